What follows belongs to an exercise in optimizing a design on an open flow for small area; a production flow would make more cautious choices.
In this exercise RTL edits were held to simulation tests only and were not proved equivalent to the original.
The runs stand in the order in which they began. Some may have run side by side, so a run need not build on the results above it, and the first need not be the original design.
Some runs may be left out. An edit can pass the tests and still lose a function that they never use.
No activity file was given, so power comes from the tool's default toggle rates.

<file path="design.v">
`timescale 1ns/100ps
module clustered_greens_rom (
  input  logic         clk,
  input  logic         rst,
  input  logic [7:0]   me,
  input  logic [23:0]  coords_x,
  input  logic [23:0]  coords_y,
  input  logic [23:0]  coords_z,
  output logic [255:0] rdata
);
  localparam int LAT = 7;
  function automatic logic [4:0] dsq(input logic [2:0] c);
    case (c)
      3'd0: dsq = 5'd0;
      3'd1, 3'd7: dsq = 5'd1;
      3'd2, 3'd6: dsq = 5'd4;
      3'd3, 3'd5: dsq = 5'd9;
      default: dsq = 5'd16;
    endcase
  endfunction
  function automatic logic [31:0] green(input logic [5:0] r2);
    logic [31:0] v;
    case (r2)
      6'd0: v = 32'h01000000;
      6'd4: v = 32'h00333333;
      6'd8: v = 32'h001c71c7;
      6'd12: v = 32'h0013b13b;
      6'd16: v = 32'h000f0f0f;
      6'd20: v = 32'h000c30c3;
      6'd24: v = 32'h000a3d70;
      6'd32: v = 32'h0007c1f0;
      6'd36: v = 32'h0006eb3e;
      6'd48: v = 32'h00053978;
      6'd1: v = 32'h00800000;
      6'd5: v = 32'h002aaaaa;
      6'd9: v = 32'h00199999;
      6'd13: v = 32'h00124924;
      6'd17: v = 32'h000e38e3;
      6'd21: v = 32'h000ba2e8;
      6'd25: v = 32'h0009d89d;
      6'd29: v = 32'h00088888;
      6'd33: v = 32'h00078787;
      6'd41: v = 32'h00061861;
      6'd2: v = 32'h00555555;
      6'd6: v = 32'h00249249;
      6'd10: v = 32'h001745d1;
      6'd14: v = 32'h00111111;
      6'd18: v = 32'h000d7943;
      6'd22: v = 32'h000b2164;
      6'd26: v = 32'h00097b42;
      6'd34: v = 32'h00075075;
      6'd3: v = 32'h00400000;
      6'd11: v = 32'h00155555;
      6'd19: v = 32'h000ccccc;
      6'd27: v = 32'h00092492;
      default: v = 32'h0;
    endcase
    green = v;
  endfunction
  logic [31:0] m_in;
  logic [2:0]  c_in;
  always_comb begin
    logic [5:0] r2;
    for (int p = 0; p < 8; p++) begin
      r2 = 6'(dsq(coords_x[3*p +: 3])) + 6'(dsq(coords_y[3*p +: 3])) + 6'(dsq(coords_z[3*p +: 3]));
      m_in[4*p +: 4] = r2[5:2];
    end
    c_in = {coords_z[0], coords_y[0], coords_x[0]};
  end
  logic [LAT-1:0][31:0] m_q;
  logic [LAT-1:0][2:0]  c_q;
  always_ff @(posedge clk) begin
    m_q[0] <= m_in;
    c_q[0] <= c_in;
    for (int i = 1; i < LAT; i++) begin
      m_q[i] <= m_q[i-1];
      c_q[i] <= c_q[i-1];
    end
  end
  always_comb begin
    logic [2:0] l;
    for (int p = 0; p < 8; p++) begin
      l = c_q[LAT-1] ^ 3'(p);
      rdata[32*p +: 32] = green({m_q[LAT-1][4*p +: 4], 2'(l[0]) + 2'(l[1]) + 2'(l[2])});
    end
  end
endmodule
</file>
<file path="run.sh">
#!/bin/bash
# synth_recipe.tcl (not shown) runs the flow's synth.tcl, then flattens the netlist and writes it again
# the make line also repeats each setting of config.mk as NAME=value (left out here)
make -C /OpenROAD-flow-scripts/flow DESIGN_CONFIG=/design/flow/config.mk WORK_HOME=/design/flow/orfs CLKGATE_MAP_FILE= SYNTH_SCRIPT=/design/flow/synth_recipe.tcl finish
</file>
<file path="config.mk">
export PLATFORM = sky130hd
export DESIGN_NAME = clustered_greens_rom
export DESIGN_NICKNAME = clustered_greens_rom
export VERILOG_FILES = /design/flow/design.v
export SDC_FILE = /design/flow/constraint.sdc
export NUM_CORES = 4
export LEC_CHECK = 0
export CAP_MARGIN = 20
export CORE_MARGIN = 2
export CORE_UTILIZATION = 40
export SLEW_MARGIN = 20
export SYNTH_MEMORY_MAX_BITS = 32768
</file>
<file path="constraint.sdc">
create_clock -name core_clock -period 3.0 [get_ports {clk}]
set_input_delay 0.6000 -clock core_clock [delete_from_list [all_inputs] [get_ports {clk}]]
set_output_delay 0.6000 -clock core_clock [all_outputs]
set_load 0.01 [all_outputs]
</file>
==> metrics.md, run 1 <==
| Metric | Value |
|---|---|
| Clock-pin slew on the worst setup and hold paths | `70 ps` |
| # port buffers | `272` |
| H-tree Lvls | `1` |
| Initial core utilization | `0.408` |
| Number of endpoints failing setup at the final stage | `192` |
| Number of max-cap violations | `0` |
| Fin Setup TNS | `-106,350 ps` |
| Max Root-Sink Buffers | `3` |
| Ys flop type | `dfxtp_1` |
| All-Layer GR Usage | `0.280` |
| RSZ-0062 raised after global routing | `true` |
| Distinct cells, synth | `93` |
| SO Faults | `negative setup slack` |
| WS Path Type | `flop to primary output` |
| Worst hold path class | `flop to flop` |
| Post-synth ARST share | `0` |
| Grt total ovfl | `0` |
| First drt pass iteration count | `7` |
| Most frequent cells in the layout | `buf_4, dfxtp_1, buf_6, nand2_1, buf_2` |
| Number of synthesized flops with an enable pin | `0` |
| CTS tree | `built` |
| Die W | `209 µm` |
| Internal power | `0.0114 W` |
| WP data required | `2400 ps` |
| Cell area after synthesis | `16,800 µm²` |
| Worst r2r src | `m_q[0]` |
| Die Y | `209 µm` |
| Worst skew pair latency | `550 ps` |
| Antenna cells | `0` |
| Synthesis-stage register bit count | `245` |
| Detail Route Antenna Nets | `0` |
| Slew of the pin with the lowest slew margin | `792 ps` |
| Hold depth | `0` |
| CP Launch Type | `flop` |
| CP arrival | `3160 ps` |
| Fmax | `266 MHz` |
| Power density cells | `686 nW/µm²` |
| DRT iter0 DRCs | `1,224` |
| Met2 Use GR | `0.475` |
| # clock sinks | `245` |
| Final Hold Vio Count | `0` |
| Die area | `43,500 µm²` |
| CORE AREA | `41,100 µm²` |
| Row cnt | `74` |
| Final worst-path setup slack | `-757 ps` |
| Period utilization | `1.25` |
| Proportion of layout cells with a drive suffix above 1 | `0.524` |
| Post-Synthesis Cells | `2,041` |
| Routed via count | `18,459` |
| Gr busiest metal | `met2` |
| Psw | `0.00826 W` |
| Clock Power Share | `0.161` |
| Seq pwr share | `0.217` |
| Via-to-Cell Ratio | `5.68` |
| Peak VDD IR | `468 µV` |
| Clock Root Buffer | `clkbuf_16` |
| Ys Warns | `1` |
| Initial antenna violation count | `1` |
| Fin crit period | `3760 ps` |
| Worst hold path endpoint | `m_q[180]` |
| Met3 Use GR | `0.0508` |
| Leakage power | `12.0 nW` |
| Routed WL | `65.7 mm` |
| HPWL Detailed | `43.8 mm` |
| Max Slew Vio Count | `0` |
| Core Util, Final | `0.698` |
| Combinational Power Share | `0.622` |
| Post-Syn Area per Cell | `8.21 µm²` |
| Sequential share of the synthesized area | `0.293` |
| Clock Skew | `10.2 ps` |
| Slew margin rel. | `0.471` |
| Pin count of the biggest net entering global routing | `49` |
| Vias in the first global route | `18,329` |
| Hold buffers post-CTS | `0` |
| Routability Congestion | `0.981` |
| Crit. Startpoint | `c_q[19]` |
| WL per Instance | `20.2 µm` |
| Power, Total | `0.0197 W` |
| Fin nets | `2,911` |
| Crit. End Element | `primary output` |
| I/O pins | `338` |
| R2R setup slack | `2520 ps` |
| First-pass GRT wire length | `99.3 mm` |
| Status | `failed layout checks` |
| Worst R2R End | `m_q[32]` |
| Area delta synth->final | `71.3%` |
| Most common cell after layout, fill and taps aside | `buf_4` |
| Met1 usage | `0.353` |
| Cts bufs inserted | `27` |
| Switch share | `0.420` |
| Pre-CTS worst setup slack | `-812 ps` |
| Hold Path Origin | `m_q[148]` |
| Residual DRC count | `0` |
| Max FO, Critical Path | `7` |
| Worst r2r path cells | `0` |
==> worst max-delay path by stage <==
stage / to / slack (ps) / cells after the start
CTS: rdata[168] / -750 / 14
global route: rdata[143] / -870 / 13
floorplan: rdata[192] / -440 / 8
finish: rdata[131] / -760 / 13
detailed placement: rdata[40] / -810 / 13
global placement: rdata[40] / -850 / 13
==> power groups by stage <==
stage	Combinational [W]	Sequential, W	Clock, W
finish	0.0122	0.00427	0.00316
global route	0.0129	0.00434	0.00337
CTS	0.0107	0.00426	0.00323
detailed placement	0.00941	0.00431	0
global placement	0.00949	0.00429	0
floorplan	0.00504	0.00410	0
==> flip-flops by register name (all words and copies together), names as in the netlist <==
name  cells
c_q      21
m_q     224
==> timing repair <==
item | in CTS | in global routing
setup endpoints to repair | 200 | 197
pin swaps | 280 | 239
setup buffers | 140 | 66
resized for setup | 1630 | 395
==> stage by stage <==
stage,hold WS [ps],std cells,area (µm²)
finish,315,3248,28700
detailed placement,312,3043,22200
CTS,315,3209,26700
global route,318,3248,28700
floorplan,309,2096,17200
global placement,310,3043,22200
==> metal layers <==
layer	vias up	wire length (µm)
met5	-	9
met4	2	2760
met3	206	4980
met2	931	31800
met1	8813	26200
li1	8507	-
==> logic make-up after synthesis <==
logic type | Yosys count | synth area share
XOR/XNOR | 40 | 0.0209
adder cells (fa/ha/maj) | 131 | 0.116
flip-flops | 245 | 0.293
buffers and inverters | 297 | 0.0941
AO/OA/AOI/OAI | 601 | 0.243
multiplexers | 38 | 0.0237
other | 1 | 0.000224
AND/OR/NAND/NOR | 688 | 0.210
==> critical path, cell delays in order (launching register included) <==
cell and delay [ps]:
dfxtp_4 360, inv_4 40, fa_2 630, clkinvlp_4 120, buf_12 150, buf_8 140
ha_4 170, buf_6 110, and2_4 180, buf_12 130, o21a_1 180, o21ai_2 140
o211ai_1 100, buf_2 150
==> synth_stat cells (40+ instances only) <==
library cell	instances	area, µm²
a21oi_1	130	651
buf_2	100	500
buf_4	73	548
dfxtp_1	245	4900
fa_1	40	801
ha_1	90	1130
inv_1	67	251
nand2_1	205	769
nand2b_1	70	438
nand3_1	52	260
nor2_1	123	462
nor2b_1	65	407
o21ai_0	103	515
==> layout make-up <==
cell class              instances  area, µm²
multi-input cells            1554      14800
repair buffers                790       7080
inverters                      81        368
clock inverters                12        121
clock buffers                  34        743
fillers                      3065      12400
well taps                     532        666
flip-flops and latches        245       4920
==> run 2, diff against run 1 <==
==> design.v (replaced) <==
`timescale 1ns/100ps
module clustered_greens_rom (
  input  logic         clk,
  input  logic         rst,
  input  logic [7:0]   me,
  input  logic [23:0]  coords_x,
  input  logic [23:0]  coords_y,
  input  logic [23:0]  coords_z,
  output logic [255:0] rdata
);
  logic [31:0] m_in;
  logic [2:0]  c_in;
  for (genvar p = 0; p < 8; p++) begin : g_enc
    grom_enc enc_i (
      .i ({coords_z[3*p +: 3], coords_y[3*p +: 3], coords_x[3*p +: 3]}),
      .o (m_in[4*p +: 4])
    );
  end
  assign c_in = {coords_z[0], coords_y[0], coords_x[0]};
  logic [5:0][31:0] m_q;
  logic [5:0][2:0]  c_q;
  logic [31:0]      m_6;
  logic             par_6;
  logic [3:0]       maj_6;
  always_ff @(posedge clk) begin
    m_q[0] <= m_in;
    c_q[0] <= c_in;
    for (int i = 1; i < 6; i++) begin
      m_q[i] <= m_q[i-1];
      c_q[i] <= c_q[i-1];
    end
    m_6   <= m_q[5];
    par_6 <= ^c_q[5];
    for (int p = 0; p < 4; p++) begin
      maj_6[p] <= ((c_q[5][0] ^ p[0]) & (c_q[5][1] ^ p[1])) |
                  ((c_q[5][0] ^ p[0]) & (c_q[5][2] ^ p[2])) |
                  ((c_q[5][1] ^ p[1]) & (c_q[5][2] ^ p[2]));
    end
  end
  logic [7:0][24:0] v;
  grom_dec_00 dec0 (.i({maj_6[0], par_6, m_6[ 3: 0]}), .o(v[0]));
  grom_dec_10 dec1 (.i({maj_6[1], par_6, m_6[ 7: 4]}), .o(v[1]));
  grom_dec_10 dec2 (.i({maj_6[2], par_6, m_6[11: 8]}), .o(v[2]));
  grom_dec_00 dec3 (.i({maj_6[3], par_6, m_6[15:12]}), .o(v[3]));
  grom_dec_11 dec4 (.i({maj_6[3], par_6, m_6[19:16]}), .o(v[4]));
  grom_dec_01 dec5 (.i({maj_6[2], par_6, m_6[23:20]}), .o(v[5]));
  grom_dec_01 dec6 (.i({maj_6[1], par_6, m_6[27:24]}), .o(v[6]));
  grom_dec_11 dec7 (.i({maj_6[0], par_6, m_6[31:28]}), .o(v[7]));
  for (genvar p = 0; p < 8; p++) begin : g_out
    assign rdata[32*p +: 32] = {7'd0, v[p]};
  end
endmodule
module grom_enc (input logic [8:0] i, output logic [3:0] o);
  wire i0 = i[0];
  wire i1 = i[1];
  wire i2 = i[2];
  wire i3 = i[3];
  wire i4 = i[4];
  wire i5 = i[5];
  wire i6 = i[6];
  wire i7 = i[7];
  wire i8 = i[8];
  wire o0;
  assign o[0] = o0;
  wire o1;
  assign o[1] = o1;
  wire o2;
  assign o[2] = o2;
  wire o3;
  assign o[3] = o3;
  wire new_n14, new_n15, new_n16, new_n17, new_n18, new_n19, new_n20, new_n21, new_n22, new_n24, new_n25, new_n26, new_n27, new_n28, new_n29, new_n30, new_n31, new_n32, new_n33, new_n34, new_n35, new_n36, new_n37, new_n38, new_n39, new_n41, new_n42, new_n43, new_n44, new_n45, new_n46;
  assign new_n14 = (~i4);   
  assign new_n15 = (~i3&~new_n14);   
  assign new_n16 = (~i1);   
  assign new_n17 = (~i0&~new_n16);   
  assign new_n18 = (~new_n15&~new_n17);   
  assign new_n19 = (~new_n15&~new_n18) | (~new_n17&~new_n18);   
  assign new_n20 = (~i6);   
  assign new_n21 = (~new_n20) | (~i7);   
  assign new_n22 = (~new_n19) | (~new_n21);   
  assign o0 = (~new_n19&~new_n21) | (~new_n22);   
  assign new_n24 = (~i2);   
  assign new_n25 = (~i1&~new_n24);   
  assign new_n26 = (~new_n16&~i2);   
  assign new_n27 = (new_n25&i0) | (new_n26&i0);   
  assign new_n28 = (~i7);   
  assign new_n29 = (~new_n28&~i8);   
  assign new_n30 = (~new_n28&~new_n29) | (~i8&~new_n29);   
  assign new_n31 = (~new_n20&~new_n30);   
  assign new_n32 = (~new_n27&~new_n31);   
  assign new_n33 = (~new_n15&~new_n17) | (~new_n22);   
  assign new_n34 = (~new_n27&~new_n32) | (~new_n27&~new_n33) | (~new_n31&~new_n32) | (~new_n31&~new_n33);   
  assign new_n35 = (~new_n14) | (~i5);   
  assign new_n36 = (new_n14&new_n35) | (i5&new_n35);   
  assign new_n37 = (~new_n36&i3);   
  assign new_n38 = (~new_n32&~new_n33);   
  assign new_n39 = (~new_n37&~new_n38) | (~new_n34);   
  assign o1 = (new_n34&new_n39) | (new_n37&new_n39);   
  assign new_n41 = (new_n28&i8&new_n20) | (new_n27&new_n31);   
  assign new_n42 = (~i3&~new_n35) | (~new_n39);   
  assign new_n43 = (~new_n41&~new_n42);   
  assign new_n44 = (~new_n41&~new_n43) | (~new_n42&~new_n43);   
  assign new_n45 = (i1) | (new_n24) | (i0);   
  assign new_n46 = (~new_n44) | (~new_n45);   
  assign o2 = (~new_n44&~new_n45) | (~new_n46);   
  assign o3 = (~new_n44&~new_n43) | (~new_n45&~new_n43);   
endmodule
module grom_dec_00 (input logic [5:0] i, output logic [24:0] o);
  wire i0 = i[0];
  wire i1 = i[1];
  wire i2 = i[2];
  wire i3 = i[3];
  wire i4 = i[4];
  wire i5 = i[5];
  wire o0;
  assign o[0] = o0;
  wire o1;
  assign o[1] = o1;
  wire o2;
  assign o[2] = o2;
  wire o3;
  assign o[3] = o3;
  wire o4;
  assign o[4] = o4;
  wire o5;
  assign o[5] = o5;
  wire o6;
  assign o[6] = o6;
  wire o7;
  assign o[7] = o7;
  wire o8;
  assign o[8] = o8;
  wire o9;
  assign o[9] = o9;
  wire o10;
  assign o[10] = o10;
  wire o11;
  assign o[11] = o11;
  wire o12;
  assign o[12] = o12;
  wire o13;
  assign o[13] = o13;
  wire o14;
  assign o[14] = o14;
  wire o15;
  assign o[15] = o15;
  wire o16;
  assign o[16] = o16;
  wire o17;
  assign o[17] = o17;
  wire o18;
  assign o[18] = o18;
  wire o19;
  assign o[19] = o19;
  wire o20;
  assign o[20] = o20;
  wire o21;
  assign o[21] = o21;
  wire o22;
  assign o[22] = o22;
  wire o23;
  assign o[23] = o23;
  wire o24;
  assign o[24] = o24;
  wire new_n100, new_n101, new_n102, new_n103, new_n105, new_n106, new_n107, new_n108, new_n109, new_n110, new_n111, new_n113, new_n114, new_n115, new_n116, new_n117, new_n118, new_n119, new_n120, new_n122, new_n123, new_n124, new_n125, new_n126, new_n127, new_n129, new_n130, new_n131, new_n133, new_n135, new_n137, new_n139, new_n141, new_n142, new_n144, new_n145, new_n146, new_n148, new_n150, new_n153, new_n156, new_n32, new_n33, new_n34, new_n35, new_n36, new_n37, new_n38, new_n39, new_n40, new_n41, new_n42, new_n43, new_n44, new_n45, new_n46, new_n47, new_n48, new_n49, new_n50, new_n51, new_n52, new_n53, new_n54, new_n55, new_n56, new_n57, new_n58, new_n59, new_n60, new_n61, new_n62, new_n63, new_n64, new_n65, new_n66, new_n67, new_n68, new_n69, new_n70, new_n71, new_n73, new_n74, new_n75, new_n76, new_n77, new_n78, new_n79, new_n80, new_n81, new_n82, new_n83, new_n84, new_n85, new_n86, new_n87, new_n89, new_n90, new_n91, new_n92, new_n93, new_n94, new_n95, new_n96, new_n97, new_n98, new_n99;
  assign new_n32 = (~i1);   
  assign new_n33 = (~i4);   
  assign new_n34 = (~i2);   
  assign new_n35 = (~i3&~i5);   
  assign new_n36 = (~new_n35);   
  assign new_n37 = (~new_n34&~new_n36);   
  assign new_n38 = (~i5);   
  assign new_n39 = (~i3) | (~new_n38) | (~new_n32);   
  assign new_n40 = (~i0&~i2);   
  assign new_n41 = (~new_n40);   
  assign new_n42 = (~new_n39&~new_n41&~new_n33);   
  assign new_n43 = (~new_n32&~new_n42) | (~new_n33&~new_n42) | (~new_n37&~new_n42);   
  assign new_n44 = (~new_n32&~new_n41);   
  assign new_n45 = (~new_n44);   
  assign new_n46 = (~new_n33&~new_n45&~i5);   
  assign new_n47 = (~i3) | (~new_n46);   
  assign new_n48 = (~i1&~new_n33);   
  assign new_n49 = (i3&new_n39) | (new_n48&new_n39);   
  assign new_n50 = (~new_n32) | (~new_n33) | (~new_n40);   
  assign new_n51 = (~i3);   
  assign new_n52 = (~new_n51) | (~i5);   
  assign new_n53 = (~new_n45&~new_n52) | (~new_n38&~new_n50);   
  assign new_n54 = (~i0);   
  assign new_n55 = (~new_n54) | (~i2);   
  assign new_n56 = (~i3&~new_n55);   
  assign new_n57 = (~new_n56);   
  assign new_n58 = (~new_n38&~new_n57);   
  assign new_n59 = (~new_n58);   
  assign new_n60 = (~i1&~new_n59);   
  assign new_n61 = (new_n53) | (new_n60);   
  assign new_n62 = (~new_n44&~new_n61);   
  assign new_n63 = (~new_n49&~new_n62);   
  assign new_n64 = (~new_n37);   
  assign new_n65 = (~new_n33&~new_n64);   
  assign new_n66 = (~i3&~i4&~new_n54);   
  assign new_n67 = (~new_n54&~new_n34);   
  assign new_n68 = (~new_n67);   
  assign new_n69 = (~new_n65&~new_n66) | (~new_n68);   
  assign new_n70 = (~new_n38&~new_n50) | (~new_n69);   
  assign new_n71 = (~new_n63&~new_n70);   
  assign o0 = (~new_n43) | (~new_n47) | (~new_n71);   
  assign new_n73 = (~i1) | (~new_n33) | (~new_n35);   
  assign new_n74 = (~i1&~new_n38);   
  assign new_n75 = (~i3&~i4);   
  assign new_n76 = (~new_n74) | (~new_n75);   
  assign new_n77 = (~new_n34&~new_n76);   
  assign new_n78 = (~new_n54&~i2);   
  assign new_n79 = (~new_n78);   
  assign new_n80 = (~new_n32) | (~new_n33) | (~new_n38);   
  assign new_n81 = (~new_n79&~new_n80);   
  assign new_n82 = (~new_n32) | (~new_n35) | (~i0);   
  assign new_n83 = (~new_n81&~new_n82) | (~new_n33&~new_n64);   
  assign new_n84 = (~new_n77&~new_n83);   
  assign new_n85 = (~i1&~new_n81) | (~new_n58&~new_n81);   
  assign new_n86 = (~i1&~new_n84) | (~new_n85);   
  assign new_n87 = (~new_n41) | (~new_n68) | (~new_n86);   
  assign o1 = (~i2&~new_n73) | (~new_n43) | (~new_n87);   
  assign new_n89 = (~new_n54) | (~i1) | (~new_n75);   
  assign new_n90 = (~i2&~new_n89);   
  assign new_n91 = (~new_n53&~new_n90);   
  assign new_n92 = (~i3) | (~new_n38) | (~new_n32) | (~new_n33);   
  assign new_n93 = (~new_n89&~i2) | (~new_n92&~i2);   
  assign new_n94 = (~new_n35&new_n93);   
  assign new_n95 = (~new_n68&~new_n76);   
  assign new_n96 = (~i1) | (~i4);   
  assign new_n97 = (~new_n36&~new_n96);   
  assign new_n98 = (~new_n97);   
  assign new_n99 = (~new_n40&~new_n67&~new_n98);   
  assign new_n100 = (~new_n60&~new_n81);   
  assign new_n101 = (~new_n75&~new_n100);   
  assign new_n102 = (~i0&~new_n43);   
  assign new_n103 = (~new_n95&~new_n99&~new_n101&~new_n102);   
  assign o2 = (~new_n91&~new_n94) | (~new_n103);   
  assign new_n105 = (~new_n55&~new_n80);   
  assign new_n106 = (~new_n79&~new_n73) | (~new_n78&~new_n98);   
  assign new_n107 = (~new_n79&~new_n76);   
  assign new_n108 = (~new_n107);   
  assign new_n109 = (~new_n32) | (~new_n35) | (~i0) | (~i4);   
  assign new_n110 = (~new_n108) | (~new_n109);   
  assign new_n111 = (new_n101) | (new_n106) | (new_n110);   
  assign o3 = (new_n105) | (new_n111);   
  assign new_n113 = (~i0&~new_n32&~new_n36);   
  assign new_n114 = (~new_n56&~new_n113);   
  assign new_n115 = (~new_n33&~new_n114);   
  assign new_n116 = (~new_n53&~new_n115);   
  assign new_n117 = (~i1&~new_n57) | (~new_n108);   
  assign new_n118 = (new_n69&new_n116) | (new_n117);   
  assign new_n119 = (~new_n67&~new_n92);   
  assign new_n120 = (~i2&~new_n119) | (~new_n113&~new_n119);   
  assign o4 = (~new_n118) | (~new_n120);   
  assign new_n122 = (~new_n36&~new_n79);   
  assign new_n123 = (~new_n33&~new_n40&~new_n122) | (~new_n50&~new_n36);   
  assign new_n124 = (~new_n51&~new_n50);   
  assign new_n125 = (~new_n48) | (~new_n37);   
  assign new_n126 = (~new_n47) | (~new_n125);   
  assign new_n127 = (~new_n122&~new_n124&~new_n95&~new_n126);   
  assign o5 = (~new_n120&~new_n123) | (~new_n127);   
  assign new_n129 = (~new_n66&~o4);   
  assign new_n130 = (i0&o4) | (new_n75&o4);   
  assign new_n131 = (~new_n61&~new_n126);   
  assign o6 = (~new_n129&~new_n130&~i1) | (~new_n89) | (~new_n131);   
  assign new_n133 = (~new_n39&~new_n41);   
  assign o7 = (new_n133) | (new_n90) | (new_n115) | (new_n83);   
  assign new_n135 = (~new_n74);   
  assign o8 = (~new_n135&~new_n49&~new_n107&~new_n123) | (~new_n67&~new_n49&~new_n107&~new_n123);   
  assign new_n137 = (~new_n102&~new_n110);   
  assign o9 = (~i4&~new_n85) | (~new_n137);   
  assign new_n139 = (~new_n54&~new_n42) | (~new_n33&~new_n42) | (~new_n37&~new_n42);   
  assign o10 = (~new_n52&~new_n116) | (~new_n139);   
  assign new_n141 = (~new_n81&~new_n122);   
  assign new_n142 = (~new_n56&~new_n105&~new_n46&~new_n97) | (~new_n96&~new_n105&~new_n46&~new_n97);   
  assign o11 = (~new_n75&~new_n141) | (~new_n142);   
  assign new_n144 = (~new_n55&~new_n92);   
  assign new_n145 = (~new_n59&~i4) | (~new_n82&~i4);   
  assign new_n146 = (~new_n113&~new_n144&~new_n145&~new_n70);   
  assign o12 = (~new_n96&~new_n131) | (~new_n146);   
  assign new_n148 = (~new_n67&~new_n73);   
  assign o13 = (new_n86) | (new_n148) | (new_n144);   
  assign new_n150 = (~i0&~i4&~new_n52);   
  assign o14 = (new_n99) | (new_n150) | (new_n93) | (new_n61);   
  assign o15 = (new_n133) | (new_n111);   
  assign new_n153 = (~new_n105&~new_n150&~new_n133&~new_n77);   
  assign o16 = (~new_n34&~new_n109) | (~new_n153) | (~new_n118);   
  assign o17 = (new_n94) | (~new_n127) | (~new_n139);   
  assign new_n156 = (~new_n117&~new_n119);   
  assign o18 = (~new_n43) | (~new_n47) | (~new_n91) | (~new_n156);   
  assign o19 = (~new_n84) | (~new_n114);   
  assign o20 = (new_n51&o8&new_n34);   
  assign o21 = (~i1&~new_n36&~new_n79) | (~new_n108);   
  assign o22 = (~i3&~new_n41&~new_n135);   
  assign o23 = (~i1&~new_n33&~new_n41&~new_n36);   
  assign o24 = (~new_n50&~new_n36);   
endmodule
module grom_dec_01 (input logic [5:0] i, output logic [24:0] o);
  wire i0 = i[0];
  wire i1 = i[1];
  wire i2 = i[2];
  wire i3 = i[3];
  wire i4 = i[4];
  wire i5 = i[5];
  wire o0;
  assign o[0] = o0;
  wire o1;
  assign o[1] = o1;
  wire o2;
  assign o[2] = o2;
  wire o3;
  assign o[3] = o3;
  wire o4;
  assign o[4] = o4;
  wire o5;
  assign o[5] = o5;
  wire o6;
  assign o[6] = o6;
  wire o7;
  assign o[7] = o7;
  wire o8;
  assign o[8] = o8;
  wire o9;
  assign o[9] = o9;
  wire o10;
  assign o[10] = o10;
  wire o11;
  assign o[11] = o11;
  wire o12;
  assign o[12] = o12;
  wire o13;
  assign o[13] = o13;
  wire o14;
  assign o[14] = o14;
  wire o15;
  assign o[15] = o15;
  wire o16;
  assign o[16] = o16;
  wire o17;
  assign o[17] = o17;
  wire o18;
  assign o[18] = o18;
  wire o19;
  assign o[19] = o19;
  wire o20;
  assign o[20] = o20;
  wire o21;
  assign o[21] = o21;
  wire o22;
  assign o[22] = o22;
  wire o23;
  assign o[23] = o23;
  wire o24;
  assign o[24] = o24;
  wire new_n100, new_n101, new_n102, new_n103, new_n104, new_n105, new_n106, new_n107, new_n108, new_n110, new_n111, new_n112, new_n113, new_n115, new_n116, new_n117, new_n118, new_n119, new_n120, new_n122, new_n123, new_n124, new_n125, new_n126, new_n127, new_n129, new_n130, new_n131, new_n133, new_n134, new_n135, new_n136, new_n138, new_n139, new_n142, new_n145, new_n146, new_n148, new_n149, new_n152, new_n153, new_n155, new_n156, new_n158, new_n160, new_n161, new_n164, new_n32, new_n33, new_n34, new_n35, new_n36, new_n37, new_n38, new_n39, new_n40, new_n41, new_n42, new_n43, new_n44, new_n45, new_n46, new_n47, new_n48, new_n49, new_n50, new_n51, new_n52, new_n53, new_n54, new_n55, new_n56, new_n57, new_n58, new_n59, new_n60, new_n61, new_n63, new_n64, new_n65, new_n66, new_n67, new_n68, new_n69, new_n70, new_n71, new_n72, new_n73, new_n74, new_n75, new_n76, new_n77, new_n78, new_n79, new_n80, new_n81, new_n82, new_n83, new_n84, new_n85, new_n86, new_n87, new_n88, new_n89, new_n90, new_n91, new_n92, new_n93, new_n95, new_n96, new_n97, new_n98, new_n99;
  assign new_n32 = (~i1&~i5);   
  assign new_n33 = (~new_n32);   
  assign new_n34 = (~i4);   
  assign new_n35 = (~i0&~i2);   
  assign new_n36 = (~new_n34) | (~new_n35);   
  assign new_n37 = (~new_n33&~new_n36);   
  assign new_n38 = (~i3&~i4);   
  assign new_n39 = (~new_n38);   
  assign new_n40 = (~i0);   
  assign new_n41 = (~new_n40&~i2);   
  assign new_n42 = (~new_n41);   
  assign new_n43 = (~i2);   
  assign new_n44 = (~i5);   
  assign new_n45 = (~i3&~new_n44);   
  assign new_n46 = (~i4) | (~new_n45);   
  assign new_n47 = (~new_n43&~new_n46);   
  assign new_n48 = (~new_n47);   
  assign new_n49 = (~i0&~new_n48) | (~new_n39&~new_n42);   
  assign new_n50 = (~i5&~new_n39);   
  assign new_n51 = (~new_n40) | (~new_n50);   
  assign new_n52 = (~i3);   
  assign new_n53 = (~i1);   
  assign new_n54 = (~i0&~new_n53);   
  assign new_n55 = (~i1&~new_n43&~new_n39);   
  assign new_n56 = (~i3) | (~new_n35);   
  assign new_n57 = (~new_n34&~new_n56);   
  assign new_n58 = (~new_n55&~new_n57);   
  assign new_n59 = (~new_n44&~new_n58);   
  assign new_n60 = (~new_n43&~new_n59) | (~new_n52&~new_n59) | (~new_n54&~new_n59);   
  assign new_n61 = (~i1&~new_n51) | (~new_n60);   
  assign o0 = (new_n37) | (new_n49) | (new_n61);   
  assign new_n63 = (~i0&~new_n43);   
  assign new_n64 = (~new_n52) | (~new_n63);   
  assign new_n65 = (~i4&~new_n64);   
  assign new_n66 = (~new_n45);   
  assign new_n67 = (~new_n53&~new_n66);   
  assign new_n68 = (~new_n40) | (~new_n67);   
  assign new_n69 = (~new_n64) | (~new_n68);   
  assign new_n70 = (~new_n39&~new_n42);   
  assign new_n71 = (~new_n54&~new_n32) | (~new_n38);   
  assign new_n72 = (~new_n71);   
  assign new_n73 = (~i1&~new_n66);   
  assign new_n74 = (~new_n73);   
  assign new_n75 = (~new_n40&~new_n74);   
  assign new_n76 = (~i4&~new_n69&~new_n55&~new_n47) | (~new_n75&~new_n69&~new_n55&~new_n47);   
  assign new_n77 = (~new_n65&~new_n72&~new_n76);   
  assign new_n78 = (new_n70&new_n67) | (new_n77&new_n67);   
  assign new_n79 = (~new_n69&~new_n78);   
  assign new_n80 = (~i1&~new_n64);   
  assign new_n81 = (~new_n80);   
  assign new_n82 = (~new_n53&~new_n46) | (~new_n81);   
  assign new_n83 = (~new_n79&~new_n82);   
  assign new_n84 = (~new_n83);   
  assign new_n85 = (~i5) | (~new_n55);   
  assign new_n86 = (~new_n51);   
  assign new_n87 = (~new_n41&~new_n63) | (~new_n86&~new_n73);   
  assign new_n88 = (~i1&~new_n44);   
  assign new_n89 = (~new_n88);   
  assign new_n90 = (~i4&~new_n89&~new_n42);   
  assign new_n91 = (~new_n57&~new_n65) | (~i5);   
  assign new_n92 = (~i1&~new_n91);   
  assign new_n93 = (~new_n90&~new_n92);   
  assign o1 = (~new_n65&~new_n84) | (~new_n85) | (~new_n87) | (~new_n93);   
  assign new_n95 = (~new_n44&~new_n90) | (~new_n80&~new_n90);   
  assign new_n96 = (~new_n38&~new_n95);   
  assign new_n97 = (~i1) | (~i4) | (~new_n52);   
  assign new_n98 = (~new_n41&~new_n63);   
  assign new_n99 = (~new_n44) | (~new_n35);   
  assign new_n100 = (new_n44&new_n99) | (new_n98&new_n99);   
  assign new_n101 = (~new_n97&~new_n100);   
  assign new_n102 = (~new_n44) | (~new_n55);   
  assign new_n103 = (~new_n75);   
  assign new_n104 = (~i0&~new_n43&~i4&~new_n89);   
  assign new_n105 = (~new_n65&~new_n104) | (~new_n66);   
  assign new_n106 = (~i4&~new_n103) | (~new_n68) | (~new_n105);   
  assign new_n107 = (~new_n37&~new_n49&~new_n106);   
  assign new_n108 = (~new_n36&~new_n107) | (~new_n40&~new_n102);   
  assign o2 = (new_n92) | (new_n96) | (new_n101) | (new_n108);   
  assign new_n110 = (~new_n42&~new_n66);   
  assign new_n111 = (~new_n70&~new_n110) | (~new_n53);   
  assign new_n112 = (~new_n75&~new_n111) | (~new_n34&~new_n103);   
  assign new_n113 = (new_n78) | (new_n112) | (new_n96);   
  assign o3 = (new_n104) | (new_n113);   
  assign new_n115 = (new_n50) | (new_n49);   
  assign new_n116 = (~i0&~new_n97) | (~new_n33&~new_n36);   
  assign new_n117 = (~new_n43&~new_n116) | (~new_n33&~new_n116) | (~new_n115&~new_n116);   
  assign new_n118 = (~new_n40&~new_n43&~new_n32) | (~new_n52&~new_n88);   
  assign new_n119 = (~new_n52&~i4&~new_n118);   
  assign new_n120 = (~new_n119);   
  assign o4 = (~new_n43&~new_n68) | (~new_n117) | (~new_n120);   
  assign new_n122 = (~i1&~new_n48);   
  assign new_n123 = (~new_n110&~new_n122);   
  assign new_n124 = (~new_n40&~new_n102) | (~new_n123);   
  assign new_n125 = (~i3&~new_n124) | (~new_n34&~new_n124) | (~new_n53&~new_n124) | (~new_n35&~new_n124);   
  assign new_n126 = (~new_n53&~new_n91);   
  assign new_n127 = (~new_n119&~new_n126);   
  assign o5 = (~new_n125) | (~new_n127);   
  assign new_n129 = (~new_n103&~new_n41) | (~new_n120&~new_n41);   
  assign new_n130 = (~new_n99&~new_n117) | (~i5&~new_n81);   
  assign new_n131 = (new_n122) | (new_n129) | (new_n130);   
  assign o6 = (new_n72) | (new_n126) | (new_n131);   
  assign new_n133 = (~new_n35);   
  assign new_n134 = (~new_n53) | (~new_n52);   
  assign new_n135 = (~i0) | (~new_n66);   
  assign new_n136 = (~new_n43&~new_n34) | (~new_n134&~new_n34) | (~new_n135&~new_n34);   
  assign o24 = (~new_n36&~new_n74);   
  assign new_n138 = (new_n118) | (new_n136) | (o24);   
  assign new_n139 = (~new_n77);   
  assign o7 = (~new_n133&~new_n116&~new_n138) | (~new_n139);   
  assign o8 = (~new_n112&~new_n138);   
  assign new_n142 = (~new_n90&~new_n92&~new_n112);   
  assign o9 = (~new_n53&~new_n105) | (~new_n142);   
  assign o19 = (~new_n76);   
  assign new_n145 = (~new_n52&~new_n88);   
  assign new_n146 = (~new_n61);   
  assign o10 = (~o19&~new_n145&~new_n146) | (~new_n64&~new_n115);   
  assign new_n148 = (~new_n90&~new_n110);   
  assign new_n149 = (~new_n65&~new_n104&~new_n82);   
  assign o11 = (~new_n53&~new_n91) | (~new_n38&~new_n148) | (~new_n149);   
  assign o12 = (~new_n53&~new_n34&~new_n60) | (~new_n107);   
  assign new_n152 = (~new_n106&~new_n124);   
  assign new_n153 = (~i1&~new_n152);   
  assign o13 = (new_n83) | (new_n153) | (new_n90);   
  assign new_n155 = (~i2&~new_n71) | (~new_n120);   
  assign new_n156 = (~new_n43) | (~new_n33) | (~new_n155);   
  assign o14 = (new_n86) | (new_n101) | (new_n130) | (~new_n156);   
  assign new_n158 = (~new_n56&~new_n89);   
  assign o15 = (new_n113) | (new_n158);   
  assign new_n160 = (~i0&~new_n158) | (~new_n122&~new_n158);   
  assign new_n161 = (~new_n44&~new_n104) | (~new_n55&~new_n104);   
  assign o16 = (~new_n51) | (~new_n160) | (~new_n161) | (~new_n117);   
  assign o17 = (~new_n108&~new_n156) | (~new_n91) | (~new_n125);   
  assign new_n164 = (~new_n59&~new_n80&~new_n155);   
  assign o18 = (~new_n99&~new_n117) | (~new_n164);   
  assign o20 = (new_n43&new_n52&o8);   
  assign o21 = (~new_n111);   
  assign o22 = (~new_n134&~new_n99);   
  assign o23 = (~i1&~new_n133&~new_n46);   
endmodule
module grom_dec_10 (input logic [5:0] i, output logic [24:0] o);
  wire i0 = i[0];
  wire i1 = i[1];
  wire i2 = i[2];
  wire i3 = i[3];
  wire i4 = i[4];
  wire i5 = i[5];
  wire o0;
  assign o[0] = o0;
  wire o1;
  assign o[1] = o1;
  wire o2;
  assign o[2] = o2;
  wire o3;
  assign o[3] = o3;
  wire o4;
  assign o[4] = o4;
  wire o5;
  assign o[5] = o5;
  wire o6;
  assign o[6] = o6;
  wire o7;
  assign o[7] = o7;
  wire o8;
  assign o[8] = o8;
  wire o9;
  assign o[9] = o9;
  wire o10;
  assign o[10] = o10;
  wire o11;
  assign o[11] = o11;
  wire o12;
  assign o[12] = o12;
  wire o13;
  assign o[13] = o13;
  wire o14;
  assign o[14] = o14;
  wire o15;
  assign o[15] = o15;
  wire o16;
  assign o[16] = o16;
  wire o17;
  assign o[17] = o17;
  wire o18;
  assign o[18] = o18;
  wire o19;
  assign o[19] = o19;
  wire o20;
  assign o[20] = o20;
  wire o21;
  assign o[21] = o21;
  wire o22;
  assign o[22] = o22;
  wire o23;
  assign o[23] = o23;
  wire o24;
  assign o[24] = o24;
  wire new_n100, new_n101, new_n102, new_n103, new_n104, new_n105, new_n106, new_n107, new_n108, new_n110, new_n111, new_n112, new_n114, new_n115, new_n116, new_n117, new_n118, new_n119, new_n121, new_n122, new_n123, new_n124, new_n125, new_n126, new_n128, new_n129, new_n130, new_n131, new_n132, new_n134, new_n135, new_n136, new_n137, new_n138, new_n139, new_n140, new_n142, new_n144, new_n145, new_n147, new_n149, new_n150, new_n151, new_n152, new_n154, new_n156, new_n157, new_n160, new_n163, new_n32, new_n33, new_n34, new_n35, new_n36, new_n37, new_n38, new_n39, new_n40, new_n41, new_n42, new_n43, new_n44, new_n45, new_n46, new_n47, new_n48, new_n49, new_n50, new_n51, new_n52, new_n53, new_n54, new_n55, new_n56, new_n58, new_n59, new_n60, new_n61, new_n62, new_n63, new_n64, new_n65, new_n66, new_n67, new_n68, new_n69, new_n70, new_n71, new_n72, new_n73, new_n74, new_n75, new_n76, new_n77, new_n78, new_n80, new_n81, new_n82, new_n83, new_n84, new_n85, new_n86, new_n87, new_n88, new_n89, new_n90, new_n91, new_n92, new_n93, new_n94, new_n95, new_n96, new_n97, new_n98;
  assign new_n32 = (~i5);   
  assign new_n33 = (~i1&~new_n32);   
  assign new_n34 = (~i2);   
  assign new_n35 = (~i4&~i1) | (~i4&~new_n34) | (~new_n33&~i1) | (~new_n33&~new_n34);   
  assign new_n36 = (~i0&~new_n34);   
  assign new_n37 = (~i3&~i5);   
  assign new_n38 = (~new_n37);   
  assign new_n39 = (~i4&~new_n38);   
  assign new_n40 = (~i4) | (~new_n33);   
  assign new_n41 = (~i0);   
  assign new_n42 = (~new_n41) | (~new_n34);   
  assign new_n43 = (~new_n40&~new_n42);   
  assign new_n44 = (~i4);   
  assign new_n45 = (~i3&~new_n44);   
  assign new_n46 = (~new_n45);   
  assign new_n47 = (~new_n41&~i2);   
  assign new_n48 = (~new_n47);   
  assign new_n49 = (~new_n46&~new_n48);   
  assign new_n50 = (~new_n41) | (~new_n34) | (~i3);   
  assign new_n51 = (~i4&~i5&~new_n50);   
  assign new_n52 = (~i1&~new_n38);   
  assign new_n53 = (~new_n52);   
  assign new_n54 = (~new_n34&~new_n44&~new_n53);   
  assign new_n55 = (new_n51) | (new_n54);   
  assign new_n56 = (~new_n36&~new_n43&~new_n49&~new_n55) | (~new_n39&~new_n43&~new_n49&~new_n55);   
  assign o0 = (~i0&~i3&~new_n35) | (~new_n56);   
  assign new_n58 = (~new_n51);   
  assign new_n59 = (~i1&~new_n58);   
  assign new_n60 = (~new_n54&~new_n59);   
  assign new_n61 = (~new_n36);   
  assign new_n62 = (~i1);   
  assign new_n63 = (~i3);   
  assign new_n64 = (~new_n63) | (~i5);   
  assign new_n65 = (new_n62&new_n40) | (new_n64&new_n40);   
  assign new_n66 = (~i3&~new_n61);   
  assign new_n67 = (~new_n62&~new_n38);   
  assign new_n68 = (~new_n67);   
  assign new_n69 = (~i0&~new_n68);   
  assign new_n70 = (~new_n66&~new_n69);   
  assign new_n71 = (~i1&~new_n34&~new_n46) | (~new_n70);   
  assign new_n72 = (~new_n65&new_n71);   
  assign new_n73 = (~new_n52&~new_n72);   
  assign new_n74 = (~new_n61&~new_n73) | (~new_n48&~new_n73);   
  assign new_n75 = (~new_n62) | (~i4) | (~new_n32);   
  assign new_n76 = (~new_n48&~new_n75);   
  assign new_n77 = (new_n34&new_n67&i4) | (new_n76);   
  assign new_n78 = (~new_n74&~new_n77);   
  assign o1 = (~new_n60) | (~new_n78);   
  assign new_n80 = (~new_n62&~new_n42) | (~new_n63&~new_n42);   
  assign new_n81 = (new_n63&i4&new_n80);   
  assign new_n82 = (~new_n41&~new_n34);   
  assign new_n83 = (~new_n82);   
  assign new_n84 = (~i3&~new_n40&~new_n83);   
  assign new_n85 = (~new_n66);   
  assign new_n86 = (~i1&~new_n85);   
  assign new_n87 = (~new_n45&~new_n37);   
  assign new_n88 = (new_n76&new_n87) | (new_n86&new_n87);   
  assign new_n89 = (~new_n65&~new_n84&~new_n88) | (~new_n81&~new_n84&~new_n88);   
  assign new_n90 = (~new_n63&~new_n75);   
  assign new_n91 = (~new_n90);   
  assign new_n92 = (~new_n41&~new_n53);   
  assign new_n93 = (~new_n92);   
  assign new_n94 = (~new_n34&~new_n93) | (~i0&~new_n91);   
  assign new_n95 = (~new_n60&~new_n94);   
  assign new_n96 = (~new_n39&~new_n90) | (~new_n36&~new_n47);   
  assign new_n97 = (~new_n62&~new_n96);   
  assign new_n98 = (~new_n95&~new_n97);   
  assign o2 = (~new_n42&~new_n65&~new_n81) | (~new_n89) | (~new_n98);   
  assign new_n100 = (~i3&~new_n40);   
  assign new_n101 = (~new_n47) | (~new_n100);   
  assign new_n102 = (~i4&~new_n93) | (~new_n101);   
  assign new_n103 = (~new_n42&~new_n65);   
  assign new_n104 = (~i4&~new_n70);   
  assign new_n105 = (~new_n103&~new_n104&~new_n49);   
  assign new_n106 = (~i2) | (~new_n39);   
  assign new_n107 = (~new_n105&~new_n68) | (~new_n106&~new_n68);   
  assign new_n108 = (new_n88) | (new_n102) | (new_n107);   
  assign o3 = (~new_n61&~new_n75) | (new_n108);   
  assign new_n110 = (~i1&~new_n85) | (~new_n101);   
  assign new_n111 = (~new_n105&~new_n110);   
  assign new_n112 = (~new_n91&~new_n82);   
  assign o4 = (i2&new_n69) | (new_n111) | (new_n112);   
  assign new_n114 = (~new_n46&~new_n61&~i5);   
  assign new_n115 = (new_n51) | (new_n114);   
  assign new_n116 = (~i1&~new_n44&~new_n50);   
  assign new_n117 = (~i1&~new_n106);   
  assign new_n118 = (~new_n84&~new_n116&~new_n117);   
  assign new_n119 = (~new_n38&~new_n48) | (~new_n118);   
  assign o5 = (i1&new_n115) | (new_n119) | (new_n112);   
  assign new_n121 = (~new_n62&~new_n58);   
  assign new_n122 = (~new_n94&~new_n121);   
  assign new_n123 = (~new_n62&~i4) | (~new_n66);   
  assign new_n124 = (~new_n32&~new_n123) | (~new_n42&~new_n65);   
  assign new_n125 = (i4&new_n69) | (new_n117);   
  assign new_n126 = (~new_n124&~new_n125&~new_n100);   
  assign o6 = (~new_n122) | (~new_n126);   
  assign new_n128 = (~new_n62) | (~new_n32);   
  assign new_n129 = (~new_n50&~new_n128);   
  assign new_n130 = (~new_n129&~new_n81);   
  assign new_n131 = (~i4&~new_n93) | (~new_n106);   
  assign new_n132 = (~new_n104&~new_n131);   
  assign o7 = (~new_n34&~new_n93) | (~new_n130) | (~new_n132);   
  assign new_n134 = (~new_n41) | (~new_n34) | (~new_n52);   
  assign new_n135 = (~i4&~new_n80) | (~new_n134);   
  assign new_n136 = (i2&new_n135) | (new_n68&new_n135);   
  assign new_n137 = (~i1&~new_n48);   
  assign new_n138 = (i3&new_n128) | (new_n137&new_n128);   
  assign new_n139 = (~new_n136&~new_n138);   
  assign new_n140 = (~new_n33&~new_n83) | (~new_n139);   
  assign o8 = (~new_n140);   
  assign new_n142 = (~new_n32&~new_n123);   
  assign o9 = (i1&new_n142) | (new_n76) | (new_n102) | (new_n95);   
  assign new_n144 = (~new_n103&~new_n104);   
  assign new_n145 = (~new_n59&~new_n114);   
  assign o10 = (~new_n64&~new_n144) | (~new_n145);   
  assign new_n147 = (~i1&~new_n121) | (~new_n39&~new_n121);   
  assign o11 = (~new_n96) | (~new_n147) | (~new_n123);   
  assign new_n149 = (~o0);   
  assign new_n150 = (~i1&~new_n67) | (~new_n44&~new_n67);   
  assign new_n151 = (~new_n61&~new_n91);   
  assign new_n152 = (~new_n45&~new_n151) | (~new_n36&~new_n151) | (~new_n56&~new_n151);   
  assign o12 = (~new_n149&~new_n150) | (~new_n56&~new_n115) | (~new_n152);   
  assign new_n154 = (new_n77) | (new_n151) | (new_n72);   
  assign o13 = (new_n92) | (new_n125) | (new_n154);   
  assign new_n156 = (~new_n81&~new_n112);   
  assign new_n157 = (~i2&~new_n156);   
  assign o14 = (new_n124) | (new_n157) | (new_n97);   
  assign o15 = (new_n129) | (new_n108);   
  assign new_n160 = (new_n72&new_n60) | (new_n94&new_n60);   
  assign o16 = (new_n111) | (new_n160) | (new_n95);   
  assign o17 = (new_n38&new_n157) | (new_n115) | (new_n119);   
  assign new_n163 = (~new_n55&~new_n103&~new_n110);   
  assign o18 = (~new_n156) | (~new_n163);   
  assign o19 = (new_n71) | (new_n131);   
  assign o20 = (~i3&~new_n140&~i2);   
  assign o21 = (~i1&~new_n48&~new_n87);   
  assign o22 = (~i1&~new_n42&~new_n64);   
  assign o23 = (~i4&~new_n134);   
  assign o24 = (~new_n44&~new_n134);   
endmodule
module grom_dec_11 (input logic [5:0] i, output logic [24:0] o);
  wire i0 = i[0];
  wire i1 = i[1];
  wire i2 = i[2];
  wire i3 = i[3];
  wire i4 = i[4];
  wire i5 = i[5];
  wire o0;
  assign o[0] = o0;
  wire o1;
  assign o[1] = o1;
  wire o2;
  assign o[2] = o2;
  wire o3;
  assign o[3] = o3;
  wire o4;
  assign o[4] = o4;
  wire o5;
  assign o[5] = o5;
  wire o6;
  assign o[6] = o6;
  wire o7;
  assign o[7] = o7;
  wire o8;
  assign o[8] = o8;
  wire o9;
  assign o[9] = o9;
  wire o10;
  assign o[10] = o10;
  wire o11;
  assign o[11] = o11;
  wire o12;
  assign o[12] = o12;
  wire o13;
  assign o[13] = o13;
  wire o14;
  assign o[14] = o14;
  wire o15;
  assign o[15] = o15;
  wire o16;
  assign o[16] = o16;
  wire o17;
  assign o[17] = o17;
  wire o18;
  assign o[18] = o18;
  wire o19;
  assign o[19] = o19;
  wire o20;
  assign o[20] = o20;
  wire o21;
  assign o[21] = o21;
  wire o22;
  assign o[22] = o22;
  wire o23;
  assign o[23] = o23;
  wire o24;
  assign o[24] = o24;
  wire new_n100, new_n102, new_n103, new_n104, new_n105, new_n106, new_n107, new_n108, new_n109, new_n110, new_n111, new_n113, new_n114, new_n115, new_n116, new_n117, new_n118, new_n119, new_n121, new_n122, new_n123, new_n124, new_n125, new_n126, new_n127, new_n128, new_n130, new_n131, new_n132, new_n133, new_n134, new_n136, new_n137, new_n138, new_n140, new_n141, new_n144, new_n147, new_n149, new_n150, new_n151, new_n153, new_n154, new_n156, new_n157, new_n158, new_n161, new_n164, new_n168, new_n32, new_n33, new_n34, new_n35, new_n36, new_n37, new_n38, new_n39, new_n40, new_n41, new_n42, new_n43, new_n44, new_n45, new_n46, new_n47, new_n48, new_n49, new_n50, new_n51, new_n52, new_n53, new_n54, new_n55, new_n56, new_n57, new_n58, new_n59, new_n60, new_n61, new_n62, new_n63, new_n64, new_n65, new_n66, new_n67, new_n68, new_n69, new_n70, new_n71, new_n72, new_n73, new_n74, new_n75, new_n76, new_n78, new_n79, new_n80, new_n81, new_n82, new_n83, new_n84, new_n85, new_n86, new_n87, new_n89, new_n90, new_n91, new_n92, new_n93, new_n94, new_n95, new_n96, new_n97, new_n99;
  assign new_n32 = (~i1);   
  assign new_n33 = (~i0&~i2);   
  assign new_n34 = (~new_n33);   
  assign new_n35 = (~new_n32&~new_n34);   
  assign new_n36 = (~i2);   
  assign new_n37 = (~i0&~new_n36);   
  assign new_n38 = (~new_n37);   
  assign new_n39 = (~i3&~new_n38);   
  assign new_n40 = (~new_n39);   
  assign new_n41 = (~i5&~new_n40);   
  assign new_n42 = (~new_n41);   
  assign new_n43 = (~new_n32) | (~new_n33) | (~i4);   
  assign new_n44 = (~i5&~new_n43);   
  assign new_n45 = (~new_n35);   
  assign new_n46 = (~i3);   
  assign new_n47 = (~i5);   
  assign new_n48 = (~new_n46) | (~new_n47);   
  assign new_n49 = (~new_n45&~new_n48);   
  assign new_n50 = (~new_n44&~new_n49);   
  assign new_n51 = (~i1&~new_n42) | (~new_n50);   
  assign new_n52 = (~new_n35&~new_n51);   
  assign new_n53 = (~i1&~new_n47);   
  assign new_n54 = (~i1&~i3&~i4) | (~new_n46&~new_n53);   
  assign new_n55 = (~new_n46) | (~i5);   
  assign new_n56 = (~i1&~new_n55);   
  assign new_n57 = (~i0) | (~new_n56);   
  assign new_n58 = (~i4) | (~new_n53);   
  assign new_n59 = (~new_n38&~new_n58);   
  assign new_n60 = (~i1&~new_n47&~new_n46&~new_n34);   
  assign new_n61 = (~new_n59&~new_n60);   
  assign new_n62 = (~new_n36&~new_n57) | (~new_n61);   
  assign new_n63 = (~i4&~new_n55);   
  assign new_n64 = (~i4&~new_n63) | (~new_n53&~new_n63) | (~i3&~new_n63);   
  assign new_n65 = (~new_n62) | (~new_n64);   
  assign new_n66 = (~i4);   
  assign new_n67 = (~new_n66) | (~i5);   
  assign new_n68 = (~new_n46&~new_n34&~new_n67);   
  assign new_n69 = (~new_n68);   
  assign new_n70 = (~new_n65) | (~new_n69);   
  assign new_n71 = (~i0);   
  assign new_n72 = (~new_n71&~i2);   
  assign new_n73 = (~new_n46) | (~i4) | (~new_n72);   
  assign new_n74 = (~new_n37&~new_n44) | (~new_n63&~new_n44);   
  assign new_n75 = (~new_n73) | (~new_n74);   
  assign new_n76 = (~new_n70&~new_n75);   
  assign o0 = (~new_n52&~new_n54) | (~new_n76);   
  assign new_n78 = (~new_n46) | (~i4) | (~i5) | (~i1);   
  assign new_n79 = (~new_n72);   
  assign new_n80 = (~new_n58&~new_n79);   
  assign new_n81 = (~i1&~new_n80) | (~new_n41&~new_n80);   
  assign new_n82 = (~new_n46) | (~i4) | (~new_n32) | (~new_n47);   
  assign new_n83 = (~new_n36&~new_n82);   
  assign new_n84 = (~new_n83);   
  assign new_n85 = (~new_n81) | (~new_n84);   
  assign new_n86 = (~new_n56&~new_n85);   
  assign new_n87 = (~new_n37&~new_n72);   
  assign o1 = (~new_n86&~new_n87) | (~i2&~new_n78) | (~new_n65);   
  assign new_n89 = (~new_n71) | (~i1);   
  assign new_n90 = (~i2) | (~new_n63);   
  assign new_n91 = (~new_n45&~new_n67);   
  assign new_n92 = (new_n66&new_n49) | (new_n91) | (new_n75);   
  assign new_n93 = (~new_n79&~new_n82);   
  assign new_n94 = (~new_n32&~new_n71&~new_n36) | (~new_n47&~new_n71&~new_n36);   
  assign new_n95 = (~new_n54&~new_n93&~new_n94);   
  assign new_n96 = (~new_n55&~new_n79);   
  assign new_n97 = (~new_n96);   
  assign o24 = (~new_n43&~new_n55);   
  assign new_n99 = (~new_n66&~o24) | (~new_n34&~o24) | (~new_n97&~o24);   
  assign new_n100 = (~new_n95) | (~new_n99);   
  assign o20 = (~i2&~i3&~new_n100);   
  assign new_n102 = (new_n92) | (~o20);   
  assign new_n103 = (~new_n89&~new_n90) | (~new_n102);   
  assign new_n104 = (~new_n57);   
  assign new_n105 = (~new_n104&~new_n65);   
  assign new_n106 = (~new_n71&~new_n84);   
  assign new_n107 = (~new_n66&~new_n44&~new_n106) | (~new_n49&~new_n44&~new_n106);   
  assign new_n108 = (~i1&~new_n42);   
  assign new_n109 = (~new_n46) | (~i4);   
  assign new_n110 = (~new_n108&~new_n80) | (~new_n109);   
  assign new_n111 = (~new_n107) | (~new_n110);   
  assign o2 = (i5&new_n103) | (new_n105) | (new_n111);   
  assign new_n113 = (~i2&~new_n78);   
  assign new_n114 = (~new_n63);   
  assign new_n115 = (~new_n32&~new_n114);   
  assign new_n116 = (new_n113&new_n102) | (new_n115&new_n102);   
  assign new_n117 = (~new_n93);   
  assign new_n118 = (~i4&~new_n57) | (~new_n117);   
  assign new_n119 = (new_n116) | (new_n118) | (~new_n110);   
  assign o3 = (new_n59) | (new_n119);   
  assign new_n121 = (~new_n89&~new_n55);   
  assign new_n122 = (~new_n71&~new_n36);   
  assign new_n123 = (~new_n46&~new_n58&~new_n122);   
  assign new_n124 = (~new_n39&~new_n121);   
  assign new_n125 = (~i4&~new_n124);   
  assign new_n126 = (~new_n44&~new_n49&~new_n125);   
  assign new_n127 = (~i1&~new_n40);   
  assign new_n128 = (~new_n73&~new_n127&~new_n93) | (~new_n126&~new_n127&~new_n93);   
  assign o4 = (i2&new_n121) | (new_n123) | (new_n128);   
  assign new_n130 = (~new_n66&~new_n55&~new_n38) | (~new_n69);   
  assign new_n131 = (~new_n96&~new_n106);   
  assign new_n132 = (~i1&~new_n90);   
  assign new_n133 = (~new_n132);   
  assign new_n134 = (~new_n46&~new_n43) | (~new_n131) | (~new_n133);   
  assign o5 = (i1&new_n130) | (new_n134) | (new_n123);   
  assign new_n136 = (~new_n45&~new_n67) | (~new_n130);   
  assign new_n137 = (new_n62&new_n136) | (new_n68&new_n136);   
  assign new_n138 = (~new_n51&~new_n137);   
  assign o6 = (~new_n89&~new_n109) | (~new_n133) | (~new_n82) | (~new_n138);   
  assign new_n140 = (~new_n45&~new_n109);   
  assign new_n141 = (~new_n57&~new_n95) | (~new_n90);   
  assign o7 = (new_n60) | (new_n140) | (new_n125) | (new_n141);   
  assign o8 = (~new_n100);   
  assign new_n144 = (~new_n105&~new_n118);   
  assign o9 = (~new_n66&~new_n81) | (~new_n144);   
  assign o10 = (~new_n48&~new_n126) | (~new_n136);   
  assign new_n147 = (~new_n91&~new_n115&~new_n127);   
  assign o11 = (~new_n64&~new_n79) | (~new_n38&~new_n100) | (~new_n147);   
  assign new_n149 = (~new_n42&~new_n66) | (~new_n57&~new_n66);   
  assign new_n150 = (~new_n46&~new_n58&~new_n38);   
  assign new_n151 = (new_n121) | (new_n150);   
  assign o12 = (new_n92) | (new_n149) | (new_n151);   
  assign new_n153 = (~new_n78&~new_n122);   
  assign new_n154 = (~new_n104&~new_n132&~new_n150&~new_n153);   
  assign o13 = (~new_n81) | (~new_n84) | (~new_n154);   
  assign new_n156 = (~i0&~new_n66&~new_n48);   
  assign new_n157 = (~new_n123&~new_n140);   
  assign new_n158 = (~new_n151&~new_n157);   
  assign o14 = (new_n51) | (new_n156) | (new_n158) | (new_n103);   
  assign o15 = (new_n60) | (new_n119);   
  assign new_n161 = (~new_n71&~new_n133) | (~new_n61);   
  assign o16 = (new_n83) | (new_n156) | (new_n161) | (new_n128);   
  assign o17 = (new_n134) | (new_n158) | (new_n130);   
  assign new_n164 = (~new_n127&~new_n93);   
  assign o18 = (new_n70) | (~new_n164) | (~new_n157) | (~new_n50);   
  assign o19 = (new_n39) | (new_n121) | (new_n141) | (new_n83);   
  assign o21 = (~i1&~new_n97) | (~new_n117);   
  assign new_n168 = (~new_n32) | (~new_n33);   
  assign o22 = (~new_n168&~new_n48);   
  assign o23 = (~new_n168&~new_n114);   
endmodule
==> flow/run.sh (new file) <==
#!/bin/bash
# Own flow: the standard layout (standard.sh) with one change in synthesis: ABC maps the
# combinational logic with flow/abc_area.script (area-oriented dch + amap) instead of ORFS's
# script. Registers, flattening, renaming, floorplan, placement, CTS and routing are standard.
set -euo pipefail
W=$PWD
{
  echo 'proc abc {args} {'
  echo '  set i [lsearch -exact $args -script]'
  echo "  if {\$i >= 0} { lset args [expr {\$i + 1}] $W/flow/abc_area.script }"
  echo '  yosys abc {*}$args'
  echo '}'
  echo '# adders stay plain logic for ABC'
  echo 'proc extract_fa {args} {}'
  cat synth_recipe.tcl
} > own_synth.tcl
bash standard.sh SYNTH_SCRIPT="$W/own_synth.tcl" synth > synth_make.log 2>&1
bash standard.sh SYNTH_SCRIPT="$W/own_synth.tcl" finish > layout_make.log 2>&1
==> flow/abc_area.script (new file) <==
strash
dch -f
amap
topo
stime -c
==> standard.sh (new file) <==
#!/bin/bash
# synth_recipe.tcl (not shown) runs the flow's synth.tcl, then flattens the netlist and writes it again
# the make line also repeats each setting of config.mk as NAME=value (left out here)
make -C /OpenROAD-flow-scripts/flow DESIGN_CONFIG=/design/flow/config.mk WORK_HOME=/design/flow/orfs CLKGATE_MAP_FILE= SYNTH_SCRIPT=/design/flow/synth_recipe.tcl "${@:-finish}"
--- a/config.mk
+++ b/config.mk
@@ -8,5 +8,4 @@
 export CAP_MARGIN = 20
 export CORE_MARGIN = 2
-export CORE_UTILIZATION = 40
+export CORE_UTILIZATION = 55
 export SLEW_MARGIN = 20
-export SYNTH_MEMORY_MAX_BITS = 32768
removed: run.sh
==> run 2 against run 1 <==
Compared with the run above: the flow now stops in 5_1_grt; synthesized cell count fell by 7.1%; area after synthesis is 19% lower.
==> metrics.md, run 2 <==
| Metric | Value |
|---|---|
| Status | `aborted with a tool error` |
| Exit stage | `5_1_grt` |
| First Err | `[ERROR GRT-0232] Routing congestion too high. Check the congestion heatmap in the GUI.` |
| I/O pins | `338 (unchanged)` |
| Cell area after synthesis | `13,500 µm² (-19%)` |
| H-tree Lvls | `1 (unchanged)` |
| # clock sinks | `247 (+0.82%)` |
| Yosys top cell area share | `0.366 (+0.0737)` |
| Post-synth ARST share | `0 (unchanged)` |
| Cts bufs inserted | `21 (-22%)` |
| HPWL Detailed | `35.0 mm (-20%)` |
| Number of synthesized flops with an enable pin | `0 (unchanged)` |
| Die W | `161 µm (-23%)` |
| Area after DPL | `18,300 µm² (-17%)` |
| Synth area leader | `dfxtp_1` |
| Post-Syn Area per Cell | `7.12 µm² (-13%)` |
| Most frequent cells after synthesis | `nor2_1, buf_4, dfxtp_1` |
| Synthesis-stage register bit count | `247 (+0.82%)` |
| Routability Congestion | `1.09 (+11%)` |
| Ys flop type | `dfxtp_1` |
| Cell count after placement | `2,744 (-9.8%)` |
| # port buffers | `272 (unchanged)` |
| Grt total ovfl | `2,562` |
| Hold buffers post-CTS | `0 (unchanged)` |
| Worst EP Category | `top-level output` |
| Main area contributors after synthesis | `dfxtp_1, buf_4, nor2_1, clkinv_1, o21ai_0` |
| All-Layer GR Usage | `1.02` |
| Post-Synthesis Cells | `1,896 (-7.1%)` |
| Sequential share of the synthesized area | `0.366 (+0.0737)` |
| Initial core utilization | `0.558 (+0.151)` |
| Pin count of the biggest net entering global routing | `27` |
| Clock Root Buffer | `clkbuf_16` |
| Top-count cell post-synth | `nor2_1` |
| Ys Warns | `1 (unchanged)` |
| Die Y | `161 µm (-23%)` |
| Row cnt | `57 (-23%)` |
| Max Root-Sink Buffers | `3 (unchanged)` |
| Worst setup endpoint GRT | `rdata[235]` |
| Distinct cells, synth | `46 (-51%)` |
[run 2: cell types whose count changed after synthesis, sizes merged, moves of 38 or more]
cell,delta
nand2b,-67
nor2b,-60
fa,-40
a21oi,-63
nor3,+38
ha,-90
buf,+69
inv,-76
nor2,+317
clkinv,+173
[run 2: routing by layer]
metal	overflow	track usage
met5	5	0.318
met4	512	1.17
met3	30	0.753
met2	1986	1.38
met1	29	0.894
[run 2: worst max-delay path by stage]
stage              from          to  slack (ps)  cells past startpoint
2_1_floorplan     par_6  rdata[143]        -260                     11
3_3_place_gp   maj_6[0]  rdata[239]        -450                     13
3_5_place_dp   maj_6[3]  rdata[143]        -560                     13
4_1_cts         m_6[23]  rdata[175]        -650                     11
[run 2: kinds of logic after synthesis]
logic type      count (synthesis)  synth area share
compound gates                384             0.179
other cells                     1          0.000278
flops                         247             0.366
buf+inv                       434             0.192
simple gates                  830             0.262
[run 2: per-stage QoR]
step                worst slack [ps]  utilization
floorplan                       -265            -
global placement                -452        0.759
detailed placement              -564        0.759
CTS                             -648        0.839
[run 2: power by group through the flow]
stage,sequential (W),clock [W],combinational [W]
2_1_floorplan,0.00394,0,0.00302
3_5_place_dp,0.00392,0,0.00527
4_1_cts,0.00388,0.00290,0.00567
3_3_place_gp,0.00390,0,0.00523
[run 2: timing repair]
item                                    CTS
gates resized for setup                 433
setup buffers                            63
endpoints found under the setup margin  179
pin swaps                                33
==> run 3, diff against run 2 <==
==> design.v (replaced) <==
`timescale 1ns/100ps
module clustered_greens_rom (
  input  logic         clk,
  input  logic         rst,
  input  logic [7:0]   me,
  input  logic [23:0]  coords_x,
  input  logic [23:0]  coords_y,
  input  logic [23:0]  coords_z,
  output logic [255:0] rdata
);
  logic [7:0][3:0] e_in;
  logic [23:0]     l_in;
  logic [3:0]      t_in;
  logic [2:0]      c_in;
  for (genvar p = 0; p < 8; p++) begin : g_enc
    grom_enc enc_i (
      .i ({coords_z[3*p +: 3], coords_y[3*p +: 3], coords_x[3*p +: 3]}),
      .o (e_in[p])
    );
    assign l_in[3*p +: 3] = e_in[p][2:0];
  end
  for (genvar j = 0; j < 4; j++) begin : g_pair
    assign t_in[j] = e_in[j][3] | e_in[7-j][3];
  end
  assign c_in = {coords_z[0], coords_y[0], coords_x[0]};
  logic [5:0][23:0] l_q;
  logic [5:0][3:0]  t_q;
  logic [4:0][2:0]  c_q;
  logic             par_5e, par_5o;
  logic [7:0]       maj_5;
  logic [7:0][24:0] v_5;
  logic [7:0][24:0] v_6;
  always_ff @(posedge clk) begin
    l_q[0] <= l_in;
    t_q[0] <= t_in;
    c_q[0] <= c_in;
    for (int i = 1; i < 6; i++) begin
      l_q[i] <= l_q[i-1];
      t_q[i] <= t_q[i-1];
    end
    for (int i = 1; i < 5; i++) c_q[i] <= c_q[i-1];
    par_5e <= ^c_q[4];
    par_5o <= ~^c_q[4];
    for (int q = 0; q < 8; q++) begin
      maj_5[q] <= ((c_q[4][0] ^ q[0]) & (c_q[4][1] ^ q[1])) |
                  ((c_q[4][0] ^ q[0]) & (c_q[4][2] ^ q[2])) |
                  ((c_q[4][1] ^ q[1]) & (c_q[4][2] ^ q[2]));
    end
    v_6 <= v_5;
  end
  logic [7:0] par_5;
  for (genvar p = 0; p < 8; p++) begin : g_dec
    if (p == 0 || p == 3 || p == 5 || p == 6) begin : g_even
      assign par_5[p] = par_5e;
    end else begin : g_odd
      assign par_5[p] = par_5o;
    end
    grom_dec_00 dec_i (.i({maj_5[p], par_5[p], t_q[5][p < 4 ? p : 7 - p], l_q[5][3*p +: 3]}), .o(v_5[p]));
    assign rdata[32*p +: 32] = {7'd0, v_6[p]};
  end
endmodule
module grom_enc (input logic [8:0] i, output logic [3:0] o);
  wire i0 = i[0];
  wire i1 = i[1];
  wire i2 = i[2];
  wire i3 = i[3];
  wire i4 = i[4];
  wire i5 = i[5];
  wire i6 = i[6];
  wire i7 = i[7];
  wire i8 = i[8];
  wire o0;
  assign o[0] = o0;
  wire o1;
  assign o[1] = o1;
  wire o2;
  assign o[2] = o2;
  wire o3;
  assign o[3] = o3;
  wire new_n14, new_n15, new_n16, new_n17, new_n18, new_n19, new_n20, new_n21, new_n22, new_n23, new_n24, new_n25, new_n26, new_n27, new_n28, new_n29, new_n30, new_n31, new_n32, new_n33, new_n34, new_n35, new_n36, new_n37, new_n38, new_n39, new_n40, new_n41, new_n42, new_n43, new_n44, new_n45, new_n47;
  assign new_n14 = (~i7);   
  assign new_n15 = (~i6&~new_n14);   
  assign new_n16 = (~i4);   
  assign new_n17 = (~i3&~new_n16);   
  assign new_n18 = (~i1);   
  assign new_n19 = (~i0&~new_n18);   
  assign new_n20 = (~new_n17) | (~new_n19);   
  assign new_n21 = (new_n17&new_n20) | (new_n19&new_n20);   
  assign new_n22 = (~new_n15) | (~new_n21);   
  assign new_n23 = (~new_n22);   
  assign new_n24 = (~new_n15&~new_n21);   
  assign new_n25 = (~i4&i5);   
  assign new_n26 = (~new_n16&~i5);   
  assign new_n27 = (~new_n25&~new_n26) | (~i3);   
  assign new_n28 = (~new_n25) | (~new_n27);   
  assign new_n29 = (~i2);   
  assign new_n30 = (~i1&~new_n29&~i0);   
  assign new_n31 = (~i8);   
  assign new_n32 = (~i7&~new_n31&~i6);   
  assign new_n33 = (~new_n30) | (~new_n32);   
  assign new_n34 = (~new_n30&~new_n32) | (~new_n33);   
  assign new_n35 = (~new_n28) | (~new_n34);   
  assign new_n36 = (~i6);   
  assign new_n37 = (~new_n14&~i7) | (~new_n14&~new_n31) | (~i8&~i7) | (~i8&~new_n31);   
  assign new_n38 = (~new_n36&~new_n37) | (~new_n22);   
  assign new_n39 = (~i1&~new_n29);   
  assign new_n40 = (~new_n18&~i2);   
  assign new_n41 = (~new_n39&~new_n40) | (~i0);   
  assign new_n42 = (~new_n20) | (~new_n27) | (~new_n41);   
  assign new_n43 = (~new_n27&~new_n41) | (~new_n42);   
  assign new_n44 = (new_n38&new_n42) | (new_n43&new_n42);   
  assign new_n45 = (~new_n35) | (~new_n44);   
  assign o0 = (~new_n23&~new_n24) | (~new_n45);   
  assign new_n47 = (~new_n38) | (~new_n43);   
  assign o1 = (~new_n38&~new_n43) | (~new_n47) | (~new_n45);   
  assign o2 = (new_n28&new_n35) | (new_n34&new_n35) | (new_n28&new_n44) | (new_n34&new_n44);   
  assign o3 = (~new_n28&~new_n34) | (~new_n33);   
endmodule
module grom_dec_00 (input logic [5:0] i, output logic [24:0] o);
  wire i0 = i[0];
  wire i1 = i[1];
  wire i2 = i[2];
  wire i3 = i[3];
  wire i4 = i[4];
  wire i5 = i[5];
  wire o0;
  assign o[0] = o0;
  wire o1;
  assign o[1] = o1;
  wire o2;
  assign o[2] = o2;
  wire o3;
  assign o[3] = o3;
  wire o4;
  assign o[4] = o4;
  wire o5;
  assign o[5] = o5;
  wire o6;
  assign o[6] = o6;
  wire o7;
  assign o[7] = o7;
  wire o8;
  assign o[8] = o8;
  wire o9;
  assign o[9] = o9;
  wire o10;
  assign o[10] = o10;
  wire o11;
  assign o[11] = o11;
  wire o12;
  assign o[12] = o12;
  wire o13;
  assign o[13] = o13;
  wire o14;
  assign o[14] = o14;
  wire o15;
  assign o[15] = o15;
  wire o16;
  assign o[16] = o16;
  wire o17;
  assign o[17] = o17;
  wire o18;
  assign o[18] = o18;
  wire o19;
  assign o[19] = o19;
  wire o20;
  assign o[20] = o20;
  wire o21;
  assign o[21] = o21;
  wire o22;
  assign o[22] = o22;
  wire o23;
  assign o[23] = o23;
  wire o24;
  assign o[24] = o24;
  wire new_n100, new_n101, new_n102, new_n103, new_n104, new_n105, new_n106, new_n107, new_n108, new_n109, new_n110, new_n112, new_n114, new_n115, new_n116, new_n117, new_n119, new_n120, new_n124, new_n126, new_n127, new_n129, new_n130, new_n131, new_n132, new_n133, new_n135, new_n140, new_n141, new_n143, new_n32, new_n33, new_n34, new_n35, new_n36, new_n37, new_n38, new_n39, new_n40, new_n41, new_n42, new_n43, new_n44, new_n45, new_n46, new_n47, new_n48, new_n49, new_n50, new_n51, new_n52, new_n53, new_n55, new_n56, new_n57, new_n58, new_n59, new_n60, new_n61, new_n62, new_n63, new_n64, new_n65, new_n66, new_n67, new_n68, new_n69, new_n70, new_n71, new_n73, new_n74, new_n75, new_n76, new_n77, new_n78, new_n79, new_n80, new_n81, new_n82, new_n83, new_n84, new_n85, new_n86, new_n87, new_n88, new_n90, new_n91, new_n92, new_n94, new_n95, new_n96, new_n97, new_n98;
  assign new_n32 = (~i1) | (~i5);   
  assign new_n33 = (i2) | (i3) | (i5);   
  assign new_n34 = (i4) | (~i0);   
  assign new_n35 = (~new_n32&~new_n34) | (~new_n33&~new_n34);   
  assign new_n36 = (~i0&~i4);   
  assign new_n37 = (~i5) | (~new_n36);   
  assign new_n38 = (~i1&~new_n37);   
  assign new_n39 = (~i2);   
  assign new_n40 = (~i1) | (~new_n39);   
  assign new_n41 = (~i0&~new_n40);   
  assign new_n42 = (~new_n35&~new_n38&~new_n41);   
  assign new_n43 = (~i0&i4);   
  assign new_n44 = (i3) | (i5);   
  assign new_n45 = (~i5&i3);   
  assign new_n46 = (~i2&~new_n45);   
  assign new_n47 = (~i2&~new_n46) | (~new_n44&~new_n46);   
  assign new_n48 = (~i1&~new_n44);   
  assign new_n49 = (~i2) | (~new_n48);   
  assign new_n50 = (~i1&~i2);   
  assign new_n51 = (~i5) | (~new_n50);   
  assign new_n52 = (~new_n49&~i4) | (~new_n51&~i4);   
  assign new_n53 = (~new_n43&~new_n52) | (~new_n47&~new_n52);   
  assign o0 = (~new_n42) | (~new_n53);   
  assign new_n55 = (i0&i4);   
  assign new_n56 = (i4) | (~i5) | (~i2);   
  assign new_n57 = (~new_n56);   
  assign new_n58 = (~i3) | (~i4);   
  assign new_n59 = (~i5&~new_n58) | (~new_n34);   
  assign new_n60 = (new_n50&new_n59);   
  assign new_n61 = (~new_n57&~new_n60) | (~new_n34);   
  assign new_n62 = (~i3&i1);   
  assign new_n63 = (~new_n44&~new_n40);   
  assign new_n64 = (~i4&~new_n63) | (~new_n40&~new_n63) | (~new_n62&~new_n63);   
  assign new_n65 = (~i3&~i4) | (i5);   
  assign new_n66 = (~new_n64&new_n65);   
  assign new_n67 = (i0) | (~i2);   
  assign new_n68 = (~new_n32&~new_n67);   
  assign new_n69 = (~i0) | (~new_n50);   
  assign new_n70 = (~i5&~new_n69);   
  assign new_n71 = (~new_n66&~new_n68&~new_n70);   
  assign o1 = (~new_n49&~new_n55) | (~new_n61) | (~new_n71);   
  assign new_n73 = (i5&new_n36);   
  assign new_n74 = (~i2) | (~new_n36);   
  assign new_n75 = (~i1&~new_n56) | (~new_n74);   
  assign new_n76 = (~new_n41) | (~new_n65);   
  assign new_n77 = (~new_n56&~new_n75) | (~new_n76);   
  assign new_n78 = (~new_n50) | (~new_n45);   
  assign new_n79 = (new_n75) | (~new_n78);   
  assign new_n80 = (~i5&~new_n63) | (~new_n50&~new_n63);   
  assign new_n81 = (~new_n36) | (~new_n80);   
  assign new_n82 = (~i1&~new_n39&~new_n44);   
  assign new_n83 = (~new_n73&~new_n77&~new_n79) | (~new_n81&~new_n82);   
  assign new_n84 = (~i0&~new_n63);   
  assign new_n85 = (new_n78&new_n84) | (i0&new_n49);   
  assign new_n86 = (~new_n45&~new_n67);   
  assign new_n87 = (new_n48&new_n55);   
  assign new_n88 = (~i4&~new_n86&~new_n87) | (~new_n40&~new_n86&~new_n87) | (~new_n62&~new_n86&~new_n87);   
  assign o19 = (~new_n85&~new_n45) | (~i1&~new_n56) | (~new_n88);   
  assign new_n90 = (~i1&~new_n48) | (~i5&~new_n48);   
  assign new_n91 = (i4&o19&new_n90);   
  assign new_n92 = (~new_n63&~new_n84) | (~new_n63&~new_n91) | (~new_n55&~new_n84) | (~new_n55&~new_n91);   
  assign o2 = (~new_n83) | (~new_n92);   
  assign new_n94 = (~new_n62&~new_n74);   
  assign new_n95 = (~new_n70&~new_n94);   
  assign new_n96 = (~new_n33) | (~new_n56);   
  assign new_n97 = (~new_n34&~new_n80);   
  assign new_n98 = (~new_n87&~new_n91&~new_n97);   
  assign o3 = (~new_n95&~new_n96) | (~new_n98);   
  assign new_n100 = (~i5&~new_n82&~new_n50&~new_n81);   
  assign new_n101 = (~i4) | (~new_n40);   
  assign new_n102 = (~new_n45) | (~new_n101);   
  assign new_n103 = (~i0&~new_n102);   
  assign new_n104 = (~new_n70&~new_n100&~new_n103);   
  assign new_n105 = (~new_n73&~new_n66) | (new_n96);   
  assign new_n106 = (i0) | (~i4);   
  assign new_n107 = (~new_n50) | (~new_n106) | (~new_n45);   
  assign new_n108 = (i5) | (~i3);   
  assign new_n109 = (~i1&~new_n35) | (~new_n43&~new_n35) | (~new_n108&~new_n35);   
  assign new_n110 = (~new_n105) | (~new_n107) | (~new_n109);   
  assign o4 = (~new_n39&~new_n104) | (new_n110);   
  assign new_n112 = (~i4&~new_n96) | (~i4&~i0) | (~new_n82&~new_n96) | (~new_n82&~i0);   
  assign o5 = (~new_n104) | (~new_n112);   
  assign new_n114 = (~i1&~new_n45&~new_n67);   
  assign new_n115 = (~new_n52&~new_n77&~new_n103&~new_n114);   
  assign new_n116 = (~new_n48) | (~new_n36);   
  assign new_n117 = (~new_n82&~new_n75) | (~new_n116);   
  assign o6 = (~new_n82&~new_n115) | (~new_n117);   
  assign new_n119 = (~i4) | (~o19);   
  assign new_n120 = (~i1) | (~new_n39) | (~new_n73);   
  assign o7 = (~new_n85) | (~new_n119) | (~new_n120);   
  assign o20 = (~i2&~new_n42&~new_n45) | (~new_n44&~new_n40);   
  assign o8 = (new_n79) | (o20);   
  assign new_n124 = (~new_n60&~new_n87);   
  assign o9 = (~new_n74&~new_n90) | (~new_n124);   
  assign new_n126 = (new_n42&new_n53&new_n67);   
  assign new_n127 = (~i5&~new_n50) | (~i4);   
  assign o10 = (~new_n126&~new_n127) | (~new_n44&~new_n74) | (~new_n105);   
  assign new_n129 = (~i4) | (~new_n32);   
  assign new_n130 = (~i2&~new_n129) | (~new_n45&~new_n129);   
  assign new_n131 = (~i4&~new_n46);   
  assign new_n132 = (~i0&~new_n62) | (~new_n50&~new_n62);   
  assign new_n133 = (~new_n65&~new_n132) | (~i0&~new_n50);   
  assign o11 = (new_n130&new_n133) | (new_n131&new_n133);   
  assign new_n135 = (~new_n101) | (~new_n120);   
  assign o12 = (~new_n48&~new_n135&~new_n126) | (~new_n48&~new_n44&~new_n126) | (~new_n36&~new_n135&~new_n126) | (~new_n36&~new_n44&~new_n126);   
  assign o13 = (~new_n71) | (~new_n117);   
  assign o14 = (new_n77) | (~new_n92) | (~new_n107) | (~new_n37);   
  assign o15 = (~new_n78) | (~new_n98);   
  assign new_n140 = (~new_n74&~new_n90);   
  assign new_n141 = (~new_n78&~new_n133) | (~new_n112&~new_n133);   
  assign o16 = (new_n104&new_n110) | (new_n140) | (new_n141) | (new_n94);   
  assign new_n143 = (~new_n41&~new_n79) | (~new_n47);   
  assign o17 = (~new_n112) | (~new_n120) | (~new_n143);   
  assign o18 = (~new_n78) | (~new_n115);   
  assign o21 = (~i2&~new_n45&~new_n124);   
  assign o22 = (~i0&~new_n51) | (~new_n58&~new_n51);   
  assign o23 = (~i1&~new_n33&~new_n106);   
  assign o24 = (~new_n33&~new_n81);   
endmodule
==> flow/run.sh (replaced) <==
#!/bin/bash
# Own flow: the standard layout (standard.sh) with two changes:
#  - synthesis: ABC maps the combinational logic with flow/abc_area.script instead of ORFS's
#    script, and Yosys's full-adder extraction is skipped (the logic is already gate-level);
#    registers, flattening and renaming are the standard synthesis's.
#  - placement: the port buffers are sky130_fd_sc_hd__buf_1 (every input and output port still
#    gets one) instead of the resizer's choice of a clkdlybuf4s50 delay cell.
set -euo pipefail
W=$PWD
{
  echo 'proc abc {args} {'
  echo '  set i [lsearch -exact $args -script]'
  echo "  if {\$i >= 0} { lset args [expr {\$i + 1}] $W/flow/abc_area.script }"
  echo '  yosys abc {*}$args'
  echo '}'
  echo '# adders stay plain logic for ABC'
  echo 'proc extract_fa {args} {}'
  cat synth_recipe.tcl
} > own_synth.tcl
export BUFFER_PORTS_ARGS="-buffer_cell sky130_fd_sc_hd__buf_1"
bash standard.sh SYNTH_SCRIPT="$W/own_synth.tcl" synth > synth_make.log 2>&1
bash standard.sh SYNTH_SCRIPT="$W/own_synth.tcl" finish > layout_make.log 2>&1
==> flow/abc_area.script (replaced) <==
strash
dch -f
amap
topo
upsize -D 2000
dnsize -D 2000
topo
stime -c
--- a/config.mk
+++ b/config.mk
@@ -8,4 +8,6 @@
 export CAP_MARGIN = 20
 export CORE_MARGIN = 2
-export CORE_UTILIZATION = 55
+export CORE_UTILIZATION = 45
+export GPL_TIMING_DRIVEN = 0
+export SETUP_SLACK_MARGIN = 0.15
 export SLEW_MARGIN = 20
==> run 3 against run 2 <==
Compared with the run above: the run now finishes clean; area after synthesis rose by 11%; synthesized cell count fell by 5.7%.
==> metrics.md, run 3 <==
| Metric | Value |
|---|---|
| Gr busiest metal | `met2` |
| Worst hold path class | `input port to flop` |
| Area delta synth->final | `21.2%` |
| # clock sinks | `393 (+59%)` |
| Initial antenna violation count | `0` |
| Fin Setup TNS | `0 ps` |
| Power density cells | `838 nW/µm²` |
| Period utilization | `0.931` |
| Layout filler cell count | `3,104` |
| Power, Total | `0.0152 W` |
| Row cnt | `66 (+16%)` |
| Initial core utilization | `0.458 (-0.100)` |
| Number of max-cap violations | `0` |
| Met1 usage | `0.298` |
| Proportion of layout cells with a drive suffix above 1 | `0.0727` |
| Met2 Use GR | `0.354` |
| Switch share | `0.322` |
| DRT iter0 DRCs | `1,254` |
| Fmax | `358 MHz` |
| Crit path cell chain | `nor2_1 -> clkinv_1 -> nor2_1 -> clkinv_1 -> nor2_1 -> clkinv_1 -> nand4_1 -> nor3_1 -> nor3_1 -> clkinv_1 -> or2_0` |
| Critical Path Most Common Cell | `clkinv_1` |
| Worst r2r src | `t_q[20]` |
| Leakage power | `7.10 nW` |
| Clock Skew | `17.2 ps` |
| Pin count of the biggest net entering global routing | `57` |
| R2R setup slack | `210 ps` |
| CP peak stage delay | `410 ps` |
| Residual DRC count | `0` |
| Seq pwr share | `0.449` |
| WP data required | `3420 ps` |
| Setup Buffers After CTS | `0 (-100%)` |
| Routability Congestion | `0.964 (-11%)` |
| Top Family by Delay on Critical Path | `simple AND/OR/NAND/NOR gates` |
| Combinational Power Share | `0.238` |
| Sequential cell area | `7870 µm²` |
| Most frequent cells in the layout | `dfxtp_1, nor2_1, buf_1, clkinv_1, nand2_1` |
| Routed WL | `40.6 mm` |
| Fin nets | `2,240` |
| Max Slew Vio Count | `0` |
| Most common cell after layout, fill and taps aside | `dfxtp_1` |
| CORE AREA | `32,600 µm²` |
| Clock-pin slew on the worst setup and hold paths | `60 ps` |
| Via-to-Cell Ratio | `5.28` |
| Peak VDD IR | `432 µV` |
| Die area | `34,600 µm²` |
| H-tree Lvls | `2 (+1)` |
| Most flop-heavy register | `v_6` |
| CP Launch Type | `flop` |
| Finished Cell Area | `18,100 µm²` |
| Sequential share of the synthesized area | `0.527 (+0.161)` |
| CTS tree | `built` |
| Yosys top cell area share | `0.527 (+0.161)` |
| Hold Path Origin | `coords_y[0]` |
| # port buffers | `272 (unchanged)` |
| Crit. Startpoint | `t_q[20]` |
| WHS | `225 ps` |
| Slew of the pin with the lowest slew margin | `635 ps` |
| Post-Synthesis Cells | `1,787 (-5.7%)` |
| Footprint of the multi-input gates | `6070 µm²` |
| Sum of buffers and inverters on the critical path | `4` |
| Clock Root Buffer | `clkbuf_16` |
| Main area contributors after synthesis | `dfxtp_1, nor2_1, clkinv_1, o21ai_0, nor3_1` |
| WL per Instance | `15.5 µm` |
| Psw | `0.00488 W` |
| First drt pass iteration count | `8` |
| Vias in the first global route | `12,486` |
| Synthesis-stage register bit count | `393 (+59%)` |
| Routed via count | `13,875` |
| Synth area leader | `dfxtp_1` |
| Largest register FFs | `200` |
| CP max-delay cell | `dfxtp_1` |
| RSZ-0062 raised after global routing | `true` |
| Cell area after synthesis | `14,900 µm² (+11%)` |
| HPWL Detailed | `30.9 mm (-12%)` |
| Post-Syn Area per Cell | `8.35 µm² (+17%)` |
| Cts bufs inserted | `40 (+90%)` |
| Max FO, Critical Path | `7` |
| Cell count after placement | `2,558 (-6.8%)` |
| Ys Warns | `1 (unchanged)` |
| All-Layer GR Usage | `0.226` |
| Most frequent cells after synthesis | `dfxtp_1, nor2_1, clkinv_1` |
| Top flop regs | `v_6: 200 flops, l_q: 144 flops, t_q: 24 flops` |
| Fin crit period | `2790 ps` |
| Crit. End Element | `flop` |
| Number of endpoints failing setup at the final stage | `0` |
| CP arrival | `3210 ps` |
| Detail Route Antenna Nets | `0` |
| Top-count cell post-synth | `dfxtp_1` |
| Grt total ovfl | `0` |
| Status | `no timing/DRC/antenna violations` |
| WS Path Type | `flop to flop` |
| Distinct cells, synth | `33 (-28%)` |
| Area after DPL | `16,800 µm² (-8.7%)` |
| Die Y | `186 µm (+16%)` |
| Finished Layout Cells | `2,629` |
| Ys flop type | `dfxtp_1` |
| Internal power | `0.0103 W` |
| Clock Power Share | `0.313` |
| Worst skew pair latency | `540 ps` |
| Slew margin rel. | `0.572` |
| Max Root-Sink Buffers | `3 (unchanged)` |
| Post-synth ARST share | `0 (unchanged)` |
| Met3 Use GR | `0.0502` |
| Number of synthesized flops with an enable pin | `0 (unchanged)` |
| Final Hold Vio Count | `0` |
| I/O pins | `338 (unchanged)` |
| First-pass GRT wire length | `62.9 mm` |
| Die W | `186 µm (+16%)` |
## run 3: cell families (layout without fill, tap and decap cells)
| group | Yosys count | after routing | share of synthesized area |
|---|---|---|---|
| buffers and inverters | 262 | 606 | 0.0835 |
| AOI/OAI and AO/OA | 371 | 371 | 0.167 |
| other | 1 | 57 | 0.000251 |
| DFF | 393 | 393 | 0.527 |
| and+or+nand+nor | 760 | 760 | 0.222 |
## run 3: final timing paths
kind              endpoint  cells past startpoint
hold / removal      c_q[1]                      1
hold reg to reg   l_q[140]                      0
setup reg to reg    v_6[5]                     11
setup / recovery    v_6[5]                     11
## run 3: final cells by class
class,count,share of cell area
Multi-Input combinational cell,1187,0.336
Timing Repair Buffer,274,0.0591
Clock inverter,21,0.0109
Tap cell,442,0.0306
Antenna cell,1,0.000138
Sequential cell,393,0.435
Inverter,206,0.0457
Buffer,56,0.0232
Clock buffer,49,0.0595
## run 3: what timing repair did
action,CTS,global route
hold endpoints to repair,0,0
endpoints found under the setup margin,5,54
hold buffers,0,0
gates cloned,0,0
gates resized for setup,3,22
## run 3: layer usage
metal	wire length, µm	part of all wire	up-vias
li1	-	-	6777
met1	17200	0.42	6143
met2	18000	0.44	816
met3	3800	0.094	139
met4	1650	0.041	0
met5	0	0	-
## run 3: power by group through the flow
| stage | logic [W] | clock network (W) | registers [W] |
|---|---|---|---|
| after floorplan | 0.00187 | 0 | 0.00717 |
| after global placement | 0.00356 | 0 | 0.00692 |
| after detailed placement | 0.00353 | 0 | 0.00691 |
| after CTS | 0.00355 | 0.00489 | 0.00681 |
| after global routing | 0.00400 | 0.00511 | 0.00691 |
| final | 0.00361 | 0.00475 | 0.00681 |
## run 3: per-stage QoR
stage,utilization,setup WS [ps]
after detailed placement,0.514,129
after global routing,0.554,4.13
after floorplan,-,801
after global placement,0.512,-236
after CTS,0.553,153
final,0.555,207
==> run 4, diff against run 3 <==
==> flow/abc_area.script (replaced) <==
strash
dch -f
amap
topo
stime -c
--- a/config.mk
+++ b/config.mk
@@ -8,5 +8,5 @@
 export CAP_MARGIN = 20
 export CORE_MARGIN = 2
-export CORE_UTILIZATION = 45
+export CORE_UTILIZATION = 55
 export GPL_TIMING_DRIVEN = 0
 export SETUP_SLACK_MARGIN = 0.15
==> run 4 against run 3 <==
Compared with the run above: critical endpoint is now v_6[155]; utilization is 12 points higher; cell count fell by 4.0%; global-route usage increased by 5.2 points; wire length is 1.0% higher; cell area decreased by 0.50%; die area fell by 18%; fmax grew 3.5%; via count is 2.5% higher; critical path depth is the same; sequential cell count stayed put; still clean on timing, DRC and antenna; clock skew shrank 4.3 ps.
==> metrics.md, run 4 <==
| Metric | Value |
|---|---|
| All-Layer GR Usage | `0.278 (+0.0518)` |
| Largest register FFs | `200 (unchanged)` |
| HPWL Detailed | `30.9 mm (about the same)` |
| Post-Syn Area per Cell | `8.29 µm² (-0.70%)` |
| Initial antenna violation count | `0 (unchanged)` |
| Sum of buffers and inverters on the critical path | `4 (unchanged)` |
| Pre-CTS worst setup slack | `-343 ps (-471 ps)` |
| # port buffers | `272 (unchanged)` |
| Clock Power Share | `0.333 (+0.020)` |
| # clock sinks | `393 (unchanged)` |
| Final Hold Vio Count | `0 (unchanged)` |
| Core Util, Final | `0.673 (+0.119)` |
| Die W | `168 µm (-9.7%)` |
| Crit. End Element | `flop` |
| CP max-delay cell | `dfxtp_2` |
| Switch share | `0.311 (-0.0114)` |
| Final worst-path setup slack | `302 ps (+94.5 ps)` |
| Psw | `0.00484 W (-0.90%)` |
| Initial core utilization | `0.555 (+0.0970)` |
| Fin nets | `2,239 (-0.045%)` |
| Synthesis-stage register bit count | `393 (unchanged)` |
| Slew of the pin with the lowest slew margin | `688 ps (+52.9 ps)` |
| Clock Root Buffer | `clkbuf_16` |
| Top Family by Delay on Critical Path | `simple AND/OR/NAND/NOR gates` |
| Slew margin rel. | `0.537 (-0.0350)` |
| Top-count cell post-synth | `dfxtp_1` |
| Vias in the first global route | `13,307 (+6.6%)` |
| Routed WL | `41.1 mm (+1.0%)` |
| First drt pass iteration count | `8 (unchanged)` |
| Most frequent cells in the layout | `dfxtp_1, nor2_1, buf_1, clkinv_1, nand2_1` |
| I/O pins | `338 (unchanged)` |
| Worst hold path class | `input port to flop` |
| Die area | `28,300 µm² (-18%)` |
| Combinational Power Share | `0.228 (-0.010)` |
| Grt total ovfl | `0 (unchanged)` |
| Routability Congestion | `0.981 (+1.8%)` |
| CORE AREA | `26,700 µm² (-18%)` |
| Post-synth ARST share | `0 (unchanged)` |
| Cell area after synthesis | `14,800 µm² (-0.70%)` |
| Max Root-Sink Buffers | `3 (unchanged)` |
| WP data required | `3400 ps (-20 ps)` |
| Pin count of the biggest net entering global routing | `57 (unchanged)` |
| WL per Instance | `16.3 µm (+5.2%)` |
| Antenna cells | `0 (-1)` |
| Via-to-Cell Ratio | `5.63 (+6.8%)` |
| Max FO, Critical Path | `7 (unchanged)` |
| Most frequent cells after synthesis | `dfxtp_1, nor2_1, clkinv_1` |
| Ys Warns | `1 (unchanged)` |
| Most flop-heavy register | `v_6` |
| First-pass GRT wire length | `64.7 mm (+2.7%)` |
| Top flop regs | `v_6: 200 flops, l_q: 144 flops, t_q: 24 flops` |
| Routed via count | `14,227 (+2.5%)` |
| CP arrival | `3100 ps (-110 ps)` |
| DRT iter0 DRCs | `1,606 (+28%)` |
| Area delta synth->final | `21.4%` |
| Number of synthesized flops with an enable pin | `0 (unchanged)` |
| Layout filler cell count | `2,168 (-30%)` |
| Peak VDD IR | `533 µV (+24%)` |
| Residual DRC count | `0 (unchanged)` |
| Power, Total | `0.0156 W (+2.7%)` |
| Clock-pin slew on the worst setup and hold paths | `60 ps (about the same)` |
| Leakage power | `7.14 nW (+0.56%)` |
| Critical Path Most Common Cell | `clkinv_1` |
| Distinct cells, synth | `27 (-18%)` |
| Period utilization | `0.899 (-0.0315)` |
| Main area contributors after synthesis | `dfxtp_1, nor2_1, clkinv_1, o21ai_0, nor3_1` |
| Seq pwr share | `0.439 (-0.010)` |
| Post-Synthesis Cells | `1,787 (unchanged)` |
| Die Y | `168 µm (-9.7%)` |
| Sequential share of the synthesized area | `0.531 (+0.00374)` |
| Crit path cell chain | `nor2_2 -> clkinv_1 -> nor2_1 -> clkinv_1 -> nor2_1 -> clkinv_1 -> nand4_1 -> nor3_1 -> nor3_1 -> clkinv_1 -> or2_0` |
| Row cnt | `60 (-9.1%)` |
| RSZ-0062 raised after global routing | `true` |
| Worst skew pair latency | `520 ps (-20 ps)` |
| Ys flop type | `dfxtp_1` |
| CTS tree | `built` |
| WS Path Type | `flop to flop` |
| Most common cell after layout, fill and taps aside | `dfxtp_1` |
| Footprint of the multi-input gates | `6020 µm² (-0.76%)` |
| Internal power | `0.0107 W (+4.5%)` |
| Fmax | `371 MHz (+3.5%)` |
| Sequential cell area | `7880 µm² (about the same)` |
| Clock Skew | `12.9 ps (-4.32 ps)` |
| Max Slew Vio Count | `0 (unchanged)` |
| Number of max-cap violations | `0 (unchanged)` |
| Cts bufs inserted | `40 (unchanged)` |
| Number of endpoints failing setup at the final stage | `0 (unchanged)` |
| H-tree Lvls | `2 (unchanged)` |
| Detail Route Antenna Nets | `0 (unchanged)` |
| Status | `no timing/DRC/antenna violations` |
| Fin crit period | `2700 ps (-94.5 ps)` |
| Power density cells | `866 nW/µm² (+3.3%)` |
| CP Launch Type | `flop` |
| Yosys top cell area share | `0.531 (+0.00374)` |
| Proportion of layout cells with a drive suffix above 1 | `0.0705 (-0.00222)` |
| Synth area leader | `dfxtp_1` |
| CP peak stage delay | `400 ps (about the same)` |
==> run 4: cell count changes in the layout (fill, tap and decap cells not counted), moves of 3 or more <==
cell and delta:
clkbuf_8 +4, o21ai_0 +16, o21ai_1 -16, o221ai_1 +7
clkbuf_1 -6, o221ai_2 -7, bufinv_16 +3
==> run 4: cell families after synthesis <==
kind of cell	after synthesis	synth area share
DFF	393	0.531
and+or+nand+nor	760	0.224
buffers and inverters	262	0.0805
AOI/OAI and AO/OA	371	0.165
other	1	0.000253
==> run 4: repair_timing <==
item | CTS | global route
pin swaps | 0 | 0
setup buffers | 0 | 0
gates resized for setup | 7 | 25
endpoints found under the setup margin | 78 | 58
hold buffers | 0 | 0
==> run 4: through the flow <==
| stage | instances | setup TNS [ps] | hold slack, ps | instance area (µm²) |
|---|---|---|---|---|
| 2_1_floorplan | 1842 | 0 | 310 | 15000 |
| 3_3_place_gp | 2455 | -161580 | 310 | 16500 |
| 3_5_place_dp | 2456 | -8190 | 312 | 16500 |
| 4_1_cts | 2525 | 0 | 224 | 17900 |
| 5_1_grt | 2525 | 0 | 230 | 18000 |
| 6_report | 2525 | 0 | 245 | 18000 |
==> run 4: area by class of cell <==
class	instances	area share
sequential	393	0.438
multi-input combinational	1187	0.335
timing repair buffer	273	0.0583
buffer	56	0.0234
tap	341	0.0237
clock buffer	47	0.0616
inverter	206	0.0437
clock inverter	22	0.0170
==> run 4: power by group through the flow <==
stage                     clock network (W)  registers, W  logic [W]
after CTS                           0.00529       0.00683    0.00346
after floorplan                           0       0.00717    0.00182
final                               0.00519       0.00684    0.00355
after detailed placement                  0       0.00692    0.00343
after global routing                0.00550       0.00692    0.00389
after global placement                    0       0.00691    0.00345
==> run 4: final timing paths <==
path                    start  endpoint  slack, ps  cells after the start
setup / recovery      t_q[21]  v_6[155]        300                     11
hold / removal    coords_y[0]    c_q[1]        250                      1
setup reg to reg      t_q[21]  v_6[155]        300                     11
hold reg to reg       l_q[42]   l_q[66]        320                      0
==> run 4: metal layers <==
layer  vias to the layer above  part of all wire  global-route usage
met3                       178              0.10              0.0642
met2                       963              0.45               0.454
met5                         -                 0                   0
li1                       6792                 -                   -
met1                      6294              0.41               0.354
met4                         0             0.044               0.121
==> run 5, diff against run 4 <==
--- a/flow/run.sh
+++ b/flow/run.sh
@@ -6,4 +6,6 @@
 #  - placement: the port buffers are sky130_fd_sc_hd__buf_1 (every input and output port still
 #    gets one) instead of the resizer's choice of a clkdlybuf4s50 delay cell.
+#  - clock tree: TritonCTS with smaller sink clusters of clkbuf_4/clkbuf_8 leaf buffers and no
+#    dummy loads; it is still a balanced tree from the clock port to every register.
 set -euo pipefail
 W=$PWD
@@ -19,4 +21,5 @@
 } > own_synth.tcl
 export BUFFER_PORTS_ARGS="-buffer_cell sky130_fd_sc_hd__buf_1"
+export CTS_ARGS="-sink_clustering_enable -repair_clock_nets -dont_use_dummy_load -sink_clustering_size 20 -sink_clustering_max_diameter 60 -buf_list {sky130_fd_sc_hd__clkbuf_4 sky130_fd_sc_hd__clkbuf_8}"
 bash standard.sh SYNTH_SCRIPT="$W/own_synth.tcl" synth > synth_make.log 2>&1
 bash standard.sh SYNTH_SCRIPT="$W/own_synth.tcl" finish > layout_make.log 2>&1
==> flow/abc_area.script (replaced) <==
strash
dch -f
amap
topo
upsize -D 2000
dnsize -D 2000
topo
stime -c
--- a/config.mk
+++ b/config.mk
@@ -8,5 +8,5 @@
 export CAP_MARGIN = 20
 export CORE_MARGIN = 2
-export CORE_UTILIZATION = 55
+export CORE_UTILIZATION = 45
 export GPL_TIMING_DRIVEN = 0
 export SETUP_SLACK_MARGIN = 0.15
==> run 5 against run 4 <==
Compared with the run above: wire length is 2.4% lower; setup slack got worse by 6.0 ps; worst hold slack lost 97 ps; combinational power up 1%; synthesized cell count is the same; die area is 23% higher; count of clock-buffer cells in the layout shrank 17; clock power decreased by 54%; register-to-register slack about the same; non-clock buffer count rose by 1; critical endpoint is now v_6[39]; largest cell class unchanged; largest power group unchanged.
==> metrics.md, run 5 <==
| Metric | Value |
|---|---|
| Status | `no timing/DRC/antenna violations` |
| Cell area after synthesis | `14,900 µm² (+0.71%)` |
| Routability Congestion | `0.964 (-1.7%)` |
| I/O pins | `338 (unchanged)` |
| Routed via count | `13,690 (-3.8%)` |
| WP data required | `3480 ps (+80 ps)` |
| Die Y | `186 µm (+11%)` |
| Finished Cell Area | `17,200 µm² (-4.2%)` |
| Fin nets | `2,230 (-0.40%)` |
| DRT iter0 DRCs | `1,089 (-32%)` |
| Top flop regs | `v_6: 200 flops, l_q: 144 flops, t_q: 24 flops` |
| Cts bufs inserted | `30 (-25%)` |
| Met3 WL | `3.58 mm (-13%)` |
| Yosys top cell area share | `0.527 (-0.00374)` |
| Mux contribution to synthesized area | `0 (unchanged)` |
| CP Launch Type | `flop` |
| Max FO, Critical Path | `6 (-1)` |
| Initial core utilization | `0.458 (-0.0970)` |
| WS Path Type | `flop to flop` |
| WL per Instance | `15.5 µm (-4.8%)` |
| Post-Syn Area per Cell | `8.35 µm² (+0.71%)` |
| Ys Warns | `1 (unchanged)` |
| First drt pass iteration count | `6 (-2)` |
| Number of synthesized flops with an enable pin | `0 (unchanged)` |
| Top-count cell post-synth | `dfxtp_1` |
| Main area contributors after synthesis | `dfxtp_1, nor2_1, clkinv_1, o21ai_0, nor3_1` |
| Uppermost routed layer | `met4` |
| Crit. End Element | `flop` |
| Most flop-heavy register | `v_6` |
| Largest family of logic cells by synthesized area | `simple AND/OR/NAND/NOR gates` |
| Number of max-cap violations | `0 (unchanged)` |
| Pin count of the biggest net entering global routing | `57 (unchanged)` |
| Via-to-Cell Ratio | `5.29 (-6.2%)` |
| Synthesis-stage register bit count | `393 (unchanged)` |
| Grt total ovfl | `0 (unchanged)` |
| Adder-cell share of the synthesized area | `0 (unchanged)` |
| # clock sinks | `393 (unchanged)` |
| Slew margin rel. | `0.517 (-0.0204)` |
| Vias in the first global route | `12,312 (-7.5%)` |
| Most common cell after layout, fill and taps aside | `dfxtp_1` |
| Worst skew pair latency | `600 ps (+80 ps)` |
| Distinct cells, synth | `33 (+22%)` |
| Simple-Gate Fraction of Synth Area | `0.222 (-0.00141)` |
| CTS tree | `built` |
| Post-Synthesis Cells | `1,787 (unchanged)` |
| WHS | `149 ps (-96.6 ps)` |
| Metal2 WL | `17.7 mm (-3.7%)` |
| Worst hold path class | `input port to flop` |
| Leakage power | `6.71 nW (-6.1%)` |
| Most frequent cells in the layout | `dfxtp_1, nor2_1, buf_1, clkinv_1, nand2_1` |
| Most frequent cells after synthesis | `dfxtp_1, nor2_1, clkinv_1` |
| Layout filler cell count | `3,160 (+46%)` |
| Max Slew Vio Count | `0 (unchanged)` |
| Clock Root Buffer | `clkbuf_8` |
| Compound-cell area share of the yosys netlist | `0.167 (+0.00219)` |
| # port buffers | `272 (unchanged)` |
| Power, Total | `0.0128 W (-18%)` |
| HPWL Detailed | `30.9 mm (about the same)` |
| Post-synth ARST share | `0 (unchanged)` |
| DRT met1 WL | `17.2 mm (+2.4%)` |
| Xor/xnor share of the synthesized area | `0 (unchanged)` |
| Peak VDD IR | `556 µV (+4.2%)` |
| Clock Skew | `66.5 ps (+53.7 ps)` |
| Power density cells | `741 nW/µm² (-14%)` |
| Ys flop type | `dfxtp_1` |
| Die area | `34,600 µm² (+23%)` |
| Max Root-Sink Buffers | `3 (unchanged)` |
| CP arrival | `3180 ps (+80 ps)` |
| Residual DRC count | `0 (unchanged)` |
| Row cnt | `66 (+10%)` |
| CORE AREA | `32,600 µm² (+22%)` |
| R2R setup slack | `300 ps (about the same)` |
| First-pass GRT wire length | `62.0 mm (-4.2%)` |
| Pre-CTS worst setup slack | `129 ps (+471 ps)` |
| Slew of the pin with the lowest slew margin | `717 ps (+29.3 ps)` |
| Area delta synth->final | `15.5%` |
| Number of endpoints failing setup at the final stage | `0 (unchanged)` |
| Proportion of layout cells with a drive suffix above 1 | `0.0592 (-0.0113)` |
| H-tree Lvls | `1 (-1)` |
| Initial antenna violation count | `0 (unchanged)` |
| Die W | `186 µm (+11%)` |
| Fmax | `370 MHz (-0.22%)` |
| Detail Route Antenna Nets | `0 (unchanged)` |
| Final Hold Vio Count | `0 (unchanged)` |
| Fin crit period | `2700 ps (+6.03 ps)` |
| All-Layer GR Usage | `0.221 (-0.0574)` |
| Largest register FFs | `200 (unchanged)` |
| Routed WL | `40.1 mm (-2.4%)` |
| Final worst-path setup slack | `296 ps (-6.03 ps)` |
| Synth area leader | `dfxtp_1` |
| Sequential share of the synthesized area | `0.527 (-0.00374)` |
| Period utilization | `0.901 (+0.00201)` |
| RSZ-0062 raised after global routing | `false` |
| Clock-pin slew on the worst setup and hold paths | `110 ps (+50 ps)` |
| Area after DPL | `16,800 µm² (+1.5%)` |
run 5: cell types whose count changed in the layout (fill, tap and decap cells not counted), sizes merged:
cell / before / now
inv: 5 / 2
clkinvlp: 4 / 0
clkbuf: 47 / 30
clkinv: 212 / 202
buf: 329 / 330
bufinv: 7 / 2
diode: 0 / 1
run 5: area by class of cell:
type	instances	area [µm²]	area share
sequential	393	7870	0.457
timing repair buffer	274	1070	0.0620
clock buffer	30	413	0.0240
inverter	206	826	0.0479
antenna	1	2.50	0.000145
multi-input combinational	1187	6080	0.353
buffer	56	420	0.0244
tap	442	553	0.0321
run 5: cell families after synthesis:
family / count (synthesis)
AO/OA/AOI/OAI: 371
flip-flops: 393
buffers and inverters: 262
other: 1
AND/OR/NAND/NOR: 760
run 5: per-stage QoR:
step                instances  utilization  TNS, ps
detailed placement       2558        0.514        0
floorplan                1842            -        0
CTS                      2588        0.527        0
global route             2588        0.528        0
finish                   2589        0.528        0
global placement         2556        0.512    -3180
run 5: timing repair:
action	CTS	global route
gates resized for setup	3	24
setup buffers	0	0
setup endpoints to repair	6	51
hold buffers	0	0
run 5: layer usage:
metal  global-route usage  vias up
met2                0.347      740
met3               0.0434      127
li1                     -     6718
met4               0.0923        0
met5                    0        -
met1                0.297     6105
run 5: worst max-delay path, cell delays in order (launching register included):
cell      delay [ps]
dfxtp_1          510
clkinv_1         280
nor3_2           320
clkinv_1         130
o21ai_0          470
o21ai_0          200
or2_0            260
or3_1            410
run 5: worst paths after layout:
| check | start | endpoint | cells after the start |
|---|---|---|---|
| max | l_q[125] | v_6[39] | 7 |
| min | coords_y[0] | c_q[1] | 1 |
| max reg2reg | l_q[125] | v_6[39] | 7 |
| min reg2reg | l_q[43] | l_q[67] | 0 |
run 5: report_power, final:
part | switching [W] | internal, W
clock network | 0.00148 | 0.000887
registers | 0.000470 | 0.00633
logic | 0.00241 | 0.00119
total | 0.00436 | 0.00841
==> run 6, diff against run 5 <==
==> design.v (replaced) <==
`timescale 1ns/100ps
module clustered_greens_rom (
  input  logic         clk,
  input  logic         rst,
  input  logic [7:0]   me,
  input  logic [23:0]  coords_x,
  input  logic [23:0]  coords_y,
  input  logic [23:0]  coords_z,
  output logic [255:0] rdata
);
  logic [7:0][3:0] e_in;
  logic [23:0]     l_in;
  logic [3:0]      t_in;
  logic [2:0]      c_in;
  for (genvar p = 0; p < 8; p++) begin : g_enc
    grom_enc enc_i (
      .i ({coords_z[3*p +: 3], coords_y[3*p +: 3], coords_x[3*p +: 3]}),
      .o (e_in[p])
    );
    assign l_in[3*p +: 3] = e_in[p][2:0];
  end
  for (genvar j = 0; j < 4; j++) begin : g_pair
    assign t_in[j] = e_in[j][3] | e_in[7-j][3];
  end
  assign c_in = {coords_z[0], coords_y[0], coords_x[0]};
  logic [5:0][23:0] l_q;
  logic [5:0][3:0]  t_q;
  logic [5:0][2:0]  c_q;
  logic [23:0]      l_6;
  logic [3:0]       t_6;
  logic [7:0]       x_6;
  logic [7:0]       maj_6;
  always_ff @(posedge clk) begin
    l_q[0] <= l_in;
    t_q[0] <= t_in;
    c_q[0] <= c_in;
    for (int i = 1; i < 6; i++) begin
      l_q[i] <= l_q[i-1];
      t_q[i] <= t_q[i-1];
      c_q[i] <= c_q[i-1];
    end
    l_6 <= l_q[5];
    t_6 <= t_q[5];
    for (int q = 0; q < 8; q++) begin
      x_6[q]   <= (^(c_q[5] ^ 3'(q))) ^ l_q[5][3*q];
      maj_6[q] <= ((c_q[5][0] ^ q[0]) & (c_q[5][1] ^ q[1])) |
                  ((c_q[5][0] ^ q[0]) & (c_q[5][2] ^ q[2])) |
                  ((c_q[5][1] ^ q[1]) & (c_q[5][2] ^ q[2]));
    end
  end
  logic [7:0][24:0] v;
  for (genvar p = 0; p < 8; p++) begin : g_dec
    grom_dec_x dec_i (.i({maj_6[p], x_6[p], t_6[p < 4 ? p : 7 - p], l_6[3*p +: 3]}), .o(v[p]));
  end
  for (genvar p = 0; p < 8; p++) begin : g_out
    assign rdata[32*p +: 32] = {7'd0, v[p]};
  end
endmodule
module grom_enc (input logic [8:0] i, output logic [3:0] o);
  wire i0 = i[0];
  wire i1 = i[1];
  wire i2 = i[2];
  wire i3 = i[3];
  wire i4 = i[4];
  wire i5 = i[5];
  wire i6 = i[6];
  wire i7 = i[7];
  wire i8 = i[8];
  wire o0;
  assign o[0] = o0;
  wire o1;
  assign o[1] = o1;
  wire o2;
  assign o[2] = o2;
  wire o3;
  assign o[3] = o3;
  wire new_n14, new_n15, new_n16, new_n17, new_n18, new_n19, new_n20, new_n21, new_n22, new_n23, new_n24, new_n25, new_n26, new_n27, new_n28, new_n29, new_n30, new_n31, new_n32, new_n33, new_n34, new_n35, new_n36, new_n37, new_n38, new_n39, new_n40, new_n41, new_n42, new_n43, new_n44, new_n45, new_n47;
  assign new_n14 = (~i7);   
  assign new_n15 = (~i6&~new_n14);   
  assign new_n16 = (~i4);   
  assign new_n17 = (~i3&~new_n16);   
  assign new_n18 = (~i1);   
  assign new_n19 = (~i0&~new_n18);   
  assign new_n20 = (~new_n17) | (~new_n19);   
  assign new_n21 = (new_n17&new_n20) | (new_n19&new_n20);   
  assign new_n22 = (~new_n15) | (~new_n21);   
  assign new_n23 = (~new_n22);   
  assign new_n24 = (~new_n15&~new_n21);   
  assign new_n25 = (~i4&i5);   
  assign new_n26 = (~new_n16&~i5);   
  assign new_n27 = (~new_n25&~new_n26) | (~i3);   
  assign new_n28 = (~new_n25) | (~new_n27);   
  assign new_n29 = (~i2);   
  assign new_n30 = (~i1&~new_n29&~i0);   
  assign new_n31 = (~i8);   
  assign new_n32 = (~i7&~new_n31&~i6);   
  assign new_n33 = (~new_n30) | (~new_n32);   
  assign new_n34 = (~new_n30&~new_n32) | (~new_n33);   
  assign new_n35 = (~new_n28) | (~new_n34);   
  assign new_n36 = (~i6);   
  assign new_n37 = (~new_n14&~i7) | (~new_n14&~new_n31) | (~i8&~i7) | (~i8&~new_n31);   
  assign new_n38 = (~new_n36&~new_n37) | (~new_n22);   
  assign new_n39 = (~i1&~new_n29);   
  assign new_n40 = (~new_n18&~i2);   
  assign new_n41 = (~new_n39&~new_n40) | (~i0);   
  assign new_n42 = (~new_n20) | (~new_n27) | (~new_n41);   
  assign new_n43 = (~new_n27&~new_n41) | (~new_n42);   
  assign new_n44 = (new_n38&new_n42) | (new_n43&new_n42);   
  assign new_n45 = (~new_n35) | (~new_n44);   
  assign o0 = (~new_n23&~new_n24) | (~new_n45);   
  assign new_n47 = (~new_n38) | (~new_n43);   
  assign o1 = (~new_n38&~new_n43) | (~new_n47) | (~new_n45);   
  assign o2 = (new_n28&new_n35) | (new_n34&new_n35) | (new_n28&new_n44) | (new_n34&new_n44);   
  assign o3 = (~new_n28&~new_n34) | (~new_n33);   
endmodule
module grom_dec_x (input logic [5:0] i, output logic [24:0] o);
  wire i0 = i[0];
  wire i1 = i[1];
  wire i2 = i[2];
  wire i3 = i[3];
  wire i4 = i[4];
  wire i5 = i[5];
  wire o0;
  assign o[0] = o0;
  wire o1;
  assign o[1] = o1;
  wire o2;
  assign o[2] = o2;
  wire o3;
  assign o[3] = o3;
  wire o4;
  assign o[4] = o4;
  wire o5;
  assign o[5] = o5;
  wire o6;
  assign o[6] = o6;
  wire o7;
  assign o[7] = o7;
  wire o8;
  assign o[8] = o8;
  wire o9;
  assign o[9] = o9;
  wire o10;
  assign o[10] = o10;
  wire o11;
  assign o[11] = o11;
  wire o12;
  assign o[12] = o12;
  wire o13;
  assign o[13] = o13;
  wire o14;
  assign o[14] = o14;
  wire o15;
  assign o[15] = o15;
  wire o16;
  assign o[16] = o16;
  wire o17;
  assign o[17] = o17;
  wire o18;
  assign o[18] = o18;
  wire o19;
  assign o[19] = o19;
  wire o20;
  assign o[20] = o20;
  wire o21;
  assign o[21] = o21;
  wire o22;
  assign o[22] = o22;
  wire o23;
  assign o[23] = o23;
  wire o24;
  assign o[24] = o24;
  wire new_n100, new_n101, new_n102, new_n103, new_n104, new_n105, new_n106, new_n108, new_n109, new_n110, new_n111, new_n113, new_n114, new_n115, new_n116, new_n117, new_n118, new_n119, new_n121, new_n122, new_n123, new_n125, new_n126, new_n127, new_n129, new_n131, new_n132, new_n135, new_n137, new_n139, new_n140, new_n143, new_n144, new_n145, new_n148, new_n149, new_n150, new_n151, new_n153, new_n155, new_n159, new_n32, new_n33, new_n34, new_n35, new_n36, new_n37, new_n38, new_n39, new_n40, new_n41, new_n42, new_n43, new_n44, new_n45, new_n46, new_n47, new_n48, new_n49, new_n50, new_n51, new_n52, new_n53, new_n54, new_n55, new_n56, new_n57, new_n59, new_n60, new_n61, new_n62, new_n63, new_n64, new_n65, new_n66, new_n67, new_n68, new_n69, new_n70, new_n71, new_n72, new_n73, new_n74, new_n75, new_n76, new_n77, new_n78, new_n79, new_n80, new_n81, new_n82, new_n83, new_n85, new_n86, new_n87, new_n88, new_n89, new_n90, new_n91, new_n92, new_n93, new_n94, new_n95, new_n96, new_n98, new_n99;
  assign new_n32 = (~i1) | (~i4) | (~i5);   
  assign new_n33 = (i5) | (~i3);   
  assign new_n34 = (i1) | (~i4);   
  assign new_n35 = (i0) | (new_n33) | (new_n34);   
  assign new_n36 = (i2) | (~i4);   
  assign new_n37 = (~i0&i1);   
  assign new_n38 = (i3) | (new_n36) | (new_n37);   
  assign new_n39 = (~i0&~i4);   
  assign new_n40 = (~i5&~new_n39) | (i2);   
  assign new_n41 = (~new_n32) | (~new_n35) | (~new_n38) | (~new_n40);   
  assign new_n42 = (~i5) | (~new_n39);   
  assign new_n43 = (~i1&i4);   
  assign new_n44 = (~i1&~i2);   
  assign new_n45 = (~i3&~i5&~new_n44);   
  assign new_n46 = (~new_n43) | (~new_n45);   
  assign new_n47 = (~i1&~new_n42) | (~new_n46);   
  assign new_n48 = (~i0&~new_n47) | (~i4&~new_n47) | (~new_n41&~new_n47);   
  assign new_n49 = (i0) | (~i1);   
  assign new_n50 = (~i3);   
  assign new_n51 = (~new_n50&~i5);   
  assign new_n52 = (~new_n51) | (~new_n44);   
  assign new_n53 = (~new_n52&~i0) | (~i5&~new_n49);   
  assign new_n54 = (i1) | (i3) | (i5);   
  assign new_n55 = (i0) | (~i2);   
  assign new_n56 = (~new_n54&~new_n55) | (~i2&~new_n49);   
  assign new_n57 = (~i4&~new_n56) | (~new_n53&~new_n56);   
  assign o0 = (~new_n48) | (~new_n57);   
  assign new_n59 = (~i2&~i5);   
  assign new_n60 = (~i2) | (~i5);   
  assign new_n61 = (~i1&new_n60) | (~new_n59&new_n60);   
  assign new_n62 = (~i0&~i4&~new_n61);   
  assign new_n63 = (~i1&~i2&~new_n33);   
  assign new_n64 = (~new_n54&~new_n55);   
  assign new_n65 = (~i3&~i5);   
  assign new_n66 = (~i2&i0);   
  assign new_n67 = (i4&new_n65&new_n66);   
  assign new_n68 = (~i4&~new_n64&~new_n67) | (~new_n63&~new_n64&~new_n67);   
  assign new_n69 = (~i3&i1);   
  assign new_n70 = (~i4) | (~new_n69);   
  assign new_n71 = (~i5&~new_n70);   
  assign new_n72 = (i2) | (~i0);   
  assign new_n73 = (~new_n55) | (~new_n72);   
  assign new_n74 = (i5&new_n43&new_n73);   
  assign new_n75 = (~i5&~new_n45) | (~new_n73&~new_n45);   
  assign new_n76 = (~new_n66&~new_n75);   
  assign new_n77 = (~i1) | (~i5);   
  assign new_n78 = (i4) | (~i5);   
  assign new_n79 = (~i0) | (~new_n78);   
  assign new_n80 = (~i2&~new_n44) | (~i2&~i0) | (~new_n39&~new_n44) | (~new_n39&~i0);   
  assign new_n81 = (~new_n77&~new_n80) | (~new_n79&~new_n80);   
  assign new_n82 = (~i4&~new_n81) | (~new_n76&~new_n81);   
  assign new_n83 = (new_n71) | (new_n74) | (new_n82);   
  assign o1 = (new_n62) | (~new_n68) | (~new_n83);   
  assign new_n85 = (~new_n33) | (~new_n78);   
  assign new_n86 = (~i2&~new_n85&i1);   
  assign new_n87 = (~i4) | (~new_n55);   
  assign new_n88 = (~new_n71&~new_n86) | (~new_n87);   
  assign new_n89 = (~new_n49&~new_n40);   
  assign new_n90 = (~new_n78) | (~new_n89);   
  assign new_n91 = (~new_n88) | (~new_n90);   
  assign new_n92 = (~i2) | (~new_n39);   
  assign new_n93 = (i3&new_n42) | (i3&i2) | (i5&new_n42) | (new_n92&new_n42) | (i5&i2) | (new_n92&i2);   
  assign new_n94 = (~i1&~new_n93);   
  assign new_n95 = (~new_n60&~new_n34) | (~new_n39&~new_n52);   
  assign new_n96 = (~new_n60&~new_n87);   
  assign o2 = (new_n91) | (new_n94) | (new_n95) | (new_n96);   
  assign new_n98 = (new_n54) | (~i0);   
  assign new_n99 = (~i2) | (~new_n69);   
  assign new_n100 = (~new_n98&~i4) | (~new_n99&~i4);   
  assign new_n101 = (~i0&~new_n74&~new_n71) | (~new_n100&~new_n74&~new_n71);   
  assign new_n102 = (~i4) | (~new_n51);   
  assign new_n103 = (~new_n54&~new_n43) | (~new_n102&~new_n43);   
  assign new_n104 = (new_n45&new_n103);   
  assign new_n105 = (~new_n33&~new_n80);   
  assign new_n106 = (~new_n104&~new_n105);   
  assign o3 = (~new_n101) | (~new_n106);   
  assign new_n108 = (~i0) | (~i1);   
  assign new_n109 = (~new_n61&~i4) | (~new_n108&~i4);   
  assign new_n110 = (~i0) | (~new_n77);   
  assign new_n111 = (~new_n59&~new_n110) | (~i0&~new_n34);   
  assign o4 = (~new_n103&~new_n109&~new_n111);   
  assign new_n113 = (~i5&~new_n49);   
  assign new_n114 = (~new_n52) | (~new_n98);   
  assign new_n115 = (~i2&~new_n114) | (~new_n113&~new_n114);   
  assign new_n116 = (~new_n65) | (~new_n66);   
  assign new_n117 = (~new_n49&~new_n102) | (~new_n116);   
  assign new_n118 = (~i0&~new_n46);   
  assign new_n119 = (~new_n96&~new_n105&~new_n117&~new_n118);   
  assign o5 = (~i4&~new_n115) | (~new_n119);   
  assign new_n121 = (~new_n37&new_n46) | (~new_n75&new_n46);   
  assign new_n122 = (~new_n39&~new_n96) | (~new_n54&~new_n96);   
  assign new_n123 = (~i0&~new_n74) | (~new_n104&~new_n74);   
  assign o6 = (~new_n121) | (~new_n122) | (~new_n123);   
  assign new_n125 = (~i4) | (~new_n76);   
  assign new_n126 = (~i0) | (~new_n100);   
  assign new_n127 = (i2) | (i4) | (new_n49);   
  assign o7 = (~i0&~new_n52) | (~new_n125) | (~new_n126) | (~new_n127);   
  assign new_n129 = (~i2&~new_n42) | (~new_n127);   
  assign o20 = (new_n67) | (new_n86) | (new_n129);   
  assign new_n131 = (~new_n34&~new_n60);   
  assign new_n132 = (~i0&~new_n67) | (~new_n131&~new_n67);   
  assign o8 = (o20) | (~new_n132) | (~new_n92) | (~new_n52);   
  assign o9 = (i4&new_n63) | (new_n81) | (new_n104);   
  assign new_n135 = (~new_n95&new_n32);   
  assign o10 = (~i0&~new_n135) | (~new_n93);   
  assign new_n137 = (~new_n44&~new_n69&i0);   
  assign o11 = (~new_n41&~new_n137);   
  assign new_n139 = (~new_n65&~new_n92);   
  assign new_n140 = (~new_n113&~new_n139);   
  assign o12 = (~new_n48) | (~new_n90) | (~new_n140);   
  assign o13 = (~i4&~new_n140) | (~new_n132) | (~new_n98) | (~new_n83);   
  assign new_n143 = (~new_n32&~new_n73);   
  assign new_n144 = (~new_n74&~new_n129&~new_n143);   
  assign new_n145 = (~i5&~new_n63&~new_n91) | (~i5&~new_n57&~new_n91) | (~new_n39&~new_n63&~new_n91) | (~new_n39&~new_n57&~new_n91);   
  assign o14 = (~new_n61&~new_n144) | (~new_n145);   
  assign o15 = (~new_n52) | (~new_n101);   
  assign new_n148 = (~new_n96&~new_n104);   
  assign new_n149 = (~i0&~new_n52) | (~new_n42) | (~new_n32);   
  assign new_n150 = (~i0&~new_n70);   
  assign new_n151 = (~new_n67&~new_n139&~new_n149&~new_n150);   
  assign o16 = (~new_n148) | (~new_n151);   
  assign new_n153 = (~new_n63&~new_n64&~new_n117);   
  assign o17 = (~new_n44&~new_n93) | (~new_n148) | (~new_n153);   
  assign new_n155 = (new_n52&new_n92) | (i1);   
  assign o18 = (~new_n121) | (~new_n144) | (~new_n155);   
  assign o19 = (new_n76) | (new_n62) | (new_n131) | (new_n100);   
  assign o21 = (~i1&~new_n72&~new_n85);   
  assign new_n159 = (~new_n50&~i4) | (~i0);   
  assign o22 = (i5&new_n44&new_n159);   
  assign o23 = (~i0&~new_n36&~new_n54);   
  assign o24 = (~new_n40&~new_n54);   
endmodule
--- a/flow/run.sh
+++ b/flow/run.sh
@@ -6,5 +6,5 @@
 #  - placement: the port buffers are sky130_fd_sc_hd__buf_1 (every input and output port still
 #    gets one) instead of the resizer's choice of a clkdlybuf4s50 delay cell.
-#  - clock tree: TritonCTS with smaller sink clusters of clkbuf_4/clkbuf_8 leaf buffers and no
+#  - clock tree: TritonCTS as standard but with no
 #    dummy loads; it is still a balanced tree from the clock port to every register.
 set -euo pipefail
@@ -21,5 +21,5 @@
 } > own_synth.tcl
 export BUFFER_PORTS_ARGS="-buffer_cell sky130_fd_sc_hd__buf_1"
-export CTS_ARGS="-sink_clustering_enable -repair_clock_nets -dont_use_dummy_load -sink_clustering_size 20 -sink_clustering_max_diameter 60 -buf_list {sky130_fd_sc_hd__clkbuf_4 sky130_fd_sc_hd__clkbuf_8}"
+export CTS_ARGS="-sink_clustering_enable -repair_clock_nets -dont_use_dummy_load"
 bash standard.sh SYNTH_SCRIPT="$W/own_synth.tcl" synth > synth_make.log 2>&1
 bash standard.sh SYNTH_SCRIPT="$W/own_synth.tcl" finish > layout_make.log 2>&1
==> flow/abc_area.script (replaced) <==
strash
&get -n
&b -d
&dch -f
&nf -p -R 1000
&put
topo
upsize -D 1100
dnsize -D 1100
topo
stime -c
--- a/config.mk
+++ b/config.mk
@@ -10,4 +10,4 @@
 export CORE_UTILIZATION = 45
 export GPL_TIMING_DRIVEN = 0
-export SETUP_SLACK_MARGIN = 0.15
+export SETUP_SLACK_MARGIN = 0.1
 export SLEW_MARGIN = 20
==> run 6 against run 5 <==
Compared with the run above: critical path depth is the same; clock skew shrank 37 ps; cell count increased by 0.77%; sequential cell count shrank 163; critical path type is now flop to primary output; total power increased by 2.6%; global-route usage is 0.30 points higher; largest power group is now combinational cells; clock power fell by 9.7%; wire length down 0.85%.
==> metrics.md, run 6 <==
| Metric | Value |
|---|---|
| Worst hold path class | `flop to flop` |
| Cell count after placement | `2,500 (-2.3%)` |
| H-tree Lvls | `1 (unchanged)` |
| Clock Skew | `30.0 ps (-36.5 ps)` |
| Max Slew Vio Count | `0 (unchanged)` |
| Peak VDD IR | `398 µV (-28%)` |
| Slew of the pin with the lowest slew margin | `603 ps (-114 ps)` |
| Via-to-Cell Ratio | `5.48 (+3.6%)` |
| Top flop regs | `l_q: 144 flops, l_6: 24 flops, t_q: 24 flops` |
| Crit. End Element | `primary output` |
| Routed via count | `14,299 (+4.4%)` |
| Pin count of the biggest net entering global routing | `27 (-53%)` |
| Row cnt | `63 (-4.5%)` |
| # port buffers | `272 (unchanged)` |
| Period utilization | `0.971 (+0.0695)` |
| Cell area after synthesis | `13,700 µm² (-8.4%)` |
| Final worst-path setup slack | `87.2 ps (-209 ps)` |
| Fin crit period | `2910 ps (+209 ps)` |
| Detail Route Antenna Nets | `0 (unchanged)` |
| Largest register FFs | `144 (-28%)` |
| Status | `no timing/DRC/antenna violations` |
| Clock Root Buffer | `clkbuf_16` |
| Number of endpoints failing setup at the final stage | `0 (unchanged)` |
| WL per Instance | `15.2 µm (-1.6%)` |
| First drt pass iteration count | `7 (+1)` |
| Main area contributors after synthesis | `dfxtp_1, buf_4, nand2_1, nor2_1, o21ai_0` |
| Final Hold Vio Count | `0 (unchanged)` |
| Vias in the first global route | `12,178 (-1.1%)` |
| Clock-pin slew on the worst setup and hold paths | `60 ps (-50 ps)` |
| Number of max-cap violations | `0 (unchanged)` |
| Leakage power | `7.60 nW (+13%)` |
| Fmax | `343 MHz (-7.2%)` |
| HPWL Detailed | `27.6 mm (-10%)` |
| CP Launch Type | `flop` |
| Synth area leader | `dfxtp_1` |
| Worst skew pair latency | `470 ps (-130 ps)` |
| First-pass GRT wire length | `59.6 mm (-3.8%)` |
| DRT iter0 DRCs | `1,700 (+56%)` |
| Initial core utilization | `0.459 (+0.00115)` |
| # clock sinks | `230 (-41%)` |
| CORE AREA | `29,800 µm² (-8.7%)` |
| Number of synthesized flops with an enable pin | `0 (unchanged)` |
| Pre-CTS worst setup slack | `-209 ps (-338 ps)` |
| Sequential share of the synthesized area | `0.337 (-0.190)` |
| Max Root-Sink Buffers | `3 (unchanged)` |
| Most frequent cells after synthesis | `nand2_1, buf_4, dfxtp_1` |
| Fin nets | `2,302 (+3.2%)` |
| Post-Synthesis Cells | `1,782 (-0.28%)` |
| Residual DRC count | `0 (unchanged)` |
| Initial antenna violation count | `0 (unchanged)` |
| CP arrival | `2310 ps (-870 ps)` |
| CTS tree | `built` |
| Synthesis-stage register bit count | `230 (-41%)` |
| Routed WL | `39.7 mm (-0.85%)` |
| Ys Warns | `1 (unchanged)` |
| Die W | `178 µm (-4.2%)` |
| All-Layer GR Usage | `0.224 (+0.00298)` |
| Cts bufs inserted | `21 (-30%)` |
| Die area | `31,800 µm² (-8.2%)` |
| Power density cells | `750 nW/µm² (+1.3%)` |
| Finished Layout Cells | `2,609 (+0.77%)` |
| Most common cell after layout, fill and taps aside | `buf_4` |
| Fin Setup TNS | `0 ps (unchanged)` |
| Proportion of layout cells with a drive suffix above 1 | `0.247 (+0.187)` |
| Distinct cells, synth | `53 (+61%)` |
| Area delta synth->final | `27.6%` |
| Post-synth ARST share | `0 (unchanged)` |
| Most frequent cells in the layout | `buf_4, buf_1, nand2_1, dfxtp_1, nor2_1` |
| Top-count cell post-synth | `nand2_1` |
| Max FO, Critical Path | `20 (+14)` |
| Routability Congestion | `0.962 (-0.24%)` |
| Slew margin rel. | `0.597 (+0.0799)` |
| Post-Syn Area per Cell | `7.67 µm² (-8.2%)` |
| WP data required | `2400 ps (-1080 ps)` |
| Most flop-heavy register | `l_q` |
| WS Path Type | `flop to primary output` |
| Grt total ovfl | `0 (unchanged)` |
| RSZ-0062 raised after global routing | `true` |
| Die Y | `178 µm (-4.2%)` |
| Ys flop type | `dfxtp_1` |
| I/O pins | `338 (unchanged)` |
| Yosys top cell area share | `0.337 (-0.190)` |
[run 6: kinds of logic (layout without fill, tap and decap cells)]
family                    Yosys count  count (layout)  synth area share
buffers and inverters             275             656             0.146
AOI/OAI and AO/OA                 336             336             0.154
and+or+nand+nor                   871             871             0.318
DFF                               230             230             0.337
xor gates and xnor gates           65              65            0.0416
other                               1              57          0.000274
muxes                               4               4           0.00293
[run 6: path summary, 6_finish.rpt]
kind                            depth (start not counted)  startpoint    endpoint  slack, ps
worst max-delay path                                    7    maj_6[4]  rdata[145]         90
worst min-delay path                                    0    l_q[104]    l_q[128]        310
worst max register to register                          5     c_q[15]      x_6[2]       1480
worst min register to register                          0    l_q[104]    l_q[128]        310
[run 6: critical path, stage by stage (launching register included)]
cell and delay [ps]:
dfxtp_4 500, nand2b_4 240, nor3_1 60, a211oi_1 400, and4_1 270, o21ai_0 110
buf_4 150, buf_1 120
[run 6: layout make-up]
| cell class | count | area [µm²] |
|---|---|---|
| Buffer | 256 | 1920 |
| Multi-Input combinational cell | 1332 | 7890 |
| Inverter | 19 | 101 |
| Timing Repair Buffer | 360 | 1750 |
| Antenna cell | 1 | 2.50 |
| Tap cell | 390 | 488 |
| Fill cell | 2833 | 12300 |
| Clock buffer | 21 | 526 |
| Sequential cell | 230 | 4770 |
[run 6: repair_timing]
action / 4_1_cts / 5_1_grt
endpoints found under the setup margin: 173 / 111
setup buffers: 33 / 54
gates resized for setup: 167 / 113
pin swaps: 4 / 14
hold buffers: 0 / 0
endpoints found under the hold margin: 0 / 0
[run 6: per-stage QoR]
| step | util | hold slack, ps | instance area [µm²] | total power (W) |
|---|---|---|---|---|
| 2_1_floorplan | - | 310 | 13900 | 0.00846 |
| 3_3_place_gp | 0.516 | 310 | 15400 | 0.0102 |
| 5_1_grt | 0.585 | 318 | 17400 | 0.0140 |
| 6_report | 0.586 | 310 | 17400 | 0.0131 |
| 4_1_cts | 0.559 | 304 | 16700 | 0.0126 |
| 3_5_place_dp | 0.517 | 312 | 15400 | 0.0101 |
[run 6: report_power, final]
part           leakage, nW  internal [W]  switching [W]
Combinational         5.39       0.00322        0.00354
Sequential            1.95       0.00364       0.000553
Clock                0.259       0.00123       0.000913
[run 6: layer usage]
layer | global-route usage | wire length (µm) | part of all wire
met5 | 0 | 0 | 0
met4 | 0.0644 | 1050 | 0.026
met3 | 0.0292 | 3660 | 0.092
met2 | 0.362 | 18400 | 0.46
met1 | 0.312 | 16700 | 0.42
==> run 7, diff against run 6 <==
--- a/flow/run.sh
+++ b/flow/run.sh
@@ -1,7 +1,9 @@
 #!/bin/bash
-# Own flow: the standard layout (standard.sh) with two changes:
+# Own flow: the standard layout (standard.sh) with these changes:
 #  - synthesis: ABC maps the combinational logic with flow/abc_area.script instead of ORFS's
 #    script, and Yosys's full-adder extraction is skipped (the logic is already gate-level);
 #    registers, flattening and renaming are the standard synthesis's.
+#  - floorplan: the buffers synthesis leaves (Yosys's insbuf on aliased nets) are removed
+#    (REMOVE_ABC_BUFFERS=1), as the standard flow does with timing-driven placement.
 #  - placement: the port buffers are sky130_fd_sc_hd__buf_1 (every input and output port still
 #    gets one) instead of the resizer's choice of a clkdlybuf4s50 delay cell.
@@ -23,3 +25,3 @@
 export CTS_ARGS="-sink_clustering_enable -repair_clock_nets -dont_use_dummy_load"
 bash standard.sh SYNTH_SCRIPT="$W/own_synth.tcl" synth > synth_make.log 2>&1
-bash standard.sh SYNTH_SCRIPT="$W/own_synth.tcl" finish > layout_make.log 2>&1
+bash standard.sh SYNTH_SCRIPT="$W/own_synth.tcl" REMOVE_ABC_BUFFERS=1 finish > layout_make.log 2>&1
==> run 7 against run 6 <==
Compared with the run above: largest power group unchanged; die area stayed put; wire length fell by 9.2%; critical endpoint is now rdata[240]; register-to-register slack improved by 60 ps; via count decreased by 8.2%; combinational power shrank 29%; first-iteration DRC count increased by 5.9%; largest cell class unchanged; count of clock-buffer cells in the layout up 2; sequential power increased by 3%.
==> metrics.md, run 7 <==
| Metric | Value |
|---|---|
| Routed via count | `13,124 (-8.2%)` |
| Grt total ovfl | `0 (unchanged)` |
| Internal power | `0.00677 W (-16%)` |
| Clock-pin slew on the worst setup and hold paths | `60 ps (about the same)` |
| Post-synth ARST share | `0 (unchanged)` |
| RSZ-0062 raised after global routing | `true` |
| Pin count of the biggest net entering global routing | `27 (unchanged)` |
| Worst R2R End | `x_6[2]` |
| Ys flop type | `dfxtp_1` |
| CP max-delay cell | `or4_1` |
| Fin crit period | `2860 ps (-55.6 ps)` |
| Final worst-path setup slack | `143 ps (+55.6 ps)` |
| Max Root-Sink Buffers | `3 (unchanged)` |
| Synth area leader | `dfxtp_1` |
| Slew margin rel. | `0.543 (-0.0539)` |
| Combinational Power Share | `0.419 (-0.097)` |
| Proportion of layout cells with a drive suffix above 1 | `0.102 (-0.145)` |
| Residual DRC count | `0 (unchanged)` |
| Crit path cell chain | `nand2b_1 -> o22ai_1 -> and2_2 -> or4_1 -> buf_1` |
| Largest register FFs | `144 (unchanged)` |
| Most frequent cells in the layout | `buf_1, nand2_1, dfxtp_1, nor2_1, o21ai_0` |
| Pre-CTS worst setup slack | `-72.5 ps (+137 ps)` |
| Slew of the pin with the lowest slew margin | `676 ps (+72.6 ps)` |
| Die W | `178 µm (unchanged)` |
| Footprint of the multi-input gates | `7610 µm² (-3.5%)` |
| WP data required | `2400 ps (about the same)` |
| DRT iter0 DRCs | `1,800 (+5.9%)` |
| Sum of buffers and inverters on the critical path | `1 (-1)` |
| Final Hold Vio Count | `0 (unchanged)` |
| Initial core utilization | `0.459 (unchanged)` |
| I/O pins | `338 (unchanged)` |
| Sequential share of the synthesized area | `0.337 (unchanged)` |
| Number of synthesized flops with an enable pin | `0 (unchanged)` |
| Met3 WL | `3.25 mm (-11%)` |
| WS Path Type | `flop to primary output` |
| Top flop regs | `l_q: 144 flops, l_6: 24 flops, t_q: 24 flops` |
| First drt pass iteration count | `6 (-1)` |
| WHS | `310 ps (+0.201 ps)` |
| Routability Congestion | `0.958 (-0.42%)` |
| Via-to-Cell Ratio | `5.67 (+3.4%)` |
| Main area contributors after synthesis | `dfxtp_1, buf_4, nand2_1, nor2_1, o21ai_0` |
| Max Slew Vio Count | `0 (unchanged)` |
| CTS tree | `built` |
| Clock Root Buffer | `clkbuf_16` |
| Die area | `31,800 µm² (unchanged)` |
| Cell count after placement | `2,244 (-10%)` |
| Top-count cell post-synth | `nand2_1` |
| Row cnt | `63 (unchanged)` |
| Worst r2r path cells | `5 (unchanged)` |
| Clock Power Share | `0.202 (+0.038)` |
| WL per Instance | `15.6 µm (+2.4%)` |
| Post-Synthesis Cells | `1,782 (unchanged)` |
| Initial antenna violation count | `3 (+3)` |
| Die Y | `178 µm (unchanged)` |
| Yosys top cell area share | `0.337 (unchanged)` |
| Detail Route Antenna Nets | `0 (unchanged)` |
| CP peak stage delay | `530 ps (+30 ps)` |
| CP arrival | `2260 ps (-50 ps)` |
| H-tree Lvls | `1 (unchanged)` |
| R2R setup slack | `1540 ps (+60 ps)` |
| Synthesis-stage register bit count | `230 (unchanged)` |
| Routed WL | `36.1 mm (-9.2%)` |
| Peak VDD IR | `339 µV (-15%)` |
| Switch share | `0.406 (+0.0232)` |
| Seq pwr share | `0.379 (+0.059)` |
| Clock Skew | `16.4 ps (-13.6 ps)` |
| Distinct cells, synth | `53 (unchanged)` |
| First-pass GRT wire length | `54.7 mm (-8.2%)` |
| # clock sinks | `230 (unchanged)` |
| Top Family by Delay on Critical Path | `simple AND/OR/NAND/NOR gates` |
| Hold Path Origin | `coords_z[0]` |
| Cell area after synthesis | `13,700 µm² (unchanged)` |
| Post-Syn Area per Cell | `7.67 µm² (unchanged)` |
| Number of endpoints failing setup at the final stage | `0 (unchanged)` |
| Uppermost routed layer | `met4` |
| Max FO, Critical Path | `19 (-5.0%)` |
| Most common cell after layout, fill and taps aside | `buf_1` |
| Power density cells | `763 nW/µm² (+1.7%)` |
| Fin nets | `2,006 (-13%)` |
| Ys Warns | `1 (unchanged)` |
| Psw | `0.00462 W (-7.7%)` |
| Status | `no timing/DRC/antenna violations` |
| Worst r2r src | `c_q[15]` |
| DRT met1 WL | `15.7 mm (-5.9%)` |
| Area delta synth->final | `9.19%` |
| Crit. End Element | `primary output` |
| Metal2 WL | `15.9 mm (-14%)` |
| HPWL Detailed | `26.1 mm (-5.7%)` |
| Worst skew pair latency | `480 ps (about the same)` |
| Number of max-cap violations | `0 (unchanged)` |
| All-Layer GR Usage | `0.204 (-0.0195)` |
| Period utilization | `0.952 (-0.0185)` |
| # port buffers | `272 (unchanged)` |
| Most flop-heavy register | `l_q` |
| Worst hold path endpoint | `c_q[2]` |
| Worst hold path class | `input port to flop` |
| Layout filler cell count | `2,964 (+4.6%)` |
| Cts bufs inserted | `23 (+9.5%)` |
| Leakage power | `6.02 nW (-21%)` |
| CORE AREA | `29,800 µm² (unchanged)` |
| Fmax | `350 MHz (+1.9%)` |
| Most frequent cells after synthesis | `nand2_1, buf_4, dfxtp_1` |
| Finished Layout Cells | `2,315 (-11%)` |
| Sequential cell area | `4770 µm² (unchanged)` |
| Hold depth | `1 (+1)` |
| Vias in the first global route | `11,193 (-8.1%)` |
| CP Launch Type | `flop` |
==> run 7: layout make-up <==
class | instances | area share
sequential | 230 | 0.320
antenna | 3 | 0.000503
timing repair buffer | 318 | 0.0926
clock buffer | 23 | 0.0386
multi-input combinational | 1332 | 0.510
inverter | 19 | 0.00595
tap | 390 | 0.0327
==> run 7: how the worst max path moves through the flow <==
| stage | depth (start not counted) | startpoint | to |
|---|---|---|---|
| finish | 5 | maj_6[7] | rdata[240] |
| global route | 8 | l_6[18] | rdata[205] |
| CTS | 7 | t_6[3] | rdata[106] |
| detailed placement | 7 | t_6[3] | rdata[106] |
| global placement | 7 | t_6[3] | rdata[106] |
| floorplan | 6 | t_6[3] | rdata[106] |
==> run 7: per-stage QoR <==
step / utilization / setup TNS (ps) / power (W) / instance area, µm²
CTS: 0.481 / 0 / 0.0111 / 14300
global placement: 0.452 / -138 / 0.00870 / 13500
global route: 0.501 / 0 / 0.0121 / 14900
finish: 0.501 / 0 / 0.0114 / 14900
detailed placement: 0.453 / -117 / 0.00865 / 13500
floorplan: - / 0 / 0.00702 / 12000
==> run 7: power by group through the flow <==
stage	Clock [W]	Combinational, W	Sequential, W
after floorplan	0	0.00291	0.00411
after global placement	0	0.00434	0.00436
after detailed placement	0	0.00429	0.00435
after CTS	0.00239	0.00436	0.00435
after global routing	0.00251	0.00523	0.00440
final	0.00230	0.00477	0.00432
==> run 7: cell families (layout without fill, tap and decap cells) <==
kind of cell    Yosys count  after routing  synth area share
xor+xnor                 65             65            0.0416
other cells               1             59          0.000274
simple gates            871            871             0.318
buf+inv                 275            360             0.146
mux                       4              4           0.00293
flops                   230            230             0.337
compound gates          336            336             0.154
==> run 7: metal layers <==
layer	vias to the layer above	track usage
met5	-	0
met4	0	0.0728
met3	139	0.0251
met2	836	0.315
met1	5895	0.293
li1	6254	-
==> run 7: worst reg2reg max path, cell delays in order, from the launching register on <==
cell,delay [ps]
dfxtp_1,380
nand2b_1,160
nand2_1,90
xnor2_2,390
buf_6,220
xor2_1,140
==> run 7: timing repair <==
action,4_1_cts,5_1_grt
setup buffers,1,44
gates resized for setup,113,85
hold buffers,0,0
setup endpoints to repair,162,110
pin swaps,0,6
==> run 8, diff against run 7 <==
==> design.v: back to that of run 3 <==
--- a/flow/run.sh
+++ b/flow/run.sh
@@ -8,5 +8,5 @@
 #  - placement: the port buffers are sky130_fd_sc_hd__buf_1 (every input and output port still
 #    gets one) instead of the resizer's choice of a clkdlybuf4s50 delay cell.
-#  - clock tree: TritonCTS as standard but with no
+#  - clock tree: TritonCTS with smaller sink clusters of clkbuf_4/clkbuf_8 leaf buffers and no
 #    dummy loads; it is still a balanced tree from the clock port to every register.
 set -euo pipefail
@@ -23,5 +23,5 @@
 } > own_synth.tcl
 export BUFFER_PORTS_ARGS="-buffer_cell sky130_fd_sc_hd__buf_1"
-export CTS_ARGS="-sink_clustering_enable -repair_clock_nets -dont_use_dummy_load"
+export CTS_ARGS="-sink_clustering_enable -repair_clock_nets -dont_use_dummy_load -sink_clustering_size 20 -sink_clustering_max_diameter 60 -buf_list {sky130_fd_sc_hd__clkbuf_4 sky130_fd_sc_hd__clkbuf_8}"
 bash standard.sh SYNTH_SCRIPT="$W/own_synth.tcl" synth > synth_make.log 2>&1
 bash standard.sh SYNTH_SCRIPT="$W/own_synth.tcl" REMOVE_ABC_BUFFERS=1 finish > layout_make.log 2>&1
==> flow/abc_area.script (replaced) <==
strash
dch -f
amap
topo
upsize -D 2000
dnsize -D 2000
topo
stime -c
--- a/config.mk
+++ b/config.mk
@@ -10,4 +10,4 @@
 export CORE_UTILIZATION = 45
 export GPL_TIMING_DRIVEN = 0
-export SETUP_SLACK_MARGIN = 0.1
+export SETUP_SLACK_MARGIN = 0.15
 export SLEW_MARGIN = 20
==> run 8 against run 7 <==
Compared with the run above: still clean; setup slack improved by 14 ps; synthesized cell count up 0.28%; cell area increased by 13%; count of clock-buffer cells in the layout increased by 6; via count grew 3.5%.
==> metrics.md, run 8 <==
| Metric | Value |
|---|---|
| Most frequent cells in the layout | `dfxtp_1, nor2_1, buf_1, clkinv_1, nand2_1` |
| Distinct cells, synth | `33 (-38%)` |
| Most common cell after layout, fill and taps aside | `dfxtp_1` |
| Post-Synthesis Cells | `1,787 (+0.28%)` |
| Proportion of layout cells with a drive suffix above 1 | `0.0369 (-0.0651)` |
| First drt pass iteration count | `6 (unchanged)` |
| Pin count of the biggest net entering global routing | `57 (+110%)` |
| Internal power | `0.00834 W (+23%)` |
| WP data required | `3470 ps (+1070 ps)` |
| Uppermost routed layer | `met4` |
| Ys flop type | `dfxtp_1` |
| Worst hold path class | `input port to flop` |
| Antenna cells | `0 (-3)` |
| Largest register FFs | `200 (+39%)` |
| Initial antenna violation count | `0 (-3)` |
| Fin crit period | `2840 ps (-14.4 ps)` |
| Detail Route Antenna Nets | `0 (unchanged)` |
| Top flop regs | `v_6: 200 flops, l_q: 144 flops, t_q: 24 flops` |
| Via-to-Cell Ratio | `5.37 (-5.3%)` |
| CTS tree | `built` |
| Synthesis-stage register bit count | `393 (+71%)` |
| Seq pwr share | `0.536 (+0.157)` |
| Die W | `186 µm (+4.4%)` |
| R2R setup slack | `160 ps (-1380 ps)` |
| Sequential share of the synthesized area | `0.527 (+0.190)` |
| CP arrival | `3310 ps (+1050 ps)` |
| Worst skew pair latency | `610 ps (+130 ps)` |
| Power density cells | `753 nW/µm² (-1.3%)` |
| H-tree Lvls | `1 (unchanged)` |
| Leakage power | `6.40 nW (+6.3%)` |
| WS Path Type | `flop to flop` |
| Post-Syn Area per Cell | `8.35 µm² (+8.9%)` |
| WHS | `179 ps (-131 ps)` |
| Clock Root Buffer | `clkbuf_8` |
| Yosys top cell area share | `0.527 (+0.190)` |
| First-pass GRT wire length | `61.8 mm (+13%)` |
| Power, Total | `0.0127 W (+11%)` |
| Fin Setup TNS | `0 ps (unchanged)` |
| Area delta synth->final | `12.8%` |
| DRT met1 WL | `17.7 mm (+13%)` |
| Synth area leader | `dfxtp_1` |
| Initial core utilization | `0.458 (-0.00115)` |
| Routed WL | `39.8 mm (+10%)` |
| Clock Skew | `70.3 ps (+53.9 ps)` |
| Max Root-Sink Buffers | `3 (unchanged)` |
| Max FO, Critical Path | `7 (-12)` |
| Routed via count | `13,583 (+3.5%)` |
| Die Y | `186 µm (+4.4%)` |
| CORE AREA | `32,600 µm² (+9.5%)` |
| Vias in the first global route | `12,271 (+9.6%)` |
| Metal2 WL | `17.1 mm (+7.7%)` |
| # port buffers | `272 (unchanged)` |
| Area after DPL | `16,300 µm² (+21%)` |
| Fmax | `352 MHz (+0.50%)` |
| Routability Congestion | `0.947 (-1.2%)` |
| Met3 WL | `3.71 mm (+14%)` |
| Most frequent cells after synthesis | `dfxtp_1, nor2_1, clkinv_1` |
| Number of max-cap violations | `0 (unchanged)` |
| Fin nets | `2,173 (+8.3%)` |
| Combinational Power Share | `0.279 (-0.140)` |
| Grt total ovfl | `0 (unchanged)` |
| WL per Instance | `15.7 µm (+0.77%)` |
| I/O pins | `338 (unchanged)` |
| Period utilization | `0.948 (-0.00478)` |
| All-Layer GR Usage | `0.219 (+0.0154)` |
| Number of synthesized flops with an enable pin | `0 (unchanged)` |
| Main area contributors after synthesis | `dfxtp_1, nor2_1, clkinv_1, o21ai_0, nor3_1` |
| DRT iter0 DRCs | `1,526 (-15%)` |
| Residual DRC count | `0 (unchanged)` |
| Ys Warns | `1 (unchanged)` |
| Crit. End Element | `flop` |
| CP Launch Type | `flop` |
| Number of endpoints failing setup at the final stage | `0 (unchanged)` |
| Final Hold Vio Count | `0 (unchanged)` |
| HPWL Detailed | `30.6 mm (+17%)` |
| Clock-pin slew on the worst setup and hold paths | `100 ps (+40 ps)` |
| Row cnt | `66 (+4.8%)` |
| Most flop-heavy register | `v_6` |
| Status | `no timing/DRC/antenna violations` |
| # clock sinks | `393 (+71%)` |
| Setup Buffers After CTS | `0 (-1)` |
| Switch share | `0.342 (-0.0632)` |
| Finished Cell Area | `16,800 µm² (+13%)` |
| Clock Power Share | `0.185 (-0.017)` |
| Post-synth ARST share | `0 (unchanged)` |
| Slew margin rel. | `0.579 (+0.0356)` |
| RSZ-0062 raised after global routing | `true` |
| Hold buffers post-CTS | `0 (unchanged)` |
| Peak VDD IR | `401 µV (+18%)` |
| Psw | `0.00434 W (-6.1%)` |
| Cell area after synthesis | `14,900 µm² (+9.2%)` |
| Max Slew Vio Count | `0 (unchanged)` |
| Top-count cell post-synth | `dfxtp_1` |
| Cts bufs inserted | `29 (+26%)` |
| Slew of the pin with the lowest slew margin | `626 ps (-50.5 ps)` |
| Die area | `34,600 µm² (+9.0%)` |
==> run 8: final timing paths <==
check,cells past startpoint,startpoint,to
setup reg to reg,11,t_q[22],v_6[55]
hold / removal,1,coords_y[0],c_q[1]
hold reg to reg,0,l_q[82],l_q[106]
setup / recovery,11,t_q[22],v_6[55]
==> run 8: metrics by stage <==
stage / utilization / setup WS [ps] / instances
CTS: 0.514 / 151 / 2531
floorplan: - / 801 / 1786
detailed placement: 0.501 / 132 / 2502
finish: 0.516 / 157 / 2531
global placement: 0.499 / -494 / 2500
global route: 0.516 / 78.6 / 2531
==> run 8: repair_timing <==
item | 4_1_cts | 5_1_grt
resized for setup | 2 | 34
pin swaps | 0 | 0
endpoints found under the setup margin | 3 | 55
hold endpoints to repair | 0 | 0
cloned | 0 | 0
==> run 8: layer usage <==
layer,vias up,global-route usage
met5,-,0
met4,0,0.0806
met3,121,0.0386
met2,843,0.344
met1,6015,0.304
li1,6604,-
==> run 8: logic make-up after synthesis <==
group / synth area share
flops: 0.527
other cells: 0.000251
buf+inv: 0.0835
simple gates: 0.222
compound gates: 0.167
==> run 8: power by group through the flow <==
stage	clock network [W]	logic (W)	registers (W)
2_1_floorplan	0	0.00182	0.00717
3_3_place_gp	0	0.00350	0.00691
3_5_place_dp	0	0.00346	0.00691
4_1_cts	0.00247	0.00348	0.00680
5_1_grt	0.00265	0.00394	0.00690
6_report	0.00235	0.00353	0.00679
==> run 8: layout make-up <==
| class | instances | area, µm² |
|---|---|---|
| repair buffers | 274 | 1080 |
| flip-flops and latches | 393 | 7870 |
| well taps | 442 | 553 |
| inverters | 206 | 826 |
| fillers | 3196 | 15800 |
| multi-input cells | 1187 | 6110 |
| clock buffers | 29 | 399 |
==> run 8: critical path, stage by stage (launching register included) <==
cell and delay [ps]:
dfxtp_1 450, nor2_2 220, clkinv_1 160, nor2_1 150, clkinv_1 200, nor2_1 270
clkinv_1 200, nand4_1 180, nor3_1 70, nor3_1 360, clkinv_1 150, or2_0 260
==> run 9, diff against run 8 <==
==> design.v: back to that of run 6 <==
--- a/flow/run.sh
+++ b/flow/run.sh
@@ -8,5 +8,5 @@
 #  - placement: the port buffers are sky130_fd_sc_hd__buf_1 (every input and output port still
 #    gets one) instead of the resizer's choice of a clkdlybuf4s50 delay cell.
-#  - clock tree: TritonCTS with smaller sink clusters of clkbuf_4/clkbuf_8 leaf buffers and no
+#  - clock tree: TritonCTS as standard but with no
 #    dummy loads; it is still a balanced tree from the clock port to every register.
 set -euo pipefail
@@ -23,5 +23,5 @@
 } > own_synth.tcl
 export BUFFER_PORTS_ARGS="-buffer_cell sky130_fd_sc_hd__buf_1"
-export CTS_ARGS="-sink_clustering_enable -repair_clock_nets -dont_use_dummy_load -sink_clustering_size 20 -sink_clustering_max_diameter 60 -buf_list {sky130_fd_sc_hd__clkbuf_4 sky130_fd_sc_hd__clkbuf_8}"
+export CTS_ARGS="-sink_clustering_enable -repair_clock_nets -dont_use_dummy_load"
 bash standard.sh SYNTH_SCRIPT="$W/own_synth.tcl" synth > synth_make.log 2>&1
 bash standard.sh SYNTH_SCRIPT="$W/own_synth.tcl" REMOVE_ABC_BUFFERS=1 finish > layout_make.log 2>&1
==> flow/abc_area.script (replaced) <==
strash
&get -n
&b -d
&dch -f
&nf -p -R 1000
&put
topo
upsize -D 1100
dnsize -D 1100
topo
stime -c
--- a/config.mk
+++ b/config.mk
@@ -8,6 +8,6 @@
 export CAP_MARGIN = 20
 export CORE_MARGIN = 2
-export CORE_UTILIZATION = 45
+export CORE_UTILIZATION = 55
 export GPL_TIMING_DRIVEN = 0
-export SETUP_SLACK_MARGIN = 0.15
+export SETUP_SLACK_MARGIN = 0.1
 export SLEW_MARGIN = 20
==> run 9 against run 8 <==
Compared with the run above: combinational power up 33%; count of clock-buffer cells in the layout down 9; area after synthesis is 8.4% lower; first-iteration DRC count up 25%; cell count decreased by 12%; sequential power is 36% lower; still clean on timing, DRC and antenna; fmax is 1.1% lower; cell area down 13%; worst hold slack gained 140 ps.
==> metrics.md, run 9 <==
| Metric | Value |
|---|---|
| Fmax | `348 MHz (-1.1%)` |
| Detail Route Antenna Nets | `0 (unchanged)` |
| Pin count of the biggest net entering global routing | `27 (-53%)` |
| Most common cell after layout, fill and taps aside | `buf_1` |
| First drt pass iteration count | `6 (unchanged)` |
| Post-Syn Area per Cell | `7.67 µm² (-8.2%)` |
| Top-count cell post-synth | `nand2_1` |
| WL per Instance | `15.4 µm (-1.8%)` |
| Leakage power | `5.92 nW (-7.5%)` |
| Most flop-heavy register | `l_q` |
| Sequential share of the synthesized area | `0.337 (-0.190)` |
| Fin crit period | `2870 ps (+30.4 ps)` |
| Number of max-cap violations | `0 (unchanged)` |
| Final worst-path setup slack | `127 ps (-30.4 ps)` |
| Yosys top cell area share | `0.337 (-0.190)` |
| Routed WL | `34.5 mm (-13%)` |
| Top flop regs | `l_q: 144 flops, l_6: 24 flops, t_q: 24 flops` |
| Most frequent cells after synthesis | `nand2_1, buf_4, dfxtp_1` |
| Initial core utilization | `0.560 (+0.103)` |
| Synthesis-stage register bit count | `230 (-41%)` |
| Cts bufs inserted | `20 (-31%)` |
| Row cnt | `57 (-14%)` |
| First-pass GRT wire length | `53.4 mm (-14%)` |
| Final Hold Vio Count | `0 (unchanged)` |
| Antenna cells | `0 (unchanged)` |
| HPWL Detailed | `24.6 mm (-20%)` |
| Die area | `26,100 µm² (-25%)` |
| Distinct cells, synth | `53 (+61%)` |
| Die W | `162 µm (-13%)` |
| Main area contributors after synthesis | `dfxtp_1, buf_4, nand2_1, nor2_1, o21ai_0` |
| DRT iter0 DRCs | `1,907 (+25%)` |
| Status | `no timing/DRC/antenna violations` |
| CP max-delay cell | `dfxtp_4` |
| Residual DRC count | `0 (unchanged)` |
| I/O pins | `338 (unchanged)` |
| CP arrival | `2270 ps (-1040 ps)` |
| Clock Root Buffer | `clkbuf_16` |
| Synth area leader | `dfxtp_1` |
| Routability Congestion | `0.952 (+0.55%)` |
| Initial antenna violation count | `0 (unchanged)` |
| CP Launch Type | `flop` |
| Number of endpoints failing setup at the final stage | `0 (unchanged)` |
| Post-synth ARST share | `0 (unchanged)` |
| Xor/xnor share of the synthesized area | `0.0416 (+0.0416)` |
| Finished Layout Cells | `2,235 (-12%)` |
| Via-to-Cell Ratio | `5.87 (+9.4%)` |
| Hold buffers post-CTS | `0 (unchanged)` |
| Worst skew pair latency | `460 ps (-150 ps)` |
| Mux contribution to synthesized area | `0.00293 (+0.00293)` |
| All-Layer GR Usage | `0.237 (+0.0178)` |
| Largest register FFs | `144 (-28%)` |
| Clock-pin slew on the worst setup and hold paths | `60 ps (-40 ps)` |
| Cell area after synthesis | `13,700 µm² (-8.4%)` |
| WS Path Type | `flop to primary output` |
| Routed via count | `13,123 (-3.4%)` |
| Pre-CTS worst setup slack | `-159 ps (-291 ps)` |
| Cell count after placement | `2,178 (-13%)` |
| Ys flop type | `dfxtp_1` |
| WP data required | `2400 ps (-1070 ps)` |
| # port buffers | `272 (unchanged)` |
| Vias in the first global route | `11,063 (-9.8%)` |
| # clock sinks | `230 (-41%)` |
| Simple-Gate Fraction of Synth Area | `0.318 (+0.0960)` |
| Max Root-Sink Buffers | `3 (unchanged)` |
| Period utilization | `0.958 (+0.0101)` |
| Area after DPL | `13,400 µm² (-18%)` |
| CORE AREA | `24,400 µm² (-25%)` |
| Ys Warns | `1 (unchanged)` |
| Largest family of logic cells by synthesized area | `simple AND/OR/NAND/NOR gates` |
| Slew margin rel. | `0.621 (+0.0421)` |
| Post-Synthesis Cells | `1,782 (-0.28%)` |
| CTS tree | `built` |
| Compound-cell area share of the yosys netlist | `0.154 (-0.0129)` |
| Finished Cell Area | `14,700 µm² (-13%)` |
| Crit path cell chain | `nor2_4 -> o21ai_0 -> nand4_1 -> a31oi_1 -> nand3b_1 -> buf_1` |
| Crit. End Element | `primary output` |
| Proportion of layout cells with a drive suffix above 1 | `0.0984 (+0.0615)` |
| Max Slew Vio Count | `0 (unchanged)` |
| CP peak stage delay | `510 ps (+60 ps)` |
| Worst hold path class | `flop to flop` |
| Grt total ovfl | `0 (unchanged)` |
| Fin nets | `1,995 (-8.2%)` |
| Number of synthesized flops with an enable pin | `0 (unchanged)` |
| H-tree Lvls | `1 (unchanged)` |
| Adder-cell share of the synthesized area | `0 (unchanged)` |
| Power density cells | `753 nW/µm² (about the same)` |
| Most frequent cells in the layout | `buf_1, nand2_1, dfxtp_1, nor2_1, o21ai_0` |
| RSZ-0062 raised after global routing | `true` |
| Max FO, Critical Path | `22 (+15)` |
| Area delta synth->final | `7.72%` |
| Slew of the pin with the lowest slew margin | `565 ps (-60.9 ps)` |
| Peak VDD IR | `340 µV (-15%)` |
| Clock Skew | `15.6 ps (-54.7 ps)` |
| Die Y | `162 µm (-13%)` |
## run 9: changes by cell type in the layout (fill, tap and decap cells not counted), sizes merged, moves of 44 or more
| cell | delta |
|---|---|
| nor2 | -227 |
| clkinv | -188 |
| dfxtp | -163 |
| nand2 | +126 |
| nand3 | +83 |
| nand2b | +74 |
| nor3 | -69 |
| nor2b | +59 |
| a21oi | +57 |
| or2 | -47 |
| xor2 | +44 |
## run 9: repair_timing
item | 4_1_cts | 5_1_grt
hold endpoints to repair | 0 | 0
gates resized for setup | 102 | 95
pin swaps | 1 | 7
setup buffers | 2 | 35
endpoints found under the setup margin | 160 | 102
## run 9: layer usage
layer  track usage  vias to the layer above  part of all wire
met5             0                        -                 0
met1         0.338                     5930              0.42
met3        0.0360                       95              0.10
met2         0.378                      866              0.46
li1              -                     6232                 -
met4        0.0623                        0             0.022
## run 9: logic make-up (layout without fill, tap and decap cells)
logic type,Yosys count,in the layout
and+or+nand+nor,871,871
muxes,4,4
AOI/OAI and AO/OA,336,336
other,1,56
DFF,230,230
xor gates and xnor gates,65,65
buffers and inverters,275,349
## run 9: worst paths after layout
check,to,slack (ps),startpoint,depth (start not counted)
worst min register to register,l_6[2],320,l_q[122],0
worst max register to register,x_6[6],1660,c_q[15],5
worst max-delay path,rdata[140],130,x_6[4],6
worst min-delay path,l_6[2],320,l_q[122],0
## run 9: power breakdown
group | internal (W) | switching (W)
logic | 0.00177 | 0.00292
registers | 0.00364 | 0.000691
clock network | 0.00117 | 0.000903
## run 9: layout make-up
type | count | area (µm²)
flip-flops and latches | 230 | 4770
inverters | 19 | 90.1
multi-input cells | 1332 | 7650
fillers | 2363 | 9670
repair buffers | 310 | 1310
clock buffers | 20 | 500
well taps | 324 | 405
## run 9: worst max-delay path: cells and delay by family, from the launching register on
kind,cells,cell delay (ps)
compound gates,2,710
flops,1,510
buf+inv,1,140
simple gates,3,440
## run 9: stage by stage
| stage | hold WS [ps] | util | TNS, ps | power (W) |
|---|---|---|---|---|
| after floorplan | 310 | - | 0 | 0.00702 |
| after global placement | 310 | 0.549 | -398 | 0.00859 |
| after detailed placement | 312 | 0.549 | -261 | 0.00858 |
| after CTS | 303 | 0.580 | 0 | 0.0108 |
| after global routing | 312 | 0.604 | 0 | 0.0118 |
| final | 318 | 0.604 | 0 | 0.0111 |
==> run 10, diff against run 9 <==
==> design.v (replaced) <==
`timescale 1ns/100ps
module clustered_greens_rom (
  input  logic         clk,
  input  logic         rst,
  input  logic [7:0]   me,
  input  logic [23:0]  coords_x,
  input  logic [23:0]  coords_y,
  input  logic [23:0]  coords_z,
  output logic [255:0] rdata
);
  logic [7:0][3:0] e_in;
  logic [23:0]     l_in;
  logic [3:0]      t_in;
  logic [2:0]      c_in;
  for (genvar p = 0; p < 8; p++) begin : g_enc
    logic [2:0] lane;
    assign lane = c_in ^ 3'(p);
    grom_enc enc_i (
      .i ({coords_z[3*p+1 +: 2], lane[2], coords_y[3*p+1 +: 2], lane[1], coords_x[3*p+1 +: 2], lane[0]}),
      .o (e_in[p])
    );
    assign l_in[3*p +: 3] = e_in[p][2:0];
  end
  for (genvar j = 0; j < 4; j++) begin : g_pair
    assign t_in[j] = e_in[j][3] | e_in[7-j][3];
  end
  assign c_in = {coords_z[0], coords_y[0], coords_x[0]};
  logic [5:0][23:0] l_q;
  logic [5:0][3:0]  t_q;
  logic [5:0][2:0]  c_q;
  logic [23:0]      l_6;
  logic [3:0]       t_6;
  logic [7:0]       x_6;
  logic [7:0]       maj_6;
  always_ff @(posedge clk) begin
    l_q[0] <= l_in;
    t_q[0] <= t_in;
    c_q[0] <= c_in;
    for (int i = 1; i < 6; i++) begin
      l_q[i] <= l_q[i-1];
      t_q[i] <= t_q[i-1];
      c_q[i] <= c_q[i-1];
    end
    l_6 <= l_q[5];
    t_6 <= t_q[5];
    for (int q = 0; q < 8; q++) begin
      x_6[q]   <= (^(c_q[5] ^ 3'(q))) ^ l_q[5][3*q];
      maj_6[q] <= ((c_q[5][0] ^ q[0]) & (c_q[5][1] ^ q[1])) |
                  ((c_q[5][0] ^ q[0]) & (c_q[5][2] ^ q[2])) |
                  ((c_q[5][1] ^ q[1]) & (c_q[5][2] ^ q[2]));
    end
  end
  logic [7:0][24:0] v;
  for (genvar p = 0; p < 8; p++) begin : g_dec
    grom_dec_x dec_i (.i({maj_6[p], x_6[p], t_6[p < 4 ? p : 7 - p], l_6[3*p +: 3]}), .o(v[p]));
  end
  for (genvar p = 0; p < 8; p++) begin : g_out
    assign rdata[32*p +: 32] = {7'd0, v[p]};
  end
endmodule
module grom_enc (input logic [8:0] i, output logic [3:0] o);
  wire i0 = i[0];
  wire i1 = i[1];
  wire i2 = i[2];
  wire i3 = i[3];
  wire i4 = i[4];
  wire i5 = i[5];
  wire i6 = i[6];
  wire i7 = i[7];
  wire i8 = i[8];
  wire o0;
  assign o[0] = o0;
  wire o1;
  assign o[1] = o1;
  wire o2;
  assign o[2] = o2;
  wire o3;
  assign o[3] = o3;
  wire new_n14, new_n15, new_n16, new_n17, new_n18, new_n19, new_n20, new_n21, new_n22, new_n23, new_n24, new_n25, new_n26, new_n27, new_n28, new_n29, new_n30, new_n31, new_n32, new_n33, new_n34, new_n35, new_n36, new_n37, new_n38, new_n39, new_n40, new_n41, new_n42, new_n43, new_n44, new_n45, new_n46, new_n48, new_n49;
  assign new_n14 = (~i6);   
  assign new_n15 = (~new_n14) | (~i7);   
  assign new_n16 = (~i1);   
  assign new_n17 = (~i0&~new_n16);   
  assign new_n18 = (~i4);   
  assign new_n19 = (~i3&~new_n18);   
  assign new_n20 = (~new_n17) | (~new_n19);   
  assign new_n21 = (~new_n17&~new_n19) | (~new_n20);   
  assign new_n22 = (~i8);   
  assign new_n23 = (~i7&~new_n22&~i6);   
  assign new_n24 = (~i2);   
  assign new_n25 = (~i1&~new_n24&~i0);   
  assign new_n26 = (~i5);   
  assign new_n27 = (~i4&~new_n26&~i3);   
  assign new_n28 = (~new_n25) | (~new_n27);   
  assign new_n29 = (new_n25&new_n28) | (new_n27&new_n28);   
  assign new_n30 = (~new_n23) | (~new_n29);   
  assign new_n31 = (new_n23&new_n30) | (new_n29&new_n30);   
  assign new_n32 = (~i1&~new_n24);   
  assign new_n33 = (~new_n16&~i2);   
  assign new_n34 = (~new_n32&~new_n33) | (~i0);   
  assign new_n35 = (~i4&~new_n26);   
  assign new_n36 = (~new_n18&~i5);   
  assign new_n37 = (~new_n35&~new_n36) | (~i3);   
  assign new_n38 = (~new_n15&~new_n21);   
  assign new_n39 = (~i7&~new_n22);   
  assign new_n40 = (~i7&~new_n39) | (~new_n22&~new_n39);   
  assign new_n41 = (~new_n14&~new_n40);   
  assign new_n42 = (~new_n38&~new_n41);   
  assign new_n43 = (~new_n20) | (~new_n37) | (~new_n34);   
  assign new_n44 = (~new_n34&~new_n37) | (~new_n43);   
  assign new_n45 = (~new_n42&~new_n44) | (~new_n34&~new_n37);   
  assign new_n46 = (~new_n31) | (~new_n45);   
  assign o0 = (~new_n15&~new_n38) | (~new_n21&~new_n38) | (~new_n46&~new_n38);   
  assign new_n48 = (~new_n42&~new_n44);   
  assign new_n49 = (~new_n42&~new_n48) | (~new_n44&~new_n48);   
  assign o1 = (new_n49) | (~new_n46);   
  assign o2 = (new_n31) | (new_n45);   
  assign o3 = (~new_n28) | (~new_n30);   
endmodule
module grom_dec_x (input logic [5:0] i, output logic [24:0] o);
  wire i0 = i[0];
  wire i1 = i[1];
  wire i2 = i[2];
  wire i3 = i[3];
  wire i4 = i[4];
  wire i5 = i[5];
  wire o0;
  assign o[0] = o0;
  wire o1;
  assign o[1] = o1;
  wire o2;
  assign o[2] = o2;
  wire o3;
  assign o[3] = o3;
  wire o4;
  assign o[4] = o4;
  wire o5;
  assign o[5] = o5;
  wire o6;
  assign o[6] = o6;
  wire o7;
  assign o[7] = o7;
  wire o8;
  assign o[8] = o8;
  wire o9;
  assign o[9] = o9;
  wire o10;
  assign o[10] = o10;
  wire o11;
  assign o[11] = o11;
  wire o12;
  assign o[12] = o12;
  wire o13;
  assign o[13] = o13;
  wire o14;
  assign o[14] = o14;
  wire o15;
  assign o[15] = o15;
  wire o16;
  assign o[16] = o16;
  wire o17;
  assign o[17] = o17;
  wire o18;
  assign o[18] = o18;
  wire o19;
  assign o[19] = o19;
  wire o20;
  assign o[20] = o20;
  wire o21;
  assign o[21] = o21;
  wire o22;
  assign o[22] = o22;
  wire o23;
  assign o[23] = o23;
  wire o24;
  assign o[24] = o24;
  wire new_n100, new_n101, new_n103, new_n104, new_n105, new_n106, new_n107, new_n108, new_n109, new_n110, new_n112, new_n113, new_n114, new_n115, new_n117, new_n118, new_n119, new_n120, new_n121, new_n123, new_n126, new_n128, new_n130, new_n132, new_n133, new_n134, new_n135, new_n136, new_n137, new_n139, new_n140, new_n142, new_n144, new_n145, new_n146, new_n151, new_n152, new_n154, new_n155, new_n158, new_n32, new_n33, new_n34, new_n35, new_n36, new_n37, new_n38, new_n39, new_n40, new_n41, new_n42, new_n43, new_n44, new_n45, new_n46, new_n47, new_n48, new_n49, new_n50, new_n51, new_n52, new_n53, new_n54, new_n55, new_n56, new_n57, new_n58, new_n59, new_n60, new_n61, new_n62, new_n63, new_n64, new_n65, new_n66, new_n67, new_n68, new_n69, new_n70, new_n72, new_n73, new_n74, new_n75, new_n76, new_n77, new_n79, new_n80, new_n81, new_n82, new_n83, new_n84, new_n85, new_n86, new_n88, new_n89, new_n90, new_n91, new_n92, new_n93, new_n94, new_n95, new_n96, new_n97, new_n98, new_n99;
  assign new_n32 = (~i1&~i3&~i5);   
  assign new_n33 = (i2&i4&new_n32);   
  assign new_n34 = (i1) | (i2);   
  assign new_n35 = (~i0) | (~i4) | (~i5);   
  assign new_n36 = (~new_n34&~new_n35);   
  assign new_n37 = (~i4&~i5);   
  assign new_n38 = (i2) | (~new_n37) | (~i1);   
  assign new_n39 = (~i0&~new_n38);   
  assign new_n40 = (~i0&~i4);   
  assign new_n41 = (~i5) | (~new_n40);   
  assign new_n42 = (~i2&~new_n41);   
  assign new_n43 = (~new_n36&~new_n39&~new_n42);   
  assign new_n44 = (~i3);   
  assign new_n45 = (~i1);   
  assign new_n46 = (~i0&~new_n45);   
  assign new_n47 = (~i3&~i5);   
  assign new_n48 = (~i0);   
  assign new_n49 = (~new_n48&~i2);   
  assign new_n50 = (~i4) | (~new_n47) | (~new_n49);   
  assign new_n51 = (~i1) | (~i4) | (~i5);   
  assign new_n52 = (~new_n50) | (~new_n41) | (~new_n51);   
  assign new_n53 = (~new_n44&~new_n52) | (~i4&~new_n52) | (~new_n46&~new_n52);   
  assign new_n54 = (~new_n43&~new_n46) | (~new_n53&~new_n46);   
  assign new_n55 = (~new_n33&~new_n54);   
  assign new_n56 = (~i1&~i2);   
  assign new_n57 = (~new_n44&~i5);   
  assign new_n58 = (~new_n56) | (~new_n57);   
  assign new_n59 = (~i2) | (~new_n40);   
  assign new_n60 = (new_n58&new_n59);   
  assign new_n61 = (~new_n37&~new_n60);   
  assign new_n62 = (~new_n48) | (~new_n56) | (~new_n57);   
  assign new_n63 = (~new_n39&~new_n61) | (new_n62);   
  assign new_n64 = (~new_n48) | (~i1);   
  assign new_n65 = (~i0&~i4) | (~i2);   
  assign new_n66 = (i5) | (new_n64) | (new_n65);   
  assign new_n67 = (~i2&~new_n64);   
  assign new_n68 = (~i0&i2);   
  assign new_n69 = (new_n32&new_n68);   
  assign new_n70 = (~new_n67&~new_n69);   
  assign o0 = (~new_n55) | (~new_n63) | (~new_n66) | (~new_n70);   
  assign new_n72 = (~i0) | (~new_n56);   
  assign new_n73 = (~i1) | (~i2);   
  assign new_n74 = (~new_n48) | (~i5);   
  assign new_n75 = (~new_n73&~new_n74) | (~i5&~new_n72);   
  assign new_n76 = (~new_n33&~new_n75);   
  assign new_n77 = (~new_n39&~new_n61&~new_n69);   
  assign o1 = (~new_n50) | (~new_n76) | (~new_n77);   
  assign new_n79 = (~new_n38&~i3) | (~new_n66&~i3);   
  assign new_n80 = (~i4&~new_n39) | (~i5&~new_n39) | (~new_n67&~new_n39);   
  assign new_n81 = (~new_n79&new_n80);   
  assign new_n82 = (~i2) | (~i4) | (~i5);   
  assign new_n83 = (~new_n82&~new_n46) | (~new_n40&~new_n58);   
  assign new_n84 = (~i2&~new_n42) | (~new_n47&~new_n42) | (~new_n40&~new_n42);   
  assign new_n85 = (~i1&~new_n84);   
  assign new_n86 = (~new_n83&~new_n85);   
  assign o2 = (~new_n81) | (~new_n86);   
  assign new_n88 = (~i2&~new_n46);   
  assign new_n89 = (~i3&~i5&~new_n88);   
  assign new_n90 = (~i5&~new_n89) | (~new_n68&~new_n89);   
  assign new_n91 = (new_n90) | (~i4);   
  assign new_n92 = (~new_n50) | (~new_n91);   
  assign new_n93 = (~new_n45) | (~new_n47);   
  assign new_n94 = (~i4&~new_n93);   
  assign new_n95 = (~i3&~i4&~new_n73);   
  assign new_n96 = (~new_n94&~new_n95) | (~i0);   
  assign new_n97 = (~new_n34&~new_n35) | (~new_n96);   
  assign new_n98 = (~new_n76&~new_n97) | (~new_n92&~new_n97);   
  assign new_n99 = (~new_n72) | (~new_n59);   
  assign new_n100 = (~new_n57) | (~new_n99);   
  assign new_n101 = (~i2) | (~new_n94);   
  assign o3 = (~new_n98) | (~new_n100) | (~new_n101);   
  assign new_n103 = (~i0&~i2);   
  assign new_n104 = (~i5);   
  assign new_n105 = (~i4&~new_n104);   
  assign new_n106 = (~i0&~new_n105) | (~i2&~new_n105) | (~new_n104&~new_n105);   
  assign new_n107 = (~new_n103&~new_n106);   
  assign new_n108 = (~i1) | (~i4) | (~new_n57);   
  assign new_n109 = (~new_n48&~i5) | (~i4) | (~new_n45);   
  assign new_n110 = (~new_n38) | (~new_n108) | (~new_n109);   
  assign o4 = (~new_n94&~new_n107&~new_n110);   
  assign new_n112 = (new_n48&new_n101) | (new_n82&new_n101);   
  assign new_n113 = (~i0&~new_n108) | (~new_n112) | (~new_n58);   
  assign new_n114 = (~new_n47&~new_n69&~new_n113) | (~new_n49&~new_n69&~new_n113);   
  assign new_n115 = (~new_n60&~o4);   
  assign o5 = (~new_n60&~new_n115) | (~new_n114&~new_n115);   
  assign new_n117 = (~new_n46) | (~new_n90);   
  assign new_n118 = (~new_n46&~new_n82);   
  assign new_n119 = (~new_n93&~new_n65);   
  assign new_n120 = (~i1&~new_n35);   
  assign new_n121 = (~new_n93&~new_n118&~new_n119&~new_n120) | (~new_n40&~new_n118&~new_n119&~new_n120);   
  assign o6 = (~new_n117) | (~new_n121);   
  assign new_n123 = (i2) | (i4) | (new_n64);   
  assign o7 = (~new_n62) | (~new_n91) | (~new_n96) | (~new_n123);   
  assign o20 = (~new_n53&~i2) | (~new_n81&~i2);   
  assign new_n126 = (~i2) | (~new_n120);   
  assign o8 = (o20) | (~new_n126) | (~new_n60);   
  assign new_n128 = (~i4&~new_n75) | (~new_n99);   
  assign o9 = (~new_n63) | (~new_n101) | (~new_n128);   
  assign new_n130 = (~new_n83&new_n51);   
  assign o10 = (~i0&~new_n130) | (~new_n84);   
  assign new_n132 = (~new_n44&~i5&~new_n109);   
  assign new_n133 = (~new_n44) | (~i4) | (~new_n88);   
  assign new_n134 = (~new_n51) | (~new_n133);   
  assign new_n135 = (~new_n45&~i3) | (~i0);   
  assign new_n136 = (~i5&~new_n40);   
  assign new_n137 = (~new_n136&~i2) | (~new_n56&~new_n135);   
  assign o11 = (~new_n132&~new_n134&~new_n137);   
  assign new_n139 = (~new_n47&~new_n59);   
  assign new_n140 = (~new_n104&~new_n139) | (~new_n46&~new_n139);   
  assign o12 = (~new_n55) | (~new_n80) | (~new_n140);   
  assign new_n142 = (new_n48&new_n50&new_n76&new_n126) | (new_n93&new_n50&new_n76&new_n126);   
  assign o13 = (~i4&~new_n140) | (~new_n142);   
  assign new_n144 = (~new_n41) | (~new_n58);   
  assign new_n145 = (~new_n39&~new_n144) | (~new_n63);   
  assign new_n146 = (~i1&~new_n35) | (~new_n118);   
  assign o14 = (~new_n81) | (~new_n145) | (~new_n146);   
  assign o15 = (~new_n58) | (~new_n98);   
  assign o16 = (~new_n47&~new_n59) | (~new_n62) | (~new_n112) | (~new_n53);   
  assign o17 = (~new_n56&~new_n84) | (~new_n114);   
  assign new_n151 = (~i1&~new_n60);   
  assign new_n152 = (~new_n33&~new_n151);   
  assign o18 = (~new_n43) | (~new_n117) | (~new_n146) | (~new_n152);   
  assign new_n154 = (~i1&~new_n82);   
  assign new_n155 = (~i0&~new_n95&~new_n154&~new_n39) | (~new_n94&~new_n95&~new_n154&~new_n39);   
  assign o19 = (~new_n90) | (~new_n155);   
  assign o21 = (~new_n105&~new_n72&~new_n57);   
  assign new_n158 = (~i3) | (~new_n105);   
  assign o22 = (~new_n74&~new_n34) | (~new_n158&~new_n34);   
  assign o23 = (i4&new_n32&new_n103);   
  assign o24 = (~i2&~new_n93&~new_n136);   
endmodule
--- a/config.mk
+++ b/config.mk
@@ -8,5 +8,5 @@
 export CAP_MARGIN = 20
 export CORE_MARGIN = 2
-export CORE_UTILIZATION = 55
+export CORE_UTILIZATION = 45
 export GPL_TIMING_DRIVEN = 0
 export SETUP_SLACK_MARGIN = 0.1
==> run 10 against run 9 <==
Compared with the run above: register-to-register slack got worse by 220 ps; count of clock-buffer cells in the layout is 2 higher; still clean; critical endpoint is now rdata[8]; cell area rose by 2.1%; wire length increased by 3.7%; cell count grew 3.7%; largest cell class unchanged.
==> metrics.md, run 10 <==
| Metric | Value |
|---|---|
| Status | `no timing/DRC/antenna violations` |
| Top-count cell post-synth | `buf_4` |
| HPWL Detailed | `24.9 mm (+1.2%)` |
| Ys flop type | `dfxtp_1` |
| Clock-pin slew on the worst setup and hold paths | `60 ps (about the same)` |
| Most flop-heavy register | `l_q` |
| Finished Layout Cells | `2,318 (+3.7%)` |
| Grt total ovfl | `0 (unchanged)` |
| Seq pwr share | `0.383 (-0.007)` |
| Ys Warns | `1 (unchanged)` |
| Die area | `30,900 µm² (+18%)` |
| Post-Syn Area per Cell | `7.47 µm² (-2.7%)` |
| Sequential share of the synthesized area | `0.347 (+0.0103)` |
| Clock Skew | `15.6 ps (-0.00250 ps)` |
| Routed via count | `13,039 (-0.64%)` |
| Clock Power Share | `0.205 (+0.018)` |
| RSZ-0062 raised after global routing | `true` |
| Most frequent cells after synthesis | `buf_4, nor2_1, dfxtp_1` |
| WHS | `310 ps (-8.07 ps)` |
| Max Slew Vio Count | `0 (unchanged)` |
| Worst hold path class | `flop to flop` |
| DRT iter0 DRCs | `1,798 (-5.7%)` |
| Power density cells | `723 nW/µm² (-4.0%)` |
| Leakage power | `6.02 nW (+1.6%)` |
| Most frequent cells in the layout | `buf_1, nand2_1, nor2_1, dfxtp_1, o21ai_0` |
| Residual DRC count | `0 (unchanged)` |
| Die W | `176 µm (+8.7%)` |
| Synth area leader | `dfxtp_1` |
| All-Layer GR Usage | `0.203 (-0.0346)` |
| WS Path Type | `flop to primary output` |
| Vias in the first global route | `11,043 (-0.18%)` |
| Power, Total | `0.0109 W (-1.9%)` |
| Worst R2R End | `x_6[1]` |
| Period utilization | `0.964 (+0.00646)` |
| Switch share | `0.399 (-0.00779)` |
| R2R setup slack | `1440 ps (-220 ps)` |
| CORE AREA | `28,900 µm² (+18%)` |
| H-tree Lvls | `1 (unchanged)` |
| Worst skew pair latency | `480 ps (+20 ps)` |
| Cell area after synthesis | `13,300 µm² (-3.0%)` |
| Yosys top cell area share | `0.347 (+0.0103)` |
| CTS tree | `built` |
| Slew margin rel. | `0.342 (-0.278)` |
| Synthesis-stage register bit count | `230 (unchanged)` |
| Worst r2r src | `c_q[15]` |
| CP arrival | `2290 ps (+20 ps)` |
| Internal power | `0.00654 W (-0.66%)` |
| Peak VDD IR | `453 µV (+33%)` |
| Final worst-path setup slack | `107 ps (-19.4 ps)` |
| Routability Congestion | `0.935 (-1.8%)` |
| Post-Synthesis Cells | `1,777 (-0.28%)` |
| Top flop regs | `l_q: 144 flops, l_6: 24 flops, t_q: 24 flops` |
| Hold buffers post-CTS | `0 (unchanged)` |
| Initial core utilization | `0.460 (-0.101)` |
| # port buffers | `251 (-7.7%)` |
| I/O pins | `338 (unchanged)` |
| Proportion of layout cells with a drive suffix above 1 | `0.154 (+0.0555)` |
| Post-synth ARST share | `0 (unchanged)` |
| First drt pass iteration count | `6 (unchanged)` |
| CP endpoint | `rdata[8]` |
| WL per Instance | `15.4 µm (about the same)` |
| Die Y | `176 µm (+8.7%)` |
| Max FO, Critical Path | `10 (-55%)` |
| Main area contributors after synthesis | `dfxtp_1, buf_4, nor2_1, nand2_1, o21ai_0` |
| Crit. End Element | `primary output` |
| Pin count of the biggest net entering global routing | `30 (+11%)` |
| # clock sinks | `230 (unchanged)` |
| Clock Root Buffer | `clkbuf_16` |
| First-pass GRT wire length | `53.3 mm (-0.18%)` |
| Crit. Startpoint | `x_6[0]` |
| WP data required | `2400 ps (about the same)` |
| Number of synthesized flops with an enable pin | `0 (unchanged)` |
| Fmax | `346 MHz (-0.67%)` |
| Worst r2r path cells | `5 (unchanged)` |
| Number of endpoints failing setup at the final stage | `0 (unchanged)` |
| Routed WL | `35.8 mm (+3.7%)` |
| Distinct cells, synth | `52 (-1.9%)` |
| Via-to-Cell Ratio | `5.63 (-4.2%)` |
| Number of max-cap violations | `0 (unchanged)` |
| Row cnt | `62 (+8.8%)` |
| Most common cell after layout, fill and taps aside | `buf_1` |
| Fin nets | `2,014 (+0.95%)` |
| Fin crit period | `2890 ps (+19.4 ps)` |
| Fin Setup TNS | `0 ps (unchanged)` |
| CP Launch Type | `flop` |
| Combinational Power Share | `0.413 (-0.010)` |
| Psw | `0.00434 W (-3.8%)` |
| Pre-CTS worst setup slack | `-230 ps (-70.9 ps)` |
| Final Hold Vio Count | `0 (unchanged)` |
| Cts bufs inserted | `22 (+10%)` |
| Slew of the pin with the lowest slew margin | `986 ps (+422 ps)` |
| Detail Route Antenna Nets | `0 (unchanged)` |
| Largest register FFs | `144 (unchanged)` |
| Initial antenna violation count | `4 (+4)` |
| Max Root-Sink Buffers | `3 (unchanged)` |
| Cell count after placement | `2,212 (+1.6%)` |
| Area delta synth->final | `13.4%` |
-- run 10: per-layer routing --
metal,GRT usage,routed length (µm)
met3,0.0227,3190
met1,0.281,14900
met5,0,0
met4,0.0754,1170
met2,0.325,16500
-- run 10: cell families after synthesis --
logic type,Yosys count,share of synthesized area
adders and majority gates,6,0.00453
xor gates and xnor gates,63,0.0416
and+or+nand+nor,860,0.308
DFF,230,0.347
buffers and inverters,294,0.156
AOI/OAI and AO/OA,323,0.143
other,1,0.000283
-- run 10: how the worst min path moves through the flow --
stage	from	end	slack (ps)	depth (start not counted)
3_5_place_dp	l_q[134]	l_6[14]	310	0
2_1_floorplan	c_q[7]	c_q[10]	310	0
4_1_cts	l_q[64]	l_q[88]	310	0
5_1_grt	l_q[64]	l_q[88]	310	0
3_3_place_gp	c_q[0]	c_q[3]	310	0
6_report	l_q[64]	l_q[88]	310	0
-- run 10: final cells by class --
| cell class | instances | area, µm² |
|---|---|---|
| Clock buffer | 22 | 551 |
| Multi-Input combinational cell | 1308 | 7440 |
| Tap cell | 384 | 480 |
| Timing Repair Buffer | 332 | 1600 |
| Sequential cell | 230 | 4770 |
| Antenna cell | 4 | 10.0 |
| Inverter | 38 | 191 |
| Fill cell | 2853 | 13800 |
-- run 10: what timing repair did --
item / 4_1_cts / 5_1_grt
gates resized for setup: 145 / 145
setup buffers: 5 / 75
pin swaps: 0 / 11
endpoints found under the setup margin: 162 / 96
-- run 10: critical path, cell delays in order, from the launching register on --
cell and delay [ps]:
dfxtp_4 380, buf_4 150, buf_4 130, and2_1 210, nand2_1 170, nand3_1 120
a31oi_1 230, a21oi_1 120, nand3b_1 170, buf_1 130
-- run 10: power groups by stage --
| stage | Sequential, W | Combinational, W | Clock (W) |
|---|---|---|---|
| after global routing | 0.00422 | 0.00490 | 0.00244 |
| final | 0.00416 | 0.00449 | 0.00223 |
| after CTS | 0.00420 | 0.00387 | 0.00232 |
| after floorplan | 0.00401 | 0.00254 | 0 |
| after global placement | 0.00422 | 0.00382 | 0 |
| after detailed placement | 0.00421 | 0.00378 | 0 |
-- run 10: through the flow --
stage,util,cell area [µm²]
5_1_grt,0.521,15000
3_5_place_dp,0.450,13000
4_1_cts,0.482,13900
2_1_floorplan,-,11600
3_3_place_gp,0.450,13000
6_report,0.521,15000
==> run 11, diff against run 10 <==
==> design.v (replaced) <==
`timescale 1ns/100ps
module clustered_greens_rom (
  input  logic         clk,
  input  logic         rst,
  input  logic [7:0]   me,
  input  logic [23:0]  coords_x,
  input  logic [23:0]  coords_y,
  input  logic [23:0]  coords_z,
  output logic [255:0] rdata
);
  logic [7:0][3:0] e_in;
  logic [23:0]     l_in;
  logic [3:0]      t_in;
  logic [2:0]      c_in;
  for (genvar p = 0; p < 8; p++) begin : g_enc
    logic [2:0] lane;
    assign lane = c_in ^ 3'(p);
    grom_enc enc_i (
      .i ({coords_z[3*p+1 +: 2], lane[2], coords_y[3*p+1 +: 2], lane[1], coords_x[3*p+1 +: 2], lane[0]}),
      .o (e_in[p])
    );
    assign l_in[3*p +: 3] = e_in[p][2:0];
  end
  for (genvar j = 0; j < 4; j++) begin : g_pair
    assign t_in[j] = e_in[j][3] | e_in[7-j][3];
  end
  assign c_in = {coords_z[0], coords_y[0], coords_x[0]};
  logic [5:0][23:0] l_q;
  logic [5:0][3:0]  t_q;
  logic [5:0][2:0]  c_q;
  logic [23:0]      l_6;
  logic [3:0]       t_6;
  logic [7:0]       x_6;
  logic [7:0]       maj_6;
  always_ff @(posedge clk) begin
    l_q[0] <= l_in;
    t_q[0] <= t_in;
    c_q[0] <= c_in;
    for (int i = 1; i < 6; i++) begin
      l_q[i] <= l_q[i-1];
      t_q[i] <= t_q[i-1];
      c_q[i] <= c_q[i-1];
    end
    l_6 <= l_q[5];
    t_6 <= t_q[5];
    for (int q = 0; q < 8; q++) begin
      x_6[q]   <= (^(c_q[5] ^ 3'(q))) ^ l_q[5][3*q];
      maj_6[q] <= ((c_q[5][0] ^ q[0]) & (c_q[5][1] ^ q[1])) |
                  ((c_q[5][0] ^ q[0]) & (c_q[5][2] ^ q[2])) |
                  ((c_q[5][1] ^ q[1]) & (c_q[5][2] ^ q[2]));
    end
  end
  logic [7:0][24:0] v;
  for (genvar p = 0; p < 8; p++) begin : g_dec
    grom_dec_x dec_i (.i({maj_6[p], x_6[p], t_6[p < 4 ? p : 7 - p], l_6[3*p +: 3]}), .o(v[p]));
  end
  for (genvar p = 0; p < 8; p++) begin : g_out
    assign rdata[32*p +: 32] = {7'd0, v[p]};
  end
endmodule
module grom_enc (input logic [8:0] i, output logic [3:0] o);
  wire i0 = i[0];
  wire i1 = i[1];
  wire i2 = i[2];
  wire i3 = i[3];
  wire i4 = i[4];
  wire i5 = i[5];
  wire i6 = i[6];
  wire i7 = i[7];
  wire i8 = i[8];
  wire o0;
  assign o[0] = o0;
  wire o1;
  assign o[1] = o1;
  wire o2;
  assign o[2] = o2;
  wire o3;
  assign o[3] = o3;
  wire new_n14, new_n15, new_n16, new_n17, new_n18, new_n19, new_n20, new_n21, new_n22, new_n23, new_n24, new_n25, new_n26, new_n27, new_n28, new_n29, new_n30, new_n31, new_n32, new_n33, new_n34, new_n35, new_n36, new_n37, new_n38, new_n39, new_n40, new_n41, new_n42, new_n43, new_n44, new_n45, new_n46, new_n48, new_n49;
  assign new_n14 = (~i6);   
  assign new_n15 = (~new_n14) | (~i7);   
  assign new_n16 = (~i1);   
  assign new_n17 = (~i0&~new_n16);   
  assign new_n18 = (~i4);   
  assign new_n19 = (~i3&~new_n18);   
  assign new_n20 = (~new_n17) | (~new_n19);   
  assign new_n21 = (~new_n17&~new_n19) | (~new_n20);   
  assign new_n22 = (~i8);   
  assign new_n23 = (~i7&~new_n22&~i6);   
  assign new_n24 = (~i2);   
  assign new_n25 = (~i1&~new_n24&~i0);   
  assign new_n26 = (~i5);   
  assign new_n27 = (~i4&~new_n26&~i3);   
  assign new_n28 = (~new_n25) | (~new_n27);   
  assign new_n29 = (new_n25&new_n28) | (new_n27&new_n28);   
  assign new_n30 = (~new_n23) | (~new_n29);   
  assign new_n31 = (new_n23&new_n30) | (new_n29&new_n30);   
  assign new_n32 = (~i1&~new_n24);   
  assign new_n33 = (~new_n16&~i2);   
  assign new_n34 = (~new_n32&~new_n33) | (~i0);   
  assign new_n35 = (~i4&~new_n26);   
  assign new_n36 = (~new_n18&~i5);   
  assign new_n37 = (~new_n35&~new_n36) | (~i3);   
  assign new_n38 = (~new_n15&~new_n21);   
  assign new_n39 = (~i7&~new_n22);   
  assign new_n40 = (~i7&~new_n39) | (~new_n22&~new_n39);   
  assign new_n41 = (~new_n14&~new_n40);   
  assign new_n42 = (~new_n38&~new_n41);   
  assign new_n43 = (~new_n20) | (~new_n37) | (~new_n34);   
  assign new_n44 = (~new_n34&~new_n37) | (~new_n43);   
  assign new_n45 = (~new_n42&~new_n44) | (~new_n34&~new_n37);   
  assign new_n46 = (~new_n31) | (~new_n45);   
  assign o0 = (~new_n15&~new_n38) | (~new_n21&~new_n38) | (~new_n46&~new_n38);   
  assign new_n48 = (~new_n42&~new_n44);   
  assign new_n49 = (~new_n42&~new_n48) | (~new_n44&~new_n48);   
  assign o1 = (new_n49) | (~new_n46);   
  assign o2 = (new_n31) | (new_n45);   
  assign o3 = (~new_n28) | (~new_n30);   
endmodule
module grom_dec_x (input logic [5:0] i, output logic [24:0] o);
  wire i0 = i[0];
  wire i1 = i[1];
  wire i2 = i[2];
  wire i3 = i[3];
  wire i4 = i[4];
  wire i5 = i[5];
  wire o0;
  assign o[0] = o0;
  wire o1;
  assign o[1] = o1;
  wire o2;
  assign o[2] = o2;
  wire o3;
  assign o[3] = o3;
  wire o4;
  assign o[4] = o4;
  wire o5;
  assign o[5] = o5;
  wire o6;
  assign o[6] = o6;
  wire o7;
  assign o[7] = o7;
  wire o8;
  assign o[8] = o8;
  wire o9;
  assign o[9] = o9;
  wire o10;
  assign o[10] = o10;
  wire o11;
  assign o[11] = o11;
  wire o12;
  assign o[12] = o12;
  wire o13;
  assign o[13] = o13;
  wire o14;
  assign o[14] = o14;
  wire o15;
  assign o[15] = o15;
  wire o16;
  assign o[16] = o16;
  wire o17;
  assign o[17] = o17;
  wire o18;
  assign o[18] = o18;
  wire o19;
  assign o[19] = o19;
  wire o20;
  assign o[20] = o20;
  wire o21;
  assign o[21] = o21;
  wire o22;
  assign o[22] = o22;
  wire o23;
  assign o[23] = o23;
  wire o24;
  assign o[24] = o24;
  wire new_n100, new_n101, new_n102, new_n104, new_n105, new_n106, new_n107, new_n108, new_n110, new_n111, new_n112, new_n113, new_n114, new_n115, new_n117, new_n118, new_n119, new_n120, new_n122, new_n123, new_n126, new_n128, new_n130, new_n132, new_n133, new_n134, new_n135, new_n136, new_n137, new_n139, new_n140, new_n142, new_n143, new_n145, new_n146, new_n149, new_n152, new_n154, new_n155, new_n157, new_n159, new_n32, new_n33, new_n34, new_n35, new_n36, new_n37, new_n38, new_n39, new_n40, new_n41, new_n42, new_n43, new_n44, new_n45, new_n46, new_n47, new_n48, new_n49, new_n50, new_n51, new_n52, new_n53, new_n54, new_n55, new_n56, new_n57, new_n58, new_n59, new_n60, new_n61, new_n62, new_n63, new_n64, new_n65, new_n66, new_n67, new_n68, new_n69, new_n70, new_n72, new_n73, new_n74, new_n75, new_n76, new_n77, new_n78, new_n79, new_n81, new_n82, new_n83, new_n84, new_n85, new_n86, new_n87, new_n88, new_n89, new_n90, new_n91, new_n93, new_n94, new_n95, new_n96, new_n97, new_n98, new_n99;
  assign new_n32 = (~i0) | (~i4) | (~i5);   
  assign new_n33 = (~i1&~i2&~new_n32);   
  assign new_n34 = (~i4&~i5);   
  assign new_n35 = (i2) | (~new_n34) | (~i1);   
  assign new_n36 = (~i0&~new_n35);   
  assign new_n37 = (i4) | (~i5);   
  assign new_n38 = (~i0&~i2&~new_n37);   
  assign new_n39 = (~new_n33&~new_n36&~new_n38);   
  assign new_n40 = (~i0&~new_n37);   
  assign new_n41 = (i1&i4&i5);   
  assign new_n42 = (i0) | (~i1);   
  assign new_n43 = (~i3);   
  assign new_n44 = (~new_n43) | (~i4);   
  assign new_n45 = (~new_n42&~new_n44);   
  assign new_n46 = (~i3&~i5);   
  assign new_n47 = (~i2&i0);   
  assign new_n48 = (~i4) | (~new_n46) | (~new_n47);   
  assign new_n49 = (~new_n40&~new_n41&~new_n45&new_n48);   
  assign new_n50 = (~i0&i1);   
  assign new_n51 = (~new_n39&~new_n50) | (~new_n49&~new_n50);   
  assign new_n52 = (i3) | (i5);   
  assign new_n53 = (~i1&~new_n52);   
  assign new_n54 = (~i2) | (~i4) | (~new_n53);   
  assign new_n55 = (~new_n51&new_n54);   
  assign new_n56 = (~i1&~i2);   
  assign new_n57 = (~new_n43&~i5);   
  assign new_n58 = (i4) | (~i2);   
  assign new_n59 = (~i0&~new_n58);   
  assign new_n60 = (~new_n56&~new_n59) | (~new_n57&~new_n59);   
  assign new_n61 = (~new_n34&~new_n60);   
  assign new_n62 = (~new_n56) | (~new_n57);   
  assign new_n63 = (~i0&~new_n62);   
  assign new_n64 = (~new_n36&~new_n61) | (~new_n63);   
  assign new_n65 = (i1) | (i3) | (i5);   
  assign new_n66 = (~i0&~new_n65&i2);   
  assign new_n67 = (~i0&~i4) | (~i2);   
  assign new_n68 = (i5) | (new_n42) | (new_n67);   
  assign new_n69 = (~i2&~new_n42) | (~new_n68);   
  assign new_n70 = (~new_n66&~new_n69);   
  assign o0 = (~new_n55) | (~new_n64) | (~new_n70);   
  assign new_n72 = (~i0) | (~new_n56);   
  assign new_n73 = (~i0&i5);   
  assign new_n74 = (i2&new_n73);   
  assign new_n75 = (~i1) | (~new_n74);   
  assign new_n76 = (~i5&~new_n72) | (~new_n75);   
  assign new_n77 = (new_n76) | (~new_n54);   
  assign new_n78 = (~new_n77&new_n48);   
  assign new_n79 = (~new_n36&~new_n61&~new_n66);   
  assign o1 = (~new_n78) | (~new_n79);   
  assign new_n81 = (~new_n35&~i3) | (~new_n68&~i3);   
  assign new_n82 = (~i0&~i2);   
  assign new_n83 = (~new_n82&~new_n36) | (~new_n41&~new_n36);   
  assign new_n84 = (~new_n81&new_n83);   
  assign new_n85 = (~i0&~i4);   
  assign new_n86 = (~i2) | (~i4) | (~i5);   
  assign new_n87 = (new_n86) | (~new_n42);   
  assign new_n88 = (~new_n85&~new_n62) | (~new_n87);   
  assign new_n89 = (~new_n46&~new_n38) | (~new_n59&~new_n38);   
  assign new_n90 = (~i1&~new_n89);   
  assign new_n91 = (~new_n88&~new_n90);   
  assign o2 = (~new_n84) | (~new_n91);   
  assign new_n93 = (~i0&~new_n59) | (~new_n56&~new_n59);   
  assign new_n94 = (~i4&~new_n65);   
  assign new_n95 = (~i2) | (~new_n94);   
  assign new_n96 = (~new_n74&~new_n46) | (~i2&~new_n50);   
  assign new_n97 = (new_n96) | (~i4);   
  assign new_n98 = (~new_n48&~new_n77) | (~new_n97&~new_n77);   
  assign new_n99 = (~i1) | (~new_n43);   
  assign new_n100 = (~new_n58&~new_n99);   
  assign new_n101 = (~new_n94&~new_n100) | (~i0);   
  assign new_n102 = (~new_n33&~new_n98&new_n101);   
  assign o3 = (~new_n43&~i5&~new_n93) | (~new_n95) | (~new_n102);   
  assign new_n104 = (~i5&i0);   
  assign new_n105 = (~i1&~new_n104&i4);   
  assign new_n106 = (~i1) | (~i4) | (~new_n57);   
  assign new_n107 = (~new_n37&~new_n82) | (~new_n106);   
  assign new_n108 = (~i2&~new_n107) | (~new_n104&~new_n107);   
  assign o4 = (~new_n94&~new_n105&new_n108&new_n35);   
  assign new_n110 = (~i0) | (~i2) | (~i4) | (~i5);   
  assign new_n111 = (~new_n95) | (~new_n110);   
  assign new_n112 = (~new_n46) | (~new_n47);   
  assign new_n113 = (~i0&~new_n106) | (~new_n62) | (~new_n112);   
  assign new_n114 = (~new_n66&~new_n111&~new_n113);   
  assign new_n115 = (~new_n60&~o4);   
  assign o5 = (~new_n60&~new_n115) | (~new_n114&~new_n115);   
  assign new_n117 = (~i1&~new_n32);   
  assign new_n118 = (~new_n50) | (~new_n96);   
  assign new_n119 = (~new_n65&~new_n67);   
  assign new_n120 = (~new_n65&~new_n119) | (~new_n85&~new_n119);   
  assign o6 = (new_n117) | (~new_n118) | (~new_n120) | (~new_n87);   
  assign new_n122 = (~i2&~i4&~new_n42);   
  assign new_n123 = (~new_n122&~new_n63);   
  assign o7 = (~new_n97) | (~new_n101) | (~new_n123);   
  assign o20 = (~new_n49&~i2) | (~new_n84&~i2);   
  assign new_n126 = (~i1&~new_n110) | (~new_n60);   
  assign o8 = (o20) | (new_n126);   
  assign new_n128 = (~i4&~new_n76) | (new_n93);   
  assign o9 = (~new_n64) | (~new_n95) | (~new_n128);   
  assign new_n130 = (~new_n41&~new_n88);   
  assign o10 = (~i0&~new_n130) | (~new_n89);   
  assign new_n132 = (~i2&~new_n50&~new_n44);   
  assign new_n133 = (~i5&~new_n85);   
  assign new_n134 = (~i0) | (~new_n99);   
  assign new_n135 = (~new_n56&~new_n134);   
  assign new_n136 = (~new_n57&~new_n135) | (~new_n105&~new_n135);   
  assign new_n137 = (~i2&~new_n133) | (~new_n136);   
  assign o11 = (~new_n41&~new_n132&~new_n137);   
  assign new_n139 = (~i5&~new_n42);   
  assign new_n140 = (~new_n52&~new_n139) | (~new_n59&~new_n139);   
  assign o12 = (~new_n55) | (~new_n83) | (~new_n140);   
  assign new_n142 = (~i1&~new_n86);   
  assign new_n143 = (~new_n53&~new_n142) | (~i0);   
  assign o13 = (~i4&~new_n140) | (~new_n143) | (~new_n78);   
  assign new_n145 = (~i0&~new_n37) | (~new_n62);   
  assign new_n146 = (~new_n36&~new_n145) | (~new_n64);   
  assign o14 = (~new_n87&~new_n117) | (~new_n146) | (~new_n84);   
  assign o15 = (~new_n62) | (~new_n102);   
  assign new_n149 = (~new_n52&~new_n63&~new_n111) | (~new_n59&~new_n63&~new_n111);   
  assign o16 = (~new_n49) | (~new_n149);   
  assign o17 = (~new_n56&~new_n89) | (~new_n114);   
  assign new_n152 = (i1&new_n87) | (new_n60&new_n87) | (i1&new_n117) | (new_n60&new_n117);   
  assign o18 = (~new_n54) | (~new_n39) | (~new_n118) | (~new_n152);   
  assign new_n154 = (~i0) | (~new_n94);   
  assign new_n155 = (~new_n36&~new_n100&~new_n142);   
  assign o19 = (~new_n96) | (~new_n154) | (~new_n155);   
  assign new_n157 = (~i4&i5);   
  assign o21 = (~new_n72&~new_n157&~new_n57);   
  assign new_n159 = (~i3&~new_n73) | (~new_n157&~new_n73);   
  assign o22 = (~i1&~i2&~new_n159);   
  assign o23 = (i4&new_n53&new_n82);   
  assign o24 = (~i2&~new_n65&~new_n133);   
endmodule
==> run 11 against run 10 <==
Compared with the run above: setup slack got worse by 24 ps; synthesized cell count grew 0.11%; global-route usage fell by 0.37 points; cell area decreased by 0.20%; first-iteration DRC count up 12%; critical path depth is the same; total power is essentially flat; fmax decreased by 0.82%; critical endpoint is now rdata[12].
==> metrics.md, run 11 <==
| Metric | Value |
|---|---|
| Clock-pin slew on the worst setup and hold paths | `60 ps (about the same)` |
| Ys Warns | `1 (unchanged)` |
| First-pass GRT wire length | `53.1 mm (-0.38%)` |
| # port buffers | `251 (unchanged)` |
| Routability Congestion | `0.960 (+2.7%)` |
| Grt total ovfl | `0 (unchanged)` |
| Post-synth ARST share | `0 (unchanged)` |
| Via-to-Cell Ratio | `5.58 (-0.83%)` |
| Top flop regs | `l_q: 144 flops, l_6: 24 flops, t_q: 24 flops` |
| Die Y | `177 µm (+0.63%)` |
| Most common cell after layout, fill and taps aside | `buf_1` |
| Number of synthesized flops with an enable pin | `0 (unchanged)` |
| Power density cells | `724 nW/µm² (+0.17%)` |
| Finished Layout Cells | `2,310 (-0.35%)` |
| Synthesis-stage register bit count | `230 (unchanged)` |
| Cts bufs inserted | `23 (+4.5%)` |
| Most frequent cells in the layout | `buf_1, nor2_1, dfxtp_1, nand2_1, o21ai_0` |
| Top-count cell post-synth | `nor2_1` |
| All-Layer GR Usage | `0.199 (-0.00366)` |
| Final worst-path setup slack | `83.5 ps (-23.9 ps)` |
| Max Root-Sink Buffers | `3 (unchanged)` |
| Leakage power | `6.03 nW (+0.15%)` |
| # clock sinks | `230 (unchanged)` |
| Max FO, Critical Path | `10 (unchanged)` |
| Detail Route Antenna Nets | `0 (unchanged)` |
| Distinct cells, synth | `60 (+15%)` |
| CP Launch Type | `flop` |
| Number of endpoints failing setup at the final stage | `0 (unchanged)` |
| Residual DRC count | `0 (unchanged)` |
| Slew margin rel. | `0.388 (+0.0458)` |
| Pin count of the biggest net entering global routing | `32 (+6.7%)` |
| Post-Syn Area per Cell | `7.55 µm² (+1.2%)` |
| Max Slew Vio Count | `0 (unchanged)` |
| WS Path Type | `flop to primary output` |
| Die W | `177 µm (+0.63%)` |
| Hold buffers post-CTS | `0 (unchanged)` |
| Fin crit period | `2920 ps (+23.9 ps)` |
| Row cnt | `63 (+1.6%)` |
| Crit. End Element | `primary output` |
| DRT iter0 DRCs | `2,009 (+12%)` |
| HPWL Detailed | `24.3 mm (-2.4%)` |
| Synth area leader | `dfxtp_1` |
| WP data required | `2400 ps (about the same)` |
| Final Hold Vio Count | `0 (unchanged)` |
| RSZ-0062 raised after global routing | `true` |
| Most frequent cells after synthesis | `nor2_1, buf_4, dfxtp_1` |
| Routed via count | `12,886 (-1.2%)` |
| H-tree Lvls | `1 (unchanged)` |
| Number of max-cap violations | `0 (unchanged)` |
| Routed WL | `35.3 mm (-1.4%)` |
| Peak VDD IR | `433 µV (-4.2%)` |
| Largest register FFs | `144 (unchanged)` |
| Main area contributors after synthesis | `dfxtp_1, buf_4, nor2_1, nand2_1, o21ai_0` |
| Area delta synth->final | `11.7%` |
| Vias in the first global route | `10,998 (-0.41%)` |
| Ys flop type | `dfxtp_1` |
| Initial core utilization | `0.455 (-0.00508)` |
| Antenna cells | `0 (-4)` |
| I/O pins | `338 (unchanged)` |
| Clock Skew | `17.9 ps (+2.34 ps)` |
| Period utilization | `0.972 (+0.00796)` |
| CP arrival | `2320 ps (+30 ps)` |
| Worst skew pair latency | `490 ps (about the same)` |
| Clock Root Buffer | `clkbuf_16` |
| Most flop-heavy register | `l_q` |
| Fmax | `343 MHz (-0.82%)` |
| Post-Synthesis Cells | `1,779 (+0.11%)` |
| First drt pass iteration count | `6 (unchanged)` |
| Pre-CTS worst setup slack | `-15.9 ps (+214 ps)` |
| CTS tree | `built` |
| Core Util, Final | `0.508 (-0.0134)` |
| Power, Total | `0.0109 W (about the same)` |
| Worst hold path class | `flop to flop` |
| Initial antenna violation count | `0 (-4)` |
| Fin nets | `2,004 (-0.50%)` |
| Sequential share of the synthesized area | `0.343 (-0.00446)` |
| Status | `no timing/DRC/antenna violations` |
| CORE AREA | `29,600 µm² (+2.4%)` |
| Cell count after placement | `2,220 (+0.36%)` |
| Slew of the pin with the lowest slew margin | `918 ps (-68.7 ps)` |
| Fin Setup TNS | `0 ps (unchanged)` |
| Proportion of layout cells with a drive suffix above 1 | `0.143 (-0.0107)` |
| Yosys top cell area share | `0.343 (-0.00446)` |
| Die area | `31,300 µm² (+1.3%)` |
| Cell area after synthesis | `13,400 µm² (+1.3%)` |
| WL per Instance | `15.3 µm (-1.1%)` |
| Layout filler cell count | `2,884 (+1.1%)` |
-- run 11: changes by cell type after synthesis, sizes merged, moves of 18 or more --
cell   previous run  this run
nand3           107        89
nor3             48        74
nor2b            17        45
a31oi            41         8
nand2           226       177
-- run 11: layer usage --
layer	vias up	wire, µm	global-route usage
li1	6188	-	-
met1	5771	15100	0.280
met2	802	15900	0.306
met3	125	3170	0.0311
met4	0	1040	0.0744
met5	-	0	0
-- run 11: layout make-up --
class | instances | area [µm²] | area share
repair buffers | 319 | 1490 | 0.0993
well taps | 390 | 488 | 0.0325
multi-input cells | 1322 | 7580 | 0.505
inverters | 26 | 111 | 0.00742
clock buffers | 23 | 576 | 0.0383
flip-flops and latches | 230 | 4770 | 0.318
-- run 11: through the flow --
| step | hold slack (ps) | instance area, µm² |
|---|---|---|
| after floorplan | 310 | 11700 |
| after global placement | 310 | 13200 |
| after detailed placement | 312 | 13200 |
| after CTS | 303 | 14200 |
| after global routing | 307 | 15000 |
| final | 303 | 15000 |
-- run 11: what timing repair did --
action,4_1_cts,5_1_grt
gates resized for setup,131,119
setup buffers,18,49
pin swaps,5,15
setup endpoints to repair,149,91
-- run 11: worst paths after layout --
check | start | endpoint | slack, ps | depth (start not counted)
max | l_6[0] | rdata[12] | 80 | 9
min | l_q[26] | l_q[50] | 300 | 0
max reg2reg | c_q[17] | x_6[4] | 1500 | 5
min reg2reg | l_q[26] | l_q[50] | 300 | 0
-- run 11: kinds of logic (layout without fill, tap and decap cells) --
logic type,count (synthesis),after routing,share of synthesized area
and+or+nand+nor,882,882,0.323
muxes,1,1,0.000838
xor gates and xnor gates,58,58,0.0378
adders and majority gates,6,6,0.00447
buffers and inverters,282,368,0.150
DFF,230,230,0.343
AOI/OAI and AO/OA,319,319,0.141
other,1,56,0.000279
-- run 11: where the power goes --
part           total [W]  switching [W]  internal (W)
Sequential       0.00414       0.000539       0.00360
Clock            0.00231       0.000965       0.00134
Combinational    0.00443        0.00277       0.00166
Total             0.0109        0.00427       0.00660
-- run 11: worst max-delay path: stages (launching register included) --
cell     delay, ps
dfxtp_4        390
inv_4           70
nand2_4        110
or3_4          140
nor2_4          40
buf_4          150
nor4_4         250
o21ai_1        130
or3_1          380
buf_2          160
==> run 12, diff against run 11 <==
==> design.v: back to that of run 6 <==
--- a/config.mk
+++ b/config.mk
@@ -8,5 +8,5 @@
 export CAP_MARGIN = 20
 export CORE_MARGIN = 2
-export CORE_UTILIZATION = 45
+export CORE_UTILIZATION = 62
 export GPL_TIMING_DRIVEN = 0
 export SETUP_SLACK_MARGIN = 0.1
==> run 12 against run 11 <==
Compared with the run above: synthesized cell count grew 0.17%; worst hold slack lost 15 ps; critical path depth shrank 1.
==> metrics.md, run 12 <==
| Metric | Value |
|---|---|
| Status | `no timing/DRC/antenna violations` |
| Fin nets | `1,979 (-1.2%)` |
| DRT met1 WL | `13.8 mm (-8.5%)` |
| Worst r2r path cells | `5 (unchanged)` |
| Hold depth | `1 (+1)` |
| Initial core utilization | `0.628 (+0.174)` |
| Leakage power | `5.83 nW (-3.2%)` |
| Most flop-heavy register | `l_q` |
| Final worst-path setup slack | `103 ps (+19.3 ps)` |
| First drt pass iteration count | `5 (-1)` |
| Ys flop type | `dfxtp_1` |
| Worst skew pair latency | `480 ps (about the same)` |
| Synthesis-stage register bit count | `230 (unchanged)` |
| Largest register FFs | `144 (unchanged)` |
| Vias in the first global route | `11,321 (+2.9%)` |
| Power, Total | `0.0111 W (+1.8%)` |
| Max Root-Sink Buffers | `3 (unchanged)` |
| DRT iter0 DRCs | `1,084 (-46%)` |
| Via-to-Cell Ratio | `5.98 (+7.2%)` |
| Grt total ovfl | `0 (unchanged)` |
| Metal2 WL | `16.2 mm (+1.5%)` |
| Post-Syn Area per Cell | `7.67 µm² (+1.6%)` |
| H-tree Lvls | `1 (unchanged)` |
| Number of max-cap violations | `0 (unchanged)` |
| Clock Skew | `29.5 ps (+11.5 ps)` |
| Most common cell after layout, fill and taps aside | `buf_1` |
| Die W | `152 µm (-14%)` |
| Area delta synth->final | `6.34%` |
| Die Y | `152 µm (-14%)` |
| Peak VDD IR | `446 µV (+2.9%)` |
| Post-Synthesis Cells | `1,782 (+0.17%)` |
| Detail Route Antenna Nets | `0 (unchanged)` |
| WP data required | `2400 ps (about the same)` |
| Synth area leader | `dfxtp_1` |
| All-Layer GR Usage | `0.270 (+0.0705)` |
| Number of synthesized flops with an enable pin | `0 (unchanged)` |
| Pin count of the biggest net entering global routing | `27 (-16%)` |
| Proportion of layout cells with a drive suffix above 1 | `0.0860 (-0.0572)` |
| Routed WL | `34.5 mm (-2.1%)` |
| Pre-CTS worst setup slack | `-48.6 ps (-32.7 ps)` |
| # clock sinks | `230 (unchanged)` |
| Top flop regs | `l_q: 144 flops, l_6: 24 flops, t_q: 24 flops` |
| WL per Instance | `15.8 µm (+3.8%)` |
| I/O pins | `338 (unchanged)` |
| # port buffers | `272 (+8.4%)` |
| Clock Root Buffer | `clkbuf_16` |
| Cts bufs inserted | `21 (-8.7%)` |
| RSZ-0062 raised after global routing | `true` |
| Residual DRC count | `0 (unchanged)` |
| Row cnt | `54 (-14%)` |
| Period utilization | `0.966 (-0.00643)` |
| Clock-pin slew on the worst setup and hold paths | `60 ps (about the same)` |
| Most frequent cells in the layout | `buf_1, nand2_1, dfxtp_1, nor2_1, o21ai_0` |
| CORE AREA | `21,800 µm² (-26%)` |
| Yosys top cell area share | `0.337 (-0.00580)` |
| Most frequent cells after synthesis | `nand2_1, buf_4, dfxtp_1` |
| Power density cells | `761 nW/µm² (+5.1%)` |
| Initial antenna violation count | `4 (+4)` |
| Max Slew Vio Count | `0 (unchanged)` |
| Max FO, Critical Path | `15 (+5)` |
| Final Hold Vio Count | `0 (unchanged)` |
| Routability Congestion | `0.983 (+2.4%)` |
| Fin crit period | `2900 ps (-19.3 ps)` |
| Sequential share of the synthesized area | `0.337 (-0.00580)` |
| Top-count cell post-synth | `nand2_1` |
| Uppermost routed layer | `met4` |
| CP Launch Type | `flop` |
| Distinct cells, synth | `53 (-12%)` |
| Met3 WL | `3.63 mm (+15%)` |
| CTS tree | `built` |
| Worst hold path class | `input port to flop` |
| Number of endpoints failing setup at the final stage | `0 (unchanged)` |
| Die area | `23,300 µm² (-26%)` |
| Post-synth ARST share | `0 (unchanged)` |
| First-pass GRT wire length | `54.8 mm (+3.2%)` |
| Slew of the pin with the lowest slew margin | `544 ps (-374 ps)` |
| HPWL Detailed | `24.5 mm (+0.87%)` |
| Main area contributors after synthesis | `dfxtp_1, buf_4, nand2_1, nor2_1, o21ai_0` |
| Routed via count | `13,031 (+1.1%)` |
| Ys Warns | `1 (unchanged)` |
| WS Path Type | `flop to primary output` |
| Cell area after synthesis | `13,700 µm² (+1.7%)` |
| Fmax | `345 MHz (+0.67%)` |
| CP arrival | `2300 ps (-20 ps)` |
| Crit. End Element | `primary output` |
| Slew margin rel. | `0.637 (+0.248)` |
-- run 12: worst paths after layout --
path                             startpoint  slack [ps]        to
worst min-delay path            coords_x[0]         290    c_q[0]
worst max-delay path                 l_6[2]         100  rdata[1]
worst min register to register       c_q[2]         300    c_q[5]
worst max register to register      c_q[17]        1590    x_6[2]
-- run 12: kinds of logic (layout without fill, tap and decap cells) --
group	Yosys count	after routing	share of synthesized area
AO/OA/AOI/OAI	336	336	0.154
AND/OR/NAND/NOR	871	871	0.318
other	1	60	0.000274
XOR/XNOR	65	65	0.0416
flip-flops	230	230	0.337
multiplexers	4	4	0.00293
buffers and inverters	275	333	0.146
-- run 12: final cells by class --
class	count	area, µm²
antenna	4	10.0
clock buffer	21	526
fill	1907	7220
inverter	19	87.6
multi-input combinational	1332	7600
sequential	230	4760
tap	280	350
timing repair buffer	293	1190
-- run 12: per-layer routing --
metal / up-vias / global-route usage
met5: - / 0
met4: 0 / 0.0811
met3: 90 / 0.0449
met2: 861 / 0.437
met1: 5879 / 0.371
li1: 6201 / -
-- run 12: per-stage QoR --
step           TNS [ps]  hold WS (ps)  utilization  area (µm²)  std cells
3_5_place_dp      -48.6           312        0.613       13300       2134
4_1_cts               0           274        0.647       14100       2155
3_3_place_gp       -133           310        0.613       13300       2133
6_report              0           288        0.668       14500       2179
2_1_floorplan         0           310            -       12000       1581
5_1_grt           -21.3           286        0.668       14500       2178
-- run 12: where the power goes --
part | internal (W) | leakage [nW] | switching (W)
sequential | 0.00364 | 1.95 | 0.000734
combinational | 0.00171 | 3.63 | 0.00284
clock | 0.00123 | 0.259 | 0.000917
-- run 12: repair_timing --
| action | in CTS | in global routing |
|---|---|---|
| hold buffers | 0 | 0 |
| endpoints found under the setup margin | 156 | 108 |
| resized for setup | 93 | 92 |
| setup buffers | 0 | 20 |
| pin swaps | 0 | 4 |
| gates cloned | 0 | 0 |
-- run 12: critical path, cell delays in order (launching register included) --
cell      delay (ps)
dfxtp_4          460
nand2b_1         210
nand2_2          100
a21oi_2          150
nor2b_1           80
nand2_1           90
a21oi_1           80
or4_1            500
buf_1            140
==> run 13, diff against run 12 <==
==> design.v: back to that of run 11 <==
--- a/config.mk
+++ b/config.mk
@@ -8,5 +8,5 @@
 export CAP_MARGIN = 20
 export CORE_MARGIN = 2
-export CORE_UTILIZATION = 62
+export CORE_UTILIZATION = 55
 export GPL_TIMING_DRIVEN = 0
 export SETUP_SLACK_MARGIN = 0.1
==> run 13 against run 12 <==
Compared with the run above: global-route usage down 3.0 points; critical path depth shrank 1; total power fell by 2.8%.
==> metrics.md, run 13 <==
| Metric | Value |
|---|---|
| Status | `no timing/DRC/antenna violations` |
| Row cnt | `57 (+5.6%)` |
| Layout filler cell count | `2,162 (+13%)` |
| Proportion of layout cells with a drive suffix above 1 | `0.138 (+0.0517)` |
| Hold Path Origin | `l_q[11]` |
| Worst r2r src | `c_q[17]` |
| Worst R2R End | `x_6[4]` |
| Slew of the pin with the lowest slew margin | `925 ps (+381 ps)` |
| Post-Syn Area per Cell | `7.55 µm² (-1.5%)` |
| Yosys top cell area share | `0.343 (+0.00580)` |
| Most common cell after layout, fill and taps aside | `buf_1` |
| Post-Synthesis Cells | `1,779 (-0.17%)` |
| Max FO, Critical Path | `10 (-5)` |
| Worst hold path class | `flop to flop` |
| Die W | `160 µm (+5.1%)` |
| Most frequent cells in the layout | `buf_1, nor2_1, dfxtp_1, nand2_1, o21ai_0` |
| Leakage power | `6.00 nW (+2.9%)` |
| Antenna cells | `0 (-4)` |
| Most flop-heavy register | `l_q` |
| Power density cells | `723 nW/µm² (-4.9%)` |
| Fin nets | `2,001 (+1.1%)` |
| Routability Congestion | `0.953 (-3.1%)` |
| R2R setup slack | `1510 ps (-80 ps)` |
| Vias in the first global route | `11,074 (-2.2%)` |
| Initial core utilization | `0.556 (-0.0725)` |
| Sequential cell area | `4770 µm² (about the same)` |
| CTS tree | `built` |
| Initial antenna violation count | `0 (-4)` |
| WP data required | `2400 ps (about the same)` |
| Clock Skew | `45.8 ps (+16.4 ps)` |
| Cts bufs inserted | `22 (+4.8%)` |
| Routed WL | `34.6 mm (+0.16%)` |
| Ys flop type | `dfxtp_1` |
| HPWL Detailed | `24.0 mm (-2.1%)` |
| Die Y | `160 µm (+5.1%)` |
| Worst r2r path cells | `5 (unchanged)` |
| Final Hold Vio Count | `0 (unchanged)` |
| Distinct cells, synth | `60 (+13%)` |
| All-Layer GR Usage | `0.239 (-0.0301)` |
| Peak VDD IR | `525 µV (+18%)` |
| Detail Route Antenna Nets | `0 (unchanged)` |
| DRT iter0 DRCs | `1,620 (+49%)` |
| First drt pass iteration count | `5 (unchanged)` |
| Post-synth ARST share | `0 (unchanged)` |
| Fmax | `346 MHz (+0.22%)` |
| Clock Root Buffer | `clkbuf_16` |
| Synthesis-stage register bit count | `230 (unchanged)` |
| # port buffers | `251 (-7.7%)` |
| Hold buffers post-CTS | `0 (unchanged)` |
| Cell area after synthesis | `13,400 µm² (-1.7%)` |
| Top-count cell post-synth | `nor2_1` |
| Largest register FFs | `144 (unchanged)` |
| Clock-pin slew on the worst setup and hold paths | `70 ps (about the same)` |
| Routed via count | `13,027 (-0.031%)` |
| Gr busiest metal | `met2` |
| Worst skew pair latency | `490 ps (about the same)` |
| Ys Warns | `1 (unchanged)` |
| Sequential share of the synthesized area | `0.343 (+0.00580)` |
| Met3 Use GR | `0.0331 (-0.0119)` |
| Grt total ovfl | `0 (unchanged)` |
| Met2 Use GR | `0.381 (-0.0564)` |
| H-tree Lvls | `1 (unchanged)` |
| RSZ-0062 raised after global routing | `true` |
| Fin Setup TNS | `0 ps (unchanged)` |
| Main area contributors after synthesis | `dfxtp_1, buf_4, nor2_1, nand2_1, o21ai_0` |
| Number of max-cap violations | `0 (unchanged)` |
| Residual DRC count | `0 (unchanged)` |
| Footprint of the multi-input gates | `7560 µm² (-0.64%)` |
| Via-to-Cell Ratio | `5.81 (-2.8%)` |
| Max Root-Sink Buffers | `3 (unchanged)` |
| First-pass GRT wire length | `53.4 mm (-2.4%)` |
| WS Path Type | `flop to primary output` |
| CP arrival | `2290 ps (about the same)` |
| WL per Instance | `15.4 µm (-2.6%)` |
| Top flop regs | `l_q: 144 flops, l_6: 24 flops, t_q: 24 flops` |
| # clock sinks | `230 (unchanged)` |
| Number of synthesized flops with an enable pin | `0 (unchanged)` |
| Fin crit period | `2890 ps (-6.29 ps)` |
| Pin count of the biggest net entering global routing | `31 (+15%)` |
| Power, Total | `0.0108 W (-2.8%)` |
| Area delta synth->final | `10.6%` |
| Number of endpoints failing setup at the final stage | `0 (unchanged)` |
| Crit. End Element | `primary output` |
| Period utilization | `0.964 (-0.00210)` |
| Most frequent cells after synthesis | `nor2_1, buf_4, dfxtp_1` |
| CP Launch Type | `flop` |
| Crit. Startpoint | `t_6[0]` |
| Die area | `25,700 µm² (+11%)` |
| CORE AREA | `24,200 µm² (+11%)` |
| Met1 usage | `0.338 (-0.0328)` |
| Synth area leader | `dfxtp_1` |
| Max Slew Vio Count | `0 (unchanged)` |
| Slew margin rel. | `0.383 (-0.253)` |
| I/O pins | `338 (unchanged)` |
| CP endpoint | `rdata[8]` |
run 13: cell count changes in the layout (fill, tap and decap cells not counted), sizes merged, moves of 15 or more:
cell,before,now
o2111ai,28,12
nand3b,14,33
nor2,152,265
a21oi,74,91
nor3,43,74
buf,292,311
or2,9,28
a21boi,19,4
nand2b,74,54
nand2,270,177
xor2,44,23
run 13: timing repair:
| action | in CTS | in global routing |
|---|---|---|
| endpoints found under the hold margin | 0 | 0 |
| setup endpoints to repair | 147 | 87 |
| pin swaps | 2 | 17 |
| gates resized for setup | 130 | 118 |
| setup buffers | 14 | 50 |
run 13: cell type report:
type,instances,share of cell area
Tap cell,324,0.0273
Multi-Input combinational cell,1322,0.508
Clock buffer,22,0.0370
Sequential cell,230,0.321
Timing Repair Buffer,317,0.0988
Inverter,26,0.00766
run 13: metal layers:
metal  share of wire  vias up
met3           0.091      104
li1                -     6190
met4           0.027        0
met2            0.45      804
met5               0        -
met1            0.43     5929
run 13: power by group:
part / switching (W) / internal [W] / total, W
Clock: 0.000942 / 0.00128 / 0.00223
Sequential: 0.000576 / 0.00360 / 0.00418
Combinational: 0.00270 / 0.00165 / 0.00435
Total: 0.00422 / 0.00653 / 0.0108
run 13: metrics by stage:
step           cell area [µm²]  setup slack (ps)  hold WS [ps]  utilization  cells
3_3_place_gp             13100             -79.0           310        0.541   2153
3_5_place_dp             13100              49.4           312        0.542   2155
6_report                 14900               109           292        0.615   2241
5_1_grt                  14900              22.5           298        0.615   2241
2_1_floorplan            11700               594           310            -   1578
4_1_cts                  14100               104           289        0.582   2191
run 13: cell families after synthesis:
family | share of synthesized area
AO/OA/AOI/OAI | 0.141
XOR/XNOR | 0.0378
adder cells (fa/ha/maj) | 0.00447
buffers and inverters | 0.150
flip-flops | 0.343
multiplexers | 0.000838
other | 0.000279
AND/OR/NAND/NOR | 0.323
run 13: worst max-delay path: stages, from the launching register on:
cell      delay [ps]
dfxtp_4          390
or2_4            280
or4_4            470
o211ai_4         130
buf_4            160
nor2_2            40
o211ai_1         180
buf_2            160
run 13: worst min path at each step:
| stage | to | slack, ps | cells after the start |
|---|---|---|---|
| finish | l_q[35] | 290 | 0 |
| global route | l_q[35] | 300 | 0 |
| CTS | l_q[35] | 290 | 0 |
| detailed placement | l_6[1] | 310 | 0 |
| global placement | t_6[2] | 310 | 0 |
| floorplan | c_q[10] | 310 | 0 |
==> run 14, diff against run 13 <==
==> design.v: back to that of run 6 <==
--- a/config.mk
+++ b/config.mk
@@ -8,5 +8,5 @@
 export CAP_MARGIN = 20
 export CORE_MARGIN = 2
-export CORE_UTILIZATION = 55
+export CORE_UTILIZATION = 70
 export GPL_TIMING_DRIVEN = 0
 export SETUP_SLACK_MARGIN = 0.1
==> run 14 against run 13 <==
Compared with the run above: count of clock-buffer cells in the layout is 2 lower; synthesized cell count grew 0.17%; critical endpoint is now rdata[113]; fmax decreased by 1.2%.
==> metrics.md, run 14 <==
| Metric | Value |
|---|---|
| Status | `no timing/DRC/antenna violations` |
| Top-count cell post-synth | `nand2_1` |
| Initial antenna violation count | `1 (+1)` |
| Switch share | `0.420 (+0.0279)` |
| Routed via count | `13,940 (+7.0%)` |
| Internal power | `0.00659 W (+0.92%)` |
| Distinct cells, synth | `53 (-12%)` |
| Cell count after placement | `2,119 (-1.7%)` |
| # clock sinks | `230 (unchanged)` |
| Post-synth ARST share | `0 (unchanged)` |
| Detail Route Antenna Nets | `0 (unchanged)` |
| Worst hold path class | `flop to flop` |
| Slew of the pin with the lowest slew margin | `611 ps (-315 ps)` |
| Seq pwr share | `0.386 (-0.002)` |
| Yosys top cell area share | `0.337 (-0.00580)` |
| Number of endpoints failing setup at the final stage | `0 (unchanged)` |
| Most flop-heavy register | `l_q` |
| Initial core utilization | `0.707 (+0.151)` |
| DRT iter0 DRCs | `1,511 (-6.7%)` |
| Final Hold Vio Count | `0 (unchanged)` |
| CP Launch Type | `flop` |
| Routed WL | `40.1 mm (+16%)` |
| Die W | `144 µm (-10%)` |
| Combinational Power Share | `0.423 (+0.018)` |
| Most common cell after layout, fill and taps aside | `buf_1` |
| Post-Synthesis Cells | `1,782 (+0.17%)` |
| # port buffers | `272 (+8.4%)` |
| Max FO, Critical Path | `13 (+3)` |
| CORE AREA | `19,300 µm² (-20%)` |
| Most frequent cells in the layout | `buf_1, nand2_1, dfxtp_1, nor2_1, o21ai_0` |
| Clock Root Buffer | `clkbuf_16` |
| Fin nets | `2,006 (+0.25%)` |
| RSZ-0062 raised after global routing | `true` |
| Finished Layout Cells | `2,188 (-2.4%)` |
| H-tree Lvls | `1 (unchanged)` |
| Fin Setup TNS | `0 ps (unchanged)` |
| Largest register FFs | `144 (unchanged)` |
| Clock Skew | `35.5 ps (-10.4 ps)` |
| Period utilization | `0.975 (+0.0116)` |
| CTS tree | `built` |
| Proportion of layout cells with a drive suffix above 1 | `0.104 (-0.0337)` |
| Slew margin rel. | `0.590 (+0.207)` |
| Vias in the first global route | `11,743 (+6.0%)` |
| Psw | `0.00478 W (+13%)` |
| Most frequent cells after synthesis | `nand2_1, buf_4, dfxtp_1` |
| Pin count of the biggest net entering global routing | `27 (-13%)` |
| Main area contributors after synthesis | `dfxtp_1, buf_4, nand2_1, nor2_1, o21ai_0` |
| Layout filler cell count | `1,391 (-36%)` |
| All-Layer GR Usage | `0.333 (+0.0934)` |
| Synth area leader | `dfxtp_1` |
| Top flop regs | `l_q: 144 flops, l_6: 24 flops, t_q: 24 flops` |
| I/O pins | `338 (unchanged)` |
| Post-Syn Area per Cell | `7.67 µm² (+1.6%)` |
| Max Slew Vio Count | `0 (unchanged)` |
| Number of synthesized flops with an enable pin | `0 (unchanged)` |
| Leakage power | `5.97 nW (-0.61%)` |
| Residual DRC count | `0 (unchanged)` |
| Die area | `20,700 µm² (-20%)` |
| Worst skew pair latency | `480 ps (about the same)` |
| Clock-pin slew on the worst setup and hold paths | `70 ps (about the same)` |
| HPWL Detailed | `25.8 mm (+7.5%)` |
| Cts bufs inserted | `20 (-9.1%)` |
| CP arrival | `2330 ps (+40 ps)` |
| Finished Cell Area | `14,700 µm² (-0.94%)` |
| WP data required | `2400 ps (about the same)` |
| Area after DPL | `13,300 µm² (+1.7%)` |
| Die Y | `144 µm (-10%)` |
| Crit. End Element | `primary output` |
| Number of max-cap violations | `0 (unchanged)` |
| Hold buffers post-CTS | `0 (unchanged)` |
| Fmax | `342 MHz (-1.2%)` |
| WL per Instance | `18.3 µm (+19%)` |
| Routability Congestion | `0.962 (+0.99%)` |
| Grt total ovfl | `0 (unchanged)` |
| Power density cells | `773 nW/µm² (+6.8%)` |
| First-pass GRT wire length | `57.1 mm (+6.8%)` |
| WS Path Type | `flop to primary output` |
| First drt pass iteration count | `13 (+8)` |
| Peak VDD IR | `392 µV (-25%)` |
| Max Root-Sink Buffers | `3 (unchanged)` |
| Synthesis-stage register bit count | `230 (unchanged)` |
| Cell area after synthesis | `13,700 µm² (+1.7%)` |
| Fin crit period | `2930 ps (+34.8 ps)` |
| Ys Warns | `1 (unchanged)` |
| Via-to-Cell Ratio | `6.37 (+9.6%)` |
| Clock Power Share | `0.191 (-0.016)` |
| Area delta synth->final | `7.69%` |
| Power, Total | `0.0114 W (+5.8%)` |
| Ys flop type | `dfxtp_1` |
| Row cnt | `51 (-11%)` |
| Sequential share of the synthesized area | `0.337 (-0.00580)` |
[run 14: cell families (layout without fill, tap and decap cells)]
family | count (synthesis) | after routing | synth area share
other cells | 1 | 57 | 0.000274
compound gates | 336 | 336 | 0.154
xor+xnor | 65 | 65 | 0.0416
simple gates | 871 | 871 | 0.318
buf+inv | 275 | 360 | 0.146
mux | 4 | 4 | 0.00293
flops | 230 | 230 | 0.337
[run 14: cell type report]
cell class,count,area [µm²],share of cell area
tap,265,332,0.0225
sequential,230,4770,0.324
multi-input combinational,1332,7640,0.519
antenna,1,2.50,0.000170
inverter,19,86.3,0.00586
timing repair buffer,321,1390,0.0947
clock buffer,20,500,0.0340
[run 14: power by group through the flow]
stage | Clock (W) | Combinational, W | Sequential [W]
2_1_floorplan | 0 | 0.00291 | 0.00411
3_3_place_gp | 0 | 0.00421 | 0.00432
3_5_place_dp | 0 | 0.00424 | 0.00435
4_1_cts | 0.00216 | 0.00432 | 0.00437
5_1_grt | 0.00229 | 0.00523 | 0.00444
6_report | 0.00217 | 0.00481 | 0.00439
[run 14: path summary, 6_finish.rpt]
check / slack [ps] / startpoint / end / cells after the start
max: 70 / x_6[3] / rdata[113] / 7
min: 310 / t_q[23] / t_6[3] / 0
max reg2reg: 1460 / c_q[15] / x_6[7] / 5
min reg2reg: 310 / t_q[23] / t_6[3] / 0
[run 14: repair_timing]
action | CTS | global route
setup endpoints to repair | 161 | 101
pin swaps | 0 | 6
resized for setup | 113 | 78
setup buffers | 0 | 48
[run 14: stage by stage]
stage,hold slack (ps),worst slack [ps],utilization
after global placement,310,-40.3,0.688
final,312,74.2,0.761
after floorplan,310,581,-
after detailed placement,312,-101,0.689
after global routing,310,-1.33,0.761
after CTS,313,87.3,0.729
[run 14: critical path, cell delays in order, from the launching register on]
cell,delay (ps)
dfxtp_4,410
nor2_4,270
nand2_1,180
o21ai_0,230
o221ai_2,160
o21ai_0,250
or4_1,180
buf_1,160
[run 14: layer usage]
layer,track usage,up-vias,wire length (µm)
met2,0.559,1228,18900
met3,0.0526,255,4770
li1,-,6239,-
met4,0.136,2,2040
met1,0.428,6216,14400
met5,0,-,11
==> run 15, diff against run 14 <==
--- a/config.mk
+++ b/config.mk
@@ -6,8 +6,8 @@
 export NUM_CORES = 4
 export LEC_CHECK = 0
-export CAP_MARGIN = 20
+export CAP_MARGIN = 5
 export CORE_MARGIN = 2
-export CORE_UTILIZATION = 70
+export CORE_UTILIZATION = 62
 export GPL_TIMING_DRIVEN = 0
 export SETUP_SLACK_MARGIN = 0.1
-export SLEW_MARGIN = 20
+export SLEW_MARGIN = 5
==> run 15 against run 14 <==
Compared with the run above: worst hold slack got worse by 27 ps; sequential power decreased by 1%; setup slack better by 66 ps; critical path type unchanged; largest cell class unchanged.
==> metrics.md, run 15 <==
| Metric | Value |
|---|---|
| RSZ-0062 raised after global routing | `true` |
| Number of synthesized flops with an enable pin | `0 (unchanged)` |
| Worst skew pair latency | `480 ps (about the same)` |
| Slew margin rel. | `0.401 (-0.188)` |
| Status | `no timing/DRC/antenna violations` |
| CP arrival | `2260 ps (-70 ps)` |
| Vias in the first global route | `11,369 (-3.2%)` |
| Core Util, Final | `0.675 (-0.0867)` |
| Clock Root Buffer | `clkbuf_16` |
| Finished Layout Cells | `2,195 (+0.32%)` |
| Clock Skew | `36.1 ps (+0.641 ps)` |
| HPWL Detailed | `24.7 mm (-4.4%)` |
| Sequential cell area | `4760 µm² (about the same)` |
| Grt total ovfl | `0 (unchanged)` |
| Final Hold Vio Count | `0 (unchanged)` |
| Synth area leader | `dfxtp_1` |
| Power, Total | `0.0111 W (-2.1%)` |
| Main area contributors after synthesis | `dfxtp_1, buf_4, nand2_1, nor2_1, o21ai_0` |
| Layout filler cell count | `1,884 (+35%)` |
| Pre-CTS worst setup slack | `-136 ps (-35.1 ps)` |
| Power density cells | `758 nW/µm² (-1.8%)` |
| Fmax | `350 MHz (+2.3%)` |
| CP Launch Type | `flop` |
| Fin crit period | `2860 ps (-66.3 ps)` |
| Most common cell after layout, fill and taps aside | `buf_1` |
| Detail Route Antenna Nets | `0 (unchanged)` |
| CORE AREA | `21,800 µm² (+13%)` |
| Worst r2r path cells | `4 (-1)` |
| Most frequent cells in the layout | `buf_1, nand2_1, dfxtp_1, nor2_1, o21ai_0` |
| Hold Path Origin | `coords_x[0]` |
| Post-Synthesis Cells | `1,782 (unchanged)` |
| Post-synth ARST share | `0 (unchanged)` |
| H-tree Lvls | `1 (unchanged)` |
| I/O pins | `338 (unchanged)` |
| CTS tree | `built` |
| Peak VDD IR | `434 µV (+11%)` |
| Die area | `23,300 µm² (+13%)` |
| Distinct cells, synth | `53 (unchanged)` |
| # clock sinks | `230 (unchanged)` |
| Proportion of layout cells with a drive suffix above 1 | `0.0952 (-0.00887)` |
| Worst r2r src | `c_q[17]` |
| Largest register FFs | `144 (unchanged)` |
| WHS | `285 ps (-26.8 ps)` |
| Routed via count | `13,163 (-5.6%)` |
| CP endpoint | `rdata[19]` |
| Number of endpoints failing setup at the final stage | `0 (unchanged)` |
| Ys Warns | `1 (unchanged)` |
| Cell count after placement | `2,133 (+0.66%)` |
| Routed WL | `34.9 mm (-13%)` |
| Fin nets | `1,996 (-0.50%)` |
| WL per Instance | `15.9 µm (-13%)` |
| Via-to-Cell Ratio | `6.00 (-5.9%)` |
| Crit. Startpoint | `l_6[2]` |
| Die W | `152 µm (+6.1%)` |
| First-pass GRT wire length | `54.4 mm (-4.7%)` |
| CP max-delay cell | `or4b_1` |
| Top-count cell post-synth | `nand2_1` |
| Footprint of the multi-input gates | `7630 µm² (-0.13%)` |
| Slew of the pin with the lowest slew margin | `894 ps (+283 ps)` |
| Area delta synth->final | `7.38%` |
| Hold buffers post-CTS | `0 (unchanged)` |
| Worst R2R End | `x_6[5]` |
| Number of max-cap violations | `0 (unchanged)` |
| Row cnt | `54 (+5.9%)` |
| Die Y | `152 µm (+6.1%)` |
| Routability Congestion | `0.983 (+2.2%)` |
| Leakage power | `5.93 nW (-0.59%)` |
| Initial core utilization | `0.628 (-0.0787)` |
| Max Slew Vio Count | `0 (unchanged)` |
| Cts bufs inserted | `21 (+5.0%)` |
| Yosys top cell area share | `0.337 (unchanged)` |
| Post-Syn Area per Cell | `7.67 µm² (unchanged)` |
| Max FO, Critical Path | `6 (-7)` |
| WS Path Type | `flop to primary output` |
| Final worst-path setup slack | `141 ps (+66.3 ps)` |
| All-Layer GR Usage | `0.268 (-0.0644)` |
| Sequential share of the synthesized area | `0.337 (unchanged)` |
| Most flop-heavy register | `l_q` |
| First drt pass iteration count | `5 (-8)` |
| WP data required | `2400 ps (about the same)` |
| Most frequent cells after synthesis | `nand2_1, buf_4, dfxtp_1` |
| Cell area after synthesis | `13,700 µm² (unchanged)` |
| Worst hold path class | `input port to flop` |
| Synthesis-stage register bit count | `230 (unchanged)` |
| Pin count of the biggest net entering global routing | `27 (unchanged)` |
| Period utilization | `0.953 (-0.0221)` |
| DRT iter0 DRCs | `1,169 (-23%)` |
| Max Root-Sink Buffers | `3 (unchanged)` |
| Initial antenna violation count | `3 (+2)` |
| Crit path cell chain | `buf_2 -> nor2_1 -> a21oi_1 -> nor3_1 -> or4b_1 -> buf_1` |
| Top flop regs | `l_q: 144 flops, l_6: 24 flops, t_q: 24 flops` |
| Crit. End Element | `primary output` |
| CP peak stage delay | `510 ps (+100 ps)` |
| # port buffers | `272 (unchanged)` |
| Residual DRC count | `0 (unchanged)` |
| R2R setup slack | `1350 ps (-110 ps)` |
| Clock-pin slew on the worst setup and hold paths | `60 ps (about the same)` |
| Ys flop type | `dfxtp_1` |
## run 15: cell counts after synthesis
Identical to the previous run, type by type.
## run 15: critical path, delay by kind of cell, from the launching register on
kind	cells	cell delay (ps)
AOI/OAI and AO/OA	1	370
DFF	1	390
buffers and inverters	2	340
and+or+nand+nor	3	680
## run 15: cells by family (layout without fill, tap and decap cells)
| logic type | Yosys count | count (layout) | share of synthesized area |
|---|---|---|---|
| buf+inv | 275 | 350 | 0.146 |
| flops | 230 | 230 | 0.337 |
| compound gates | 336 | 336 | 0.154 |
| simple gates | 871 | 871 | 0.318 |
| xor+xnor | 65 | 65 | 0.0416 |
| other cells | 1 | 59 | 0.000274 |
| mux | 4 | 4 | 0.00293 |
## run 15: what timing repair did
item | CTS | global route
endpoints found under the setup margin | 157 | 109
pin swaps | 0 | 4
setup buffers | 0 | 38
resized for setup | 100 | 84
## run 15: per-layer routing
metal | up-vias | share of wire | GRT usage
li1 | 6246 | - | -
met5 | - | 0 | 0
met3 | 107 | 0.11 | 0.0492
met2 | 881 | 0.47 | 0.443
met1 | 5929 | 0.40 | 0.364
met4 | 0 | 0.026 | 0.0719
## run 15: final cells by class
| cell class | instances | area share |
|---|---|---|
| Multi-Input combinational cell | 1332 | 0.520 |
| Sequential cell | 230 | 0.325 |
| Inverter | 19 | 0.00571 |
| Antenna cell | 3 | 0.000511 |
| Timing Repair Buffer | 310 | 0.0898 |
| Clock buffer | 21 | 0.0358 |
| Tap cell | 280 | 0.0239 |
## run 15: stage by stage
stage,instance area [µm²],setup TNS (ps)
after floorplan,12000,0
after global placement,13300,-133
after detailed placement,13300,-221
after CTS,14100,0
after global routing,14700,0
final,14700,0
## run 15: power by group
part	switching (W)	leakage (nW)	internal, W
Clock	0.000917	0.259	0.00123
Combinational	0.00289	3.72	0.00175
Sequential	0.000700	1.95	0.00364
Total	0.00451	5.93	0.00662
## run 15: worst min-delay path by stage
stage	endpoint	slack (ps)	depth (start not counted)
2_1_floorplan	c_q[10]	310	0
3_3_place_gp	l_q[62]	310	0
3_5_place_dp	c_q[3]	310	0
4_1_cts	c_q[0]	270	1
5_1_grt	c_q[0]	290	1
6_report	c_q[0]	280	1
==> run 16, diff against run 15 <==
--- a/config.mk
+++ b/config.mk
@@ -6,8 +6,9 @@
 export NUM_CORES = 4
 export LEC_CHECK = 0
-export CAP_MARGIN = 5
+export CAP_MARGIN = 20
 export CORE_MARGIN = 2
 export CORE_UTILIZATION = 62
 export GPL_TIMING_DRIVEN = 0
+export PLACE_DENSITY = 0.8
 export SETUP_SLACK_MARGIN = 0.1
-export SLEW_MARGIN = 5
+export SLEW_MARGIN = 20
==> run 16 against run 15 <==
Compared with the run above: sequential power down 0.9%; combinational power up 4%; wire length up 5.1%; global-route usage rose by 1.3 points; sequential cell count stayed put; fmax about the same; sequential share of layout area is 0.071 points lower; die area did not move; count of clock-buffer cells in the layout stayed put; non-clock buffer count grew 11; critical path type unchanged; largest cell class unchanged.
==> metrics.md, run 16 <==
| Metric | Value |
|---|---|
| WP data required | `2400 ps (about the same)` |
| Routed via count | `13,296 (+1.0%)` |
| Post-Syn Area per Cell | `7.67 µm² (unchanged)` |
| Cell area after synthesis | `13,700 µm² (unchanged)` |
| Proportion of layout cells with a drive suffix above 1 | `0.0972 (+0.00206)` |
| Most flop-heavy register | `l_q` |
| WS Path Type | `flop to primary output` |
| Post-Synthesis Cells | `1,782 (unchanged)` |
| Clock Skew | `19.1 ps (-17.0 ps)` |
| Routed WL | `36.7 mm (+5.1%)` |
| Die W | `152 µm (unchanged)` |
| Crit. End Element | `primary output` |
| Number of max-cap violations | `0 (unchanged)` |
| H-tree Lvls | `1 (unchanged)` |
| Top-count cell post-synth | `nand2_1` |
| Max Slew Vio Count | `0 (unchanged)` |
| Post-synth ARST share | `0 (unchanged)` |
| Period utilization | `0.953 (about the same)` |
| CP arrival | `2260 ps (about the same)` |
| Peak VDD IR | `414 µV (-4.6%)` |
| R2R setup slack | `1480 ps (+130 ps)` |
| Via-to-Cell Ratio | `6.03 (+0.60%)` |
| CP endpoint | `rdata[241]` |
| Die Y | `152 µm (unchanged)` |
| Worst R2R End | `x_6[2]` |
| Cts bufs inserted | `21 (unchanged)` |
| Detail Route Antenna Nets | `0 (unchanged)` |
| # clock sinks | `230 (unchanged)` |
| WHS | `311 ps (+26.3 ps)` |
| CTS tree | `built` |
| Ys Warns | `1 (unchanged)` |
| Final Hold Vio Count | `0 (unchanged)` |
| Worst r2r path cells | `5 (+1)` |
| Most common cell after layout, fill and taps aside | `buf_1` |
| Finished Layout Cells | `2,204 (+0.41%)` |
| CP Launch Type | `flop` |
| Worst r2r src | `c_q[17]` |
| Distinct cells, synth | `53 (unchanged)` |
| Number of endpoints failing setup at the final stage | `0 (unchanged)` |
| Worst skew pair latency | `470 ps (about the same)` |
| Fmax | `350 MHz (about the same)` |
| Fin crit period | `2860 ps (+0.573 ps)` |
| Row cnt | `54 (unchanged)` |
| Residual DRC count | `0 (unchanged)` |
| Cell count after placement | `2,134 (+0.047%)` |
| CORE AREA | `21,800 µm² (unchanged)` |
| Routability Congestion | `0.993 (+0.97%)` |
| Slew margin rel. | `0.600 (+0.199)` |
| Ys flop type | `dfxtp_1` |
| First drt pass iteration count | `6 (+1)` |
| Worst hold path class | `flop to flop` |
| Main area contributors after synthesis | `dfxtp_1, buf_4, nand2_1, nor2_1, o21ai_0` |
| Initial antenna violation count | `1 (-2)` |
| DRT iter0 DRCs | `1,637 (+40%)` |
| Power, Total | `0.0113 W (+1.5%)` |
| Clock Root Buffer | `clkbuf_16` |
| Top flop regs | `l_q: 144 flops, l_6: 24 flops, t_q: 24 flops` |
| Grt total ovfl | `0 (unchanged)` |
| Finished Cell Area | `14,700 µm² (+0.27%)` |
| Die area | `23,300 µm² (unchanged)` |
| Area delta synth->final | `7.67%` |
| HPWL Detailed | `25.2 mm (+2.3%)` |
| # port buffers | `272 (unchanged)` |
| Crit. Startpoint | `t_6[0]` |
| Fin Setup TNS | `0 ps (unchanged)` |
| Number of synthesized flops with an enable pin | `0 (unchanged)` |
| Yosys top cell area share | `0.337 (unchanged)` |
| Most frequent cells after synthesis | `nand2_1, buf_4, dfxtp_1` |
| I/O pins | `338 (unchanged)` |
| Power density cells | `768 nW/µm² (+1.3%)` |
| RSZ-0062 raised after global routing | `true` |
| Leakage power | `5.98 nW (+0.75%)` |
| Sequential share of the synthesized area | `0.337 (unchanged)` |
| Clock-pin slew on the worst setup and hold paths | `60 ps (about the same)` |
| Max FO, Critical Path | `14 (+8)` |
| WL per Instance | `16.7 µm (+4.7%)` |
| Area after DPL | `13,300 µm² (about the same)` |
| Synthesis-stage register bit count | `230 (unchanged)` |
| All-Layer GR Usage | `0.281 (+0.0127)` |
| Hold buffers post-CTS | `0 (unchanged)` |
| First-pass GRT wire length | `57.1 mm (+4.9%)` |
| Vias in the first global route | `11,917 (+4.8%)` |
| Status | `no timing/DRC/antenna violations` |
| Largest register FFs | `144 (unchanged)` |
| Initial core utilization | `0.628 (unchanged)` |
| Pin count of the biggest net entering global routing | `27 (unchanged)` |
| Fin nets | `2,007 (+0.55%)` |
| Max Root-Sink Buffers | `3 (unchanged)` |
| Most frequent cells in the layout | `buf_1, nand2_1, dfxtp_1, nor2_1, o21ai_0` |
| Slew of the pin with the lowest slew margin | `595 ps (-299 ps)` |
| Synth area leader | `dfxtp_1` |
-- run 16: cell counts after synthesis --
Identical to the previous run, type by type.
-- run 16: stage by stage --
step | worst slack (ps) | utilization
after CTS | 90.4 | 0.649
after floorplan | 581 | -
after global routing | 0.467 | 0.677
final | 140 | 0.677
after detailed placement | -120 | 0.613
after global placement | -168 | 0.613
-- run 16: logic make-up (layout without fill, tap and decap cells) --
| group | after synthesis | in the layout | synth area share |
|---|---|---|---|
| other | 1 | 57 | 0.000274 |
| multiplexers | 4 | 4 | 0.00293 |
| AND/OR/NAND/NOR | 871 | 871 | 0.318 |
| XOR/XNOR | 65 | 65 | 0.0416 |
| AO/OA/AOI/OAI | 336 | 336 | 0.154 |
| flip-flops | 230 | 230 | 0.337 |
| buffers and inverters | 275 | 361 | 0.146 |
-- run 16: worst min path at each step --
stage	from	end	slack, ps	depth (start not counted)
4_1_cts	t_q[6]	t_q[10]	310	0
6_report	t_q[18]	t_q[22]	310	0
5_1_grt	t_q[18]	t_q[22]	320	0
3_3_place_gp	l_q[34]	l_q[58]	310	0
3_5_place_dp	l_q[22]	l_q[46]	310	0
2_1_floorplan	c_q[7]	c_q[10]	310	0
-- run 16: critical path, cell delays in order, from the launching register on --
cell and delay (ps):
dfxtp_4 400, or3_4 460, o22ai_1 240, and2_1 290, nor4_1 80, o21ai_0 140, buf_1 180
-- run 16: routing by layer --
| metal | part of all wire | global-route usage | routed length [µm] | vias up |
|---|---|---|---|---|
| met4 | 0.026 | 0.0811 | 947 | 0 |
| met1 | 0.40 | 0.382 | 14500 | 5953 |
| met2 | 0.48 | 0.476 | 17500 | 978 |
| met3 | 0.10 | 0.0304 | 3740 | 120 |
| met5 | 0 | 0 | 0 | - |
| li1 | - | - | - | 6245 |
-- run 16: repair_timing --
item,in CTS,in global routing
setup buffers,0,48
pin swaps,0,9
gates resized for setup,109,69
endpoints found under the setup margin,159,97
-- run 16: layout make-up --
| type | instances | area [µm²] |
|---|---|---|
| Sequential cell | 230 | 4770 |
| Timing Repair Buffer | 321 | 1420 |
| Clock buffer | 21 | 526 |
| Tap cell | 280 | 350 |
| Multi-Input combinational cell | 1332 | 7570 |
| Inverter | 19 | 90.1 |
| Fill cell | 1797 | 7040 |
| Antenna cell | 1 | 2.50 |
-- run 16: power by group --
part | switching [W] | internal (W) | leakage [nW]
Clock | 0.000964 | 0.00123 | 0.259
Combinational | 0.00302 | 0.00179 | 3.77
Sequential | 0.000657 | 0.00364 | 1.95
Total | 0.00464 | 0.00666 | 5.98
==> run 17, diff against run 16 <==
--- a/config.mk
+++ b/config.mk
@@ -10,5 +10,4 @@
 export CORE_UTILIZATION = 62
 export GPL_TIMING_DRIVEN = 0
-export PLACE_DENSITY = 0.8
-export SETUP_SLACK_MARGIN = 0.1
+export SETUP_SLACK_MARGIN = 0.06
 export SLEW_MARGIN = 20
==> run 17 against run 16 <==
Compared with the run above: still clean; total power fell by 2.3%; area after synthesis did not move; register-to-register slack improved by 150 ps; die area did not move; clock skew rose by 9.9 ps; count of clock-buffer cells in the layout did not move; sequential share of layout area rose by 0.49 points; non-clock buffer count fell by 26; global-route usage fell by 1.2 points; utilization fell by 1.1 points; worst hold slack got worse by 24 ps; critical path type unchanged; highest routed layer unchanged.
==> metrics.md, run 17 <==
| Metric | Value |
|---|---|
| Status | `no timing/DRC/antenna violations` |
| Most flop-heavy register | `l_q` |
| Crit path cell chain | `or3_4 -> nand2b_1 -> a21oi_2 -> nand2_1 -> and3_1 -> nand3b_1 -> buf_1` |
| Most frequent cells after synthesis | `nand2_1, buf_4, dfxtp_1` |
| WHS | `288 ps (-23.5 ps)` |
| CORE AREA | `21,800 µm² (unchanged)` |
| Ys Warns | `1 (unchanged)` |
| CP arrival | `2280 ps (+20 ps)` |
| Compound-cell area share of the yosys netlist | `0.154 (unchanged)` |
| CP Launch Type | `flop` |
| Yosys top cell area share | `0.337 (unchanged)` |
| Worst R2R End | `x_6[2]` |
| Post-Synthesis Cells | `1,782 (unchanged)` |
| Worst r2r src | `c_q[17]` |
| Detail Route Antenna Nets | `0 (unchanged)` |
| Layout filler cell count | `1,910 (+6.3%)` |
| Number of synthesized flops with an enable pin | `0 (unchanged)` |
| I/O pins | `338 (unchanged)` |
| Largest register FFs | `144 (unchanged)` |
| Sum of buffers and inverters on the critical path | `1 (unchanged)` |
| Fin Setup TNS | `0 ps (unchanged)` |
| Post-synth ARST share | `0 (unchanged)` |
| Clock-pin slew on the worst setup and hold paths | `60 ps (about the same)` |
| Cts bufs inserted | `21 (unchanged)` |
| Hold buffers post-CTS | `0 (unchanged)` |
| Max Root-Sink Buffers | `3 (unchanged)` |
| Clock Skew | `29.0 ps (+9.94 ps)` |
| Post-Syn Area per Cell | `7.67 µm² (unchanged)` |
| Proportion of layout cells with a drive suffix above 1 | `0.0817 (-0.0155)` |
| Routability Congestion | `0.983 (-0.96%)` |
| Synth area leader | `dfxtp_1` |
| WL per Instance | `15.8 µm (-5.3%)` |
| Most common cell after layout, fill and taps aside | `buf_1` |
| Fin crit period | `2880 ps (+15.4 ps)` |
| HPWL Detailed | `24.5 mm (-2.8%)` |
| Core Util, Final | `0.665 (-0.0114)` |
| Routed via count | `12,971 (-2.4%)` |
| Worst hold path endpoint | `c_q[0]` |
| Pin count of the biggest net entering global routing | `27 (unchanged)` |
| All-Layer GR Usage | `0.269 (-0.0121)` |
| Die Y | `152 µm (unchanged)` |
| Power density cells | `763 nW/µm² (-0.62%)` |
| Finished Cell Area | `14,500 µm² (-1.7%)` |
| Hold Path Origin | `coords_x[0]` |
| Mux contribution to synthesized area | `0.00293 (unchanged)` |
| Via-to-Cell Ratio | `5.95 (-1.4%)` |
| Sequential share of the synthesized area | `0.337 (unchanged)` |
| Clock Root Buffer | `clkbuf_16` |
| CP peak stage delay | `440 ps (-20 ps)` |
| Peak VDD IR | `446 µV (+7.7%)` |
| Largest family of logic cells by synthesized area | `simple AND/OR/NAND/NOR gates` |
| # port buffers | `272 (unchanged)` |
| First-pass GRT wire length | `54.7 mm (-4.2%)` |
| Area after DPL | `13,300 µm² (unchanged)` |
| Adder-cell share of the synthesized area | `0 (unchanged)` |
| DRT iter0 DRCs | `1,101 (-33%)` |
| WS Path Type | `flop to primary output` |
| Slew margin rel. | `0.637 (+0.0363)` |
| Top Family by Delay on Critical Path | `simple AND/OR/NAND/NOR gates` |
| # clock sinks | `230 (unchanged)` |
| Top-count cell post-synth | `nand2_1` |
| Max Slew Vio Count | `0 (unchanged)` |
| Simple-Gate Fraction of Synth Area | `0.318 (unchanged)` |
| Pre-CTS worst setup slack | `-48.6 ps (+71.7 ps)` |
| First drt pass iteration count | `6 (unchanged)` |
| Worst r2r path cells | `5 (unchanged)` |
| Top flop regs | `l_q: 144 flops, l_6: 24 flops, t_q: 24 flops` |
| RSZ-0062 raised after global routing | `true` |
| Routed WL | `34.4 mm (-6.3%)` |
| Crit. End Element | `primary output` |
| Most frequent cells in the layout | `buf_1, nand2_1, dfxtp_1, nor2_1, o21ai_0` |
| Initial core utilization | `0.628 (unchanged)` |
| Die W | `152 µm (unchanged)` |
| Grt total ovfl | `0 (unchanged)` |
| Number of max-cap violations | `0 (unchanged)` |
| Fin nets | `1,981 (-1.3%)` |
| Slew of the pin with the lowest slew margin | `544 ps (-51.1 ps)` |
| Residual DRC count | `0 (unchanged)` |
| CP max-delay cell | `or3_4` |
| Hold depth | `1 (+1)` |
| WP data required | `2400 ps (about the same)` |
| Fmax | `348 MHz (-0.54%)` |
| Leakage power | `5.82 nW (-2.6%)` |
| Final Hold Vio Count | `0 (unchanged)` |
| Distinct cells, synth | `53 (unchanged)` |
| Worst skew pair latency | `480 ps (about the same)` |
| CTS tree | `built` |
| Max FO, Critical Path | `14 (unchanged)` |
| Die area | `23,300 µm² (unchanged)` |
| Main area contributors after synthesis | `dfxtp_1, buf_4, nand2_1, nor2_1, o21ai_0` |
| Row cnt | `54 (unchanged)` |
| Initial antenna violation count | `4 (+3)` |
| Number of endpoints failing setup at the final stage | `0 (unchanged)` |
| Xor/xnor share of the synthesized area | `0.0416 (unchanged)` |
| Vias in the first global route | `11,286 (-5.3%)` |
| Synthesis-stage register bit count | `230 (unchanged)` |
| R2R setup slack | `1630 ps (+150 ps)` |
| H-tree Lvls | `1 (unchanged)` |
| Area delta synth->final | `5.86%` |
| Worst hold path class | `input port to flop` |
| Cell area after synthesis | `13,700 µm² (unchanged)` |
| Final worst-path setup slack | `125 ps (-15.4 ps)` |
| Ys flop type | `dfxtp_1` |
| Period utilization | `0.958 (+0.00513)` |
==> run 17: metrics by stage <==
step,total power (W),cells
final,0.0110,2181
after global routing,0.0117,2180
after CTS,0.0108,2155
after detailed placement,0.00856,2134
after global placement,0.00854,2133
after floorplan,0.00702,1581
==> run 17: layout make-up <==
cell class / instances / area, µm² / share of cell area
sequential: 230 / 4760 / 0.329
timing repair buffer: 295 / 1200 / 0.0827
tap: 280 / 350 / 0.0242
inverter: 19 / 83.8 / 0.00579
clock buffer: 21 / 526 / 0.0363
multi-input combinational: 1332 / 7550 / 0.522
antenna: 4 / 10.0 / 0.000692
==> run 17: cell families after synthesis <==
family | count (synthesis)
and+or+nand+nor | 871
AOI/OAI and AO/OA | 336
buffers and inverters | 275
DFF | 230
xor gates and xnor gates | 65
muxes | 4
other | 1
==> run 17: per-layer routing <==
| layer | vias to the layer above | track usage | share of wire |
|---|---|---|---|
| li1 | 6194 | - | - |
| met1 | 5859 | 0.371 | 0.40 |
| met2 | 823 | 0.437 | 0.47 |
| met3 | 95 | 0.0441 | 0.10 |
| met4 | 0 | 0.0802 | 0.027 |
| met5 | - | 0 | 0 |
==> run 17: repair_timing <==
item | CTS | global route
endpoints found under the setup margin | 148 | 98
pin swaps | 0 | 5
setup buffers | 0 | 22
resized for setup | 83 | 84
==> run 17: worst max path at each step <==
stage | from | end | slack, ps | depth (start not counted)
floorplan | t_6[3] | rdata[106] | 580 | 6
global placement | t_6[3] | rdata[106] | -110 | 7
detailed placement | t_6[3] | rdata[106] | -50 | 7
CTS | t_6[3] | rdata[106] | 40 | 7
global route | t_6[0] | rdata[10] | 30 | 7
finish | t_6[0] | rdata[227] | 120 | 7
==> run 17: power by group <==
part	internal, W	switching, W	total, W
sequential	0.00364	0.000725	0.00437
clock	0.00123	0.000918	0.00215
combinational	0.00170	0.00283	0.00453
total	0.00657	0.00447	0.0110
==> run 18, diff against run 17 <==
--- a/config.mk
+++ b/config.mk
@@ -10,4 +10,4 @@
 export CORE_UTILIZATION = 62
 export GPL_TIMING_DRIVEN = 0
-export SETUP_SLACK_MARGIN = 0.06
+export SETUP_SLACK_MARGIN = 0.03
 export SLEW_MARGIN = 20
==> run 18 against run 17 <==
Compared with the run above: area after synthesis is the same; synthesized cell count did not move; via count decreased by 0.12%; setup slack lost 22 ps; critical path depth rose by 1; cell count is 0.87% lower; sequential cell count did not move; utilization is 0.79 points lower; combinational power down 3%; worst hold slack is essentially flat; die area unchanged; register-to-register slack barely moved; critical endpoint is now rdata[1].
==> metrics.md, run 18 <==
| Metric | Value |
|---|---|
| Die W | `152 µm (unchanged)` |
| # clock sinks | `230 (unchanged)` |
| Routed WL | `34.1 mm (-0.72%)` |
| Area after DPL | `13,300 µm² (unchanged)` |
| WL per Instance | `15.8 µm (+0.16%)` |
| Period utilization | `0.966 (+0.00723)` |
| Die area | `23,300 µm² (unchanged)` |
| Leakage power | `5.73 nW (-1.7%)` |
| CP Launch Type | `flop` |
| Power, Total | `0.0110 W (-0.79%)` |
| CTS tree | `built` |
| Clock Root Buffer | `clkbuf_16` |
| CP peak stage delay | `500 ps (+60 ps)` |
| Max Root-Sink Buffers | `3 (unchanged)` |
| Slew of the pin with the lowest slew margin | `543 ps (-0.183 ps)` |
| Initial antenna violation count | `4 (unchanged)` |
| Top flop regs | `l_q: 144 flops, l_6: 24 flops, t_q: 24 flops` |
| WHS | `288 ps (+0.350 ps)` |
| Post-Syn Area per Cell | `7.67 µm² (unchanged)` |
| Fin Setup TNS | `0 ps (unchanged)` |
| Most common cell after layout, fill and taps aside | `buf_1` |
| CP max-delay cell | `or4_1` |
| First-pass GRT wire length | `54.8 mm (+0.16%)` |
| All-Layer GR Usage | `0.269 (+0.000392)` |
| Pre-CTS worst setup slack | `-48.6 ps (unchanged)` |
| HPWL Detailed | `24.5 mm (unchanged)` |
| WS Path Type | `flop to primary output` |
| Routability Congestion | `0.983 (unchanged)` |
| H-tree Lvls | `1 (unchanged)` |
| CORE AREA | `21,800 µm² (unchanged)` |
| Ys flop type | `dfxtp_1` |
| Slew margin rel. | `0.637 (about the same)` |
| Fin nets | `1,962 (-0.96%)` |
| Final worst-path setup slack | `103 ps (-21.7 ps)` |
| DRT iter0 DRCs | `1,047 (-4.9%)` |
| Sequential share of the synthesized area | `0.337 (unchanged)` |
| Clock Skew | `28.7 ps (-0.325 ps)` |
| Sum of buffers and inverters on the critical path | `1 (unchanged)` |
| Residual DRC count | `0 (unchanged)` |
| Max FO, Critical Path | `15 (+1)` |
| Number of endpoints failing setup at the final stage | `0 (unchanged)` |
| Status | `no timing/DRC/antenna violations` |
| Yosys top cell area share | `0.337 (unchanged)` |
| Most flop-heavy register | `l_q` |
| Final Hold Vio Count | `0 (unchanged)` |
| Synthesis-stage register bit count | `230 (unchanged)` |
| Most frequent cells in the layout | `buf_1, nand2_1, dfxtp_1, nor2_1, o21ai_0` |
| Cell area after synthesis | `13,700 µm² (unchanged)` |
| Distinct cells, synth | `53 (unchanged)` |
| CP arrival | `2300 ps (+20 ps)` |
| RSZ-0062 raised after global routing | `true` |
| Max Slew Vio Count | `0 (unchanged)` |
| Row cnt | `54 (unchanged)` |
| WP data required | `2400 ps (about the same)` |
| Number of max-cap violations | `0 (unchanged)` |
| Worst skew pair latency | `480 ps (about the same)` |
| Cts bufs inserted | `21 (unchanged)` |
| Crit path cell chain | `nand2b_1 -> nand2_2 -> a21oi_2 -> nor2b_1 -> nand2_1 -> a21oi_1 -> or4_1 -> buf_1` |
| Worst hold path class | `input port to flop` |
| Layout filler cell count | `1,936 (+1.4%)` |
| Proportion of layout cells with a drive suffix above 1 | `0.0692 (-0.0125)` |
| Most frequent cells after synthesis | `nand2_1, buf_4, dfxtp_1` |
| Power density cells | `766 nW/µm² (+0.40%)` |
| Post-Synthesis Cells | `1,782 (unchanged)` |
| Number of synthesized flops with an enable pin | `0 (unchanged)` |
| Routed via count | `12,955 (-0.12%)` |
| Die Y | `152 µm (unchanged)` |
| Grt total ovfl | `0 (unchanged)` |
| Top-count cell post-synth | `nand2_1` |
| First drt pass iteration count | `5 (-1)` |
| Top Family by Delay on Critical Path | `simple AND/OR/NAND/NOR gates` |
| Pin count of the biggest net entering global routing | `27 (unchanged)` |
| I/O pins | `338 (unchanged)` |
| Synth area leader | `dfxtp_1` |
| # port buffers | `272 (unchanged)` |
| Crit. End Element | `primary output` |
| Fin crit period | `2900 ps (+21.7 ps)` |
| Largest register FFs | `144 (unchanged)` |
| Ys Warns | `1 (unchanged)` |
| Main area contributors after synthesis | `dfxtp_1, buf_4, nand2_1, nor2_1, o21ai_0` |
| Post-synth ARST share | `0 (unchanged)` |
| Clock-pin slew on the worst setup and hold paths | `60 ps (about the same)` |
| Finished Cell Area | `14,300 µm² (-1.2%)` |
| Initial core utilization | `0.628 (unchanged)` |
| Peak VDD IR | `446 µV (about the same)` |
| Fmax | `345 MHz (-0.75%)` |
| Detail Route Antenna Nets | `0 (unchanged)` |
| Area delta synth->final | `4.60%` |
| Via-to-Cell Ratio | `5.99 (+0.75%)` |
| Vias in the first global route | `11,294 (+0.071%)` |
[run 18: cell count changes in the layout (fill, tap and decap cells not counted), moves of 2 or more]
cell,previous run,this run
a21oi_1,69,71
a21oi_2,5,3
buf_4,22,3
nor3_2,6,4
[run 18: final cells by class]
type | instances | area (µm²) | share of cell area
repair buffers | 276 | 1050 | 0.0738
diodes | 4 | 10.0 | 0.000700
multi-input cells | 1332 | 7530 | 0.526
clock buffers | 21 | 526 | 0.0367
flip-flops and latches | 230 | 4750 | 0.332
well taps | 280 | 350 | 0.0245
inverters | 19 | 77.6 | 0.00542
[run 18: path summary, 6_finish.rpt]
kind	startpoint	end	slack [ps]	depth (start not counted)
worst max-delay path	l_6[2]	rdata[1]	100	8
worst max register to register	c_q[15]	x_6[1]	1620	5
worst min-delay path	coords_x[0]	c_q[0]	290	1
worst min register to register	c_q[2]	c_q[5]	300	0
[run 18: metrics by stage]
step | std cells | util
after floorplan | 1581 | -
after global placement | 2133 | 0.613
after detailed placement | 2134 | 0.613
after CTS | 2155 | 0.644
after global routing | 2161 | 0.657
final | 2162 | 0.657
[run 18: power by group]
part,switching [W],internal (W)
Sequential,0.000762,0.00364
Clock,0.000922,0.00123
Combinational,0.00277,0.00164
Total,0.00445,0.00651
[run 18: logic make-up (layout without fill, tap and decap cells)]
logic type,after synthesis,after routing,synth area share
mux,4,4,0.00293
compound gates,336,336,0.154
simple gates,871,871,0.318
xor+xnor,65,65,0.0416
other cells,1,60,0.000274
flops,230,230,0.337
buf+inv,275,316,0.146
[run 18: layer usage]
| layer | wire length (µm) | vias up | share of wire | GRT usage |
|---|---|---|---|---|
| met4 | 923 | 0 | 0.027 | 0.0794 |
| met1 | 13900 | 5862 | 0.41 | 0.372 |
| met5 | 0 | - | 0 | 0 |
| met3 | 3540 | 97 | 0.10 | 0.0438 |
| met2 | 15800 | 829 | 0.46 | 0.438 |
| li1 | - | 6167 | - | - |
[run 18: timing repair]
item | 4_1_cts | 5_1_grt
setup buffers | 0 | 3
setup endpoints to repair | 145 | 88
pin swaps | 0 | 3
gates resized for setup | 73 | 84
hold buffers | 0 | 0
==> run 19, diff against run 18 <==
==> design.v (replaced) <==
`timescale 1ns/100ps
module clustered_greens_rom (
  input  logic         clk,
  input  logic         rst,
  input  logic [7:0]   me,
  input  logic [23:0]  coords_x,
  input  logic [23:0]  coords_y,
  input  logic [23:0]  coords_z,
  output logic [255:0] rdata
);
  logic [7:0][3:0] e_in;
  logic [23:0]     l_in;
  logic [3:0]      t_in;
  logic [2:0]      c_in;
  for (genvar p = 0; p < 8; p++) begin : g_enc
    grom_enc enc_i (
      .i ({coords_z[3*p +: 3], coords_y[3*p +: 3], coords_x[3*p +: 3]}),
      .o (e_in[p])
    );
    assign l_in[3*p +: 3] = e_in[p][2:0];
  end
  for (genvar j = 0; j < 4; j++) begin : g_pair
    assign t_in[j] = e_in[j][3] | e_in[7-j][3];
  end
  assign c_in = {coords_z[0], coords_y[0], coords_x[0]};
  logic [5:0][23:0] l_q;
  logic [5:0][3:0]  t_q;
  logic [5:0][2:0]  c_q;
  logic [23:0]      l_6;
  logic [3:0]       t_6;
  logic [7:0]       x_6;
  logic [7:0]       maj_6;
  always_ff @(posedge clk) begin
    l_q[0] <= l_in;
    t_q[0] <= t_in;
    c_q[0] <= c_in;
    for (int i = 1; i < 6; i++) begin
      l_q[i] <= l_q[i-1];
      t_q[i] <= t_q[i-1];
      c_q[i] <= c_q[i-1];
    end
    l_6 <= l_q[5];
    t_6 <= t_q[5];
    for (int q = 0; q < 8; q++) begin
      x_6[q]   <= (^(c_q[5] ^ 3'(q))) ^ l_q[5][3*q];
      maj_6[q] <= ((c_q[5][0] ^ q[0]) & (c_q[5][1] ^ q[1])) |
                  ((c_q[5][0] ^ q[0]) & (c_q[5][2] ^ q[2])) |
                  ((c_q[5][1] ^ q[1]) & (c_q[5][2] ^ q[2]));
    end
  end
  logic [7:0][24:0] v;
  for (genvar p = 0; p < 8; p++) begin : g_dec
    grom_dec_x dec_i (.i({maj_6[p], x_6[p], t_6[p < 4 ? p : 7 - p], l_6[3*p +: 3]}), .o(v[p]));
  end
  for (genvar p = 0; p < 8; p++) begin : g_out
    assign rdata[32*p +: 32] = {7'd0, v[p]};
  end
endmodule
module grom_enc (input logic [8:0] i, output logic [3:0] o);
  wire i0 = i[0];
  wire i1 = i[1];
  wire i2 = i[2];
  wire i3 = i[3];
  wire i4 = i[4];
  wire i5 = i[5];
  wire i6 = i[6];
  wire i7 = i[7];
  wire i8 = i[8];
  wire o0;
  assign o[0] = o0;
  wire o1;
  assign o[1] = o1;
  wire o2;
  assign o[2] = o2;
  wire o3;
  assign o[3] = o3;
  wire new_n14, new_n15, new_n16, new_n17, new_n18, new_n19, new_n20, new_n21, new_n22, new_n23, new_n24, new_n25, new_n26, new_n27, new_n28, new_n29, new_n30, new_n31, new_n32, new_n33, new_n34, new_n35, new_n36, new_n37, new_n38, new_n39, new_n40, new_n41, new_n42, new_n43, new_n44, new_n45, new_n47;
  assign new_n14 = (~i7);   
  assign new_n15 = (~i6&~new_n14);   
  assign new_n16 = (~i4);   
  assign new_n17 = (~i3&~new_n16);   
  assign new_n18 = (~i1);   
  assign new_n19 = (~i0&~new_n18);   
  assign new_n20 = (~new_n17) | (~new_n19);   
  assign new_n21 = (new_n17&new_n20) | (new_n19&new_n20);   
  assign new_n22 = (~new_n15) | (~new_n21);   
  assign new_n23 = (~new_n22);   
  assign new_n24 = (~new_n15&~new_n21);   
  assign new_n25 = (~i4&i5);   
  assign new_n26 = (~new_n16&~i5);   
  assign new_n27 = (~new_n25&~new_n26) | (~i3);   
  assign new_n28 = (~new_n25) | (~new_n27);   
  assign new_n29 = (~i2);   
  assign new_n30 = (~i1&~new_n29&~i0);   
  assign new_n31 = (~i8);   
  assign new_n32 = (~i7&~new_n31&~i6);   
  assign new_n33 = (~new_n30) | (~new_n32);   
  assign new_n34 = (~new_n30&~new_n32) | (~new_n33);   
  assign new_n35 = (~new_n28) | (~new_n34);   
  assign new_n36 = (~i6);   
  assign new_n37 = (~new_n14&~i7) | (~new_n14&~new_n31) | (~i8&~i7) | (~i8&~new_n31);   
  assign new_n38 = (~new_n36&~new_n37) | (~new_n22);   
  assign new_n39 = (~i1&~new_n29);   
  assign new_n40 = (~new_n18&~i2);   
  assign new_n41 = (~new_n39&~new_n40) | (~i0);   
  assign new_n42 = (~new_n20) | (~new_n27) | (~new_n41);   
  assign new_n43 = (~new_n27&~new_n41) | (~new_n42);   
  assign new_n44 = (new_n38&new_n42) | (new_n43&new_n42);   
  assign new_n45 = (~new_n35) | (~new_n44);   
  assign o0 = (~new_n23&~new_n24) | (~new_n45);   
  assign new_n47 = (~new_n38) | (~new_n43);   
  assign o1 = (~new_n38&~new_n43) | (~new_n47) | (~new_n45);   
  assign o2 = (new_n28&new_n35) | (new_n34&new_n35) | (new_n28&new_n44) | (new_n34&new_n44);   
  assign o3 = (~new_n28&~new_n34) | (~new_n33);   
endmodule
module grom_dec_x (input logic [5:0] i, output logic [24:0] o);
  wire i0 = i[0];
  wire i1 = i[1];
  wire i2 = i[2];
  wire i3 = i[3];
  wire i4 = i[4];
  wire i5 = i[5];
  wire o0;
  assign o[0] = o0;
  wire o1;
  assign o[1] = o1;
  wire o2;
  assign o[2] = o2;
  wire o3;
  assign o[3] = o3;
  wire o4;
  assign o[4] = o4;
  wire o5;
  assign o[5] = o5;
  wire o6;
  assign o[6] = o6;
  wire o7;
  assign o[7] = o7;
  wire o8;
  assign o[8] = o8;
  wire o9;
  assign o[9] = o9;
  wire o10;
  assign o[10] = o10;
  wire o11;
  assign o[11] = o11;
  wire o12;
  assign o[12] = o12;
  wire o13;
  assign o[13] = o13;
  wire o14;
  assign o[14] = o14;
  wire o15;
  assign o[15] = o15;
  wire o16;
  assign o[16] = o16;
  wire o17;
  assign o[17] = o17;
  wire o18;
  assign o[18] = o18;
  wire o19;
  assign o[19] = o19;
  wire o20;
  assign o[20] = o20;
  wire o21;
  assign o[21] = o21;
  wire o22;
  assign o[22] = o22;
  wire o23;
  assign o[23] = o23;
  wire o24;
  assign o[24] = o24;
  wire new_n100, new_n101, new_n102, new_n104, new_n105, new_n106, new_n107, new_n108, new_n110, new_n111, new_n112, new_n113, new_n114, new_n115, new_n117, new_n118, new_n119, new_n120, new_n122, new_n123, new_n126, new_n128, new_n130, new_n132, new_n133, new_n134, new_n135, new_n136, new_n137, new_n139, new_n140, new_n142, new_n143, new_n145, new_n146, new_n149, new_n152, new_n154, new_n155, new_n157, new_n159, new_n32, new_n33, new_n34, new_n35, new_n36, new_n37, new_n38, new_n39, new_n40, new_n41, new_n42, new_n43, new_n44, new_n45, new_n46, new_n47, new_n48, new_n49, new_n50, new_n51, new_n52, new_n53, new_n54, new_n55, new_n56, new_n57, new_n58, new_n59, new_n60, new_n61, new_n62, new_n63, new_n64, new_n65, new_n66, new_n67, new_n68, new_n69, new_n70, new_n72, new_n73, new_n74, new_n75, new_n76, new_n77, new_n78, new_n79, new_n81, new_n82, new_n83, new_n84, new_n85, new_n86, new_n87, new_n88, new_n89, new_n90, new_n91, new_n93, new_n94, new_n95, new_n96, new_n97, new_n98, new_n99;
  assign new_n32 = (~i0) | (~i4) | (~i5);   
  assign new_n33 = (~i1&~i2&~new_n32);   
  assign new_n34 = (~i4&~i5);   
  assign new_n35 = (i2) | (~new_n34) | (~i1);   
  assign new_n36 = (~i0&~new_n35);   
  assign new_n37 = (i4) | (~i5);   
  assign new_n38 = (~i0&~i2&~new_n37);   
  assign new_n39 = (~new_n33&~new_n36&~new_n38);   
  assign new_n40 = (~i0&~new_n37);   
  assign new_n41 = (i1&i4&i5);   
  assign new_n42 = (i0) | (~i1);   
  assign new_n43 = (~i3);   
  assign new_n44 = (~new_n43) | (~i4);   
  assign new_n45 = (~new_n42&~new_n44);   
  assign new_n46 = (~i3&~i5);   
  assign new_n47 = (~i2&i0);   
  assign new_n48 = (~i4) | (~new_n46) | (~new_n47);   
  assign new_n49 = (~new_n40&~new_n41&~new_n45&new_n48);   
  assign new_n50 = (~i0&i1);   
  assign new_n51 = (~new_n39&~new_n50) | (~new_n49&~new_n50);   
  assign new_n52 = (i3) | (i5);   
  assign new_n53 = (~i1&~new_n52);   
  assign new_n54 = (~i2) | (~i4) | (~new_n53);   
  assign new_n55 = (~new_n51&new_n54);   
  assign new_n56 = (~i1&~i2);   
  assign new_n57 = (~new_n43&~i5);   
  assign new_n58 = (i4) | (~i2);   
  assign new_n59 = (~i0&~new_n58);   
  assign new_n60 = (~new_n56&~new_n59) | (~new_n57&~new_n59);   
  assign new_n61 = (~new_n34&~new_n60);   
  assign new_n62 = (~new_n56) | (~new_n57);   
  assign new_n63 = (~i0&~new_n62);   
  assign new_n64 = (~new_n36&~new_n61) | (~new_n63);   
  assign new_n65 = (i1) | (i3) | (i5);   
  assign new_n66 = (~i0&~new_n65&i2);   
  assign new_n67 = (~i0&~i4) | (~i2);   
  assign new_n68 = (i5) | (new_n42) | (new_n67);   
  assign new_n69 = (~i2&~new_n42) | (~new_n68);   
  assign new_n70 = (~new_n66&~new_n69);   
  assign o0 = (~new_n55) | (~new_n64) | (~new_n70);   
  assign new_n72 = (~i0) | (~new_n56);   
  assign new_n73 = (~i0&i5);   
  assign new_n74 = (i2&new_n73);   
  assign new_n75 = (~i1) | (~new_n74);   
  assign new_n76 = (~i5&~new_n72) | (~new_n75);   
  assign new_n77 = (new_n76) | (~new_n54);   
  assign new_n78 = (~new_n77&new_n48);   
  assign new_n79 = (~new_n36&~new_n61&~new_n66);   
  assign o1 = (~new_n78) | (~new_n79);   
  assign new_n81 = (~new_n35&~i3) | (~new_n68&~i3);   
  assign new_n82 = (~i0&~i2);   
  assign new_n83 = (~new_n82&~new_n36) | (~new_n41&~new_n36);   
  assign new_n84 = (~new_n81&new_n83);   
  assign new_n85 = (~i0&~i4);   
  assign new_n86 = (~i2) | (~i4) | (~i5);   
  assign new_n87 = (new_n86) | (~new_n42);   
  assign new_n88 = (~new_n85&~new_n62) | (~new_n87);   
  assign new_n89 = (~new_n46&~new_n38) | (~new_n59&~new_n38);   
  assign new_n90 = (~i1&~new_n89);   
  assign new_n91 = (~new_n88&~new_n90);   
  assign o2 = (~new_n84) | (~new_n91);   
  assign new_n93 = (~i0&~new_n59) | (~new_n56&~new_n59);   
  assign new_n94 = (~i4&~new_n65);   
  assign new_n95 = (~i2) | (~new_n94);   
  assign new_n96 = (~new_n74&~new_n46) | (~i2&~new_n50);   
  assign new_n97 = (new_n96) | (~i4);   
  assign new_n98 = (~new_n48&~new_n77) | (~new_n97&~new_n77);   
  assign new_n99 = (~i1) | (~new_n43);   
  assign new_n100 = (~new_n58&~new_n99);   
  assign new_n101 = (~new_n94&~new_n100) | (~i0);   
  assign new_n102 = (~new_n33&~new_n98&new_n101);   
  assign o3 = (~new_n43&~i5&~new_n93) | (~new_n95) | (~new_n102);   
  assign new_n104 = (~i5&i0);   
  assign new_n105 = (~i1&~new_n104&i4);   
  assign new_n106 = (~i1) | (~i4) | (~new_n57);   
  assign new_n107 = (~new_n37&~new_n82) | (~new_n106);   
  assign new_n108 = (~i2&~new_n107) | (~new_n104&~new_n107);   
  assign o4 = (~new_n94&~new_n105&new_n108&new_n35);   
  assign new_n110 = (~i0) | (~i2) | (~i4) | (~i5);   
  assign new_n111 = (~new_n95) | (~new_n110);   
  assign new_n112 = (~new_n46) | (~new_n47);   
  assign new_n113 = (~i0&~new_n106) | (~new_n62) | (~new_n112);   
  assign new_n114 = (~new_n66&~new_n111&~new_n113);   
  assign new_n115 = (~new_n60&~o4);   
  assign o5 = (~new_n60&~new_n115) | (~new_n114&~new_n115);   
  assign new_n117 = (~i1&~new_n32);   
  assign new_n118 = (~new_n50) | (~new_n96);   
  assign new_n119 = (~new_n65&~new_n67);   
  assign new_n120 = (~new_n65&~new_n119) | (~new_n85&~new_n119);   
  assign o6 = (new_n117) | (~new_n118) | (~new_n120) | (~new_n87);   
  assign new_n122 = (~i2&~i4&~new_n42);   
  assign new_n123 = (~new_n122&~new_n63);   
  assign o7 = (~new_n97) | (~new_n101) | (~new_n123);   
  assign o20 = (~new_n49&~i2) | (~new_n84&~i2);   
  assign new_n126 = (~i1&~new_n110) | (~new_n60);   
  assign o8 = (o20) | (new_n126);   
  assign new_n128 = (~i4&~new_n76) | (new_n93);   
  assign o9 = (~new_n64) | (~new_n95) | (~new_n128);   
  assign new_n130 = (~new_n41&~new_n88);   
  assign o10 = (~i0&~new_n130) | (~new_n89);   
  assign new_n132 = (~i2&~new_n50&~new_n44);   
  assign new_n133 = (~i5&~new_n85);   
  assign new_n134 = (~i0) | (~new_n99);   
  assign new_n135 = (~new_n56&~new_n134);   
  assign new_n136 = (~new_n57&~new_n135) | (~new_n105&~new_n135);   
  assign new_n137 = (~i2&~new_n133) | (~new_n136);   
  assign o11 = (~new_n41&~new_n132&~new_n137);   
  assign new_n139 = (~i5&~new_n42);   
  assign new_n140 = (~new_n52&~new_n139) | (~new_n59&~new_n139);   
  assign o12 = (~new_n55) | (~new_n83) | (~new_n140);   
  assign new_n142 = (~i1&~new_n86);   
  assign new_n143 = (~new_n53&~new_n142) | (~i0);   
  assign o13 = (~i4&~new_n140) | (~new_n143) | (~new_n78);   
  assign new_n145 = (~i0&~new_n37) | (~new_n62);   
  assign new_n146 = (~new_n36&~new_n145) | (~new_n64);   
  assign o14 = (~new_n87&~new_n117) | (~new_n146) | (~new_n84);   
  assign o15 = (~new_n62) | (~new_n102);   
  assign new_n149 = (~new_n52&~new_n63&~new_n111) | (~new_n59&~new_n63&~new_n111);   
  assign o16 = (~new_n49) | (~new_n149);   
  assign o17 = (~new_n56&~new_n89) | (~new_n114);   
  assign new_n152 = (i1&new_n87) | (new_n60&new_n87) | (i1&new_n117) | (new_n60&new_n117);   
  assign o18 = (~new_n54) | (~new_n39) | (~new_n118) | (~new_n152);   
  assign new_n154 = (~i0) | (~new_n94);   
  assign new_n155 = (~new_n36&~new_n100&~new_n142);   
  assign o19 = (~new_n96) | (~new_n154) | (~new_n155);   
  assign new_n157 = (~i4&i5);   
  assign o21 = (~new_n72&~new_n157&~new_n57);   
  assign new_n159 = (~i3&~new_n73) | (~new_n157&~new_n73);   
  assign o22 = (~i1&~i2&~new_n159);   
  assign o23 = (i4&new_n53&new_n82);   
  assign o24 = (~i2&~new_n65&~new_n133);   
endmodule
--- a/config.mk
+++ b/config.mk
@@ -10,4 +10,4 @@
 export CORE_UTILIZATION = 62
 export GPL_TIMING_DRIVEN = 0
-export SETUP_SLACK_MARGIN = 0.03
+export SETUP_SLACK_MARGIN = 0.06
 export SLEW_MARGIN = 20
==> run 19 against run 18 <==
Compared with the run above: worst hold slack got worse by 4.4 ps; non-clock buffer count is 16 higher; total power up 1.3%; clock power rose by 4%; sequential share of layout area shrank 0.32 points; cell area is 1.3% higher; first-iteration DRC count up 24%; setup slack worse by 36 ps; critical endpoint is now rdata[3]; largest power group is now combinational cells; highest routed layer unchanged.
==> metrics.md, run 19 <==
| Metric | Value |
|---|---|
| Worst skew pair latency | `490 ps (about the same)` |
| CORE AREA | `21,700 µm² (-0.31%)` |
| Leakage power | `5.79 nW (+1.0%)` |
| Initial antenna violation count | `2 (-2)` |
| Routed WL | `34.6 mm (+1.4%)` |
| Die Y | `152 µm (-0.33%)` |
| Power density cells | `766 nW/µm² (about the same)` |
| Area after DPL | `13,300 µm² (-0.69%)` |
| Synthesis-stage register bit count | `230 (unchanged)` |
| Synth area leader | `dfxtp_1` |
| I/O pins | `338 (unchanged)` |
| # port buffers | `272 (unchanged)` |
| R2R setup slack | `1460 ps (-160 ps)` |
| All-Layer GR Usage | `0.274 (+0.00494)` |
| Max FO, Critical Path | `24 (+9)` |
| First-pass GRT wire length | `54.7 mm (-0.13%)` |
| Most flop-heavy register | `l_q` |
| Switch share | `0.408 (+0.00151)` |
| Period utilization | `0.978 (+0.0120)` |
| Worst R2R End | `x_6[2]` |
| Number of endpoints failing setup at the final stage | `0 (unchanged)` |
| Cell area after synthesis | `13,600 µm² (-0.68%)` |
| Seq pwr share | `0.397 (-0.005)` |
| Most frequent cells in the layout | `buf_1, nor2_1, dfxtp_1, nand2_1, a21oi_1` |
| Sequential share of the synthesized area | `0.339 (+0.00230)` |
| Clock-pin slew on the worst setup and hold paths | `60 ps (about the same)` |
| Routed via count | `12,898 (-0.44%)` |
| # clock sinks | `230 (unchanged)` |
| Ys Warns | `1 (unchanged)` |
| Crit. End Element | `primary output` |
| First drt pass iteration count | `8 (+3)` |
| Hold buffers post-CTS | `0 (unchanged)` |
| Crit. Startpoint | `l_6[2]` |
| Post-synth ARST share | `0 (unchanged)` |
| Grt total ovfl | `0 (unchanged)` |
| Max Root-Sink Buffers | `3 (unchanged)` |
| Die area | `23,100 µm² (-0.66%)` |
| Max Slew Vio Count | `0 (unchanged)` |
| Met1 usage | `0.367 (-0.00491)` |
| Internal power | `0.00657 W (+0.99%)` |
| WP data required | `2400 ps (about the same)` |
| Worst r2r src | `c_q[15]` |
| Met3 Use GR | `0.0476 (+0.00383)` |
| WHS | `283 ps (-4.44 ps)` |
| Ys flop type | `dfxtp_1` |
| Distinct cells, synth | `56 (+5.7%)` |
| HPWL Detailed | `25.1 mm (+2.2%)` |
| Power, Total | `0.0111 W (+1.3%)` |
| Number of synthesized flops with an enable pin | `0 (unchanged)` |
| Die W | `152 µm (-0.33%)` |
| H-tree Lvls | `1 (unchanged)` |
| Clock Root Buffer | `clkbuf_16` |
| Top-count cell post-synth | `nor2_1` |
| Vias in the first global route | `11,285 (-0.080%)` |
| Status | `no timing/DRC/antenna violations` |
| DRT iter0 DRCs | `1,294 (+24%)` |
| Row cnt | `54 (unchanged)` |
| Post-Syn Area per Cell | `7.66 µm² (-0.12%)` |
| Met2 Use GR | `0.450 (+0.0114)` |
| Clock Skew | `35.7 ps (+7.06 ps)` |
| Final Hold Vio Count | `0 (unchanged)` |
| WL per Instance | `16.0 µm (+1.1%)` |
| Fin nets | `1,969 (+0.36%)` |
| Main area contributors after synthesis | `dfxtp_1, buf_4, nor2_1, nand2_1, a21oi_1` |
| Finished Cell Area | `14,500 µm² (+1.3%)` |
| Residual DRC count | `0 (unchanged)` |
| Most common cell after layout, fill and taps aside | `buf_1` |
| CP Launch Type | `flop` |
| Clock Power Share | `0.202 (+0.006)` |
| Largest register FFs | `144 (unchanged)` |
| Via-to-Cell Ratio | `5.95 (-0.67%)` |
| Worst r2r path cells | `5 (unchanged)` |
| WS Path Type | `flop to primary output` |
| Proportion of layout cells with a drive suffix above 1 | `0.100 (+0.0310)` |
| CP endpoint | `rdata[3]` |
| Most frequent cells after synthesis | `nor2_1, buf_4, dfxtp_1` |
| Slew of the pin with the lowest slew margin | `670 ps (+126 ps)` |
| Fin Setup TNS | `0 ps (unchanged)` |
| Psw | `0.00452 W (+1.6%)` |
| Fin crit period | `2930 ps (+36.1 ps)` |
| Cts bufs inserted | `22 (+4.8%)` |
| RSZ-0062 raised after global routing | `true` |
| Initial core utilization | `0.626 (-0.00231)` |
| Gr busiest metal | `met2` |
| Yosys top cell area share | `0.339 (+0.00230)` |
| Post-Synthesis Cells | `1,772 (-0.56%)` |
| Routability Congestion | `1.02 (+3.3%)` |
| Pin count of the biggest net entering global routing | `27 (unchanged)` |
| Top flop regs | `l_q: 144 flops, l_6: 24 flops, t_q: 24 flops` |
| Slew margin rel. | `0.553 (-0.0842)` |
| Area delta synth->final | `6.66%` |
| Number of max-cap violations | `0 (unchanged)` |
| Combinational Power Share | `0.401 (about the same)` |
| CP arrival | `2330 ps (+30 ps)` |
| CTS tree | `built` |
| Worst hold path class | `input port to flop` |
| Detail Route Antenna Nets | `0 (unchanged)` |
| Peak VDD IR | `523 µV (+17%)` |
| Fmax | `341 MHz (-1.2%)` |
## run 19: cell count changes in the layout (fill, tap and decap cells not counted), moves of 11 or more
cell	change
o221ai_1	-11
nor2_2	+14
and2_0	-11
o2111ai_1	-19
nor2_1	+102
nand3_1	-15
buf_4	+13
or3_1	-18
nor3_1	+39
o21ai_0	-19
nand2_1	-103
or2_0	+11
a21oi_1	+24
## run 19: metrics by stage
stage | instances | worst slack, ps | utilization
after detailed placement | 2124 | 1.13 | 0.611
after floorplan | 1571 | 636 | -
after global routing | 2167 | -21.5 | 0.668
after CTS | 2146 | 62.7 | 0.644
final | 2167 | 66.8 | 0.668
after global placement | 2123 | -100 | 0.610
## run 19: cell type report
type / instances / area [µm²]
repair buffers: 292 / 1190
inverters: 9 / 33.8
multi-input cells: 1332 / 7580
clock buffers: 22 / 551
well taps: 280 / 350
flip-flops and latches: 230 / 4770
diodes: 2 / 5.00
fillers: 1927 / 7210
## run 19: worst min-delay path by stage
stage	slack (ps)	cells past startpoint	start	to
2_1_floorplan	310	0	c_q[7]	c_q[10]
3_3_place_gp	310	0	l_q[53]	l_q[77]
3_5_place_dp	310	0	c_q[11]	c_q[14]
4_1_cts	280	1	coords_x[0]	c_q[0]
5_1_grt	290	1	coords_z[0]	c_q[2]
6_report	280	1	coords_x[0]	c_q[0]
## run 19: layer usage
metal | part of all wire | wire length (µm) | up-vias
li1 | - | - | 6133
met1 | 0.40 | 13900 | 5829
met5 | 0 | 0 | -
met2 | 0.46 | 15900 | 817
met3 | 0.10 | 3590 | 119
met4 | 0.035 | 1200 | 0
## run 19: cells by family after synthesis
family                 after synthesis  synth area share
flip-flops                         230             0.339
other                                1          0.000276
AO/OA/AOI/OAI                      318             0.145
buffers and inverters              265             0.144
AND/OR/NAND/NOR                    893             0.330
XOR/XNOR                            65            0.0419
## run 19: timing repair
item	in CTS	in global routing
setup buffers	0	19
pin swaps	1	8
resized for setup	83	95
setup endpoints to repair	130	89
## run 19: critical path: stages, from the launching register on
cell      delay (ps)
dfxtp_4          430
nor2_1           340
nand2_1          140
a21oi_1          300
nor3_1           110
nor3_2           230
o211ai_1         150
buf_1            160
## run 19: power by group through the flow
| stage | registers (W) | logic [W] | clock network, W |
|---|---|---|---|
| 2_1_floorplan | 0.00411 | 0.00281 | 0 |
| 3_3_place_gp | 0.00435 | 0.00414 | 0 |
| 3_5_place_dp | 0.00435 | 0.00414 | 0 |
| 4_1_cts | 0.00434 | 0.00418 | 0.00228 |
| 5_1_grt | 0.00448 | 0.00487 | 0.00241 |
| 6_report | 0.00440 | 0.00445 | 0.00224 |
==> run 20, diff against run 19 <==
==> design.v: back to that of run 6 <==
--- a/config.mk
+++ b/config.mk
@@ -10,4 +10,4 @@
 export CORE_UTILIZATION = 62
 export GPL_TIMING_DRIVEN = 0
-export SETUP_SLACK_MARGIN = 0.06
+export SETUP_SLACK_MARGIN = 0
 export SLEW_MARGIN = 20
==> run 20 against run 19 <==
Compared with the run above: still clean on timing, DRC and antenna; utilization is 1.3 points lower; sequential share of layout area is 0.39 points higher; critical path depth increased by 1; area after synthesis increased by 0.68%; critical path type unchanged; sequential cell count did not move; total power down 1.6%; global-route usage shrank 0.50 points; setup slack better by 8.3 ps; largest cell class unchanged; die area grew 0.67%; via count is 0.72% lower; first-iteration DRC count shrank 12%.
==> metrics.md, run 20 <==
| Metric | Value |
|---|---|
| First drt pass iteration count | `6 (-2)` |
| Max Slew Vio Count | `0 (unchanged)` |
| Yosys top cell area share | `0.337 (-0.00230)` |
| Die Y | `152 µm (+0.33%)` |
| Hold depth | `1 (unchanged)` |
| Power density cells | `766 nW/µm² (about the same)` |
| I/O pins | `338 (unchanged)` |
| RSZ-0062 raised after global routing | `true` |
| Vias in the first global route | `11,285 (unchanged)` |
| Status | `no timing/DRC/antenna violations` |
| Final worst-path setup slack | `75.1 ps (+8.29 ps)` |
| Post-Synthesis Cells | `1,782 (+0.56%)` |
| Top-count cell post-synth | `nand2_1` |
| Worst r2r path cells | `5 (unchanged)` |
| Most frequent cells after synthesis | `nand2_1, buf_4, dfxtp_1` |
| Most flop-heavy register | `l_q` |
| WL per Instance | `15.7 µm (-1.8%)` |
| Fmax | `342 MHz (+0.28%)` |
| Hold buffers post-CTS | `0 (unchanged)` |
| Fin nets | `1,961 (-0.41%)` |
| # clock sinks | `230 (unchanged)` |
| R2R setup slack | `1620 ps (+160 ps)` |
| Clock Root Buffer | `clkbuf_16` |
| CORE AREA | `21,800 µm² (+0.31%)` |
| HPWL Detailed | `24.5 mm (-2.2%)` |
| Period utilization | `0.975 (-0.00276)` |
| Pre-CTS worst setup slack | `-48.6 ps (-49.7 ps)` |
| Distinct cells, synth | `53 (-5.4%)` |
| Footprint of the multi-input gates | `7490 µm² (-1.2%)` |
| CP Launch Type | `flop` |
| Routed via count | `12,805 (-0.72%)` |
| WP data required | `2400 ps (about the same)` |
| Clock Power Share | `0.197 (-0.005)` |
| # port buffers | `272 (unchanged)` |
| Ys Warns | `1 (unchanged)` |
| Core Util, Final | `0.655 (-0.0131)` |
| All-Layer GR Usage | `0.269 (-0.00498)` |
| WS Path Type | `flop to primary output` |
| Via-to-Cell Ratio | `5.93 (-0.45%)` |
| Finished Layout Cells | `2,161 (-0.28%)` |
| Max Root-Sink Buffers | `3 (unchanged)` |
| Proportion of layout cells with a drive suffix above 1 | `0.0645 (-0.0358)` |
| Number of max-cap violations | `0 (unchanged)` |
| Number of endpoints failing setup at the final stage | `0 (unchanged)` |
| Clock-pin slew on the worst setup and hold paths | `60 ps (about the same)` |
| Fin crit period | `2920 ps (-8.29 ps)` |
| H-tree Lvls | `1 (unchanged)` |
| Clock Skew | `28.7 ps (-7.03 ps)` |
| Worst R2R End | `x_6[1]` |
| Cell area after synthesis | `13,700 µm² (+0.68%)` |
| Synthesis-stage register bit count | `230 (unchanged)` |
| CTS tree | `built` |
| Routability Congestion | `0.983 (-3.2%)` |
| Cts bufs inserted | `21 (-4.5%)` |
| Largest register FFs | `144 (unchanged)` |
| Seq pwr share | `0.403 (+0.006)` |
| Number of synthesized flops with an enable pin | `0 (unchanged)` |
| Initial antenna violation count | `4 (+2)` |
| Slew of the pin with the lowest slew margin | `551 ps (-118 ps)` |
| Post-synth ARST share | `0 (unchanged)` |
| Final Hold Vio Count | `0 (unchanged)` |
| Slew margin rel. | `0.632 (+0.0789)` |
| CP arrival | `2320 ps (about the same)` |
| Ys flop type | `dfxtp_1` |
| Top flop regs | `l_q: 144 flops, l_6: 24 flops, t_q: 24 flops` |
| Cell count after placement | `2,134 (+0.47%)` |
| Worst hold path endpoint | `c_q[0]` |
| Worst hold path class | `input port to flop` |
| Fin Setup TNS | `0 ps (unchanged)` |
| Die W | `152 µm (+0.33%)` |
| Psw | `0.00442 W (-2.2%)` |
| Row cnt | `54 (unchanged)` |
| Detail Route Antenna Nets | `0 (unchanged)` |
| Crit. End Element | `primary output` |
| Initial core utilization | `0.628 (+0.00231)` |
| Post-Syn Area per Cell | `7.67 µm² (+0.12%)` |
| First-pass GRT wire length | `54.7 mm (about the same)` |
| Synth area leader | `dfxtp_1` |
| Grt total ovfl | `0 (unchanged)` |
| Sequential cell area | `4750 µm² (-0.47%)` |
| Leakage power | `5.71 nW (-1.3%)` |
| Area delta synth->final | `4.19%` |
| Worst skew pair latency | `480 ps (about the same)` |
| Pin count of the biggest net entering global routing | `27 (unchanged)` |
| Combinational Power Share | `0.400 (about the same)` |
| Crit. Startpoint | `l_6[2]` |
| Most common cell after layout, fill and taps aside | `buf_1` |
| Worst r2r src | `c_q[17]` |
| Die area | `23,300 µm² (+0.67%)` |
| Main area contributors after synthesis | `dfxtp_1, buf_4, nand2_1, nor2_1, o21ai_0` |
| Residual DRC count | `0 (unchanged)` |
| Hold Path Origin | `coords_x[0]` |
| Internal power | `0.00649 W (-1.2%)` |
| Layout filler cell count | `1,939 (+0.62%)` |
| Max FO, Critical Path | `15 (-38%)` |
| Most frequent cells in the layout | `buf_1, nand2_1, dfxtp_1, nor2_1, o21ai_0` |
| Peak VDD IR | `446 µV (-15%)` |
| DRT iter0 DRCs | `1,140 (-12%)` |
| Sequential share of the synthesized area | `0.337 (-0.00230)` |
| Switch share | `0.405 (-0.00246)` |
| Routed WL | `33.9 mm (-2.0%)` |
-- run 20: critical path: stages, from the launching register on --
cell      delay, ps
dfxtp_4         460
nand2b_1        210
nand2_2          90
a21oi_2         160
nor2b_1          90
nand2_1         100
a21oi_1          80
or4_1           510
buf_1           140
-- run 20: what timing repair did --
action / in CTS / in global routing
gates resized for setup: 68 / 75
pin swaps: 0 / 2
setup buffers: 0 / 2
setup endpoints to repair: 139 / 82
-- run 20: worst max path at each step --
stage            endpoint  slack (ps)  cells after the start
2_1_floorplan  rdata[106]         580                      6
3_3_place_gp   rdata[106]        -110                      7
3_5_place_dp   rdata[106]         -50                      7
4_1_cts        rdata[174]          10                     10
5_1_grt        rdata[173]         -10                      8
6_report         rdata[1]          80                      8
-- run 20: metrics by stage --
step	power [W]	hold WS (ps)	cell area, µm²
floorplan	0.00702	310	12000
global placement	0.00854	310	13300
detailed placement	0.00856	312	13300
CTS	0.0108	274	14000
global route	0.0116	286	14200
finish	0.0109	288	14200
-- run 20: power by group through the flow --
stage	combinational (W)	sequential [W]	clock [W]
floorplan	0.00291	0.00411	0
global placement	0.00421	0.00433	0
detailed placement	0.00421	0.00435	0
CTS	0.00425	0.00433	0.00220
global route	0.00480	0.00449	0.00232
finish	0.00437	0.00440	0.00215
-- run 20: layout make-up --
class                   count  share of cell area
multi-input cells        1332               0.526
flip-flops and latches    230               0.333
repair buffers            275              0.0735
clock buffers              21              0.0369
well taps                 280              0.0246
inverters                  19             0.00545
diodes                      4            0.000703
-- run 20: logic make-up (layout without fill, tap and decap cells) --
family	count (synthesis)	after routing	synth area share
XOR/XNOR	65	65	0.0416
other	1	60	0.000274
buffers and inverters	275	315	0.146
AND/OR/NAND/NOR	871	871	0.318
flip-flops	230	230	0.337
AO/OA/AOI/OAI	336	336	0.154
multiplexers	4	4	0.00293
-- run 20: per-layer routing --
layer	GRT usage	share of wire	up-vias
met1	0.372	0.40	5758
met2	0.439	0.47	806
met4	0.0776	0.025	0
met3	0.0432	0.11	82
met5	0	0	-
li1	-	-	6159
==> run 21, diff against run 20 <==
--- a/flow/run.sh
+++ b/flow/run.sh
@@ -8,5 +8,5 @@
 #  - placement: the port buffers are sky130_fd_sc_hd__buf_1 (every input and output port still
 #    gets one) instead of the resizer's choice of a clkdlybuf4s50 delay cell.
-#  - clock tree: TritonCTS as standard but with no
+#  - clock tree: TritonCTS with smaller sink clusters of clkbuf_4/clkbuf_8 leaf buffers and no
 #    dummy loads; it is still a balanced tree from the clock port to every register.
 set -euo pipefail
@@ -23,5 +23,5 @@
 } > own_synth.tcl
 export BUFFER_PORTS_ARGS="-buffer_cell sky130_fd_sc_hd__buf_1"
-export CTS_ARGS="-sink_clustering_enable -repair_clock_nets -dont_use_dummy_load"
+export CTS_ARGS="-sink_clustering_enable -repair_clock_nets -dont_use_dummy_load -sink_clustering_size 20 -sink_clustering_max_diameter 60 -buf_list {sky130_fd_sc_hd__clkbuf_4 sky130_fd_sc_hd__clkbuf_8}"
 bash standard.sh SYNTH_SCRIPT="$W/own_synth.tcl" synth > synth_make.log 2>&1
 bash standard.sh SYNTH_SCRIPT="$W/own_synth.tcl" REMOVE_ABC_BUFFERS=1 finish > layout_make.log 2>&1
==> run 21 against run 20 <==
Compared with the run above: setup slack improved by 18 ps; sequential power fell by 0.9%; clock power is 41% lower; sequential share of layout area is 0.66 points higher; critical path type unchanged; largest cell class unchanged; largest power group is now combinational cells.
==> metrics.md, run 21 <==
| Metric | Value |
|---|---|
| # clock sinks | `230 (unchanged)` |
| Cell area after synthesis | `13,700 µm² (unchanged)` |
| Switch share | `0.429 (+0.0236)` |
| First drt pass iteration count | `5 (-1)` |
| Largest register FFs | `144 (unchanged)` |
| CP endpoint | `rdata[1]` |
| Grt total ovfl | `0 (unchanged)` |
| Post-Syn Area per Cell | `7.67 µm² (unchanged)` |
| Fin crit period | `2910 ps (-17.6 ps)` |
| Main area contributors after synthesis | `dfxtp_1, buf_4, nand2_1, nor2_1, o21ai_0` |
| Finished Cell Area | `14,000 µm² (-1.7%)` |
| Clock Root Buffer | `clkbuf_8` |
| First-pass GRT wire length | `53.9 mm (-1.4%)` |
| Initial antenna violation count | `4 (unchanged)` |
| Fmax | `344 MHz (+0.60%)` |
| Area after DPL | `13,300 µm² (unchanged)` |
| Most frequent cells after synthesis | `nand2_1, buf_4, dfxtp_1` |
| Status | `no timing/DRC/antenna violations` |
| Pin count of the biggest net entering global routing | `27 (unchanged)` |
| Worst hold path class | `input port to flop` |
| Crit. Startpoint | `l_6[2]` |
| Number of endpoints failing setup at the final stage | `0 (unchanged)` |
| Detail Route Antenna Nets | `0 (unchanged)` |
| Leakage power | `5.60 nW (-2.0%)` |
| All-Layer GR Usage | `0.265 (-0.00417)` |
| Max Root-Sink Buffers | `3 (unchanged)` |
| Ys Warns | `1 (unchanged)` |
| Most common cell after layout, fill and taps aside | `buf_1` |
| Cts bufs inserted | `15 (-29%)` |
| Residual DRC count | `0 (unchanged)` |
| Most frequent cells in the layout | `buf_1, nand2_1, dfxtp_1, nor2_1, o21ai_0` |
| Combinational Power Share | `0.440 (+0.040)` |
| Clock Skew | `25.5 ps (-3.14 ps)` |
| Number of max-cap violations | `0 (unchanged)` |
| Clock-pin slew on the worst setup and hold paths | `110 ps (+50 ps)` |
| Clock Power Share | `0.126 (-0.071)` |
| Fin Setup TNS | `0 ps (unchanged)` |
| Synthesis-stage register bit count | `230 (unchanged)` |
| DRT iter0 DRCs | `1,078 (-5.4%)` |
| Die W | `152 µm (unchanged)` |
| Synth area leader | `dfxtp_1` |
| Initial core utilization | `0.628 (unchanged)` |
| Via-to-Cell Ratio | `5.89 (-0.54%)` |
| CP Launch Type | `flop` |
| Proportion of layout cells with a drive suffix above 1 | `0.0671 (+0.00263)` |
| CORE AREA | `21,800 µm² (unchanged)` |
| CTS tree | `built` |
| # port buffers | `272 (unchanged)` |
| RSZ-0062 raised after global routing | `true` |
| HPWL Detailed | `24.5 mm (unchanged)` |
| Worst R2R End | `x_6[4]` |
| Top-count cell post-synth | `nand2_1` |
| Hold Path Origin | `coords_x[0]` |
| Number of synthesized flops with an enable pin | `0 (unchanged)` |
| Top flop regs | `l_q: 144 flops, l_6: 24 flops, t_q: 24 flops` |
| CP arrival | `2310 ps (about the same)` |
| Distinct cells, synth | `53 (unchanged)` |
| I/O pins | `338 (unchanged)` |
| Routability Congestion | `0.983 (unchanged)` |
| Max FO, Critical Path | `15 (unchanged)` |
| CP max-delay cell | `or4_1` |
| Die area | `23,300 µm² (unchanged)` |
| Hold buffers post-CTS | `0 (unchanged)` |
| Yosys top cell area share | `0.337 (unchanged)` |
| Internal power | `0.00574 W (-12%)` |
| Routed WL | `33.7 mm (-0.64%)` |
| Final Hold Vio Count | `0 (unchanged)` |
| Fin nets | `1,962 (+0.051%)` |
| Seq pwr share | `0.434 (+0.031)` |
| Power density cells | `718 nW/µm² (-6.4%)` |
| Vias in the first global route | `11,124 (-1.4%)` |
| Peak VDD IR | `312 µV (-30%)` |
| WS Path Type | `flop to primary output` |
| Crit path cell chain | `nand2b_1 -> nand2_2 -> a21oi_2 -> nor2b_1 -> nand2_1 -> a21oi_1 -> or4_1 -> buf_1` |
| WL per Instance | `15.6 µm (-0.73%)` |
| R2R setup slack | `1610 ps (about the same)` |
| Routed via count | `12,747 (-0.45%)` |
| Area delta synth->final | `2.38%` |
| Most flop-heavy register | `l_q` |
| Ys flop type | `dfxtp_1` |
| Worst r2r src | `c_q[15]` |
| Max Slew Vio Count | `0 (unchanged)` |
| Period utilization | `0.969 (-0.00586)` |
| Post-synth ARST share | `0 (unchanged)` |
| Row cnt | `54 (unchanged)` |
| Slew of the pin with the lowest slew margin | `580 ps (+28.7 ps)` |
| H-tree Lvls | `1 (unchanged)` |
| Crit. End Element | `primary output` |
| Layout filler cell count | `1,966 (+1.4%)` |
| CP peak stage delay | `500 ps (about the same)` |
| Worst r2r path cells | `5 (unchanged)` |
| Worst skew pair latency | `470 ps (about the same)` |
| Sequential share of the synthesized area | `0.337 (unchanged)` |
| Post-Synthesis Cells | `1,782 (unchanged)` |
| Die Y | `152 µm (unchanged)` |
| Psw | `0.00431 W (-2.6%)` |
| WP data required | `2400 ps (about the same)` |
| Slew margin rel. | `0.612 (-0.0192)` |
-- run 21: cell counts after synthesis --
Identical to the previous run, type by type.
-- run 21: how the worst min path moves through the flow --
stage	to	slack, ps	cells past startpoint
2_1_floorplan	c_q[10]	310	0
4_1_cts	c_q[0]	260	1
6_report	c_q[0]	280	1
3_5_place_dp	c_q[3]	310	0
5_1_grt	c_q[0]	270	1
3_3_place_gp	l_q[62]	310	0
-- run 21: worst max-delay path: cells and delay by family (launching register included) --
| family | cells | cell delay (ps) |
|---|---|---|
| AND/OR/NAND/NOR | 5 | 990 |
| AO/OA/AOI/OAI | 2 | 230 |
| flip-flops | 1 | 480 |
| buffers and inverters | 1 | 140 |
-- run 21: power groups by stage --
stage	Sequential [W]	Clock, W	Combinational (W)
2_1_floorplan	0.00411	0	0.00291
4_1_cts	0.00432	0.00130	0.00424
5_1_grt	0.00446	0.00140	0.00486
3_5_place_dp	0.00435	0	0.00421
3_3_place_gp	0.00433	0	0.00421
6_report	0.00436	0.00126	0.00443
-- run 21: cells by family (layout without fill, tap and decap cells) --
group / after synthesis / in the layout / share of synthesized area
buffers and inverters: 275 / 316 / 0.146
and+or+nand+nor: 871 / 871 / 0.318
AOI/OAI and AO/OA: 336 / 336 / 0.154
other: 1 / 61 / 0.000274
DFF: 230 / 230 / 0.337
muxes: 4 / 4 / 0.00293
xor gates and xnor gates: 65 / 65 / 0.0416
-- run 21: layer usage --
layer  GRT usage  wire length, µm
met3      0.0415             3490
met1       0.371            13900
met4      0.0754              893
met2       0.428            15400
met5           0                0
-- run 21: stage by stage --
stage / hold WS [ps] / worst slack (ps) / total power, W / std cells / utilization
global placement: 310 / -105 / 0.00854 / 2133 / 0.613
CTS: 259 / 3.32 / 0.00986 / 2149 / 0.630
global route: 270 / -21.4 / 0.0107 / 2161 / 0.643
detailed placement: 312 / -48.6 / 0.00856 / 2134 / 0.613
finish: 279 / 92.7 / 0.0100 / 2163 / 0.643
floorplan: 310 / 581 / 0.00702 / 1581 / -
-- run 21: timing repair --
| action | 4_1_cts | 5_1_grt |
|---|---|---|
| gates resized for setup | 73 | 77 |
| setup buffers | 0 | 9 |
| pin swaps | 0 | 2 |
| endpoints found under the setup margin | 145 | 89 |
-- run 21: area by class of cell --
type	instances	area, µm²	area share
diodes	5	12.5	0.000894
clock buffers	15	206	0.0148
repair buffers	282	1100	0.0786
well taps	280	350	0.0250
multi-input cells	1332	7490	0.535
flip-flops and latches	230	4760	0.340
inverters	19	82.6	0.00590
==> run 22, diff against run 21 <==
==> design.v (replaced) <==
`timescale 1ns/100ps
module clustered_greens_rom (
  input  logic         clk,
  input  logic         rst,
  input  logic [7:0]   me,
  input  logic [23:0]  coords_x,
  input  logic [23:0]  coords_y,
  input  logic [23:0]  coords_z,
  output logic [255:0] rdata
);
  logic [7:0][3:0] e_in;
  logic [23:0]     l_in;
  logic [3:0]      t_in;
  logic [2:0]      c_in;
  for (genvar p = 0; p < 8; p++) begin : g_enc
    grom_enc enc_i (
      .i ({coords_z[3*p +: 3], coords_y[3*p +: 3], coords_x[3*p +: 3]}),
      .o (e_in[p])
    );
    assign l_in[3*p +: 3] = e_in[p][2:0];
  end
  for (genvar j = 0; j < 4; j++) begin : g_pair
    assign t_in[j] = e_in[j][3] | e_in[7-j][3];
  end
  assign c_in = {coords_z[0], coords_y[0], coords_x[0]};
  logic [5:0][23:0] l_q;
  logic [5:0][3:0]  t_q;
  logic [5:0][2:0]  c_q;
  logic [23:0]      l_6;
  logic [3:0]       t_6;
  logic [7:0]       x_6;
  logic [7:0]       maj_6;
  always_ff @(posedge clk) begin
    l_q[0] <= l_in;
    t_q[0] <= t_in;
    c_q[0] <= c_in;
    for (int i = 1; i < 6; i++) begin
      l_q[i] <= l_q[i-1];
      t_q[i] <= t_q[i-1];
      c_q[i] <= c_q[i-1];
    end
    l_6 <= l_q[5];
    t_6 <= t_q[5];
    for (int q = 0; q < 8; q++) begin
      x_6[q]   <= (^(c_q[5] ^ 3'(q))) ^ l_q[5][3*q];
      maj_6[q] <= ((c_q[5][0] ^ q[0]) & (c_q[5][1] ^ q[1])) |
                  ((c_q[5][0] ^ q[0]) & (c_q[5][2] ^ q[2])) |
                  ((c_q[5][1] ^ q[1]) & (c_q[5][2] ^ q[2]));
    end
  end
  logic [7:0][24:0] v;
  for (genvar p = 0; p < 8; p++) begin : g_dec
    grom_dec_x dec_i (.i({maj_6[p], x_6[p], t_6[p < 4 ? p : 7 - p], l_6[3*p +: 3]}), .o(v[p]));
  end
  for (genvar p = 0; p < 8; p++) begin : g_out
    assign rdata[32*p +: 32] = {7'd0, v[p]};
  end
endmodule
module grom_enc (input logic [8:0] i, output logic [3:0] o);
  wire i0 = i[0];
  wire i1 = i[1];
  wire i2 = i[2];
  wire i3 = i[3];
  wire i4 = i[4];
  wire i5 = i[5];
  wire i6 = i[6];
  wire i7 = i[7];
  wire i8 = i[8];
  wire o0;
  assign o[0] = o0;
  wire o1;
  assign o[1] = o1;
  wire o2;
  assign o[2] = o2;
  wire o3;
  assign o[3] = o3;
  wire new_n14, new_n15, new_n16, new_n17, new_n18, new_n19, new_n20, new_n21, new_n22, new_n23, new_n24, new_n25, new_n26, new_n27, new_n28, new_n29, new_n30, new_n31, new_n32, new_n33, new_n34, new_n35, new_n36, new_n37, new_n38, new_n39, new_n40, new_n41, new_n42, new_n43, new_n44, new_n45, new_n47;
  assign new_n14 = (~i7);   
  assign new_n15 = (~i6&~new_n14);   
  assign new_n16 = (~i4);   
  assign new_n17 = (~i3&~new_n16);   
  assign new_n18 = (~i1);   
  assign new_n19 = (~i0&~new_n18);   
  assign new_n20 = (~new_n17) | (~new_n19);   
  assign new_n21 = (new_n17&new_n20) | (new_n19&new_n20);   
  assign new_n22 = (~new_n15) | (~new_n21);   
  assign new_n23 = (~new_n22);   
  assign new_n24 = (~new_n15&~new_n21);   
  assign new_n25 = (~i4&i5);   
  assign new_n26 = (~new_n16&~i5);   
  assign new_n27 = (~new_n25&~new_n26) | (~i3);   
  assign new_n28 = (~new_n25) | (~new_n27);   
  assign new_n29 = (~i2);   
  assign new_n30 = (~i1&~new_n29&~i0);   
  assign new_n31 = (~i8);   
  assign new_n32 = (~i7&~new_n31&~i6);   
  assign new_n33 = (~new_n30) | (~new_n32);   
  assign new_n34 = (~new_n30&~new_n32) | (~new_n33);   
  assign new_n35 = (~new_n28) | (~new_n34);   
  assign new_n36 = (~i6);   
  assign new_n37 = (~new_n14&~i7) | (~new_n14&~new_n31) | (~i8&~i7) | (~i8&~new_n31);   
  assign new_n38 = (~new_n36&~new_n37) | (~new_n22);   
  assign new_n39 = (~i1&~new_n29);   
  assign new_n40 = (~new_n18&~i2);   
  assign new_n41 = (~new_n39&~new_n40) | (~i0);   
  assign new_n42 = (~new_n20) | (~new_n27) | (~new_n41);   
  assign new_n43 = (~new_n27&~new_n41) | (~new_n42);   
  assign new_n44 = (new_n38&new_n42) | (new_n43&new_n42);   
  assign new_n45 = (~new_n35) | (~new_n44);   
  assign o0 = (~new_n23&~new_n24) | (~new_n45);   
  assign new_n47 = (~new_n38) | (~new_n43);   
  assign o1 = (~new_n38&~new_n43) | (~new_n47) | (~new_n45);   
  assign o2 = (new_n28&new_n35) | (new_n34&new_n35) | (new_n28&new_n44) | (new_n34&new_n44);   
  assign o3 = (~new_n28&~new_n34) | (~new_n33);   
endmodule
module grom_dec_x (input logic [5:0] i, output logic [24:0] o);
  wire i0 = i[0];
  wire i1 = i[1];
  wire i2 = i[2];
  wire i3 = i[3];
  wire i4 = i[4];
  wire i5 = i[5];
  wire o0;
  assign o[0] = o0;
  wire o1;
  assign o[1] = o1;
  wire o2;
  assign o[2] = o2;
  wire o3;
  assign o[3] = o3;
  wire o4;
  assign o[4] = o4;
  wire o5;
  assign o[5] = o5;
  wire o6;
  assign o[6] = o6;
  wire o7;
  assign o[7] = o7;
  wire o8;
  assign o[8] = o8;
  wire o9;
  assign o[9] = o9;
  wire o10;
  assign o[10] = o10;
  wire o11;
  assign o[11] = o11;
  wire o12;
  assign o[12] = o12;
  wire o13;
  assign o[13] = o13;
  wire o14;
  assign o[14] = o14;
  wire o15;
  assign o[15] = o15;
  wire o16;
  assign o[16] = o16;
  wire o17;
  assign o[17] = o17;
  wire o18;
  assign o[18] = o18;
  wire o19;
  assign o[19] = o19;
  wire o20;
  assign o[20] = o20;
  wire o21;
  assign o[21] = o21;
  wire o22;
  assign o[22] = o22;
  wire o23;
  assign o[23] = o23;
  wire o24;
  assign o[24] = o24;
  wire new_n100, new_n101, new_n103, new_n104, new_n105, new_n106, new_n107, new_n108, new_n109, new_n110, new_n112, new_n113, new_n114, new_n115, new_n117, new_n118, new_n119, new_n120, new_n121, new_n123, new_n126, new_n128, new_n130, new_n132, new_n133, new_n134, new_n135, new_n136, new_n137, new_n139, new_n140, new_n142, new_n144, new_n145, new_n146, new_n151, new_n152, new_n154, new_n155, new_n158, new_n32, new_n33, new_n34, new_n35, new_n36, new_n37, new_n38, new_n39, new_n40, new_n41, new_n42, new_n43, new_n44, new_n45, new_n46, new_n47, new_n48, new_n49, new_n50, new_n51, new_n52, new_n53, new_n54, new_n55, new_n56, new_n57, new_n58, new_n59, new_n60, new_n61, new_n62, new_n63, new_n64, new_n65, new_n66, new_n67, new_n68, new_n69, new_n70, new_n72, new_n73, new_n74, new_n75, new_n76, new_n77, new_n79, new_n80, new_n81, new_n82, new_n83, new_n84, new_n85, new_n86, new_n88, new_n89, new_n90, new_n91, new_n92, new_n93, new_n94, new_n95, new_n96, new_n97, new_n98, new_n99;
  assign new_n32 = (~i1&~i3&~i5);   
  assign new_n33 = (i2&i4&new_n32);   
  assign new_n34 = (i1) | (i2);   
  assign new_n35 = (~i0) | (~i4) | (~i5);   
  assign new_n36 = (~new_n34&~new_n35);   
  assign new_n37 = (~i4&~i5);   
  assign new_n38 = (i2) | (~new_n37) | (~i1);   
  assign new_n39 = (~i0&~new_n38);   
  assign new_n40 = (~i0&~i4);   
  assign new_n41 = (~i5) | (~new_n40);   
  assign new_n42 = (~i2&~new_n41);   
  assign new_n43 = (~new_n36&~new_n39&~new_n42);   
  assign new_n44 = (~i3);   
  assign new_n45 = (~i1);   
  assign new_n46 = (~i0&~new_n45);   
  assign new_n47 = (~i3&~i5);   
  assign new_n48 = (~i0);   
  assign new_n49 = (~new_n48&~i2);   
  assign new_n50 = (~i4) | (~new_n47) | (~new_n49);   
  assign new_n51 = (~i1) | (~i4) | (~i5);   
  assign new_n52 = (~new_n50) | (~new_n41) | (~new_n51);   
  assign new_n53 = (~new_n44&~new_n52) | (~i4&~new_n52) | (~new_n46&~new_n52);   
  assign new_n54 = (~new_n43&~new_n46) | (~new_n53&~new_n46);   
  assign new_n55 = (~new_n33&~new_n54);   
  assign new_n56 = (~i1&~i2);   
  assign new_n57 = (~new_n44&~i5);   
  assign new_n58 = (~new_n56) | (~new_n57);   
  assign new_n59 = (~i2) | (~new_n40);   
  assign new_n60 = (new_n58&new_n59);   
  assign new_n61 = (~new_n37&~new_n60);   
  assign new_n62 = (~new_n48) | (~new_n56) | (~new_n57);   
  assign new_n63 = (~new_n39&~new_n61) | (new_n62);   
  assign new_n64 = (~new_n48) | (~i1);   
  assign new_n65 = (~i0&~i4) | (~i2);   
  assign new_n66 = (i5) | (new_n64) | (new_n65);   
  assign new_n67 = (~i2&~new_n64);   
  assign new_n68 = (~i0&i2);   
  assign new_n69 = (new_n32&new_n68);   
  assign new_n70 = (~new_n67&~new_n69);   
  assign o0 = (~new_n55) | (~new_n63) | (~new_n66) | (~new_n70);   
  assign new_n72 = (~i0) | (~new_n56);   
  assign new_n73 = (~i1) | (~i2);   
  assign new_n74 = (~new_n48) | (~i5);   
  assign new_n75 = (~new_n73&~new_n74) | (~i5&~new_n72);   
  assign new_n76 = (~new_n33&~new_n75);   
  assign new_n77 = (~new_n39&~new_n61&~new_n69);   
  assign o1 = (~new_n50) | (~new_n76) | (~new_n77);   
  assign new_n79 = (~new_n38&~i3) | (~new_n66&~i3);   
  assign new_n80 = (~i4&~new_n39) | (~i5&~new_n39) | (~new_n67&~new_n39);   
  assign new_n81 = (~new_n79&new_n80);   
  assign new_n82 = (~i2) | (~i4) | (~i5);   
  assign new_n83 = (~new_n82&~new_n46) | (~new_n40&~new_n58);   
  assign new_n84 = (~i2&~new_n42) | (~new_n47&~new_n42) | (~new_n40&~new_n42);   
  assign new_n85 = (~i1&~new_n84);   
  assign new_n86 = (~new_n83&~new_n85);   
  assign o2 = (~new_n81) | (~new_n86);   
  assign new_n88 = (~i2&~new_n46);   
  assign new_n89 = (~i3&~i5&~new_n88);   
  assign new_n90 = (~i5&~new_n89) | (~new_n68&~new_n89);   
  assign new_n91 = (new_n90) | (~i4);   
  assign new_n92 = (~new_n50) | (~new_n91);   
  assign new_n93 = (~new_n45) | (~new_n47);   
  assign new_n94 = (~i4&~new_n93);   
  assign new_n95 = (~i3&~i4&~new_n73);   
  assign new_n96 = (~new_n94&~new_n95) | (~i0);   
  assign new_n97 = (~new_n34&~new_n35) | (~new_n96);   
  assign new_n98 = (~new_n76&~new_n97) | (~new_n92&~new_n97);   
  assign new_n99 = (~new_n72) | (~new_n59);   
  assign new_n100 = (~new_n57) | (~new_n99);   
  assign new_n101 = (~i2) | (~new_n94);   
  assign o3 = (~new_n98) | (~new_n100) | (~new_n101);   
  assign new_n103 = (~i0&~i2);   
  assign new_n104 = (~i5);   
  assign new_n105 = (~i4&~new_n104);   
  assign new_n106 = (~i0&~new_n105) | (~i2&~new_n105) | (~new_n104&~new_n105);   
  assign new_n107 = (~new_n103&~new_n106);   
  assign new_n108 = (~i1) | (~i4) | (~new_n57);   
  assign new_n109 = (~new_n48&~i5) | (~i4) | (~new_n45);   
  assign new_n110 = (~new_n38) | (~new_n108) | (~new_n109);   
  assign o4 = (~new_n94&~new_n107&~new_n110);   
  assign new_n112 = (new_n48&new_n101) | (new_n82&new_n101);   
  assign new_n113 = (~i0&~new_n108) | (~new_n112) | (~new_n58);   
  assign new_n114 = (~new_n47&~new_n69&~new_n113) | (~new_n49&~new_n69&~new_n113);   
  assign new_n115 = (~new_n60&~o4);   
  assign o5 = (~new_n60&~new_n115) | (~new_n114&~new_n115);   
  assign new_n117 = (~new_n46) | (~new_n90);   
  assign new_n118 = (~new_n46&~new_n82);   
  assign new_n119 = (~new_n93&~new_n65);   
  assign new_n120 = (~i1&~new_n35);   
  assign new_n121 = (~new_n93&~new_n118&~new_n119&~new_n120) | (~new_n40&~new_n118&~new_n119&~new_n120);   
  assign o6 = (~new_n117) | (~new_n121);   
  assign new_n123 = (i2) | (i4) | (new_n64);   
  assign o7 = (~new_n62) | (~new_n91) | (~new_n96) | (~new_n123);   
  assign o20 = (~new_n53&~i2) | (~new_n81&~i2);   
  assign new_n126 = (~i2) | (~new_n120);   
  assign o8 = (o20) | (~new_n126) | (~new_n60);   
  assign new_n128 = (~i4&~new_n75) | (~new_n99);   
  assign o9 = (~new_n63) | (~new_n101) | (~new_n128);   
  assign new_n130 = (~new_n83&new_n51);   
  assign o10 = (~i0&~new_n130) | (~new_n84);   
  assign new_n132 = (~new_n44&~i5&~new_n109);   
  assign new_n133 = (~new_n44) | (~i4) | (~new_n88);   
  assign new_n134 = (~new_n51) | (~new_n133);   
  assign new_n135 = (~new_n45&~i3) | (~i0);   
  assign new_n136 = (~i5&~new_n40);   
  assign new_n137 = (~new_n136&~i2) | (~new_n56&~new_n135);   
  assign o11 = (~new_n132&~new_n134&~new_n137);   
  assign new_n139 = (~new_n47&~new_n59);   
  assign new_n140 = (~new_n104&~new_n139) | (~new_n46&~new_n139);   
  assign o12 = (~new_n55) | (~new_n80) | (~new_n140);   
  assign new_n142 = (new_n48&new_n50&new_n76&new_n126) | (new_n93&new_n50&new_n76&new_n126);   
  assign o13 = (~i4&~new_n140) | (~new_n142);   
  assign new_n144 = (~new_n41) | (~new_n58);   
  assign new_n145 = (~new_n39&~new_n144) | (~new_n63);   
  assign new_n146 = (~i1&~new_n35) | (~new_n118);   
  assign o14 = (~new_n81) | (~new_n145) | (~new_n146);   
  assign o15 = (~new_n58) | (~new_n98);   
  assign o16 = (~new_n47&~new_n59) | (~new_n62) | (~new_n112) | (~new_n53);   
  assign o17 = (~new_n56&~new_n84) | (~new_n114);   
  assign new_n151 = (~i1&~new_n60);   
  assign new_n152 = (~new_n33&~new_n151);   
  assign o18 = (~new_n43) | (~new_n117) | (~new_n146) | (~new_n152);   
  assign new_n154 = (~i1&~new_n82);   
  assign new_n155 = (~i0&~new_n95&~new_n154&~new_n39) | (~new_n94&~new_n95&~new_n154&~new_n39);   
  assign o19 = (~new_n90) | (~new_n155);   
  assign o21 = (~new_n105&~new_n72&~new_n57);   
  assign new_n158 = (~i3) | (~new_n105);   
  assign o22 = (~new_n74&~new_n34) | (~new_n158&~new_n34);   
  assign o23 = (i4&new_n32&new_n103);   
  assign o24 = (~i2&~new_n93&~new_n136);   
endmodule
--- a/flow/run.sh
+++ b/flow/run.sh
@@ -8,5 +8,5 @@
 #  - placement: the port buffers are sky130_fd_sc_hd__buf_1 (every input and output port still
 #    gets one) instead of the resizer's choice of a clkdlybuf4s50 delay cell.
-#  - clock tree: TritonCTS with smaller sink clusters of clkbuf_4/clkbuf_8 leaf buffers and no
+#  - clock tree: TritonCTS as standard but with no
 #    dummy loads; it is still a balanced tree from the clock port to every register.
 set -euo pipefail
@@ -23,5 +23,5 @@
 } > own_synth.tcl
 export BUFFER_PORTS_ARGS="-buffer_cell sky130_fd_sc_hd__buf_1"
-export CTS_ARGS="-sink_clustering_enable -repair_clock_nets -dont_use_dummy_load -sink_clustering_size 20 -sink_clustering_max_diameter 60 -buf_list {sky130_fd_sc_hd__clkbuf_4 sky130_fd_sc_hd__clkbuf_8}"
+export CTS_ARGS="-sink_clustering_enable -repair_clock_nets -dont_use_dummy_load"
 bash standard.sh SYNTH_SCRIPT="$W/own_synth.tcl" synth > synth_make.log 2>&1
 bash standard.sh SYNTH_SCRIPT="$W/own_synth.tcl" REMOVE_ABC_BUFFERS=1 finish > layout_make.log 2>&1
==> run 22 against run 21 <==
Compared with the run above: still clean; critical path depth fell by 2; first-iteration DRC count is 12% higher; sequential cell count unchanged; sequential share of layout area fell by 0.87 points; register-to-register slack lost 220 ps; wire length grew 8.4%; cell area rose by 2.7%; total power up 10%; die area fell by 2.3%; via count up 2.1%; fmax shrank 0.87%; setup slack worse by 25 ps; highest routed layer unchanged.
==> metrics.md, run 22 <==
| Metric | Value |
|---|---|
| Routability Congestion | `0.966 (-1.8%)` |
| H-tree Lvls | `1 (unchanged)` |
| Clock Power Share | `0.199 (+0.073)` |
| Proportion of layout cells with a drive suffix above 1 | `0.109 (+0.0418)` |
| Hold buffers post-CTS | `0 (unchanged)` |
| Finished Layout Cells | `2,158 (-0.23%)` |
| Most common cell after layout, fill and taps aside | `buf_1` |
| CTS tree | `built` |
| CP peak stage delay | `420 ps (-80 ps)` |
| Top flop regs | `l_q: 144 flops, l_6: 24 flops, t_q: 24 flops` |
| Antenna cells | `0 (-5)` |
| Area delta synth->final | `7.71%` |
| WHS | `290 ps (+10.6 ps)` |
| Routed via count | `13,019 (+2.1%)` |
| CP Launch Type | `flop` |
| Largest register FFs | `144 (unchanged)` |
| Slew margin rel. | `0.641 (+0.0290)` |
| Status | `no timing/DRC/antenna violations` |
| # port buffers | `272 (unchanged)` |
| Worst hold path class | `input port to flop` |
| Number of endpoints failing setup at the final stage | `0 (unchanged)` |
| Ys Warns | `1 (unchanged)` |
| Ys flop type | `dfxtp_1` |
| Clock Root Buffer | `clkbuf_16` |
| CP max-delay cell | `dfxtp_4` |
| Core Util, Final | `0.682 (+0.0386)` |
| # clock sinks | `230 (unchanged)` |
| Most flop-heavy register | `l_q` |
| Crit path cell chain | `nor2_1 -> nand2_1 -> nor2_1 -> o21ai_0 -> o211ai_1 -> buf_1` |
| Main area contributors after synthesis | `dfxtp_1, buf_4, nand2_1, nor2_1, o21ai_0` |
| Worst skew pair latency | `500 ps (+30 ps)` |
| Psw | `0.00459 W (+6.6%)` |
| Residual DRC count | `0 (unchanged)` |
| First-pass GRT wire length | `54.5 mm (+1.1%)` |
| Row cnt | `53 (-1.9%)` |
| Most frequent cells in the layout | `buf_1, nand2_1, nor2_1, dfxtp_1, nand3_1` |
| Peak VDD IR | `415 µV (+33%)` |
| Initial core utilization | `0.633 (+0.00472)` |
| Max FO, Critical Path | `20 (+5)` |
| Initial antenna violation count | `0 (-4)` |
| DRT iter0 DRCs | `1,204 (+12%)` |
| Number of max-cap violations | `0 (unchanged)` |
| Crit. End Element | `primary output` |
| First drt pass iteration count | `6 (+1)` |
| Synth area leader | `dfxtp_1` |
| CORE AREA | `21,100 µm² (-3.1%)` |
| Cell area after synthesis | `13,400 µm² (-2.3%)` |
| Cts bufs inserted | `21 (+6)` |
| Top Family by Delay on Critical Path | `simple AND/OR/NAND/NOR gates` |
| Hold Path Origin | `coords_y[0]` |
| I/O pins | `338 (unchanged)` |
| Post-Synthesis Cells | `1,757 (-1.4%)` |
| HPWL Detailed | `25.7 mm (+4.8%)` |
| Via-to-Cell Ratio | `6.03 (+2.4%)` |
| All-Layer GR Usage | `0.291 (+0.0258)` |
| WP data required | `2400 ps (about the same)` |
| Distinct cells, synth | `55 (+3.8%)` |
| Critical Path Most Common Cell | `nor2_1` |
| Crit. Startpoint | `x_6[7]` |
| Post-synth ARST share | `0 (unchanged)` |
| Fin nets | `1,967 (+0.25%)` |
| Power density cells | `770 nW/µm² (+7.3%)` |
| Seq pwr share | `0.392 (-0.042)` |
| Detail Route Antenna Nets | `0 (unchanged)` |
| Power, Total | `0.0111 W (+10%)` |
| Cell count after placement | `2,104 (-1.4%)` |
| Die W | `151 µm (-1.1%)` |
| Period utilization | `0.978 (+0.00848)` |
| Vias in the first global route | `11,304 (+1.6%)` |
| Clock-pin slew on the worst setup and hold paths | `60 ps (-50 ps)` |
| Die Y | `151 µm (-1.1%)` |
| Final worst-path setup slack | `67.2 ps (-25.4 ps)` |
| Fin crit period | `2930 ps (+25.4 ps)` |
| Leakage power | `5.76 nW (+2.9%)` |
| Slew of the pin with the lowest slew margin | `537 ps (-43.3 ps)` |
| Fmax | `341 MHz (-0.87%)` |
| Layout filler cell count | `1,776 (-9.7%)` |
| Max Slew Vio Count | `0 (unchanged)` |
| Yosys top cell area share | `0.345 (+0.00808)` |
| Routed WL | `36.5 mm (+8.4%)` |
| Synthesis-stage register bit count | `230 (unchanged)` |
| Worst r2r src | `c_q[15]` |
| Sequential share of the synthesized area | `0.345 (+0.00808)` |
| Internal power | `0.00648 W (+13%)` |
| CP arrival | `2330 ps (+20 ps)` |
| Combinational Power Share | `0.409 (-0.031)` |
| WS Path Type | `flop to primary output` |
| Die area | `22,700 µm² (-2.3%)` |
| Switch share | `0.415 (-0.0142)` |
| Pin count of the biggest net entering global routing | `29 (+7.4%)` |
| Pre-CTS worst setup slack | `-236 ps (-188 ps)` |
| Grt total ovfl | `0 (unchanged)` |
| Sum of buffers and inverters on the critical path | `1 (unchanged)` |
| WL per Instance | `16.9 µm (+8.7%)` |
| Max Root-Sink Buffers | `3 (unchanged)` |
| Number of synthesized flops with an enable pin | `0 (unchanged)` |
| Most frequent cells after synthesis | `buf_4, dfxtp_1, nand2_1` |
| RSZ-0062 raised after global routing | `true` |
| Top-count cell post-synth | `buf_4` |
| Clock Skew | `51.2 ps (+25.7 ps)` |
| Final Hold Vio Count | `0 (unchanged)` |
| Post-Syn Area per Cell | `7.60 µm² (-0.95%)` |
-- run 22: changes by cell type after synthesis, sizes merged, moves of 9 or more --
| cell | change |
|---|---|
| and2 | +9 |
| a31oi | +28 |
| or3 | -24 |
| o2111ai | -21 |
| nor2b | -20 |
| o211ai | +16 |
| nor4 | +14 |
| nor2 | +58 |
| nand2 | -57 |
| nor4b | -10 |
| nand2b | -30 |
| nor3 | +19 |
| o22ai | -10 |
-- run 22: cells by family after synthesis --
family                    count (synthesis)  share of synthesized area
AOI/OAI and AO/OA                       333                      0.153
DFF                                     230                      0.345
other                                     1                   0.000281
and+or+nand+nor                         839                      0.306
xor gates and xnor gates                 65                     0.0426
buffers and inverters                   289                      0.153
-- run 22: final cells by class --
| cell class | count | area (µm²) | area share |
|---|---|---|---|
| Multi-Input combinational cell | 1293 | 7320 | 0.509 |
| Sequential cell | 230 | 4760 | 0.331 |
| Clock buffer | 21 | 526 | 0.0365 |
| Timing Repair Buffer | 306 | 1280 | 0.0889 |
| Tap cell | 275 | 344 | 0.0239 |
| Inverter | 33 | 153 | 0.0106 |
-- run 22: worst reg2reg max path, cell delays in order (launching register included) --
cell and delay, ps:
dfxtp_1 440, nand2b_1 170, nand2_1 110, xnor2_2 440
buf_6 210, xnor2_1 110
-- run 22: worst paths after layout --
| path | to | slack [ps] | depth (start not counted) |
|---|---|---|---|
| setup / recovery | rdata[226] | 70 | 6 |
| hold / removal | c_q[1] | 290 | 1 |
| setup reg to reg | x_6[5] | 1390 | 5 |
| hold reg to reg | t_q[20] | 290 | 0 |
-- run 22: stage by stage --
step                cell area, µm²  setup TNS (ps)
floorplan                    11600               0
global placement             13000           -2830
detailed placement           13000           -1340
CTS                          13800               0
global route                 14400           -69.4
finish                       14400               0
-- run 22: repair_timing --
action,CTS,global route
pin swaps,0,6
endpoints found under the setup margin,150,85
setup buffers,0,33
gates resized for setup,129,93
hold endpoints to repair,0,0
-- run 22: per-layer routing --
metal / vias up / track usage / wire [µm]
met5: - / 0 / 0
met2: 962 / 0.499 / 17400
met3: 139 / 0.0473 / 4090
li1: 6124 / - / -
met1: 5794 / 0.378 / 13900
met4: 0 / 0.0869 / 1180
-- run 22: power groups by stage --
stage | registers (W) | clock network [W] | logic [W]
finish | 0.00434 | 0.00220 | 0.00453
global route | 0.00440 | 0.00235 | 0.00495
CTS | 0.00431 | 0.00224 | 0.00418
detailed placement | 0.00430 | 0 | 0.00410
global placement | 0.00428 | 0 | 0.00410
floorplan | 0.00407 | 0 | 0.00275
==> run 23, diff against run 22 <==
==> design.v: back to that of run 6 <==
--- a/flow/run.sh
+++ b/flow/run.sh
@@ -8,5 +8,5 @@
 #  - placement: the port buffers are sky130_fd_sc_hd__buf_1 (every input and output port still
 #    gets one) instead of the resizer's choice of a clkdlybuf4s50 delay cell.
-#  - clock tree: TritonCTS as standard but with no
+#  - clock tree: TritonCTS with smaller sink clusters of clkbuf_4/clkbuf_8 leaf buffers and no
 #    dummy loads; it is still a balanced tree from the clock port to every register.
 set -euo pipefail
@@ -23,5 +23,5 @@
 } > own_synth.tcl
 export BUFFER_PORTS_ARGS="-buffer_cell sky130_fd_sc_hd__buf_1"
-export CTS_ARGS="-sink_clustering_enable -repair_clock_nets -dont_use_dummy_load"
+export CTS_ARGS="-sink_clustering_enable -repair_clock_nets -dont_use_dummy_load -sink_clustering_size 24 -sink_clustering_max_diameter 70 -buf_list {sky130_fd_sc_hd__clkbuf_4 sky130_fd_sc_hd__clkbuf_8}"
 bash standard.sh SYNTH_SCRIPT="$W/own_synth.tcl" synth > synth_make.log 2>&1
 bash standard.sh SYNTH_SCRIPT="$W/own_synth.tcl" REMOVE_ABC_BUFFERS=1 finish > layout_make.log 2>&1
==> run 23 against run 22 <==
Compared with the run above: wire length decreased by 8.1%; utilization decreased by 3.8 points; synthesized cell count increased by 1.4%; count of clock-buffer cells in the layout decreased by 8; sequential cell count unchanged; critical endpoint is now rdata[227]; largest cell class unchanged; highest routed layer unchanged.
==> metrics.md, run 23 <==
| Metric | Value |
|---|---|
| WS Path Type | `flop to primary output` |
| Row cnt | `54 (+1.9%)` |
| Clock Root Buffer | `clkbuf_8` |
| Cts bufs inserted | `13 (-38%)` |
| Initial core utilization | `0.628 (-0.00472)` |
| Fmax | `344 MHz (+0.95%)` |
| Slew of the pin with the lowest slew margin | `549 ps (+11.9 ps)` |
| Most flop-heavy register | `l_q` |
| Clock Power Share | `0.117 (-0.082)` |
| WHS | `266 ps (-23.2 ps)` |
| Leakage power | `5.60 nW (-2.6%)` |
| Max FO, Critical Path | `14 (-30%)` |
| RSZ-0062 raised after global routing | `true` |
| Fin nets | `1,962 (-0.25%)` |
| Largest register FFs | `144 (unchanged)` |
| Clock-pin slew on the worst setup and hold paths | `120 ps (+60 ps)` |
| Number of endpoints failing setup at the final stage | `0 (unchanged)` |
| Residual DRC count | `0 (unchanged)` |
| Worst r2r path cells | `5 (unchanged)` |
| CP arrival | `2310 ps (-20 ps)` |
| # clock sinks | `230 (unchanged)` |
| H-tree Lvls | `1 (unchanged)` |
| Number of synthesized flops with an enable pin | `0 (unchanged)` |
| Worst R2R End | `x_6[1]` |
| CORE AREA | `21,800 µm² (+3.2%)` |
| I/O pins | `338 (unchanged)` |
| All-Layer GR Usage | `0.264 (-0.0266)` |
| Combinational Power Share | `0.446 (+0.037)` |
| Top flop regs | `l_q: 144 flops, l_6: 24 flops, t_q: 24 flops` |
| CP Launch Type | `flop` |
| Final worst-path setup slack | `94.9 ps (+27.7 ps)` |
| Power density cells | `712 nW/µm² (-7.5%)` |
| # port buffers | `272 (unchanged)` |
| Core Util, Final | `0.644 (-0.0378)` |
| Main area contributors after synthesis | `dfxtp_1, buf_4, nand2_1, nor2_1, o21ai_0` |
| Grt total ovfl | `0 (unchanged)` |
| CTS tree | `built` |
| Final Hold Vio Count | `0 (unchanged)` |
| Layout filler cell count | `1,969 (+11%)` |
| WL per Instance | `15.5 µm (-8.3%)` |
| Hold buffers post-CTS | `0 (unchanged)` |
| Pre-CTS worst setup slack | `-48.6 ps (+188 ps)` |
| Die area | `23,300 µm² (+2.3%)` |
| First-pass GRT wire length | `53.8 mm (-1.4%)` |
| Period utilization | `0.968 (-0.00924)` |
| Routed via count | `12,795 (-1.7%)` |
| DRT iter0 DRCs | `1,020 (-15%)` |
| Vias in the first global route | `11,128 (-1.6%)` |
| HPWL Detailed | `24.5 mm (-4.5%)` |
| Routability Congestion | `0.983 (+1.8%)` |
| Routed WL | `33.6 mm (-8.1%)` |
| Clock Skew | `36.3 ps (-14.9 ps)` |
| Die Y | `152 µm (+1.2%)` |
| Finished Cell Area | `14,000 µm² (-2.5%)` |
| Hold Path Origin | `coords_x[0]` |
| Cell area after synthesis | `13,700 µm² (+2.4%)` |
| Proportion of layout cells with a drive suffix above 1 | `0.0692 (-0.0396)` |
| Power, Total | `0.00998 W (-9.9%)` |
| Sequential share of the synthesized area | `0.337 (-0.00808)` |
| Most common cell after layout, fill and taps aside | `buf_1` |
| Via-to-Cell Ratio | `5.92 (-1.9%)` |
| Peak VDD IR | `331 µV (-20%)` |
| R2R setup slack | `1600 ps (+210 ps)` |
| Synth area leader | `dfxtp_1` |
| Seq pwr share | `0.436 (+0.044)` |
| WP data required | `2400 ps (about the same)` |
| Max Root-Sink Buffers | `3 (unchanged)` |
| First drt pass iteration count | `5 (-1)` |
| Status | `no timing/DRC/antenna violations` |
| Number of max-cap violations | `0 (unchanged)` |
| Most frequent cells in the layout | `buf_1, nand2_1, dfxtp_1, nor2_1, o21ai_0` |
| Max Slew Vio Count | `0 (unchanged)` |
| Ys Warns | `1 (unchanged)` |
| Worst hold path endpoint | `c_q[0]` |
| Fin crit period | `2910 ps (-27.7 ps)` |
| Most frequent cells after synthesis | `nand2_1, buf_4, dfxtp_1` |
| Worst r2r src | `c_q[15]` |
| Top-count cell post-synth | `nand2_1` |
| Post-synth ARST share | `0 (unchanged)` |
| Die W | `152 µm (+1.2%)` |
| Switch share | `0.430 (+0.0151)` |
| Area delta synth->final | `2.51%` |
| Worst hold path class | `input port to flop` |
| Synthesis-stage register bit count | `230 (unchanged)` |
| Area after DPL | `13,300 µm² (+2.5%)` |
| Yosys top cell area share | `0.337 (-0.00808)` |
| Detail Route Antenna Nets | `0 (unchanged)` |
| Crit. End Element | `primary output` |
| Post-Syn Area per Cell | `7.67 µm² (+0.96%)` |
| Internal power | `0.00569 W (-12%)` |
| Psw | `0.00429 W (-6.6%)` |
| Distinct cells, synth | `53 (-3.6%)` |
| Pin count of the biggest net entering global routing | `27 (-6.9%)` |
| Post-Synthesis Cells | `1,782 (+1.4%)` |
| Slew margin rel. | `0.633 (-0.00798)` |
| Hold depth | `1 (unchanged)` |
| Worst skew pair latency | `490 ps (about the same)` |
| Initial antenna violation count | `4 (+4)` |
| Ys flop type | `dfxtp_1` |
==> run 23: changes by cell type in the layout (fill, tap and decap cells not counted), moves of 21 or more <==
cell | previous run | this run
clkbuf_16 | 21 | 0
or3_1 | 3 | 24
nand2b_1 | 44 | 73
nand2_1 | 206 | 264
nor2_1 | 187 | 132
a31oi_1 | 36 | 15
buf_4 | 32 | 11
o2111ai_1 | 7 | 28
==> run 23: worst max path at each step <==
| stage | cells past startpoint | end | start | slack, ps |
|---|---|---|---|---|
| final | 7 | rdata[227] | t_6[0] | 90 |
| after global routing | 8 | rdata[173] | l_6[16] | -20 |
| after CTS | 9 | rdata[77] | l_6[8] | 8 |
| after detailed placement | 7 | rdata[106] | t_6[3] | -50 |
| after global placement | 7 | rdata[106] | t_6[3] | -110 |
| after floorplan | 6 | rdata[106] | t_6[3] | 580 |
==> run 23: metal layers <==
layer,part of all wire,GRT usage,vias up
li1,-,-,6151
met1,0.41,0.369,5784
met2,0.46,0.426,785
met3,0.10,0.0404,75
met4,0.024,0.0807,0
met5,0,0,-
==> run 23: repair_timing <==
item | CTS | global route
setup endpoints to repair | 147 | 96
hold endpoints to repair | 0 | 0
pin swaps | 0 | 2
resized for setup | 76 | 80
setup buffers | 0 | 11
==> run 23: power by group through the flow <==
stage | Combinational, W | Sequential, W | Clock [W]
after floorplan | 0.00291 | 0.00411 | 0
after global placement | 0.00421 | 0.00433 | 0
after detailed placement | 0.00421 | 0.00435 | 0
after CTS | 0.00424 | 0.00432 | 0.00122
after global routing | 0.00489 | 0.00445 | 0.00132
final | 0.00446 | 0.00436 | 0.00117
==> run 23: kinds of logic (layout without fill, tap and decap cells) <==
kind of cell	count (synthesis)	in the layout	share of synthesized area
multiplexers	4	4	0.00293
flip-flops	230	230	0.337
AND/OR/NAND/NOR	871	871	0.318
AO/OA/AOI/OAI	336	336	0.154
other	1	60	0.000274
buffers and inverters	275	316	0.146
XOR/XNOR	65	65	0.0416
==> run 23: per-stage QoR <==
stage,instances,setup TNS [ps]
after floorplan,1581,0
after global placement,2133,-133
after detailed placement,2134,-48.6
after CTS,2147,0
after global routing,2161,-41.7
final,2162,0
==> run 23: critical path, stage by stage (launching register included) <==
cell and delay (ps):
dfxtp_4 430, or3_4 440, nand2b_1 220, a21oi_2 180, nand2_1 80, and3_1 220, nand3b_1 80, buf_1 150
==> run 23: cell type report <==
| cell class | count | area [µm²] | area share |
|---|---|---|---|
| Antenna cell | 4 | 10.0 | 0.000714 |
| Clock buffer | 13 | 179 | 0.0128 |
| Inverter | 19 | 78.8 | 0.00563 |
| Multi-Input combinational cell | 1332 | 7520 | 0.537 |
| Sequential cell | 230 | 4760 | 0.339 |
| Tap cell | 280 | 350 | 0.0250 |
| Timing Repair Buffer | 284 | 1110 | 0.0796 |

-- re-timing with driven ports --
The flow's constraints put no driver on any port. The routed layouts listed below were extracted and timed again, unchanged, in two steps.
Step 1: set_driving_cell puts a clkbuf_16 on clk and a buf_2 on each other input, an assumption about the parent block.
Step 2, shift: input delay + t, output delay - t, t = (earliest + latest rising clock arrival at the registers) / 2. This alone moves slack from input paths to output paths.
Three values: ideal, step 1, step 2; two values: the first two.
| run | t (ns) | slack for setup (ns) | worst setup path after step 2 | clock arrival spread, ns | slew at the worst register clock pin (ns) |
|---|---|---|---|---|---|
| run 1 | 0.600 | -0.757 / -0.815 / -0.215 | register to output | 0.012 / 0.012 | 0.07 / 0.07 |
| run 3 | 0.580 | 0.207 / 0.207 / 0.207 | register to register | 0.018 / 0.018 | 0.07 / 0.07 |
| run 4 | 0.565 | 0.302 / 0.302 / 0.302 | register to register | 0.019 / 0.019 | 0.07 / 0.07 |
| run 5 | 0.615 | 0.296 / 0.296 / 0.296 | register to register | 0.075 / 0.075 | 0.11 / 0.11 |
| run 6 | 0.501 | 0.087 / 0.042 / 0.543 | register to output | 0.034 / 0.034 | 0.06 / 0.06 |
| run 7 | 0.518 | 0.143 / 0.101 / 0.618 | register to output | 0.023 / 0.023 | 0.06 / 0.06 |
| run 8 | 0.629 | 0.157 / 0.157 / 0.157 | register to register | 0.073 / 0.073 | 0.11 / 0.11 |
| run 9 | 0.495 | 0.127 / 0.089 / 0.584 | register to output | 0.017 / 0.017 | 0.06 / 0.06 |
| run 10 | 0.512 | 0.107 / 0.066 / 0.274 | input to register | 0.017 / 0.017 | 0.06 / 0.06 |
| run 11 | 0.516 | 0.083 / 0.044 / 0.239 | input to register | 0.019 / 0.020 | 0.07 / 0.07 |
| run 12 | 0.501 | 0.103 / 0.065 / 0.566 | register to output | 0.033 / 0.032 | 0.06 / 0.06 |
| run 13 | 0.511 | 0.109 / 0.067 / 0.201 | input to register | 0.054 / 0.054 | 0.07 / 0.07 |
| run 14 | 0.508 | 0.074 / 0.032 / 0.540 | register to output | 0.038 / 0.039 | 0.07 / 0.07 |
| run 15 | 0.499 | 0.141 / 0.102 / 0.602 | register to output | 0.036 / 0.037 | 0.06 / 0.06 |
| run 16 | 0.502 | 0.140 / 0.102 / 0.605 | register to output | 0.029 / 0.029 | 0.06 / 0.06 |
| run 17 | 0.503 | 0.125 / 0.085 / 0.588 | register to output | 0.031 / 0.032 | 0.06 / 0.06 |
| run 18 | 0.502 | 0.103 / 0.064 / 0.566 | register to output | 0.031 / 0.032 | 0.06 / 0.06 |
| run 19 | 0.514 | 0.067 / 0.024 / 0.537 | register to output | 0.039 / 0.039 | 0.06 / 0.06 |
| run 20 | 0.502 | 0.075 / 0.037 / 0.538 | register to output | 0.032 / 0.031 | 0.06 / 0.06 |
| run 21 | 0.493 | 0.093 / 0.062 / 0.555 | register to output | 0.029 / 0.029 | 0.11 / 0.11 |
| run 22 | 0.518 | 0.067 / 0.024 / 0.541 | register to output | 0.052 / 0.051 | 0.07 / 0.07 |
| run 23 | 0.501 | 0.095 / 0.062 / 0.563 | register to output | 0.038 / 0.038 | 0.12 / 0.12 |
